This is an optimization exercise on Yosys and OpenROAD, whose aim is small area and a short achievable clock period, not a production implementation. In this exercise RTL edits were held to simulation tests only and were not proved equivalent to the original. Order is by start time. A run may have started before the one above it ended, and the first run may already hold edits. Not every run is shown, and edits may drop behaviour that the tests do not exercise. The clock cells of run 17 come from the design's own scripts or RTL, not from TritonCTS. The clock port is modelled as an ideal driver, which makes a skipped or thinned clock tree look cheaper than it is; a real chip needs a root buffer or a tree. No activity file was given, so power comes from the tool's default toggle rates.

`flow/design.v`:
```
package llr_pkg;
    localparam int MSG_W    = 6;
    localparam int MSG_MAX  = 31;
    localparam int MAG_W    = MSG_W - 1;
    localparam int IDX_W    = 3;
    localparam int MAX_COLS = 8;
    typedef logic signed [MSG_W-1:0] msg_t;
    typedef logic [MAG_W-1:0]        mag_t;
    typedef struct packed {
        mag_t                min1;
        mag_t                min2;
        logic [IDX_W-1:0]    min1_idx;
        logic [MAX_COLS-1:0] signs;
    } ecomp_t;
    function automatic msg_t sat_wide(input logic signed [MSG_W:0] v);
        msg_t r;
        if (v > MSG_MAX)
            r = MSG_MAX;
        else if (v < -MSG_MAX)
            r = -MSG_MAX;
        else
            r = v[MSG_W-1:0];
        sat_wide = r;
    endfunction
endpackage
package row_ctrl_pkg;
    localparam int LAYER_W = 2;
    localparam int ADDR_W  = 5;
    typedef struct packed {
        logic               valid;
        logic [LAYER_W-1:0] layer;
        logic [ADDR_W-1:0]  addr;
    } row_req_t;
    typedef struct packed {
        logic               valid;
        logic [LAYER_W-1:0] layer;
        logic [ADDR_W-1:0]  addr;
    } row_rsp_t;
endpackage
module check_msg_mem #(
    parameter int  DEPTH = 40,
    localparam int AW    = $clog2(DEPTH)
) (
    input  logic            clk,
    input  logic            rst,
    input  logic            rd_en,
    input  logic [AW-1:0]   rd_idx,
    output llr_pkg::ecomp_t rd_data,
    input  logic            wr_en,
    input  logic [AW-1:0]   wr_idx,
    input  llr_pkg::ecomp_t wr_data
);
    localparam int EW = 2 * llr_pkg::MAG_W + llr_pkg::IDX_W + llr_pkg::MAX_COLS;
    logic [EW-1:0]    mem [0:DEPTH-1];
    logic [DEPTH-1:0] written;
    always_ff @(posedge clk)
    begin
        if (!rst)
            written <= '0;
        else if (wr_en)
            written[wr_idx] <= 1'b1;
    end
    always_ff @(posedge clk)
    begin
        if (wr_en)
            mem[wr_idx] <= wr_data;
    end
    always_ff @(posedge clk)
    begin
        if (rd_en)
            rd_data <= written[rd_idx] ? mem[rd_idx] : '0;
    end
endmodule
module check_msg_recover #(
    parameter int WC = 8
) (
    input  llr_pkg::ecomp_t        ecomp,
    output llr_pkg::msg_t [WC-1:0] msgs
);
    for (genvar i = 0; i < WC; i++)
    begin : g_col
        llr_pkg::mag_t mag;
        llr_pkg::msg_t pos;
        assign mag = (ecomp.min1_idx == llr_pkg::IDX_W'(i)) ? ecomp.min2 : ecomp.min1;
        assign pos = $signed({1'b0, mag});
        assign msgs[i] = ecomp.signs[i] ? -pos : pos;
    end
endmodule
module min_sum_kernel #(
    parameter int WC = 8
) (
    input  logic                   clk,
    input  logic                   rst,
    input  llr_pkg::msg_t [WC-1:0] llr,
    input  llr_pkg::msg_t [WC-1:0] old_msgs,
    output llr_pkg::ecomp_t        ecomp,
    output llr_pkg::msg_t [WC-1:0] q_delayed
);
    localparam int HALF = WC / 2;
    typedef struct packed {
        llr_pkg::mag_t             min1;
        llr_pkg::mag_t             min2;
        logic [llr_pkg::IDX_W-1:0] idx;
    } part_t;
    llr_pkg::msg_t [WC-1:0]       q_s1;
    llr_pkg::msg_t [WC-1:0]       q_dly [0:2];
    llr_pkg::mag_t [WC-1:0]       q_mag;
    logic [WC-1:0]       q_neg;
    logic [WC-1:0]       sign_s2;
    part_t               lo_part;
    part_t               hi_part;
    part_t               lo_s2;
    part_t               hi_s2;
    part_t               row_part;
    logic                parity;
    logic [llr_pkg::MAX_COLS-1:0] signs_next;
    function automatic part_t leaf(input llr_pkg::mag_t mag, input int col);
        part_t p;
        p.min1 = mag;
        p.min2 = '1;
        p.idx  = llr_pkg::IDX_W'(col);
        leaf = p;
    endfunction
    function automatic part_t merge(input part_t a, input part_t b);
        part_t m;
        if (b.min1 < a.min1)
        begin
            m.min1 = b.min1;
            m.idx  = b.idx;
            m.min2 = (a.min1 < b.min2) ? a.min1 : b.min2;
        end
        else
        begin
            m.min1 = a.min1;
            m.idx  = a.idx;
            m.min2 = (b.min1 < a.min2) ? b.min1 : a.min2;
        end
        merge = m;
    endfunction
    always_ff @(posedge clk)
    begin
        for (int i = 0; i < WC; i++)
            q_s1[i] <= llr_pkg::sat_wide({llr[i][llr_pkg::MSG_W-1], llr[i]} - {old_msgs[i][llr_pkg::MSG_W-1], old_msgs[i]});
        q_dly[0] <= q_s1;
        q_dly[1] <= q_dly[0];
        q_dly[2] <= q_dly[1];
    end
    assign q_delayed = q_dly[2];
    for (genvar i = 0; i < WC; i++)
    begin : g_mag
        assign q_neg[i] = q_s1[i][llr_pkg::MSG_W-1];
        llr_pkg::msg_t q_inv;
        assign q_inv    = -q_s1[i];
        assign q_mag[i] = q_neg[i] ? q_inv[llr_pkg::MAG_W-1:0] : q_s1[i][llr_pkg::MAG_W-1:0];
    end
    always_comb
    begin
        lo_part = leaf(q_mag[0], 0);
        for (int i = 1; i < HALF; i++)
            lo_part = merge(lo_part, leaf(q_mag[i], i));
        hi_part = leaf(q_mag[HALF], HALF);
        for (int i = HALF + 1; i < WC; i++)
            hi_part = merge(hi_part, leaf(q_mag[i], i));
    end
    always_ff @(posedge clk)
    begin
        if (!rst)
        begin
            sign_s2 <= '0;
            lo_s2   <= '0;
            hi_s2   <= '0;
        end
        else
        begin
            sign_s2 <= q_neg;
            lo_s2   <= lo_part;
            hi_s2   <= hi_part;
        end
    end
    assign row_part = merge(lo_s2, hi_s2);
    assign parity   = ^sign_s2;
    always_comb
    begin
        signs_next = '0;
        for (int i = 0; i < WC; i++)
            signs_next[i] = parity ^ sign_s2[i];
    end
    always_ff @(posedge clk)
    begin
        if (!rst)
            ecomp <= '0;
        else
        begin
            ecomp.min1     <= row_part.min1;
            ecomp.min2     <= row_part.min2;
            ecomp.min1_idx <= row_part.idx;
            ecomp.signs    <= signs_next;
        end
    end
endmodule
module llr_update #(
    parameter int WC = 8
) (
    input  logic                   clk,
    input  logic                   rst,
    input  logic                   valid,
    input  llr_pkg::msg_t [WC-1:0] q,
    input  llr_pkg::msg_t [WC-1:0] new_msgs,
    output llr_pkg::msg_t [WC-1:0] llr_out
);
    llr_pkg::msg_t [WC-1:0] upd;
    for (genvar i = 0; i < WC; i++)
    begin : g_col
        assign upd[i] = llr_pkg::sat_wide({q[i][llr_pkg::MSG_W-1], q[i]} + {new_msgs[i][llr_pkg::MSG_W-1], new_msgs[i]});
    end
    always_ff @(posedge clk)
    begin
        if (!rst)
            llr_out <= '0;
        else if (valid)
            llr_out <= upd;
        else
            llr_out <= '0;
    end
endmodule
module siso_row_unit #(
    parameter int WC        = 8,
    parameter int ROW_DEPTH = 20,
    parameter int LAYERS    = 2
) (
    input  logic                     clk,
    input  logic                     rst,
    input  row_ctrl_pkg::row_req_t   req,
    input  llr_pkg::msg_t [WC-1:0]   llr_in,
    output row_ctrl_pkg::row_rsp_t   rsp,
    output llr_pkg::msg_t [WC-1:0]   llr_out
);
    localparam int DEPTH     = ROW_DEPTH * LAYERS;
    localparam int MEM_AW    = $clog2(DEPTH);
    localparam int STAGES    = 8;
    localparam int WR_STAGE  = 6;
    localparam int UPD_STAGE = 7;
    localparam int REQ_W     = 1 + row_ctrl_pkg::LAYER_W + row_ctrl_pkg::ADDR_W;
    logic [REQ_W-1:0]  addr_q [1:STAGES];
    row_ctrl_pkg::row_req_t          rd_q;
    row_ctrl_pkg::row_req_t          wr_q;
    row_ctrl_pkg::row_req_t          upd_q;
    row_ctrl_pkg::row_req_t          out_q;
    llr_pkg::msg_t [WC-1:0]     llr_s1;
    llr_pkg::msg_t [WC-1:0]     llr_s2;
    llr_pkg::msg_t [WC-1:0]     llr_s3;
    llr_pkg::msg_t [WC-1:0]     old_msgs;
    llr_pkg::msg_t [WC-1:0]     old_msgs_r;
    llr_pkg::msg_t [WC-1:0]     new_msgs;
    llr_pkg::msg_t [WC-1:0]     new_msgs_r;
    llr_pkg::msg_t [WC-1:0]     q_delayed;
    llr_pkg::ecomp_t            mem_rd_data;
    llr_pkg::ecomp_t            ecomp_new;
    logic              mem_rd_en;
    logic              mem_wr_en;
    logic [MEM_AW-1:0] mem_rd_idx;
    logic [MEM_AW-1:0] mem_wr_idx;
    function automatic logic [MEM_AW-1:0] mem_index(input row_ctrl_pkg::row_req_t r);
        mem_index = MEM_AW'(r.layer) * MEM_AW'(ROW_DEPTH) + MEM_AW'(r.addr);
    endfunction
    always_ff @(posedge clk)
    begin
        if (!rst)
        begin
            for (int k = 1; k <= STAGES; k++)
                addr_q[k] <= '0;
        end
        else
        begin
            addr_q[1] <= req;
            for (int k = 2; k <= STAGES; k++)
                addr_q[k] <= addr_q[k-1];
        end
    end
    always_ff @(posedge clk)
    begin
        if (req.valid)
            llr_s1 <= llr_in;
        llr_s2     <= llr_s1;
        llr_s3     <= llr_s2;
        old_msgs_r <= old_msgs;
        new_msgs_r <= new_msgs;
    end
    assign rd_q       = addr_q[1];
    assign wr_q       = addr_q[WR_STAGE];
    assign upd_q      = addr_q[UPD_STAGE];
    assign out_q      = addr_q[STAGES];
    assign mem_rd_en  = rd_q.valid;
    assign mem_rd_idx = mem_index(rd_q);
    assign mem_wr_en  = wr_q.valid;
    assign mem_wr_idx = mem_index(wr_q);
    check_msg_mem #(
        .DEPTH   (DEPTH)
    ) u_mem (
        .clk     (clk),
        .rst     (rst),
        .rd_en   (mem_rd_en),
        .rd_idx  (mem_rd_idx),
        .rd_data (mem_rd_data),
        .wr_en   (mem_wr_en),
        .wr_idx  (mem_wr_idx),
        .wr_data (ecomp_new)
    );
    check_msg_recover #(.WC(WC)) u_recover_old (
        .ecomp (mem_rd_data),
        .msgs  (old_msgs)
    );
    min_sum_kernel #(.WC(WC)) u_kernel (
        .clk       (clk),
        .rst       (rst),
        .llr       (llr_s3),
        .old_msgs  (old_msgs_r),
        .ecomp     (ecomp_new),
        .q_delayed (q_delayed)
    );
    check_msg_recover #(.WC(WC)) u_recover_new (
        .ecomp (ecomp_new),
        .msgs  (new_msgs)
    );
    llr_update #(.WC(WC)) u_update (
        .clk      (clk),
        .rst      (rst),
        .valid    (upd_q.valid),
        .q        (q_delayed),
        .new_msgs (new_msgs_r),
        .llr_out  (llr_out)
    );
    always_comb
    begin
        rsp.valid = out_q.valid;
        rsp.layer = out_q.layer;
        rsp.addr  = out_q.addr;
    end
endmodule
module ldpc_row_top (
    input  logic        clk,
    input  logic        rst_n,
    input  logic        req_valid,
    input  logic [1:0]  req_layer,
    input  logic [4:0]  req_addr,
    input  logic [47:0] llr_in,
    output logic        rsp_valid,
    output logic [1:0]  rsp_layer,
    output logic [4:0]  rsp_addr,
    output logic [47:0] llr_out
);
    row_ctrl_pkg::row_req_t req;
    row_ctrl_pkg::row_rsp_t rsp;
    assign req.valid = req_valid;
    assign req.layer = req_layer;
    assign req.addr  = req_addr;
    assign rsp_valid = rsp.valid;
    assign rsp_layer = rsp.layer;
    assign rsp_addr  = rsp.addr;
    siso_row_unit #(
        .WC        (8),
        .ROW_DEPTH (20),
        .LAYERS    (2)
    ) u_row (
        .clk     (clk),
        .rst     (rst_n),
        .req     (req),
        .llr_in  (llr_in),
        .rsp     (rsp),
        .llr_out (llr_out)
    );
endmodule
```
`flow/run.sh`:
```
#!/bin/bash
# synth_recipe.tcl (not shown) runs the flow's synth.tcl, then flattens the netlist and writes it again
# the make line also repeats each setting of config.mk as NAME=value (left out here)
make -C /OpenROAD-flow-scripts/flow DESIGN_CONFIG=/design/flow/config.mk WORK_HOME=/design/flow/orfs CLKGATE_MAP_FILE= SYNTH_SCRIPT=/design/flow/synth_recipe.tcl finish
```
`flow/config.mk`:
```
export PLATFORM = sky130hd
export DESIGN_NAME = ldpc_row_top
export DESIGN_NICKNAME = ldpc_row_top
export VERILOG_FILES = /design/flow/design.v
export SDC_FILE = /design/flow/constraint.sdc
export NUM_CORES = 4
export LEC_CHECK = 0
export CAP_MARGIN = 20
export CORE_MARGIN = 2
export CORE_UTILIZATION = 40
export SLEW_MARGIN = 20
```
`flow/constraint.sdc`:
```
create_clock -name core_clock -period 6.0 [get_ports {clk}]
set_input_delay 1.2000 -clock core_clock [delete_from_list [all_inputs] [get_ports {clk}]]
set_output_delay 1.2000 -clock core_clock [all_outputs]
set_load 0.01 [all_outputs]
```
==> impl_results.md, run 1 <==
- Drt total wl: ~140000 um
- Worst-Margin Slew: 1.16 ns
- Post-Place Cells: between 5000 and 6000
- Min Clock Period, post-route: approximately 5.8 ns
- Flop pwr share: 0.405
- Endpoint kind of the worst setup timing path: flip-flop
- CP Class: flip-flop to flip-flop
- Crit path launch type: flip-flop
- Total GRT Usage: 0.183
- Syn_nets: 4016
- Antenna viol nets, final: 0
- Pre-CTS setup slack: 0.0342 ns
- Synth warnings: 6
- Adder-Cell Fraction of Synth Area: 0.0460
- Power Density: between 400 and 500 nW/um2
- H-Tree Depth: 4
- Most frequent cell after synthesis: edfxtp_1
- XOR/XNOR Fraction of Synth Area: 0.0244
- First-pass iteration count of the detailed router: 5
- Ys async rst share: 0
- Yosys cell types: 88
- Worst rel slew slack: 0.224
- Final Skew: between 0.04 and 0.05 ns
- Top cell by count, worst path: ha_1
- Worst EP required: 6.67 ns
- CTS tree: built
- Layout net count: 4238
- Die area: 149000 um2
- Initial antenna violation count: 4
- Vias in the first global route: around 31000
- Placed cell area: 62300 um2
- Cells after synthesis: 3766
- Switching power total: 10.8 mW
- Int Pwr: 21.9 mW
- Row count: 140
- Routability cong.: ~0.87
- Final setup fails: 0
- Crit path from: u_row.u_kernel.q_s1[31]
- Post-synthesis compound-gate area fraction: 0.0561
- Critical Path Fanout Max: 7
- CP Capture Point: u_row.u_kernel.hi_s2[5]
- Unrepaired setup endpoints after global routing: yes
- Drt wl/cell: roughly 23 um
- Post-route design area: ~67000 um2
- First DRT Iteration DRCs: roughly 2700
- CP Data Arrival Time: 6.43 ns
- Port bufs: 113
- Total CTS buffers: approximately 150
- Initial Util: 0.401
- Status: finished clean
- Post-synthesis register bit count: between 1000 and 1500
- Total Power: 32.7 mW
- Reg2Reg Depth: 30
- Via count: roughly 32000
- Worst vdd ir: between 0.3 and 0.4 mV
- Comb pwr share: 0.309
- Largest net degree at the start of global routing: 70
- Worst reg2reg startpoint: u_row.u_kernel.q_s1[31]
- DR vias/cell: 5.22
- Largest family of logic cells by synthesized area: multiplexers
- Slowest CP cell: maj3_2
- Clk sinks: approximately 1500
- Largest cells by area after synthesis: edfxtp_1 47%, dfxtp_1 20%, mux4_2 10%, ha_1 3.7%, mux2i_1 2.2%
- Die W: approximately 390 um
- Clock share of power: 0.286
- Post-synth EDFFs: 909
- Area Growth Syn to Fin: 15.7%
- Mean post-synth cell area: between 15 and 20 um2
- Top-area cell type share of the netlist area: 0.468
- CTS clk-pin slew, worst paths: 0.06 ns
- Die Height: 386 um
- GR Overflow Total: 0
- Cts hold-fix bufs: 0
- Seq/Total Area, Yosys: 0.671
- First-pass GRT wire length: ~200000 um
- Setup WS post-layout: about 0.25 ns
- Share of layout cells above drive strength 1: 0.168
- Synth top cells by count: 909 x edfxtp_1, 590 x dfxtp_1, 319 x nor2_1, 264 x mux4_2
- Count of final hold-check violations: 0
- Yosys top cell by area: edfxtp_1
- # IOs: roughly 110
- Tcrit/Tclk final: 0.959
- Crit Reg-Reg Endpoint: u_row.u_kernel.hi_s2[5]
- Max_cap viols: 0
- DRC viols: 0
- Max Transition Viols Final: 0
- Fmax: about 170 MHz
- Clk buf depth: 3
- Worst-skew pair later-pin latency: ~0.8 ns
- Root Driver: clkbuf_16
- Synth Flop Type: edfxtp_1
- Mapped cell area: approximately 60000 um2
- Worst path max stage delay: approximately 0.39 ns
- Core area: 145000 um2
- Simple-Gate Fraction of Synth Area: 0.0573
- R2R setup slack: 0.25 ns
- Switching share of total power: 0.330
- Hold Crit Class: flip-flop to flip-flop
- Final cell count without fillers: slightly above 6000
- Post-synthesis mux area share: 0.125
- Hpwl dp: 84900 um
- Pleak: 24.1 nW
registers in the layout, indices dropped and copies added, names as in the netlist:
name	cells
u_row.u_mem.written	40
u_row.u_kernel.q_s1	48
u_row.addr_q	64
u_row.u_kernel.ecomp	21
u_row.u_mem.mem	840
u_row.u_kernel.sign_s2	8
u_row.u_kernel.q_dly	144
u_row.llr_s3	48
u_row.llr_s1	48
u_row.u_kernel.lo_s2	12
u_row.u_update.llr_out	48
u_row.u_mem.rd_data	21
u_row.old_msgs_r	48
u_row.llr_s2	48
u_row.u_kernel.hi_s2	13
u_row.new_msgs_r	48
power groups by stage:
stage	Clock [mW]	Combinational, mW	Sequential [mW]
2_1_floorplan	0	6.56	13.4
3_5_place_dp	0	9.62	13.5
6_report	9.33	10.1	13.2
3_3_place_gp	0	9.54	13.4
5_1_grt	9.92	11.2	13.3
4_1_cts	9.53	9.67	13.2
layer usage:
layer  share of wire  wire, um  up-vias  track usage
li1                -         -    14600            -
met1            0.45     61400    15800        0.255
met2            0.46     62400      889        0.287
met3           0.063      8580      193       0.0366
met4           0.026      3540        2       0.0589
met5        0.000051         7        -            0
layout by cell type, fill, tap and decap left out, types with 77 or more instances in the layout:
master | synthesis | routed
and2_1 | 77 | 77
edfxtp_1 | 909 | 909
nor2_1 | 319 | 276
mux2i_1 | 128 | 126
ha_1 | 174 | 173
xnor2_1 | 118 | 117
clkdlybuf4s50_1 | 0 | 111
nand2_1 | 103 | 102
clkbuf_16 | 0 | 160
a21oi_1 | 162 | 160
dfxtp_1 | 590 | 579
mux4_2 | 264 | 264
inv_1 | 174 | 173
buf_4 | 0 | 85
final cells by class:
cell class	count	area, um2
inverters	175	657
clock buffers	204	4260
multi-input cells	1957	18400
clock inverters	80	712
fillers	12400	77800
diodes	2	5.00
repair buffers	202	1840
well taps	1917	2400
flip-flops and latches	1499	39100
through the flow:
step | hold WS, ns | setup TNS, ns | util
6_report | 0.323 | 0 | 0.464
5_1_grt | 0.318 | -0.116 | 0.464
4_1_cts | 0.321 | 0 | 0.463
3_5_place_dp | 0.312 | 0 | 0.429
3_3_place_gp | 0.311 | 0 | 0.429
2_1_floorplan | 0.310 | 0 | -
repair_timing:
| item | CTS | global route |
|---|---|---|
| setup buffers | 0 | 5 |
| setup endpoints to repair | 0 | 24 |
| resized for setup | 0 | 30 |
logic make-up after synthesis:
family | after synthesis
DFF | 1499
and+or+nand+nor | 697
AOI/OAI and AO/OA | 495
muxes | 397
buffers and inverters | 311
adders and majority gates | 206
xor gates and xnor gates | 161
critical path: cells and delay by family, from the launching register on:
family	cells	cell delay, ns
buffers and inverters	1	0.06
adder cells (fa/ha/maj)	5	1.60
AND/OR/NAND/NOR	13	1.80
AO/OA/AOI/OAI	11	1.81
flip-flops	1	0.34
how the worst min path moves through the flow:
stage                                      startpoint                           to  slack [ns]  cells after the start
after CTS                  u_row.u_kernel.q_dly[0][4]   u_row.u_kernel.q_dly[1][4]        0.32                      0
after global placement    u_row.u_kernel.q_dly[0][43]  u_row.u_kernel.q_dly[1][43]        0.31                      0
after floorplan                       u_row.llr_s2[0]              u_row.llr_s3[0]        0.31                      0
final                     u_row.u_kernel.q_dly[0][41]  u_row.u_kernel.q_dly[1][41]        0.32                      0
after detailed placement  u_row.u_kernel.q_dly[0][13]  u_row.u_kernel.q_dly[1][13]        0.31                      0
after global routing       u_row.u_kernel.q_dly[0][4]   u_row.u_kernel.q_dly[1][4]        0.32                      0
==> inputs of run 2 (changes only) <==
==> flow/design.v (replaced) <==
package llr_pkg;
    localparam int MSG_W    = 6;
    localparam int MAG_W    = MSG_W - 1;
    localparam int IDX_W    = 3;
    localparam int MAX_COLS = 8;
    localparam int REC_W    = 2 * MAG_W + IDX_W + MAX_COLS;
endpackage
package row_ctrl_pkg;
    localparam int LAYER_W = 2;
    localparam int ADDR_W  = 5;
endpackage
module check_msg_mem (
    input  logic        clk,
    input  logic        rst_n,
    input  logic        rd_layer,
    input  logic [4:0]  rd_addr,
    output logic [20:0] rd_data,
    output logic        rd_written,
    input  logic        wr_en,
    input  logic        wr_layer,
    input  logic [4:0]  wr_addr,
    input  logic [20:0] wr_data
);
    logic [20:0] mem0 [0:19];
    logic [20:0] mem1 [0:19];
    logic [19:0] wr0;
    logic [19:0] wr1;
    always_ff @(posedge clk)
    begin
        for (int r = 0; r < 20; r++)
        begin
            if (wr_en && !wr_layer && wr_addr == r)
                mem0[r] <= wr_data;
            if (wr_en && wr_layer && wr_addr == r)
                mem1[r] <= wr_data;
        end
    end
    always_ff @(posedge clk)
    begin
        for (int r = 0; r < 20; r++)
        begin
            wr0[r] <= rst_n & (wr0[r] | (wr_en && !wr_layer && wr_addr == r));
            wr1[r] <= rst_n & (wr1[r] | (wr_en && wr_layer && wr_addr == r));
        end
    end
    always_comb
    begin
        rd_data    = '0;
        rd_written = 1'b0;
        for (int r = 0; r < 20; r++)
        begin
            if (rd_addr == r)
            begin
                rd_data    = rd_layer ? mem1[r] : mem0[r];
                rd_written = rd_layer ? wr1[r] : wr0[r];
            end
        end
    end
endmodule
module check_msg_recover #(
    parameter int COL = 0
) (
    input  logic        written,
    input  logic [20:0] rec,
    input  logic [5:0]  l,
    output logic [5:0]  q
);
    logic [4:0] min1, min2, m;
    logic [2:0] idx;
    logic       sg;
    logic [6:0] t;
    assign min1 = rec[20:16];
    assign min2 = rec[15:11];
    assign idx  = rec[10:8];
    assign sg   = rec[COL];
    assign m = written ? ((idx == COL) ? min2 : min1) : 5'd0;
    assign t = sg ? ({l[5], l} + {2'b00, m}) : ({l[5], l} - {2'b00, m});
    always_comb
    begin
        if (!t[6] && t[5])
            q = 6'b011111;
        else if (t[6] && (!t[5] || t[4:0] == 5'd0))
            q = 6'b100001;
        else
            q = t[5:0];
    end
endmodule
module min_sum_merge #(
    parameter int IW = 1
) (
    input  logic [4:0]    a1,
    input  logic [4:0]    a2,
    input  logic [IW-1:0] ai,
    input  logic [4:0]    b1,
    input  logic [4:0]    b2,
    input  logic [IW-1:0] bi,
    output logic [4:0]    m1,
    output logic [4:0]    m2,
    output logic [IW:0]   mi
);
    logic c;
    assign c  = b1 < a1;
    assign m1 = c ? b1 : a1;
    assign mi = c ? {1'b1, bi} : {1'b0, ai};
    assign m2 = c ? ((a1 < b2) ? a1 : b2) : ((b1 < a2) ? b1 : a2);
endmodule
module min_sum_kernel (
    input  logic        clk,
    input  logic [47:0] q,          
    output logic [7:0]  neg_o,      
    output logic [39:0] mag_o,      
    output logic [4:0]  min1_o,
    output logic [4:0]  min2_o,
    output logic [2:0]  idx_o,
    output logic        par_o
);
    logic [7:0]  neg_a;
    logic [39:0] mag_a;
    logic [3:0]  lt_a;
    logic [7:0]  neg_s4;
    logic [39:0] mag_s4;
    logic [3:0]  lt_s4;
    logic [4:0]  p1 [0:3];
    logic [4:0]  p2 [0:3];
    logic [4:0]  h1 [0:1];
    logic [4:0]  h2 [0:1];
    logic [1:0]  hi [0:1];
    logic [7:0]  neg_s5;
    logic [39:0] mag_s5;
    logic [4:0]  h1_s5 [0:1];
    logic [4:0]  h2_s5 [0:1];
    logic [1:0]  hi_s5 [0:1];
    logic [4:0]  r1, r2;
    logic [2:0]  ri;
    for (genvar i = 0; i < 8; i++)
    begin : g_mag
        logic [5:0] qi, qn;
        assign qi = q[6*i +: 6];
        assign qn = -qi;
        assign neg_a[i]       = qi[5];
        assign mag_a[5*i +: 5] = qi[5] ? qn[4:0] : qi[4:0];
    end
    for (genvar j = 0; j < 4; j++)
    begin : g_lt
        assign lt_a[j] = mag_a[5*(2*j+1) +: 5] < mag_a[5*(2*j) +: 5];
    end
    always_ff @(posedge clk)
    begin
        neg_s4 <= neg_a;
        mag_s4 <= mag_a;
        lt_s4  <= lt_a;
    end
    for (genvar j = 0; j < 4; j++)
    begin : g_pair
        assign p1[j] = lt_s4[j] ? mag_s4[5*(2*j+1) +: 5] : mag_s4[5*(2*j) +: 5];
        assign p2[j] = lt_s4[j] ? mag_s4[5*(2*j) +: 5]   : mag_s4[5*(2*j+1) +: 5];
    end
    for (genvar k = 0; k < 2; k++)
    begin : g_quad
        min_sum_merge #(.IW(1)) u_m (
            .a1 (p1[2*k]),   .a2 (p2[2*k]),   .ai (lt_s4[2*k]),
            .b1 (p1[2*k+1]), .b2 (p2[2*k+1]), .bi (lt_s4[2*k+1]),
            .m1 (h1[k]),     .m2 (h2[k]),     .mi (hi[k])
        );
    end
    always_ff @(posedge clk)
    begin
        neg_s5 <= neg_s4;
        mag_s5 <= mag_s4;
        for (int k = 0; k < 2; k++)
        begin
            h1_s5[k] <= h1[k];
            h2_s5[k] <= h2[k];
            hi_s5[k] <= hi[k];
        end
    end
    min_sum_merge #(.IW(2)) u_row (
        .a1 (h1_s5[0]), .a2 (h2_s5[0]), .ai (hi_s5[0]),
        .b1 (h1_s5[1]), .b2 (h2_s5[1]), .bi (hi_s5[1]),
        .m1 (r1),       .m2 (r2),       .mi (ri)
    );
    always_ff @(posedge clk)
    begin
        neg_o  <= neg_s5;
        mag_o  <= mag_s5;
        min1_o <= r1;
        min2_o <= r2;
        idx_o  <= ri;
        par_o  <= ^neg_s5;
    end
endmodule
module llr_update (
    input  logic        clk,
    input  logic        rst_n,
    input  logic        valid,      
    input  logic [7:0]  neg,
    input  logic [39:0] mag,
    input  logic [4:0]  min1,
    input  logic [4:0]  min2,
    input  logic [2:0]  idx,
    input  logic        par,
    output logic [47:0] llr_out
);
    logic [4:0]  x;
    logic [5:0]  xs;
    logic [39:0] a;
    logic [7:0]  s;
    logic [39:0] a_r;
    logic [7:0]  s_r;
    logic [47:0] o;
    assign xs = {1'b0, min1} + {1'b0, min2};
    assign x  = par ? (min2 - min1) : (xs[5] ? 5'd31 : xs[4:0]);
    for (genvar i = 0; i < 8; i++)
    begin : g_col
        logic [4:0] mi, y;
        logic [5:0] ys;
        assign mi = mag[5*i +: 5];
        assign ys = {1'b0, mi} + {1'b0, min1};
        assign y  = par ? (mi - min1) : (ys[5] ? 5'd31 : ys[4:0]);
        assign a[5*i +: 5] = (idx == i) ? x : y;
        assign s[i]        = neg[i] ^ (par & (idx == i));
    end
    always_ff @(posedge clk)
    begin
        a_r <= a;
        s_r <= s;
    end
    for (genvar i = 0; i < 8; i++)
    begin : g_out
        logic [5:0] v;
        assign v = {1'b0, a_r[5*i +: 5]};
        assign o[6*i +: 6] = s_r[i] ? -v : v;
    end
    always_ff @(posedge clk)
    begin
        if (rst_n && valid)
            llr_out <= o;
        else
            llr_out <= '0;
    end
endmodule
module siso_row_unit (
    input  logic        clk,
    input  logic        rst_n,
    input  logic        req_valid,
    input  logic        req_layer,
    input  logic [4:0]  req_addr,
    input  logic [47:0] llr_in,
    output logic        rsp_valid,
    output logic        rsp_layer,
    output logic [4:0]  rsp_addr,
    output logic [47:0] llr_out
);
    logic        v    [1:8];
    logic        lay  [1:8];
    logic [4:0]  addr [1:8];
    logic [47:0] l1, l2;
    logic [20:0] rec, rec2;
    logic        wrt, wrt2;
    logic [47:0] q, q3;
    logic [7:0]  neg6;
    logic [39:0] mag6;
    logic [4:0]  min1_6, min2_6;
    logic [2:0]  idx6;
    logic        par6;
    always_ff @(posedge clk)
    begin
        v[1]    <= rst_n & req_valid;
        lay[1]  <= req_layer;
        addr[1] <= req_addr;
        for (int k = 2; k <= 8; k++)
        begin
            v[k]    <= rst_n & v[k-1];
            lay[k]  <= lay[k-1];
            addr[k] <= addr[k-1];
        end
    end
    always_ff @(posedge clk)
    begin
        l1   <= llr_in;
        l2   <= l1;
        rec2 <= rec;
        wrt2 <= wrt;
        q3   <= q;
    end
    check_msg_mem u_mem (
        .clk        (clk),
        .rst_n      (rst_n),
        .rd_layer   (lay[1]),
        .rd_addr    (addr[1]),
        .rd_data    (rec),
        .rd_written (wrt),
        .wr_en      (v[6]),
        .wr_layer   (lay[6]),
        .wr_addr    (addr[6]),
        .wr_data    ({min1_6, min2_6, idx6, neg6 ^ {8{par6}}})
    );
    for (genvar i = 0; i < 8; i++)
    begin : g_q
        check_msg_recover #(.COL(i)) u_rec (
            .written (wrt2),
            .rec     (rec2),
            .l       (l2[6*i +: 6]),
            .q       (q[6*i +: 6])
        );
    end
    min_sum_kernel u_kernel (
        .clk    (clk),
        .q      (q3),
        .neg_o  (neg6),
        .mag_o  (mag6),
        .min1_o (min1_6),
        .min2_o (min2_6),
        .idx_o  (idx6),
        .par_o  (par6)
    );
    llr_update u_update (
        .clk     (clk),
        .rst_n   (rst_n),
        .valid   (v[7]),
        .neg     (neg6),
        .mag     (mag6),
        .min1    (min1_6),
        .min2    (min2_6),
        .idx     (idx6),
        .par     (par6),
        .llr_out (llr_out)
    );
    assign rsp_valid = v[8];
    assign rsp_layer = lay[8];
    assign rsp_addr  = addr[8];
endmodule
module ldpc_row_top (
    input  logic        clk,
    input  logic        rst_n,
    input  logic        req_valid,
    input  logic [1:0]  req_layer,
    input  logic [4:0]  req_addr,
    input  logic [47:0] llr_in,
    output logic        rsp_valid,
    output logic [1:0]  rsp_layer,
    output logic [4:0]  rsp_addr,
    output logic [47:0] llr_out
);
    logic rsp_layer0;
    siso_row_unit u_row (
        .clk       (clk),
        .rst_n     (rst_n),
        .req_valid (req_valid),
        .req_layer (req_layer[0]),
        .req_addr  (req_addr),
        .llr_in    (llr_in),
        .rsp_valid (rsp_valid),
        .rsp_layer (rsp_layer0),
        .rsp_addr  (rsp_addr),
        .llr_out   (llr_out)
    );
    assign rsp_layer = {1'b0, rsp_layer0};
endmodule
==> impl_results.md, run 2 <==
- Syn_nets: 4560 (+14%)
- Max_cap viols: 0 (unchanged)
- Setup WS post-layout: 1.89 ns (+1.64 ns)
- Clk buf depth: 3 (unchanged)
- First DRT Iteration DRCs: 3025 (+10%)
- Largest net degree at the start of global routing: 80 (+14%)
- H-Tree Depth: 4 (unchanged)
- Yosys top cell by area: edfxtp_1
- CP Class: flip-flop to flip-flop
- Status: finished clean
- Mean post-synth cell area: 13.6 um2 (-12%)
- Most common cell after layout, fill and taps aside: edfxtp_1
- Worst-skew pair later-pin latency: 0.79 ns (about the same)
- Count of final hold-check violations: 0 (unchanged)
- Placed cell area: 61800 um2 (-0.76%)
- Final Skew: 0.0284 ns (-0.0119 ns)
- Area Growth Syn to Fin: 14.9%
- Final cell count without fillers: 6474 (+7.3%)
- Cells after synthesis: 4271 (+13%)
- Post-route design area: 66700 um2 (-1.1%)
- Power Density: 487 nW/um2 (+0.62%)
- CTS tree: built
- First-pass iteration count of the detailed router: 6 (+1)
- Crit path launch type: flip-flop
- Hold path startpoint: u_row.u_kernel.mag_s5[5]
- Die W: 385 um (-0.18%)
- First-pass GRT wire length: 222000 um (+11%)
- Worst vdd ir: 0.405 mV (+19%)
- Initial antenna violation count: 4 (unchanged)
- Critical Path Fanout Max: 11 (+4)
- Max Transition Viols Final: 0 (unchanged)
- Flop pwr share: 0.420 (+0.015)
- Root Driver: clkbuf_16
- Top-area cell type share of the netlist area: 0.434 (-0.0339)
- Endpoint kind of the worst setup timing path: flip-flop
- Initial Util: 0.404 (+0.00236)
- Synth warnings: 33 (+27)
- DR vias/cell: 5.41 (+3.6%)
- Pre-CTS setup slack: 1.92 ns (+1.89 ns)
- Post-CTS resize count: 0 (unchanged)
- Die area: 148000 um2 (-0.37%)
- Port bufs: 111 (-1.8%)
- Final setup fails: 0 (unchanged)
- Total GRT Usage: 0.202 (+0.0192)
- Total CTS buffers: 149 (-2.6%)
- Layout net count: 4733 (+12%)
- Mapped cell area: 58100 um2 (-0.37%)
- Worst-Margin Slew: 1.11 ns (-0.0494 ns)
- Crit path from: u_row.rec2[9]
- Post-Place Cells: 6192 (+7.8%)
- Seq/Total Area, Yosys: 0.622 (-0.0490)
- Tcrit/Tclk final: 0.685 (-0.273)
- Hold Crit Class: flip-flop to flip-flop
- Post-synthesis register bit count: 1384 (-7.7%)
- Hpwl dp: 97300 um (+15%)
- Min Clock Period, post-route: 4.11 ns (-1.64 ns)
- Antenna viol nets, final: 0 (unchanged)
- DRC viols: 0 (unchanged)
- Post-synth EDFFs: 840 (-7.6%)
- CP Data Arrival Time: 4.77 ns (-1.66 ns)
- Largest regs: u_row.u_mem.mem0: 420 flops, u_row.u_mem.mem1: 420 flops
- Via count: 35000 (+11%)
- Row count: 139 (-0.71%)
- GR Overflow Total: 0 (unchanged)
- Int Pwr: 21.5 mW (-1.8%)
- Most frequent cells in the layout: 840 x edfxtp_1, 528 x dfxtp_1, 344 x mux2i_1
- Worst rel slew slack: 0.255 (+0.0312)
- Buffer count from post-CTS setup fixing: 0 (unchanged)
- Clock share of power: 0.273 (-0.013)
- Unrepaired setup endpoints after global routing: no
- Fmax: 243 MHz (+40%)
- Largest cells by area after synthesis: edfxtp_1 43%, dfxtp_1 19%, mux2i_1 5.9%, ha_1 4.4%, mux2_2 3.2%
- Synth top cells by count: 840 x edfxtp_1, 544 x dfxtp_1, 344 x mux2i_1, 205 x ha_1, 205 x nor2_1
- Cts hold-fix bufs: 0 (unchanged)
- Yosys cell types: 83 (-5.7%)
- Drt wl/cell: 23.3 um (+3.3%)
- Fin Setup TNS: 0 ns (unchanged)
- Worst reg2reg startpoint: u_row.rec2[9]
- Switching share of total power: 0.339 (+0.00895)
- Worst EP required: 6.66 ns (about the same)
- # IOs: 114 (unchanged)
- Clk sinks: 1384 (-7.7%)
- Synth Flop Type: edfxtp_1
- Ys async rst share: 0 (unchanged)
- Share of layout cells above drive strength 1: 0.141 (-0.0271)
- Die Height: 385 um (-0.18%)
- Post-layout util: 0.464 (-0.000531)
- Comb pwr share: 0.307 (-0.002)
- Core area: 144000 um2 (-0.95%)
- Drt total wl: 151000 um (+11%)
- CTS clk-pin slew, worst paths: 0.06 ns (about the same)
- Most frequent cell after synthesis: edfxtp_1
- Pleak: 24.7 nW (+2.1%)
- Routability cong.: 0.867 (about the same)
- Switching power total: 11.0 mW (+2.3%)
- Vias in the first global route: 34700 (+11%)
## run 2: changes by cell type after synthesis, sizes merged, moves of 31 or more
cell | before | now
o22ai | 1 | 69
buf | 48 | 95
dfxtp | 590 | 544
mux2 | 5 | 164
o21a | 6 | 58
and2 | 77 | 28
o21ai | 73 | 180
edfxtp | 909 | 840
mux2i | 128 | 344
nand2 | 103 | 177
mux4 | 264 | 60
nor3 | 15 | 58
ha | 174 | 205
nor2 | 321 | 206
## run 2: kinds of logic (layout without fill, tap and decap cells)
family / Yosys count / after routing / synth area share
AOI/OAI and AO/OA: 837 / 837 / 0.0941
xor gates and xnor gates: 160 / 160 / 0.0246
adders and majority gates: 247 / 247 / 0.0559
buffers and inverters: 363 / 661 / 0.0270
DFF: 1384 / 1384 / 0.622
muxes: 568 / 568 / 0.114
other: 1 / 3 / 0.0000646
and+or+nand+nor: 711 / 711 / 0.0620
## run 2: metrics by stage
stage / hold WS, ns / power, mW
2_1_floorplan: 0.310 / 20.2
3_3_place_gp: 0.311 / 23.4
3_5_place_dp: 0.312 / 23.6
4_1_cts: 0.321 / 32.5
5_1_grt: 0.325 / 34.4
6_report: 0.315 / 32.5
## run 2: final cells by class
cell class              instances  area, um2
diodes                          2       5.00
clock buffers                 202       4100
clock inverters                74        647
fillers                     12600      77100
inverters                     183        687
multi-input cells            2524      20800
flip-flops and latches       1384      36100
well taps                    1903       2380
repair buffers                202       1920
## run 2: worst max-delay path: stages, from the launching register on
cell and delay, ns:
dfxtp_1 0.57, nor3b_2 0.69, mux2i_1 0.15, nor2_1 0.22
inv_1 0.09, ha_1 0.27, nand2_1 0.06, o21ai_0 0.17
fa_1 0.50, a21o_1 0.17, a21oi_1 0.24, o21bai_1 0.10
a21oi_1 0.18, xnor2_1 0.19, maj3_1 0.39
## run 2: path summary, 6_finish.rpt
| path | slack [ns] | endpoint | cells after the start |
|---|---|---|---|
| setup / recovery | 1.89 | u_row.q3[13] | 14 |
| hold / removal | 0.32 | u_row.u_kernel.mag_o[5] | 0 |
| setup reg to reg | 1.89 | u_row.q3[13] | 14 |
| hold reg to reg | 0.32 | u_row.u_kernel.mag_o[5] | 0 |
## run 2: metal layers
metal / vias up / wire, um / track usage
met4: 2 / 4530 / 0.0681
met3: 240 / 9240 / 0.0373
met1: 17300 / 67200 / 0.276
li1: 16400 / - / -
met5: - / 15 / 0
met2: 1069 / 69700 / 0.323
## run 2: power groups by stage
stage	sequential (mW)	clock (mW)	combinational, mW
final	13.7	8.87	9.98
after global placement	13.8	0	9.56
after detailed placement	13.9	0	9.73
after floorplan	13.4	0	6.84
after global routing	13.8	9.46	11.1
after CTS	13.7	9.08	9.78
==> inputs of run 3 (changes only) <==
--- a/flow/design.v
+++ b/flow/design.v
@@ -22,24 +22,19 @@
     input  logic [20:0] wr_data
 );
-    logic [20:0] mem0 [0:19];
-    logic [20:0] mem1 [0:19];
-    logic [19:0] wr0;
-    logic [19:0] wr1;
-    always_ff @(posedge clk)
-    begin
-        for (int r = 0; r < 20; r++)
-        begin
-            if (wr_en && !wr_layer && wr_addr == r)
-                mem0[r] <= wr_data;
-            if (wr_en && wr_layer && wr_addr == r)
-                mem1[r] <= wr_data;
-        end
+    logic [20:0] mem  [0:39];
+    logic [39:0] wrt;
+    logic [39:0] rsel;
+    logic [39:0] wsel;
+    for (genvar r = 0; r < 40; r++)
+    begin : g_sel
+        assign rsel[r] = (rd_layer == (r / 20)) && (rd_addr == (r % 20));
+        assign wsel[r] = wr_en && (wr_layer == (r / 20)) && (wr_addr == (r % 20));
     end
     always_ff @(posedge clk)
     begin
-        for (int r = 0; r < 20; r++)
+        for (int r = 0; r < 40; r++)
         begin
-            wr0[r] <= rst_n & (wr0[r] | (wr_en && !wr_layer && wr_addr == r));
-            wr1[r] <= rst_n & (wr1[r] | (wr_en && wr_layer && wr_addr == r));
+            mem[r] <= (mem[r] & {21{~wsel[r]}}) | (wr_data & {21{wsel[r]}});
+            wrt[r] <= rst_n & (wrt[r] | wsel[r]);
         end
     end
@@ -48,11 +43,8 @@
         rd_data    = '0;
         rd_written = 1'b0;
-        for (int r = 0; r < 20; r++)
+        for (int r = 0; r < 40; r++)
         begin
-            if (rd_addr == r)
-            begin
-                rd_data    = rd_layer ? mem1[r] : mem0[r];
-                rd_written = rd_layer ? wr1[r] : wr0[r];
-            end
+            rd_data    = rd_data | (mem[r] & {21{rsel[r]}});
+            rd_written = rd_written | (wrt[r] & rsel[r]);
         end
     end
@@ -69,4 +61,6 @@
     logic [2:0] idx;
     logic       sg;
+    logic [6:0] b;
+    logic [7:0] s;
     logic [6:0] t;
     assign min1 = rec[20:16];
@@ -75,5 +69,7 @@
     assign sg   = rec[COL];
     assign m = written ? ((idx == COL) ? min2 : min1) : 5'd0;
-    assign t = sg ? ({l[5], l} + {2'b00, m}) : ({l[5], l} - {2'b00, m});
+    assign b = sg ? {2'b00, m} : ~{2'b00, m};
+    assign s = {l[5], l, 1'b1} + {b, ~sg};
+    assign t = s[7:1];
     always_comb
     begin
@@ -202,6 +198,4 @@
     output logic [47:0] llr_out
 );
-    logic [4:0]  x;
-    logic [5:0]  xs;
     logic [39:0] a;
     logic [7:0]  s;
@@ -209,15 +203,16 @@
     logic [7:0]  s_r;
     logic [47:0] o;
-    assign xs = {1'b0, min1} + {1'b0, min2};
-    assign x  = par ? (min2 - min1) : (xs[5] ? 5'd31 : xs[4:0]);
+    logic [4:0]  b;
+    assign b = par ? ~min1 : min1;
     for (genvar i = 0; i < 8; i++)
     begin : g_col
-        logic [4:0] mi, y;
-        logic [5:0] ys;
-        assign mi = mag[5*i +: 5];
-        assign ys = {1'b0, mi} + {1'b0, min1};
-        assign y  = par ? (mi - min1) : (ys[5] ? 5'd31 : ys[4:0]);
-        assign a[5*i +: 5] = (idx == i) ? x : y;
-        assign s[i]        = neg[i] ^ (par & (idx == i));
+        logic [4:0] x;
+        logic [6:0] ys;
+        logic       hit;
+        assign hit = (idx == i);
+        assign x  = hit ? min2 : mag[5*i +: 5];
+        assign ys = {1'b0, x, 1'b1} + {1'b0, b, par};
+        assign a[5*i +: 5] = (!par && ys[6]) ? 5'd31 : ys[5:1];
+        assign s[i]        = neg[i] ^ (par & hit);
     end
     always_ff @(posedge clk)
@@ -228,7 +223,7 @@
     for (genvar i = 0; i < 8; i++)
     begin : g_out
-        logic [5:0] v;
-        assign v = {1'b0, a_r[5*i +: 5]};
-        assign o[6*i +: 6] = s_r[i] ? -v : v;
+        logic [4:0] v;
+        assign v = a_r[5*i +: 5] ^ {5{s_r[i]}};
+        assign o[6*i +: 6] = ({1'b0, v} + {5'd0, s_r[i]}) ^ {s_r[i], 5'd0};
     end
     always_ff @(posedge clk)
--- a/flow/config.mk
+++ b/flow/config.mk
@@ -9,3 +9,4 @@
 export CORE_MARGIN = 2
 export CORE_UTILIZATION = 40
+export SETUP_SLACK_MARGIN = 3
 export SLEW_MARGIN = 20
==> impl_results.md, run 3 <==
- Status: finished clean
- CP Cell Sequence: buf_4 > nand3_4 > mux2_4 > a21oi_2 > nor2_1 > ha_1 > nor2b_1 > o31a_1 > o31a_1 > nor3_4 > mux2i_4 > maj3_1
- Clk buf depth: 3 (unchanged)
- Min Clock Period, post-route: 3.12 ns (-0.996 ns)
- Fin Setup TNS: 0 ns (unchanged)
- Tcrit/Tclk final: 0.519 (-0.166)
- Cts hold-fix bufs: 0 (unchanged)
- Mean post-synth cell area: 14.0 um2 (+2.7%)
- Row count: 133 (-4.3%)
- Root Driver: clkbuf_16
- Endpoint kind of the worst setup timing path: flip-flop
- Final cell count without fillers: 6014 (-7.1%)
- Via count: 34700 (-1.0%)
- Worst-skew pair later-pin latency: 0.78 ns (about the same)
- Post-layout util: 0.485 (+0.0211)
- CP Class: flip-flop to flip-flop
- Critical Path Fanout Max: 8 (-3)
- Placed cell area: 57200 um2 (-7.4%)
- Initial Util: 0.404 (about the same)
- Core area: 132000 um2 (-8.4%)
- Crit path launch type: flip-flop
- Layout net count: 4361 (-7.9%)
- Total CTS buffers: 145 (-2.7%)
- Worst vdd ir: 0.335 mV (-17%)
- Area Growth Syn to Fin: 20.1%
- H-Tree Depth: 4 (unchanged)
- Unrepaired setup endpoints after global routing: yes
- DRC viols: 0 (unchanged)
- Yosys cell types: 75 (-9.6%)
- Total GRT Usage: 0.236 (+0.0346)
- Post-synth EDFFs: 840 (unchanged)
- First-pass iteration count of the detailed router: 5 (-1)
- Synth top cells by count: 840 x edfxtp_1, 544 x dfxtp_1, 397 x a22oi_1, 213 x nor2_1, 164 x ha_1
- Setup WS post-layout: 2.88 ns (+0.996 ns)
- Post-Place Cells: 5644 (-8.9%)
- Die area: 136000 um2 (-8.3%)
- Hold Crit Class: flip-flop to flip-flop
- Initial antenna violation count: 8 (+4)
- Post-synthesis register bit count: 1384 (unchanged)
- CTS clk-pin slew, worst paths: 0.06 ns (about the same)
- CP Data Arrival Time: 3.76 ns (-1.01 ns)
- Mapped cell area: 53200 um2 (-8.4%)
- Die Height: 369 um (-4.2%)
- Die W: 369 um (-4.2%)
- Hpwl dp: 95200 um (-2.2%)
- Syn_nets: 4033 (-12%)
- Worst path max stage delay: 0.44 ns (-0.25 ns)
- Top delay family on crit path: compound AO/OA/AOI/OAI gates
- Final setup fails: 0 (unchanged)
- Synth Flop Type: edfxtp_1
- Yosys top cell by area: edfxtp_1
- Routability cong.: 0.831 (-4.2%)
- Fmax: 321 MHz (+32%)
- First DRT Iteration DRCs: 5170 (+71%)
- Top-area cell type share of the netlist area: 0.474 (+0.0398)
- GR Overflow Total: 0 (unchanged)
- Count of final hold-check violations: 0 (unchanged)
- Slowest CP cell: dfxtp_4
- Pre-CTS setup slack: 1.73 ns (-0.192 ns)
- Worst path buffer plus inverter count: 1 (unchanged)
- Synth warnings: 32 (-3.0%)
- Cells after synthesis: 3811 (-11%)
- Filler cells: 11300 (-10%)
- Drt wl/cell: 27.3 um (+18%)
- Seq/Total Area, Yosys: 0.679 (+0.0570)
- # IOs: 114 (unchanged)
- Worst rel slew slack: 0.202 (-0.0536)
- Most common cell after layout, fill and taps aside: edfxtp_1
- Most frequent cells in the layout: 840 x edfxtp_1, 526 x dfxtp_1, 396 x a22oi_1
- Drt total wl: 164000 um (+9.2%)
- Vias in the first global route: 32300 (-6.9%)
- Clk sinks: 1384 (unchanged)
- Pleak: 22.5 nW (-8.7%)
- Power Density: 507 nW/um2 (+4.0%)
- Port bufs: 111 (unchanged)
- Share of layout cells above drive strength 1: 0.184 (+0.0433)
- Antenna viol nets, final: 0 (unchanged)
- Ys async rst share: 0 (unchanged)
- Worst-Margin Slew: 1.19 ns (+0.0802 ns)
- First-pass GRT wire length: 232000 um (+4.5%)
- DR vias/cell: 5.76 (+6.5%)
- Worst EP required: 6.64 ns (-0.02 ns)
- CTS tree: built
- Final Skew: 0.0395 ns (+0.0111 ns)
- Largest net degree at the start of global routing: 57 (-29%)
- Max_cap viols: 0 (unchanged)
- Top cell by count, worst path: o31a_1
- Max Transition Viols Final: 0 (unchanged)
- Most frequent cell after synthesis: edfxtp_1
- Post-route design area: 63900 um2 (-4.2%)
- Largest cells by area after synthesis: edfxtp_1 47%, dfxtp_1 20%, a22oi_1 5.6%, ha_1 3.9%, xnor2_1 1.9%
==> run 3: cell types whose count changed after synthesis, moves of 41 or more <==
cell	delta
a21oi_1	-99
a211oi_1	-48
nand2_1	-57
nand2b_1	+41
inv_1	-70
mux2_2	-84
nand4_1	+108
a22oi_1	+393
buf_2	-44
mux4_2	-60
o22ai_1	-63
ha_1	-41
mux2i_1	-242
o21ai_0	-116
==> run 3: worst reg2reg max path: cells and delay by family, from the launching register on <==
| family | cells | cell delay, ns |
|---|---|---|
| and+or+nand+nor | 4 | 0.55 |
| DFF | 1 | 0.44 |
| buffers and inverters | 1 | 0.15 |
| adders and majority gates | 2 | 0.65 |
| muxes | 2 | 0.47 |
| AOI/OAI and AO/OA | 3 | 0.74 |
==> run 3: cells by family after synthesis <==
family                     after synthesis  share of synthesized area
DFF                                   1384                      0.679
AOI/OAI and AO/OA                      858                      0.117
and+or+nand+nor                        730                     0.0715
buffers and inverters                  262                     0.0193
xor gates and xnor gates               203                     0.0336
adders and majority gates              191                     0.0437
muxes                                  182                     0.0362
other                                    1                  0.0000705
==> run 3: final cells by class <==
| class | count | area, um2 | area share |
|---|---|---|---|
| antenna | 5 | 12.5 | 0.000196 |
| sequential | 1384 | 36200 | 0.566 |
| timing repair buffer | 328 | 2900 | 0.0453 |
| inverter | 115 | 448 | 0.00701 |
| tap | 1755 | 2200 | 0.0344 |
| clock inverter | 70 | 759 | 0.0119 |
| clock buffer | 192 | 4040 | 0.0632 |
| multi-input combinational | 2165 | 17400 | 0.272 |
==> run 3: what timing repair did <==
item	in CTS	in global routing
resized for setup	158	97
setup buffers	53	50
endpoints found under the setup margin	127	95
endpoints found under the hold margin	0	0
pin swaps	54	70
==> run 3: power by group <==
| part | internal, mW | switching, mW |
|---|---|---|
| clock | 5.11 | 3.84 |
| sequential | 12.2 | 1.06 |
| combinational | 4.36 | 5.79 |
| total | 21.7 | 10.7 |
==> run 3: final timing paths <==
check	start	to	slack, ns	depth (start not counted)
worst max-delay path	u_row.rec2[9]	u_row.q3[45]	2.88	12
worst min register to register	u_row.l1[3]	u_row.l2[3]	0.29	0
worst min-delay path	u_row.l1[3]	u_row.l2[3]	0.29	0
worst max register to register	u_row.rec2[9]	u_row.q3[45]	2.88	12
==> run 3: metal layers <==
layer	share of wire	vias up	global-route usage
met1	0.42	17100	0.340
met3	0.11	327	0.0471
met2	0.44	2001	0.356
met4	0.033	6	0.0794
li1	-	15200	-
met5	0.00025	-	0
==> run 3: stage by stage <==
| stage | hold WS, ns | power (mW) |
|---|---|---|
| after floorplan | 0.310 | 20.3 |
| after global placement | 0.311 | 22.9 |
| after detailed placement | 0.312 | 23.0 |
| after CTS | 0.290 | 32.2 |
| after global routing | 0.299 | 34.2 |
| final | 0.286 | 32.4 |
==> inputs of run 4 (changes only) <==
--- a/flow/config.mk
+++ b/flow/config.mk
@@ -9,4 +9,4 @@
 export CORE_MARGIN = 2
 export CORE_UTILIZATION = 40
-export SETUP_SLACK_MARGIN = 3
+export SETUP_SLACK_MARGIN = 4
 export SLEW_MARGIN = 20
==> impl_results.md, run 4 <==
- Unrepaired setup endpoints after global routing: yes
- Vias in the first global route: 35300 (+9.3%)
- Cells after synthesis: 3811 (unchanged)
- Post-synth EDFFs: 840 (unchanged)
- Drt wl/cell: 29.6 um (+8.3%)
- Seq/Total Area, Yosys: 0.679 (unchanged)
- Row count: 133 (unchanged)
- Initial Util: 0.404 (unchanged)
- Count of final hold-check violations: 0 (unchanged)
- # IOs: 114 (unchanged)
- Multi-input gate area: 20600 um2 (+18%)
- Post-route design area: 71500 um2 (+12%)
- Power Density: 527 nW/um2 (+4.0%)
- Status: finished clean
- Clk sinks: 1384 (unchanged)
- Fin Setup TNS: 0 ns (unchanged)
- Cts hold-fix bufs: 0 (unchanged)
- Port bufs: 111 (unchanged)
- Root Driver: clkbuf_16
- Post-layout util: 0.543 (+0.0577)
- XOR/XNOR Fraction of Synth Area: 0.0336 (unchanged)
- Initial antenna violation count: 6 (-2)
- Core area: 132000 um2 (unchanged)
- Most frequent cell after synthesis: edfxtp_1
- Total GRT Usage: 0.268 (+0.0319)
- Post-synthesis register bit count: 1384 (unchanged)
- Adder-Cell Fraction of Synth Area: 0.0437 (unchanged)
- GR Overflow Total: 0 (unchanged)
- Pre-CTS setup slack: 1.97 ns (+0.239 ns)
- CP Class: flip-flop to flip-flop
- Worst path buffer plus inverter count: 3 (+2)
- Tcrit/Tclk final: 0.514 (-0.00569)
- Placed cell area: 58000 um2 (+1.4%)
- Mapped cell area: 53200 um2 (unchanged)
- Setup WS post-layout: 2.92 ns (+0.0341 ns)
- Worst rel slew slack: 0.236 (+0.0342)
- Ys async rst share: 0 (unchanged)
- Die W: 369 um (unchanged)
- Pleak: 25.6 nW (+14%)
- Area Growth Syn to Fin: 34.4%
- Die Height: 369 um (unchanged)
- Post-synthesis mux area share: 0.0362 (unchanged)
- Worst EP required: 6.66 ns (+0.02 ns)
- Top delay family on crit path: compound AO/OA/AOI/OAI gates
- Hold Crit Class: flip-flop to flip-flop
- Drt total wl: 189000 um (+15%)
- Synth warnings: 32 (unchanged)
- Hpwl dp: 97200 um (+2.1%)
- Worst-Margin Slew: 1.15 ns (-0.0484 ns)
- Via count: 37700 (+8.6%)
- Slowest CP cell: dfxtp_4
- Largest net degree at the start of global routing: 57 (unchanged)
- First-pass GRT wire length: 259000 um (+12%)
- Total Power: 37.7 mW (+16%)
- Final Skew: 0.0280 ns (-0.0115 ns)
- First-pass iteration count of the detailed router: 6 (+1)
- Total CTS buffers: 144 (-0.69%)
- DR vias/cell: 5.92 (+2.7%)
- Die area: 136000 um2 (unchanged)
- First DRT Iteration DRCs: 5523 (+6.8%)
- Top-area cell type share of the netlist area: 0.474 (unchanged)
- Mean post-synth cell area: 14.0 um2 (unchanged)
- Worst path max stage delay: 0.37 ns (-0.07 ns)
- Endpoint kind of the worst setup timing path: flip-flop
- Most common cell after layout, fill and taps aside: edfxtp_1
- Worst-skew pair later-pin latency: 0.79 ns (about the same)
- H-Tree Depth: 4 (unchanged)
- Top cell by count, worst path: o21a_1
- Simple-Gate Fraction of Synth Area: 0.0715 (unchanged)
- Syn_nets: 4033 (unchanged)
- Max Transition Viols Final: 0 (unchanged)
- Final setup fails: 0 (unchanged)
- Antenna viol nets, final: 0 (unchanged)
- Critical Path Fanout Max: 6 (-2)
- CTS tree: built
- Crit path launch type: flip-flop
- Clk buf depth: 3 (unchanged)
- FF/Latch Area: 36300 um2 (+0.25%)
- Most frequent cells in the layout: 840 x edfxtp_1, 477 x dfxtp_1, 303 x buf_4
- Worst vdd ir: 0.351 mV (+5.0%)
- CTS clk-pin slew, worst paths: 0.06 ns (about the same)
- Routability cong.: 0.863 (+3.9%)
- Min Clock Period, post-route: 3.08 ns (-0.0341 ns)
- CP Data Arrival Time: 3.75 ns (about the same)
- Max_cap viols: 0 (unchanged)
- Yosys top cell by area: edfxtp_1
- Fmax: 324 MHz (+1.1%)
- Largest family of logic cells by synthesized area: compound AO/OA/AOI/OAI gates
- Filler cells: 10400 (-8.4%)
- Synth top cells by count: 840 x edfxtp_1, 544 x dfxtp_1, 397 x a22oi_1, 213 x nor2_1, 164 x ha_1
- Yosys cell types: 75 (unchanged)
- DRC viols: 0 (unchanged)
- CP Cell Sequence: buf_8 > buf_12 > nor3b_4 > buf_6 > mux2_4 > nand2_4 > xnor2_4 > ha_4 > o21a_1 > o21a_1 > o21a_1 > o22ai_2 > xnor2_2 > maj3_2
- Synth Flop Type: edfxtp_1
- Layout net count: 4710 (+8.0%)
- Largest cells by area after synthesis: edfxtp_1 47%, dfxtp_1 20%, a22oi_1 5.6%, ha_1 3.9%, xnor2_1 1.9%
- Share of layout cells above drive strength 1: 0.353 (+0.168)
- Post-synthesis compound-gate area fraction: 0.117 (unchanged)
## run 4: cell counts after synthesis
Identical to the previous run, type by type.
## run 4: per-stage QoR
stage	hold slack, ns	cells
after global routing	0.316	6364
after floorplan	0.310	3811
after global placement	0.310	5631
after detailed placement	0.312	5631
after CTS	0.318	6277
final	0.317	6365
## run 4: repair_timing
| action | 4_1_cts | 5_1_grt |
|---|---|---|
| setup endpoints to repair | 1394 | 711 |
| gates cloned | 15 | 1 |
| pin swaps | 330 | 221 |
| setup buffers | 364 | 86 |
| gates resized for setup | 941 | 310 |
## run 4: worst reg2reg max path: stages, from the launching register on
cell and delay, ns:
dfxtp_4 0.37, buf_8 0.14, buf_12 0.13, nor3b_4 0.30, buf_6 0.16, mux2_4 0.31
nand2_4 0.08, xnor2_4 0.12, ha_4 0.22, o21a_1 0.12, o21a_1 0.17, o21a_1 0.17
o22ai_2 0.20, xnor2_2 0.16, maj3_2 0.32
## run 4: cells by family (layout without fill, tap and decap cells)
family,after synthesis,count (layout)
flops,1384,1384
compound gates,858,858
simple gates,730,731
buf+inv,262,1057
xor+xnor,203,205
fa+ha+maj,191,191
mux,182,182
other cells,1,2
## run 4: layout make-up
class                      count  area share
timing repair buffer         675       0.103
antenna                        1   0.0000350
clock buffer                 198      0.0571
multi-input combinational   2168       0.288
tap                         1755      0.0307
inverter                     115     0.00658
clock inverter                69     0.00796
sequential                  1384       0.507
## run 4: metal layers
metal	wire, um	track usage
met5	44	0
met2	81000	0.394
met3	24800	0.0754
met1	73400	0.369
met4	9320	0.120
## run 4: final timing paths
kind             endpoint  slack, ns           from  cells past startpoint
min reg2reg  u_row.l2[27]       0.32   u_row.l1[27]                      0
min          u_row.l2[27]       0.32   u_row.l1[27]                      0
max reg2reg  u_row.q3[26]       2.92  u_row.rec2[9]                     14
max          u_row.q3[26]       2.92  u_row.rec2[9]                     14
## run 4: power by group
group	internal [mW]	switching [mW]	total [mW]	leakage, nW
Sequential	12.2	1.11	13.4	11.8
Clock	5.01	3.78	8.79	2.27
Combinational	7.55	7.98	15.5	11.6
==> inputs of run 5 (changes only) <==
==> flow/design.v (replaced) <==
package llr_pkg;
    localparam int MSG_W    = 6;
    localparam int MAG_W    = MSG_W - 1;
    localparam int IDX_W    = 3;
    localparam int MAX_COLS = 8;
    localparam int REC_W    = 2 * MAG_W + IDX_W + MAX_COLS;
endpackage
package row_ctrl_pkg;
    localparam int LAYER_W = 2;
    localparam int ADDR_W  = 5;
endpackage
module check_msg_mem (
    input  logic        clk,
    input  logic        rst_n,
    input  logic        rd_layer,
    input  logic [4:0]  rd_addr,
    output logic [4:0]  rd_min1,
    output logic [4:0]  rd_min2,
    output logic [7:0]  rd_hit,
    output logic [7:0]  rd_sgn,
    input  logic        wr_en,
    input  logic        wr_layer,
    input  logic [4:0]  wr_addr,
    input  logic [20:0] wr_data
);
    logic [20:0] mem  [0:39];
    logic [39:0] wrt;
    logic [39:0] rsel;
    logic [39:0] wsel;
    logic [20:0] rd;
    logic        rd_wrt;
    for (genvar r = 0; r < 40; r++)
    begin : g_sel
        assign rsel[r] = (rd_layer == (r / 20)) && (rd_addr == (r % 20));
        assign wsel[r] = wr_en && (wr_layer == (r / 20)) && (wr_addr == (r % 20));
    end
    always_ff @(posedge clk)
    begin
        for (int r = 0; r < 40; r++)
        begin
            mem[r] <= (mem[r] & {21{~wsel[r]}}) | (wr_data & {21{wsel[r]}});
            wrt[r] <= rst_n & (wrt[r] | wsel[r]);
        end
    end
    always_comb
    begin
        rd     = '0;
        rd_wrt = 1'b0;
        for (int r = 0; r < 40; r++)
        begin
            rd     = rd | (mem[r] & {21{rsel[r]}});
            rd_wrt = rd_wrt | (wrt[r] & rsel[r]);
        end
    end
    assign rd_min1 = rd[20:16] & {5{rd_wrt}};
    assign rd_min2 = rd[15:11] & {5{rd_wrt}};
    assign rd_sgn  = rd[7:0];
    for (genvar i = 0; i < 8; i++)
    begin : g_hit
        assign rd_hit[i] = (rd[10:8] == i);
    end
endmodule
module check_msg_recover (
    input  logic [4:0]  min1,
    input  logic [4:0]  min2,
    input  logic        hit,        
    input  logic        sg,         
    input  logic [5:0]  l,
    output logic [6:0]  t
);
    logic [4:0] m;
    logic [6:0] b;
    logic [7:0] s;
    assign m = hit ? min2 : min1;
    assign b = sg ? {2'b00, m} : ~{2'b00, m};
    assign s = {l[5], l, 1'b1} + {b, ~sg};
    assign t = s[7:1];
endmodule
module q_sign_mag (
    input  logic [6:0]  t,
    output logic        neg,
    output logic [4:0]  mag
);
    logic [5:0] tn;
    logic [5:0] a;
    assign neg = t[6];
    assign tn  = ~t[5:0] + 6'd1;
    assign a   = t[6] ? tn : t[5:0];
    assign mag = a[5] ? 5'd31 : a[4:0];
endmodule
module min_sum_kernel (
    input  logic [7:0]  neg,
    input  logic [39:0] mag,
    output logic [4:0]  min1,
    output logic [4:0]  min2,
    output logic [2:0]  idx,
    output logic        par
);
    logic [4:0] v [0:7];
    logic [7:0] beats [0:7];    
    logic [7:0] first;
    logic [7:0] second;
    for (genvar k = 0; k < 8; k++)
    begin : g_v
        assign v[k] = mag[5*k +: 5];
    end
    for (genvar k = 0; k < 8; k++)
    begin : g_k
        assign beats[k][k] = 1'b0;
        for (genvar j = 0; j < k; j++)
        begin : g_j
            logic lt;
            assign lt          = v[k] < v[j];
            assign beats[k][j] = ~lt;
            assign beats[j][k] = lt;
        end
    end
    for (genvar k = 0; k < 8; k++)
    begin : g_rank
        logic [3:0] cnt;
        always_comb
        begin
            cnt = '0;
            for (int j = 0; j < 8; j++)
                cnt = cnt + {3'd0, beats[k][j]};
        end
        assign first[k]  = (cnt == 4'd0);
        assign second[k] = (cnt == 4'd1);
    end
    always_comb
    begin
        min1 = '0;
        min2 = '0;
        idx  = '0;
        for (int k = 0; k < 8; k++)
        begin
            min1 = min1 | (v[k] & {5{first[k]}});
            min2 = min2 | (v[k] & {5{second[k]}});
            idx  = idx  | (3'(k) & {3{first[k]}});
        end
    end
    assign par = ^neg;
endmodule
module llr_update (
    input  logic        neg,
    input  logic [4:0]  mag,
    input  logic [4:0]  min1,
    input  logic [4:0]  min2,
    input  logic        hit,        
    input  logic        par,
    output logic        s,
    output logic [4:0]  a
);
    logic [4:0] x;
    logic [4:0] b;
    logic [6:0] ys;
    assign x  = hit ? min2 : mag;
    assign b  = par ? ~min1 : min1;
    assign ys = {1'b0, x, 1'b1} + {1'b0, b, par};
    assign a  = (!par && ys[6]) ? 5'd31 : ys[5:1];
    assign s  = neg ^ (par & hit);
endmodule
module llr_twos (
    input  logic        s,
    input  logic [4:0]  a,
    output logic [5:0]  o
);
    assign o = s ? -{1'b0, a} : {1'b0, a};
endmodule
module siso_row_unit (
    input  logic        clk,
    input  logic        rst_n,
    input  logic        req_valid,
    input  logic        req_layer,
    input  logic [4:0]  req_addr,
    input  logic [47:0] llr_in,
    output logic        rsp_valid,
    output logic        rsp_layer,
    output logic [4:0]  rsp_addr,
    output logic [47:0] llr_out
);
    logic        v    [1:8];
    logic        lay  [1:8];
    logic [4:0]  addr [1:8];
    logic [47:0] l1, l2;
    logic [4:0]  rm1, rm2, rm1_2, rm2_2;
    logic [7:0]  rhit, rsgn, rhit_2, rsgn_2;
    logic [55:0] t, t3;
    logic [7:0]  neg, neg4, neg5;
    logic [39:0] mag, mag4, mag5;
    logic [4:0]  min1, min2, min1_5, min2_5;
    logic [2:0]  idx, idx5;
    logic        par, par5;
    logic [7:0]  s, s6;
    logic [39:0] a, a6;
    logic [47:0] o, o7;
    always_ff @(posedge clk)
    begin
        v[1]    <= rst_n & req_valid;
        lay[1]  <= req_layer;
        addr[1] <= req_addr;
        for (int k = 2; k <= 8; k++)
        begin
            v[k]    <= rst_n & v[k-1];
            lay[k]  <= lay[k-1];
            addr[k] <= addr[k-1];
        end
    end
    check_msg_mem u_mem (
        .clk      (clk),
        .rst_n    (rst_n),
        .rd_layer (lay[1]),
        .rd_addr  (addr[1]),
        .rd_min1  (rm1),
        .rd_min2  (rm2),
        .rd_hit   (rhit),
        .rd_sgn   (rsgn),
        .wr_en    (v[5]),
        .wr_layer (lay[5]),
        .wr_addr  (addr[5]),
        .wr_data  ({min1_5, min2_5, idx5, neg5 ^ {8{par5}}})
    );
    always_ff @(posedge clk)
    begin
        l1     <= llr_in;
        l2     <= l1;
        rm1_2  <= rm1;
        rm2_2  <= rm2;
        rhit_2 <= rhit;
        rsgn_2 <= rsgn;
    end
    for (genvar i = 0; i < 8; i++)
    begin : g_rec
        check_msg_recover u_rec (
            .min1 (rm1_2),
            .min2 (rm2_2),
            .hit  (rhit_2[i]),
            .sg   (rsgn_2[i]),
            .l    (l2[6*i +: 6]),
            .t    (t[7*i +: 7])
        );
    end
    always_ff @(posedge clk)
        t3 <= t;
    for (genvar i = 0; i < 8; i++)
    begin : g_q
        q_sign_mag u_q (
            .t   (t3[7*i +: 7]),
            .neg (neg[i]),
            .mag (mag[5*i +: 5])
        );
    end
    always_ff @(posedge clk)
    begin
        neg4 <= neg;
        mag4 <= mag;
    end
    min_sum_kernel u_kernel (
        .neg  (neg4),
        .mag  (mag4),
        .min1 (min1),
        .min2 (min2),
        .idx  (idx),
        .par  (par)
    );
    always_ff @(posedge clk)
    begin
        neg5   <= neg4;
        mag5   <= mag4;
        min1_5 <= min1;
        min2_5 <= min2;
        idx5   <= idx;
        par5   <= par;
    end
    for (genvar i = 0; i < 8; i++)
    begin : g_upd
        llr_update u_upd (
            .neg  (neg5[i]),
            .mag  (mag5[5*i +: 5]),
            .min1 (min1_5),
            .min2 (min2_5),
            .hit  (idx5 == i),
            .par  (par5),
            .s    (s[i]),
            .a    (a[5*i +: 5])
        );
    end
    always_ff @(posedge clk)
    begin
        s6 <= s;
        a6 <= a;
    end
    for (genvar i = 0; i < 8; i++)
    begin : g_out
        llr_twos u_twos (
            .s (s6[i]),
            .a (a6[5*i +: 5]),
            .o (o[6*i +: 6])
        );
    end
    always_ff @(posedge clk)
        o7 <= o;
    always_ff @(posedge clk)
    begin
        if (rst_n && v[7])
            llr_out <= o7;
        else
            llr_out <= '0;
    end
    assign rsp_valid = v[8];
    assign rsp_layer = lay[8];
    assign rsp_addr  = addr[8];
endmodule
module ldpc_row_top (
    input  logic        clk,
    input  logic        rst_n,
    input  logic        req_valid,
    input  logic [1:0]  req_layer,
    input  logic [4:0]  req_addr,
    input  logic [47:0] llr_in,
    output logic        rsp_valid,
    output logic [1:0]  rsp_layer,
    output logic [4:0]  rsp_addr,
    output logic [47:0] llr_out
);
    logic rsp_layer0;
    siso_row_unit u_row (
        .clk       (clk),
        .rst_n     (rst_n),
        .req_valid (req_valid),
        .req_layer (req_layer[0]),
        .req_addr  (req_addr),
        .llr_in    (llr_in),
        .rsp_valid (rsp_valid),
        .rsp_layer (rsp_layer0),
        .rsp_addr  (rsp_addr),
        .llr_out   (llr_out)
    );
    assign rsp_layer = {1'b0, rsp_layer0};
endmodule
--- a/flow/config.mk
+++ b/flow/config.mk
@@ -9,4 +9,4 @@
 export CORE_MARGIN = 2
 export CORE_UTILIZATION = 40
-export SETUP_SLACK_MARGIN = 4
+export SETUP_SLACK_MARGIN = 3.0
 export SLEW_MARGIN = 20
==> impl_results.md, run 5 <==
- Post-synth EDFFs: 840 (unchanged)
- DRC viols: 0 (unchanged)
- Largest cells by area after synthesis: edfxtp_1 47%, dfxtp_1 20%, a22oi_1 5.8%, ha_1 5.0%, xnor2_1 1.9%
- Die Height: 370 um (+0.31%)
- Row count: 134 (+0.75%)
- Critical Path Fanout Max: 6 (unchanged)
- Seq/Total Area, Yosys: 0.669 (-0.0103)
- Synth top cells by count: 840 x edfxtp_1, 528 x dfxtp_1, 412 x a22oi_1, 216 x ha_1, 201 x nand2_1
- Status: finished clean
- Die W: 370 um (+0.31%)
- Top delay family on crit path: adder cells
- First DRT Iteration DRCs: 4786 (-13%)
- Initial Util: 0.402 (-0.00149)
- First-pass iteration count of the detailed router: 7 (+1)
- GR Overflow Total: 0 (unchanged)
- H-Tree Depth: 4 (unchanged)
- Worst rel slew slack: 0.358 (+0.122)
- CTS tree: built
- Drt total wl: 173000 um (-8.4%)
- Area Growth Syn to Fin: 20.0%
- Met2 Usage GRT: 0.366 (-0.0278)
- CP Class: flip-flop to flip-flop
- Count of final hold-check violations: 0 (unchanged)
- Share of layout cells above drive strength 1: 0.179 (-0.174)
- Fin Setup TNS: 0 ns (unchanged)
- CP Cell Sequence: buf_6 > ha_1 > a21oi_2 > nor2b_1 > o21ai_1 > nand2b_1 > a21o_1 > fa_1 > inv_1 > fa_1 > inv_1 > fa_2 > inv_2 > fa_2 > nor3b_4 > a22o_1 > a221oi_2 > nand3_1
- Core area: 133000 um2 (+1.0%)
- Met3 usage: 0.0541 (-0.0213)
- Total GRT Usage: 0.248 (-0.0202)
- Yosys cell types: 78 (+4.0%)
- Cells after synthesis: 3888 (+2.0%)
- Final Skew: 0.0317 ns (+0.00364 ns)
- Tcrit/Tclk final: 0.687 (+0.173)
- Synth warnings: 12 (-63%)
- Hold depth: 0 (unchanged)
- Largest net degree at the start of global routing: 97 (+70%)
- CP Depth: 18 (+4)
- Worst-skew pair later-pin latency: 0.78 ns (about the same)
- Die area: 137000 um2 (+0.62%)
- Clk buf depth: 3 (unchanged)
- Worst path buffer plus inverter count: 4 (+1)
- Vias in the first global route: 33200 (-6.0%)
- Clk sinks: 1368 (-1.2%)
- Total CTS buffers: 142 (-1.4%)
- Routability cong.: 0.897 (+3.9%)
- CP Data Arrival Time: 4.81 ns (+1.06 ns)
- Power Density: 610 nW/um2 (+16%)
- Slowest CP cell: fa_1
- Most frequent cell after synthesis: edfxtp_1
- Mean post-synth cell area: 13.8 um2 (-1.4%)
- CTS clk-pin slew, worst paths: 0.06 ns (about the same)
- M1 GR Usage: 0.353 (-0.0157)
- Antenna viol nets, final: 0 (unchanged)
- Unrepaired setup endpoints after global routing: yes
- Crit path launch type: flip-flop
- Yosys top cell by area: edfxtp_1
- Via count: 35300 (-6.2%)
- Ys async rst share: 0 (unchanged)
- Min Clock Period, post-route: 4.12 ns (+1.04 ns)
- Final setup fails: 0 (unchanged)
- Root Driver: clkbuf_16
- Hold Crit Class: flip-flop to flip-flop
- Max_cap viols: 0 (unchanged)
- Mapped cell area: 53500 um2 (+0.63%)
- Worst EP required: 6.69 ns (+0.03 ns)
- Endpoint kind of the worst setup timing path: flip-flop
- Cts hold-fix bufs: 0 (unchanged)
- Initial antenna violation count: 3 (-3)
- First-pass GRT wire length: 242000 um (-6.5%)
- Top-area cell type share of the netlist area: 0.471 (-0.00298)
- Layout net count: 4536 (-3.7%)
- Worst-Margin Slew: 0.963 ns (-0.184 ns)
- Filler cells: 11500 (+11%)
- DR vias/cell: 5.78 (-2.4%)
- Port bufs: 111 (unchanged)
- Hpwl dp: 99400 um (+2.3%)
- Most frequent cells in the layout: 840 x edfxtp_1, 483 x dfxtp_1, 404 x a22oi_1
- Post-layout util: 0.483 (-0.0598)
- Worst vdd ir: 0.919 mV (+160%)
- GR peak layer: met2
- Reg2Reg Depth: 18 (+4)
- Post-synthesis register bit count: 1368 (-1.2%)
- Worst path max stage delay: 0.49 ns (+0.12 ns)
- Pleak: 23.4 nW (-8.8%)
- Most common cell after layout, fill and taps aside: edfxtp_1
- Fmax: 243 MHz (-25%)
- Max Transition Viols Final: 0 (unchanged)
- Synth Flop Type: edfxtp_1
- # IOs: 114 (unchanged)
- Drt wl/cell: 28.2 um (-4.7%)
- Syn_nets: 4194 (+4.0%)
==> run 5: cell count changes in the layout (fill, tap and decap cells not counted), sizes merged, moves of 42 or more <==
cell	change
o21a	-45
mux2i	-70
buf	-388
nand2	+82
ha	+52
and3	+109
nand4	-51
clkdlybuf4s50	+55
nor2	-81
nor2b	+42
==> run 5: worst paths after layout <==
kind / slack (ns) / endpoint / startpoint
max: 1.88 / u_row.min1_5[1] / u_row.mag4[11]
min: 0.32 / u_row.lay[3] / u_row.lay[2]
max reg2reg: 1.88 / u_row.min1_5[1] / u_row.mag4[11]
min reg2reg: 0.32 / u_row.lay[3] / u_row.lay[2]
==> run 5: cell type report <==
type,instances,area (um2),share of cell area
sequential,1368,35900,0.559
multi-input combinational,2236,17900,0.278
clock buffer,179,3930,0.0612
timing repair buffer,341,3110,0.0484
tap,1768,2210,0.0344
clock inverter,80,674,0.0105
inverter,141,561,0.00872
antenna,2,5.00,0.0000779
==> run 5: what timing repair did <==
item,in CTS,in global routing
resized for setup,177,55
endpoints found under the setup margin,77,77
cloned,0,2
pin swaps,61,32
setup buffers,83,29
==> run 5: cell families after synthesis <==
logic type | share of synthesized area
buffers and inverters | 0.0222
DFF | 0.669
adders and majority gates | 0.0624
and+or+nand+nor | 0.0944
muxes | 0.0167
AOI/OAI and AO/OA | 0.106
xor gates and xnor gates | 0.0294
other | 0.0000700
==> run 5: through the flow <==
stage	setup WS (ns)	instances	power (mW)	cell area, um2	hold WS [ns]
2_1_floorplan	2.15	3888	23.7	53700	0.310
3_3_place_gp	1.45	5740	27.1	57700	0.310
3_5_place_dp	1.49	5740	27.4	57800	0.312
4_1_cts	1.94	6082	38.1	63700	0.322
5_1_grt	1.74	6113	41.4	64300	0.325
6_report	1.88	6115	39.2	64300	0.321
==> run 5: report_power, final <==
part | internal, mW | switching, mW
sequential | 12.1 | 0.999
combinational | 7.96 | 9.47
clock | 4.94 | 3.74
total | 25.0 | 14.2
==> run 5: routing by layer <==
layer	routed length [um]	up-vias
met5	42	-
met4	7620	2
met3	20000	417
met2	74400	2126
met1	70600	17400
li1	-	15400
==> inputs of run 6 (changes only) <==
--- a/flow/config.mk
+++ b/flow/config.mk
@@ -9,4 +9,4 @@
 export CORE_MARGIN = 2
 export CORE_UTILIZATION = 40
-export SETUP_SLACK_MARGIN = 3.0
+export SETUP_SLACK_MARGIN = 3.5
 export SLEW_MARGIN = 20
==> impl_results.md, run 6 <==
- First-pass iteration count of the detailed router: 6 (-1)
- Hpwl dp: 100000 um (+0.90%)
- Endpoint kind of the worst setup timing path: flip-flop
- Count of final hold-check violations: 0 (unchanged)
- GR Overflow Total: 0 (unchanged)
- # IOs: 114 (unchanged)
- Synth Flop Type: edfxtp_1
- Seq/Total Area, Yosys: 0.669 (unchanged)
- Ys async rst share: 0 (unchanged)
- Worst path max stage delay: 0.62 ns (+0.13 ns)
- Vias in the first global route: 34300 (+3.3%)
- CP Cell Sequence: buf_6 > buf_12 > ha_4 > a21oi_2 > nor2b_1 > o21ai_1 > nand2b_1 > a21o_1 > fa_1 > inv_2 > fa_1 > inv_2 > fa_2 > inv_2 > fa_2 > nor3b_4 > buf_6 > or4_4
- Tcrit/Tclk final: 0.700 (+0.0136)
- Pleak: 25.2 nW (+7.7%)
- Share of layout cells above drive strength 1: 0.256 (+0.0770)
- Status: finished clean
- Placed cell area: 57900 um2 (+0.28%)
- Total CTS buffers: 142 (unchanged)
- Antenna viol nets, final: 0 (unchanged)
- Crit path launch type: flip-flop
- Post-route design area: 67800 um2 (+5.5%)
- Via count: 37300 (+5.6%)
- Slowest CP cell: fa_2
- Die Height: 370 um (unchanged)
- Worst rel slew slack: 0.385 (+0.0271)
- Top delay family on crit path: adder cells
- First DRT Iteration DRCs: 5158 (+7.8%)
- Post-synth EDFFs: 840 (unchanged)
- Synth top cells by count: 840 x edfxtp_1, 528 x dfxtp_1, 412 x a22oi_1, 216 x ha_1, 201 x nand2_1
- DR vias/cell: 5.91 (+2.2%)
- Clk sinks: 1368 (unchanged)
- Drt total wl: 185000 um (+7.2%)
- Largest cells by area after synthesis: edfxtp_1 47%, dfxtp_1 20%, a22oi_1 5.8%, ha_1 5.0%, xnor2_1 1.9%
- Total Power: 40.1 mW (+2.2%)
- CTS tree: built
- Top cell by count, worst path: inv_2
- Max Transition Viols Final: 0 (unchanged)
- Max_cap viols: 0 (unchanged)
- Routability cong.: 0.880 (-1.9%)
- Filler cells: 11100 (-3.8%)
- Worst vdd ir: 1.11 mV (+21%)
- Drt wl/cell: 29.3 um (+3.8%)
- Row count: 134 (unchanged)
- Top-area cell type share of the netlist area: 0.471 (unchanged)
- Cells after synthesis: 3888 (unchanged)
- Layout net count: 4742 (+4.5%)
- Most frequent cell after synthesis: edfxtp_1
- Yosys cell types: 78 (unchanged)
- Worst-skew pair later-pin latency: 0.77 ns (about the same)
- Die area: 137000 um2 (unchanged)
- Most common cell after layout, fill and taps aside: edfxtp_1
- Pre-CTS setup slack: 1.51 ns (+0.0241 ns)
- Initial Util: 0.402 (unchanged)
- Critical Path Fanout Max: 4 (-2)
- Yosys top cell by area: edfxtp_1
- Worst-Margin Slew: 0.921 ns (-0.0417 ns)
- Most frequent cells in the layout: 840 x edfxtp_1, 466 x dfxtp_1, 392 x a22oi_1
- Port bufs: 111 (unchanged)
- Unrepaired setup endpoints after global routing: yes
- Post-layout util: 0.509 (+0.0267)
- Worst EP required: 6.62 ns (-0.07 ns)
- Largest net degree at the start of global routing: 97 (unchanged)
- Core area: 133000 um2 (unchanged)
- Initial antenna violation count: 3 (unchanged)
- Cts hold-fix bufs: 0 (unchanged)
- Mean post-synth cell area: 13.8 um2 (unchanged)
- Fmax: 238 MHz (-1.9%)
- Clk buf depth: 3 (unchanged)
- CP Data Arrival Time: 4.82 ns (about the same)
- Die W: 370 um (unchanged)
- Hold Crit Class: flip-flop to flip-flop
- First-pass GRT wire length: 251000 um (+3.7%)
- Post-synthesis register bit count: 1368 (unchanged)
- Mapped cell area: 53500 um2 (unchanged)
- Fin Setup TNS: 0 ns (unchanged)
- CP Class: flip-flop to flip-flop
- Final setup fails: 0 (unchanged)
- Total GRT Usage: 0.257 (+0.00920)
- Syn_nets: 4194 (unchanged)
- H-Tree Depth: 4 (unchanged)
- Min Clock Period, post-route: 4.20 ns (+0.0818 ns)
- Final Skew: 0.0348 ns (+0.00309 ns)
- Worst path buffer plus inverter count: 6 (+2)
- Power Density: 591 nW/um2 (-3.2%)
- Synth warnings: 12 (unchanged)
- Area Growth Syn to Fin: 26.6%
- Root Driver: clkbuf_16
- CTS clk-pin slew, worst paths: 0.06 ns (about the same)
- Setup WS post-layout: 1.80 ns (-0.0818 ns)
- DRC viols: 0 (unchanged)
==> run 6: final cells by class <==
| class | instances | area, um2 | area share |
|---|---|---|---|
| antenna | 4 | 10.0 | 0.000148 |
| inverter | 141 | 562 | 0.00829 |
| sequential | 1368 | 36000 | 0.530 |
| clock inverter | 58 | 500 | 0.00738 |
| clock buffer | 195 | 3980 | 0.0587 |
| multi-input combinational | 2239 | 19100 | 0.282 |
| tap | 1768 | 2210 | 0.0326 |
| timing repair buffer | 544 | 5470 | 0.0806 |
==> run 6: kinds of logic after synthesis <==
family | count (synthesis) | synth area share
other cells | 1 | 0.0000700
xor+xnor | 180 | 0.0294
fa+ha+maj | 248 | 0.0624
flops | 1368 | 0.669
buf+inv | 284 | 0.0222
mux | 83 | 0.0167
compound gates | 804 | 0.106
simple gates | 920 | 0.0944
==> run 6: worst reg2reg max path, cell delays in order, from the launching register on <==
cell	delay (ns)
dfxtp_4	0.37
buf_6	0.12
buf_12	0.12
ha_4	0.21
a21oi_2	0.15
nor2b_1	0.06
o21ai_1	0.13
nand2b_1	0.09
a21o_1	0.22
fa_1	0.52
inv_2	0.04
fa_1	0.45
inv_2	0.08
fa_2	0.19
inv_2	0.04
fa_2	0.62
nor3b_4	0.07
buf_6	0.13
or4_4	0.46
==> run 6: metrics by stage <==
stage | hold WS (ns) | cells
after floorplan | 0.310 | 3888
after global placement | 0.310 | 5730
after detailed placement | 0.312 | 5731
after CTS | 0.319 | 6196
after global routing | 0.315 | 6313
final | 0.322 | 6317
==> run 6: final timing paths <==
path / start / end / slack (ns) / depth (start not counted)
worst max-delay path: u_row.mag4[11] / u_row.idx5[0] / 1.80 / 18
worst min-delay path: u_row.addr[4][3] / u_row.addr[5][3] / 0.32 / 0
worst max register to register: u_row.mag4[11] / u_row.idx5[0] / 1.80 / 18
worst min register to register: u_row.addr[4][3] / u_row.addr[5][3] / 0.32 / 0
==> run 6: what timing repair did <==
action / CTS / global route
resized for setup: 545 / 258
gates cloned: 7 / 4
setup endpoints to repair: 573 / 150
setup buffers: 205 / 113
pin swaps: 105 / 184
==> run 6: per-layer routing <==
layer  GRT usage  vias to the layer above  part of all wire
li1            -                    15800                 -
met1       0.361                    18400              0.40
met2       0.383                     2554              0.43
met3      0.0623                      565              0.12
met4       0.104                        4             0.051
met5           0                        -           0.00012
==> run 6: power breakdown <==
group          total, mW  internal (mW)  switching (mW)
clock network       8.54           4.85            3.70
registers           13.1           12.1           0.997
logic               18.4           8.49            9.93
total               40.1           25.5            14.6
==> inputs of run 7 (changes only) <==
--- a/flow/design.v
+++ b/flow/design.v
@@ -89,56 +89,54 @@
     assign mag = a[5] ? 5'd31 : a[4:0];
 endmodule
-module min_sum_kernel (
-    input  logic [7:0]  neg,
+module min_sum_merge #(
+    parameter int IW = 1
+) (
+    input  logic [4:0]    a1,
+    input  logic [4:0]    a2,
+    input  logic [IW-1:0] ai,
+    input  logic [4:0]    b1,
+    input  logic [4:0]    b2,
+    input  logic [IW-1:0] bi,
+    output logic [4:0]    m1,
+    output logic [4:0]    m2,
+    output logic [IW:0]   mi
+);
+    logic c;
+    assign c  = b1 < a1;
+    assign m1 = c ? b1 : a1;
+    assign mi = c ? {1'b1, bi} : {1'b0, ai};
+    assign m2 = c ? ((a1 < b2) ? a1 : b2) : ((b1 < a2) ? b1 : a2);
+endmodule
+module min_sum_pairs (
     input  logic [39:0] mag,
-    output logic [4:0]  min1,
-    output logic [4:0]  min2,
-    output logic [2:0]  idx,
-    output logic        par
-);
-    logic [4:0] v [0:7];
-    logic [7:0] beats [0:7];    
-    logic [7:0] first;
-    logic [7:0] second;
-    for (genvar k = 0; k < 8; k++)
-    begin : g_v
-        assign v[k] = mag[5*k +: 5];
-    end
-    for (genvar k = 0; k < 8; k++)
-    begin : g_k
-        assign beats[k][k] = 1'b0;
-        for (genvar j = 0; j < k; j++)
-        begin : g_j
-            logic lt;
-            assign lt          = v[k] < v[j];
-            assign beats[k][j] = ~lt;
-            assign beats[j][k] = lt;
-        end
-    end
-    for (genvar k = 0; k < 8; k++)
-    begin : g_rank
-        logic [3:0] cnt;
-        always_comb
-        begin
-            cnt = '0;
-            for (int j = 0; j < 8; j++)
-                cnt = cnt + {3'd0, beats[k][j]};
-        end
-        assign first[k]  = (cnt == 4'd0);
-        assign second[k] = (cnt == 4'd1);
+    output logic [3:0]  lt
+);
+    for (genvar j = 0; j < 4; j++)
+    begin : g_lt
+        assign lt[j] = mag[5*(2*j+1) +: 5] < mag[5*(2*j) +: 5];
     end
-    always_comb
-    begin
-        min1 = '0;
-        min2 = '0;
-        idx  = '0;
-        for (int k = 0; k < 8; k++)
-        begin
-            min1 = min1 | (v[k] & {5{first[k]}});
-            min2 = min2 | (v[k] & {5{second[k]}});
-            idx  = idx  | (3'(k) & {3{first[k]}});
-        end
+endmodule
+module min_sum_quads (
+    input  logic [39:0] mag,
+    input  logic [3:0]  lt,
+    output logic [9:0]  h1,         
+    output logic [9:0]  h2,
+    output logic [3:0]  hi
+);
+    logic [4:0] p1 [0:3];
+    logic [4:0] p2 [0:3];
+    for (genvar j = 0; j < 4; j++)
+    begin : g_pair
+        assign p1[j] = lt[j] ? mag[5*(2*j+1) +: 5] : mag[5*(2*j) +: 5];
+        assign p2[j] = lt[j] ? mag[5*(2*j) +: 5]   : mag[5*(2*j+1) +: 5];
+    end
+    for (genvar k = 0; k < 2; k++)
+    begin : g_quad
+        min_sum_merge #(.IW(1)) u_m (
+            .a1 (p1[2*k]),   .a2 (p2[2*k]),   .ai (lt[2*k]),
+            .b1 (p1[2*k+1]), .b2 (p2[2*k+1]), .bi (lt[2*k+1]),
+            .m1 (h1[5*k +: 5]), .m2 (h2[5*k +: 5]), .mi (hi[2*k +: 2])
+        );
     end
-    assign par = ^neg;
 endmodule
 module llr_update (
@@ -187,12 +185,15 @@
     logic [7:0]  rhit, rsgn, rhit_2, rsgn_2;
     logic [55:0] t, t3;
-    logic [7:0]  neg, neg4, neg5;
-    logic [39:0] mag, mag4, mag5;
-    logic [4:0]  min1, min2, min1_5, min2_5;
-    logic [2:0]  idx, idx5;
-    logic        par, par5;
-    logic [7:0]  s, s6;
-    logic [39:0] a, a6;
-    logic [47:0] o, o7;
+    logic [7:0]  neg, neg4, neg5, neg6;
+    logic [39:0] mag, mag4, mag5, mag6;
+    logic [3:0]  lt, lt4;
+    logic [9:0]  h1, h2, h1_5, h2_5;
+    logic [3:0]  hi, hi_5;
+    logic [4:0]  min1, min2, min1_6, min2_6;
+    logic [2:0]  idx, idx6;
+    logic        par6;
+    logic [7:0]  s, s7;
+    logic [39:0] a, a7;
+    logic [47:0] o;
     always_ff @(posedge clk)
     begin
@@ -216,8 +217,8 @@
         .rd_hit   (rhit),
         .rd_sgn   (rsgn),
-        .wr_en    (v[5]),
-        .wr_layer (lay[5]),
-        .wr_addr  (addr[5]),
-        .wr_data  ({min1_5, min2_5, idx5, neg5 ^ {8{par5}}})
+        .wr_en    (v[6]),
+        .wr_layer (lay[6]),
+        .wr_addr  (addr[6]),
+        .wr_data  ({min1_6, min2_6, idx6, neg6 ^ {8{par6}}})
     );
     always_ff @(posedge clk)
@@ -251,35 +252,52 @@
         );
     end
+    min_sum_pairs u_pairs (
+        .mag (mag),
+        .lt  (lt)
+    );
     always_ff @(posedge clk)
     begin
         neg4 <= neg;
         mag4 <= mag;
+        lt4  <= lt;
     end
-    min_sum_kernel u_kernel (
-        .neg  (neg4),
-        .mag  (mag4),
-        .min1 (min1),
-        .min2 (min2),
-        .idx  (idx),
-        .par  (par)
+    min_sum_quads u_quads (
+        .mag (mag4),
+        .lt  (lt4),
+        .h1  (h1),
+        .h2  (h2),
+        .hi  (hi)
     );
     always_ff @(posedge clk)
     begin
-        neg5   <= neg4;
-        mag5   <= mag4;
-        min1_5 <= min1;
-        min2_5 <= min2;
-        idx5   <= idx;
-        par5   <= par;
+        neg5 <= neg4;
+        mag5 <= mag4;
+        h1_5 <= h1;
+        h2_5 <= h2;
+        hi_5 <= hi;
+    end
+    min_sum_merge #(.IW(2)) u_row (
+        .a1 (h1_5[4:0]), .a2 (h2_5[4:0]), .ai (hi_5[1:0]),
+        .b1 (h1_5[9:5]), .b2 (h2_5[9:5]), .bi (hi_5[3:2]),
+        .m1 (min1),    .m2 (min2),    .mi (idx)
+    );
+    always_ff @(posedge clk)
+    begin
+        neg6   <= neg5;
+        mag6   <= mag5;
+        min1_6 <= min1;
+        min2_6 <= min2;
+        idx6   <= idx;
+        par6   <= ^neg5;
     end
     for (genvar i = 0; i < 8; i++)
     begin : g_upd
         llr_update u_upd (
-            .neg  (neg5[i]),
-            .mag  (mag5[5*i +: 5]),
-            .min1 (min1_5),
-            .min2 (min2_5),
-            .hit  (idx5 == i),
-            .par  (par5),
+            .neg  (neg6[i]),
+            .mag  (mag6[5*i +: 5]),
+            .min1 (min1_6),
+            .min2 (min2_6),
+            .hit  (idx6 == i),
+            .par  (par6),
             .s    (s[i]),
             .a    (a[5*i +: 5])
@@ -288,21 +306,19 @@
     always_ff @(posedge clk)
     begin
-        s6 <= s;
-        a6 <= a;
+        s7 <= s;
+        a7 <= a;
     end
     for (genvar i = 0; i < 8; i++)
     begin : g_out
         llr_twos u_twos (
-            .s (s6[i]),
-            .a (a6[5*i +: 5]),
+            .s (s7[i]),
+            .a (a7[5*i +: 5]),
             .o (o[6*i +: 6])
         );
     end
     always_ff @(posedge clk)
-        o7 <= o;
-    always_ff @(posedge clk)
     begin
         if (rst_n && v[7])
-            llr_out <= o7;
+            llr_out <= o;
         else
             llr_out <= '0;
==> impl_results.md, run 7 <==
- Drt total wl: 157000 um (-15%)
- Root Driver: clkbuf_16
- Final setup fails: 0 (unchanged)
- Port bufs: 111 (unchanged)
- Area Growth Syn to Fin: 22.4%
- H-Tree Depth: 4 (unchanged)
- Mean post-synth cell area: 14.1 um2 (+2.3%)
- Row count: 132 (-1.5%)
- Yosys cell types: 61 (-22%)
- Pre-CTS setup slack: 2.09 ns (+0.573 ns)
- Max Transition Viols Final: 0 (unchanged)
- Synth Flop Type: edfxtp_1
- First-pass GRT wire length: 218000 um (-13%)
- Setup WS post-layout: 3.37 ns (+1.57 ns)
- Post-synthesis register bit count: 1396 (+2.0%)
- Via count: 32900 (-12%)
- Unrepaired setup endpoints after global routing: yes
- Post-synth EDFFs: 840 (unchanged)
- Status: finished clean
- Seq/Total Area, Yosys: 0.699 (+0.0307)
- First-pass iteration count of the detailed router: 6 (unchanged)
- CP Data Arrival Time: 3.34 ns (-1.48 ns)
- DRC viols: 0 (unchanged)
- Share of layout cells above drive strength 1: 0.211 (-0.0447)
- Total Power: 31.3 mW (-22%)
- # IOs: 114 (unchanged)
- CTS clk-pin slew, worst paths: 0.06 ns (about the same)
- GR Overflow Total: 0 (unchanged)
- Die W: 365 um (-1.4%)
- Cells after synthesis: 3690 (-5.1%)
- Final Skew: 0.0354 ns (+0.000599 ns)
- Core area: 129000 um2 (-2.9%)
- Clk sinks: 1396 (+2.0%)
- Die area: 133000 um2 (-2.9%)
- Syn_nets: 3904 (-6.9%)
- Worst-skew pair later-pin latency: 0.80 ns (+0.03 ns)
- Antenna viol nets, final: 0 (unchanged)
- Vias in the first global route: 31400 (-8.5%)
- Pleak: 22.5 nW (-11%)
- Endpoint kind of the worst setup timing path: flip-flop
- Worst-Margin Slew: 0.987 ns (+0.0660 ns)
- Final cell count without fillers: 5940 (-6.0%)
- Ys async rst share: 0 (unchanged)
- Clk buf depth: 3 (unchanged)
- DR vias/cell: 5.53 (-6.3%)
- Count of final hold-check violations: 0 (unchanged)
- Synth warnings: 14 (+2)
- Initial antenna violation count: 3 (unchanged)
- Min Clock Period, post-route: 2.63 ns (-1.57 ns)
- Die Height: 365 um (-1.4%)
- Drt wl/cell: 26.5 um (-9.7%)
- Filler cells: 10900 (-1.5%)
- Yosys top cell by area: edfxtp_1
- Layout net count: 4289 (-9.6%)
- Max_cap viols: 0 (unchanged)
- Total CTS buffers: 145 (+2.1%)
- Routability cong.: 0.835 (-5.1%)
- Worst rel slew slack: 0.342 (-0.0433)
- Post-Place Cells: 5500 (-4.0%)
- Largest cells by area after synthesis: edfxtp_1 49%, dfxtp_1 21%, a22oi_1 5.7%, ha_1 3.8%, mux2i_1 2.1%
- Largest net degree at the start of global routing: 49 (-49%)
- Critical Path Fanout Max: 22 (+18)
- Mapped cell area: 52000 um2 (-2.9%)
- Crit path launch type: flip-flop
- CTS tree: built
- Worst vdd ir: 0.305 mV (-73%)
- Power Density: 491 nW/um2 (-17%)
- Synth top cells by count: 840 x edfxtp_1, 556 x dfxtp_1, 394 x a22oi_1, 215 x nor2_1, 163 x nand2_1
- Hold WS: 0.315 ns (-0.00693 ns)
- Tcrit/Tclk final: 0.438 (-0.262)
- Hold Crit Class: flip-flop to flip-flop
- Cts hold-fix bufs: 0 (unchanged)
- First DRT Iteration DRCs: 4006 (-22%)
- Top-area cell type share of the netlist area: 0.485 (+0.0140)
- Total GRT Usage: 0.229 (-0.0279)
- R2R setup slack: 3.37 ns (+1.57 ns)
- Most frequent cells in the layout: 840 x edfxtp_1, 527 x dfxtp_1, 384 x a22oi_1
- Most frequent cell after synthesis: edfxtp_1
- Worst EP required: 6.71 ns (+0.09 ns)
- Hpwl dp: 88900 um (-11%)
- Initial Util: 0.402 (about the same)
- Most common cell after layout, fill and taps aside: edfxtp_1
- Fmax: 380 MHz (+60%)
- Fin Setup TNS: 0 ns (unchanged)
- CP Class: flip-flop to flip-flop
-- run 7: cell types whose count changed after synthesis, moves of 21 or more --
cell and change:
dfxtp_1 +28, a21o_1 -26, xor2_1 +26, nand2_1 -38
mux2i_1 +78, nand2b_1 -71, ha_1 -60, nor2_1 +87
fa_1 -32, nand3_1 -39, a22o_1 +21, and3_1 -93
-- run 7: kinds of logic after synthesis --
kind of cell	synth area share
other cells	0.0000721
flops	0.699
buf+inv	0.0215
xor+xnor	0.0342
compound gates	0.106
simple gates	0.0674
fa+ha+maj	0.0375
mux	0.0344
-- run 7: final cells by class --
cell class	instances	area, um2	area share
clock inverter	78	721	0.0113
tap	1742	2180	0.0343
clock buffer	189	4030	0.0633
inverter	129	492	0.00773
antenna	3	7.51	0.000118
sequential	1396	36400	0.573
timing repair buffer	383	3620	0.0569
multi-input combinational	2020	16100	0.254
-- run 7: report_power, final --
group / switching (mW) / leakage (nW) / total [mW] / internal [mW]
Combinational: 5.26 / 8.64 / 9.45 / 4.19
Sequential: 0.860 / 11.5 / 12.9 / 12.1
Clock: 3.83 / 2.34 / 8.85 / 5.02
Total: 9.95 / 22.5 / 31.3 / 21.3
-- run 7: critical path, cell delays in order (launching register included) --
cell and delay (ns):
dfxtp_4 0.36, buf_6 0.14, or4b_4 0.28, nor2_2 0.07, buf_12 0.19, a221oi_2 0.32, nand4_1 0.19, or4_4 0.68
nand2b_4 0.20, nor2b_2 0.10
-- run 7: metal layers --
| metal | global-route usage | vias up | wire length [um] | share of wire |
|---|---|---|---|---|
| li1 | - | 14600 | - | - |
| met1 | 0.309 | 16200 | 64400 | 0.41 |
| met2 | 0.352 | 1690 | 70000 | 0.45 |
| met3 | 0.0558 | 360 | 15600 | 0.099 |
| met4 | 0.101 | 2 | 7150 | 0.045 |
| met5 | 0 | - | 11 | 0.000070 |
-- run 7: worst paths after layout --
check	startpoint	end	cells after the start
max	u_row.addr[1][3]	u_row.rhit_2[5]	9
min	u_row.mag5[20]	u_row.mag6[20]	0
max reg2reg	u_row.addr[1][3]	u_row.rhit_2[5]	9
min reg2reg	u_row.mag5[20]	u_row.mag6[20]	0
-- run 7: repair_timing --
item	in CTS	in global routing
pin swaps	37	79
resized for setup	409	204
endpoints found under the setup margin	231	196
setup buffers	97	64
gates cloned	3	6
-- run 7: per-stage QoR --
step           utilization  instance area, um2
6_report             0.492               63600
5_1_grt              0.492               63600
4_1_cts              0.480               62100
3_5_place_dp         0.432               55800
3_3_place_gp         0.432               55800
2_1_floorplan            -               52100
==> inputs of run 8 (changes only) <==
--- a/flow/design.v
+++ b/flow/design.v
@@ -13,13 +13,12 @@
     input  logic        clk,
     input  logic        rst_n,
-    input  logic        rd_layer,
-    input  logic [4:0]  rd_addr,
+    input  logic [9:0]  rd_grp,     
+    input  logic [3:0]  rd_sub,     
     output logic [4:0]  rd_min1,
     output logic [4:0]  rd_min2,
     output logic [7:0]  rd_hit,
     output logic [7:0]  rd_sgn,
-    input  logic        wr_en,
-    input  logic        wr_layer,
-    input  logic [4:0]  wr_addr,
+    input  logic [9:0]  wr_grp,     
+    input  logic [3:0]  wr_sub,
     input  logic [20:0] wr_data
 );
@@ -32,6 +31,6 @@
     for (genvar r = 0; r < 40; r++)
     begin : g_sel
-        assign rsel[r] = (rd_layer == (r / 20)) && (rd_addr == (r % 20));
-        assign wsel[r] = wr_en && (wr_layer == (r / 20)) && (wr_addr == (r % 20));
+        assign rsel[r] = rd_grp[r / 4] & rd_sub[r % 4];
+        assign wsel[r] = wr_grp[r / 4] & wr_sub[r % 4];
     end
     always_ff @(posedge clk)
@@ -181,4 +180,6 @@
     logic        lay  [1:8];
     logic [4:0]  addr [1:8];
+    logic [9:0]  rgrp1, wgrp6;
+    logic [3:0]  rsub1, wsub6;
     logic [47:0] l1, l2;
     logic [4:0]  rm1, rm2, rm1_2, rm2_2;
@@ -208,16 +209,28 @@
         end
     end
+    always_ff @(posedge clk)
+    begin
+        for (int g = 0; g < 10; g++)
+        begin
+            rgrp1[g] <= (req_layer == (g / 5)) && (req_addr[4:2] == (g % 5));
+            wgrp6[g] <= rst_n && v[5] && (lay[5] == (g / 5)) && (addr[5][4:2] == (g % 5));
+        end
+        for (int b = 0; b < 4; b++)
+        begin
+            rsub1[b] <= (req_addr[1:0] == b);
+            wsub6[b] <= (addr[5][1:0] == b);
+        end
+    end
     check_msg_mem u_mem (
         .clk      (clk),
         .rst_n    (rst_n),
-        .rd_layer (lay[1]),
-        .rd_addr  (addr[1]),
+        .rd_grp   (rgrp1),
+        .rd_sub   (rsub1),
         .rd_min1  (rm1),
         .rd_min2  (rm2),
         .rd_hit   (rhit),
         .rd_sgn   (rsgn),
-        .wr_en    (v[6]),
-        .wr_layer (lay[6]),
-        .wr_addr  (addr[6]),
+        .wr_grp   (wgrp6),
+        .wr_sub   (wsub6),
         .wr_data  ({min1_6, min2_6, idx6, neg6 ^ {8{par6}}})
     );
==> impl_results.md, run 8 <==
- Top delay family on crit path: buffers and inverters
- First-pass GRT wire length: 220000 um (+0.70%)
- Pleak: 21.6 nW (-4.1%)
- Cts hold-fix bufs: 0 (unchanged)
- Final setup fails: 0 (unchanged)
- Yosys cell types: 82 (+34%)
- Mean post-synth cell area: 14.4 um2 (+1.9%)
- Met2 Usage GRT: 0.349 (-0.00381)
- Filler cells: 11200 (+2.4%)
- Final Skew: 0.0274 ns (-0.00794 ns)
- Die Height: 368 um (+1.1%)
- Worst path max stage delay: 0.44 ns (-0.24 ns)
- Worst rel slew slack: 0.303 (-0.0390)
- Status: finished clean
- Fmax: 398 MHz (+4.8%)
- H-Tree Depth: 4 (unchanged)
- Cells after synthesis: 3700 (+0.27%)
- Endpoint kind of the worst setup timing path: flip-flop
- Mapped cell area: 53100 um2 (+2.1%)
- Unrepaired setup endpoints after global routing: yes
- CP Cell Sequence: buf_6 > clkinv_1 > buf_6 > a41oi_1 > nor4_4 > buf_4 > a21oi_1
- CP Class: flip-flop to flip-flop
- Area Growth Syn to Fin: 18.3%
- Synth Flop Type: edfxtp_1
- Die W: 368 um (+1.1%)
- Core area: 132000 um2 (+1.8%)
- Post-synthesis register bit count: 1424 (+2.0%)
- Hold Crit Class: flip-flop to flip-flop
- Routability cong.: 0.842 (+0.81%)
- CP Depth: 7 (-2)
- M1 GR Usage: 0.311 (+0.00253)
- Largest net degree at the start of global routing: 73 (+49%)
- DR vias/cell: 5.61 (+1.4%)
- Reg2Reg Depth: 7 (-2)
- # IOs: 114 (unchanged)
- Most frequent cell after synthesis: edfxtp_1
- Crit Reg-Reg Endpoint: u_row.rm1_2[2]
- Initial antenna violation count: 4 (+1)
- Slowest CP cell: a41oi_1
- Post-Place Cells: 5490 (-0.18%)
- Power Density: 501 nW/um2 (+2.0%)
- Most common cell after layout, fill and taps aside: edfxtp_1
- Total GRT Usage: 0.223 (-0.00678)
- Layout net count: 4181 (-2.5%)
- Worst vdd ir: 0.270 mV (-11%)
- Largest cells by area after synthesis: edfxtp_1 48%, dfxtp_1 22%, ha_1 3.7%, a22oi_1 3.3%, mux2i_1 2.5%
- Worst-skew pair later-pin latency: 0.78 ns (-0.02 ns)
- GR Overflow Total: 0 (unchanged)
- Drt total wl: 155000 um (-1.2%)
- R2R setup slack: 3.49 ns (+0.12 ns)
- First-pass iteration count of the detailed router: 6 (unchanged)
- First DRT Iteration DRCs: 4434 (+11%)
- CTS tree: built
- Drt wl/cell: 26.6 um (+0.47%)
- Worst reg2reg startpoint: u_row.rsub1[1]
- Ys async rst share: 0 (unchanged)
- Hold Path End: u_row.addr[4][0]
- Count of final hold-check violations: 0 (unchanged)
- Max_cap viols: 0 (unchanged)
- Post-synth EDFFs: 840 (unchanged)
- Worst path buffer plus inverter count: 4 (+2)
- Share of layout cells above drive strength 1: 0.165 (-0.0462)
- Via count: 32800 (-0.30%)
- Setup WS post-layout: 3.49 ns (+0.121 ns)
- Min Clock Period, post-route: 2.51 ns (-0.121 ns)
- Worst-Margin Slew: 1.05 ns (+0.0585 ns)
- Most frequent cells in the layout: 840 x edfxtp_1, 549 x dfxtp_1, 236 x a22oi_1
- Port bufs: 111 (unchanged)
- Placed cell area: 56600 um2 (+1.4%)
- Clk buf depth: 3 (unchanged)
- Row count: 133 (+0.76%)
- Synth top cells by count: 840 x edfxtp_1, 584 x dfxtp_1, 236 x a22oi_1, 156 x ha_1, 137 x nor2_1
- Top-area cell type share of the netlist area: 0.475 (-0.0102)
- Hold path startpoint: u_row.addr[3][0]
- Max Transition Viols Final: 0 (unchanged)
- Fin Setup TNS: 0 ns (unchanged)
- Worst EP required: 6.61 ns (-0.10 ns)
- DRC viols: 0 (unchanged)
- GR peak layer: met2
- Pre-CTS setup slack: 2.81 ns (+0.726 ns)
- Final cell count without fillers: 5842 (-1.6%)
- Synth warnings: 11 (-3)
- Syn_nets: 3914 (+0.26%)
- Post-layout util: 0.477 (-0.0148)
- Die area: 136000 um2 (+2.1%)
- Tcrit/Tclk final: 0.418 (-0.0202)
- Hpwl dp: 86900 um (-2.2%)
- Critical Path Fanout Max: 30 (+36%)
- Root Driver: clkbuf_16
- CTS clk-pin slew, worst paths: 0.06 ns (about the same)
- Antenna viol nets, final: 0 (unchanged)
- Met3 usage: 0.0370 (-0.0187)
- Crit path launch type: flip-flop
- CP Data Arrival Time: 3.12 ns (-0.22 ns)
- Top cell by count, worst path: buf_6
- Total CTS buffers: 144 (-0.69%)
- Seq/Total Area, Yosys: 0.695 (-0.00408)
- Vias in the first global route: 31000 (-1.2%)
- Post-route design area: 62800 um2 (-1.3%)
- Hold depth: 0 (unchanged)
- Yosys top cell by area: edfxtp_1
- Initial Util: 0.403 (+0.00138)
- Clk sinks: 1424 (+2.0%)
-- run 8: cell count changes in the layout (fill, tap and decap cells not counted), sizes merged, moves of 22 or more --
cell	before	now
a21oi	103	125
a222oi	0	56
a22oi	394	236
a31oi	8	30
a32oi	0	36
and2	30	78
and3	34	4
buf	316	234
dfxtp	556	584
mux2i	110	133
nand2	163	123
nand3	21	82
nand4	59	25
nor2	216	137
-- run 8: metrics by stage --
step           hold WS, ns  total power, mW
2_1_floorplan        0.310             19.0
3_3_place_gp         0.311             21.1
3_5_place_dp         0.312             21.3
4_1_cts              0.310             30.6
5_1_grt              0.317             33.0
6_report             0.307             31.5
-- run 8: repair_timing --
item,CTS,global route
pin swaps,16,34
setup buffers,51,32
cloned,1,2
endpoints found under the setup margin,164,80
gates resized for setup,315,94
-- run 8: kinds of logic after synthesis --
logic type,synth area share
other,0.0000706
xor gates and xnor gates,0.0338
and+or+nand+nor,0.0574
AOI/OAI and AO/OA,0.116
buffers and inverters,0.0228
muxes,0.0376
adders and majority gates,0.0368
DFF,0.695
-- run 8: cell type report --
| class | count | area, um2 | share of cell area |
|---|---|---|---|
| sequential | 1424 | 37000 | 0.589 |
| multi-input combinational | 1984 | 15800 | 0.251 |
| clock buffer | 195 | 4020 | 0.0640 |
| timing repair buffer | 292 | 2710 | 0.0432 |
| tap | 1755 | 2200 | 0.0350 |
| clock inverter | 69 | 617 | 0.00982 |
| inverter | 121 | 478 | 0.00761 |
| antenna | 2 | 5.00 | 0.0000797 |
-- run 8: report_power, final --
group | switching [mW] | internal [mW]
clock network | 3.75 | 5.04
registers | 0.898 | 12.3
logic | 5.21 | 4.31
total | 9.86 | 21.6
-- run 8: worst reg2reg max path, stage by stage, from the launching register on --
cell,delay [ns]
dfxtp_2,0.32
buf_6,0.34
clkinv_1,0.21
buf_6,0.26
a41oi_1,0.48
nor4_4,0.10
buf_4,0.26
a21oi_1,0.41
-- run 8: worst max path at each step --
stage / startpoint / to / slack [ns]
2_1_floorplan: u_row.idx6[2] / u_row.a7[1] / 3.41
3_3_place_gp: u_row.lt4[2] / u_row.h2_5[8] / 2.82
3_5_place_dp: rst_n / u_row.llr_out[41] / 2.81
4_1_cts: u_row.lt4[1] / u_row.h2_5[1] / 3.48
5_1_grt: u_row.idx6[1] / u_row.a7[9] / 3.38
6_report: u_row.rsub1[1] / u_row.rm1_2[2] / 3.49
-- run 8: metal layers --
metal / part of all wire / vias to the layer above
met5: 0.00028 / -
met2: 0.45 / 1671
met4: 0.037 / 6
met3: 0.088 / 305
met1: 0.42 / 16100
li1: - / 14600
==> inputs of run 9 (changes only) <==
--- a/flow/design.v
+++ b/flow/design.v
@@ -13,12 +13,13 @@
     input  logic        clk,
     input  logic        rst_n,
-    input  logic [9:0]  rd_grp,     
-    input  logic [3:0]  rd_sub,     
+    input  logic        rd_layer,
+    input  logic [4:0]  rd_addr,
     output logic [4:0]  rd_min1,
     output logic [4:0]  rd_min2,
     output logic [7:0]  rd_hit,
     output logic [7:0]  rd_sgn,
-    input  logic [9:0]  wr_grp,     
-    input  logic [3:0]  wr_sub,
+    input  logic        wr_en,
+    input  logic        wr_layer,
+    input  logic [4:0]  wr_addr,
     input  logic [20:0] wr_data
 );
@@ -31,6 +32,6 @@
     for (genvar r = 0; r < 40; r++)
     begin : g_sel
-        assign rsel[r] = rd_grp[r / 4] & rd_sub[r % 4];
-        assign wsel[r] = wr_grp[r / 4] & wr_sub[r % 4];
+        assign rsel[r] = (rd_layer == (r / 20)) && (rd_addr == (r % 20));
+        assign wsel[r] = wr_en && (wr_layer == (r / 20)) && (wr_addr == (r % 20));
     end
     always_ff @(posedge clk)
@@ -180,6 +181,4 @@
     logic        lay  [1:8];
     logic [4:0]  addr [1:8];
-    logic [9:0]  rgrp1, wgrp6;
-    logic [3:0]  rsub1, wsub6;
     logic [47:0] l1, l2;
     logic [4:0]  rm1, rm2, rm1_2, rm2_2;
@@ -209,28 +208,16 @@
         end
     end
-    always_ff @(posedge clk)
-    begin
-        for (int g = 0; g < 10; g++)
-        begin
-            rgrp1[g] <= (req_layer == (g / 5)) && (req_addr[4:2] == (g % 5));
-            wgrp6[g] <= rst_n && v[5] && (lay[5] == (g / 5)) && (addr[5][4:2] == (g % 5));
-        end
-        for (int b = 0; b < 4; b++)
-        begin
-            rsub1[b] <= (req_addr[1:0] == b);
-            wsub6[b] <= (addr[5][1:0] == b);
-        end
-    end
     check_msg_mem u_mem (
         .clk      (clk),
         .rst_n    (rst_n),
-        .rd_grp   (rgrp1),
-        .rd_sub   (rsub1),
+        .rd_layer (lay[1]),
+        .rd_addr  (addr[1]),
         .rd_min1  (rm1),
         .rd_min2  (rm2),
         .rd_hit   (rhit),
         .rd_sgn   (rsgn),
-        .wr_grp   (wgrp6),
-        .wr_sub   (wsub6),
+        .wr_en    (v[6]),
+        .wr_layer (lay[6]),
+        .wr_addr  (addr[6]),
         .wr_data  ({min1_6, min2_6, idx6, neg6 ^ {8{par6}}})
     );
--- a/flow/config.mk
+++ b/flow/config.mk
@@ -9,4 +9,6 @@
 export CORE_MARGIN = 2
 export CORE_UTILIZATION = 40
+export CTS_CLUSTER_DIAMETER = 80
+export CTS_CLUSTER_SIZE = 25
 export SETUP_SLACK_MARGIN = 3.5
 export SLEW_MARGIN = 20
==> impl_results.md, run 9 <==
- Status: finished clean
- Pleak: 21.3 nW (-1.5%)
- Largest family of logic cells by synthesized area: compound AO/OA/AOI/OAI gates
- DR vias/cell: 5.59 (-0.38%)
- Routability cong.: 0.835 (-0.81%)
- Mapped cell area: 52000 um2 (-2.1%)
- Worst-skew pair later-pin latency: 0.73 ns (-0.05 ns)
- Post-synth EDFFs: 840 (unchanged)
- Post-synthesis compound-gate area fraction: 0.106 (-0.0108)
- CTS clk-pin slew, worst paths: 0.09 ns (+0.03 ns)
- # IOs: 114 (unchanged)
- Antenna viol nets, final: 0 (unchanged)
- Initial antenna violation count: 4 (unchanged)
- Worst vdd ir: 0.317 mV (+17%)
- Comb pwr share: 0.331 (+0.029)
- Clk buf depth: 3 (unchanged)
- Mean post-synth cell area: 14.1 um2 (-1.8%)
- Placed cell area: 55800 um2 (-1.3%)
- Hpwl dp: 88900 um (+2.3%)
- Fin Setup TNS: 0 ns (unchanged)
- Min Clock Period, post-route: 2.57 ns (+0.0585 ns)
- Adder-Cell Fraction of Synth Area: 0.0375 (+0.000786)
- Root Driver: clkbuf_16
- Ys async rst share: 0 (unchanged)
- Max Transition Viols Final: 0 (unchanged)
- CTS tree: built
- Tcrit/Tclk final: 0.428 (+0.00975)
- Layout net count: 4222 (+0.98%)
- Die W: 365 um (-1.0%)
- Reg2Reg Depth: 8 (+1)
- Row count: 132 (-0.75%)
- Worst EP required: 6.59 ns (-0.02 ns)
- Area Growth Syn to Fin: 18.2% (about the same)
- Die Height: 365 um (-1.0%)
- Hold depth: 0 (unchanged)
- Switching power total: 9.15 mW (-7.1%)
- Hold WS: 0.324 ns (+0.0176 ns)
- First-pass GRT wire length: 216000 um (-1.6%)
- Initial Util: 0.402 (-0.00138)
- Worst rel slew slack: 0.357 (+0.0545)
- Synth Flop Type: edfxtp_1
- Port bufs: 111 (unchanged)
- Hold path startpoint: u_row.addr[7][1]
- Setup WS post-layout: 3.43 ns (-0.0585 ns)
- Crit path launch type: flip-flop
- Switching share of total power: 0.331 (+0.0181)
- Post-synthesis register bit count: 1396 (-2.0%)
- CP Class: flip-flop to flip-flop
- Cells after synthesis: 3690 (-0.27%)
- First-pass iteration count of the detailed router: 7 (+1)
- Simple-Gate Fraction of Synth Area: 0.0674 (+0.0101)
- Via count: 32400 (-1.0%)
- Core area: 129000 um2 (-1.8%)
- Count of final hold-check violations: 0 (unchanged)
- Crit Reg-Reg Endpoint: u_row.rsgn_2[7]
- Int Pwr: 18.5 mW (-15%)
- Share of layout cells above drive strength 1: 0.181 (+0.0160)
- Top-area cell type share of the netlist area: 0.485 (+0.0102)
- Endpoint kind of the worst setup timing path: flip-flop
- Seq/Total Area, Yosys: 0.699 (+0.00408)
- CP Data Arrival Time: 3.16 ns (+0.04 ns)
- Total CTS buffers: 71 (-51%)
- Most frequent cells in the layout: 840 x edfxtp_1, 521 x dfxtp_1, 386 x a22oi_1
- Hold Crit Class: flip-flop to flip-flop
- Critical Path Fanout Max: 12 (-60%)
- Post-synthesis mux area share: 0.0344 (-0.00319)
- Fmax: 389 MHz (-2.3%)
- Worst-Margin Slew: 0.964 ns (-0.0818 ns)
- Max_cap viols: 0 (unchanged)
- H-Tree Depth: 3 (-1)
- Syn_nets: 3904 (-0.26%)
- Pre-CTS setup slack: 2.09 ns (-0.726 ns)
- Flop pwr share: 0.468 (+0.050)
- Unrepaired setup endpoints after global routing: yes
- Most common cell after layout, fill and taps aside: edfxtp_1
- First DRT Iteration DRCs: 3818 (-14%)
- Power Density: 450 nW/um2 (-10%)
- GR Overflow Total: 0 (unchanged)
- Largest cells by area after synthesis: edfxtp_1 49%, dfxtp_1 21%, a22oi_1 5.7%, ha_1 3.8%, mux2i_1 2.1%
- Final setup fails: 0 (unchanged)
- Drt total wl: 156000 um (+0.48%)
- Cts hold-fix bufs: 0 (unchanged)
- Most frequent cell after synthesis: edfxtp_1
- Post-layout util: 0.475 (-0.00195)
- Die area: 133000 um2 (-2.1%)
- Yosys top cell by area: edfxtp_1
- Total GRT Usage: 0.227 (+0.00488)
- Worst reg2reg startpoint: u_row.addr[1][3]
- Hold Path End: u_row.addr[8][1]
- Synth top cells by count: 840 x edfxtp_1, 556 x dfxtp_1, 394 x a22oi_1, 215 x nor2_1, 163 x nand2_1
- Post-route design area: 61500 um2 (-2.2%)
- Clk sinks: 1396 (-2.0%)
- XOR/XNOR Fraction of Synth Area: 0.0342 (+0.000386)
- DRC viols: 0 (unchanged)
- Vias in the first global route: 30600 (-1.5%)
- Yosys cell types: 61 (-26%)
- Drt wl/cell: 26.9 um (+1.1%)
- R2R setup slack: 3.43 ns (-0.06 ns)
- Largest net degree at the start of global routing: 49 (-33%)
- Clock share of power: 0.201 (-0.078)
- Synth warnings: 14 (+3)
- Final Skew: 0.0468 ns (+0.0193 ns)
==> run 9: per-layer routing <==
metal,global-route usage,vias up,part of all wire
met3,0.0545,305,0.10
met4,0.0828,2,0.037
met2,0.358,1743,0.45
met1,0.306,16000,0.41
met5,0,-,0.000071
li1,-,14400,-
==> run 9: worst max-delay path by stage <==
stage | from | depth (start not counted) | endpoint
after global routing | u_row.v[6] | 3 | flip-flop
after CTS | u_row.idx6[0] | 11 | u_row.a7[14]
after global placement | u_row.addr[1][0] | 8 | u_row.rhit_2[3]
after floorplan | u_row.par6 | 4 | flip-flop
final | u_row.addr[1][3] | 8 | u_row.rsgn_2[7]
after detailed placement | u_row.addr[1][0] | 8 | u_row.rhit_2[3]
==> run 9: power groups by stage <==
stage	Clock (mW)	Combinational (mW)	Sequential, mW
2_1_floorplan	0	5.44	12.9
3_3_place_gp	0	7.16	13.3
3_5_place_dp	0	7.27	13.4
4_1_cts	5.65	8.18	12.9
5_1_grt	5.96	10.1	13.0
6_report	5.55	9.15	12.9
==> run 9: timing repair <==
action | in CTS | in global routing
pin swaps | 37 | 75
setup endpoints to repair | 239 | 185
setup buffers | 107 | 56
gates cloned | 9 | 5
resized for setup | 337 | 204
==> run 9: final cells by class <==
cell class                 instances  area [um2]
inverter                         129         489
clock inverter                    20         288
fill                           11100       67900
antenna                            7        17.5
multi-input combinational       2021       16100
tap                             1742        2180
sequential                      1396       36400
clock buffer                     100        1950
timing repair buffer             389        4000
==> run 9: kinds of logic (layout without fill, tap and decap cells) <==
group / Yosys count / count (layout)
muxes: 171 / 171
other: 1 / 8
xor gates and xnor gates: 203 / 203
DFF: 1396 / 1396
adders and majority gates: 156 / 156
AOI/OAI and AO/OA: 785 / 785
buffers and inverters: 274 / 638
and+or+nand+nor: 704 / 705
==> run 9: through the flow <==
stage | power [mW] | instances
final | 27.6 | 5804
after global routing | 29.1 | 5797
after CTS | 26.8 | 5736
after detailed placement | 20.6 | 5500
after global placement | 20.5 | 5500
after floorplan | 18.4 | 3690
==> run 9: worst max-delay path: stages, from the launching register on <==
cell and delay, ns:
dfxtp_4 0.39, buf_4 0.16, or4_4 0.62, nor2_4 0.34
buf_4 0.35, a22oi_1 0.11, nand4_1 0.13, nor3_1 0.08
nand3_1 0.25
==> inputs of run 10 (changes only) <==
--- a/flow/design.v
+++ b/flow/design.v
@@ -13,13 +13,12 @@
     input  logic        clk,
     input  logic        rst_n,
-    input  logic        rd_layer,
-    input  logic [4:0]  rd_addr,
+    input  logic [9:0]  rd_grp,     
+    input  logic [3:0]  rd_sub,     
     output logic [4:0]  rd_min1,
     output logic [4:0]  rd_min2,
     output logic [7:0]  rd_hit,
     output logic [7:0]  rd_sgn,
-    input  logic        wr_en,
-    input  logic        wr_layer,
-    input  logic [4:0]  wr_addr,
+    input  logic [9:0]  wr_grp,     
+    input  logic [3:0]  wr_sub,
     input  logic [20:0] wr_data
 );
@@ -32,6 +31,6 @@
     for (genvar r = 0; r < 40; r++)
     begin : g_sel
-        assign rsel[r] = (rd_layer == (r / 20)) && (rd_addr == (r % 20));
-        assign wsel[r] = wr_en && (wr_layer == (r / 20)) && (wr_addr == (r % 20));
+        assign rsel[r] = rd_grp[r / 4] & rd_sub[r % 4];
+        assign wsel[r] = wr_grp[r / 4] & wr_sub[r % 4];
     end
     always_ff @(posedge clk)
@@ -141,21 +140,30 @@
 endmodule
 module llr_update (
-    input  logic        neg,
-    input  logic [4:0]  mag,
+    input  logic [7:0]  neg,
+    input  logic [39:0] mag,
     input  logic [4:0]  min1,
     input  logic [4:0]  min2,
-    input  logic        hit,        
+    input  logic [2:0]  idx,
     input  logic        par,
-    output logic        s,
-    output logic [4:0]  a
+    output logic [7:0]  s,
+    output logic [39:0] a
 );
-    logic [4:0] x;
     logic [4:0] b;
-    logic [6:0] ys;
-    assign x  = hit ? min2 : mag;
-    assign b  = par ? ~min1 : min1;
-    assign ys = {1'b0, x, 1'b1} + {1'b0, b, par};
-    assign a  = (!par && ys[6]) ? 5'd31 : ys[5:1];
-    assign s  = neg ^ (par & hit);
+    logic [6:0] xs;
+    logic [4:0] x;
+    assign b = par ? ~min1 : min1;
+    assign xs = {1'b0, min2, 1'b1} + {1'b0, b, par};
+    assign x  = (!par && xs[6]) ? 5'd31 : xs[5:1];
+    for (genvar i = 0; i < 8; i++)
+    begin : g_col
+        logic [6:0] ys;
+        logic [4:0] y;
+        logic       hit;
+        assign hit = (idx == i);
+        assign ys  = {1'b0, mag[5*i +: 5], 1'b1} + {1'b0, b, par};
+        assign y   = (!par && ys[6]) ? 5'd31 : ys[5:1];
+        assign a[5*i +: 5] = hit ? x : y;
+        assign s[i]        = neg[i] ^ (par & hit);
+    end
 endmodule
 module llr_twos (
@@ -181,4 +189,6 @@
     logic        lay  [1:8];
     logic [4:0]  addr [1:8];
+    logic [9:0]  rgrp1, wgrp6;
+    logic [3:0]  rsub1, wsub6;
     logic [47:0] l1, l2;
     logic [4:0]  rm1, rm2, rm1_2, rm2_2;
@@ -208,16 +218,28 @@
         end
     end
+    always_ff @(posedge clk)
+    begin
+        for (int g = 0; g < 10; g++)
+        begin
+            rgrp1[g] <= (req_layer == (g / 5)) && (req_addr[4:2] == (g % 5));
+            wgrp6[g] <= rst_n && v[5] && (lay[5] == (g / 5)) && (addr[5][4:2] == (g % 5));
+        end
+        for (int b = 0; b < 4; b++)
+        begin
+            rsub1[b] <= (req_addr[1:0] == b);
+            wsub6[b] <= (addr[5][1:0] == b);
+        end
+    end
     check_msg_mem u_mem (
         .clk      (clk),
         .rst_n    (rst_n),
-        .rd_layer (lay[1]),
-        .rd_addr  (addr[1]),
+        .rd_grp   (rgrp1),
+        .rd_sub   (rsub1),
         .rd_min1  (rm1),
         .rd_min2  (rm2),
         .rd_hit   (rhit),
         .rd_sgn   (rsgn),
-        .wr_en    (v[6]),
-        .wr_layer (lay[6]),
-        .wr_addr  (addr[6]),
+        .wr_grp   (wgrp6),
+        .wr_sub   (wsub6),
         .wr_data  ({min1_6, min2_6, idx6, neg6 ^ {8{par6}}})
     );
@@ -291,17 +313,14 @@
         par6   <= ^neg5;
     end
-    for (genvar i = 0; i < 8; i++)
-    begin : g_upd
-        llr_update u_upd (
-            .neg  (neg6[i]),
-            .mag  (mag6[5*i +: 5]),
-            .min1 (min1_6),
-            .min2 (min2_6),
-            .hit  (idx6 == i),
-            .par  (par6),
-            .s    (s[i]),
-            .a    (a[5*i +: 5])
-        );
-    end
+    llr_update u_upd (
+        .neg  (neg6),
+        .mag  (mag6),
+        .min1 (min1_6),
+        .min2 (min2_6),
+        .idx  (idx6),
+        .par  (par6),
+        .s    (s),
+        .a    (a)
+    );
     always_ff @(posedge clk)
     begin
--- a/flow/config.mk
+++ b/flow/config.mk
@@ -11,4 +11,4 @@
 export CTS_CLUSTER_DIAMETER = 80
 export CTS_CLUSTER_SIZE = 25
-export SETUP_SLACK_MARGIN = 3.5
+export SETUP_SLACK_MARGIN = 3.6
 export SLEW_MARGIN = 20
==> impl_results.md, run 10 <==
- Status: finished clean
- Seq/Total Area, Yosys: 0.696 (-0.00296)
- Final Skew: 0.0463 ns (-0.000483 ns)
- Via count: 32900 (+1.5%)
- Die W: 368 um (+0.97%)
- Worst rel slew slack: 0.199 (-0.159)
- Cells after synthesis: 3733 (+1.2%)
- Total CTS buffers: 71 (unchanged)
- Die area: 135000 um2 (+2.0%)
- Max Transition Viols Final: 0 (unchanged)
- Hold Crit Class: flip-flop to flip-flop
- Crit path launch type: flip-flop
- Hpwl dp: 85600 um (-3.6%)
- Largest cells by area after synthesis: edfxtp_1 48%, dfxtp_1 22%, ha_1 3.8%, a22oi_1 3.5%, mux2i_1 2.8%
- Row count: 133 (+0.76%)
- Fin Setup TNS: 0 ns (unchanged)
- Initial Util: 0.403 (+0.00125)
- Clk sinks: 1424 (+2.0%)
- Post-synth EDFFs: 840 (unchanged)
- Worst-skew pair later-pin latency: 0.72 ns (about the same)
- Area Growth Syn to Fin: 14.9%
- Tcrit/Tclk final: 0.404 (-0.0235)
- Synth top cells by count: 840 x edfxtp_1, 584 x dfxtp_1, 247 x a22oi_1, 161 x ha_1, 159 x nor2_1
- Unrepaired setup endpoints after global routing: yes
- Routability cong.: 0.833 (-0.28%)
- Core area: 131000 um2 (+1.7%)
- Ys async rst share: 0 (unchanged)
- Flop pwr share: 0.448 (-0.020)
- Min Clock Period, post-route: 2.43 ns (-0.141 ns)
- Layout net count: 4158 (-1.5%)
- Worst-Margin Slew: 1.20 ns (+0.238 ns)
- Largest net degree at the start of global routing: 51 (+4.1%)
- Cts hold-fix bufs: 0 (unchanged)
- Antenna viol nets, final: 0 (unchanged)
- Synth Flop Type: edfxtp_1
- Syn_nets: 3952 (+1.2%)
- CTS tree: built
- Setup WS post-layout: 3.57 ns (+0.141 ns)
- CP Data Arrival Time: 2.84 ns (-0.32 ns)
- Switching share of total power: 0.343 (+0.0114)
- Most common cell after layout, fill and taps aside: edfxtp_1
- Most frequent cells in the layout: 840 x edfxtp_1, 530 x dfxtp_1, 242 x a22oi_1
- Count of final hold-check violations: 0 (unchanged)
- CTS clk-pin slew, worst paths: 0.10 ns (about the same)
- Total Power: 29.3 mW (+6.1%)
- Total GRT Usage: 0.228 (+0.000958)
- Share of layout cells above drive strength 1: 0.138 (-0.0428)
- Pre-CTS setup slack: 2.80 ns (+0.712 ns)
- Drt total wl: 160000 um (+2.3%)
- Yosys cell types: 74 (+21%)
- Critical Path Fanout Max: 18 (+6)
- Comb pwr share: 0.361 (+0.030)
- H-Tree Depth: 3 (unchanged)
- Power Density: 481 nW/um2 (+7.0%)
- First-pass iteration count of the detailed router: 6 (-1)
- Switching power total: 10.0 mW (+9.7%)
- First DRT Iteration DRCs: 4358 (+14%)
- Clock share of power: 0.191 (-0.010)
- Root Driver: clkbuf_16
- Fmax: 412 MHz (+5.8%)
- Synth warnings: 11 (-3)
- DRC viols: 0 (unchanged)
- Most frequent cell after synthesis: edfxtp_1
- Final setup fails: 0 (unchanged)
- Mapped cell area: 53000 um2 (+2.0%)
- Filler cells: 11500 (+3.4%)
- Clk buf depth: 3 (unchanged)
- # IOs: 114 (unchanged)
- Port bufs: 111 (unchanged)
- DR vias/cell: 5.72 (+2.4%)
- Post-synthesis register bit count: 1424 (+2.0%)
- CP Class: flip-flop to flip-flop
- Die Height: 368 um (+0.97%)
- First-pass GRT wire length: 224000 um (+3.7%)
- Pleak: 20.7 nW (-2.5%)
- Int Pwr: 19.3 mW (+4.3%)
- Yosys top cell by area: edfxtp_1
- Worst EP required: 6.41 ns (-0.18 ns)
- Top-area cell type share of the netlist area: 0.476 (-0.00939)
- Worst vdd ir: 0.305 mV (-3.8%)
- Mean post-synth cell area: 14.2 um2 (+0.80%)
- Max_cap viols: 0 (unchanged)
- Initial antenna violation count: 3 (-1)
- Drt wl/cell: 27.8 um (+3.3%)
- Endpoint kind of the worst setup timing path: flip-flop
- GR Overflow Total: 0 (unchanged)
- Vias in the first global route: 31000 (+1.5%)
-- run 10: cell types whose count changed after synthesis, moves of 36 or more --
cell,change
a22oi_1,-147
a222oi_1,+64
nor2_1,-56
nand3_1,+48
o21ai_0,-45
nand4_1,-44
a22o_1,+39
a21oi_1,+38
and2_1,+37
mux2i_1,+37
mux2_2,-36
-- run 10: final timing paths --
check | startpoint | end | slack, ns | cells after the start
min reg2reg | u_row.neg4[0] | u_row.neg5[0] | 0.31 | 0
min | u_row.neg4[0] | u_row.neg5[0] | 0.31 | 0
max reg2reg | u_row.rsub1[2] | u_row.rsgn_2[2] | 3.57 | 6
max | u_row.rsub1[2] | u_row.rsgn_2[2] | 3.57 | 6
-- run 10: timing repair --
| action | in CTS | in global routing |
|---|---|---|
| pin swaps | 17 | 43 |
| resized for setup | 340 | 126 |
| endpoints found under the setup margin | 171 | 98 |
| setup buffers | 56 | 39 |
| gates cloned | 8 | 1 |
-- run 10: cell families after synthesis --
logic type,count (synthesis),synth area share
other cells,1,0.0000707
flops,1424,0.696
simple gates,592,0.0537
compound gates,882,0.123
fa+ha+maj,161,0.0380
xor+xnor,200,0.0330
mux,174,0.0335
buf+inv,299,0.0226
-- run 10: layout make-up --
type	instances	area (um2)	area share
Inverter	130	509	0.00836
Tap cell	1755	2200	0.0360
Clock buffer	108	1950	0.0320
Clock inverter	19	293	0.00481
Timing Repair Buffer	302	3130	0.0513
Multi-Input combinational cell	2010	15800	0.259
Antenna cell	1	2.50	0.0000411
Sequential cell	1424	37000	0.608
-- run 10: critical path, cell delays in order, from the launching register on --
cell and delay, ns:
dfxtp_2 0.34, inv_1 0.06, buf_4 0.30, buf_8 0.30, nor2_1 0.26, a222oi_1 0.40, nand4b_1 0.45
-- run 10: power groups by stage --
stage	registers (mW)	logic [mW]	clock network, mW
finish	13.1	10.6	5.60
CTS	13.1	9.30	5.69
floorplan	13.1	6.20	0
global route	13.2	11.5	6.02
detailed placement	13.5	8.25	0
global placement	13.5	8.15	0
-- run 10: through the flow --
step	std cells	area, um2	utilization	hold slack (ns)
floorplan	3733	53200	-	0.310
global placement	5517	56600	0.430	0.310
finish	5749	60900	0.463	0.309
detailed placement	5517	56600	0.430	0.312
CTS	5708	60000	0.456	0.307
global route	5748	60900	0.463	0.304
-- run 10: routing by layer --
metal,GRT usage,routed length (um),vias to the layer above
li1,-,-,14500
met1,0.323,66900,16300
met2,0.357,71900,1735
met3,0.0343,15000,284
met4,0.0827,5830,2
met5,0,13,-
==> inputs of run 11 (changes only) <==
--- a/flow/design.v
+++ b/flow/design.v
@@ -19,4 +19,5 @@
     output logic [7:0]  rd_hit,
     output logic [7:0]  rd_sgn,
+    output logic        rd_written,
     input  logic [9:0]  wr_grp,     
     input  logic [3:0]  wr_sub,
@@ -52,7 +53,8 @@
         end
     end
-    assign rd_min1 = rd[20:16] & {5{rd_wrt}};
-    assign rd_min2 = rd[15:11] & {5{rd_wrt}};
-    assign rd_sgn  = rd[7:0];
+    assign rd_min1    = rd[20:16];
+    assign rd_min2    = rd[15:11];
+    assign rd_sgn     = rd[7:0];
+    assign rd_written = rd_wrt;
     for (genvar i = 0; i < 8; i++)
     begin : g_hit
@@ -61,4 +63,5 @@
 endmodule
 module check_msg_recover (
+    input  logic        written,    
     input  logic [4:0]  min1,
     input  logic [4:0]  min2,
@@ -71,5 +74,5 @@
     logic [6:0] b;
     logic [7:0] s;
-    assign m = hit ? min2 : min1;
+    assign m = ({5{written & hit}} & min2) | ({5{written & ~hit}} & min1);
     assign b = sg ? {2'b00, m} : ~{2'b00, m};
     assign s = {l[5], l, 1'b1} + {b, ~sg};
@@ -189,21 +192,22 @@
     logic        lay  [1:8];
     logic [4:0]  addr [1:8];
-    logic [9:0]  rgrp1, wgrp6;
-    logic [3:0]  rsub1, wsub6;
-    logic [47:0] l1, l2;
-    logic [4:0]  rm1, rm2, rm1_2, rm2_2;
-    logic [7:0]  rhit, rsgn, rhit_2, rsgn_2;
-    logic [55:0] t, t3;
-    logic [7:0]  neg, neg4, neg5, neg6;
-    logic [39:0] mag, mag4, mag5, mag6;
-    logic [3:0]  lt, lt4;
-    logic [9:0]  h1, h2, h1_5, h2_5;
-    logic [3:0]  hi, hi_5;
-    logic [4:0]  min1, min2, min1_6, min2_6;
-    logic [2:0]  idx, idx6;
-    logic        par6;
-    logic [7:0]  s, s7;
-    logic [39:0] a, a7;
-    logic [47:0] o;
+    logic [9:0]  rgrp, wgrp5;
+    logic [3:0]  rsub, wsub5;
+    logic [47:0] l1;
+    logic [4:0]  rm1, rm2, rm1_1, rm2_1;
+    logic [7:0]  rhit, rsgn, rhit_1, rsgn_1;
+    logic        rwrt, rwrt_1;
+    logic [55:0] t, t2;
+    logic [7:0]  neg, neg3, neg4, neg5;
+    logic [39:0] mag, mag3, mag4, mag5;
+    logic [3:0]  lt, lt3;
+    logic [9:0]  h1, h2, h1_4, h2_4;
+    logic [3:0]  hi, hi_4;
+    logic [4:0]  min1, min2, min1_5, min2_5;
+    logic [2:0]  idx, idx5;
+    logic        par5;
+    logic [7:0]  s, s6;
+    logic [39:0] a, a6;
+    logic [47:0] o, o7;
     always_ff @(posedge clk)
     begin
@@ -218,56 +222,59 @@
         end
     end
+    always_comb
+    begin
+        for (int g = 0; g < 10; g++)
+            rgrp[g] = (req_layer == (g / 5)) && (req_addr[4:2] == (g % 5));
+        for (int b = 0; b < 4; b++)
+            rsub[b] = (req_addr[1:0] == b);
+    end
     always_ff @(posedge clk)
     begin
         for (int g = 0; g < 10; g++)
-        begin
-            rgrp1[g] <= (req_layer == (g / 5)) && (req_addr[4:2] == (g % 5));
-            wgrp6[g] <= rst_n && v[5] && (lay[5] == (g / 5)) && (addr[5][4:2] == (g % 5));
-        end
+            wgrp5[g] <= rst_n && v[4] && (lay[4] == (g / 5)) && (addr[4][4:2] == (g % 5));
         for (int b = 0; b < 4; b++)
-        begin
-            rsub1[b] <= (req_addr[1:0] == b);
-            wsub6[b] <= (addr[5][1:0] == b);
-        end
+            wsub5[b] <= (addr[4][1:0] == b);
     end
     check_msg_mem u_mem (
-        .clk      (clk),
-        .rst_n    (rst_n),
-        .rd_grp   (rgrp1),
-        .rd_sub   (rsub1),
-        .rd_min1  (rm1),
-        .rd_min2  (rm2),
-        .rd_hit   (rhit),
-        .rd_sgn   (rsgn),
-        .wr_grp   (wgrp6),
-        .wr_sub   (wsub6),
-        .wr_data  ({min1_6, min2_6, idx6, neg6 ^ {8{par6}}})
+        .clk        (clk),
+        .rst_n      (rst_n),
+        .rd_grp     (rgrp),
+        .rd_sub     (rsub),
+        .rd_min1    (rm1),
+        .rd_min2    (rm2),
+        .rd_hit     (rhit),
+        .rd_sgn     (rsgn),
+        .rd_written (rwrt),
+        .wr_grp     (wgrp5),
+        .wr_sub     (wsub5),
+        .wr_data    ({min1_5, min2_5, idx5, neg5 ^ {8{par5}}})
     );
     always_ff @(posedge clk)
     begin
         l1     <= llr_in;
-        l2     <= l1;
-        rm1_2  <= rm1;
-        rm2_2  <= rm2;
-        rhit_2 <= rhit;
-        rsgn_2 <= rsgn;
+        rm1_1  <= rm1;
+        rm2_1  <= rm2;
+        rhit_1 <= rhit;
+        rsgn_1 <= rsgn;
+        rwrt_1 <= rwrt;
     end
     for (genvar i = 0; i < 8; i++)
     begin : g_rec
         check_msg_recover u_rec (
-            .min1 (rm1_2),
-            .min2 (rm2_2),
-            .hit  (rhit_2[i]),
-            .sg   (rsgn_2[i]),
-            .l    (l2[6*i +: 6]),
-            .t    (t[7*i +: 7])
+            .written (rwrt_1),
+            .min1    (rm1_1),
+            .min2    (rm2_1),
+            .hit     (rhit_1[i]),
+            .sg      (rsgn_1[i]),
+            .l       (l1[6*i +: 6]),
+            .t       (t[7*i +: 7])
         );
     end
     always_ff @(posedge clk)
-        t3 <= t;
+        t2 <= t;
     for (genvar i = 0; i < 8; i++)
     begin : g_q
         q_sign_mag u_q (
-            .t   (t3[7*i +: 7]),
+            .t   (t2[7*i +: 7]),
             .neg (neg[i]),
             .mag (mag[5*i +: 5])
@@ -280,11 +287,11 @@
     always_ff @(posedge clk)
     begin
-        neg4 <= neg;
-        mag4 <= mag;
-        lt4  <= lt;
+        neg3 <= neg;
+        mag3 <= mag;
+        lt3  <= lt;
     end
     min_sum_quads u_quads (
-        .mag (mag4),
-        .lt  (lt4),
+        .mag (mag3),
+        .lt  (lt3),
         .h1  (h1),
         .h2  (h2),
@@ -293,31 +300,31 @@
     always_ff @(posedge clk)
     begin
-        neg5 <= neg4;
-        mag5 <= mag4;
-        h1_5 <= h1;
-        h2_5 <= h2;
-        hi_5 <= hi;
+        neg4 <= neg3;
+        mag4 <= mag3;
+        h1_4 <= h1;
+        h2_4 <= h2;
+        hi_4 <= hi;
     end
     min_sum_merge #(.IW(2)) u_row (
-        .a1 (h1_5[4:0]), .a2 (h2_5[4:0]), .ai (hi_5[1:0]),
-        .b1 (h1_5[9:5]), .b2 (h2_5[9:5]), .bi (hi_5[3:2]),
-        .m1 (min1),    .m2 (min2),    .mi (idx)
+        .a1 (h1_4[4:0]), .a2 (h2_4[4:0]), .ai (hi_4[1:0]),
+        .b1 (h1_4[9:5]), .b2 (h2_4[9:5]), .bi (hi_4[3:2]),
+        .m1 (min1),      .m2 (min2),      .mi (idx)
     );
     always_ff @(posedge clk)
     begin
-        neg6   <= neg5;
-        mag6   <= mag5;
-        min1_6 <= min1;
-        min2_6 <= min2;
-        idx6   <= idx;
-        par6   <= ^neg5;
+        neg5   <= neg4;
+        mag5   <= mag4;
+        min1_5 <= min1;
+        min2_5 <= min2;
+        idx5   <= idx;
+        par5   <= ^neg4;
     end
     llr_update u_upd (
-        .neg  (neg6),
-        .mag  (mag6),
-        .min1 (min1_6),
-        .min2 (min2_6),
-        .idx  (idx6),
-        .par  (par6),
+        .neg  (neg5),
+        .mag  (mag5),
+        .min1 (min1_5),
+        .min2 (min2_5),
+        .idx  (idx5),
+        .par  (par5),
         .s    (s),
         .a    (a)
@@ -325,19 +332,21 @@
     always_ff @(posedge clk)
     begin
-        s7 <= s;
-        a7 <= a;
+        s6 <= s;
+        a6 <= a;
     end
     for (genvar i = 0; i < 8; i++)
     begin : g_out
         llr_twos u_twos (
-            .s (s7[i]),
-            .a (a7[5*i +: 5]),
+            .s (s6[i]),
+            .a (a6[5*i +: 5]),
             .o (o[6*i +: 6])
         );
     end
     always_ff @(posedge clk)
+        o7 <= o;
+    always_ff @(posedge clk)
     begin
         if (rst_n && v[7])
-            llr_out <= o;
+            llr_out <= o7;
         else
             llr_out <= '0;
==> impl_results.md, run 11 <==
- Core area: 134000 um2 (+1.6%)
- Hold depth: 0 (unchanged)
- Most common cell after layout, fill and taps aside: edfxtp_1
- Initial Util: 0.404 (about the same)
- Synth warnings: 11 (unchanged)
- Die W: 371 um (+0.84%)
- Seq/Total Area, Yosys: 0.680 (-0.0165)
- XOR/XNOR Fraction of Synth Area: 0.0307 (-0.00234)
- First-pass iteration count of the detailed router: 5 (-1)
- Port bufs: 111 (unchanged)
- Yosys cell types: 70 (-5.4%)
- Min Clock Period, post-route: 2.53 ns (+0.103 ns)
- Max Transition Viols Final: 0 (unchanged)
- Clk sinks: 1411 (-0.91%)
- Worst-skew pair later-pin latency: 0.75 ns (+0.03 ns)
- Tcrit/Tclk final: 0.422 (+0.0172)
- Post-synthesis compound-gate area fraction: 0.106 (-0.0169)
- Fin Setup TNS: 0 ns (unchanged)
- Die Height: 371 um (+0.84%)
- Post-synth EDFFs: 840 (unchanged)
- Die area: 138000 um2 (+1.7%)
- Power Density: 489 nW/um2 (+1.6%)
- Largest family of logic cells by synthesized area: compound AO/OA/AOI/OAI gates
- Antenna viol nets, final: 0 (unchanged)
- R2R setup slack: 3.54 ns (-0.03 ns)
- Total Power: 31.7 mW (+8.3%)
- Synth top cells by count: 840 x edfxtp_1, 571 x dfxtp_1, 397 x a22oi_1, 256 x nand2_1, 162 x nor2_1
- Ys async rst share: 0 (unchanged)
- Unrepaired setup endpoints after global routing: yes
- Reg2Reg Depth: 9 (+3)
- Post-synthesis mux area share: 0.0275 (-0.00595)
- Simple-Gate Fraction of Synth Area: 0.0954 (+0.0418)
- Post-synthesis register bit count: 1411 (-0.91%)
- Cells after synthesis: 4000 (+7.2%)
- Routability cong.: 0.866 (+3.9%)
- Max_cap viols: 0 (unchanged)
- Syn_nets: 4219 (+6.8%)
- Initial antenna violation count: 2 (-1)
- Total GRT Usage: 0.246 (+0.0174)
- Most frequent cells in the layout: 840 x edfxtp_1, 522 x dfxtp_1, 372 x a22oi_1
- Worst rel slew slack: 0.187 (-0.0119)
- Mapped cell area: 53900 um2 (+1.7%)
- First DRT Iteration DRCs: 4758 (+9.2%)
- CP Data Arrival Time: 3.17 ns (+0.33 ns)
- Worst vdd ir: 0.394 mV (+29%)
- # IOs: 114 (unchanged)
- Worst-Margin Slew: 1.22 ns (+0.0178 ns)
- Clk buf depth: 3 (unchanged)
- Critical Path Fanout Max: 6 (-12)
- Area Growth Syn to Fin: 20.4%
- GR Overflow Total: 0 (unchanged)
- H-Tree Depth: 3 (unchanged)
- DRC viols: 0 (unchanged)
- Status: finished clean
- Final setup fails: 0 (unchanged)
- CTS tree: built
- CTS clk-pin slew, worst paths: 0.10 ns (about the same)
- Hpwl dp: 102000 um (+20%)
- Fmax: 395 MHz (-4.1%)
- Adder-Cell Fraction of Synth Area: 0.0374 (-0.000638)
- First-pass GRT wire length: 241000 um (+7.3%)
- Via count: 35800 (+9.0%)
- Cts hold-fix bufs: 0 (unchanged)
- Count of final hold-check violations: 0 (unchanged)
- Total CTS buffers: 71 (unchanged)
- DR vias/cell: 5.79 (+1.3%)
- Drt total wl: 175000 um (+9.8%)
- Vias in the first global route: 32900 (+6.0%)
- Hold Crit Class: flip-flop to flip-flop
- Most frequent cell after synthesis: edfxtp_1
- Pleak: 23.1 nW (+11%)
- Worst EP required: 6.64 ns (+0.23 ns)
- Synth Flop Type: edfxtp_1
- Largest net degree at the start of global routing: 97 (+90%)
- Drt wl/cell: 28.3 um (+2.0%)
- N_diodes: 0 (-1)
- Share of layout cells above drive strength 1: 0.219 (+0.0808)
- Yosys top cell by area: edfxtp_1
- Top-area cell type share of the netlist area: 0.468 (-0.00798)
- Largest cells by area after synthesis: edfxtp_1 47%, dfxtp_1 21%, a22oi_1 5.5%, ha_1 3.7%, xnor2_1 2.2%
- Layout net count: 4587 (+10%)
- Filler cells: 11300 (-1.7%)
- Mean post-synth cell area: 13.5 um2 (-5.1%)
- CP Class: input pin to flip-flop
- Root Driver: clkbuf_16
- Endpoint kind of the worst setup timing path: flip-flop
- Final Skew: 0.0615 ns (+0.0152 ns)
- Crit path launch type: input pin
- Row count: 134 (+0.75%)
[run 11: changes by cell type after synthesis, sizes merged, moves of 28 or more]
cell	change
a22oi	+150
and3	+122
nand2	+116
nor3	+73
a222oi	-64
a22o	-63
xor2	-39
mux2i	-38
a21oi	-35
a31oi	-30
nand4	+30
xnor2	+28
[run 11: power by group]
part	switching (mW)	internal [mW]	leakage (nW)	total [mW]
logic	7.17	5.60	10.2	12.8
clock network	3.20	2.39	1.07	5.59
registers	0.994	12.4	11.8	13.4
total	11.4	20.4	23.1	31.7
[run 11: critical path, stage by stage]
cell	delay [ns]
buf_12	0.11
buf_12	0.13
or4b_4	0.63
nor2_4	0.30
buf_6	0.17
a22oi_2	0.05
and3_4	0.19
and3_4	0.20
nor3_4	0.17
[run 11: metal layers]
metal,part of all wire,track usage
met5,0,0
met1,0.41,0.353
met3,0.12,0.0549
met2,0.43,0.363
met4,0.040,0.0933
[run 11: layout make-up]
class                           instances  area (um2)  area share
Sequential cell                      1411       36800       0.566
Multi-Input combinational cell       2293       18500       0.285
Clock inverter                         20         327     0.00503
Inverter                              137         517     0.00796
Tap cell                             1768        2210      0.0341
Timing Repair Buffer                  454        4650      0.0716
Clock buffer                          104        1920      0.0296
[run 11: cells by family after synthesis]
logic type / Yosys count
flops: 1411
simple gates: 986
compound gates: 812
buf+inv: 296
xor+xnor: 189
fa+ha+maj: 161
mux: 144
other cells: 1
[run 11: worst paths after layout]
kind,end,start
worst max-delay path,u_row.rhit_1[5],req_layer[0]
worst min-delay path,u_row.lay[7],u_row.lay[6]
worst max register to register,u_row.a6[34],u_row.par5
worst min register to register,u_row.lay[7],u_row.lay[6]
[run 11: timing repair]
item,4_1_cts,5_1_grt
setup endpoints to repair,186,126
pin swaps,97,106
setup buffers,154,56
gates cloned,7,2
resized for setup,627,277
[run 11: stage by stage]
| stage | area [um2] | cells | setup slack [ns] | util | hold WS [ns] |
|---|---|---|---|---|---|
| 2_1_floorplan | 54600 | 4000 | 3.19 | - | 0.310 |
| 3_3_place_gp | 57900 | 5844 | 1.26 | 0.433 | 0.310 |
| 3_5_place_dp | 57900 | 5844 | 1.25 | 0.434 | 0.312 |
| 4_1_cts | 63100 | 6129 | 3.49 | 0.472 | 0.320 |
| 5_1_grt | 64900 | 6187 | 3.45 | 0.486 | 0.326 |
| 6_report | 64900 | 6187 | 3.47 | 0.486 | 0.320 |
==> inputs of run 12 (changes only) <==
==> flow/design.v: back to that of run 10 <==
--- a/flow/config.mk
+++ b/flow/config.mk
@@ -8,5 +8,5 @@
 export CAP_MARGIN = 20
 export CORE_MARGIN = 2
-export CORE_UTILIZATION = 40
+export CORE_UTILIZATION = 60
 export CTS_CLUSTER_DIAMETER = 80
 export CTS_CLUSTER_SIZE = 25
==> impl_results.md, run 12 <==
- Most frequent cell after synthesis: edfxtp_1
- WL met3: 22400 um (+7.5%)
- Core area: 88000 um2 (-34%)
- Total Power: 28.6 mW (-10%)
- Pleak: 20.5 nW (-11%)
- DRC viols: 0 (unchanged)
- CP Class: flip-flop to flip-flop
- Synth warnings: 11 (unchanged)
- Clock share of power: 0.182 (+0.006)
- # IOs: 114 (unchanged)
- Most frequent cells in the layout: 840 x edfxtp_1, 531 x dfxtp_1, 243 x a22oi_1
- Root Driver: clkbuf_16
- Top-area cell type share of the netlist area: 0.476 (+0.00798)
- Post-synthesis register bit count: 1424 (+0.92%)
- Endpoint kind of the worst setup timing path: flip-flop
- Via count: 33900 (-5.4%)
- Routability cong.: 0.851 (-1.7%)
- Top Layer Used: met4
- Initial antenna violation count: 4 (+2)
- Die Height: 301 um (-19%)
- Cells after synthesis: 3733 (-6.7%)
- CTS clk-pin slew, worst paths: 0.09 ns (about the same)
- Clk sinks: 1424 (+0.92%)
- Count of final hold-check violations: 0 (unchanged)
- Post-synth EDFFs: 840 (unchanged)
- Ys async rst share: 0 (unchanged)
- Unrepaired setup endpoints after global routing: yes
- Setup WS post-layout: 3.52 ns (+0.0520 ns)
- Cts hold-fix bufs: 0 (unchanged)
- Yosys top cell by area: edfxtp_1
- Tcrit/Tclk final: 0.413 (-0.00866)
- Switching power total: 9.79 mW (-14%)
- Yosys cell types: 74 (+5.7%)
- Initial Util: 0.603 (+0.199)
- Fin Setup TNS: 0 ns (unchanged)
- CP Data Arrival Time: 3.00 ns (-0.17 ns)
- Port bufs: 111 (unchanged)
- Mean post-synth cell area: 14.2 um2 (+5.4%)
- Vias in the first global route: 32600 (-0.85%)
- Multi-input gate area: 15700 um2 (-15%)
- Mapped cell area: 53000 um2 (-1.7%)
- Fmax: 403 MHz (+2.1%)
- Syn_nets: 3952 (-6.3%)
- Synth top cells by count: 840 x edfxtp_1, 584 x dfxtp_1, 247 x a22oi_1, 161 x ha_1, 159 x nor2_1
- Worst EP required: 6.52 ns (-0.12 ns)
- First DRT Iteration DRCs: 5230 (+9.9%)
- Die W: 301 um (-19%)
- Die area: 90700 um2 (-34%)
- H-Tree Depth: 3 (unchanged)
- Switching share of total power: 0.343 (-0.0153)
- Most common cell after layout, fill and taps aside: edfxtp_1
- Hold Crit Class: flip-flop to flip-flop
- Hpwl dp: 88600 um (-14%)
- Filler cells: 6140 (-46%)
- FF/Latch Area: 37100 um2 (+0.78%)
- Total CTS buffers: 68 (-4.2%)
- DR vias/cell: 6.58 (+14%)
- Met1 WL: 61700 um (-15%)
- Largest net degree at the start of global routing: 77 (-21%)
- Comb pwr share: 0.356 (-0.046)
- Drt total wl: 157000 um (-10%)
- Layout net count: 4158 (-9.4%)
- DR WL met2: 67000 um (-11%)
- Seq/Total Area, Yosys: 0.696 (+0.0165)
- CTS tree: built
- Drt wl/cell: 30.5 um (+7.6%)
- Synth Flop Type: edfxtp_1
- Min Clock Period, post-route: 2.48 ns (-0.0520 ns)
- Worst vdd ir: 0.381 mV (-3.4%)
- Antenna viol nets, final: 0 (unchanged)
- Flop pwr share: 0.462 (+0.041)
- Clk buf depth: 3 (unchanged)
- Worst rel slew slack: 0.188 (+0.00147)
- First-pass iteration count of the detailed router: 7 (+2)
- Max_cap viols: 0 (unchanged)
- Worst-Margin Slew: 1.22 ns (-0.00221 ns)
- First-pass GRT wire length: 222000 um (-7.8%)
- Area Growth Syn to Fin: 12.4%
- Total GRT Usage: 0.343 (+0.0968)
- Pre-CTS setup slack: 2.90 ns (+1.65 ns)
- Row count: 109 (-19%)
- Status: finished clean
- Crit path launch type: flip-flop
- Int Pwr: 18.8 mW (-7.8%)
- Largest cells by area after synthesis: edfxtp_1 48%, dfxtp_1 22%, ha_1 3.8%, a22oi_1 3.5%, mux2i_1 2.8%
- Final setup fails: 0 (unchanged)
- Critical Path Fanout Max: 65 (+59)
- Max Transition Viols Final: 0 (unchanged)
- GR Overflow Total: 0 (unchanged)
- Final Skew: 0.0356 ns (-0.0258 ns)
- Power Density: 479 nW/um2 (-1.9%)
- Worst-skew pair later-pin latency: 0.66 ns (-0.09 ns)
- Share of layout cells above drive strength 1: 0.133 (-0.0858)
## run 12: cell types whose count changed after synthesis, moves of 63 or more
cell | previous run | this run
a222oi_1 | 0 | 64
a22o_1 | 1 | 64
a22oi_1 | 397 | 247
and3_1 | 131 | 10
nand2_1 | 256 | 140
nor3_1 | 109 | 36
## run 12: layer usage
metal,vias up,global-route usage
met3,337,0.0926
met5,-,0
met2,2405,0.497
met1,16600,0.501
met4,0,0.119
li1,14500,-
## run 12: power by group through the flow
stage | registers, mW | logic, mW | clock network, mW
finish | 13.2 | 10.2 | 5.21
global route | 13.3 | 11.1 | 5.61
CTS | 13.2 | 9.04 | 5.27
detailed placement | 13.5 | 8.30 | 0
global placement | 13.5 | 7.99 | 0
floorplan | 13.1 | 6.20 | 0
## run 12: worst max-delay path, cell delays in order (launching register included)
cell and delay, ns:
dfxtp_2 0.34, buf_12 0.19, clkinvlp_4 0.25, buf_6 0.20
o22a_1 0.17, o221ai_1 0.20, or4_4 0.66, nand2_1 0.14
nor2_1 0.05
## run 12: logic make-up after synthesis
logic type      share of synthesized area
flops                               0.696
simple gates                       0.0537
fa+ha+maj                          0.0380
xor+xnor                           0.0330
mux                                0.0335
compound gates                      0.123
buf+inv                            0.0226
other cells                     0.0000707
## run 12: final cells by class
cell class                      instances  share of cell area
Timing Repair Buffer                  305              0.0469
Clock inverter                         12             0.00244
Clock buffer                          105              0.0313
Inverter                              130             0.00870
Multi-Input combinational cell       2010               0.264
Antenna cell                            4            0.000168
Sequential cell                      1424               0.622
Tap cell                             1165              0.0245
## run 12: path summary, 6_finish.rpt
path,start,slack (ns),to,cells after the start
hold reg to reg,u_row.lay[1],0.33,u_row.lay[2],0
setup reg to reg,u_row.rsub1[1],3.52,u_row.rhit_2[7],8
setup / recovery,u_row.rsub1[1],3.52,u_row.rhit_2[7],8
hold / removal,u_row.lay[1],0.33,u_row.lay[2],0
## run 12: per-stage QoR
stage | cell area [um2] | hold slack, ns | util | cells
finish | 59600 | 0.325 | 0.677 | 5155
global route | 59600 | 0.337 | 0.677 | 5151
CTS | 58900 | 0.332 | 0.669 | 5121
detailed placement | 55900 | 0.312 | 0.636 | 4935
global placement | 55900 | 0.311 | 0.636 | 4935
floorplan | 53200 | 0.310 | - | 3733
## run 12: timing repair
item                                    4_1_cts  5_1_grt
hold endpoints to repair                      0        0
endpoints found under the setup margin      180      105
pin swaps                                    10       46
setup buffers                                66       30
gates cloned                                  3        0
resized for setup                           300      139
==> inputs of run 13 (changes only) <==
--- a/flow/design.v
+++ b/flow/design.v
@@ -19,4 +19,5 @@
     output logic [7:0]  rd_hit,
     output logic [7:0]  rd_sgn,
+    output logic        rd_written,
     input  logic [9:0]  wr_grp,     
     input  logic [3:0]  wr_sub,
@@ -52,7 +53,8 @@
         end
     end
-    assign rd_min1 = rd[20:16] & {5{rd_wrt}};
-    assign rd_min2 = rd[15:11] & {5{rd_wrt}};
-    assign rd_sgn  = rd[7:0];
+    assign rd_min1    = rd[20:16];
+    assign rd_min2    = rd[15:11];
+    assign rd_sgn     = rd[7:0];
+    assign rd_written = rd_wrt;
     for (genvar i = 0; i < 8; i++)
     begin : g_hit
@@ -61,4 +63,5 @@
 endmodule
 module check_msg_recover (
+    input  logic        written,    
     input  logic [4:0]  min1,
     input  logic [4:0]  min2,
@@ -71,5 +74,5 @@
     logic [6:0] b;
     logic [7:0] s;
-    assign m = hit ? min2 : min1;
+    assign m = ({5{written & hit}} & min2) | ({5{written & ~hit}} & min1);
     assign b = sg ? {2'b00, m} : ~{2'b00, m};
     assign s = {l[5], l, 1'b1} + {b, ~sg};
@@ -142,5 +145,5 @@
     input  logic [7:0]  neg,
     input  logic [39:0] mag,
-    input  logic [4:0]  min1,
+    input  logic [4:0]  b,          
     input  logic [4:0]  min2,
     input  logic [2:0]  idx,
@@ -149,8 +152,6 @@
     output logic [39:0] a
 );
-    logic [4:0] b;
     logic [6:0] xs;
     logic [4:0] x;
-    assign b = par ? ~min1 : min1;
     assign xs = {1'b0, min2, 1'b1} + {1'b0, b, par};
     assign x  = (!par && xs[6]) ? 5'd31 : xs[5:1];
@@ -194,4 +195,5 @@
     logic [4:0]  rm1, rm2, rm1_2, rm2_2;
     logic [7:0]  rhit, rsgn, rhit_2, rsgn_2;
+    logic        rwrt, rwrt_2;
     logic [55:0] t, t3;
     logic [7:0]  neg, neg4, neg5, neg6;
@@ -200,5 +202,5 @@
     logic [9:0]  h1, h2, h1_5, h2_5;
     logic [3:0]  hi, hi_5;
-    logic [4:0]  min1, min2, min1_6, min2_6;
+    logic [4:0]  min1, min2, b6, min2_6;
     logic [2:0]  idx, idx6;
     logic        par6;
@@ -240,7 +242,8 @@
         .rd_hit   (rhit),
         .rd_sgn   (rsgn),
+        .rd_written (rwrt),
         .wr_grp   (wgrp6),
         .wr_sub   (wsub6),
-        .wr_data  ({min1_6, min2_6, idx6, neg6 ^ {8{par6}}})
+        .wr_data  ({b6 ^ {5{par6}}, min2_6, idx6, neg6 ^ {8{par6}}})
     );
     always_ff @(posedge clk)
@@ -252,8 +255,10 @@
         rhit_2 <= rhit;
         rsgn_2 <= rsgn;
+        rwrt_2 <= rwrt;
     end
     for (genvar i = 0; i < 8; i++)
     begin : g_rec
         check_msg_recover u_rec (
+            .written (rwrt_2),
             .min1 (rm1_2),
             .min2 (rm2_2),
@@ -308,5 +313,5 @@
         neg6   <= neg5;
         mag6   <= mag5;
-        min1_6 <= min1;
+        b6     <= min1 ^ {5{^neg5}};
         min2_6 <= min2;
         idx6   <= idx;
@@ -316,5 +321,5 @@
         .neg  (neg6),
         .mag  (mag6),
-        .min1 (min1_6),
+        .b    (b6),
         .min2 (min2_6),
         .idx  (idx6),
--- a/flow/config.mk
+++ b/flow/config.mk
@@ -8,5 +8,5 @@
 export CAP_MARGIN = 20
 export CORE_MARGIN = 2
-export CORE_UTILIZATION = 60
+export CORE_UTILIZATION = 40
 export CTS_CLUSTER_DIAMETER = 80
 export CTS_CLUSTER_SIZE = 25
==> impl_results.md, run 13 <==
- Comb pwr share: 0.319 (-0.037)
- Post-synthesis register bit count: 1425 (+0.070%)
- CTS tree: built
- Ys async rst share: 0 (unchanged)
- Mean post-synth cell area: 14.2 um2 (about the same)
- Clock share of power: 0.196 (+0.014)
- Seq/Total Area, Yosys: 0.696 (about the same)
- Multi-input gate area: 15500 um2 (-1.2%)
- Max_cap viols: 0 (unchanged)
- Worst path max stage delay: 0.46 ns (-0.20 ns)
- Count of final hold-check violations: 0 (unchanged)
- Post-route design area: 60300 um2 (+1.2%)
- Hold Crit Class: flip-flop to flip-flop
- Tcrit/Tclk final: 0.403 (-0.0105)
- Most frequent cells in the layout: 840 x edfxtp_1, 524 x dfxtp_1, 242 x a22oi_1
- Largest net degree at the start of global routing: 56 (-27%)
- Area Growth Syn to Fin: 13.6%
- Clk buf depth: 3 (unchanged)
- Via count: 32700 (-3.7%)
- Die area: 136000 um2 (+49%)
- Cells after synthesis: 3738 (+0.13%)
- Clk sinks: 1425 (+0.070%)
- CTS clk-pin slew, worst paths: 0.10 ns (about the same)
- Final Skew: 0.0318 ns (-0.00377 ns)
- DR vias/cell: 5.71 (-13%)
- Endpoint kind of the worst setup timing path: flip-flop
- Switching power total: 9.23 mW (-5.7%)
- Hpwl dp: 86500 um (-2.3%)
- Total CTS buffers: 70 (+2.9%)
- Largest cells by area after synthesis: edfxtp_1 48%, dfxtp_1 22%, ha_1 3.8%, a22oi_1 3.4%, mux2i_1 2.2%
- Initial antenna violation count: 2 (-2)
- Critical Path Fanout Max: 19 (-71%)
- Worst path buffer plus inverter count: 1 (-2)
- Fmax: 414 MHz (+2.6%)
- Post-Place Cells: 5513 (+12%)
- Antenna viol nets, final: 0 (unchanged)
- Yosys cell types: 66 (-11%)
- Worst vdd ir: 0.441 mV (+16%)
- CP Cell Sequence: buf_6 > a22o_1 > a222oi_1 > o211ai_1 > nor4_2 > nand4_1
- Switching share of total power: 0.332 (-0.0108)
- First-pass GRT wire length: 222000 um (about the same)
- Layout net count: 4154 (-0.096%)
- Die W: 368 um (+22%)
- Worst-Margin Slew: 1.20 ns (-0.0131 ns)
- Synth Flop Type: edfxtp_1
- Top delay family on crit path: compound AO/OA/AOI/OAI gates
- Core area: 132000 um2 (+50%)
- H-Tree Depth: 3 (unchanged)
- Mapped cell area: 53100 um2 (about the same)
- Status: finished clean
- DRC viols: 0 (unchanged)
- Syn_nets: 3966 (+0.35%)
- Drt wl/cell: 27.5 um (-9.8%)
- Row count: 133 (+22%)
- Cts hold-fix bufs: 0 (unchanged)
- Setup WS post-layout: 3.58 ns (+0.0632 ns)
- Worst EP required: 6.40 ns (-0.12 ns)
- Vias in the first global route: 31200 (-4.5%)
- Pre-CTS setup slack: 2.61 ns (-0.291 ns)
- Share of layout cells above drive strength 1: 0.138 (+0.00456)
- Worst rel slew slack: 0.197 (+0.00876)
- Most common cell after layout, fill and taps aside: edfxtp_1
- First-pass iteration count of the detailed router: 6 (-1)
- Synth top cells by count: 840 x edfxtp_1, 585 x dfxtp_1, 242 x a22oi_1, 170 x nor2_1, 161 x ha_1
- Drt total wl: 157000 um (+0.17%)
- Top-area cell type share of the netlist area: 0.475 (about the same)
- CP Class: flip-flop to flip-flop
- Placed cell area: 56500 um2 (+0.96%)
- Total GRT Usage: 0.226 (-0.117)
- Flop pwr share: 0.485 (+0.023)
- Die Height: 368 um (+22%)
- Routability cong.: 0.831 (-2.4%)
- Port bufs: 111 (unchanged)
- Post-synth EDFFs: 840 (unchanged)
- Yosys top cell by area: edfxtp_1
- Final cell count without fillers: 5723 (+11%)
- Synth warnings: 11 (unchanged)
- # IOs: 114 (unchanged)
- Int Pwr: 18.6 mW (-1.0%)
- Crit path launch type: flip-flop
- Worst-skew pair later-pin latency: 0.71 ns (+0.05 ns)
- Pleak: 21.0 nW (+2.2%)
- Power Density: 461 nW/um2 (-3.7%)
- FF/Latch Area: 37100 um2 (about the same)
- GR Overflow Total: 0 (unchanged)
- Min Clock Period, post-route: 2.42 ns (-0.0632 ns)
- Fin Setup TNS: 0 ns (unchanged)
- Unrepaired setup endpoints after global routing: yes
- Final setup fails: 0 (unchanged)
- Max Transition Viols Final: 0 (unchanged)
- Root Driver: clkbuf_16
- Filler cells: 11500 (+87%)
- Slowest CP cell: nand4_1
- First DRT Iteration DRCs: 4363 (-17%)
- Most frequent cell after synthesis: edfxtp_1
- Initial Util: 0.403 (-0.200)
- CP Data Arrival Time: 2.82 ns (-0.18 ns)
==> run 13: cell count changes after synthesis, moves of 11 or more <==
cell | previous run | this run
nor3b_1 | 3 | 14
a32o_1 | 2 | 13
nor3_1 | 36 | 51
nand2_1 | 140 | 121
clkbuf_1 | 77 | 103
a21o_1 | 26 | 43
xnor2_1 | 108 | 119
nor2_1 | 159 | 170
o21ai_0 | 49 | 36
mux2i_1 | 147 | 119
buf_2 | 41 | 17
==> run 13: area by class of cell <==
cell class | instances | share of cell area
inverter | 130 | 0.00868
tap | 1755 | 0.0364
antenna | 5 | 0.000208
timing repair buffer | 297 | 0.0463
multi-input combinational | 2002 | 0.258
sequential | 1425 | 0.615
clock buffer | 93 | 0.0315
clock inverter | 16 | 0.00343
==> run 13: metrics by stage <==
| stage | utilization | total power [mW] | hold WS, ns |
|---|---|---|---|
| 3_5_place_dp | 0.429 | 21.6 | 0.312 |
| 3_3_place_gp | 0.429 | 21.5 | 0.310 |
| 2_1_floorplan | - | 19.1 | 0.310 |
| 4_1_cts | 0.452 | 27.5 | 0.322 |
| 6_report | 0.458 | 27.8 | 0.323 |
| 5_1_grt | 0.458 | 29.3 | 0.325 |
==> run 13: power groups by stage <==
stage	Sequential (mW)	Clock, mW	Combinational [mW]
2_1_floorplan	13.4	0	5.64
3_3_place_gp	13.7	0	7.78
6_report	13.5	5.44	8.88
5_1_grt	13.6	5.87	9.79
3_5_place_dp	13.7	0	7.91
4_1_cts	13.5	5.54	8.44
==> run 13: kinds of logic (layout without fill, tap and decap cells) <==
| family | Yosys count | after routing | synth area share |
|---|---|---|---|
| other cells | 1 | 6 | 0.0000707 |
| fa+ha+maj | 170 | 170 | 0.0414 |
| simple gates | 628 | 628 | 0.0587 |
| xor+xnor | 208 | 208 | 0.0343 |
| buf+inv | 311 | 536 | 0.0230 |
| flops | 1425 | 1425 | 0.696 |
| compound gates | 852 | 852 | 0.119 |
| mux | 143 | 143 | 0.0275 |
==> run 13: metal layers <==
layer,share of wire,vias up,wire length [um],track usage
met5,0.00019,-,30,0
met4,0.034,4,5390,0.0787
met3,0.097,279,15300,0.0390
met2,0.45,1667,70900,0.354
met1,0.42,16300,65900,0.317
li1,-,14400,-,-
==> run 13: timing repair <==
| item | CTS | global route |
|---|---|---|
| setup buffers | 45 | 47 |
| gates cloned | 4 | 0 |
| endpoints found under the setup margin | 180 | 110 |
| pin swaps | 11 | 36 |
| gates resized for setup | 409 | 85 |
==> run 13: path summary, 6_finish.rpt <==
path | startpoint | end | slack [ns] | cells after the start
max | u_row.rsub1[2] | u_row.rm2_2[4] | 3.58 | 6
min | u_row.mag5[11] | u_row.mag6[11] | 0.32 | 0
max reg2reg | u_row.rsub1[2] | u_row.rm2_2[4] | 3.58 | 6
min reg2reg | u_row.mag5[11] | u_row.mag6[11] | 0.32 | 0
==> inputs of run 14 (changes only) <==
--- a/flow/design.v
+++ b/flow/design.v
@@ -13,6 +13,5 @@
     input  logic        clk,
     input  logic        rst_n,
-    input  logic [9:0]  rd_grp,     
-    input  logic [3:0]  rd_sub,     
+    input  logic [39:0] rd_sel,     
     output logic [4:0]  rd_min1,
     output logic [4:0]  rd_min2,
@@ -21,10 +20,9 @@
     output logic        rd_written,
     input  logic [9:0]  wr_grp,     
-    input  logic [3:0]  wr_sub,
+    input  logic [3:0]  wr_sub,     
     input  logic [20:0] wr_data
 );
     logic [20:0] mem  [0:39];
     logic [39:0] wrt;
-    logic [39:0] rsel;
     logic [39:0] wsel;
     logic [20:0] rd;
@@ -32,5 +30,4 @@
     for (genvar r = 0; r < 40; r++)
     begin : g_sel
-        assign rsel[r] = rd_grp[r / 4] & rd_sub[r % 4];
         assign wsel[r] = wr_grp[r / 4] & wr_sub[r % 4];
     end
@@ -49,6 +46,6 @@
         for (int r = 0; r < 40; r++)
         begin
-            rd     = rd | (mem[r] & {21{rsel[r]}});
-            rd_wrt = rd_wrt | (wrt[r] & rsel[r]);
+            rd     = rd | (mem[r] & {21{rd_sel[r]}});
+            rd_wrt = rd_wrt | (wrt[r] & rd_sel[r]);
         end
     end
@@ -190,6 +187,7 @@
     logic        lay  [1:8];
     logic [4:0]  addr [1:8];
-    logic [9:0]  rgrp1, wgrp6;
-    logic [3:0]  rsub1, wsub6;
+    logic [39:0] rsel1;
+    logic [9:0]  wgrp6;
+    logic [3:0]  wsub6;
     logic [47:0] l1, l2;
     logic [4:0]  rm1, rm2, rm1_2, rm2_2;
@@ -222,20 +220,15 @@
     always_ff @(posedge clk)
     begin
+        for (int r = 0; r < 40; r++)
+            rsel1[r] <= (req_layer == (r / 20)) && (req_addr == (r % 20));
         for (int g = 0; g < 10; g++)
-        begin
-            rgrp1[g] <= (req_layer == (g / 5)) && (req_addr[4:2] == (g % 5));
             wgrp6[g] <= rst_n && v[5] && (lay[5] == (g / 5)) && (addr[5][4:2] == (g % 5));
-        end
         for (int b = 0; b < 4; b++)
-        begin
-            rsub1[b] <= (req_addr[1:0] == b);
             wsub6[b] <= (addr[5][1:0] == b);
-        end
     end
     check_msg_mem u_mem (
         .clk      (clk),
         .rst_n    (rst_n),
-        .rd_grp   (rgrp1),
-        .rd_sub   (rsub1),
+        .rd_sel   (rsel1),
         .rd_min1  (rm1),
         .rd_min2  (rm2),
--- a/flow/config.mk
+++ b/flow/config.mk
@@ -8,5 +8,5 @@
 export CAP_MARGIN = 20
 export CORE_MARGIN = 2
-export CORE_UTILIZATION = 40
+export CORE_UTILIZATION = 60
 export CTS_CLUSTER_DIAMETER = 80
 export CTS_CLUSTER_SIZE = 25
==> impl_results.md, run 14 <==
- CTS clk-pin slew, worst paths: 0.09 ns (about the same)
- Final cell count without fillers: 5106 (-11%)
- Worst reg2reg startpoint: u_row.rsel1[14]
- Yosys cell types: 60 (-9.1%)
- Tcrit/Tclk final: 0.407 (+0.00472)
- Top cell by count, worst path: nand4_1
- Multi-input gate area: 15200 um2 (-2.2%)
- Worst-Margin Slew: 1.19 ns (-0.0168 ns)
- Crit path launch type: flip-flop
- Most frequent cell after synthesis: edfxtp_1
- Crit path from: u_row.rsel1[14]
- Pleak: 21.0 nW (about the same)
- Area Growth Syn to Fin: 11.6%
- Mapped cell area: 53000 um2 (about the same)
- Layout net count: 4136 (-0.43%)
- Clk sinks: 1451 (+1.8%)
- Post-synth EDFFs: 840 (unchanged)
- Worst vdd ir: 0.387 mV (-12%)
- Clk buf depth: 3 (unchanged)
- GR Overflow Total: 0 (unchanged)
- Mean post-synth cell area: 14.4 um2 (+1.5%)
- H-Tree Depth: 3 (unchanged)
- Top-area cell type share of the netlist area: 0.476 (about the same)
- Die W: 301 um (-18%)
- Most common cell after layout, fill and taps aside: edfxtp_1
- Routability cong.: 0.879 (+5.8%)
- Drt total wl: 158000 um (about the same)
- Ys async rst share: 0 (unchanged)
- Synth top cells by count: 840 x edfxtp_1, 611 x dfxtp_1, 379 x a22oi_1, 200 x nor2_1, 161 x ha_1
- Post-synthesis register bit count: 1451 (+1.8%)
- Seq/Total Area, Yosys: 0.706 (+0.0101)
- Die Height: 301 um (-18%)
- Unrepaired setup endpoints after global routing: yes
- First DRT Iteration DRCs: 4919 (+13%)
- Max Transition Viols Final: 0 (unchanged)
- Largest cells by area after synthesis: edfxtp_1 48%, dfxtp_1 23%, a22oi_1 5.4%, ha_1 3.8%, mux2i_1 2.2%
- Synth Flop Type: edfxtp_1
- Worst rel slew slack: 0.208 (+0.0112)
- FF/Latch Area: 37500 um2 (+1.3%)
- Worst-skew pair later-pin latency: 0.68 ns (-0.03 ns)
- Crit Reg-Reg Endpoint: u_row.rwrt_2
- Hpwl dp: 91000 um (+5.1%)
- DRC viols: 0 (unchanged)
- Initial antenna violation count: 8 (+6)
- CP Cell Sequence: buf_4 > a22oi_1 > nand4_1 > nor4_4 > nand4_1
- Hold Crit Class: flip-flop to flip-flop
- Synth warnings: 11 (unchanged)
- Hold WS: 0.331 ns (+0.00828 ns)
- Slowest CP cell: nand4_1
- Via count: 33100 (+1.4%)
- Fmax: 409 MHz (-1.2%)
- Yosys top cell by area: edfxtp_1
- Endpoint kind of the worst setup timing path: flip-flop
- First-pass iteration count of the detailed router: 6 (unchanged)
- Power Density: 472 nW/um2 (+2.3%)
- Drt wl/cell: 30.9 um (+12%)
- Worst EP required: 6.31 ns (-0.09 ns)
- Min Clock Period, post-route: 2.44 ns (+0.0283 ns)
- Initial Util: 0.603 (+0.200)
- Vias in the first global route: 31300 (+0.44%)
- Row count: 109 (-18%)
- Cells after synthesis: 3682 (-1.5%)
- Die area: 90800 um2 (-33%)
- Share of layout cells above drive strength 1: 0.136 (-0.00173)
- # IOs: 114 (unchanged)
- Most frequent cells in the layout: 840 x edfxtp_1, 572 x dfxtp_1, 370 x a22oi_1
- CP Capture Point: u_row.rwrt_2
- Max_cap viols: 0 (unchanged)
- Fin Setup TNS: 0 ns (unchanged)
- DR vias/cell: 6.49 (+14%)
- Core area: 88000 um2 (-33%)
- Status: finished clean
- CTS tree: built
- Critical Path Fanout Max: 22 (+3)
- Root Driver: clkbuf_16
- CP Class: flip-flop to flip-flop
- Antenna viol nets, final: 0 (unchanged)
- Final setup fails: 0 (unchanged)
- Port bufs: 111 (unchanged)
- Total GRT Usage: 0.344 (+0.118)
- Syn_nets: 3910 (-1.4%)
- CP Data Arrival Time: 2.75 ns (-0.07 ns)
- R2R setup slack: 3.56 ns (-0.03 ns)
- First-pass GRT wire length: 221000 um (-0.57%)
- Filler cells: 6241 (-46%)
- Cts hold-fix bufs: 0 (unchanged)
- Final Skew: 0.0406 ns (+0.00873 ns)
- Reg2Reg Depth: 5 (-1)
- Count of final hold-check violations: 0 (unchanged)
- Largest net degree at the start of global routing: 49 (-13%)
- Post-Place Cells: 4925 (-11%)
- Worst path max stage delay: 0.55 ns (+0.09 ns)
- Total CTS buffers: 69 (-1.4%)
## run 14: how the worst min path moves through the flow
stage	start	endpoint	cells after the start
CTS	u_row.neg4[0]	u_row.neg5[0]	0
global placement	u_row.addr[7][0]	u_row.addr[8][0]	0
finish	u_row.neg4[2]	u_row.neg5[2]	0
floorplan	u_row.addr[1][0]	u_row.addr[2][0]	0
detailed placement	u_row.addr[7][0]	u_row.addr[8][0]	0
global route	u_row.l1[7]	u_row.l2[7]	0
## run 14: cells by family after synthesis
group	Yosys count	share of synthesized area
compound gates	780	0.108
xor+xnor	205	0.0339
fa+ha+maj	170	0.0414
buf+inv	271	0.0202
flops	1451	0.706
mux	138	0.0272
other cells	1	0.0000707
simple gates	666	0.0634
## run 14: layer usage
metal	GRT usage	vias up	part of all wire
met4	0.121	6	0.042
met3	0.0821	414	0.13
met2	0.518	2165	0.44
met5	0	-	0.00028
li1	-	14200	-
met1	0.492	16300	0.39
## run 14: timing repair
item / CTS / global route
cloned: 2 / 0
pin swaps: 14 / 66
setup endpoints to repair: 156 / 116
resized for setup: 326 / 134
setup buffers: 23 / 52
## run 14: report_power, final
part,switching [mW],internal [mW],total (mW)
Sequential,0.972,12.8,13.8
Combinational,5.21,3.70,8.90
Clock,3.03,2.26,5.29
Total,9.21,18.7,27.9
## run 14: area by class of cell
type | instances | area share
flip-flops and latches | 1451 | 0.634
multi-input cells | 1960 | 0.257
repair buffers | 298 | 0.0418
clock buffers | 93 | 0.0314
well taps | 1165 | 0.0246
inverters | 128 | 0.00837
clock inverters | 10 | 0.00230
diodes | 1 | 0.0000423
## run 14: through the flow
step	power [mW]	util	area, um2	worst slack [ns]
after CTS	27.4	0.664	58400	3.55
after detailed placement	21.8	0.636	55900	2.57
after global placement	21.4	0.636	55900	2.67
final	27.9	0.673	59200	3.56
after floorplan	19.4	-	53100	3.44
after global routing	29.3	0.673	59200	3.54
## run 14: worst max-delay path: cells and delay by family (launching register included)
family                 cells  cell delay (ns)
and+or+nand+nor            3             1.12
buffers and inverters      1             0.32
DFF                        1             0.30
AOI/OAI and AO/OA          1             0.32
==> inputs of run 15 (changes only) <==
--- a/flow/design.v
+++ b/flow/design.v
@@ -13,5 +13,6 @@
     input  logic        clk,
     input  logic        rst_n,
-    input  logic [39:0] rd_sel,     
+    input  logic [9:0]  rd_grp,     
+    input  logic [3:0]  rd_sub,     
     output logic [4:0]  rd_min1,
     output logic [4:0]  rd_min2,
@@ -20,9 +21,10 @@
     output logic        rd_written,
     input  logic [9:0]  wr_grp,     
-    input  logic [3:0]  wr_sub,     
+    input  logic [3:0]  wr_sub,
     input  logic [20:0] wr_data
 );
     logic [20:0] mem  [0:39];
     logic [39:0] wrt;
+    logic [39:0] rsel;
     logic [39:0] wsel;
     logic [20:0] rd;
@@ -30,4 +32,5 @@
     for (genvar r = 0; r < 40; r++)
     begin : g_sel
+        assign rsel[r] = rd_grp[r / 4] & rd_sub[r % 4];
         assign wsel[r] = wr_grp[r / 4] & wr_sub[r % 4];
     end
@@ -46,6 +49,6 @@
         for (int r = 0; r < 40; r++)
         begin
-            rd     = rd | (mem[r] & {21{rd_sel[r]}});
-            rd_wrt = rd_wrt | (wrt[r] & rd_sel[r]);
+            rd     = rd | (mem[r] & {21{rsel[r]}});
+            rd_wrt = rd_wrt | (wrt[r] & rsel[r]);
         end
     end
@@ -187,7 +190,6 @@
     logic        lay  [1:8];
     logic [4:0]  addr [1:8];
-    logic [39:0] rsel1;
-    logic [9:0]  wgrp6;
-    logic [3:0]  wsub6;
+    logic [9:0]  rgrp1, wgrp6;
+    logic [3:0]  rsub1, wsub6;
     logic [47:0] l1, l2;
     logic [4:0]  rm1, rm2, rm1_2, rm2_2;
@@ -220,15 +222,20 @@
     always_ff @(posedge clk)
     begin
-        for (int r = 0; r < 40; r++)
-            rsel1[r] <= (req_layer == (r / 20)) && (req_addr == (r % 20));
         for (int g = 0; g < 10; g++)
+        begin
+            rgrp1[g] <= (req_layer == (g / 5)) && (req_addr[4:2] == (g % 5));
             wgrp6[g] <= rst_n && v[5] && (lay[5] == (g / 5)) && (addr[5][4:2] == (g % 5));
+        end
         for (int b = 0; b < 4; b++)
+        begin
+            rsub1[b] <= (req_addr[1:0] == b);
             wsub6[b] <= (addr[5][1:0] == b);
+        end
     end
     check_msg_mem u_mem (
         .clk      (clk),
         .rst_n    (rst_n),
-        .rd_sel   (rsel1),
+        .rd_grp   (rgrp1),
+        .rd_sub   (rsub1),
         .rd_min1  (rm1),
         .rd_min2  (rm2),
--- a/flow/config.mk
+++ b/flow/config.mk
@@ -11,4 +11,4 @@
 export CTS_CLUSTER_DIAMETER = 80
 export CTS_CLUSTER_SIZE = 25
-export SETUP_SLACK_MARGIN = 3.6
+export SETUP_SLACK_MARGIN = 3.7
 export SLEW_MARGIN = 20
==> impl_results.md, run 15 <==
- Status: finished clean
- Via count: 34300 (+3.5%)
- Worst reg2reg startpoint: u_row.rsub1[2]
- Cts hold-fix bufs: 0 (unchanged)
- Top delay family on crit path: simple AND/OR/NAND/NOR gates
- Final Skew: 0.0379 ns (-0.00264 ns)
- Worst path buffer plus inverter count: 1 (unchanged)
- Row count: 109 (unchanged)
- Share of layout cells above drive strength 1: 0.183 (+0.0472)
- Count of final hold-check violations: 0 (unchanged)
- Max_cap viols: 0 (unchanged)
- H-Tree Depth: 3 (unchanged)
- # IOs: 114 (unchanged)
- GR Overflow Total: 0 (unchanged)
- Post-synthesis register bit count: 1425 (-1.8%)
- Reg2Reg Depth: 6 (+1)
- Post-synth EDFFs: 840 (unchanged)
- First-pass iteration count of the detailed router: 7 (+1)
- CP Class: flip-flop to flip-flop
- N_diodes: 0 (-1)
- Hold Path End: u_row.l2[20]
- Core area: 88000 um2 (unchanged)
- Synth top cells by count: 840 x edfxtp_1, 585 x dfxtp_1, 242 x a22oi_1, 170 x nor2_1, 161 x ha_1
- Multi-input gate area: 16100 um2 (+6.1%)
- Power Density: 463 nW/um2 (-2.0%)
- Worst path max stage delay: 0.66 ns (+0.11 ns)
- Pleak: 21.6 nW (+3.1%)
- Ys async rst share: 0 (unchanged)
- Clk buf depth: 3 (unchanged)
- Syn_nets: 3966 (+1.4%)
- Min Clock Period, post-route: 2.44 ns (-0.000730 ns)
- Initial antenna violation count: 3 (-5)
- Mean post-synth cell area: 14.2 um2 (-1.5%)
- Crit path launch type: flip-flop
- Worst EP required: 6.53 ns (+0.22 ns)
- Hpwl dp: 90200 um (-0.83%)
- Pre-CTS setup slack: 2.83 ns (+0.262 ns)
- Comb pwr share: 0.335 (+0.017)
- Clock share of power: 0.184 (-0.005)
- Int Pwr: 18.8 mW (+0.56%)
- Switching share of total power: 0.335 (+0.00594)
- Unrepaired setup endpoints after global routing: yes
- Synth warnings: 11 (unchanged)
- Layout net count: 4243 (+2.6%)
- Synth Flop Type: edfxtp_1
- Antenna viol nets, final: 0 (unchanged)
- Most frequent cells in the layout: 840 x edfxtp_1, 507 x dfxtp_1, 224 x a22oi_1
- Post-Place Cells: 4933 (+0.16%)
- Final setup fails: 0 (unchanged)
- Worst rel slew slack: 0.226 (+0.0180)
- Total GRT Usage: 0.347 (+0.00309)
- DRC viols: 0 (unchanged)
- FF/Latch Area: 37100 um2 (-1.2%)
- Fin Setup TNS: 0 ns (unchanged)
- Hold WS: 0.326 ns (-0.00460 ns)
- Flop pwr share: 0.481 (-0.011)
- Hold path startpoint: u_row.l1[20]
- Filler cells: 5930 (-5.0%)
- Fmax: 409 MHz (about the same)
- Tcrit/Tclk final: 0.407 (about the same)
- Mapped cell area: 53100 um2 (about the same)
- First DRT Iteration DRCs: 5467 (+11%)
- Switching power total: 9.51 mW (+3.3%)
- Die area: 90800 um2 (about the same)
- Largest cells by area after synthesis: edfxtp_1 48%, dfxtp_1 22%, ha_1 3.8%, a22oi_1 3.4%, mux2i_1 2.2%
- Cells after synthesis: 3738 (+1.5%)
- Vias in the first global route: 32900 (+5.2%)
- DR vias/cell: 6.56 (+1.1%)
- Setup WS post-layout: 3.56 ns (+0.000730 ns)
- Endpoint kind of the worst setup timing path: flip-flop
- CTS clk-pin slew, worst paths: 0.10 ns (about the same)
- Initial Util: 0.603 (about the same)
- Yosys top cell by area: edfxtp_1
- Most common cell after layout, fill and taps aside: edfxtp_1
- Seq/Total Area, Yosys: 0.696 (-0.0101)
- Die W: 301 um (about the same)
- Port bufs: 111 (unchanged)
- Top-area cell type share of the netlist area: 0.475 (about the same)
- R2R setup slack: 3.56 ns (about the same)
- Slowest CP cell: or4_4
- CP Cell Sequence: buf_6 > a22oi_1 > o22ai_1 > or3_1 > or4_4 > and3b_1
- CP Data Arrival Time: 2.98 ns (+0.23 ns)
- Routability cong.: 0.869 (-1.2%)
- Total CTS buffers: 68 (-1.4%)
- Crit Reg-Reg Endpoint: u_row.rhit_2[6]
- Root Driver: clkbuf_16
- Area Growth Syn to Fin: 15.5%
- Largest net degree at the start of global routing: 49 (unchanged)
- Hold Crit Class: flip-flop to flip-flop
- Max Transition Viols Final: 0 (unchanged)
- Critical Path Fanout Max: 19 (-14%)
- Drt wl/cell: 31.2 um (+0.97%)
- Worst-Margin Slew: 1.16 ns (-0.0295 ns)
- Worst-skew pair later-pin latency: 0.66 ns (-0.02 ns)
- CTS tree: built
- Hold depth: 0 (unchanged)
- Die Height: 301 um (about the same)
- Yosys cell types: 66 (+10%)
- Most frequent cell after synthesis: edfxtp_1
- Worst vdd ir: 0.294 mV (-24%)
- First-pass GRT wire length: 225000 um (+1.6%)
- Final cell count without fillers: 5226 (+2.4%)
- Drt total wl: 163000 um (+3.3%)
- Clk sinks: 1425 (-1.8%)
## run 15: metal layers
layer | vias up | wire length, um | track usage
met4 | 0 | 6700 | 0.131
met3 | 372 | 22700 | 0.0808
li1 | 14700 | - | -
met1 | 16800 | 63000 | 0.500
met5 | - | 0 | 0
met2 | 2409 | 70500 | 0.516
## run 15: area by class of cell
cell class | instances | area share
clock inverter | 9 | 0.00188
sequential | 1425 | 0.606
clock buffer | 107 | 0.0310
inverter | 130 | 0.00849
multi-input combinational | 2002 | 0.263
tap | 1165 | 0.0238
timing repair buffer | 388 | 0.0660
## run 15: per-stage QoR
step | util | area, um2 | power, mW
2_1_floorplan | - | 53200 | 19.1
3_3_place_gp | 0.635 | 55900 | 21.3
3_5_place_dp | 0.635 | 55900 | 21.7
4_1_cts | 0.678 | 59700 | 27.4
5_1_grt | 0.697 | 61300 | 29.7
6_report | 0.697 | 61300 | 28.4
## run 15: cell families (layout without fill, tap and decap cells)
kind of cell	Yosys count	in the layout	share of synthesized area
XOR/XNOR	208	208	0.0343
multiplexers	143	143	0.0275
AO/OA/AOI/OAI	852	852	0.119
AND/OR/NAND/NOR	628	628	0.0587
adder cells (fa/ha/maj)	170	170	0.0414
buffers and inverters	311	634	0.0230
other	1	1	0.0000707
flip-flops	1425	1425	0.696
## run 15: how the worst max path moves through the flow
stage / start / endpoint / slack (ns) / cells after the start
final: u_row.rsub1[2] / u_row.rhit_2[6] / 3.56 / 6
after global routing: u_row.rwrt_2 / u_row.t3[33] / 3.51 / 11
after CTS: u_row.rsub1[0] / u_row.rhit_2[3] / 3.61 / 6
after detailed placement: u_row.rsub1[3] / u_row.rm2_2[3] / 2.83 / 7
after global placement: u_row.rsub1[3] / u_row.rm2_2[3] / 2.76 / 7
after floorplan: u_row.par6 / u_row.a7[30] / 3.42 / 12
## run 15: repair_timing
item / in CTS / in global routing
pin swaps: 44 / 90
resized for setup: 503 / 194
setup buffers: 98 / 60
cloned: 8 / 11
setup endpoints to repair: 188 / 156
## run 15: power by group through the flow
stage / logic [mW] / clock network [mW] / registers (mW)
floorplan: 5.68 / 0 / 13.4
global placement: 7.53 / 0 / 13.8
detailed placement: 7.86 / 0 / 13.9
CTS: 8.54 / 5.27 / 13.6
global route: 10.3 / 5.61 / 13.7
finish: 9.49 / 5.23 / 13.6
==> inputs of run 16 (changes only) <==
--- a/flow/design.v
+++ b/flow/design.v
@@ -13,6 +13,5 @@
     input  logic        clk,
     input  logic        rst_n,
-    input  logic [9:0]  rd_grp,     
-    input  logic [3:0]  rd_sub,     
+    input  logic [39:0] rd_sel,     
     output logic [4:0]  rd_min1,
     output logic [4:0]  rd_min2,
@@ -21,10 +20,9 @@
     output logic        rd_written,
     input  logic [9:0]  wr_grp,     
-    input  logic [3:0]  wr_sub,
+    input  logic [3:0]  wr_sub,     
     input  logic [20:0] wr_data
 );
     logic [20:0] mem  [0:39];
     logic [39:0] wrt;
-    logic [39:0] rsel;
     logic [39:0] wsel;
     logic [20:0] rd;
@@ -32,5 +30,4 @@
     for (genvar r = 0; r < 40; r++)
     begin : g_sel
-        assign rsel[r] = rd_grp[r / 4] & rd_sub[r % 4];
         assign wsel[r] = wr_grp[r / 4] & wr_sub[r % 4];
     end
@@ -49,6 +46,6 @@
         for (int r = 0; r < 40; r++)
         begin
-            rd     = rd | (mem[r] & {21{rsel[r]}});
-            rd_wrt = rd_wrt | (wrt[r] & rsel[r]);
+            rd     = rd | (mem[r] & {21{rd_sel[r]}});
+            rd_wrt = rd_wrt | (wrt[r] & rd_sel[r]);
         end
     end
@@ -190,6 +187,7 @@
     logic        lay  [1:8];
     logic [4:0]  addr [1:8];
-    logic [9:0]  rgrp1, wgrp6;
-    logic [3:0]  rsub1, wsub6;
+    logic [39:0] rsel1;
+    logic [9:0]  wgrp6;
+    logic [3:0]  wsub6;
     logic [47:0] l1, l2;
     logic [4:0]  rm1, rm2, rm1_2, rm2_2;
@@ -222,20 +220,15 @@
     always_ff @(posedge clk)
     begin
+        for (int r = 0; r < 40; r++)
+            rsel1[r] <= (req_layer == (r / 20)) && (req_addr == (r % 20));
         for (int g = 0; g < 10; g++)
-        begin
-            rgrp1[g] <= (req_layer == (g / 5)) && (req_addr[4:2] == (g % 5));
             wgrp6[g] <= rst_n && v[5] && (lay[5] == (g / 5)) && (addr[5][4:2] == (g % 5));
-        end
         for (int b = 0; b < 4; b++)
-        begin
-            rsub1[b] <= (req_addr[1:0] == b);
             wsub6[b] <= (addr[5][1:0] == b);
-        end
     end
     check_msg_mem u_mem (
         .clk      (clk),
         .rst_n    (rst_n),
-        .rd_grp   (rgrp1),
-        .rd_sub   (rsub1),
+        .rd_sel   (rsel1),
         .rd_min1  (rm1),
         .rd_min2  (rm2),
--- a/flow/config.mk
+++ b/flow/config.mk
@@ -11,4 +11,4 @@
 export CTS_CLUSTER_DIAMETER = 80
 export CTS_CLUSTER_SIZE = 25
-export SETUP_SLACK_MARGIN = 3.7
+export SETUP_SLACK_MARGIN = 3.8
 export SLEW_MARGIN = 20
==> impl_results.md, run 16 <==
- Hpwl dp: 92000 um (+2.0%)
- Cts hold-fix bufs: 0 (unchanged)
- Mean post-synth cell area: 14.4 um2 (+1.5%)
- Total GRT Usage: 0.351 (+0.00380)
- Worst-Margin Slew: 1.04 ns (-0.122 ns)
- Power Density: 473 nW/um2 (+2.2%)
- Worst rel slew slack: 0.310 (+0.0831)
- Hold Crit Class: flip-flop to flip-flop
- First-pass GRT wire length: 224000 um (-0.10%)
- Multi-input gate area: 16400 um2 (+1.7%)
- DR vias/cell: 6.48 (-1.2%)
- Post-synth EDFFs: 840 (unchanged)
- Core area: 88000 um2 (unchanged)
- Drt total wl: 164000 um (+0.62%)
- Unrepaired setup endpoints after global routing: yes
- Endpoint kind of the worst setup timing path: flip-flop
- Most common cell after layout, fill and taps aside: edfxtp_1
- CP Class: flip-flop to flip-flop
- Layout net count: 4245 (+0.047%)
- Top-area cell type share of the netlist area: 0.476 (about the same)
- Mapped cell area: 53000 um2 (about the same)
- Max_cap viols: 0 (unchanged)
- Port bufs: 111 (unchanged)
- Worst-skew pair later-pin latency: 0.68 ns (+0.02 ns)
- Root Driver: clkbuf_16
- Filler cells: 5821 (-1.8%)
- GR Overflow Total: 0 (unchanged)
- Ys async rst share: 0 (unchanged)
- # IOs: 114 (unchanged)
- First DRT Iteration DRCs: 4850 (-11%)
- Die W: 301 um (about the same)
- Total CTS buffers: 69 (+1.5%)
- Final cell count without fillers: 5220 (-0.11%)
- Clk sinks: 1451 (+1.8%)
- Post-Place Cells: 4924 (-0.18%)
- Syn_nets: 3910 (-1.4%)
- FF/Latch Area: 37600 um2 (+1.4%)
- Max Transition Viols Final: 0 (unchanged)
- Crit path launch type: flip-flop
- CTS tree: built
- Final Skew: 0.0462 ns (+0.00832 ns)
- Largest cells by area after synthesis: edfxtp_1 48%, dfxtp_1 23%, a22oi_1 5.4%, ha_1 3.8%, mux2i_1 2.2%
- Area Growth Syn to Fin: 17.1%
- Critical Path Fanout Max: 8 (-11)
- Synth top cells by count: 840 x edfxtp_1, 611 x dfxtp_1, 379 x a22oi_1, 200 x nor2_1, 161 x ha_1
- Routability cong.: 0.871 (+0.30%)
- Tcrit/Tclk final: 0.395 (-0.0121)
- Most frequent cell after synthesis: edfxtp_1
- Drt wl/cell: 31.4 um (+0.73%)
- Total Power: 29.4 mW (+3.5%)
- Cells after synthesis: 3682 (-1.5%)
- Fmax: 422 MHz (+3.1%)
- Antenna viol nets, final: 0 (unchanged)
- Row count: 109 (unchanged)
- DRC viols: 0 (unchanged)
- Most frequent cells in the layout: 840 x edfxtp_1, 533 x dfxtp_1, 343 x a22oi_1
- Synth Flop Type: edfxtp_1
- Worst EP required: 6.58 ns (+0.05 ns)
- Fin Setup TNS: 0 ns (unchanged)
- Initial Util: 0.603 (about the same)
- Synth warnings: 11 (unchanged)
- Status: finished clean
- Yosys cell types: 60 (-9.1%)
- R2R setup slack: 3.63 ns (+0.07 ns)
- Initial antenna violation count: 8 (+5)
- Min Clock Period, post-route: 2.37 ns (-0.0726 ns)
- Die area: 90800 um2 (about the same)
- Largest net degree at the start of global routing: 49 (unchanged)
- Seq/Total Area, Yosys: 0.706 (+0.0101)
- Yosys top cell by area: edfxtp_1
- Count of final hold-check violations: 0 (unchanged)
- Die Height: 301 um (about the same)
- Share of layout cells above drive strength 1: 0.215 (+0.0313)
- Post-synthesis register bit count: 1451 (+1.8%)
- Clk buf depth: 3 (unchanged)
- CTS clk-pin slew, worst paths: 0.10 ns (about the same)
- Vias in the first global route: 32000 (-3.0%)
- Via count: 33800 (-1.3%)
- CP Data Arrival Time: 2.95 ns (-0.03 ns)
- Worst vdd ir: 0.292 mV (-0.82%)
- Pleak: 21.9 nW (+1.4%)
- First-pass iteration count of the detailed router: 8 (+1)
- Final setup fails: 0 (unchanged)
- H-Tree Depth: 3 (unchanged)
[run 16: report_power, final]
part,switching (mW),internal [mW],leakage [nW]
clock,3.01,2.20,0.949
sequential,1.11,12.8,12.3
combinational,5.72,4.53,8.64
total,9.84,19.5,21.9
[run 16: per-stage QoR]
| stage | setup slack [ns] | area (um2) | util | hold slack, ns |
|---|---|---|---|---|
| after CTS | 3.66 | 60000 | 0.682 | 0.330 |
| final | 3.63 | 62100 | 0.706 | 0.326 |
| after global routing | 3.54 | 62100 | 0.706 | 0.335 |
| after detailed placement | 2.59 | 56000 | 0.637 | 0.312 |
| after global placement | 2.63 | 56000 | 0.637 | 0.310 |
| after floorplan | 3.44 | 53200 | - | 0.310 |
[run 16: final timing paths]
path	startpoint	to	cells after the start
worst max register to register	u_row.par6	u_row.a7[8]	12
worst min-delay path	u_row.l1[30]	u_row.l2[30]	0
worst min register to register	u_row.l1[30]	u_row.l2[30]	0
worst max-delay path	u_row.par6	u_row.a7[8]	12
[run 16: layout make-up]
cell class / instances / area share
diodes: 4 / 0.000161
clock inverters: 10 / 0.00175
well taps: 1165 / 0.0235
repair buffers: 407 / 0.0663
inverters: 128 / 0.00798
clock buffers: 95 / 0.0297
flip-flops and latches: 1451 / 0.606
multi-input cells: 1960 / 0.264
[run 16: layer usage]
metal / share of wire / global-route usage / vias to the layer above
li1: - / - / 14400
met4: 0.041 / 0.136 / 4
met5: 0.00016 / 0 / -
met1: 0.38 / 0.497 / 16800
met2: 0.44 / 0.529 / 2161
met3: 0.13 / 0.0814 / 397
[run 16: cell families after synthesis]
kind of cell | share of synthesized area
compound gates | 0.108
xor+xnor | 0.0339
mux | 0.0272
other cells | 0.0000707
flops | 0.706
buf+inv | 0.0202
fa+ha+maj | 0.0414
simple gates | 0.0634
[run 16: critical path, cell delays in order, from the launching register on]
cell and delay (ns):
dfxtp_4 0.37, buf_12 0.10, clkinvlp_4 0.14, buf_12 0.18, fa_2 0.35, nor2b_1 0.14
o21a_1 0.20, o21ai_4 0.08, a211oi_4 0.25, buf_6 0.17, a21oi_4 0.04, buf_12 0.15
a21oi_4 0.12
[run 16: repair_timing]
| action | CTS | global route |
|---|---|---|
| cloned | 6 | 7 |
| hold endpoints to repair | 0 | 0 |
| gates resized for setup | 561 | 336 |
| pin swaps | 121 | 161 |
| setup endpoints to repair | 191 | 198 |
| setup buffers | 106 | 68 |
==> inputs of run 17 (changes only) <==
==> flow/flow/run.sh (new file) <==
#!/bin/bash
# The standard layout, except for the clock tree: flow/pre_cts.tcl builds it
# before the CTS step (port -> 4 root buffers -> middle buffers -> leaf
# buffers -> registers) and the CTS step then only legalizes and repairs.
set -euo pipefail
export PRE_CTS_TCL="$PWD/flow/pre_cts.tcl"
bash standard.sh finish > "$PWD/standard_finish.log" 2>&1
==> flow/flow/pre_cts.tcl (new file) <==
# Custom clock tree: the clock port drives NROOT root buffers, each drives the
# leaf buffers of its part of the die, each leaf buffer drives up to LEAF_CAP
# registers. Then clock_tree_synthesis is made a no-op for the rest of cts.tcl.
set leaf_cap  14
set nroot     4
set bufname   sky130_fd_sc_hd__clkbuf_16

set block  [ord::get_db_block]
set clknet [$block findNet clk]
set master [[ord::get_db] findMaster $bufname]

# Sinks and their positions
set sinks {}
foreach it [$clknet getITerms] {
  set bb [[$it getInst] getBBox]
  lappend sinks [list $it [expr {([$bb xMin] + [$bb xMax]) / 2}] [expr {([$bb yMin] + [$bb yMax]) / 2}]]
}
set n [llength $sinks]
puts "own_cts: $n sinks"

# Capacity-limited k-means: points {id x y}, returns list of cluster index per point
proc cap_kmeans {pts k cap iters} {
  set n [llength $pts]
  # initial centres: points spread along a sort by x then y
  set sorted [lsort -real -index 1 $pts]
  set cx {}; set cy {}
  for {set c 0} {$c < $k} {incr c} {
    set p [lindex $sorted [expr {int(($c + 0.5) * $n / $k)}]]
    lappend cx [lindex $p 1]; lappend cy [lindex $p 2]
  }
  set assign [lrepeat $n 0]
  for {set it 0} {$it < $iters} {incr it} {
    # all point-centre distances, assign greedily by increasing distance under capacity
    set pairs {}
    for {set i 0} {$i < $n} {incr i} {
      set px [lindex $pts $i 1]; set py [lindex $pts $i 2]
      set best {}
      for {set c 0} {$c < $k} {incr c} {
        set d [expr {abs($px - [lindex $cx $c]) + abs($py - [lindex $cy $c])}]
        lappend best [list $c $d]
      }
      set best [lsort -real -index 1 $best]
      lappend pairs [list $i [lrange $best 0 5]]
    }
    # order points by distance to their nearest centre, far ones first
    set order [lsort -real -decreasing -command {apply {{a b} {
      set da [lindex [lindex [lindex $a 1] 0] 1]; set db [lindex [lindex [lindex $b 1] 0] 1]
      expr {$da < $db ? -1 : ($da > $db ? 1 : 0)}}}} $pairs]
    set cnt [lrepeat $k 0]
    foreach pr $order {
      set i [lindex $pr 0]
      set done 0
      foreach cd [lindex $pr 1] {
        set c [lindex $cd 0]
        if {[lindex $cnt $c] < $cap} { lset assign $i $c; lset cnt $c [expr {[lindex $cnt $c] + 1}]; set done 1; break }
      }
      if {!$done} {
        # any centre with room, nearest
        set px [lindex $pts $i 1]; set py [lindex $pts $i 2]
        set bd 1e18; set bc 0
        for {set c 0} {$c < $k} {incr c} {
          if {[lindex $cnt $c] >= $cap} continue
          set d [expr {abs($px - [lindex $cx $c]) + abs($py - [lindex $cy $c])}]
          if {$d < $bd} { set bd $d; set bc $c }
        }
        lset assign $i $bc; lset cnt $bc [expr {[lindex $cnt $bc] + 1}]
      }
    }
    # new centres
    set sx [lrepeat $k 0.0]; set sy [lrepeat $k 0.0]
    for {set i 0} {$i < $n} {incr i} {
      set c [lindex $assign $i]
      lset sx $c [expr {[lindex $sx $c] + [lindex $pts $i 1]}]
      lset sy $c [expr {[lindex $sy $c] + [lindex $pts $i 2]}]
    }
    for {set c 0} {$c < $k} {incr c} {
      if {[lindex $cnt $c] > 0} {
        lset cx $c [expr {int([lindex $sx $c] / [lindex $cnt $c])}]
        lset cy $c [expr {int([lindex $sy $c] / [lindex $cnt $c])}]
      }
    }
  }
  return [list $assign $cx $cy]
}

set k [expr {int(ceil(double($n) / $leaf_cap))}]
set pts {}
set i 0
foreach s $sinks { lappend pts [list $i [lindex $s 1] [lindex $s 2]]; incr i }
lassign [cap_kmeans $pts $k $leaf_cap 12] assign cx cy
puts "own_cts: $k leaf buffers"

# Leaf buffers and nets
set leaves {}
for {set c 0} {$c < $k} {incr c} {
  set inst [odb::dbInst_create $block $master "owncts_leaf_$c"]
  $inst setLocation [expr {[lindex $cx $c] - 2000}] [lindex $cy $c]
  $inst setPlacementStatus PLACED
  set net [odb::dbNet_create $block "owncts_leafnet_$c"]
  $net setSigType CLOCK
  [$inst findITerm X] connect $net
  lappend leaves [list $inst $net]
}
for {set i 0} {$i < $n} {incr i} {
  set it [lindex $sinks $i 0]
  set c [lindex $assign $i]
  $it disconnect
  $it connect [lindex $leaves $c 1]
}

# Optional middle level: groups of up to MID_CAP leaf buffers under one buffer
set mid_cap 4
set level $leaves
set lx $cx; set ly $cy
if {$mid_cap > 0} {
  set kk [llength $level]
  set km [expr {int(ceil(double($kk) / $mid_cap))}]
  set lpts {}
  for {set c 0} {$c < $kk} {incr c} { lappend lpts [list $c [lindex $lx $c] [lindex $ly $c]] }
  lassign [cap_kmeans $lpts $km $mid_cap 12] massign mx my
  set mids {}
  for {set m 0} {$m < $km} {incr m} {
    set inst [odb::dbInst_create $block $master "owncts_mid_$m"]
    $inst setLocation [expr {[lindex $mx $m] - 2000}] [lindex $my $m]
    $inst setPlacementStatus PLACED
    set net [odb::dbNet_create $block "owncts_midnet_$m"]
    $net setSigType CLOCK
    [$inst findITerm X] connect $net
    for {set c 0} {$c < $kk} {incr c} {
      if {[lindex $massign $c] == $m} { [[lindex $level $c 0] findITerm A] connect $net }
    }
    lappend mids [list $inst $net]
  }
  puts "own_cts: $km middle buffers"
  set level $mids
  set lx $mx; set ly $my
}

# Root buffers, driven by the clock port
set kk [llength $level]
set lpts {}
for {set c 0} {$c < $kk} {incr c} { lappend lpts [list $c [lindex $lx $c] [lindex $ly $c]] }
set rcap [expr {int(ceil(double($kk) / $nroot))}]
lassign [cap_kmeans $lpts $nroot $rcap 12] rassign rx ry
for {set r 0} {$r < $nroot} {incr r} {
  set inst [odb::dbInst_create $block $master "owncts_root_$r"]
  $inst setLocation [expr {[lindex $rx $r] - 2000}] [lindex $ry $r]
  $inst setPlacementStatus PLACED
  set net [odb::dbNet_create $block "owncts_rootnet_$r"]
  $net setSigType CLOCK
  [$inst findITerm X] connect $net
  [$inst findITerm A] connect $clknet
  for {set c 0} {$c < $kk} {incr c} {
    if {[lindex $rassign $c] == $r} { [[lindex $level $c 0] findITerm A] connect $net }
  }
}
$clknet setSigType CLOCK
global_connect

# The rest of cts.tcl legalizes, repairs and writes the result
proc clock_tree_synthesis {args} { puts "own_cts: clock_tree_synthesis skipped" }
==> flow/standard.sh (new file) <==
#!/bin/bash
# synth_recipe.tcl (not shown) runs the flow's synth.tcl, then flattens the netlist and writes it again
# the make line also repeats each setting of config.mk as NAME=value (left out here)
make -C /OpenROAD-flow-scripts/flow DESIGN_CONFIG=/design/flow/config.mk WORK_HOME=/design/flow/orfs CLKGATE_MAP_FILE= SYNTH_SCRIPT=/design/flow/synth_recipe.tcl "${@:-finish}"
--- a/flow/config.mk
+++ b/flow/config.mk
@@ -9,6 +9,4 @@
 export CORE_MARGIN = 2
 export CORE_UTILIZATION = 60
-export CTS_CLUSTER_DIAMETER = 80
-export CTS_CLUSTER_SIZE = 25
 export SETUP_SLACK_MARGIN = 3.8
 export SLEW_MARGIN = 20
removed: flow/run.sh
==> impl_results.md, run 17 <==
- Post-route design area: 63100 um2 (+1.7%)
- Worst path max stage delay: 0.40 ns (+0.03 ns)
- CP Class: flip-flop to flip-flop
- FF/Latch Area: 37600 um2 (about the same)
- Initial Util: 0.603 (unchanged)
- Cells after synthesis: 3682 (unchanged)
- First-pass iteration count of the detailed router: 8 (unchanged)
- Multi-input gate area: 16400 um2 (-0.14%)
- CTS clk-pin slew, worst paths: 0.09 ns (about the same)
- Hold Crit Class: flip-flop to flip-flop
- Via count: 34200 (+1.2%)
- First DRT Iteration DRCs: 5472 (+13%)
- Die Height: 301 um (unchanged)
- Layout net count: 4301 (+1.3%)
- Final setup fails: 0 (unchanged)
- Post-Place Cells: 4924 (unchanged)
- # IOs: 114 (unchanged)
- CP Cell Sequence: mux2_4 > and3_4 > nor2_4 > ha_4 > nor2b_4 > o21ai_2 > a21boi_2 > o21ai_1 > nand2b_1 > a221oi_2
- Unrepaired setup endpoints after global routing: yes
- Synth warnings: 11 (unchanged)
- Seq/Total Area, Yosys: 0.706 (unchanged)
- Hold WS: 0.302 ns (-0.0241 ns)
- Synth top cells by count: 840 x edfxtp_1, 611 x dfxtp_1, 379 x a22oi_1, 200 x nor2_1, 161 x ha_1
- Area Growth Syn to Fin: 19.1%
- Total Power: 31.5 mW (+7.4%)
- Fmax: 427 MHz (+1.3%)
- Endpoint kind of the worst setup timing path: flip-flop
- Port bufs: 111 (unchanged)
- Worst vdd ir: 0.308 mV (+5.7%)
- Row count: 109 (unchanged)
- Top-area cell type share of the netlist area: 0.476 (unchanged)
- DR vias/cell: 6.53 (+0.85%)
- Share of layout cells above drive strength 1: 0.220 (+0.00533)
- Most common cell after layout, fill and taps aside: edfxtp_1
- Filler cells: 5722 (-1.7%)
- Die W: 301 um (unchanged)
- Largest net degree at the start of global routing: 49 (unchanged)
- Worst EP required: 6.39 ns (-0.19 ns)
- Critical Path Fanout Max: 8 (unchanged)
- Die area: 90800 um2 (unchanged)
- Crit path launch type: flip-flop
- Slowest CP cell: dfxtp_4
- Post-synth EDFFs: 840 (unchanged)
- GR Overflow Total: 0 (unchanged)
- Drt total wl: 167000 um (+1.9%)
- Worst path buffer plus inverter count: 0 (-5)
- Worst rel slew slack: 0.156 (-0.153)
- Placed cell area: 56000 um2 (unchanged)
- DRC viols: 0 (unchanged)
- Most frequent cells in the layout: 840 x edfxtp_1, 550 x dfxtp_1, 342 x a22oi_1
- Antenna viol nets, final: 0 (unchanged)
- Worst-Margin Slew: 1.26 ns (+0.220 ns)
- Fin Setup TNS: 0 ns (unchanged)
- Mapped cell area: 53000 um2 (unchanged)
- Status: finished clean
- Pleak: 22.6 nW (+2.9%)
- Count of final hold-check violations: 0 (unchanged)
- Tcrit/Tclk final: 0.390 (-0.00490)
- Most frequent cell after synthesis: edfxtp_1
- Final cell count without fillers: 5237 (+0.33%)
- Min Clock Period, post-route: 2.34 ns (-0.0294 ns)
- Mean post-synth cell area: 14.4 um2 (unchanged)
- Yosys cell types: 60 (unchanged)
- Routability cong.: 0.871 (unchanged)
- Ys async rst share: 0 (unchanged)
- Initial antenna violation count: 6 (-2)
- Syn_nets: 3910 (unchanged)
- Core area: 88000 um2 (unchanged)
- Drt wl/cell: 31.9 um (+1.6%)
- Vias in the first global route: 32400 (+1.5%)
- Max_cap viols: 0 (unchanged)
- CP Data Arrival Time: 2.73 ns (-0.22 ns)
- Total GRT Usage: 0.354 (+0.00353)
- Top delay family on crit path: compound AO/OA/AOI/OAI gates
- Yosys top cell by area: edfxtp_1
- Max Transition Viols Final: 0 (unchanged)
- Post-synthesis register bit count: 1451 (unchanged)
- First-pass GRT wire length: 228000 um (+1.8%)
- Largest cells by area after synthesis: edfxtp_1 48%, dfxtp_1 23%, a22oi_1 5.4%, ha_1 3.8%, mux2i_1 2.2%
- Worst-skew pair later-pin latency: 0.59 ns (-0.09 ns)
- Final Skew: 0.104 ns (+0.0576 ns)
- Hpwl dp: 92000 um (unchanged)
- Synth Flop Type: edfxtp_1
- Power Density: 499 nW/um2 (+5.6%)
[run 17: what timing repair did]
action	in CTS	in global routing
endpoints found under the setup margin	225	186
pin swaps	91	178
hold buffers	0	0
setup buffers	86	83
resized for setup	277	480
cloned	6	3
[run 17: per-stage QoR]
stage / worst slack [ns] / util
detailed placement: 2.59 / 0.637
floorplan: 3.44 / -
global placement: 2.63 / 0.637
global route: 3.61 / 0.718
CTS: 3.69 / 0.696
finish: 3.66 / 0.718
[run 17: kinds of logic after synthesis]
kind of cell,share of synthesized area
flops,0.706
xor+xnor,0.0339
other cells,0.0000707
buf+inv,0.0202
simple gates,0.0634
compound gates,0.108
mux,0.0272
fa+ha+maj,0.0414
[run 17: area by class of cell]
type,count,share of cell area
Tap cell,1165,0.0231
Timing Repair Buffer,398,0.0605
Multi-Input combinational cell,1960,0.260
Buffer,134,0.0531
Inverter,128,0.00795
Sequential cell,1451,0.596
Antenna cell,1,0.0000396
[run 17: worst paths after layout]
check                         from          endpoint  slack [ns]  cells past startpoint
setup / recovery    u_row.rm1_2[0]      u_row.t3[27]        3.66                     10
setup reg to reg    u_row.rm1_2[0]      u_row.t3[27]        3.66                     10
hold reg to reg   u_row.addr[6][1]  u_row.addr[7][1]        0.30                      0
hold / removal    u_row.addr[6][1]  u_row.addr[7][1]        0.30                      0
[run 17: power breakdown]
part | switching, mW | internal [mW] | leakage (nW) | total (mW)
Sequential | 1.12 | 12.8 | 12.3 | 13.9
Combinational | 5.63 | 4.50 | 8.58 | 10.1
Clock | 3.53 | 3.96 | 1.65 | 7.48
[run 17: per-layer routing]
layer | vias to the layer above | share of wire | global-route usage
li1 | 14500 | - | -
met2 | 2366 | 0.44 | 0.534
met5 | - | 0.00047 | 0
met3 | 506 | 0.13 | 0.0890
met4 | 6 | 0.049 | 0.132
met1 | 16800 | 0.38 | 0.500
==> inputs of run 18 (changes only) <==
==> flow/run.sh (new file) <==
#!/bin/bash
# synth_recipe.tcl (not shown) runs the flow's synth.tcl, then flattens the netlist and writes it again
# the make line also repeats each setting of config.mk as NAME=value (left out here)
make -C /OpenROAD-flow-scripts/flow DESIGN_CONFIG=/design/flow/config.mk WORK_HOME=/design/flow/orfs CLKGATE_MAP_FILE= SYNTH_SCRIPT=/design/flow/synth_recipe.tcl finish
--- a/flow/config.mk
+++ b/flow/config.mk
@@ -9,4 +9,7 @@
 export CORE_MARGIN = 2
 export CORE_UTILIZATION = 60
-export SETUP_SLACK_MARGIN = 3.8
+export CTS_CLUSTER_DIAMETER = 80
+export CTS_CLUSTER_SIZE = 25
+export SETUP_SLACK_MARGIN = 3.6
 export SLEW_MARGIN = 20
+export TNS_END_PERCENT = 30
removed: flow/flow/run.sh
removed: flow/flow/pre_cts.tcl
removed: flow/standard.sh
==> impl_results.md, run 18 <==
- Final setup fails: 0 (unchanged)
- Power Density: 470 nW/um2 (-6.0%)
- Total CTS buffers: 69
- Hpwl dp: 91000 um (-1.2%)
- Hold path startpoint: u_row.neg4[2]
- Fin Setup TNS: 0 ns (unchanged)
- # IOs: 114 (unchanged)
- Critical Path Fanout Max: 22 (+14)
- Synth top cells by count: 840 x edfxtp_1, 611 x dfxtp_1, 379 x a22oi_1, 200 x nor2_1, 161 x ha_1
- Yosys top cell by area: edfxtp_1
- Yosys cell types: 60 (unchanged)
- Antenna viol nets, final: 0 (unchanged)
- Pleak: 21.1 nW (-6.7%)
- Largest net degree at the start of global routing: 49 (unchanged)
- Int Pwr: 18.7 mW (-12%)
- Endpoint kind of the worst setup timing path: flip-flop
- Cts hold-fix bufs: 0 (unchanged)
- Via count: 33100 (-3.2%)
- Syn_nets: 3910 (unchanged)
- Worst-skew pair later-pin latency: 0.67 ns (+0.08 ns)
- Die Height: 301 um (unchanged)
- Clk sinks: 1451
- Flop pwr share: 0.493 (+0.052)
- Most frequent cells in the layout: 840 x edfxtp_1, 581 x dfxtp_1, 371 x a22oi_1
- Die area: 90800 um2 (unchanged)
- Post-synthesis register bit count: 1451 (unchanged)
- Drt total wl: 158000 um (-5.5%)
- Tcrit/Tclk final: 0.419 (+0.0286)
- CTS clk-pin slew, worst paths: 0.10 ns (about the same)
- Worst reg2reg startpoint: u_row.rsel1[39]
- Total GRT Usage: 0.343 (-0.0108)
- DR vias/cell: 6.48 (-0.75%)
- Synth Flop Type: edfxtp_1
- First DRT Iteration DRCs: 4852 (-11%)
- Worst EP required: 6.37 ns (-0.02 ns)
- Ys async rst share: 0 (unchanged)
- CTS tree: built
- Final Skew: 0.0400 ns (-0.0638 ns)
- Hold Crit Class: flip-flop to flip-flop
- Core area: 88000 um2 (unchanged)
- Cells after synthesis: 3682 (unchanged)
- CP Data Arrival Time: 2.88 ns (+0.15 ns)
- Routability cong.: 0.879 (+0.87%)
- Fmax: 398 MHz (-6.8%)
- Die W: 301 um (unchanged)
- Hold Path End: u_row.neg5[2]
- Worst rel slew slack: 0.231 (+0.0743)
- Clock share of power: 0.190 (-0.047)
- Comb pwr share: 0.317 (-0.004)
- GR Overflow Total: 0 (unchanged)
- Switching power total: 9.18 mW (-11%)
- Switching share of total power: 0.329 (+0.00336)
- Area Growth Syn to Fin: 11.9%
- Initial antenna violation count: 8 (+2)
- Unrepaired setup endpoints after global routing: yes
- First-pass GRT wire length: 221000 um (-3.4%)
- Placed cell area: 55900 um2 (-0.14%)
- Top-area cell type share of the netlist area: 0.476 (unchanged)
- Crit Reg-Reg Endpoint: u_row.rm1_2[0]
- Count of final hold-check violations: 0 (unchanged)
- H-Tree Depth: 3
- Layout net count: 4135 (-3.9%)
- Worst-Margin Slew: 1.15 ns (-0.102 ns)
- DRC viols: 0 (unchanged)
- Crit path from: u_row.rsel1[39]
- Mean post-synth cell area: 14.4 um2 (unchanged)
- Reg2Reg Depth: 6 (-4)
- Port bufs: 111 (unchanged)
- Worst vdd ir: 0.383 mV (+24%)
- Synth warnings: 11 (unchanged)
- Most frequent cell after synthesis: edfxtp_1
- R2R setup slack: 3.49 ns (-0.17 ns)
- Clk buf depth: 3
- Vias in the first global route: 31300 (-3.6%)
- Max_cap viols: 0 (unchanged)
- Seq/Total Area, Yosys: 0.706 (unchanged)
- Status: finished clean
- Share of layout cells above drive strength 1: 0.119 (-0.101)
- Post-synth EDFFs: 840 (unchanged)
- Most common cell after layout, fill and taps aside: edfxtp_1
- Hold depth: 0 (unchanged)
- Row count: 109 (unchanged)
- Root Driver: clkbuf_16
- Largest cells by area after synthesis: edfxtp_1 48%, dfxtp_1 23%, a22oi_1 5.4%, ha_1 3.8%, mux2i_1 2.2%
- Crit path launch type: flip-flop
- Mapped cell area: 53000 um2 (unchanged)
- Min Clock Period, post-route: 2.51 ns (+0.172 ns)
- CP Class: flip-flop to flip-flop
- Initial Util: 0.603 (unchanged)
- Max Transition Viols Final: 0 (unchanged)
- Drt wl/cell: 30.9 um (-3.0%)
- Post-route design area: 59300 um2 (-6.0%)
- First-pass iteration count of the detailed router: 6 (-2)
[run 18: cell counts after synthesis]
No cell type changed its count.
[run 18: stage by stage]
step                      setup WS (ns)  hold slack (ns)  power [mW]  cells   util
after floorplan                    3.44            0.310        19.4   3682      -
after global placement             2.67            0.310        21.4   4925  0.636
after detailed placement           2.57            0.312        21.8   4925  0.636
after CTS                          3.54            0.333        27.4   5047  0.664
after global routing               3.47            0.335        29.2   5105  0.675
final                              3.49            0.330        27.9   5105  0.675
[run 18: power by group through the flow]
stage	logic [mW]	registers, mW	clock network, mW
floorplan	5.74	13.6	0
global placement	7.47	13.9	0
detailed placement	7.84	14.0	0
CTS	8.29	13.8	5.34
global route	9.70	13.8	5.68
finish	8.84	13.7	5.29
[run 18: worst max path at each step]
stage                     endpoint  slack, ns  cells after the start
floorplan              u_row.a7[0]       3.44                     12
global placement      u_row.a7[38]       2.67                      8
detailed placement    u_row.a7[24]       2.57                      9
CTS                   rsp_layer[0]       3.54                      1
global route        u_row.rm2_2[0]       3.47                      6
finish              u_row.rm1_2[0]       3.49                      6
[run 18: cell type report]
cell class              count  area, um2
clock buffers              93       1860
diodes                      1       2.50
repair buffers            297       2710
well taps                1165       1460
flip-flops and latches   1451      37500
clock inverters            10        136
inverters                 128        492
fillers                  6219      28600
multi-input cells        1960      15200
[run 18: timing repair]
action	in CTS	in global routing
hold endpoints to repair	0	0
pin swaps	10	58
setup endpoints to repair	156	166
setup buffers	17	56
gates cloned	2	1
gates resized for setup	165	130
[run 18: cell families after synthesis]
kind of cell    Yosys count  synth area share
flops                  1451             0.706
fa+ha+maj               170            0.0414
xor+xnor                205            0.0339
compound gates          780             0.108
simple gates            666            0.0634
buf+inv                 271            0.0202
mux                     138            0.0272
other cells               1         0.0000707
[run 18: critical path, cell delays in order (launching register included)]
cell and delay [ns]:
dfxtp_1 0.32, buf_4 0.32, a22o_1 0.28, a221oi_1 0.25, nand3_1 0.12, nor4_1 0.45, nand4_1 0.45
[run 18: per-layer routing]
metal / wire [um] / GRT usage / up-vias
met1: 61200 / 0.491 / 16300
met3: 20500 / 0.0814 / 415
li1: - / - / 14200
met2: 69600 / 0.516 / 2208
met4: 6480 / 0.124 / 8
met5: 55 / 0 / -
==> inputs of run 19 (changes only) <==
--- a/flow/config.mk
+++ b/flow/config.mk
@@ -8,8 +8,7 @@
 export CAP_MARGIN = 20
 export CORE_MARGIN = 2
-export CORE_UTILIZATION = 60
+export CORE_UTILIZATION = 70
 export CTS_CLUSTER_DIAMETER = 80
 export CTS_CLUSTER_SIZE = 25
 export SETUP_SLACK_MARGIN = 3.6
 export SLEW_MARGIN = 20
-export TNS_END_PERCENT = 30
==> impl_results.md, run 19 <==
- Status: finished clean
- Most common cell after layout, fill and taps aside: edfxtp_1
- Multi-input gate area: 15100 um2 (-0.53%)
- Max Transition Viols Final: 0 (unchanged)
- Power Density: 472 nW/um2 (+0.43%)
- Worst-Margin Slew: 1.24 ns (+0.0846 ns)
- Row count: 100 (-8.3%)
- GR Overflow Total: 0 (unchanged)
- Core area: 74700 um2 (-15%)
- Antenna viol nets, final: 0 (unchanged)
- Cells after synthesis: 3682 (unchanged)
- Yosys top cell by area: edfxtp_1
- CP Data Arrival Time: 2.78 ns (-0.10 ns)
- First DRT Iteration DRCs: 5853 (+21%)
- Syn_nets: 3910 (unchanged)
- Post-synth EDFFs: 840 (unchanged)
- Fin Setup TNS: 0 ns (unchanged)
- Die W: 279 um (-7.3%)
- DR vias/cell: 6.85 (+5.7%)
- Worst vdd ir: 0.308 mV (-20%)
- Worst-skew pair later-pin latency: 0.66 ns (about the same)
- Die area: 78000 um2 (-14%)
- Endpoint kind of the worst setup timing path: flip-flop
- Top-area cell type share of the netlist area: 0.476 (unchanged)
- Largest cells by area after synthesis: edfxtp_1 48%, dfxtp_1 23%, a22oi_1 5.4%, ha_1 3.8%, mux2i_1 2.2%
- Yosys cell types: 60 (unchanged)
- Pleak: 20.7 nW (-1.5%)
- Via count: 33600 (+1.4%)
- Final cell count without fillers: 4897 (-4.1%)
- Slowest CP cell: nand4_1
- Initial antenna violation count: 5 (-3)
- Unrepaired setup endpoints after global routing: yes
- Initial Util: 0.710 (+0.107)
- Port bufs: 111 (unchanged)
- CTS clk-pin slew, worst paths: 0.10 ns (about the same)
- Worst EP required: 6.29 ns (-0.08 ns)
- Fmax: 403 MHz (+1.1%)
- Most frequent cell after synthesis: edfxtp_1
- Ys async rst share: 0 (unchanged)
- Post-synthesis register bit count: 1451 (unchanged)
- Tcrit/Tclk final: 0.414 (-0.00473)
- Root Driver: clkbuf_16
- H-Tree Depth: 3 (unchanged)
- Most frequent cells in the layout: 840 x edfxtp_1, 571 x dfxtp_1, 378 x a22oi_1
- Post-route design area: 58400 um2 (-1.5%)
- First-pass iteration count of the detailed router: 6 (unchanged)
- Drt wl/cell: 31.1 um (+0.54%)
- Layout net count: 4107 (-0.68%)
- DRC viols: 0 (unchanged)
- Max_cap viols: 0 (unchanged)
- Worst path buffer plus inverter count: 1 (unchanged)
- First-pass GRT wire length: 214000 um (-3.2%)
- Critical Path Fanout Max: 22 (unchanged)
- Worst path max stage delay: 0.57 ns (+0.12 ns)
- Synth Flop Type: edfxtp_1
- Seq/Total Area, Yosys: 0.706 (unchanged)
- Hold Crit Class: flip-flop to flip-flop
- Area Growth Syn to Fin: 10.2%
- Post-Place Cells: 4718 (-4.2%)
- Placed cell area: 55600 um2 (-0.58%)
- Total Power: 27.6 mW (-1.1%)
- Final Skew: 0.0342 ns (-0.00575 ns)
- Total CTS buffers: 68 (-1.4%)
- Vias in the first global route: 32100 (+2.7%)
- Largest net degree at the start of global routing: 49 (unchanged)
- Die Height: 279 um (-7.3%)
- Share of layout cells above drive strength 1: 0.122 (+0.00249)
- Count of final hold-check violations: 0 (unchanged)
- Min Clock Period, post-route: 2.48 ns (-0.0284 ns)
- Worst rel slew slack: 0.174 (-0.0564)
- CTS tree: built
- # IOs: 114 (unchanged)
- Drt total wl: 152000 um (-3.6%)
- CP Class: flip-flop to flip-flop
- Clk sinks: 1451 (unchanged)
- Hold WS: 0.322 ns (-0.00837 ns)
- Synth warnings: 11 (unchanged)
- Mapped cell area: 53000 um2 (unchanged)
- Clk buf depth: 3 (unchanged)
- Hpwl dp: 87700 um (-3.6%)
- Routability cong.: 0.882 (+0.32%)
- Cts hold-fix bufs: 0 (unchanged)
- Mean post-synth cell area: 14.4 um2 (unchanged)
- Final setup fails: 0 (unchanged)
- Synth top cells by count: 840 x edfxtp_1, 611 x dfxtp_1, 379 x a22oi_1, 200 x nor2_1, 161 x ha_1
- Total GRT Usage: 0.385 (+0.0415)
- Top delay family on crit path: simple AND/OR/NAND/NOR gates
- Crit path launch type: flip-flop
- FF/Latch Area: 37600 um2 (about the same)
- CP Cell Sequence: buf_4 > a22o_1 > a221oi_1 > nand3_1 > nor4_1 > nand4_1
- Filler cells: 4355 (-30%)
run 19: cell count changes in the layout (fill, tap and decap cells not counted), sizes merged:
| cell | change |
|---|---|
| bufbuf | -2 |
| clkinv | -2 |
| buf | +21 |
| dlygate4sd2 | -39 |
| diode | +3 |
| clkbuf | +22 |
| clkdlybuf4s15 | -15 |
run 19: layer usage:
metal | share of wire | routed length (um) | track usage
met1 | 0.36 | 54300 | 0.534
met4 | 0.057 | 8630 | 0.182
met3 | 0.16 | 23700 | 0.108
met2 | 0.43 | 65500 | 0.569
met5 | 0.000059 | 9 | 0
run 19: power breakdown:
part,internal (mW),switching (mW)
clock,2.19,2.96
sequential,12.8,1.02
combinational,3.53,5.08
total,18.5,9.06
run 19: cell families after synthesis:
group           count (synthesis)  synth area share
mux                           138            0.0272
simple gates                  666            0.0634
fa+ha+maj                     170            0.0414
compound gates                780             0.108
other cells                     1         0.0000707
xor+xnor                      205            0.0339
buf+inv                       271            0.0202
flops                        1451             0.706
run 19: path summary, 6_finish.rpt:
| kind | start | to | slack (ns) | cells past startpoint |
|---|---|---|---|---|
| worst max-delay path | u_row.rsel1[34] | u_row.rwrt_2 | 3.52 | 6 |
| worst min-delay path | u_row.addr[7][3] | u_row.addr[8][3] | 0.32 | 0 |
| worst max register to register | u_row.rsel1[34] | u_row.rwrt_2 | 3.52 | 6 |
| worst min register to register | u_row.addr[7][3] | u_row.addr[8][3] | 0.32 | 0 |
run 19: timing repair:
| action | in CTS | in global routing |
|---|---|---|
| cloned | 0 | 1 |
| resized for setup | 259 | 136 |
| setup buffers | 21 | 38 |
| setup endpoints to repair | 172 | 128 |
| pin swaps | 15 | 41 |
run 19: cell type report:
class / count / share of cell area
diodes: 4 / 0.000171
clock buffers: 107 / 0.0316
clock inverters: 8 / 0.00184
inverters: 128 / 0.00848
multi-input cells: 1960 / 0.258
flip-flops and latches: 1451 / 0.643
well taps: 969 / 0.0207
repair buffers: 270 / 0.0364
run 19: stage by stage:
step | setup slack, ns | util
CTS | 3.50 | 0.777
floorplan | 3.44 | -
global placement | 2.97 | 0.745
global route | 3.56 | 0.782
finish | 3.52 | 0.782
detailed placement | 2.81 | 0.745
==> inputs of run 20 (changes only) <==
--- a/flow/design.v
+++ b/flow/design.v
@@ -140,9 +140,9 @@
 endmodule
 module llr_update (
-    input  logic [7:0]  neg,
+    input  logic [7:0]  sgn,        
     input  logic [39:0] mag,
     input  logic [4:0]  b,          
     input  logic [4:0]  min2,
-    input  logic [2:0]  idx,
+    input  logic [7:0]  hit,        
     input  logic        par,
     output logic [7:0]  s,
@@ -157,10 +157,8 @@
         logic [6:0] ys;
         logic [4:0] y;
-        logic       hit;
-        assign hit = (idx == i);
         assign ys  = {1'b0, mag[5*i +: 5], 1'b1} + {1'b0, b, par};
         assign y   = (!par && ys[6]) ? 5'd31 : ys[5:1];
-        assign a[5*i +: 5] = hit ? x : y;
-        assign s[i]        = neg[i] ^ (par & hit);
+        assign a[5*i +: 5] = hit[i] ? x : y;
+        assign s[i]        = sgn[i] ^ (par & ~hit[i]);
     end
 endmodule
@@ -195,10 +193,10 @@
     logic        rwrt, rwrt_2;
     logic [55:0] t, t3;
-    logic [7:0]  neg, neg4, neg5, neg6;
+    logic [7:0]  neg, neg4, neg5, sgn6, hit6;
     logic [39:0] mag, mag4, mag5, mag6;
     logic [3:0]  lt, lt4;
     logic [9:0]  h1, h2, h1_5, h2_5;
     logic [3:0]  hi, hi_5;
-    logic [4:0]  min1, min2, b6, min2_6;
+    logic [4:0]  min1, min2, min1_6, b6, min2_6;
     logic [2:0]  idx, idx6;
     logic        par6;
@@ -238,5 +236,5 @@
         .wr_grp   (wgrp6),
         .wr_sub   (wsub6),
-        .wr_data  ({b6 ^ {5{par6}}, min2_6, idx6, neg6 ^ {8{par6}}})
+        .wr_data  ({min1_6, min2_6, idx6, sgn6})
     );
     always_ff @(posedge clk)
@@ -304,17 +302,20 @@
     always_ff @(posedge clk)
     begin
-        neg6   <= neg5;
+        sgn6   <= neg5 ^ {8{^neg5}};
         mag6   <= mag5;
+        min1_6 <= min1;
         b6     <= min1 ^ {5{^neg5}};
         min2_6 <= min2;
         idx6   <= idx;
         par6   <= ^neg5;
+        for (int i = 0; i < 8; i++)
+            hit6[i] <= (idx == i);
     end
     llr_update u_upd (
-        .neg  (neg6),
+        .sgn  (sgn6),
         .mag  (mag6),
         .b    (b6),
         .min2 (min2_6),
-        .idx  (idx6),
+        .hit  (hit6),
         .par  (par6),
         .s    (s),
--- a/flow/config.mk
+++ b/flow/config.mk
@@ -8,5 +8,5 @@
 export CAP_MARGIN = 20
 export CORE_MARGIN = 2
-export CORE_UTILIZATION = 70
+export CORE_UTILIZATION = 60
 export CTS_CLUSTER_DIAMETER = 80
 export CTS_CLUSTER_SIZE = 25
==> impl_results.md, run 20 <==
- Worst EP required: 6.37 ns (+0.08 ns)
- Switching share of total power: 0.328 (-0.000970)
- First DRT Iteration DRCs: 5561 (-5.0%)
- Seq/Total Area, Yosys: 0.707 (+0.000787)
- Synth Flop Type: edfxtp_1
- Clock share of power: 0.198 (+0.011)
- First-pass GRT wire length: 221000 um (+3.3%)
- Worst vdd ir: 0.352 mV (+14%)
- DRC viols: 0 (unchanged)
- Initial antenna violation count: 10 (+5)
- Clk buf depth: 3 (unchanged)
- Synth top cells by count: 840 x edfxtp_1, 624 x dfxtp_1, 379 x a22oi_1, 199 x nor2_1, 161 x ha_1
- Die area: 91300 um2 (+17%)
- Root Driver: clkbuf_16
- Unrepaired setup endpoints after global routing: yes
- Drt total wl: 158000 um (+3.7%)
- Power Density: 465 nW/um2 (-1.4%)
- Top-area cell type share of the netlist area: 0.473 (-0.00276)
- Switching power total: 9.01 mW (-0.59%)
- Max Transition Viols Final: 0 (unchanged)
- CTS clk-pin slew, worst paths: 0.10 ns (about the same)
- Final setup fails: 0 (unchanged)
- Pleak: 20.6 nW (-0.66%)
- Most frequent cell after synthesis: edfxtp_1
- Int Pwr: 18.5 mW (-0.15%)
- Die W: 302 um (+8.2%)
- Flop pwr share: 0.499 (-0.002)
- Via count: 33100 (-1.4%)
- Most common cell after layout, fill and taps aside: edfxtp_1
- Total GRT Usage: 0.342 (-0.0426)
- Worst rel slew slack: 0.225 (+0.0507)
- Crit path launch type: flip-flop
- Cells after synthesis: 3695 (+0.35%)
- Area Growth Syn to Fin: 10.8%
- Worst-skew pair later-pin latency: 0.67 ns (about the same)
- Hold WS: 0.331 ns (+0.00925 ns)
- Row count: 109 (+9.0%)
- CP Class: flip-flop to flip-flop
- Hpwl dp: 91600 um (+4.4%)
- H-Tree Depth: 3 (unchanged)
- Vias in the first global route: 31400 (-2.1%)
- Share of layout cells above drive strength 1: 0.126 (+0.00395)
- Count of final hold-check violations: 0 (unchanged)
- Status: finished clean
- Max_cap viols: 0 (unchanged)
- Port bufs: 111 (unchanged)
- Yosys cell types: 61 (+1.7%)
- Total CTS buffers: 69 (+1.5%)
- Fin Setup TNS: 0 ns (unchanged)
- CP Data Arrival Time: 2.83 ns (+0.05 ns)
- Die Height: 302 um (+8.2%)
- Ys async rst share: 0 (unchanged)
- Routability cong.: 0.848 (-3.8%)
- Antenna viol nets, final: 0 (unchanged)
- Min Clock Period, post-route: 2.47 ns (-0.0168 ns)
- Critical Path Fanout Max: 22 (unchanged)
- DR vias/cell: 6.49 (-5.3%)
- Comb pwr share: 0.303 (-0.010)
- Largest cells by area after synthesis: edfxtp_1 47%, dfxtp_1 23%, a22oi_1 5.3%, ha_1 3.8%, xnor2_1 2.1%
- Mapped cell area: 53300 um2 (+0.58%)
- Hold Crit Class: flip-flop to flip-flop
- Post-synthesis register bit count: 1464 (+0.90%)
- Drt wl/cell: 30.9 um (-0.46%)
- First-pass iteration count of the detailed router: 6 (unchanged)
- Total Power: 27.5 mW (-0.29%)
- Worst-Margin Slew: 1.16 ns (-0.0776 ns)
- Core area: 88200 um2 (+18%)
- Initial Util: 0.604 (-0.105)
- Final Skew: 0.0439 ns (+0.00964 ns)
- Syn_nets: 3923 (+0.33%)
- Largest net degree at the start of global routing: 49 (unchanged)
- Layout net count: 4109 (+0.049%)
- CTS tree: built
- Synth warnings: 11 (unchanged)
- Endpoint kind of the worst setup timing path: flip-flop
- Most frequent cells in the layout: 840 x edfxtp_1, 564 x dfxtp_1, 374 x a22oi_1
- Fmax: 405 MHz (+0.68%)
- Tcrit/Tclk final: 0.411 (-0.00280)
- Yosys top cell by area: edfxtp_1
- GR Overflow Total: 0 (unchanged)
- Post-synth EDFFs: 840 (unchanged)
- Mean post-synth cell area: 14.4 um2 (+0.23%)
- Clk sinks: 1464 (+0.90%)
- # IOs: 114 (unchanged)
-- run 20: worst paths after layout --
path / endpoint / from / slack [ns] / cells past startpoint
setup / recovery: u_row.rm2_2[3] / u_row.rsel1[15] / 3.53 / 4
hold / removal: u_row.l2[33] / u_row.l1[33] / 0.33 / 0
setup reg to reg: u_row.rm2_2[3] / u_row.rsel1[15] / 3.53 / 4
hold reg to reg: u_row.l2[33] / u_row.l1[33] / 0.33 / 0
-- run 20: worst max-delay path, cell delays in order (launching register included) --
cell,delay (ns)
dfxtp_2,0.64
a22oi_1,0.33
nand4_1,0.24
nor4_4,0.47
nand4_1,0.45
-- run 20: cell type report --
cell class,count,area [um2]
Timing Repair Buffer,261,2130
Multi-Input combinational cell,1956,15000
Tap cell,1165,1460
Clock buffer,107,1910
Fill cell,6137,29200
Antenna cell,8,20.0
Clock inverter,11,176
Inverter,129,505
Sequential cell,1464,37800
-- run 20: layer usage --
| metal | global-route usage | up-vias | wire length, um |
|---|---|---|---|
| met5 | 0 | - | 0 |
| met4 | 0.121 | 0 | 6160 |
| met2 | 0.509 | 2282 | 68900 |
| met1 | 0.497 | 16300 | 61800 |
| li1 | - | 14200 | - |
| met3 | 0.0805 | 382 | 20900 |
-- run 20: cells by family after synthesis --
family | synth area share
AO/OA/AOI/OAI | 0.108
XOR/XNOR | 0.0328
adder cells (fa/ha/maj) | 0.0411
buffers and inverters | 0.0206
flip-flops | 0.707
multiplexers | 0.0268
other | 0.0000703
AND/OR/NAND/NOR | 0.0635
-- run 20: per-stage QoR --
stage / instance area (um2) / utilization / instances / setup slack, ns
3_5_place_dp: 56000 / 0.635 / 4917 / 2.65
6_report: 59100 / 0.669 / 5101 / 3.53
4_1_cts: 58400 / 0.662 / 5057 / 3.60
3_3_place_gp: 56000 / 0.635 / 4917 / 2.77
2_1_floorplan: 53400 / - / 3695 / 3.46
5_1_grt: 59100 / 0.669 / 5093 / 3.55
-- run 20: timing repair --
action,in CTS,in global routing
cloned,0,1
resized for setup,318,90
pin swaps,18,49
setup buffers,22,35
endpoints found under the setup margin,199,93
hold buffers,0,0
hold endpoints to repair,0,0
-- run 20: power by group through the flow --
stage	Sequential, mW	Clock [mW]	Combinational [mW]
2_1_floorplan	13.5	0	5.49
3_3_place_gp	13.9	0	7.07
3_5_place_dp	14.0	0	7.34
4_1_cts	13.7	5.47	7.84
5_1_grt	13.8	5.83	9.18
6_report	13.7	5.43	8.34
==> inputs of run 21 (changes only) <==
--- a/flow/design.v
+++ b/flow/design.v
@@ -140,9 +140,9 @@
 endmodule
 module llr_update (
-    input  logic [7:0]  sgn,        
+    input  logic [7:0]  neg,
     input  logic [39:0] mag,
     input  logic [4:0]  b,          
     input  logic [4:0]  min2,
-    input  logic [7:0]  hit,        
+    input  logic [2:0]  idx,
     input  logic        par,
     output logic [7:0]  s,
@@ -157,8 +157,10 @@
         logic [6:0] ys;
         logic [4:0] y;
+        logic       hit;
+        assign hit = (idx == i);
         assign ys  = {1'b0, mag[5*i +: 5], 1'b1} + {1'b0, b, par};
         assign y   = (!par && ys[6]) ? 5'd31 : ys[5:1];
-        assign a[5*i +: 5] = hit[i] ? x : y;
-        assign s[i]        = sgn[i] ^ (par & ~hit[i]);
+        assign a[5*i +: 5] = hit ? x : y;
+        assign s[i]        = neg[i] ^ (par & hit);
     end
 endmodule
@@ -193,10 +195,10 @@
     logic        rwrt, rwrt_2;
     logic [55:0] t, t3;
-    logic [7:0]  neg, neg4, neg5, sgn6, hit6;
+    logic [7:0]  neg, neg4, neg5, neg6;
     logic [39:0] mag, mag4, mag5, mag6;
     logic [3:0]  lt, lt4;
     logic [9:0]  h1, h2, h1_5, h2_5;
     logic [3:0]  hi, hi_5;
-    logic [4:0]  min1, min2, min1_6, b6, min2_6;
+    logic [4:0]  min1, min2, b6, min2_6;
     logic [2:0]  idx, idx6;
     logic        par6;
@@ -236,5 +238,5 @@
         .wr_grp   (wgrp6),
         .wr_sub   (wsub6),
-        .wr_data  ({min1_6, min2_6, idx6, sgn6})
+        .wr_data  ({b6 ^ {5{par6}}, min2_6, idx6, neg6 ^ {8{par6}}})
     );
     always_ff @(posedge clk)
@@ -302,20 +304,17 @@
     always_ff @(posedge clk)
     begin
-        sgn6   <= neg5 ^ {8{^neg5}};
+        neg6   <= neg5;
         mag6   <= mag5;
-        min1_6 <= min1;
         b6     <= min1 ^ {5{^neg5}};
         min2_6 <= min2;
         idx6   <= idx;
         par6   <= ^neg5;
-        for (int i = 0; i < 8; i++)
-            hit6[i] <= (idx == i);
     end
     llr_update u_upd (
-        .sgn  (sgn6),
+        .neg  (neg6),
         .mag  (mag6),
         .b    (b6),
         .min2 (min2_6),
-        .hit  (hit6),
+        .idx  (idx6),
         .par  (par6),
         .s    (s),
--- a/flow/config.mk
+++ b/flow/config.mk
@@ -11,4 +11,5 @@
 export CTS_CLUSTER_DIAMETER = 80
 export CTS_CLUSTER_SIZE = 25
+export PLACE_DENSITY = 0.7
 export SETUP_SLACK_MARGIN = 3.6
 export SLEW_MARGIN = 20
==> impl_results.md, run 21 <==
- Worst reg2reg startpoint: u_row.rsel1[38]
- Crit path from: u_row.rsel1[38]
- Yosys top cell by area: edfxtp_1
- Routability cong.: 0.880 (+3.7%)
- Initial Util: 0.603 (-0.00164)
- Most common cell after layout, fill and taps aside: edfxtp_1
- Worst EP required: 6.45 ns (+0.08 ns)
- Die W: 301 um (-0.29%)
- CP Depth: 6 (+2)
- Final setup fails: 0 (unchanged)
- Met1 WL: 58200 um (-5.9%)
- Slowest CP cell: nor4_4
- Endpoint kind of the worst setup timing path: flip-flop
- Root Driver: clkbuf_16
- Total GRT Usage: 0.336 (-0.00641)
- Drt wl/cell: 30.6 um (-1.2%)
- Mean post-synth cell area: 14.4 um2 (-0.23%)
- Hold Crit Class: flip-flop to flip-flop
- CTS tree: built
- WL met3: 23100 um (+10%)
- Hold path startpoint: u_row.mag5[25]
- Pre-CTS setup slack: 2.54 ns (-0.105 ns)
- Top-area cell type share of the netlist area: 0.476 (+0.00276)
- H-Tree Depth: 3 (unchanged)
- Syn_nets: 3910 (-0.33%)
- Hpwl dp: 86900 um (-5.1%)
- Clk sinks: 1451 (-0.89%)
- Tcrit/Tclk final: 0.401 (-0.0101)
- GR Overflow Total: 0 (unchanged)
- DRC viols: 0 (unchanged)
- Max Transition Viols Final: 0 (unchanged)
- Clk buf depth: 3 (unchanged)
- Min Clock Period, post-route: 2.41 ns (-0.0606 ns)
- Core area: 88000 um2 (-0.31%)
- Mapped cell area: 53000 um2 (-0.58%)
- Total CTS buffers: 68 (-1.4%)
- CTS clk-pin slew, worst paths: 0.10 ns (about the same)
- Share of layout cells above drive strength 1: 0.128 (+0.00234)
- Synth warnings: 11 (unchanged)
- Via count: 33300 (+0.52%)
- Reg2Reg Depth: 6 (+2)
- Top delay family on crit path: simple AND/OR/NAND/NOR gates
- Worst rel slew slack: 0.279 (+0.0542)
- Port bufs: 111 (unchanged)
- Largest cells by area after synthesis: edfxtp_1 48%, dfxtp_1 23%, a22oi_1 5.4%, ha_1 3.8%, mux2i_1 2.2%
- Critical Path Fanout Max: 22 (unchanged)
- # IOs: 114 (unchanged)
- CP Cell Sequence: buf_4 > a22o_1 > a221oi_1 > nand3_1 > nor4_4 > nand4_1
- Placed cell area: 55900 um2 (-0.27%)
- Die area: 90800 um2 (-0.57%)
- Crit path launch type: flip-flop
- DR WL met2: 67100 um (-2.6%)
- Pleak: 20.8 nW (+0.94%)
- Synth top cells by count: 840 x edfxtp_1, 611 x dfxtp_1, 379 x a22oi_1, 200 x nor2_1, 161 x ha_1
- Worst vdd ir: 0.328 mV (-6.8%)
- Worst-Margin Slew: 1.07 ns (-0.0880 ns)
- Post-synth EDFFs: 840 (unchanged)
- CP Class: flip-flop to flip-flop
- Status: finished clean
- Antenna viol nets, final: 0 (unchanged)
- Hold depth: 0 (unchanged)
- Unrepaired setup endpoints after global routing: yes
- DR vias/cell: 6.55 (+1.0%)
- Final Skew: 0.0348 ns (-0.00903 ns)
- Worst path buffer plus inverter count: 1 (+1)
- Drt total wl: 155000 um (-1.7%)
- Row count: 109 (unchanged)
- First DRT Iteration DRCs: 5204 (-6.4%)
- CP Data Arrival Time: 2.86 ns (+0.03 ns)
- Yosys cell types: 60 (-1.6%)
- Die Height: 301 um (-0.29%)
- Fin Setup TNS: 0 ns (unchanged)
- Post-synthesis register bit count: 1451 (-0.89%)
- Power Density: 473 nW/um2 (+1.6%)
- Most frequent cell after synthesis: edfxtp_1
- Layout net count: 4105 (-0.097%)
- Worst path max stage delay: 0.45 ns (-0.19 ns)
- Vias in the first global route: 31400 (-0.013%)
- Seq/Total Area, Yosys: 0.706 (-0.000787)
- Largest net degree at the start of global routing: 49 (unchanged)
- Fmax: 416 MHz (+2.5%)
- Post-route design area: 58800 um2 (-0.47%)
- First-pass GRT wire length: 217000 um (-1.8%)
- First-pass iteration count of the detailed router: 6 (unchanged)
- Most frequent cells in the layout: 840 x edfxtp_1, 561 x dfxtp_1, 369 x a22oi_1
- Worst-skew pair later-pin latency: 0.68 ns (about the same)
- Max_cap viols: 0 (unchanged)
- Synth Flop Type: edfxtp_1
- Setup WS post-layout: 3.59 ns (+0.0606 ns)
- Ys async rst share: 0 (unchanged)
- Area Growth Syn to Fin: 10.9%
- Count of final hold-check violations: 0 (unchanged)
- Cells after synthesis: 3682 (-0.35%)
- Top Layer Used: met5
- Initial antenna violation count: 6 (-4)
[run 21: changes by cell type after synthesis, sizes merged, moves of 2 or more]
| cell | before | now |
|---|---|---|
| a21oi | 115 | 113 |
| nor3 | 36 | 34 |
| xnor2 | 128 | 119 |
| nand2 | 101 | 108 |
| xor2 | 71 | 86 |
| clkbuf | 78 | 82 |
| nand3 | 23 | 25 |
| nand2b | 28 | 19 |
| buf | 68 | 61 |
| mux2 | 28 | 24 |
| mux2i | 109 | 114 |
| and3b | 0 | 2 |
| dfxtp | 624 | 611 |
| and3 | 14 | 11 |
[run 21: power by group]
part / leakage (nW) / total, mW / internal, mW / switching [mW]
combinational: 7.53 / 8.75 / 3.62 / 5.13
sequential: 12.3 / 13.8 / 12.8 / 1.05
clock: 0.940 / 5.20 / 2.19 / 3.02
total: 20.8 / 27.8 / 18.6 / 9.20
[run 21: metrics by stage]
stage	power, mW	util	hold slack [ns]	instances
global route	29.1	0.668	0.334	5076
global placement	21.3	0.635	0.311	4912
floorplan	19.4	-	0.310	3682
detailed placement	21.8	0.635	0.312	4912
CTS	27.2	0.661	0.328	5048
finish	27.8	0.668	0.328	5077
[run 21: cells by family after synthesis]
logic type	Yosys count	synth area share
and+or+nand+nor	666	0.0634
DFF	1451	0.706
adders and majority gates	170	0.0414
xor gates and xnor gates	205	0.0339
buffers and inverters	271	0.0202
muxes	138	0.0272
other	1	0.0000707
AOI/OAI and AO/OA	780	0.108
[run 21: repair_timing]
| action | CTS | global route |
|---|---|---|
| hold buffers | 0 | 0 |
| pin swaps | 22 | 48 |
| setup buffers | 30 | 27 |
| endpoints found under the setup margin | 187 | 94 |
| gates cloned | 2 | 1 |
| resized for setup | 329 | 93 |
[run 21: area by class of cell]
class / count / area [um2]
antenna: 1 / 2.50
clock buffer: 93 / 1830
clock inverter: 11 / 134
fill: 6088 / 29200
inverter: 128 / 495
multi-input combinational: 1960 / 15100
sequential: 1451 / 37600
tap: 1165 / 1460
timing repair buffer: 268 / 2180
[run 21: worst paths after layout]
path                                        to  slack [ns]
worst max-delay path            u_row.rm2_2[4]        3.59
worst min-delay path            u_row.mag6[25]        0.33
worst max register to register  u_row.rm2_2[4]        3.59
worst min register to register  u_row.mag6[25]        0.33
[run 21: worst register-to-register path: stages (launching register included)]
cell,delay [ns]
dfxtp_1,0.31
buf_4,0.31
a22o_1,0.30
a221oi_1,0.27
nand3_1,0.22
nor4_4,0.45
nand4_1,0.32
[run 21: metal layers]
layer	GRT usage	up-vias
met4	0.123	4
met5	0	-
met2	0.500	2460
li1	-	14100
met3	0.0903	414
met1	0.477	16300
==> inputs of run 22 (changes only) <==
--- a/flow/config.mk
+++ b/flow/config.mk
@@ -9,7 +9,6 @@
 export CORE_MARGIN = 2
 export CORE_UTILIZATION = 60
-export CTS_CLUSTER_DIAMETER = 80
-export CTS_CLUSTER_SIZE = 25
-export PLACE_DENSITY = 0.7
+export CTS_CLUSTER_DIAMETER = 100
+export CTS_CLUSTER_SIZE = 30
 export SETUP_SLACK_MARGIN = 3.6
 export SLEW_MARGIN = 20
==> impl_results.md, run 22 <==
- Status: finished clean
- Synth warnings: 11 (unchanged)
- Worst-skew pair later-pin latency: 0.71 ns (+0.03 ns)
- Syn_nets: 3910 (unchanged)
- Fmax: 402 MHz (-3.1%)
- Yosys cell types: 60 (unchanged)
- CP Class: flip-flop to flip-flop
- GR Overflow Total: 0 (unchanged)
- Initial Util: 0.603 (unchanged)
- First-pass iteration count of the detailed router: 8 (+2)
- Drt total wl: 157000 um (+1.3%)
- Worst-Margin Slew: 1.19 ns (+0.116 ns)
- FF/Latch Area: 37600 um2 (about the same)
- Synth Flop Type: edfxtp_1
- Mean post-synth cell area: 14.4 um2 (unchanged)
- Multi-input gate area: 15200 um2 (+0.17%)
- CTS clk-pin slew, worst paths: 0.12 ns (+0.02 ns)
- R2R setup slack: 3.52 ns (-0.08 ns)
- Count of final hold-check violations: 0 (unchanged)
- Top-area cell type share of the netlist area: 0.476 (unchanged)
- Die Height: 301 um (unchanged)
- Crit path launch type: flip-flop
- Synth top cells by count: 840 x edfxtp_1, 611 x dfxtp_1, 379 x a22oi_1, 200 x nor2_1, 161 x ha_1
- CP Data Arrival Time: 2.82 ns (-0.04 ns)
- Min Clock Period, post-route: 2.48 ns (+0.0782 ns)
- Total GRT Usage: 0.342 (+0.00621)
- Die area: 90800 um2 (unchanged)
- Drt wl/cell: 30.8 um (+0.81%)
- Pleak: 20.8 nW (about the same)
- First-pass GRT wire length: 220000 um (+1.7%)
- Worst rel slew slack: 0.208 (-0.0716)
- Cells after synthesis: 3682 (unchanged)
- Tcrit/Tclk final: 0.414 (+0.0130)
- Endpoint kind of the worst setup timing path: flip-flop
- Post-synthesis register bit count: 1451 (unchanged)
- Worst vdd ir: 0.363 mV (+11%)
- First DRT Iteration DRCs: 4942 (-5.0%)
- Final setup fails: 0 (unchanged)
- Placed cell area: 55900 um2 (+0.14%)
- Ys async rst share: 0 (unchanged)
- DR vias/cell: 6.49 (-0.96%)
- Hpwl dp: 91000 um (+4.7%)
- Unrepaired setup endpoints after global routing: yes
- Most frequent cell after synthesis: edfxtp_1
- Post-synth EDFFs: 840 (unchanged)
- Largest net degree at the start of global routing: 49 (unchanged)
- Routability cong.: 0.879 (-0.10%)
- Final Skew: 0.0500 ns (+0.0152 ns)
- H-Tree Depth: 2 (-1)
- Seq/Total Area, Yosys: 0.706 (unchanged)
- Max Transition Viols Final: 0 (unchanged)
- Fin Setup TNS: 0 ns (unchanged)
- Core area: 88000 um2 (unchanged)
- Max_cap viols: 0 (unchanged)
- Initial antenna violation count: 7 (+1)
- Post-layout util: 0.668 (-0.000868)
- Largest cells by area after synthesis: edfxtp_1 48%, dfxtp_1 23%, a22oi_1 5.4%, ha_1 3.8%, mux2i_1 2.2%
- Power Density: 465 nW/um2 (-1.7%)
- Port bufs: 111 (unchanged)
- DRC viols: 0 (unchanged)
- # IOs: 114 (unchanged)
- Filler cells: 6291 (+3.3%)
- Most common cell after layout, fill and taps aside: edfxtp_1
- Most frequent cells in the layout: 840 x edfxtp_1, 570 x dfxtp_1, 372 x a22oi_1
- Total CTS buffers: 54 (-21%)
- Cts hold-fix bufs: 0 (unchanged)
- CTS tree: built
- Mapped cell area: 53000 um2 (unchanged)
- Hold Crit Class: flip-flop to flip-flop
- Total Power: 27.3 mW (-1.8%)
- Root Driver: clkbuf_16
- Die W: 301 um (unchanged)
- Row count: 109 (unchanged)
- Critical Path Fanout Max: 22 (unchanged)
- Antenna viol nets, final: 0 (unchanged)
- Clk sinks: 1451 (unchanged)
- Clk buf depth: 3 (unchanged)
- Post-route design area: 58700 um2 (-0.13%)
- Via count: 33100 (-0.45%)
- Layout net count: 4124 (+0.46%)
- Worst EP required: 6.33 ns (-0.12 ns)
- Share of layout cells above drive strength 1: 0.129 (+0.00157)
- Yosys top cell by area: edfxtp_1
- Area Growth Syn to Fin: 10.7%
- Vias in the first global route: 31300 (-0.60%)
==> run 22: layout make-up <==
cell class / count / share of cell area
tap: 1165 / 0.0248
inverter: 128 / 0.00844
clock buffer: 89 / 0.0256
clock inverter: 4 / 0.000980
multi-input combinational: 1960 / 0.258
sequential: 1451 / 0.640
timing repair buffer: 301 / 0.0423
antenna: 5 / 0.000213
==> run 22: critical path, cell delays in order, from the launching register on <==
cell and delay, ns:
dfxtp_1 0.31, buf_4 0.33, a22oi_1 0.30, nand4_1 0.19
nor4_4 0.37, nand4_1 0.60
==> run 22: cells by family (layout without fill, tap and decap cells) <==
kind of cell    after synthesis  count (layout)  share of synthesized area
compound gates              780             780                      0.108
xor+xnor                    205             205                     0.0339
fa+ha+maj                   170             170                     0.0414
buf+inv                     271             522                     0.0202
flops                      1451            1451                      0.706
mux                         138             138                     0.0272
other cells                   1               6                  0.0000707
simple gates                666             666                     0.0634
==> run 22: worst paths after layout <==
check	startpoint	to	depth (start not counted)
hold reg to reg	u_row.neg4[0]	u_row.neg5[0]	0
hold / removal	u_row.neg4[0]	u_row.neg5[0]	0
setup reg to reg	u_row.rsel1[14]	u_row.rwrt_2	5
setup / recovery	u_row.rsel1[14]	u_row.rwrt_2	5
==> run 22: routing by layer <==
| metal | vias up | track usage | part of all wire |
|---|---|---|---|
| li1 | 14200 | - | - |
| met1 | 16400 | 0.492 | 0.39 |
| met5 | - | 0 | 0.000083 |
| met2 | 2169 | 0.517 | 0.44 |
| met4 | 2 | 0.125 | 0.042 |
| met3 | 390 | 0.0724 | 0.13 |
==> run 22: stage by stage <==
step | hold WS [ns] | setup WS, ns | cells
floorplan | 0.310 | 3.44 | 3682
global placement | 0.310 | 2.67 | 4925
detailed placement | 0.312 | 2.57 | 4925
CTS | 0.334 | 3.60 | 5046
global route | 0.339 | 3.56 | 5099
finish | 0.332 | 3.52 | 5103
==> run 22: timing repair <==
action,CTS,global route
setup endpoints to repair,156,100
pin swaps,15,49
cloned,2,0
gates resized for setup,341,102
setup buffers,26,52
==> run 22: where the power goes <==
group	total [mW]	internal [mW]	switching [mW]
sequential	13.7	12.8	0.959
clock	4.62	1.75	2.87
combinational	8.93	3.72	5.22
==> inputs of run 23 (changes only) <==
--- a/flow/design.v
+++ b/flow/design.v
@@ -14,4 +14,5 @@
     input  logic        rst_n,
     input  logic [39:0] rd_sel,     
+    input  logic [39:0] rd_sel_s,   
     output logic [4:0]  rd_min1,
     output logic [4:0]  rd_min2,
@@ -46,6 +47,6 @@
         for (int r = 0; r < 40; r++)
         begin
-            rd     = rd | (mem[r] & {21{rd_sel[r]}});
-            rd_wrt = rd_wrt | (wrt[r] & rd_sel[r]);
+            rd     = rd | (mem[r] & {{13{rd_sel[r]}}, {8{rd_sel_s[r]}}});
+            rd_wrt = rd_wrt | (wrt[r] & rd_sel_s[r]);
         end
     end
@@ -140,9 +141,9 @@
 endmodule
 module llr_update (
-    input  logic [7:0]  neg,
+    input  logic [7:0]  sgn,        
     input  logic [39:0] mag,
     input  logic [4:0]  b,          
     input  logic [4:0]  min2,
-    input  logic [2:0]  idx,
+    input  logic [7:0]  hit,        
     input  logic        par,
     output logic [7:0]  s,
@@ -157,10 +158,8 @@
         logic [6:0] ys;
         logic [4:0] y;
-        logic       hit;
-        assign hit = (idx == i);
         assign ys  = {1'b0, mag[5*i +: 5], 1'b1} + {1'b0, b, par};
         assign y   = (!par && ys[6]) ? 5'd31 : ys[5:1];
-        assign a[5*i +: 5] = hit ? x : y;
-        assign s[i]        = neg[i] ^ (par & hit);
+        assign a[5*i +: 5] = hit[i] ? x : y;
+        assign s[i]        = sgn[i] ^ (par & ~hit[i]);
     end
 endmodule
@@ -187,5 +186,5 @@
     logic        lay  [1:8];
     logic [4:0]  addr [1:8];
-    logic [39:0] rsel1;
+    logic [39:0] rsel1, rsel1s;
     logic [9:0]  wgrp6;
     logic [3:0]  wsub6;
@@ -195,10 +194,10 @@
     logic        rwrt, rwrt_2;
     logic [55:0] t, t3;
-    logic [7:0]  neg, neg4, neg5, neg6;
+    logic [7:0]  neg, neg4, neg5, sgn6, hit6;
     logic [39:0] mag, mag4, mag5, mag6;
     logic [3:0]  lt, lt4;
     logic [9:0]  h1, h2, h1_5, h2_5;
     logic [3:0]  hi, hi_5;
-    logic [4:0]  min1, min2, b6, min2_6;
+    logic [4:0]  min1, min2, min1_6, b6, min2_6;
     logic [2:0]  idx, idx6;
     logic        par6;
@@ -221,5 +220,8 @@
     begin
         for (int r = 0; r < 40; r++)
-            rsel1[r] <= (req_layer == (r / 20)) && (req_addr == (r % 20));
+        begin
+            rsel1[r]  <= req_valid && (req_layer == (r / 20)) && (req_addr == (r % 20));
+            rsel1s[r] <= (req_layer == (r / 20)) && (req_addr == (r % 20));
+        end
         for (int g = 0; g < 10; g++)
             wgrp6[g] <= rst_n && v[5] && (lay[5] == (g / 5)) && (addr[5][4:2] == (g % 5));
@@ -231,4 +233,5 @@
         .rst_n    (rst_n),
         .rd_sel   (rsel1),
+        .rd_sel_s (rsel1s),
         .rd_min1  (rm1),
         .rd_min2  (rm2),
@@ -238,5 +241,5 @@
         .wr_grp   (wgrp6),
         .wr_sub   (wsub6),
-        .wr_data  ({b6 ^ {5{par6}}, min2_6, idx6, neg6 ^ {8{par6}}})
+        .wr_data  ({min1_6, min2_6, idx6, sgn6})
     );
     always_ff @(posedge clk)
@@ -304,17 +307,20 @@
     always_ff @(posedge clk)
     begin
-        neg6   <= neg5;
+        sgn6   <= neg5 ^ {8{^neg5}};
         mag6   <= mag5;
+        min1_6 <= min1;
         b6     <= min1 ^ {5{^neg5}};
         min2_6 <= min2;
         idx6   <= idx;
         par6   <= ^neg5;
+        for (int i = 0; i < 8; i++)
+            hit6[i] <= (idx == i);
     end
     llr_update u_upd (
-        .neg  (neg6),
+        .sgn  (sgn6),
         .mag  (mag6),
         .b    (b6),
         .min2 (min2_6),
-        .idx  (idx6),
+        .hit  (hit6),
         .par  (par6),
         .s    (s),
--- a/flow/config.mk
+++ b/flow/config.mk
@@ -9,6 +9,7 @@
 export CORE_MARGIN = 2
 export CORE_UTILIZATION = 60
-export CTS_CLUSTER_DIAMETER = 100
-export CTS_CLUSTER_SIZE = 30
+export CTS_CLUSTER_DIAMETER = 80
+export CTS_CLUSTER_SIZE = 25
+export PLACE_DENSITY = 0.7
 export SETUP_SLACK_MARGIN = 3.6
 export SLEW_MARGIN = 20
==> impl_results.md, run 23 <==
- Worst EP required: 6.32 ns (about the same)
- Worst rel slew slack: 0.191 (-0.0167)
- Clk sinks: 1504 (+3.7%)
- Initial Util: 0.604 (+0.00160)
- First-pass iteration count of the detailed router: 6 (-2)
- CP Data Arrival Time: 2.88 ns (+0.06 ns)
- Port bufs: 111 (unchanged)
- M1 GR Usage: 0.453 (-0.0392)
- CTS tree: built
- Root Driver: clkbuf_16
- Die W: 305 um (+1.2%)
- CP Class: flip-flop to flip-flop
- Status: finished clean
- Layout net count: 4236 (+2.7%)
- Routability cong.: 0.872 (-0.73%)
- Worst reg2reg startpoint: u_row.rsel1s[2]
- Count of final hold-check violations: 0 (unchanged)
- Antenna viol nets, final: 0 (unchanged)
- Final Skew: 0.0340 ns (-0.0160 ns)
- Vias in the first global route: 31000 (-0.84%)
- Slowest CP cell: nand4_1
- Mapped cell area: 54300 um2 (+2.4%)
- Endpoint kind of the worst setup timing path: flip-flop
- Yosys top cell by area: edfxtp_1
- Drt wl/cell: 29.2 um (-5.4%)
- Initial antenna violation count: 7 (unchanged)
- Hold WS: 0.323 ns (-0.00929 ns)
- Die area: 93000 um2 (+2.4%)
- Drt total wl: 152000 um (-3.0%)
- Unrepaired setup endpoints after global routing: yes
- H-Tree Depth: 3 (+1)
- Syn_nets: 4019 (+2.8%)
- Cts hold-fix bufs: 0 (unchanged)
- Yosys cell types: 61 (+1.7%)
- Tcrit/Tclk final: 0.426 (+0.0118)
- Most common cell after layout, fill and taps aside: edfxtp_1
- Hold path startpoint: u_row.addr[6][4]
- Post-synth EDFFs: 840 (unchanged)
- Placed cell area: 57100 um2 (+2.1%)
- First DRT Iteration DRCs: 4668 (-5.5%)
- Fmax: 391 MHz (-2.8%)
- Met3 usage: 0.0713 (-0.00106)
- GR Overflow Total: 0 (unchanged)
- Worst-Margin Slew: 1.21 ns (+0.0250 ns)
- DRC viols: 0 (unchanged)
- N_diodes: 0 (-5)
- Met2 Usage GRT: 0.491 (-0.0261)
- Core area: 89900 um2 (+2.2%)
- Via count: 33100 (+0.039%)
- Worst vdd ir: 0.464 mV (+28%)
- First-pass GRT wire length: 215000 um (-2.4%)
- Top-area cell type share of the netlist area: 0.464 (-0.0113)
- Setup WS post-layout: 3.44 ns (-0.0707 ns)
- Post-route design area: 60300 um2 (+2.6%)
- Fin Setup TNS: 0 ns (unchanged)
- Hold Crit Class: flip-flop to flip-flop
- GR peak layer: met2
- Power Density: 460 nW/um2 (-1.1%)
- Worst-skew pair later-pin latency: 0.68 ns (-0.03 ns)
- Total CTS buffers: 71 (+31%)
- Pleak: 21.2 nW (+1.7%)
- Critical Path Fanout Max: 4 (-82%)
- Share of layout cells above drive strength 1: 0.130 (+0.00107)
- CP Cell Sequence: buf_8 > a22o_1 > a221oi_2 > nand3_2 > nor4_4 > nand4_1
- Max_cap viols: 0 (unchanged)
- Clk buf depth: 3 (unchanged)
- # IOs: 114 (unchanged)
- Largest net degree at the start of global routing: 49 (unchanged)
- Die Height: 305 um (+1.2%)
- Filler cells: 6323 (+0.51%)
- Hpwl dp: 90800 um (-0.17%)
- Worst path max stage delay: 0.56 ns (-0.04 ns)
- Reg2Reg Depth: 6 (+1)
- CTS clk-pin slew, worst paths: 0.10 ns (-0.02 ns)
- Pre-CTS setup slack: 2.79 ns (+0.221 ns)
- Crit path launch type: flip-flop
- Min Clock Period, post-route: 2.56 ns (+0.0707 ns)
- Mean post-synth cell area: 14.3 um2 (-0.51%)
- Synth warnings: 11 (unchanged)
- Cells after synthesis: 3791 (+3.0%)
- Seq/Total Area, Yosys: 0.709 (+0.00271)
- Crit path from: u_row.rsel1s[2]
- Largest cells by area after synthesis: edfxtp_1 46%, dfxtp_1 24%, a22oi_1 5.2%, ha_1 3.7%, xnor2_1 2.0%
- Post-synthesis register bit count: 1504 (+3.7%)
- Hold depth: 0 (unchanged)
- DR vias/cell: 6.34 (-2.4%)
- Most frequent cell after synthesis: edfxtp_1
- Final setup fails: 0 (unchanged)
- Total GRT Usage: 0.324 (-0.0182)
- Row count: 110 (+0.92%)
- Area Growth Syn to Fin: 10.9%
- Max Transition Viols Final: 0 (unchanged)
- Synth top cells by count: 840 x edfxtp_1, 664 x dfxtp_1, 373 x a22oi_1, 242 x nor2_1, 161 x ha_1
- Synth Flop Type: edfxtp_1
- Ys async rst share: 0 (unchanged)
- Most frequent cells in the layout: 840 x edfxtp_1, 609 x dfxtp_1, 364 x a22oi_1
==> run 23: through the flow <==
step | total power [mW] | utilization | cells
finish | 27.7 | 0.671 | 5230
global route | 29.1 | 0.671 | 5230
CTS | 27.1 | 0.662 | 5183
detailed placement | 21.4 | 0.636 | 5040
global placement | 21.2 | 0.636 | 5040
floorplan | 19.2 | - | 3791
==> run 23: cell type report <==
| class | instances | area (um2) | area share |
|---|---|---|---|
| repair buffers | 294 | 2330 | 0.0387 |
| multi-input cells | 2009 | 15300 | 0.254 |
| inverters | 128 | 504 | 0.00837 |
| well taps | 1176 | 1470 | 0.0244 |
| clock buffers | 108 | 1940 | 0.0321 |
| clock inverters | 11 | 118 | 0.00195 |
| flip-flops and latches | 1504 | 38600 | 0.641 |
==> run 23: final timing paths <==
path | end | slack [ns]
max | u_row.rsgn_2[1] | 3.44
max reg2reg | u_row.rsgn_2[1] | 3.44
min | u_row.addr[7][4] | 0.32
min reg2reg | u_row.addr[7][4] | 0.32
==> run 23: cell families after synthesis <==
group                      share of synthesized area
AOI/OAI and AO/OA                              0.106
other                                      0.0000690
buffers and inverters                         0.0204
muxes                                         0.0261
and+or+nand+nor                               0.0657
xor gates and xnor gates                      0.0327
DFF                                            0.709
adders and majority gates                     0.0404
==> run 23: critical path, delay by kind of cell (launching register included) <==
| family | cells | cell delay, ns |
|---|---|---|
| buffers and inverters | 1 | 0.12 |
| flip-flops | 1 | 0.33 |
| AO/OA/AOI/OAI | 2 | 0.48 |
| AND/OR/NAND/NOR | 3 | 1.25 |
==> run 23: power by group <==
part	switching, mW	leakage (nW)	total [mW]	internal (mW)
Clock	3.11	0.986	5.42	2.31
Sequential	1.05	12.5	13.8	12.7
Combinational	4.84	7.70	8.53	3.69
==> run 23: routing by layer <==
metal	share of wire	up-vias	routed length, um
li1	-	14500	-
met1	0.39	16000	59900
met2	0.44	2117	66600
met3	0.12	426	18300
met4	0.050	2	7620
met5	0.000079	-	12
==> run 23: what timing repair did <==
| item | 4_1_cts | 5_1_grt |
|---|---|---|
| gates resized for setup | 323 | 109 |
| pin swaps | 19 | 65 |
| setup buffers | 23 | 47 |
| endpoints found under the setup margin | 170 | 107 |
| cloned | 1 | 0 |
==> inputs of run 24 (changes only) <==
--- a/flow/design.v
+++ b/flow/design.v
@@ -14,5 +14,4 @@
     input  logic        rst_n,
     input  logic [39:0] rd_sel,     
-    input  logic [39:0] rd_sel_s,   
     output logic [4:0]  rd_min1,
     output logic [4:0]  rd_min2,
@@ -47,6 +46,6 @@
         for (int r = 0; r < 40; r++)
         begin
-            rd     = rd | (mem[r] & {{13{rd_sel[r]}}, {8{rd_sel_s[r]}}});
-            rd_wrt = rd_wrt | (wrt[r] & rd_sel_s[r]);
+            rd     = rd | (mem[r] & {21{rd_sel[r]}});
+            rd_wrt = rd_wrt | (wrt[r] & rd_sel[r]);
         end
     end
@@ -70,9 +69,11 @@
 );
     logic [4:0] m;
+    logic       sw;
     logic [6:0] b;
     logic [7:0] s;
     assign m = ({5{written & hit}} & min2) | ({5{written & ~hit}} & min1);
-    assign b = sg ? {2'b00, m} : ~{2'b00, m};
-    assign s = {l[5], l, 1'b1} + {b, ~sg};
+    assign sw = sg & written;
+    assign b  = sw ? {2'b00, m} : ~{2'b00, m};
+    assign s  = {l[5], l, 1'b1} + {b, ~sw};
     assign t = s[7:1];
 endmodule
@@ -141,9 +142,9 @@
 endmodule
 module llr_update (
-    input  logic [7:0]  sgn,        
+    input  logic [7:0]  neg,
     input  logic [39:0] mag,
     input  logic [4:0]  b,          
     input  logic [4:0]  min2,
-    input  logic [7:0]  hit,        
+    input  logic [2:0]  idx,
     input  logic        par,
     output logic [7:0]  s,
@@ -158,8 +159,10 @@
         logic [6:0] ys;
         logic [4:0] y;
+        logic       hit;
+        assign hit = (idx == i);
         assign ys  = {1'b0, mag[5*i +: 5], 1'b1} + {1'b0, b, par};
         assign y   = (!par && ys[6]) ? 5'd31 : ys[5:1];
-        assign a[5*i +: 5] = hit[i] ? x : y;
-        assign s[i]        = sgn[i] ^ (par & ~hit[i]);
+        assign a[5*i +: 5] = hit ? x : y;
+        assign s[i]        = neg[i] ^ (par & hit);
     end
 endmodule
@@ -186,5 +189,5 @@
     logic        lay  [1:8];
     logic [4:0]  addr [1:8];
-    logic [39:0] rsel1, rsel1s;
+    logic [39:0] rsel1;
     logic [9:0]  wgrp6;
     logic [3:0]  wsub6;
@@ -194,10 +197,10 @@
     logic        rwrt, rwrt_2;
     logic [55:0] t, t3;
-    logic [7:0]  neg, neg4, neg5, sgn6, hit6;
+    logic [7:0]  neg, neg4, neg5, neg6;
     logic [39:0] mag, mag4, mag5, mag6;
     logic [3:0]  lt, lt4;
     logic [9:0]  h1, h2, h1_5, h2_5;
     logic [3:0]  hi, hi_5;
-    logic [4:0]  min1, min2, min1_6, b6, min2_6;
+    logic [4:0]  min1, min2, b6, min2_6;
     logic [2:0]  idx, idx6;
     logic        par6;
@@ -220,8 +223,5 @@
     begin
         for (int r = 0; r < 40; r++)
-        begin
-            rsel1[r]  <= req_valid && (req_layer == (r / 20)) && (req_addr == (r % 20));
-            rsel1s[r] <= (req_layer == (r / 20)) && (req_addr == (r % 20));
-        end
+            rsel1[r] <= (req_layer == (r / 20)) && (req_addr == (r % 20));
         for (int g = 0; g < 10; g++)
             wgrp6[g] <= rst_n && v[5] && (lay[5] == (g / 5)) && (addr[5][4:2] == (g % 5));
@@ -233,5 +233,4 @@
         .rst_n    (rst_n),
         .rd_sel   (rsel1),
-        .rd_sel_s (rsel1s),
         .rd_min1  (rm1),
         .rd_min2  (rm2),
@@ -241,5 +240,5 @@
         .wr_grp   (wgrp6),
         .wr_sub   (wsub6),
-        .wr_data  ({min1_6, min2_6, idx6, sgn6})
+        .wr_data  ({b6 ^ {5{par6}}, min2_6, idx6, neg6 ^ {8{par6}}})
     );
     always_ff @(posedge clk)
@@ -307,20 +306,17 @@
     always_ff @(posedge clk)
     begin
-        sgn6   <= neg5 ^ {8{^neg5}};
+        neg6   <= neg5;
         mag6   <= mag5;
-        min1_6 <= min1;
         b6     <= min1 ^ {5{^neg5}};
         min2_6 <= min2;
         idx6   <= idx;
         par6   <= ^neg5;
-        for (int i = 0; i < 8; i++)
-            hit6[i] <= (idx == i);
     end
     llr_update u_upd (
-        .sgn  (sgn6),
+        .neg  (neg6),
         .mag  (mag6),
         .b    (b6),
         .min2 (min2_6),
-        .hit  (hit6),
+        .idx  (idx6),
         .par  (par6),
         .s    (s),
==> impl_results.md, run 24 <==
- Max Transition Viols Final: 0 (unchanged)
- Total GRT Usage: 0.331 (+0.00690)
- Comb pwr share: 0.258 (-0.050)
- Endpoint kind of the worst setup timing path: flip-flop
- GR peak layer: met2
- Mean post-synth cell area: 14.2 um2 (-1.1%)
- Syn_nets: 3974 (-1.1%)
- Switching power total: 7.49 mW (-17%)
- Switching share of total power: 0.306 (-0.0187)
- Unrepaired setup endpoints after global routing: yes
- Port bufs: 111 (unchanged)
- Die Height: 302 um (-1.1%)
- Vias in the first global route: 30400 (-1.9%)
- Worst EP required: 6.41 ns (+0.09 ns)
- Clk sinks: 1451 (-3.5%)
- GR Overflow Total: 0 (unchanged)
- M1 GR Usage: 0.469 (+0.0160)
- Die W: 302 um (-1.1%)
- First-pass iteration count of the detailed router: 6 (unchanged)
- Synth warnings: 11 (unchanged)
- Hold Crit Class: flip-flop to flip-flop
- Worst path buffer plus inverter count: 1 (unchanged)
- Total Power: 24.4 mW (-12%)
- Clock share of power: 0.213 (+0.017)
- Post-layout util: 0.666 (-0.00418)
- Worst path max stage delay: 0.53 ns (-0.03 ns)
- DRC viols: 0 (unchanged)
- Core area: 88100 um2 (-2.0%)
- Worst-Margin Slew: 1.26 ns (+0.0439 ns)
- Flop pwr share: 0.529 (+0.033)
- Max_cap viols: 0 (unchanged)
- Die area: 90900 um2 (-2.2%)
- DR vias/cell: 6.43 (+1.5%)
- Most common cell after layout, fill and taps aside: edfxtp_1
- Status: finished clean
- Drt wl/cell: 29.7 um (+1.9%)
- Worst rel slew slack: 0.162 (-0.0292)
- Drt total wl: 152000 um (about the same)
- Power Density: 416 nW/um2 (-9.4%)
- CP Class: flip-flop to flip-flop
- Cts hold-fix bufs: 0 (unchanged)
- Layout net count: 4159 (-1.8%)
- Post-synthesis register bit count: 1451 (-3.5%)
- Post-synth EDFFs: 840 (unchanged)
- First-pass GRT wire length: 213000 um (-0.83%)
- Int Pwr: 17.0 mW (-9.3%)
- Ys async rst share: 0 (unchanged)
- Worst vdd ir: 0.354 mV (-24%)
- Crit path launch type: flip-flop
- Yosys top cell by area: edfxtp_1
- Min Clock Period, post-route: 2.42 ns (-0.131 ns)
- CTS tree: built
- Largest cells by area after synthesis: edfxtp_1 47%, dfxtp_1 23%, a22oi_1 5.3%, ha_1 3.8%, mux2i_1 2.3%
- CP Data Arrival Time: 2.84 ns (-0.04 ns)
- Most frequent cell after synthesis: edfxtp_1
- Critical Path Fanout Max: 22 (+18)
- Top delay family on crit path: simple AND/OR/NAND/NOR gates
- Largest net degree at the start of global routing: 67 (+37%)
- Pleak: 20.7 nW (-2.1%)
- Synth top cells by count: 840 x edfxtp_1, 611 x dfxtp_1, 373 x a22oi_1, 204 x nor2_1, 161 x ha_1
- CP Cell Sequence: buf_4 > a22o_1 > a221oi_1 > nand3_1 > nor4_1 > nand4_1
- Yosys cell types: 60 (-1.6%)
- First DRT Iteration DRCs: 4569 (-2.1%)
- Top-area cell type share of the netlist area: 0.475 (+0.0106)
- Synth Flop Type: edfxtp_1
- Initial Util: 0.603 (-0.00158)
- Worst-skew pair later-pin latency: 0.66 ns (-0.02 ns)
- Mapped cell area: 53100 um2 (-2.2%)
- Hpwl dp: 87900 um (-3.2%)
- Clk buf depth: 3 (unchanged)
- Initial antenna violation count: 8 (+1)
- Cells after synthesis: 3746 (-1.2%)
- Via count: 33000 (-0.40%)
- Final setup fails: 0 (unchanged)
- Root Driver: clkbuf_16
- Fmax: 413 MHz (+5.4%)
- Final Skew: 0.0347 ns (+0.000724 ns)
- Slowest CP cell: nor4_1
- Tcrit/Tclk final: 0.404 (-0.0219)
- Met3 usage: 0.0836 (+0.0122)
- Filler cells: 6392 (+1.1%)
- Area Growth Syn to Fin: 10.5%
- Row count: 109 (-0.91%)
- CTS clk-pin slew, worst paths: 0.09 ns (about the same)
- # IOs: 114 (unchanged)
- Antenna viol nets, final: 0 (unchanged)
- Share of layout cells above drive strength 1: 0.113 (-0.0180)
- Total CTS buffers: 68 (-4.2%)
- Most frequent cells in the layout: 840 x edfxtp_1, 568 x dfxtp_1, 371 x a22oi_1
- Seq/Total Area, Yosys: 0.705 (-0.00382)
- Fin Setup TNS: 0 ns (unchanged)
- Count of final hold-check violations: 0 (unchanged)
- Routability cong.: 0.864 (-0.93%)
- H-Tree Depth: 3 (unchanged)
- Met2 Usage GRT: 0.496 (+0.00548)
run 24: cell families after synthesis:
logic type	after synthesis	synth area share
adders and majority gates	170	0.0413
xor gates and xnor gates	185	0.0306
other	1	0.0000706
muxes	139	0.0272
buffers and inverters	286	0.0210
AOI/OAI and AO/OA	803	0.109
and+or+nand+nor	711	0.0654
DFF	1451	0.705
run 24: per-stage QoR:
stage	hold slack, ns	instance area (um2)	setup WS (ns)	cells
final	0.328	58700	3.58	5133
after global routing	0.329	58700	3.56	5129
after global placement	0.311	56000	2.73	4986
after detailed placement	0.312	56000	2.85	4986
after CTS	0.328	58200	3.58	5104
after floorplan	0.310	53200	3.42	3746
run 24: power by group through the flow:
stage	Combinational [mW]	Clock, mW	Sequential, mW
CTS	5.95	5.23	13.0
floorplan	4.14	0	12.9
detailed placement	5.67	0	13.2
global placement	5.53	0	13.1
finish	6.30	5.20	12.9
global route	6.92	5.57	13.0
run 24: worst paths after layout:
check | start | endpoint | slack, ns | cells past startpoint
setup reg to reg | u_row.rsel1[39] | u_row.rm2_2[1] | 3.58 | 6
hold reg to reg | u_row.l1[36] | u_row.l2[36] | 0.33 | 0
setup / recovery | u_row.rsel1[39] | u_row.rm2_2[1] | 3.58 | 6
hold / removal | u_row.l1[36] | u_row.l2[36] | 0.33 | 0
run 24: routing by layer:
| metal | share of wire | vias up |
|---|---|---|
| li1 | - | 14300 |
| met1 | 0.39 | 16100 |
| met2 | 0.44 | 2145 |
| met3 | 0.13 | 397 |
| met4 | 0.040 | 10 |
| met5 | 0.00069 | - |
run 24: repair_timing:
action,CTS,global route
pin swaps,10,32
setup buffers,15,25
setup endpoints to repair,154,107
hold endpoints to repair,0,0
resized for setup,267,111
run 24: cell type report:
cell class | count | area, um2 | area share
diodes | 4 | 10.0 | 0.000170
clock inverters | 8 | 81.3 | 0.00139
flip-flops and latches | 1451 | 37600 | 0.640
multi-input cells | 2009 | 15100 | 0.257
clock buffers | 95 | 1860 | 0.0316
well taps | 1165 | 1460 | 0.0248
repair buffers | 261 | 2110 | 0.0359
inverters | 140 | 537 | 0.00914
run 24: worst register-to-register path, stage by stage, from the launching register on:
cell and delay (ns):
dfxtp_1 0.31, buf_4 0.31, a22o_1 0.31, a221oi_1 0.24
nand3_1 0.11, nor4_1 0.53, nand4_1 0.36
==> inputs of run 25 (changes only) <==
--- a/flow/config.mk
+++ b/flow/config.mk
@@ -11,5 +11,4 @@
 export CTS_CLUSTER_DIAMETER = 80
 export CTS_CLUSTER_SIZE = 25
-export PLACE_DENSITY = 0.7
-export SETUP_SLACK_MARGIN = 3.6
+export SETUP_SLACK_MARGIN = 3.65
 export SLEW_MARGIN = 20
==> impl_results.md, run 25 <==
- Status: finished clean
- Drt total wl: 161000 um (+5.9%)
- Pleak: 20.9 nW (+0.80%)
- Die area: 90900 um2 (unchanged)
- Hpwl dp: 94700 um (+7.7%)
- Hold Crit Class: flip-flop to flip-flop
- Area Growth Syn to Fin: 11.3%
- Fmax: 413 MHz (about the same)
- Cells after synthesis: 3746 (unchanged)
- Most frequent cells in the layout: 840 x edfxtp_1, 567 x dfxtp_1, 371 x a22oi_1
- Max_cap viols: 0 (unchanged)
- Final setup fails: 0 (unchanged)
- Largest cells by area after synthesis: edfxtp_1 47%, dfxtp_1 23%, a22oi_1 5.3%, ha_1 3.8%, mux2i_1 2.3%
- Core area: 88100 um2 (unchanged)
- Most frequent cell after synthesis: edfxtp_1
- Met1 WL: 62500 um (+4.5%)
- Cts hold-fix bufs: 0 (unchanged)
- Unrepaired setup endpoints after global routing: yes
- CP Class: flip-flop to flip-flop
- Endpoint kind of the worst setup timing path: flip-flop
- Yosys top cell by area: edfxtp_1
- First-pass iteration count of the detailed router: 6 (unchanged)
- H-Tree Depth: 3 (unchanged)
- Via count: 33600 (+1.9%)
- Synth warnings: 11 (unchanged)
- Worst-skew pair later-pin latency: 0.68 ns (+0.02 ns)
- Total CTS buffers: 68 (unchanged)
- Mean post-synth cell area: 14.2 um2 (unchanged)
- WL met3: 23400 um (+18%)
- Mapped cell area: 53100 um2 (unchanged)
- Die Height: 302 um (unchanged)
- Final cell count without fillers: 5149 (+0.31%)
- DR vias/cell: 6.53 (+1.6%)
- DR WL met2: 68500 um (+2.8%)
- GR Overflow Total: 0 (unchanged)
- Clk buf depth: 3 (unchanged)
- Top-area cell type share of the netlist area: 0.475 (unchanged)
- Worst rel slew slack: 0.138 (-0.0235)
- Tcrit/Tclk final: 0.404 (about the same)
- Antenna viol nets, final: 0 (unchanged)
- Power Density: 418 nW/um2 (+0.32%)
- Post-synthesis register bit count: 1451 (unchanged)
- Synth Flop Type: edfxtp_1
- CP Data Arrival Time: 2.72 ns (-0.12 ns)
- CTS tree: built
- Share of layout cells above drive strength 1: 0.124 (+0.0115)
- FF/Latch Area: 37600 um2 (about the same)
- # IOs: 114 (unchanged)
- Crit path launch type: flip-flop
- Row count: 109 (unchanged)
- Routability cong.: 0.881 (+1.9%)
- Critical Path Fanout Max: 12 (-45%)
- Yosys cell types: 60 (unchanged)
- Post-Place Cells: 4989 (+0.060%)
- Vias in the first global route: 31400 (+3.4%)
- Layout net count: 4173 (+0.34%)
- Worst-Margin Slew: 1.29 ns (+0.0353 ns)
- Die W: 302 um (unchanged)
- Hold WS: 0.318 ns (-0.00967 ns)
- Initial antenna violation count: 7 (-1)
- Total GRT Usage: 0.350 (+0.0190)
- Initial Util: 0.603 (unchanged)
- Count of final hold-check violations: 0 (unchanged)
- Synth top cells by count: 840 x edfxtp_1, 611 x dfxtp_1, 373 x a22oi_1, 204 x nor2_1, 161 x ha_1
- Min Clock Period, post-route: 2.42 ns (-0.000340 ns)
- Ys async rst share: 0 (unchanged)
- N_diodes: 0 (-4)
- Port bufs: 111 (unchanged)
- Worst vdd ir: 0.300 mV (-15%)
- Multi-input gate area: 15300 um2 (+1.3%)
- Root Driver: clkbuf_16
- Top Layer Used: met5
- Syn_nets: 3974 (unchanged)
- CTS clk-pin slew, worst paths: 0.09 ns (about the same)
- Fin Setup TNS: 0 ns (unchanged)
- Largest net degree at the start of global routing: 67 (unchanged)
- DRC viols: 0 (unchanged)
- Clk sinks: 1451 (unchanged)
- First DRT Iteration DRCs: 5212 (+14%)
- Final Skew: 0.0532 ns (+0.0185 ns)
- Seq/Total Area, Yosys: 0.705 (unchanged)
- Drt wl/cell: 31.4 um (+5.6%)
- First-pass GRT wire length: 224000 um (+5.0%)
- Worst EP required: 6.30 ns (-0.11 ns)
- Most common cell after layout, fill and taps aside: edfxtp_1
- Filler cells: 6309 (-1.3%)
- Post-synth EDFFs: 840 (unchanged)
- Max Transition Viols Final: 0 (unchanged)
[run 25: changes by cell type in the layout (fill, tap and decap cells not counted), sizes merged]
cell	delta
diode	-4
buf	+27
bufinv	+2
clkdlybuf4s15	-13
clkbuf	+3
inv	+1
[run 25: final timing paths]
path	start	endpoint	slack (ns)	cells after the start
max	u_row.wsub6[1]	flip-flop	3.58	2
min	u_row.l1[36]	u_row.l2[36]	0.32	0
max reg2reg	u_row.wsub6[1]	flip-flop	3.58	2
min reg2reg	u_row.l1[36]	u_row.l2[36]	0.32	0
[run 25: per-layer routing]
layer,up-vias,GRT usage
met5,-,0
met4,6,0.127
met3,439,0.100
met2,2364,0.509
met1,16500,0.504
li1,14400,-
[run 25: worst max-delay path, cell delays in order, from the launching register on]
cell and delay [ns]:
dfxtp_1 0.49, and2_1 1.05, buf_4 0.50
[run 25: power breakdown]
part	switching, mW	internal (mW)	total [mW]	leakage [nW]
clock network	3.00	2.28	5.28	0.977
logic	3.87	2.56	6.43	7.56
registers	0.723	12.3	13.0	12.3
total	7.59	17.1	24.7	20.9
[run 25: timing repair]
item,4_1_cts,5_1_grt
setup endpoints to repair,158,121
pin swaps,14,55
setup buffers,18,32
resized for setup,307,148
cloned,0,1
[run 25: cell families after synthesis]
logic type      Yosys count  share of synthesized area
flops                  1451                      0.705
compound gates          803                      0.109
simple gates            711                     0.0654
buf+inv                 286                     0.0210
xor+xnor                185                     0.0306
fa+ha+maj               170                     0.0413
mux                     139                     0.0272
other cells               1                  0.0000706
[run 25: cell type report]
cell class / count / share of cell area
clock buffers: 98 / 0.0312
clock inverters: 11 / 0.00307
inverters: 140 / 0.00908
multi-input cells: 2009 / 0.259
flip-flops and latches: 1451 / 0.635
well taps: 1165 / 0.0246
repair buffers: 275 / 0.0380
[run 25: stage by stage]
stage	utilization	area [um2]	power, mW	worst slack, ns
after floorplan	-	53200	17.1	3.42
after global placement	0.636	56000	18.7	2.93
after detailed placement	0.636	56100	18.9	2.77
after global routing	0.671	59100	25.8	3.59
final	0.671	59100	24.7	3.58
after CTS	0.661	58200	24.2	3.49

-- re-timing with driven ports --
The flow's constraints put no driver on any port. The routed layouts listed below were extracted and timed again, unchanged, in two steps.
Step 1 (the two cells are an assumption about what drives the block):
set clk [get_ports {clk}]
set_driving_cell -lib_cell sky130_fd_sc_hd__clkbuf_16 $clk
set_driving_cell -lib_cell sky130_fd_sc_hd__buf_2 [delete_from_list [all_inputs] $clk]
Step 2 also shifts input and output timing later by t, the mid clock arrival at the registers, as if the neighbouring blocks saw the same clock.
Slacks: ideal / step 1 / step 2; pairs: ideal / step 1.
| run | t, ns | setup WS [ns] | slew at the worst register clock pin (ns) |
|---|---|---|---|
| run 1 | 0.857 | 0.247 / 0.247 / 0.247 | 0.06 / 0.06 |
| run 2 | 0.848 | 1.887 / 1.887 / 1.887 | 0.07 / 0.07 |
| run 3 | 0.835 | 2.883 / 2.883 / 2.552 | 0.06 / 0.06 |
| run 4 | 0.848 | 2.917 / 2.917 / 2.917 | 0.07 / 0.07 |
| run 5 | 0.835 | 1.881 / 1.881 / 1.881 | 0.07 / 0.07 |
| run 6 | 0.831 | 1.799 / 1.799 / 1.799 | 0.07 / 0.07 |
| run 7 | 0.863 | 3.369 / 3.369 / 2.852 | 0.07 / 0.07 |
| run 8 | 0.843 | 3.491 / 3.491 / 3.008 | 0.06 / 0.06 |
| run 9 | 0.773 | 3.432 / 3.432 / 3.008 | 0.10 / 0.10 |
| run 10 | 0.767 | 3.573 / 3.573 / 3.088 | 0.10 / 0.10 |
| run 11 | 0.791 | 3.470 / 3.495 / 2.703 | 0.11 / 0.11 |
| run 12 | 0.710 | 3.522 / 3.522 / 3.072 | 0.10 / 0.10 |
| run 13 | 0.760 | 3.585 / 3.545 / 3.099 | 0.10 / 0.10 |
| run 14 | 0.725 | 3.557 / 3.557 / 3.066 | 0.11 / 0.11 |
| run 15 | 0.719 | 3.557 / 3.557 / 3.182 | 0.10 / 0.10 |
| run 16 | 0.724 | 3.630 / 3.627 / 3.184 | 0.10 / 0.10 |
| run 17 | 0.689 | 3.659 / 3.641 / 3.659 | 0.10 / 0.10 |
| run 18 | 0.722 | 3.488 / 3.488 / 3.001 | 0.10 / 0.10 |
| run 19 | 0.714 | 3.516 / 3.516 / 3.079 | 0.10 / 0.10 |
| run 20 | 0.723 | 3.533 / 3.533 / 3.048 | 0.10 / 0.10 |
| run 21 | 0.736 | 3.593 / 3.593 / 3.094 | 0.10 / 0.10 |
| run 22 | 0.754 | 3.515 / 3.515 / 3.080 | 0.12 / 0.12 |
| run 23 | 0.732 | 3.444 / 3.444 / 3.001 | 0.10 / 0.10 |
| run 24 | 0.710 | 3.576 / 3.549 / 3.127 | 0.10 / 0.10 |
| run 25 | 0.724 | 3.576 / 3.576 / 3.080 | 0.10 / 0.10 |
After both steps setup and hold are still met in every run listed. The setup slack of run 11, which loses most, moves by +0.025 ns with the drivers and by -0.767 ns with both steps.
